What follows belongs to an exercise in optimizing a design on an open flow for small area and a short achievable clock period; a production flow would make more cautious choices. At most, simulation tests tie the RTL to the original design; equivalence was not proved. The runs stand in the order in which they began. Some may have run side by side, so a run need not build on the results above it, and the first need not be the original design. Not every run is shown, and edits may drop behaviour that the tests do not exercise. Function not checked in runs 5 to 8: the RTL went through the layout flow alone. Power and IR drop assume default switching activity.

==> flow/design.v <==
module dds_gain_decimator #(
  parameter  int DATA_W     = 32,
  parameter  int GAIN_W     = 16,
  parameter  int DECIM_W    = 8,
  parameter  int FIFO_DEPTH = 8,
  localparam int LVL_W      = $clog2(FIFO_DEPTH) + 1,
  localparam int PTR_W      = $clog2(FIFO_DEPTH)
) (
  input  logic                  clock,
  input  logic                  reset,
  input  logic                  io_en,
  input  logic [DATA_W-1:0]     io_in_value,
  input  logic [GAIN_W-1:0]     io_gain,
  input  logic [DECIM_W-1:0]    io_decim,
  output logic                 io_out_valid,
  output logic [DATA_W-1:0]     io_out_bits,
  input  logic                  io_out_ready,
  output logic [LVL_W-1:0]      io_level,
  output logic [15:0]           io_overflow_cnt
);
  localparam int PROD_W = DATA_W + GAIN_W;
  localparam logic [LVL_W-1:0] FULL_LVL = LVL_W'(FIFO_DEPTH);
  localparam logic [DATA_W-1:0] SAT_MAX = {1'b0, {(DATA_W-1){1'b1}}};
  localparam logic [DATA_W-1:0] SAT_MIN = {1'b1, {(DATA_W-1){1'b0}}};
  logic signed [PROD_W-1:0] in_ext, gain_ext, prod, prod_sh;
  logic [PROD_W-DATA_W:0]   prod_hi;
  logic [DATA_W-1:0]        gained;
  logic [DATA_W-1:0]        s1;
  logic                     s1_valid;
  always_comb begin
    in_ext   = {{GAIN_W{io_in_value[DATA_W-1]}}, io_in_value};
    gain_ext = {{DATA_W{io_gain[GAIN_W-1]}}, io_gain};
    prod     = in_ext * gain_ext;
    prod_sh  = prod >>> (GAIN_W - 1);
    prod_hi  = prod_sh[PROD_W-1:DATA_W-1];
    if ((prod_hi == '0) || (prod_hi == '1)) gained = prod_sh[DATA_W-1:0];
    else if (prod_sh[PROD_W-1])             gained = SAT_MIN;
    else                                    gained = SAT_MAX;
  end
  always_ff @(posedge clock or negedge reset) begin
    if (!reset) begin
      s1       <= '0;
      s1_valid <= 1'b0;
    end else begin
      s1       <= gained;
      s1_valid <= io_en;
    end
  end
  logic [DECIM_W-1:0] cnt, d_q, d_eff;
  logic               emit;
  logic               dec_valid;
  logic [DATA_W-1:0]  dec_data;
  always_comb begin
    d_eff = (cnt == '0) ? io_decim : d_q;
    emit  = s1_valid && (cnt == d_eff);
  end
  always_ff @(posedge clock or negedge reset) begin
    if (!reset) begin
      cnt       <= '0;
      d_q       <= '0;
      dec_valid <= 1'b0;
      dec_data  <= '0;
    end else begin
      dec_valid <= emit;
      if (emit) dec_data <= s1;
      if (s1_valid) begin
        if (cnt == '0) d_q <= io_decim;
        cnt <= emit ? '0 : cnt + 1'b1;
      end
    end
  end
  logic [DATA_W-1:0] mem [FIFO_DEPTH];
  logic [PTR_W-1:0]  wr_ptr, rd_ptr, rd_nx;
  logic [LVL_W-1:0]  level, level_nx;
  logic [DATA_W-1:0] bits_q, head_nx;
  logic              pop, full, push_ok, drop;
  always_comb begin
    pop     = (level != '0) && io_out_ready;
    full    = (level == FULL_LVL);
    push_ok = dec_valid && (!full || pop);
    drop    = dec_valid && full && !pop;
    rd_nx   = pop ? rd_ptr + 1'b1 : rd_ptr;
    level_nx = level;
    case ({push_ok, pop})
      2'b10:   level_nx = level + 1'b1;
      2'b01:   level_nx = level - 1'b1;
      default: level_nx = level;
    endcase
    if (level_nx == '0)                   head_nx = '0;
    else if (push_ok && wr_ptr == rd_nx)  head_nx = dec_data;
    else                                  head_nx = mem[rd_nx];
  end
  always_ff @(posedge clock) begin
    if (push_ok) mem[wr_ptr] <= dec_data;
  end
  always_ff @(posedge clock or negedge reset) begin
    if (!reset) begin
      wr_ptr          <= '0;
      rd_ptr          <= '0;
      level           <= '0;
      bits_q          <= '0;
      io_overflow_cnt <= '0;
    end else begin
      if (push_ok) wr_ptr <= wr_ptr + 1'b1;
      rd_ptr <= rd_nx;
      level  <= level_nx;
      bits_q <= head_nx;
      if (drop && io_overflow_cnt != '1) io_overflow_cnt <= io_overflow_cnt + 1'b1;
    end
  end
  assign io_out_valid = (level != '0);
  assign io_out_bits  = bits_q;
  assign io_level     = level;
endmodule
==> flow/run.sh <==
#!/bin/bash
# synth_recipe.tcl (not shown) runs the flow's synth.tcl, then flattens the netlist and writes it again
# the make line also repeats each setting of config.mk as NAME=value (left out here)
make -C /OpenROAD-flow-scripts/flow DESIGN_CONFIG=/design/flow/config.mk WORK_HOME=/design/flow/orfs CLKGATE_MAP_FILE= SYNTH_SCRIPT=/design/flow/synth_recipe.tcl finish
==> flow/config.mk <==
export PLATFORM = sky130hd
export DESIGN_NAME = dds_gain_decimator
export DESIGN_NICKNAME = dds_gain_decimator
export VERILOG_FILES = /design/flow/design.v
export SDC_FILE = /design/flow/constraint.sdc
export NUM_CORES = 4
export LEC_CHECK = 0
export CAP_MARGIN = 20
export CORE_MARGIN = 2
export CORE_UTILIZATION = 40
export SLEW_MARGIN = 20
==> flow/constraint.sdc <==
create_clock -name core_clock -period 8.0 [get_ports {clock}]
set_input_delay 1.6000 -clock core_clock [delete_from_list [all_inputs] [get_ports {clock}]]
set_output_delay 1.6000 -clock core_clock [all_outputs]
set_load 0.01 [all_outputs]
==> results of run 1 <==
## worst max-delay path, cell delays in order
cell and delay [ns]:
clkdlybuf4s50_1 0.40, buf_4 0.17, buf_4 0.16, and2_1 0.17, fa_1 0.53, inv_1 0.05, fa_1 0.46, fa_1 0.54
inv_1 0.08, fa_1 0.50, fa_1 0.50, inv_1 0.05, fa_1 0.47, inv_1 0.04, ha_1 0.28, and3_4 0.18
nand2_2 0.06, or4_4 0.47, or3_1 0.36, o22ai_4 0.15, or2_4 0.18, buf_4 0.13, o211ai_4 0.07, o311a_1 0.31
maj3_2 0.31
## sequential cells by signal, summed over array words and instances (netlist names)
| register | cells |
|---|---|
| d_q | 8 |
| wr_ptr | 3 |
| dec_valid | 1 |
| io_overflow_cnt | 16 |
| s1_valid | 1 |
| mem | 256 |
| cnt | 8 |
| rd_ptr | 3 |
| bits_q | 32 |
| s1 | 32 |
| level | 4 |
| dec_data | 32 |
## cell type report
class | instances | area (um2) | share of cell area, %
clock buffer | 48 | 956 | 2.48
clock inverter | 15 | 105 | 0.272
inverter | 582 | 2180 | 5.66
multi-input combinational | 1722 | 19100 | 49.5
sequential | 396 | 11200 | 29.0
tap | 1070 | 1340 | 3.47
timing repair buffer | 406 | 3720 | 9.65
## timing repair
item,4_1_cts,5_1_grt
setup buffers,0,1
hold buffers,0,0
endpoints found under the hold margin,0,0
setup endpoints to repair,0,31
resized for setup,0,22
## cells in the mapped netlist (3+ instances only)
cell type / instances / area [um2]
fa_1: 486 / 9730
and2_1: 186 / 1160
and3_1: 8 / 50.1
nand4_1: 26 / 163
a21oi_1: 44 / 220
a31oi_1: 5 / 31.3
o21ai_1: 7 / 35.0
mux2i_1: 42 / 420
nand2_1: 325 / 1220
o211ai_1: 5 / 37.5
nor2_1: 86 / 323
xnor2_1: 46 / 403
dfrtp_1: 140 / 3500
o21a_1: 10 / 75.1
buf_1: 5 / 18.8
edfxtp_1: 256 / 7690
buf_2: 14 / 70.1
a211oi_1: 35 / 263
mux2_2: 37 / 417
nand2b_1: 8 / 50.1
or3_1: 7 / 43.8
xor2_1: 32 / 280
o21ai_0: 39 / 195
nand3_1: 11 / 55.1
inv_1: 580 / 2180
buf_6: 3 / 33.8
ha_1: 119 / 1490
clkbuf_1: 95 / 357
buf_4: 8 / 60.1
nor4_1: 3 / 18.8
mux4_2: 64 / 1440
a21o_1: 17 / 128
mux2_1: 5 / 56.3
a221oi_1: 3 / 26.3
nor2b_1: 6 / 37.5
nor3_1: 11 / 55.1
o21bai_1: 3 / 22.5
o2111ai_1: 3 / 26.3
## per-layer routing
metal  global-route usage (%)  vias to the layer above  routed length [um]
li1                         -                     9521                   -
met1                     25.3                    10778               33900
met2                     32.9                      509               38700
met3                     1.76                       81                3530
met4                     4.13                        0                1490
met5                        0                        -                   0
## cell families (layout without fill, tap and decap cells)
family / count (synthesis) / count (layout) / share of synthesized area (%)
simple gates: 696 / 696 / 10.2
flops: 396 / 396 / 34.0
compound gates: 193 / 193 / 3.95
xor+xnor: 79 / 79 / 2.16
fa+ha+maj: 606 / 606 / 34.2
mux: 148 / 148 / 7.10
buf+inv: 710 / 1051 / 8.36
## worst paths after layout
path | startpoint | endpoint | depth (start not counted)
min in group asynchronous | reset | bits_q[23]$_DFF_PN0_ | 1
worst max register to register | level[0]$_DFF_PN0_ | bits_q[19]$_DFF_PN0_ | 9
worst max-delay path | io_gain[4] | s1[26]$_DFF_PN0_ | 25
worst min register to register | s1[0]$_DFF_PN0_ | dec_data[0]$_DFFE_PN0P_ | 1
worst min-delay path | s1[0]$_DFF_PN0_ | dec_data[0]$_DFFE_PN0P_ | 1
max in group asynchronous | reset | io_overflow_cnt[14]$_DFFE_PN0P_ | 2
## per-stage QoR
step | instances | setup slack [ns] | util (%) | TNS [ns] | hold WS, ns
after global placement | 4174 | -0.359 | 45.8 | -7.39 | 0.447
after floorplan | 2828 | 0.285 | - | 0 | 0.439
final | 4239 | 0.208 | 47.2 | 0 | 0.476
after global routing | 4239 | -0.00798 | 47.2 | -0.0147 | 0.490
after detailed placement | 4175 | -0.395 | 45.8 | -9.43 | 0.462
after CTS | 4238 | 0.147 | 47.1 | 0 | 0.480
==> impl_metrics.py, run 1 <==
metrics = {
    "outcome": {
        "status": "complete, no violations",
    },
    "grt": {
        "grt_pass1_vias": 23072,
        "grt_max_degree": 97,
        "grt.total_usage_pct": 18.8,
        "grt_pass1_wl_um": 126000,
        "grt_overflow_total": 0,
        "grt_antenna_before_repair": 2,
    },
    "cells_and_area": {
        "drive_gt1_share_pct": 15.6,
        "num_antenna_cells": 0,
        "layout_common_cells": "580 x inv_1, 484 x fa_1, 325 x nand2_1, 263 x buf_4, 256 x edfxtp_1",
        "synthToLayoutAreaGrowth_pct": 17.4,
        "fill_cells": 7371,
        "layout_commonest_cell": "inv_1",
        "final_net_count": 3808,
        "design_area_um2": 38600,
    },
    "setup_path": {
        "r2r_slack_ns": 3.81,
        "worstPathMaxFanout": 8,
        "worstPathRequired_ns": 8.42,
        "crit_type": "in -> reg",
        "endpoint_kind": "flop",
        "critPathLaunchType": "input port",
        "critPathArrivalTime_ns": 8.21,
    },
    "place": {
        "place_area_um2": 37400,
        "hpwl_um": 59400,
        "io_buffers": 112,
        "gp_congestion": 0.902,
    },
    "synthesis": {
        "syn-num-nets": 3493,
        "synth.distinct_cells": 77,
        "async_flop_share_pct": 35.4,
        "yosysWarnings": 1,
        "synth.avg_cell_area_um2": 11.6,
        "yosys_register_bits": 396,
        "synthFlopType": "edfxtp_1",
        "syn-cell-area_um2": 32900,
        "synth_cells": 2828,
        "synth-edff-count": 256,
        "yosysSeqAreaShare_pct": 34.0,
    },
    "clock_tree": {
        "cts_tree": "built",
        "cts_buffers": 35,
        "cts.reportedPaths.clkPinSlew_ns": 0.06,
        "clock_tree.buffer_depth": 3,
        "clk_latency_ns": 0.54,
        "htree_num_levels": 2,
        "cts.sinks": 396,
        "cts-root-buf": "clkbuf_16",
    },
    "floorplan": {
        "die_area_um2": 84500,
        "core_area_um2": 81700,
        "die_w_um": 291,
        "initial_core_util_pct": 40.2,
        "io_pins": 113,
        "die_h_um": 291,
        "rows": 105,
    },
    "routing": {
        "drt_drc_violations_left": 0,
        "avgRoutedWirePerCell_um": 18.3,
        "drt-initial-drc-count": 1299,
        "routed_wl_um": 77600,
        "num_vias": 20889,
        "vias_per_cell": 4.93,
        "ant_nets": 0,
        "firstDrtPassIters": 5,
    },
    "timing": {
        "min_period_over_period_pct": 97.4,
        "fin_worst_skew_ns": 0.0257,
        "slew_violations": 0,
        "slew_headroom_pct": 31.9,
        "hold_violations": 0,
        "setup_viol": 0,
        "worstMarginPinSlew_ns": 1.02,
        "clock.fmax_mhz": 128,
        "finalCriticalPeriod_ns": 7.79,
    },
    "job": {
        "maxCapViolations": 0,
    },
    "hold_path": {
        "hold_class": "reg -> reg",
    },
}
Power of run 1 is left out: the tool's default activity adds up to more than one toggle a clock period on the data nets, which glitch-free logic cannot reach.
==> run 2: changes to the inputs <==
==> flow/design.v (replaced) <==
module dds_gain_decimator (
  input  logic        clock,
  input  logic        reset,
  input  logic        io_en,
  input  logic [31:0] io_in_value,
  input  logic [15:0] io_gain,
  input  logic [7:0]  io_decim,
  output logic        io_out_valid,
  output logic [31:0] io_out_bits,
  input  logic        io_out_ready,
  output logic [3:0]  io_level,
  output logic [15:0] io_overflow_cnt
);
  logic [31:0] a_q;
  logic [15:0] g_q;
  logic        v1;
  always_ff @(posedge clock) begin
    a_q <= io_in_value;
    g_q <= io_gain;
  end
  always_ff @(posedge clock or negedge reset) begin
    if (!reset) v1 <= 1'b0;
    else        v1 <= io_en;
  end
  logic        sat;
  logic [31:0] a;
  logic [15:0] g;
  assign sat = (a_q == 32'h8000_0000) && (g_q == 16'h8000);
  assign a   = {a_q[31:1], a_q[0] | sat};
  assign g   = g_q;
  wire bn0 = g[1];
  wire bo0 = g[0] ^ 1'b0;
  wire bt0 = (g[1] & ~g[0] & ~1'b0) | (~g[1] & g[0] & 1'b0);
  wire pp0_0 = ((bo0 & a[0]) | (bt0 & 1'b0)) ^ bn0;
  wire pp0_1 = ((bo0 & a[1]) | (bt0 & a[0])) ^ bn0;
  wire pp0_2 = ((bo0 & a[2]) | (bt0 & a[1])) ^ bn0;
  wire pp0_3 = ((bo0 & a[3]) | (bt0 & a[2])) ^ bn0;
  wire pp0_4 = ((bo0 & a[4]) | (bt0 & a[3])) ^ bn0;
  wire pp0_5 = ((bo0 & a[5]) | (bt0 & a[4])) ^ bn0;
  wire pp0_6 = ((bo0 & a[6]) | (bt0 & a[5])) ^ bn0;
  wire pp0_7 = ((bo0 & a[7]) | (bt0 & a[6])) ^ bn0;
  wire pp0_8 = ((bo0 & a[8]) | (bt0 & a[7])) ^ bn0;
  wire pp0_9 = ((bo0 & a[9]) | (bt0 & a[8])) ^ bn0;
  wire pp0_10 = ((bo0 & a[10]) | (bt0 & a[9])) ^ bn0;
  wire pp0_11 = ((bo0 & a[11]) | (bt0 & a[10])) ^ bn0;
  wire pp0_12 = ((bo0 & a[12]) | (bt0 & a[11])) ^ bn0;
  wire pp0_13 = ((bo0 & a[13]) | (bt0 & a[12])) ^ bn0;
  wire pp0_14 = ((bo0 & a[14]) | (bt0 & a[13])) ^ bn0;
  wire pp0_15 = ((bo0 & a[15]) | (bt0 & a[14])) ^ bn0;
  wire pp0_16 = ((bo0 & a[16]) | (bt0 & a[15])) ^ bn0;
  wire pp0_17 = ((bo0 & a[17]) | (bt0 & a[16])) ^ bn0;
  wire pp0_18 = ((bo0 & a[18]) | (bt0 & a[17])) ^ bn0;
  wire pp0_19 = ((bo0 & a[19]) | (bt0 & a[18])) ^ bn0;
  wire pp0_20 = ((bo0 & a[20]) | (bt0 & a[19])) ^ bn0;
  wire pp0_21 = ((bo0 & a[21]) | (bt0 & a[20])) ^ bn0;
  wire pp0_22 = ((bo0 & a[22]) | (bt0 & a[21])) ^ bn0;
  wire pp0_23 = ((bo0 & a[23]) | (bt0 & a[22])) ^ bn0;
  wire pp0_24 = ((bo0 & a[24]) | (bt0 & a[23])) ^ bn0;
  wire pp0_25 = ((bo0 & a[25]) | (bt0 & a[24])) ^ bn0;
  wire pp0_26 = ((bo0 & a[26]) | (bt0 & a[25])) ^ bn0;
  wire pp0_27 = ((bo0 & a[27]) | (bt0 & a[26])) ^ bn0;
  wire pp0_28 = ((bo0 & a[28]) | (bt0 & a[27])) ^ bn0;
  wire pp0_29 = ((bo0 & a[29]) | (bt0 & a[28])) ^ bn0;
  wire pp0_30 = ((bo0 & a[30]) | (bt0 & a[29])) ^ bn0;
  wire pp0_31 = ((bo0 & a[31]) | (bt0 & a[30])) ^ bn0;
  wire pp0_32 = ((bo0 & a[31]) | (bt0 & a[31])) ^ bn0;
  wire bn1 = g[3];
  wire bo1 = g[2] ^ g[1];
  wire bt1 = (g[3] & ~g[2] & ~g[1]) | (~g[3] & g[2] & g[1]);
  wire pp1_0 = ((bo1 & a[0]) | (bt1 & 1'b0)) ^ bn1;
  wire pp1_1 = ((bo1 & a[1]) | (bt1 & a[0])) ^ bn1;
  wire pp1_2 = ((bo1 & a[2]) | (bt1 & a[1])) ^ bn1;
  wire pp1_3 = ((bo1 & a[3]) | (bt1 & a[2])) ^ bn1;
  wire pp1_4 = ((bo1 & a[4]) | (bt1 & a[3])) ^ bn1;
  wire pp1_5 = ((bo1 & a[5]) | (bt1 & a[4])) ^ bn1;
  wire pp1_6 = ((bo1 & a[6]) | (bt1 & a[5])) ^ bn1;
  wire pp1_7 = ((bo1 & a[7]) | (bt1 & a[6])) ^ bn1;
  wire pp1_8 = ((bo1 & a[8]) | (bt1 & a[7])) ^ bn1;
  wire pp1_9 = ((bo1 & a[9]) | (bt1 & a[8])) ^ bn1;
  wire pp1_10 = ((bo1 & a[10]) | (bt1 & a[9])) ^ bn1;
  wire pp1_11 = ((bo1 & a[11]) | (bt1 & a[10])) ^ bn1;
  wire pp1_12 = ((bo1 & a[12]) | (bt1 & a[11])) ^ bn1;
  wire pp1_13 = ((bo1 & a[13]) | (bt1 & a[12])) ^ bn1;
  wire pp1_14 = ((bo1 & a[14]) | (bt1 & a[13])) ^ bn1;
  wire pp1_15 = ((bo1 & a[15]) | (bt1 & a[14])) ^ bn1;
  wire pp1_16 = ((bo1 & a[16]) | (bt1 & a[15])) ^ bn1;
  wire pp1_17 = ((bo1 & a[17]) | (bt1 & a[16])) ^ bn1;
  wire pp1_18 = ((bo1 & a[18]) | (bt1 & a[17])) ^ bn1;
  wire pp1_19 = ((bo1 & a[19]) | (bt1 & a[18])) ^ bn1;
  wire pp1_20 = ((bo1 & a[20]) | (bt1 & a[19])) ^ bn1;
  wire pp1_21 = ((bo1 & a[21]) | (bt1 & a[20])) ^ bn1;
  wire pp1_22 = ((bo1 & a[22]) | (bt1 & a[21])) ^ bn1;
  wire pp1_23 = ((bo1 & a[23]) | (bt1 & a[22])) ^ bn1;
  wire pp1_24 = ((bo1 & a[24]) | (bt1 & a[23])) ^ bn1;
  wire pp1_25 = ((bo1 & a[25]) | (bt1 & a[24])) ^ bn1;
  wire pp1_26 = ((bo1 & a[26]) | (bt1 & a[25])) ^ bn1;
  wire pp1_27 = ((bo1 & a[27]) | (bt1 & a[26])) ^ bn1;
  wire pp1_28 = ((bo1 & a[28]) | (bt1 & a[27])) ^ bn1;
  wire pp1_29 = ((bo1 & a[29]) | (bt1 & a[28])) ^ bn1;
  wire pp1_30 = ((bo1 & a[30]) | (bt1 & a[29])) ^ bn1;
  wire pp1_31 = ((bo1 & a[31]) | (bt1 & a[30])) ^ bn1;
  wire pp1_32 = ((bo1 & a[31]) | (bt1 & a[31])) ^ bn1;
  wire bn2 = g[5];
  wire bo2 = g[4] ^ g[3];
  wire bt2 = (g[5] & ~g[4] & ~g[3]) | (~g[5] & g[4] & g[3]);
  wire pp2_0 = ((bo2 & a[0]) | (bt2 & 1'b0)) ^ bn2;
  wire pp2_1 = ((bo2 & a[1]) | (bt2 & a[0])) ^ bn2;
  wire pp2_2 = ((bo2 & a[2]) | (bt2 & a[1])) ^ bn2;
  wire pp2_3 = ((bo2 & a[3]) | (bt2 & a[2])) ^ bn2;
  wire pp2_4 = ((bo2 & a[4]) | (bt2 & a[3])) ^ bn2;
  wire pp2_5 = ((bo2 & a[5]) | (bt2 & a[4])) ^ bn2;
  wire pp2_6 = ((bo2 & a[6]) | (bt2 & a[5])) ^ bn2;
  wire pp2_7 = ((bo2 & a[7]) | (bt2 & a[6])) ^ bn2;
  wire pp2_8 = ((bo2 & a[8]) | (bt2 & a[7])) ^ bn2;
  wire pp2_9 = ((bo2 & a[9]) | (bt2 & a[8])) ^ bn2;
  wire pp2_10 = ((bo2 & a[10]) | (bt2 & a[9])) ^ bn2;
  wire pp2_11 = ((bo2 & a[11]) | (bt2 & a[10])) ^ bn2;
  wire pp2_12 = ((bo2 & a[12]) | (bt2 & a[11])) ^ bn2;
  wire pp2_13 = ((bo2 & a[13]) | (bt2 & a[12])) ^ bn2;
  wire pp2_14 = ((bo2 & a[14]) | (bt2 & a[13])) ^ bn2;
  wire pp2_15 = ((bo2 & a[15]) | (bt2 & a[14])) ^ bn2;
  wire pp2_16 = ((bo2 & a[16]) | (bt2 & a[15])) ^ bn2;
  wire pp2_17 = ((bo2 & a[17]) | (bt2 & a[16])) ^ bn2;
  wire pp2_18 = ((bo2 & a[18]) | (bt2 & a[17])) ^ bn2;
  wire pp2_19 = ((bo2 & a[19]) | (bt2 & a[18])) ^ bn2;
  wire pp2_20 = ((bo2 & a[20]) | (bt2 & a[19])) ^ bn2;
  wire pp2_21 = ((bo2 & a[21]) | (bt2 & a[20])) ^ bn2;
  wire pp2_22 = ((bo2 & a[22]) | (bt2 & a[21])) ^ bn2;
  wire pp2_23 = ((bo2 & a[23]) | (bt2 & a[22])) ^ bn2;
  wire pp2_24 = ((bo2 & a[24]) | (bt2 & a[23])) ^ bn2;
  wire pp2_25 = ((bo2 & a[25]) | (bt2 & a[24])) ^ bn2;
  wire pp2_26 = ((bo2 & a[26]) | (bt2 & a[25])) ^ bn2;
  wire pp2_27 = ((bo2 & a[27]) | (bt2 & a[26])) ^ bn2;
  wire pp2_28 = ((bo2 & a[28]) | (bt2 & a[27])) ^ bn2;
  wire pp2_29 = ((bo2 & a[29]) | (bt2 & a[28])) ^ bn2;
  wire pp2_30 = ((bo2 & a[30]) | (bt2 & a[29])) ^ bn2;
  wire pp2_31 = ((bo2 & a[31]) | (bt2 & a[30])) ^ bn2;
  wire pp2_32 = ((bo2 & a[31]) | (bt2 & a[31])) ^ bn2;
  wire bn3 = g[7];
  wire bo3 = g[6] ^ g[5];
  wire bt3 = (g[7] & ~g[6] & ~g[5]) | (~g[7] & g[6] & g[5]);
  wire pp3_0 = ((bo3 & a[0]) | (bt3 & 1'b0)) ^ bn3;
  wire pp3_1 = ((bo3 & a[1]) | (bt3 & a[0])) ^ bn3;
  wire pp3_2 = ((bo3 & a[2]) | (bt3 & a[1])) ^ bn3;
  wire pp3_3 = ((bo3 & a[3]) | (bt3 & a[2])) ^ bn3;
  wire pp3_4 = ((bo3 & a[4]) | (bt3 & a[3])) ^ bn3;
  wire pp3_5 = ((bo3 & a[5]) | (bt3 & a[4])) ^ bn3;
  wire pp3_6 = ((bo3 & a[6]) | (bt3 & a[5])) ^ bn3;
  wire pp3_7 = ((bo3 & a[7]) | (bt3 & a[6])) ^ bn3;
  wire pp3_8 = ((bo3 & a[8]) | (bt3 & a[7])) ^ bn3;
  wire pp3_9 = ((bo3 & a[9]) | (bt3 & a[8])) ^ bn3;
  wire pp3_10 = ((bo3 & a[10]) | (bt3 & a[9])) ^ bn3;
  wire pp3_11 = ((bo3 & a[11]) | (bt3 & a[10])) ^ bn3;
  wire pp3_12 = ((bo3 & a[12]) | (bt3 & a[11])) ^ bn3;
  wire pp3_13 = ((bo3 & a[13]) | (bt3 & a[12])) ^ bn3;
  wire pp3_14 = ((bo3 & a[14]) | (bt3 & a[13])) ^ bn3;
  wire pp3_15 = ((bo3 & a[15]) | (bt3 & a[14])) ^ bn3;
  wire pp3_16 = ((bo3 & a[16]) | (bt3 & a[15])) ^ bn3;
  wire pp3_17 = ((bo3 & a[17]) | (bt3 & a[16])) ^ bn3;
  wire pp3_18 = ((bo3 & a[18]) | (bt3 & a[17])) ^ bn3;
  wire pp3_19 = ((bo3 & a[19]) | (bt3 & a[18])) ^ bn3;
  wire pp3_20 = ((bo3 & a[20]) | (bt3 & a[19])) ^ bn3;
  wire pp3_21 = ((bo3 & a[21]) | (bt3 & a[20])) ^ bn3;
  wire pp3_22 = ((bo3 & a[22]) | (bt3 & a[21])) ^ bn3;
  wire pp3_23 = ((bo3 & a[23]) | (bt3 & a[22])) ^ bn3;
  wire pp3_24 = ((bo3 & a[24]) | (bt3 & a[23])) ^ bn3;
  wire pp3_25 = ((bo3 & a[25]) | (bt3 & a[24])) ^ bn3;
  wire pp3_26 = ((bo3 & a[26]) | (bt3 & a[25])) ^ bn3;
  wire pp3_27 = ((bo3 & a[27]) | (bt3 & a[26])) ^ bn3;
  wire pp3_28 = ((bo3 & a[28]) | (bt3 & a[27])) ^ bn3;
  wire pp3_29 = ((bo3 & a[29]) | (bt3 & a[28])) ^ bn3;
  wire pp3_30 = ((bo3 & a[30]) | (bt3 & a[29])) ^ bn3;
  wire pp3_31 = ((bo3 & a[31]) | (bt3 & a[30])) ^ bn3;
  wire pp3_32 = ((bo3 & a[31]) | (bt3 & a[31])) ^ bn3;
  wire bn4 = g[9];
  wire bo4 = g[8] ^ g[7];
  wire bt4 = (g[9] & ~g[8] & ~g[7]) | (~g[9] & g[8] & g[7]);
  wire pp4_0 = ((bo4 & a[0]) | (bt4 & 1'b0)) ^ bn4;
  wire pp4_1 = ((bo4 & a[1]) | (bt4 & a[0])) ^ bn4;
  wire pp4_2 = ((bo4 & a[2]) | (bt4 & a[1])) ^ bn4;
  wire pp4_3 = ((bo4 & a[3]) | (bt4 & a[2])) ^ bn4;
  wire pp4_4 = ((bo4 & a[4]) | (bt4 & a[3])) ^ bn4;
  wire pp4_5 = ((bo4 & a[5]) | (bt4 & a[4])) ^ bn4;
  wire pp4_6 = ((bo4 & a[6]) | (bt4 & a[5])) ^ bn4;
  wire pp4_7 = ((bo4 & a[7]) | (bt4 & a[6])) ^ bn4;
  wire pp4_8 = ((bo4 & a[8]) | (bt4 & a[7])) ^ bn4;
  wire pp4_9 = ((bo4 & a[9]) | (bt4 & a[8])) ^ bn4;
  wire pp4_10 = ((bo4 & a[10]) | (bt4 & a[9])) ^ bn4;
  wire pp4_11 = ((bo4 & a[11]) | (bt4 & a[10])) ^ bn4;
  wire pp4_12 = ((bo4 & a[12]) | (bt4 & a[11])) ^ bn4;
  wire pp4_13 = ((bo4 & a[13]) | (bt4 & a[12])) ^ bn4;
  wire pp4_14 = ((bo4 & a[14]) | (bt4 & a[13])) ^ bn4;
  wire pp4_15 = ((bo4 & a[15]) | (bt4 & a[14])) ^ bn4;
  wire pp4_16 = ((bo4 & a[16]) | (bt4 & a[15])) ^ bn4;
  wire pp4_17 = ((bo4 & a[17]) | (bt4 & a[16])) ^ bn4;
  wire pp4_18 = ((bo4 & a[18]) | (bt4 & a[17])) ^ bn4;
  wire pp4_19 = ((bo4 & a[19]) | (bt4 & a[18])) ^ bn4;
  wire pp4_20 = ((bo4 & a[20]) | (bt4 & a[19])) ^ bn4;
  wire pp4_21 = ((bo4 & a[21]) | (bt4 & a[20])) ^ bn4;
  wire pp4_22 = ((bo4 & a[22]) | (bt4 & a[21])) ^ bn4;
  wire pp4_23 = ((bo4 & a[23]) | (bt4 & a[22])) ^ bn4;
  wire pp4_24 = ((bo4 & a[24]) | (bt4 & a[23])) ^ bn4;
  wire pp4_25 = ((bo4 & a[25]) | (bt4 & a[24])) ^ bn4;
  wire pp4_26 = ((bo4 & a[26]) | (bt4 & a[25])) ^ bn4;
  wire pp4_27 = ((bo4 & a[27]) | (bt4 & a[26])) ^ bn4;
  wire pp4_28 = ((bo4 & a[28]) | (bt4 & a[27])) ^ bn4;
  wire pp4_29 = ((bo4 & a[29]) | (bt4 & a[28])) ^ bn4;
  wire pp4_30 = ((bo4 & a[30]) | (bt4 & a[29])) ^ bn4;
  wire pp4_31 = ((bo4 & a[31]) | (bt4 & a[30])) ^ bn4;
  wire pp4_32 = ((bo4 & a[31]) | (bt4 & a[31])) ^ bn4;
  wire bn5 = g[11];
  wire bo5 = g[10] ^ g[9];
  wire bt5 = (g[11] & ~g[10] & ~g[9]) | (~g[11] & g[10] & g[9]);
  wire pp5_0 = ((bo5 & a[0]) | (bt5 & 1'b0)) ^ bn5;
  wire pp5_1 = ((bo5 & a[1]) | (bt5 & a[0])) ^ bn5;
  wire pp5_2 = ((bo5 & a[2]) | (bt5 & a[1])) ^ bn5;
  wire pp5_3 = ((bo5 & a[3]) | (bt5 & a[2])) ^ bn5;
  wire pp5_4 = ((bo5 & a[4]) | (bt5 & a[3])) ^ bn5;
  wire pp5_5 = ((bo5 & a[5]) | (bt5 & a[4])) ^ bn5;
  wire pp5_6 = ((bo5 & a[6]) | (bt5 & a[5])) ^ bn5;
  wire pp5_7 = ((bo5 & a[7]) | (bt5 & a[6])) ^ bn5;
  wire pp5_8 = ((bo5 & a[8]) | (bt5 & a[7])) ^ bn5;
  wire pp5_9 = ((bo5 & a[9]) | (bt5 & a[8])) ^ bn5;
  wire pp5_10 = ((bo5 & a[10]) | (bt5 & a[9])) ^ bn5;
  wire pp5_11 = ((bo5 & a[11]) | (bt5 & a[10])) ^ bn5;
  wire pp5_12 = ((bo5 & a[12]) | (bt5 & a[11])) ^ bn5;
  wire pp5_13 = ((bo5 & a[13]) | (bt5 & a[12])) ^ bn5;
  wire pp5_14 = ((bo5 & a[14]) | (bt5 & a[13])) ^ bn5;
  wire pp5_15 = ((bo5 & a[15]) | (bt5 & a[14])) ^ bn5;
  wire pp5_16 = ((bo5 & a[16]) | (bt5 & a[15])) ^ bn5;
  wire pp5_17 = ((bo5 & a[17]) | (bt5 & a[16])) ^ bn5;
  wire pp5_18 = ((bo5 & a[18]) | (bt5 & a[17])) ^ bn5;
  wire pp5_19 = ((bo5 & a[19]) | (bt5 & a[18])) ^ bn5;
  wire pp5_20 = ((bo5 & a[20]) | (bt5 & a[19])) ^ bn5;
  wire pp5_21 = ((bo5 & a[21]) | (bt5 & a[20])) ^ bn5;
  wire pp5_22 = ((bo5 & a[22]) | (bt5 & a[21])) ^ bn5;
  wire pp5_23 = ((bo5 & a[23]) | (bt5 & a[22])) ^ bn5;
  wire pp5_24 = ((bo5 & a[24]) | (bt5 & a[23])) ^ bn5;
  wire pp5_25 = ((bo5 & a[25]) | (bt5 & a[24])) ^ bn5;
  wire pp5_26 = ((bo5 & a[26]) | (bt5 & a[25])) ^ bn5;
  wire pp5_27 = ((bo5 & a[27]) | (bt5 & a[26])) ^ bn5;
  wire pp5_28 = ((bo5 & a[28]) | (bt5 & a[27])) ^ bn5;
  wire pp5_29 = ((bo5 & a[29]) | (bt5 & a[28])) ^ bn5;
  wire pp5_30 = ((bo5 & a[30]) | (bt5 & a[29])) ^ bn5;
  wire pp5_31 = ((bo5 & a[31]) | (bt5 & a[30])) ^ bn5;
  wire pp5_32 = ((bo5 & a[31]) | (bt5 & a[31])) ^ bn5;
  wire bn6 = g[13];
  wire bo6 = g[12] ^ g[11];
  wire bt6 = (g[13] & ~g[12] & ~g[11]) | (~g[13] & g[12] & g[11]);
  wire pp6_0 = ((bo6 & a[0]) | (bt6 & 1'b0)) ^ bn6;
  wire pp6_1 = ((bo6 & a[1]) | (bt6 & a[0])) ^ bn6;
  wire pp6_2 = ((bo6 & a[2]) | (bt6 & a[1])) ^ bn6;
  wire pp6_3 = ((bo6 & a[3]) | (bt6 & a[2])) ^ bn6;
  wire pp6_4 = ((bo6 & a[4]) | (bt6 & a[3])) ^ bn6;
  wire pp6_5 = ((bo6 & a[5]) | (bt6 & a[4])) ^ bn6;
  wire pp6_6 = ((bo6 & a[6]) | (bt6 & a[5])) ^ bn6;
  wire pp6_7 = ((bo6 & a[7]) | (bt6 & a[6])) ^ bn6;
  wire pp6_8 = ((bo6 & a[8]) | (bt6 & a[7])) ^ bn6;
  wire pp6_9 = ((bo6 & a[9]) | (bt6 & a[8])) ^ bn6;
  wire pp6_10 = ((bo6 & a[10]) | (bt6 & a[9])) ^ bn6;
  wire pp6_11 = ((bo6 & a[11]) | (bt6 & a[10])) ^ bn6;
  wire pp6_12 = ((bo6 & a[12]) | (bt6 & a[11])) ^ bn6;
  wire pp6_13 = ((bo6 & a[13]) | (bt6 & a[12])) ^ bn6;
  wire pp6_14 = ((bo6 & a[14]) | (bt6 & a[13])) ^ bn6;
  wire pp6_15 = ((bo6 & a[15]) | (bt6 & a[14])) ^ bn6;
  wire pp6_16 = ((bo6 & a[16]) | (bt6 & a[15])) ^ bn6;
  wire pp6_17 = ((bo6 & a[17]) | (bt6 & a[16])) ^ bn6;
  wire pp6_18 = ((bo6 & a[18]) | (bt6 & a[17])) ^ bn6;
  wire pp6_19 = ((bo6 & a[19]) | (bt6 & a[18])) ^ bn6;
  wire pp6_20 = ((bo6 & a[20]) | (bt6 & a[19])) ^ bn6;
  wire pp6_21 = ((bo6 & a[21]) | (bt6 & a[20])) ^ bn6;
  wire pp6_22 = ((bo6 & a[22]) | (bt6 & a[21])) ^ bn6;
  wire pp6_23 = ((bo6 & a[23]) | (bt6 & a[22])) ^ bn6;
  wire pp6_24 = ((bo6 & a[24]) | (bt6 & a[23])) ^ bn6;
  wire pp6_25 = ((bo6 & a[25]) | (bt6 & a[24])) ^ bn6;
  wire pp6_26 = ((bo6 & a[26]) | (bt6 & a[25])) ^ bn6;
  wire pp6_27 = ((bo6 & a[27]) | (bt6 & a[26])) ^ bn6;
  wire pp6_28 = ((bo6 & a[28]) | (bt6 & a[27])) ^ bn6;
  wire pp6_29 = ((bo6 & a[29]) | (bt6 & a[28])) ^ bn6;
  wire pp6_30 = ((bo6 & a[30]) | (bt6 & a[29])) ^ bn6;
  wire pp6_31 = ((bo6 & a[31]) | (bt6 & a[30])) ^ bn6;
  wire pp6_32 = ((bo6 & a[31]) | (bt6 & a[31])) ^ bn6;
  wire bn7 = g[15];
  wire bo7 = g[14] ^ g[13];
  wire bt7 = (g[15] & ~g[14] & ~g[13]) | (~g[15] & g[14] & g[13]);
  wire pp7_0 = ((bo7 & a[0]) | (bt7 & 1'b0)) ^ bn7;
  wire pp7_1 = ((bo7 & a[1]) | (bt7 & a[0])) ^ bn7;
  wire pp7_2 = ((bo7 & a[2]) | (bt7 & a[1])) ^ bn7;
  wire pp7_3 = ((bo7 & a[3]) | (bt7 & a[2])) ^ bn7;
  wire pp7_4 = ((bo7 & a[4]) | (bt7 & a[3])) ^ bn7;
  wire pp7_5 = ((bo7 & a[5]) | (bt7 & a[4])) ^ bn7;
  wire pp7_6 = ((bo7 & a[6]) | (bt7 & a[5])) ^ bn7;
  wire pp7_7 = ((bo7 & a[7]) | (bt7 & a[6])) ^ bn7;
  wire pp7_8 = ((bo7 & a[8]) | (bt7 & a[7])) ^ bn7;
  wire pp7_9 = ((bo7 & a[9]) | (bt7 & a[8])) ^ bn7;
  wire pp7_10 = ((bo7 & a[10]) | (bt7 & a[9])) ^ bn7;
  wire pp7_11 = ((bo7 & a[11]) | (bt7 & a[10])) ^ bn7;
  wire pp7_12 = ((bo7 & a[12]) | (bt7 & a[11])) ^ bn7;
  wire pp7_13 = ((bo7 & a[13]) | (bt7 & a[12])) ^ bn7;
  wire pp7_14 = ((bo7 & a[14]) | (bt7 & a[13])) ^ bn7;
  wire pp7_15 = ((bo7 & a[15]) | (bt7 & a[14])) ^ bn7;
  wire pp7_16 = ((bo7 & a[16]) | (bt7 & a[15])) ^ bn7;
  wire pp7_17 = ((bo7 & a[17]) | (bt7 & a[16])) ^ bn7;
  wire pp7_18 = ((bo7 & a[18]) | (bt7 & a[17])) ^ bn7;
  wire pp7_19 = ((bo7 & a[19]) | (bt7 & a[18])) ^ bn7;
  wire pp7_20 = ((bo7 & a[20]) | (bt7 & a[19])) ^ bn7;
  wire pp7_21 = ((bo7 & a[21]) | (bt7 & a[20])) ^ bn7;
  wire pp7_22 = ((bo7 & a[22]) | (bt7 & a[21])) ^ bn7;
  wire pp7_23 = ((bo7 & a[23]) | (bt7 & a[22])) ^ bn7;
  wire pp7_24 = ((bo7 & a[24]) | (bt7 & a[23])) ^ bn7;
  wire pp7_25 = ((bo7 & a[25]) | (bt7 & a[24])) ^ bn7;
  wire pp7_26 = ((bo7 & a[26]) | (bt7 & a[25])) ^ bn7;
  wire pp7_27 = ((bo7 & a[27]) | (bt7 & a[26])) ^ bn7;
  wire pp7_28 = ((bo7 & a[28]) | (bt7 & a[27])) ^ bn7;
  wire pp7_29 = ((bo7 & a[29]) | (bt7 & a[28])) ^ bn7;
  wire pp7_30 = ((bo7 & a[30]) | (bt7 & a[29])) ^ bn7;
  wire pp7_31 = ((bo7 & a[31]) | (bt7 & a[30])) ^ bn7;
  wire pp7_32 = ((bo7 & a[31]) | (bt7 & a[31])) ^ bn7;
  wire hs1 = bn1 ^ pp0_2;
  wire hc2 = bn1 & pp0_2;
  wire hs3 = pp0_3 ^ pp1_1;
  wire hc4 = pp0_3 & pp1_1;
  wire fs5 = bn2 ^ pp0_4 ^ pp1_2;
  wire fc6 = (bn2 & pp0_4) | (bn2 & pp1_2) | (pp0_4 & pp1_2);
  wire hs7 = pp2_0 ^ hc4;
  wire hc8 = pp2_0 & hc4;
  wire fs9 = pp0_5 ^ pp1_3 ^ pp2_1;
  wire fc10 = (pp0_5 & pp1_3) | (pp0_5 & pp2_1) | (pp1_3 & pp2_1);
  wire hs11 = fc6 ^ fs9;
  wire hc12 = fc6 & fs9;
  wire fs13 = bn3 ^ pp0_6 ^ pp1_4;
  wire fc14 = (bn3 & pp0_6) | (bn3 & pp1_4) | (pp0_6 & pp1_4);
  wire fs15 = pp2_2 ^ pp3_0 ^ fc10;
  wire fc16 = (pp2_2 & pp3_0) | (pp2_2 & fc10) | (pp3_0 & fc10);
  wire hs17 = fs13 ^ hc12;
  wire hc18 = fs13 & hc12;
  wire fs19 = pp0_7 ^ pp1_5 ^ pp2_3;
  wire fc20 = (pp0_7 & pp1_5) | (pp0_7 & pp2_3) | (pp1_5 & pp2_3);
  wire fs21 = pp3_1 ^ fc14 ^ fs19;
  wire fc22 = (pp3_1 & fc14) | (pp3_1 & fs19) | (fc14 & fs19);
  wire hs23 = fc16 ^ fs21;
  wire hc24 = fc16 & fs21;
  wire fs25 = bn4 ^ pp0_8 ^ pp1_6;
  wire fc26 = (bn4 & pp0_8) | (bn4 & pp1_6) | (pp0_8 & pp1_6);
  wire fs27 = pp2_4 ^ pp3_2 ^ pp4_0;
  wire fc28 = (pp2_4 & pp3_2) | (pp2_4 & pp4_0) | (pp3_2 & pp4_0);
  wire fs29 = fc20 ^ fs25 ^ fs27;
  wire fc30 = (fc20 & fs25) | (fc20 & fs27) | (fs25 & fs27);
  wire hs31 = fc22 ^ fs29;
  wire hc32 = fc22 & fs29;
  wire fs33 = pp0_9 ^ pp1_7 ^ pp2_5;
  wire fc34 = (pp0_9 & pp1_7) | (pp0_9 & pp2_5) | (pp1_7 & pp2_5);
  wire fs35 = pp3_3 ^ pp4_1 ^ fc26;
  wire fc36 = (pp3_3 & pp4_1) | (pp3_3 & fc26) | (pp4_1 & fc26);
  wire fs37 = fc28 ^ fs33 ^ fc30;
  wire fc38 = (fc28 & fs33) | (fc28 & fc30) | (fs33 & fc30);
  wire hs39 = fs35 ^ fs37;
  wire hc40 = fs35 & fs37;
  wire fs41 = bn5 ^ pp0_10 ^ pp1_8;
  wire fc42 = (bn5 & pp0_10) | (bn5 & pp1_8) | (pp0_10 & pp1_8);
  wire fs43 = pp2_6 ^ pp3_4 ^ pp4_2;
  wire fc44 = (pp2_6 & pp3_4) | (pp2_6 & pp4_2) | (pp3_4 & pp4_2);
  wire fs45 = pp5_0 ^ fc34 ^ fs41;
  wire fc46 = (pp5_0 & fc34) | (pp5_0 & fs41) | (fc34 & fs41);
  wire fs47 = fs43 ^ fc36 ^ fs45;
  wire fc48 = (fs43 & fc36) | (fs43 & fs45) | (fc36 & fs45);
  wire hs49 = fc38 ^ fs47;
  wire hc50 = fc38 & fs47;
  wire fs51 = pp0_11 ^ pp1_9 ^ pp2_7;
  wire fc52 = (pp0_11 & pp1_9) | (pp0_11 & pp2_7) | (pp1_9 & pp2_7);
  wire fs53 = pp3_5 ^ pp4_3 ^ pp5_1;
  wire fc54 = (pp3_5 & pp4_3) | (pp3_5 & pp5_1) | (pp4_3 & pp5_1);
  wire fs55 = fc42 ^ fc44 ^ fs51;
  wire fc56 = (fc42 & fc44) | (fc42 & fs51) | (fc44 & fs51);
  wire fs57 = fs53 ^ fc46 ^ fs55;
  wire fc58 = (fs53 & fc46) | (fs53 & fs55) | (fc46 & fs55);
  wire hs59 = fc48 ^ fs57;
  wire hc60 = fc48 & fs57;
  wire fs61 = bn6 ^ pp0_12 ^ pp1_10;
  wire fc62 = (bn6 & pp0_12) | (bn6 & pp1_10) | (pp0_12 & pp1_10);
  wire fs63 = pp2_8 ^ pp3_6 ^ pp4_4;
  wire fc64 = (pp2_8 & pp3_6) | (pp2_8 & pp4_4) | (pp3_6 & pp4_4);
  wire fs65 = pp5_2 ^ pp6_0 ^ fc52;
  wire fc66 = (pp5_2 & pp6_0) | (pp5_2 & fc52) | (pp6_0 & fc52);
  wire fs67 = fc54 ^ fs61 ^ fs63;
  wire fc68 = (fc54 & fs61) | (fc54 & fs63) | (fs61 & fs63);
  wire fs69 = fc56 ^ fs65 ^ fs67;
  wire fc70 = (fc56 & fs65) | (fc56 & fs67) | (fs65 & fs67);
  wire hs71 = fc58 ^ fs69;
  wire hc72 = fc58 & fs69;
  wire fs73 = pp0_13 ^ pp1_11 ^ pp2_9;
  wire fc74 = (pp0_13 & pp1_11) | (pp0_13 & pp2_9) | (pp1_11 & pp2_9);
  wire fs75 = pp3_7 ^ pp4_5 ^ pp5_3;
  wire fc76 = (pp3_7 & pp4_5) | (pp3_7 & pp5_3) | (pp4_5 & pp5_3);
  wire fs77 = pp6_1 ^ fc62 ^ fc64;
  wire fc78 = (pp6_1 & fc62) | (pp6_1 & fc64) | (fc62 & fc64);
  wire fs79 = fs73 ^ fs75 ^ fc66;
  wire fc80 = (fs73 & fs75) | (fs73 & fc66) | (fs75 & fc66);
  wire fs81 = fc68 ^ fs77 ^ fs79;
  wire fc82 = (fc68 & fs77) | (fc68 & fs79) | (fs77 & fs79);
  wire hs83 = fc70 ^ fs81;
  wire hc84 = fc70 & fs81;
  wire fs85 = bn7 ^ pp0_14 ^ pp1_12;
  wire fc86 = (bn7 & pp0_14) | (bn7 & pp1_12) | (pp0_14 & pp1_12);
  wire fs87 = pp2_10 ^ pp3_8 ^ pp4_6;
  wire fc88 = (pp2_10 & pp3_8) | (pp2_10 & pp4_6) | (pp3_8 & pp4_6);
  wire fs89 = pp5_4 ^ pp6_2 ^ pp7_0;
  wire fc90 = (pp5_4 & pp6_2) | (pp5_4 & pp7_0) | (pp6_2 & pp7_0);
  wire fs91 = fc74 ^ fc76 ^ fs85;
  wire fc92 = (fc74 & fc76) | (fc74 & fs85) | (fc76 & fs85);
  wire fs93 = fs87 ^ fs89 ^ fc78;
  wire fc94 = (fs87 & fs89) | (fs87 & fc78) | (fs89 & fc78);
  wire fs95 = fs91 ^ fc80 ^ fs93;
  wire fc96 = (fs91 & fc80) | (fs91 & fs93) | (fc80 & fs93);
  wire hs97 = fc82 ^ fs95;
  wire hc98 = fc82 & fs95;
  wire fs99 = pp0_15 ^ pp1_13 ^ pp2_11;
  wire fc100 = (pp0_15 & pp1_13) | (pp0_15 & pp2_11) | (pp1_13 & pp2_11);
  wire fs101 = pp3_9 ^ pp4_7 ^ pp5_5;
  wire fc102 = (pp3_9 & pp4_7) | (pp3_9 & pp5_5) | (pp4_7 & pp5_5);
  wire fs103 = pp6_3 ^ pp7_1 ^ fc86;
  wire fc104 = (pp6_3 & pp7_1) | (pp6_3 & fc86) | (pp7_1 & fc86);
  wire fs105 = fc88 ^ fc90 ^ fs99;
  wire fc106 = (fc88 & fc90) | (fc88 & fs99) | (fc90 & fs99);
  wire fs107 = fs101 ^ fc92 ^ fs103;
  wire fc108 = (fs101 & fc92) | (fs101 & fs103) | (fc92 & fs103);
  wire fs109 = fs105 ^ fc94 ^ fs107;
  wire fc110 = (fs105 & fc94) | (fs105 & fs107) | (fc94 & fs107);
  wire hs111 = fc96 ^ fs109;
  wire hc112 = fc96 & fs109;
  wire fs113 = pp0_16 ^ pp1_14 ^ pp2_12;
  wire fc114 = (pp0_16 & pp1_14) | (pp0_16 & pp2_12) | (pp1_14 & pp2_12);
  wire fs115 = pp3_10 ^ pp4_8 ^ pp5_6;
  wire fc116 = (pp3_10 & pp4_8) | (pp3_10 & pp5_6) | (pp4_8 & pp5_6);
  wire fs117 = pp6_4 ^ pp7_2 ^ fc100;
  wire fc118 = (pp6_4 & pp7_2) | (pp6_4 & fc100) | (pp7_2 & fc100);
  wire fs119 = fc102 ^ fs113 ^ fs115;
  wire fc120 = (fc102 & fs113) | (fc102 & fs115) | (fs113 & fs115);
  wire fs121 = fc104 ^ fc106 ^ fs117;
  wire fc122 = (fc104 & fc106) | (fc104 & fs117) | (fc106 & fs117);
  wire fs123 = fs119 ^ fc108 ^ fs121;
  wire fc124 = (fs119 & fc108) | (fs119 & fs121) | (fc108 & fs121);
  wire hs125 = fc110 ^ fs123;
  wire hc126 = fc110 & fs123;
  wire fs127 = pp0_17 ^ pp1_15 ^ pp2_13;
  wire fc128 = (pp0_17 & pp1_15) | (pp0_17 & pp2_13) | (pp1_15 & pp2_13);
  wire fs129 = pp3_11 ^ pp4_9 ^ pp5_7;
  wire fc130 = (pp3_11 & pp4_9) | (pp3_11 & pp5_7) | (pp4_9 & pp5_7);
  wire fs131 = pp6_5 ^ pp7_3 ^ fc114;
  wire fc132 = (pp6_5 & pp7_3) | (pp6_5 & fc114) | (pp7_3 & fc114);
  wire fs133 = fc116 ^ fs127 ^ fs129;
  wire fc134 = (fc116 & fs127) | (fc116 & fs129) | (fs127 & fs129);
  wire fs135 = fc118 ^ fc120 ^ fs131;
  wire fc136 = (fc118 & fc120) | (fc118 & fs131) | (fc120 & fs131);
  wire fs137 = fs133 ^ fc122 ^ fs135;
  wire fc138 = (fs133 & fc122) | (fs133 & fs135) | (fc122 & fs135);
  wire hs139 = fc124 ^ fs137;
  wire hc140 = fc124 & fs137;
  wire fs141 = pp0_18 ^ pp1_16 ^ pp2_14;
  wire fc142 = (pp0_18 & pp1_16) | (pp0_18 & pp2_14) | (pp1_16 & pp2_14);
  wire fs143 = pp3_12 ^ pp4_10 ^ pp5_8;
  wire fc144 = (pp3_12 & pp4_10) | (pp3_12 & pp5_8) | (pp4_10 & pp5_8);
  wire fs145 = pp6_6 ^ pp7_4 ^ fc128;
  wire fc146 = (pp6_6 & pp7_4) | (pp6_6 & fc128) | (pp7_4 & fc128);
  wire fs147 = fc130 ^ fs141 ^ fs143;
  wire fc148 = (fc130 & fs141) | (fc130 & fs143) | (fs141 & fs143);
  wire fs149 = fc132 ^ fc134 ^ fs145;
  wire fc150 = (fc132 & fc134) | (fc132 & fs145) | (fc134 & fs145);
  wire fs151 = fs147 ^ fc136 ^ fs149;
  wire fc152 = (fs147 & fc136) | (fs147 & fs149) | (fc136 & fs149);
  wire hs153 = fc138 ^ fs151;
  wire hc154 = fc138 & fs151;
  wire fs155 = pp0_19 ^ pp1_17 ^ pp2_15;
  wire fc156 = (pp0_19 & pp1_17) | (pp0_19 & pp2_15) | (pp1_17 & pp2_15);
  wire fs157 = pp3_13 ^ pp4_11 ^ pp5_9;
  wire fc158 = (pp3_13 & pp4_11) | (pp3_13 & pp5_9) | (pp4_11 & pp5_9);
  wire fs159 = pp6_7 ^ pp7_5 ^ fc142;
  wire fc160 = (pp6_7 & pp7_5) | (pp6_7 & fc142) | (pp7_5 & fc142);
  wire fs161 = fc144 ^ fs155 ^ fs157;
  wire fc162 = (fc144 & fs155) | (fc144 & fs157) | (fs155 & fs157);
  wire fs163 = fc146 ^ fc148 ^ fs159;
  wire fc164 = (fc146 & fc148) | (fc146 & fs159) | (fc148 & fs159);
  wire fs165 = fs161 ^ fc150 ^ fs163;
  wire fc166 = (fs161 & fc150) | (fs161 & fs163) | (fc150 & fs163);
  wire hs167 = fc152 ^ fs165;
  wire hc168 = fc152 & fs165;
  wire fs169 = pp0_20 ^ pp1_18 ^ pp2_16;
  wire fc170 = (pp0_20 & pp1_18) | (pp0_20 & pp2_16) | (pp1_18 & pp2_16);
  wire fs171 = pp3_14 ^ pp4_12 ^ pp5_10;
  wire fc172 = (pp3_14 & pp4_12) | (pp3_14 & pp5_10) | (pp4_12 & pp5_10);
  wire fs173 = pp6_8 ^ pp7_6 ^ fc156;
  wire fc174 = (pp6_8 & pp7_6) | (pp6_8 & fc156) | (pp7_6 & fc156);
  wire fs175 = fc158 ^ fs169 ^ fs171;
  wire fc176 = (fc158 & fs169) | (fc158 & fs171) | (fs169 & fs171);
  wire fs177 = fc160 ^ fc162 ^ fs173;
  wire fc178 = (fc160 & fc162) | (fc160 & fs173) | (fc162 & fs173);
  wire fs179 = fs175 ^ fc164 ^ fs177;
  wire fc180 = (fs175 & fc164) | (fs175 & fs177) | (fc164 & fs177);
  wire hs181 = fc166 ^ fs179;
  wire hc182 = fc166 & fs179;
  wire fs183 = pp0_21 ^ pp1_19 ^ pp2_17;
  wire fc184 = (pp0_21 & pp1_19) | (pp0_21 & pp2_17) | (pp1_19 & pp2_17);
  wire fs185 = pp3_15 ^ pp4_13 ^ pp5_11;
  wire fc186 = (pp3_15 & pp4_13) | (pp3_15 & pp5_11) | (pp4_13 & pp5_11);
  wire fs187 = pp6_9 ^ pp7_7 ^ fc170;
  wire fc188 = (pp6_9 & pp7_7) | (pp6_9 & fc170) | (pp7_7 & fc170);
  wire fs189 = fc172 ^ fs183 ^ fs185;
  wire fc190 = (fc172 & fs183) | (fc172 & fs185) | (fs183 & fs185);
  wire fs191 = fc174 ^ fc176 ^ fs187;
  wire fc192 = (fc174 & fc176) | (fc174 & fs187) | (fc176 & fs187);
  wire fs193 = fs189 ^ fc178 ^ fs191;
  wire fc194 = (fs189 & fc178) | (fs189 & fs191) | (fc178 & fs191);
  wire hs195 = fc180 ^ fs193;
  wire hc196 = fc180 & fs193;
  wire fs197 = pp0_22 ^ pp1_20 ^ pp2_18;
  wire fc198 = (pp0_22 & pp1_20) | (pp0_22 & pp2_18) | (pp1_20 & pp2_18);
  wire fs199 = pp3_16 ^ pp4_14 ^ pp5_12;
  wire fc200 = (pp3_16 & pp4_14) | (pp3_16 & pp5_12) | (pp4_14 & pp5_12);
  wire fs201 = pp6_10 ^ pp7_8 ^ fc184;
  wire fc202 = (pp6_10 & pp7_8) | (pp6_10 & fc184) | (pp7_8 & fc184);
  wire fs203 = fc186 ^ fs197 ^ fs199;
  wire fc204 = (fc186 & fs197) | (fc186 & fs199) | (fs197 & fs199);
  wire fs205 = fc188 ^ fc190 ^ fs201;
  wire fc206 = (fc188 & fc190) | (fc188 & fs201) | (fc190 & fs201);
  wire fs207 = fs203 ^ fc192 ^ fs205;
  wire fc208 = (fs203 & fc192) | (fs203 & fs205) | (fc192 & fs205);
  wire hs209 = fc194 ^ fs207;
  wire hc210 = fc194 & fs207;
  wire fs211 = pp0_23 ^ pp1_21 ^ pp2_19;
  wire fc212 = (pp0_23 & pp1_21) | (pp0_23 & pp2_19) | (pp1_21 & pp2_19);
  wire fs213 = pp3_17 ^ pp4_15 ^ pp5_13;
  wire fc214 = (pp3_17 & pp4_15) | (pp3_17 & pp5_13) | (pp4_15 & pp5_13);
  wire fs215 = pp6_11 ^ pp7_9 ^ fc198;
  wire fc216 = (pp6_11 & pp7_9) | (pp6_11 & fc198) | (pp7_9 & fc198);
  wire fs217 = fc200 ^ fs211 ^ fs213;
  wire fc218 = (fc200 & fs211) | (fc200 & fs213) | (fs211 & fs213);
  wire fs219 = fc202 ^ fc204 ^ fs215;
  wire fc220 = (fc202 & fc204) | (fc202 & fs215) | (fc204 & fs215);
  wire fs221 = fs217 ^ fc206 ^ fs219;
  wire fc222 = (fs217 & fc206) | (fs217 & fs219) | (fc206 & fs219);
  wire hs223 = fc208 ^ fs221;
  wire hc224 = fc208 & fs221;
  wire fs225 = pp0_24 ^ pp1_22 ^ pp2_20;
  wire fc226 = (pp0_24 & pp1_22) | (pp0_24 & pp2_20) | (pp1_22 & pp2_20);
  wire fs227 = pp3_18 ^ pp4_16 ^ pp5_14;
  wire fc228 = (pp3_18 & pp4_16) | (pp3_18 & pp5_14) | (pp4_16 & pp5_14);
  wire fs229 = pp6_12 ^ pp7_10 ^ fc212;
  wire fc230 = (pp6_12 & pp7_10) | (pp6_12 & fc212) | (pp7_10 & fc212);
  wire fs231 = fc214 ^ fs225 ^ fs227;
  wire fc232 = (fc214 & fs225) | (fc214 & fs227) | (fs225 & fs227);
  wire fs233 = fc216 ^ fc218 ^ fs229;
  wire fc234 = (fc216 & fc218) | (fc216 & fs229) | (fc218 & fs229);
  wire fs235 = fs231 ^ fc220 ^ fs233;
  wire fc236 = (fs231 & fc220) | (fs231 & fs233) | (fc220 & fs233);
  wire hs237 = fc222 ^ fs235;
  wire hc238 = fc222 & fs235;
  wire fs239 = pp0_25 ^ pp1_23 ^ pp2_21;
  wire fc240 = (pp0_25 & pp1_23) | (pp0_25 & pp2_21) | (pp1_23 & pp2_21);
  wire fs241 = pp3_19 ^ pp4_17 ^ pp5_15;
  wire fc242 = (pp3_19 & pp4_17) | (pp3_19 & pp5_15) | (pp4_17 & pp5_15);
  wire fs243 = pp6_13 ^ pp7_11 ^ fc226;
  wire fc244 = (pp6_13 & pp7_11) | (pp6_13 & fc226) | (pp7_11 & fc226);
  wire fs245 = fc228 ^ fs239 ^ fs241;
  wire fc246 = (fc228 & fs239) | (fc228 & fs241) | (fs239 & fs241);
  wire fs247 = fc230 ^ fc232 ^ fs243;
  wire fc248 = (fc230 & fc232) | (fc230 & fs243) | (fc232 & fs243);
  wire fs249 = fs245 ^ fc234 ^ fs247;
  wire fc250 = (fs245 & fc234) | (fs245 & fs247) | (fc234 & fs247);
  wire hs251 = fc236 ^ fs249;
  wire hc252 = fc236 & fs249;
  wire fs253 = pp0_26 ^ pp1_24 ^ pp2_22;
  wire fc254 = (pp0_26 & pp1_24) | (pp0_26 & pp2_22) | (pp1_24 & pp2_22);
  wire fs255 = pp3_20 ^ pp4_18 ^ pp5_16;
  wire fc256 = (pp3_20 & pp4_18) | (pp3_20 & pp5_16) | (pp4_18 & pp5_16);
  wire fs257 = pp6_14 ^ pp7_12 ^ fc240;
  wire fc258 = (pp6_14 & pp7_12) | (pp6_14 & fc240) | (pp7_12 & fc240);
  wire fs259 = fc242 ^ fs253 ^ fs255;
  wire fc260 = (fc242 & fs253) | (fc242 & fs255) | (fs253 & fs255);
  wire fs261 = fc244 ^ fc246 ^ fs257;
  wire fc262 = (fc244 & fc246) | (fc244 & fs257) | (fc246 & fs257);
  wire fs263 = fs259 ^ fc248 ^ fs261;
  wire fc264 = (fs259 & fc248) | (fs259 & fs261) | (fc248 & fs261);
  wire hs265 = fc250 ^ fs263;
  wire hc266 = fc250 & fs263;
  wire fs267 = pp0_27 ^ pp1_25 ^ pp2_23;
  wire fc268 = (pp0_27 & pp1_25) | (pp0_27 & pp2_23) | (pp1_25 & pp2_23);
  wire fs269 = pp3_21 ^ pp4_19 ^ pp5_17;
  wire fc270 = (pp3_21 & pp4_19) | (pp3_21 & pp5_17) | (pp4_19 & pp5_17);
  wire fs271 = pp6_15 ^ pp7_13 ^ fc254;
  wire fc272 = (pp6_15 & pp7_13) | (pp6_15 & fc254) | (pp7_13 & fc254);
  wire fs273 = fc256 ^ fs267 ^ fs269;
  wire fc274 = (fc256 & fs267) | (fc256 & fs269) | (fs267 & fs269);
  wire fs275 = fc258 ^ fc260 ^ fs271;
  wire fc276 = (fc258 & fc260) | (fc258 & fs271) | (fc260 & fs271);
  wire fs277 = fs273 ^ fc262 ^ fs275;
  wire fc278 = (fs273 & fc262) | (fs273 & fs275) | (fc262 & fs275);
  wire hs279 = fc264 ^ fs277;
  wire hc280 = fc264 & fs277;
  wire fs281 = pp0_28 ^ pp1_26 ^ pp2_24;
  wire fc282 = (pp0_28 & pp1_26) | (pp0_28 & pp2_24) | (pp1_26 & pp2_24);
  wire fs283 = pp3_22 ^ pp4_20 ^ pp5_18;
  wire fc284 = (pp3_22 & pp4_20) | (pp3_22 & pp5_18) | (pp4_20 & pp5_18);
  wire fs285 = pp6_16 ^ pp7_14 ^ fc268;
  wire fc286 = (pp6_16 & pp7_14) | (pp6_16 & fc268) | (pp7_14 & fc268);
  wire fs287 = fc270 ^ fs281 ^ fs283;
  wire fc288 = (fc270 & fs281) | (fc270 & fs283) | (fs281 & fs283);
  wire fs289 = fc272 ^ fc274 ^ fs285;
  wire fc290 = (fc272 & fc274) | (fc272 & fs285) | (fc274 & fs285);
  wire fs291 = fs287 ^ fc276 ^ fs289;
  wire fc292 = (fs287 & fc276) | (fs287 & fs289) | (fc276 & fs289);
  wire hs293 = fc278 ^ fs291;
  wire hc294 = fc278 & fs291;
  wire fs295 = pp0_29 ^ pp1_27 ^ pp2_25;
  wire fc296 = (pp0_29 & pp1_27) | (pp0_29 & pp2_25) | (pp1_27 & pp2_25);
  wire fs297 = pp3_23 ^ pp4_21 ^ pp5_19;
  wire fc298 = (pp3_23 & pp4_21) | (pp3_23 & pp5_19) | (pp4_21 & pp5_19);
  wire fs299 = pp6_17 ^ pp7_15 ^ fc282;
  wire fc300 = (pp6_17 & pp7_15) | (pp6_17 & fc282) | (pp7_15 & fc282);
  wire fs301 = fc284 ^ fs295 ^ fs297;
  wire fc302 = (fc284 & fs295) | (fc284 & fs297) | (fs295 & fs297);
  wire fs303 = fc286 ^ fc288 ^ fs299;
  wire fc304 = (fc286 & fc288) | (fc286 & fs299) | (fc288 & fs299);
  wire fs305 = fs301 ^ fc290 ^ fs303;
  wire fc306 = (fs301 & fc290) | (fs301 & fs303) | (fc290 & fs303);
  wire hs307 = fc292 ^ fs305;
  wire hc308 = fc292 & fs305;
  wire fs309 = pp0_30 ^ pp1_28 ^ pp2_26;
  wire fc310 = (pp0_30 & pp1_28) | (pp0_30 & pp2_26) | (pp1_28 & pp2_26);
  wire fs311 = pp3_24 ^ pp4_22 ^ pp5_20;
  wire fc312 = (pp3_24 & pp4_22) | (pp3_24 & pp5_20) | (pp4_22 & pp5_20);
  wire fs313 = pp6_18 ^ pp7_16 ^ fc296;
  wire fc314 = (pp6_18 & pp7_16) | (pp6_18 & fc296) | (pp7_16 & fc296);
  wire fs315 = fc298 ^ fs309 ^ fs311;
  wire fc316 = (fc298 & fs309) | (fc298 & fs311) | (fs309 & fs311);
  wire fs317 = fc300 ^ fc302 ^ fs313;
  wire fc318 = (fc300 & fc302) | (fc300 & fs313) | (fc302 & fs313);
  wire fs319 = fs315 ^ fc304 ^ fs317;
  wire fc320 = (fs315 & fc304) | (fs315 & fs317) | (fc304 & fs317);
  wire hs321 = fc306 ^ fs319;
  wire hc322 = fc306 & fs319;
  wire fs323 = pp0_31 ^ pp1_29 ^ pp2_27;
  wire fc324 = (pp0_31 & pp1_29) | (pp0_31 & pp2_27) | (pp1_29 & pp2_27);
  wire fs325 = pp3_25 ^ pp4_23 ^ pp5_21;
  wire fc326 = (pp3_25 & pp4_23) | (pp3_25 & pp5_21) | (pp4_23 & pp5_21);
  wire fs327 = pp6_19 ^ pp7_17 ^ fc310;
  wire fc328 = (pp6_19 & pp7_17) | (pp6_19 & fc310) | (pp7_17 & fc310);
  wire fs329 = fc312 ^ fs323 ^ fs325;
  wire fc330 = (fc312 & fs323) | (fc312 & fs325) | (fs323 & fs325);
  wire fs331 = fc314 ^ fc316 ^ fs327;
  wire fc332 = (fc314 & fc316) | (fc314 & fs327) | (fc316 & fs327);
  wire fs333 = fs329 ^ fc318 ^ fs331;
  wire fc334 = (fs329 & fc318) | (fs329 & fs331) | (fc318 & fs331);
  wire hs335 = fc320 ^ fs333;
  wire hc336 = fc320 & fs333;
  wire fs337 = 1'b1 ^ pp1_30 ^ pp2_28;
  wire fc338 = (1'b1 & pp1_30) | (1'b1 & pp2_28) | (pp1_30 & pp2_28);
  wire fs339 = pp3_26 ^ pp4_24 ^ pp5_22;
  wire fc340 = (pp3_26 & pp4_24) | (pp3_26 & pp5_22) | (pp4_24 & pp5_22);
  wire fs341 = pp6_20 ^ pp7_18 ^ ~pp0_32;
  wire fc342 = (pp6_20 & pp7_18) | (pp6_20 & ~pp0_32) | (pp7_18 & ~pp0_32);
  wire fs343 = fc324 ^ fc326 ^ fs337;
  wire fc344 = (fc324 & fc326) | (fc324 & fs337) | (fc326 & fs337);
  wire fs345 = fs339 ^ fs341 ^ fc328;
  wire fc346 = (fs339 & fs341) | (fs339 & fc328) | (fs341 & fc328);
  wire fs347 = fc330 ^ fs343 ^ fs345;
  wire fc348 = (fc330 & fs343) | (fc330 & fs345) | (fs343 & fs345);
  wire fs349 = fc332 ^ fc334 ^ fs347;
  wire fc350 = (fc332 & fc334) | (fc332 & fs347) | (fc334 & fs347);
  wire fs351 = 1'b1 ^ pp1_31 ^ pp2_29;
  wire fc352 = (1'b1 & pp1_31) | (1'b1 & pp2_29) | (pp1_31 & pp2_29);
  wire fs353 = pp3_27 ^ pp4_25 ^ pp5_23;
  wire fc354 = (pp3_27 & pp4_25) | (pp3_27 & pp5_23) | (pp4_25 & pp5_23);
  wire fs355 = pp6_21 ^ pp7_19 ^ fc338;
  wire fc356 = (pp6_21 & pp7_19) | (pp6_21 & fc338) | (pp7_19 & fc338);
  wire fs357 = fc340 ^ fs351 ^ fs353;
  wire fc358 = (fc340 & fs351) | (fc340 & fs353) | (fs351 & fs353);
  wire fs359 = fc342 ^ fc344 ^ fs355;
  wire fc360 = (fc342 & fc344) | (fc342 & fs355) | (fc344 & fs355);
  wire fs361 = fs357 ^ fc346 ^ fs359;
  wire fc362 = (fs357 & fc346) | (fs357 & fs359) | (fc346 & fs359);
  wire hs363 = fc348 ^ fs361;
  wire hc364 = fc348 & fs361;
  wire fs365 = pp2_30 ^ pp3_28 ^ pp4_26;
  wire fc366 = (pp2_30 & pp3_28) | (pp2_30 & pp4_26) | (pp3_28 & pp4_26);
  wire fs367 = pp5_24 ^ pp6_22 ^ pp7_20;
  wire fc368 = (pp5_24 & pp6_22) | (pp5_24 & pp7_20) | (pp6_22 & pp7_20);
  wire fs369 = ~pp1_32 ^ fc352 ^ fc354;
  wire fc370 = (~pp1_32 & fc352) | (~pp1_32 & fc354) | (fc352 & fc354);
  wire fs371 = fs365 ^ fs367 ^ fc356;
  wire fc372 = (fs365 & fs367) | (fs365 & fc356) | (fs367 & fc356);
  wire fs373 = fc358 ^ fs369 ^ fs371;
  wire fc374 = (fc358 & fs369) | (fc358 & fs371) | (fs369 & fs371);
  wire fs375 = fc360 ^ fc362 ^ fs373;
  wire fc376 = (fc360 & fc362) | (fc360 & fs373) | (fc362 & fs373);
  wire fs377 = 1'b1 ^ pp2_31 ^ pp3_29;
  wire fc378 = (1'b1 & pp2_31) | (1'b1 & pp3_29) | (pp2_31 & pp3_29);
  wire fs379 = pp4_27 ^ pp5_25 ^ pp6_23;
  wire fc380 = (pp4_27 & pp5_25) | (pp4_27 & pp6_23) | (pp5_25 & pp6_23);
  wire fs381 = pp7_21 ^ fc366 ^ fc368;
  wire fc382 = (pp7_21 & fc366) | (pp7_21 & fc368) | (fc366 & fc368);
  wire fs383 = fs377 ^ fs379 ^ fc370;
  wire fc384 = (fs377 & fs379) | (fs377 & fc370) | (fs379 & fc370);
  wire fs385 = fs381 ^ fc372 ^ fs383;
  wire fc386 = (fs381 & fc372) | (fs381 & fs383) | (fc372 & fs383);
  wire hs387 = fc374 ^ fs385;
  wire hc388 = fc374 & fs385;
  wire fs389 = pp3_30 ^ pp4_28 ^ pp5_26;
  wire fc390 = (pp3_30 & pp4_28) | (pp3_30 & pp5_26) | (pp4_28 & pp5_26);
  wire fs391 = pp6_24 ^ pp7_22 ^ ~pp2_32;
  wire fc392 = (pp6_24 & pp7_22) | (pp6_24 & ~pp2_32) | (pp7_22 & ~pp2_32);
  wire fs393 = fc378 ^ fc380 ^ fs389;
  wire fc394 = (fc378 & fc380) | (fc378 & fs389) | (fc380 & fs389);
  wire fs395 = fs391 ^ fc382 ^ fs393;
  wire fc396 = (fs391 & fc382) | (fs391 & fs393) | (fc382 & fs393);
  wire fs397 = fc384 ^ fs395 ^ fc386;
  wire fc398 = (fc384 & fs395) | (fc384 & fc386) | (fs395 & fc386);
  wire fs399 = 1'b1 ^ pp3_31 ^ pp4_29;
  wire fc400 = (1'b1 & pp3_31) | (1'b1 & pp4_29) | (pp3_31 & pp4_29);
  wire fs401 = pp5_27 ^ pp6_25 ^ pp7_23;
  wire fc402 = (pp5_27 & pp6_25) | (pp5_27 & pp7_23) | (pp6_25 & pp7_23);
  wire fs403 = fc390 ^ fs399 ^ fs401;
  wire fc404 = (fc390 & fs399) | (fc390 & fs401) | (fs399 & fs401);
  wire fs405 = fc392 ^ fc394 ^ fs403;
  wire fc406 = (fc392 & fc394) | (fc392 & fs403) | (fc394 & fs403);
  wire hs407 = fc396 ^ fs405;
  wire hc408 = fc396 & fs405;
  wire fs409 = pp4_30 ^ pp5_28 ^ pp6_26;
  wire fc410 = (pp4_30 & pp5_28) | (pp4_30 & pp6_26) | (pp5_28 & pp6_26);
  wire fs411 = pp7_24 ^ ~pp3_32 ^ fc400;
  wire fc412 = (pp7_24 & ~pp3_32) | (pp7_24 & fc400) | (~pp3_32 & fc400);
  wire fs413 = fc402 ^ fs409 ^ fc404;
  wire fc414 = (fc402 & fs409) | (fc402 & fc404) | (fs409 & fc404);
  wire fs415 = fs411 ^ fs413 ^ fc406;
  wire fc416 = (fs411 & fs413) | (fs411 & fc406) | (fs413 & fc406);
  wire fs417 = 1'b1 ^ pp4_31 ^ pp5_29;
  wire fc418 = (1'b1 & pp4_31) | (1'b1 & pp5_29) | (pp4_31 & pp5_29);
  wire fs419 = pp6_27 ^ pp7_25 ^ fc410;
  wire fc420 = (pp6_27 & pp7_25) | (pp6_27 & fc410) | (pp7_25 & fc410);
  wire fs421 = fs417 ^ fc412 ^ fs419;
  wire fc422 = (fs417 & fc412) | (fs417 & fs419) | (fc412 & fs419);
  wire hs423 = fc414 ^ fs421;
  wire hc424 = fc414 & fs421;
  wire fs425 = pp5_30 ^ pp6_28 ^ pp7_26;
  wire fc426 = (pp5_30 & pp6_28) | (pp5_30 & pp7_26) | (pp6_28 & pp7_26);
  wire fs427 = ~pp4_32 ^ fc418 ^ fs425;
  wire fc428 = (~pp4_32 & fc418) | (~pp4_32 & fs425) | (fc418 & fs425);
  wire fs429 = fc420 ^ fs427 ^ fc422;
  wire fc430 = (fc420 & fs427) | (fc420 & fc422) | (fs427 & fc422);
  wire fs431 = 1'b1 ^ pp5_31 ^ pp6_29;
  wire fc432 = (1'b1 & pp5_31) | (1'b1 & pp6_29) | (pp5_31 & pp6_29);
  wire fs433 = pp7_27 ^ fc426 ^ fs431;
  wire fc434 = (pp7_27 & fc426) | (pp7_27 & fs431) | (fc426 & fs431);
  wire hs435 = fc428 ^ fs433;
  wire hc436 = fc428 & fs433;
  wire fs437 = pp6_30 ^ pp7_28 ^ ~pp5_32;
  wire fc438 = (pp6_30 & pp7_28) | (pp6_30 & ~pp5_32) | (pp7_28 & ~pp5_32);
  wire fs439 = fc432 ^ fs437 ^ fc434;
  wire fc440 = (fc432 & fs437) | (fc432 & fc434) | (fs437 & fc434);
  wire fs441 = 1'b1 ^ pp6_31 ^ pp7_29;
  wire fc442 = (1'b1 & pp6_31) | (1'b1 & pp7_29) | (pp6_31 & pp7_29);
  wire hs443 = fs441 ^ fc438;
  wire hc444 = fs441 & fc438;
  wire fs445 = pp7_30 ^ ~pp6_32 ^ fc442;
  wire fc446 = (pp7_30 & ~pp6_32) | (pp7_30 & fc442) | (~pp6_32 & fc442);
  wire hs447 = 1'b1 ^ pp7_31;
  wire hc448 = 1'b1 & pp7_31;
  wire [46:0] r0 = {~pp7_32, fc446, hc444, fc440, hc436, fc430, hc424, fc416, hc408, fc398, hc388, fc376, hc364, fc350, hc336, hc322, hc308, hc294, hc280, hc266, hc252, hc238, hc224, hc210, hc196, hc182, hc168, hc154, hc140, hc126, hc112, hc98, hc84, hc72, hc60, hc50, hc40, hc32, hc24, hc18, fs15, hc8, fs5, hc2, pp1_0, pp0_1, pp0_0};
  wire [46:0] r1 = {hc448, hs447, fs445, hs443, fs439, hs435, fs429, hs423, fs415, hs407, fs397, hs387, fs375, hs363, fs349, hs335, hs321, hs307, hs293, hs279, hs265, hs251, hs237, hs223, hs209, hs195, hs181, hs167, hs153, hs139, hs125, hs111, hs97, hs83, hs71, hs59, hs49, hs39, hs31, hs23, hs17, hs11, hs7, hs3, hs1, 1'b0, bn0};
  logic [15:0] low_sum;
  assign low_sum = {1'b0, r0[14:0]} + {1'b0, r1[14:0]};
  logic [7:0] cnt, d_q;
  logic       cnt_zero, emit;
  assign cnt_zero = (cnt == 8'd0);
  assign emit = v1 && (cnt_zero ? (io_decim == 8'd0) : (cnt == d_q));
  always_ff @(posedge clock or negedge reset) begin
    if (!reset) begin
      cnt <= '0;
      d_q <= '0;
    end else if (v1) begin
      if (cnt_zero) d_q <= io_decim;
      cnt <= emit ? 8'd0 : cnt + 8'd1;
    end
  end
  logic [31:0] s_q, c_q;
  logic        ci_q;
  logic        dec_valid;
  always_ff @(posedge clock) begin
    s_q  <= r0[46:15];
    c_q  <= r1[46:15];
    ci_q <= low_sum[15];
  end
  always_ff @(posedge clock or negedge reset) begin
    if (!reset) dec_valid <= 1'b0;
    else        dec_valid <= emit;
  end
  logic [31:0] dec;
  assign dec = s_q + c_q + {31'd0, ci_q};
  logic [31:0] h_q;
  logic [31:0] mem [7];
  logic [6:0]  rd, wr;
  logic [3:0]  level;
  logic        empty, le1, full;
  logic [31:0] m_rd;
  assign m_rd = (mem[0] & {32{rd[0]}}) | (mem[1] & {32{rd[1]}}) |
                (mem[2] & {32{rd[2]}}) | (mem[3] & {32{rd[3]}}) |
                (mem[4] & {32{rd[4]}}) | (mem[5] & {32{rd[5]}}) |
                (mem[6] & {32{rd[6]}});
  logic ready;
  assign ready = io_out_ready;
  logic [3:0] lvl_r, lvl_n, level_nx;
  assign lvl_r = level + {3'd0, dec_valid} - {3'd0, !empty};
  assign lvl_n = level + {3'd0, dec_valid && !full};
  assign level_nx = ready ? lvl_r : lvl_n;
  logic m_push, m_pop, m_we;
  assign m_push = dec_valid && (ready ? !le1 : (!empty && !full));
  assign m_pop  = ready && !le1;
  assign m_we   = ready || !full;
  always_ff @(posedge clock) begin
    for (int i = 0; i < 7; i++)
      if (m_we && wr[i]) mem[i] <= dec;
    if (ready) h_q <= le1 ? dec : m_rd;
    else if (empty) h_q <= dec;
  end
  always_ff @(posedge clock or negedge reset) begin
    if (!reset) begin
      rd    <= 7'd1;
      wr    <= 7'd1;
      level <= '0;
      empty <= 1'b1;
      le1   <= 1'b1;
      full  <= 1'b0;
      io_overflow_cnt <= '0;
    end else begin
      if (m_push) wr <= {wr[5:0], wr[6]};
      if (m_pop)  rd <= {rd[5:0], rd[6]};
      level <= level_nx;
      empty <= (level_nx == 4'd0);
      le1   <= (level_nx <= 4'd1);
      full  <= (level_nx == 4'd8);
      if (dec_valid && full && !ready && io_overflow_cnt != 16'hFFFF)
        io_overflow_cnt <= io_overflow_cnt + 16'd1;
    end
  end
  assign io_out_valid = !empty;
  assign io_out_bits  = h_q;
  assign io_level     = level;
endmodule
==> run 2 against run 1 <==
  * Worst hold slack better by 0.022 ns
  * Area after synthesis fell by 7.7%
  * Still clean
  * Global-route usage increased by 2.6 points
  * Critical path type is now reg -> reg
  * Via count is 17% higher
  * Routed wire length up 9.4%
  * Count of clock-buffer cells in the layout up 16
  * Flip-flop and latch count is 28 higher
==> impl_metrics.py, run 2 <==
metrics = {
    "outcome": {
        "status": "complete, no violations",
    },
    "synthesis": {
        "yosysWarnings": 2,
        "yosysMostFrequentCell": "nand2_1",
        "yosysTopAreaCellShare_pct": 25.3,
        "async_flop_share_pct": 13.0,
        "synth.top_cells.by_count": "423 x nand2_1, 302 x clkbuf_1, 269 x nor2_1",
        "syn-num-nets": 3688,
        "synth_cells": 3349,
        "yosys_register_bits": 424,
        "synth.avg_cell_area_um2": 9.06,
        "synthTopCellsByArea": "edfxtp_1 25%, fa_1 12%, dfxtp_1 7.5%, nand2_1 5.2%, a21oi_1 4.3%",
        "synthFlopType": "edfxtp_1",
        "synth-edff-count": 256,
        "synth.distinct_cells": 79,
        "yosysSeqAreaShare_pct": 37.3,
        "synth_area_leader_cell": "edfxtp_1",
        "syn-cell-area_um2": 30300,
    },
    "place": {
        "gp_congestion": 0.877,
        "io_buffers": 112,
        "hpwl_um": 54300,
    },
    "grt": {
        "grt_pass1_vias": 22259,
        "grt.total_usage_pct": 21.4,
        "grt_antenna_before_repair": 0,
        "grt_overflow_total": 0,
        "grt_pass1_wl_um": 133000,
        "grt_max_degree": 113,
    },
    "routing": {
        "avgRoutedWirePerCell_um": 20.1,
        "routed_wl_um": 84900,
        "firstDrtPassIters": 6,
        "ant_nets": 0,
        "vias_per_cell": 5.80,
        "drt_drc_violations_left": 0,
        "drt-initial-drc-count": 2642,
        "num_vias": 24466,
    },
    "clock_tree": {
        "clk_latency_ns": 0.61,
        "cts-root-buf": "clkbuf_16",
        "cts-resized-gates": 0,
        "cts_tree": "built",
        "clock_tree.buffer_depth": 3,
        "cts.sinks": 424,
        "cts.reportedPaths.clkPinSlew_ns": 0.07,
        "cts_setup_buffers": 0,
        "cts_hold_buf": 0,
        "htree_num_levels": 2,
        "cts_buffers": 48,
    },
    "floorplan": {
        "die_h_um": 279,
        "die_area_um2": 78100,
        "die_w_um": 279,
        "rows": 100,
        "core_area_um2": 74800,
        "io_pins": 113,
        "initial_core_util_pct": 40.6,
    },
    "power": {
        "peakVddDrop_mv": 0.207,
        "power_switching_uw": 4320,
        "p_sw_share_pct": 40.1,
        "clkPwrFrac_pct": 19.9,
        "seqPwrFrac_pct": 32.5,
        "power.internal_uw": 6450,
        "power_uw": 10800,
        "p_leak_uw": 0.0127,
        "power_density_nw_per_um2": 322,
        "combPwrFrac_pct": 47.6,
    },
    "setup_path": {
        "critPathLaunchType": "flop",
        "path_buf_inv": 2,
        "worstPathRequired_ns": 8.49,
        "cp_cell_sequence": "and2_1 > buf_4 > nand2_1 > a21oi_1 > o21ai_0 > fa_1 > fa_1 > fa_1 > inv_1 > fa_1 > ha_1 > ha_1 > o21ai_0 > a21oi_1 > or3_1",
        "cp_common_cell": "fa_1",
        "crit_type": "reg -> reg",
        "slowest_delay_ns": 0.79,
        "endpoint_kind": "flop",
        "worstPathMaxFanout": 23,
        "crit_family": "adder cells",
        "critPathArrivalTime_ns": 5.80,
        "cpMaxStageDelayCell": "dfxtp_1",
    },
    "timing": {
        "fin_setup_tns_ns": 0,
        "min_period_over_period_pct": 66.3,
        "slew_violations": 0,
        "hold_violations": 0,
        "hold-worst-slack_ns": 0.498,
        "setup_viol": 0,
        "finalCriticalPeriod_ns": 5.30,
        "slew_headroom_pct": 27.5,
        "fin_worst_skew_ns": 0.0328,
        "clock.fmax_mhz": 189,
        "grt_setup_unrepaired": "false",
        "worstMarginPinSlew_ns": 1.09,
    },
    "cells_and_area": {
        "top_register": "mem",
        "fin_util_pct": 44.7,
        "num_antenna_cells": 0,
        "final_net_count": 3553,
        "largest_register_ffs": 224,
        "drive_gt1_share_pct": 6.27,
        "layout_commonest_cell": "nand2_1",
        "layout_common_cells": "421 x nand2_1, 265 x nor2_1, 262 x a21oi_1, 256 x edfxtp_1, 234 x o21ai_0",
        "synthToLayoutAreaGrowth_pct": 10.2,
    },
    "hold_path": {
        "hold_class": "reg -> reg",
    },
    "job": {
        "maxCapViolations": 0,
    },
}
-- run 2: cell types whose count changed after synthesis, sizes merged, moves of 70 or more --
cell	delta
o21ai	+202
nor2	+182
o22ai	+96
fa	-303
clkbuf	+206
dfxtp	+113
nand2	+96
a221oi	+74
a21oi	+220
a22oi	+132
dfrtp	-89
maj3	+70
inv	-382
and2	-164
-- run 2: power by group through the flow --
stage          logic (uW)  clock network (uW)  registers (uW)
3_3_place_gp         5020                   0            3540
5_1_grt              5810                2280            3530
6_report             5120                2150            3500
4_1_cts              5120                2200            3510
2_1_floorplan        3400                   0            3520
3_5_place_dp         5100                   0            3550
-- run 2: per-stage QoR --
step	instances	worst slack, ns	area, um2
after floorplan	3349	3.40	30300
after global placement	4133	2.77	31900
after detailed placement	4133	2.67	31900
after CTS	4221	2.69	33400
after global routing	4221	2.41	33400
final	4221	2.70	33400
-- run 2: worst reg2reg max path: cells and delay by family (launching register included) --
| family | cells | cell delay, ns |
|---|---|---|
| buffers and inverters | 2 | 0.39 |
| adders and majority gates | 6 | 2.59 |
| AOI/OAI and AO/OA | 4 | 0.50 |
| and+or+nand+nor | 3 | 0.90 |
| DFF | 1 | 0.79 |
-- run 2: layout make-up --
| class | count | area (um2) |
|---|---|---|
| clock buffers | 64 | 1310 |
| clock inverters | 24 | 236 |
| fillers | 7205 | 41400 |
| inverters | 201 | 754 |
| multi-input cells | 2353 | 16900 |
| flip-flops and latches | 424 | 11400 |
| well taps | 969 | 1210 |
| repair buffers | 186 | 1670 |
-- run 2: final timing paths --
| kind | end | startpoint | cells past startpoint | slack [ns] |
|---|---|---|---|---|
| setup / recovery | ci_q$_DFF_P_ | g_q[3]$_DFF_P_ | 15 | 2.70 |
| hold / removal | io_overflow_cnt[8]$_DFFE_PN0P_ | io_overflow_cnt[8]$_DFFE_PN0P_ | 1 | 0.50 |
| setup reg to reg | ci_q$_DFF_P_ | g_q[3]$_DFF_P_ | 15 | 2.70 |
| hold reg to reg | io_overflow_cnt[8]$_DFFE_PN0P_ | io_overflow_cnt[8]$_DFFE_PN0P_ | 1 | 0.50 |
| max in group asynchronous | level[3]$_DFF_PN0_ | reset | 2 | 6.36 |
| min in group asynchronous | io_overflow_cnt[7]$_DFFE_PN0P_ | reset | 2 | 1.15 |
-- run 2: kinds of logic after synthesis --
| family | after synthesis | synth area share (%) |
|---|---|---|
| AO/OA/AOI/OAI | 1022 | 21.5 |
| AND/OR/NAND/NOR | 855 | 11.9 |
| buffers and inverters | 572 | 7.15 |
| flip-flops | 424 | 37.3 |
| adder cells (fa/ha/maj) | 350 | 18.4 |
| XOR/XNOR | 101 | 2.92 |
| multiplexers | 25 | 0.895 |
-- run 2: per-layer routing --
layer / track usage [%] / vias up / part of all wire, %
met5: 0 / - / 0
met4: 5.80 / 0 / 2.4
met3: 2.70 / 114 / 7.0
met2: 33.8 / 947 / 46
met1: 30.8 / 11814 / 45
li1: - / 11591 / -
==> run 3: changes to the inputs <==
--- a/flow/config.mk
+++ b/flow/config.mk
@@ -10,2 +10,3 @@
 export CORE_UTILIZATION = 40
+export SETUP_SLACK_MARGIN = 3.0
 export SLEW_MARGIN = 20
==> run 3 against run 2 <==
  * Still clean
  * Area after synthesis unchanged
  * Synthesized cell count unchanged
  * Die area stayed put
  * First-iteration DRC count down 5.9%
  * Worst hold slack gained 0.0016 ns
  * Critical endpoint unchanged
  * Highest routed layer unchanged
==> impl_metrics.py, run 3 <==
metrics = {
    "clock_tree": {
        "cts_tree": "built",
        "clock_tree.buffer_depth": 3,
        "cts.reportedPaths.clkPinSlew_ns": 0.07,
        "cts_buffers": 48,
        "cts.sinks": 424,
        "cts-root-buf": "clkbuf_16",
        "clk_latency_ns": 0.61,
        "htree_num_levels": 2,
    },
    "setup_path": {
        "cpMaxStageDelayCell": "fa_1",
        "crit_type": "reg -> reg",
        "critPathArrivalTime_ns": 5.50,
        "endpoint_kind": "flop",
        "cp_cell_sequence": "buf_4 > nor4b_2 > nand4_1 > o31ai_4 > buf_6 > nand2_1 > xor2_1 > fa_1 > inv_1 > fa_1 > inv_1 > fa_1 > inv_1 > ha_1 > ha_1 > a21o_1 > a21oi_1 > nor2b_1 > o21ai_0 > a21oi_1 > or3_1",
        "critPathLaunchType": "flop",
        "worstPathRequired_ns": 8.49,
        "worstPathMaxFanout": 33,
        "r2r_slack_ns": 2.99,
        "crit_family": "adder cells",
        "slowest_delay_ns": 0.58,
        "path_buf_inv": 5,
    },
    "cells_and_area": {
        "drive_gt1_share_pct": 6.64,
        "layout_common_cells": "421 x nand2_1, 265 x nor2_1, 262 x a21oi_1, 256 x edfxtp_1, 234 x o21ai_0",
        "layout_commonest_cell": "nand2_1",
        "num_antenna_cells": 0,
        "synthToLayoutAreaGrowth_pct": 10.7,
        "top_register": "mem",
        "fin_util_pct": 44.9,
        "largest_register_ffs": 224,
        "final_net_count": 3556,
    },
    "timing": {
        "min_period_over_period_pct": 62.6,
        "slew_headroom_pct": 28.4,
        "finalCriticalPeriod_ns": 5.01,
        "hold-worst-slack_ns": 0.500,
        "hold_violations": 0,
        "fin_setup_tns_ns": 0,
        "fin_worst_skew_ns": 0.0315,
        "clock.fmax_mhz": 200,
        "worstMarginPinSlew_ns": 1.07,
        "setup_viol": 0,
        "grt_setup_unrepaired": "true",
        "slew_violations": 0,
    },
    "outcome": {
        "status": "complete, no violations",
    },
    "grt": {
        "grt_max_degree": 113,
        "grt_pass1_vias": 22349,
        "grt_antenna_before_repair": 0,
        "grt_overflow_total": 0,
        "grt_pass1_wl_um": 133000,
        "grt.total_usage_pct": 21.5,
    },
    "synthesis": {
        "yosysWarnings": 2,
        "syn-cell-area_um2": 30300,
        "synth.distinct_cells": 79,
        "synth.top_cells.by_count": "423 x nand2_1, 302 x clkbuf_1, 269 x nor2_1",
        "synthTopCellsByArea": "edfxtp_1 25%, fa_1 12%, dfxtp_1 7.5%, nand2_1 5.2%, a21oi_1 4.3%",
        "synthFlopType": "edfxtp_1",
        "syn-num-nets": 3688,
        "synth-edff-count": 256,
        "yosys_register_bits": 424,
        "yosysSeqAreaShare_pct": 37.3,
        "synth.avg_cell_area_um2": 9.06,
        "synth_area_leader_cell": "edfxtp_1",
        "yosysMostFrequentCell": "nand2_1",
        "yosysTopAreaCellShare_pct": 25.3,
        "async_flop_share_pct": 13.0,
        "synth_cells": 3349,
    },
    "routing": {
        "avgRoutedWirePerCell_um": 20.3,
        "vias_per_cell": 5.82,
        "num_vias": 24581,
        "drt_drc_violations_left": 0,
        "routed_wl_um": 85600,
        "firstDrtPassIters": 6,
        "ant_nets": 0,
        "drt-initial-drc-count": 2485,
    },
    "place": {
        "hpwl_um": 54300,
        "gp_congestion": 0.877,
        "io_buffers": 112,
    },
    "hold_path": {
        "hold_class": "reg -> reg",
    },
    "floorplan": {
        "core_area_um2": 74800,
        "die_area_um2": 78100,
        "die_h_um": 279,
        "die_w_um": 279,
        "io_pins": 113,
        "initial_core_util_pct": 40.6,
        "rows": 100,
    },
    "job": {
        "maxCapViolations": 0,
    },
    "power": {
        "power_density_nw_per_um2": 321,
        "p_leak_uw": 0.0128,
        "peakVddDrop_mv": 0.206,
        "power_uw": 10800,
    },
}
run 3: cell types whose count changed in the layout (fill, tap and decap cells not counted), sizes merged:
cell / previous run / this run
buf: 75 / 77
clkbuf: 64 / 65
run 3: area by class of cell:
class,count,area (um2)
clock inverters,24,236
inverters,201,754
multi-input cells,2353,17000
fillers,7183,41200
well taps,969,1210
repair buffers,189,1760
clock buffers,64,1310
flip-flops and latches,424,11400
run 3: timing repair:
item,4_1_cts,5_1_grt
pin swaps,0,2
hold buffers,0,0
setup endpoints to repair,3,9
setup buffers,1,1
cloned,0,1
gates resized for setup,13,15
run 3: cell families after synthesis:
family          after synthesis  share of synthesized area [%]
compound gates             1022                           21.5
simple gates                855                           11.9
buf+inv                     572                           7.15
flops                       424                           37.3
fa+ha+maj                   350                           18.4
xor+xnor                    101                           2.92
mux                          25                          0.895
run 3: worst register-to-register path, delay by kind of cell, from the launching register on:
kind	cells	cell delay, ns
and+or+nand+nor	5	1.03
DFF	1	0.29
xor gates and xnor gates	1	0.16
adders and majority gates	5	1.91
buffers and inverters	5	0.67
AOI/OAI and AO/OA	5	0.84
run 3: power by group:
part | internal [uW] | switching [uW] | total (uW)
clock | 1200 | 946 | 2150
sequential | 3340 | 157 | 3500
combinational | 1910 | 3220 | 5130
total | 6460 | 4320 | 10800
run 3: final timing paths:
check / start / endpoint / depth (start not counted)
setup / recovery: a_q[3]$_DFF_P_ / ci_q$_DFF_P_ / 21
hold / removal: io_overflow_cnt[8]$_DFFE_PN0P_ / io_overflow_cnt[8]$_DFFE_PN0P_ / 1
setup reg to reg: a_q[3]$_DFF_P_ / ci_q$_DFF_P_ / 21
hold reg to reg: io_overflow_cnt[8]$_DFFE_PN0P_ / io_overflow_cnt[8]$_DFFE_PN0P_ / 1
max in group asynchronous: reset / level[3]$_DFF_PN0_ / 2
min in group asynchronous: reset / rd[3]$_DFFE_PN0P_ / 2
run 3: layer usage:
metal	up-vias	track usage, %	wire length, um
met5	-	0	0
met4	0	5.62	1980
met3	110	2.74	6410
met2	1025	34.1	39100
met1	11839	31.0	38100
li1	11607	-	-
run 3: metrics by stage:
step	worst slack (ns)	instances	area, um2
CTS	3.02	4222	33500
global placement	2.77	4133	31900
detailed placement	2.67	4133	31900
finish	2.99	4224	33600
global route	2.83	4224	33600
floorplan	3.40	3349	30300
==> run 4: changes to the inputs <==
--- a/flow/config.mk
+++ b/flow/config.mk
@@ -7,2 +7,3 @@
 export LEC_CHECK = 0
+export ABC_CLOCK_PERIOD_IN_PS = 3000
 export CAP_MARGIN = 20
@@ -10,3 +11,2 @@
 export CORE_UTILIZATION = 40
-export SETUP_SLACK_MARGIN = 3.0
 export SLEW_MARGIN = 20
==> run 4 against run 3 <==
  * Still clean
  * First-iteration DRC count up 6.3%
  * Non-clock buffer count shrank 3
  * Via count fell by 0.47%
  * Synthesized cell count unchanged
  * Count of clock-buffer cells in the layout did not move
  * Power barely moved
  * Cell count is essentially flat
  * Routed wire length shrank 0.80%
  * Sequential power about the same
  * Critical path type unchanged
  * Largest cell class unchanged
  * Highest routed layer unchanged
==> impl_metrics.py, run 4 <==
metrics = {
    "outcome": {
        "status": "complete, no violations",
    },
    "timing": {
        "slew_headroom_pct": 27.5,
        "hold_violations": 0,
        "clock.fmax_mhz": 189,
        "setup_viol": 0,
        "grt_setup_unrepaired": "false",
        "worstMarginPinSlew_ns": 1.09,
        "fin_setup_tns_ns": 0,
        "finalCriticalPeriod_ns": 5.30,
        "slew_violations": 0,
        "fin_worst_skew_ns": 0.0328,
        "min_period_over_period_pct": 66.3,
    },
    "cells_and_area": {
        "design_area_um2": 33400,
        "layout_common_cells": "421 x nand2_1, 265 x nor2_1, 262 x a21oi_1, 256 x edfxtp_1, 234 x o21ai_0",
        "synthToLayoutAreaGrowth_pct": 10.2,
        "instances_no_fill": 4221,
        "largest_register_ffs": 224,
        "fill_cells": 7205,
        "layout_commonest_cell": "nand2_1",
        "final_net_count": 3553,
        "fin_util_pct": 44.7,
        "top_register": "mem",
        "drive_gt1_share_pct": 6.27,
        "num_antenna_cells": 0,
    },
    "clock_tree": {
        "cts_tree": "built",
        "cts_buffers": 48,
        "clock_tree.buffer_depth": 3,
        "cts.reportedPaths.clkPinSlew_ns": 0.07,
        "htree_num_levels": 2,
        "cts-root-buf": "clkbuf_16",
        "cts-resized-gates": 0,
        "cts_hold_buf": 0,
        "cts_setup_buffers": 0,
        "cts.sinks": 424,
        "clk_latency_ns": 0.61,
    },
    "setup_path": {
        "crit_family": "adder cells",
        "worstPathMaxFanout": 23,
        "path_buf_inv": 2,
        "worstPathRequired_ns": 8.49,
        "crit_type": "reg -> reg",
        "critPathArrivalTime_ns": 5.80,
        "cpMaxStageDelayCell": "dfxtp_1",
        "critPathLaunchType": "flop",
        "r2r_slack_ns": 2.70,
        "endpoint_kind": "flop",
        "slowest_delay_ns": 0.79,
        "cp_common_cell": "fa_1",
        "cp_cell_sequence": "and2_1 > buf_4 > nand2_1 > a21oi_1 > o21ai_0 > fa_1 > fa_1 > fa_1 > inv_1 > fa_1 > ha_1 > ha_1 > o21ai_0 > a21oi_1 > or3_1",
    },
    "power": {
        "power_density_nw_per_um2": 322,
        "p_sw_share_pct": 40.1,
        "clkPwrFrac_pct": 19.9,
        "combPwrFrac_pct": 47.6,
        "seqPwrFrac_pct": 32.5,
        "power_uw": 10800,
        "power.internal_uw": 6450,
        "p_leak_uw": 0.0127,
        "peakVddDrop_mv": 0.207,
        "power_switching_uw": 4320,
    },
    "synthesis": {
        "synth.distinct_cells": 79,
        "yosysTopAreaCellShare_pct": 25.3,
        "yosysWarnings": 2,
        "yosysMostFrequentCell": "nand2_1",
        "synthFlopType": "edfxtp_1",
        "synth.avg_cell_area_um2": 9.06,
        "yosys_register_bits": 424,
        "synth_area_leader_cell": "edfxtp_1",
        "synth-edff-count": 256,
        "syn-num-nets": 3688,
        "synth_cells": 3349,
        "yosysSeqAreaShare_pct": 37.3,
        "synth.top_cells.by_count": "423 x nand2_1, 302 x clkbuf_1, 269 x nor2_1",
        "async_flop_share_pct": 13.0,
        "syn-cell-area_um2": 30300,
        "synthTopCellsByArea": "edfxtp_1 25%, fa_1 12%, dfxtp_1 7.5%, nand2_1 5.2%, a21oi_1 4.3%",
    },
    "routing": {
        "ant_nets": 0,
        "wl_met1_um": 38000,
        "routed_wl_um": 84900,
        "avgRoutedWirePerCell_um": 20.1,
        "wl_met3_um": 5970,
        "firstDrtPassIters": 6,
        "num_vias": 24466,
        "vias_per_cell": 5.80,
        "drt-initial-drc-count": 2642,
        "wl_met2_um": 38900,
        "drt_drc_violations_left": 0,
        "topRoutingLayerUsed": "met4",
    },
    "floorplan": {
        "initial_core_util_pct": 40.6,
        "io_pins": 113,
        "core_area_um2": 74800,
        "die_h_um": 279,
        "die_w_um": 279,
        "rows": 100,
        "die_area_um2": 78100,
    },
    "grt": {
        "grt_antenna_before_repair": 0,
        "grt_pass1_vias": 22259,
        "grt_max_degree": 113,
        "grt_overflow_total": 0,
        "grt.total_usage_pct": 21.4,
        "grt_pass1_wl_um": 133000,
    },
    "job": {
        "maxCapViolations": 0,
    },
    "place": {
        "gp_congestion": 0.877,
        "io_buffers": 112,
        "place_inst": 4133,
        "place_area_um2": 31900,
        "hpwl_um": 54300,
    },
    "hold_path": {
        "hold_class": "reg -> reg",
    },
}
-- run 4: cell types whose count changed in the layout (fill, tap and decap cells not counted), sizes merged --
| cell | delta |
|---|---|
| buf | -2 |
| clkbuf | -1 |
-- run 4: worst register-to-register path, cell delays in order, from the launching register on --
cell and delay [ns]:
dfxtp_1 0.79, and2_1 0.50, buf_4 0.33, nand2_1 0.09, a21oi_1 0.13, o21ai_0 0.12, fa_1 0.49, fa_1 0.46
fa_1 0.56, inv_1 0.06, fa_1 0.49, ha_1 0.31, ha_1 0.28, o21ai_0 0.20, a21oi_1 0.05, or3_1 0.31
-- run 4: layout make-up --
class                   instances  area, um2  area share, %
inverters                     201        754           2.26
repair buffers                186       1670           5.00
multi-input cells            2353      16900           50.5
flip-flops and latches        424      11400           34.0
well taps                     969       1210           3.63
clock buffers                  64       1310           3.93
clock inverters                24        236          0.707
-- run 4: path summary, 6_finish.rpt --
check / depth (start not counted) / endpoint / startpoint
max: 15 / ci_q$_DFF_P_ / g_q[3]$_DFF_P_
min: 1 / io_overflow_cnt[8]$_DFFE_PN0P_ / io_overflow_cnt[8]$_DFFE_PN0P_
max reg2reg: 15 / ci_q$_DFF_P_ / g_q[3]$_DFF_P_
min reg2reg: 1 / io_overflow_cnt[8]$_DFFE_PN0P_ / io_overflow_cnt[8]$_DFFE_PN0P_
max in group asynchronous: 2 / level[3]$_DFF_PN0_ / reset
min in group asynchronous: 2 / io_overflow_cnt[7]$_DFFE_PN0P_ / reset
-- run 4: logic make-up (layout without fill, tap and decap cells) --
family | after synthesis | count (layout) | share of synthesized area (%)
compound gates | 1022 | 1022 | 21.5
mux | 25 | 25 | 0.895
flops | 424 | 424 | 37.3
xor+xnor | 101 | 101 | 2.92
buf+inv | 572 | 475 | 7.15
simple gates | 855 | 855 | 11.9
fa+ha+maj | 350 | 350 | 18.4
-- run 4: power by group through the flow --
stage | clock, uW | combinational (uW) | sequential, uW
6_report | 2150 | 5120 | 3500
5_1_grt | 2280 | 5810 | 3530
4_1_cts | 2200 | 5120 | 3510
3_5_place_dp | 0 | 5100 | 3550
3_3_place_gp | 0 | 5020 | 3540
2_1_floorplan | 0 | 3400 | 3520
-- run 4: routing by layer --
| layer | vias to the layer above | global-route usage (%) |
|---|---|---|
| met1 | 11814 | 30.8 |
| met2 | 947 | 33.8 |
| met4 | 0 | 5.80 |
| li1 | 11591 | - |
| met3 | 114 | 2.70 |
| met5 | - | 0 |
-- run 4: per-stage QoR --
| stage | hold slack, ns | setup WS (ns) |
|---|---|---|
| after floorplan | 0.489 | 3.40 |
| after CTS | 0.500 | 2.69 |
| after global placement | 0.485 | 2.77 |
| after detailed placement | 0.483 | 2.67 |
| after global routing | 0.528 | 2.41 |
| final | 0.498 | 2.70 |
==> run 5: changes to the inputs <==
--- a/flow/design.v
+++ b/flow/design.v
@@ -14,3 +14,4 @@
   logic [31:0] a_q;
-  logic [15:0] g_q;
+  logic [7:0]  bn, bo, bt;
+  logic        amin_q, gmin_q;
   logic        v1;
@@ -18,3 +19,10 @@
     a_q <= io_in_value;
-    g_q <= io_gain;
+    for (int j = 0; j < 8; j++) begin
+      bn[j] <= io_gain[2*j+1];
+      bo[j] <= io_gain[2*j] ^ ((j == 0) ? 1'b0 : io_gain[2*j-1]);
+      bt[j] <= io_gain[2*j+1] ? (!io_gain[2*j] && ((j == 0) ? 1'b1 : !io_gain[2*j-1]))
+                              : ( io_gain[2*j] && ((j == 0) ? 1'b0 :  io_gain[2*j-1]));
+    end
+    amin_q <= (io_in_value == 32'h8000_0000);
+    gmin_q <= (io_gain == 16'h8000);
   end
@@ -24,302 +32,274 @@
   end
-  logic        sat;
   logic [31:0] a;
-  logic [15:0] g;
-  assign sat = (a_q == 32'h8000_0000) && (g_q == 16'h8000);
-  assign a   = {a_q[31:1], a_q[0] | sat};
-  assign g   = g_q;
-  wire bn0 = g[1];
-  wire bo0 = g[0] ^ 1'b0;
-  wire bt0 = (g[1] & ~g[0] & ~1'b0) | (~g[1] & g[0] & 1'b0);
-  wire pp0_0 = ((bo0 & a[0]) | (bt0 & 1'b0)) ^ bn0;
-  wire pp0_1 = ((bo0 & a[1]) | (bt0 & a[0])) ^ bn0;
-  wire pp0_2 = ((bo0 & a[2]) | (bt0 & a[1])) ^ bn0;
-  wire pp0_3 = ((bo0 & a[3]) | (bt0 & a[2])) ^ bn0;
-  wire pp0_4 = ((bo0 & a[4]) | (bt0 & a[3])) ^ bn0;
-  wire pp0_5 = ((bo0 & a[5]) | (bt0 & a[4])) ^ bn0;
-  wire pp0_6 = ((bo0 & a[6]) | (bt0 & a[5])) ^ bn0;
-  wire pp0_7 = ((bo0 & a[7]) | (bt0 & a[6])) ^ bn0;
-  wire pp0_8 = ((bo0 & a[8]) | (bt0 & a[7])) ^ bn0;
-  wire pp0_9 = ((bo0 & a[9]) | (bt0 & a[8])) ^ bn0;
-  wire pp0_10 = ((bo0 & a[10]) | (bt0 & a[9])) ^ bn0;
-  wire pp0_11 = ((bo0 & a[11]) | (bt0 & a[10])) ^ bn0;
-  wire pp0_12 = ((bo0 & a[12]) | (bt0 & a[11])) ^ bn0;
-  wire pp0_13 = ((bo0 & a[13]) | (bt0 & a[12])) ^ bn0;
-  wire pp0_14 = ((bo0 & a[14]) | (bt0 & a[13])) ^ bn0;
-  wire pp0_15 = ((bo0 & a[15]) | (bt0 & a[14])) ^ bn0;
-  wire pp0_16 = ((bo0 & a[16]) | (bt0 & a[15])) ^ bn0;
-  wire pp0_17 = ((bo0 & a[17]) | (bt0 & a[16])) ^ bn0;
-  wire pp0_18 = ((bo0 & a[18]) | (bt0 & a[17])) ^ bn0;
-  wire pp0_19 = ((bo0 & a[19]) | (bt0 & a[18])) ^ bn0;
-  wire pp0_20 = ((bo0 & a[20]) | (bt0 & a[19])) ^ bn0;
-  wire pp0_21 = ((bo0 & a[21]) | (bt0 & a[20])) ^ bn0;
-  wire pp0_22 = ((bo0 & a[22]) | (bt0 & a[21])) ^ bn0;
-  wire pp0_23 = ((bo0 & a[23]) | (bt0 & a[22])) ^ bn0;
-  wire pp0_24 = ((bo0 & a[24]) | (bt0 & a[23])) ^ bn0;
-  wire pp0_25 = ((bo0 & a[25]) | (bt0 & a[24])) ^ bn0;
-  wire pp0_26 = ((bo0 & a[26]) | (bt0 & a[25])) ^ bn0;
-  wire pp0_27 = ((bo0 & a[27]) | (bt0 & a[26])) ^ bn0;
-  wire pp0_28 = ((bo0 & a[28]) | (bt0 & a[27])) ^ bn0;
-  wire pp0_29 = ((bo0 & a[29]) | (bt0 & a[28])) ^ bn0;
-  wire pp0_30 = ((bo0 & a[30]) | (bt0 & a[29])) ^ bn0;
-  wire pp0_31 = ((bo0 & a[31]) | (bt0 & a[30])) ^ bn0;
-  wire pp0_32 = ((bo0 & a[31]) | (bt0 & a[31])) ^ bn0;
-  wire bn1 = g[3];
-  wire bo1 = g[2] ^ g[1];
-  wire bt1 = (g[3] & ~g[2] & ~g[1]) | (~g[3] & g[2] & g[1]);
-  wire pp1_0 = ((bo1 & a[0]) | (bt1 & 1'b0)) ^ bn1;
-  wire pp1_1 = ((bo1 & a[1]) | (bt1 & a[0])) ^ bn1;
-  wire pp1_2 = ((bo1 & a[2]) | (bt1 & a[1])) ^ bn1;
-  wire pp1_3 = ((bo1 & a[3]) | (bt1 & a[2])) ^ bn1;
-  wire pp1_4 = ((bo1 & a[4]) | (bt1 & a[3])) ^ bn1;
-  wire pp1_5 = ((bo1 & a[5]) | (bt1 & a[4])) ^ bn1;
-  wire pp1_6 = ((bo1 & a[6]) | (bt1 & a[5])) ^ bn1;
-  wire pp1_7 = ((bo1 & a[7]) | (bt1 & a[6])) ^ bn1;
-  wire pp1_8 = ((bo1 & a[8]) | (bt1 & a[7])) ^ bn1;
-  wire pp1_9 = ((bo1 & a[9]) | (bt1 & a[8])) ^ bn1;
-  wire pp1_10 = ((bo1 & a[10]) | (bt1 & a[9])) ^ bn1;
-  wire pp1_11 = ((bo1 & a[11]) | (bt1 & a[10])) ^ bn1;
-  wire pp1_12 = ((bo1 & a[12]) | (bt1 & a[11])) ^ bn1;
-  wire pp1_13 = ((bo1 & a[13]) | (bt1 & a[12])) ^ bn1;
-  wire pp1_14 = ((bo1 & a[14]) | (bt1 & a[13])) ^ bn1;
-  wire pp1_15 = ((bo1 & a[15]) | (bt1 & a[14])) ^ bn1;
-  wire pp1_16 = ((bo1 & a[16]) | (bt1 & a[15])) ^ bn1;
-  wire pp1_17 = ((bo1 & a[17]) | (bt1 & a[16])) ^ bn1;
-  wire pp1_18 = ((bo1 & a[18]) | (bt1 & a[17])) ^ bn1;
-  wire pp1_19 = ((bo1 & a[19]) | (bt1 & a[18])) ^ bn1;
-  wire pp1_20 = ((bo1 & a[20]) | (bt1 & a[19])) ^ bn1;
-  wire pp1_21 = ((bo1 & a[21]) | (bt1 & a[20])) ^ bn1;
-  wire pp1_22 = ((bo1 & a[22]) | (bt1 & a[21])) ^ bn1;
-  wire pp1_23 = ((bo1 & a[23]) | (bt1 & a[22])) ^ bn1;
-  wire pp1_24 = ((bo1 & a[24]) | (bt1 & a[23])) ^ bn1;
-  wire pp1_25 = ((bo1 & a[25]) | (bt1 & a[24])) ^ bn1;
-  wire pp1_26 = ((bo1 & a[26]) | (bt1 & a[25])) ^ bn1;
-  wire pp1_27 = ((bo1 & a[27]) | (bt1 & a[26])) ^ bn1;
-  wire pp1_28 = ((bo1 & a[28]) | (bt1 & a[27])) ^ bn1;
-  wire pp1_29 = ((bo1 & a[29]) | (bt1 & a[28])) ^ bn1;
-  wire pp1_30 = ((bo1 & a[30]) | (bt1 & a[29])) ^ bn1;
-  wire pp1_31 = ((bo1 & a[31]) | (bt1 & a[30])) ^ bn1;
-  wire pp1_32 = ((bo1 & a[31]) | (bt1 & a[31])) ^ bn1;
-  wire bn2 = g[5];
-  wire bo2 = g[4] ^ g[3];
-  wire bt2 = (g[5] & ~g[4] & ~g[3]) | (~g[5] & g[4] & g[3]);
-  wire pp2_0 = ((bo2 & a[0]) | (bt2 & 1'b0)) ^ bn2;
-  wire pp2_1 = ((bo2 & a[1]) | (bt2 & a[0])) ^ bn2;
-  wire pp2_2 = ((bo2 & a[2]) | (bt2 & a[1])) ^ bn2;
-  wire pp2_3 = ((bo2 & a[3]) | (bt2 & a[2])) ^ bn2;
-  wire pp2_4 = ((bo2 & a[4]) | (bt2 & a[3])) ^ bn2;
-  wire pp2_5 = ((bo2 & a[5]) | (bt2 & a[4])) ^ bn2;
-  wire pp2_6 = ((bo2 & a[6]) | (bt2 & a[5])) ^ bn2;
-  wire pp2_7 = ((bo2 & a[7]) | (bt2 & a[6])) ^ bn2;
-  wire pp2_8 = ((bo2 & a[8]) | (bt2 & a[7])) ^ bn2;
-  wire pp2_9 = ((bo2 & a[9]) | (bt2 & a[8])) ^ bn2;
-  wire pp2_10 = ((bo2 & a[10]) | (bt2 & a[9])) ^ bn2;
-  wire pp2_11 = ((bo2 & a[11]) | (bt2 & a[10])) ^ bn2;
-  wire pp2_12 = ((bo2 & a[12]) | (bt2 & a[11])) ^ bn2;
-  wire pp2_13 = ((bo2 & a[13]) | (bt2 & a[12])) ^ bn2;
-  wire pp2_14 = ((bo2 & a[14]) | (bt2 & a[13])) ^ bn2;
-  wire pp2_15 = ((bo2 & a[15]) | (bt2 & a[14])) ^ bn2;
-  wire pp2_16 = ((bo2 & a[16]) | (bt2 & a[15])) ^ bn2;
-  wire pp2_17 = ((bo2 & a[17]) | (bt2 & a[16])) ^ bn2;
-  wire pp2_18 = ((bo2 & a[18]) | (bt2 & a[17])) ^ bn2;
-  wire pp2_19 = ((bo2 & a[19]) | (bt2 & a[18])) ^ bn2;
-  wire pp2_20 = ((bo2 & a[20]) | (bt2 & a[19])) ^ bn2;
-  wire pp2_21 = ((bo2 & a[21]) | (bt2 & a[20])) ^ bn2;
-  wire pp2_22 = ((bo2 & a[22]) | (bt2 & a[21])) ^ bn2;
-  wire pp2_23 = ((bo2 & a[23]) | (bt2 & a[22])) ^ bn2;
-  wire pp2_24 = ((bo2 & a[24]) | (bt2 & a[23])) ^ bn2;
-  wire pp2_25 = ((bo2 & a[25]) | (bt2 & a[24])) ^ bn2;
-  wire pp2_26 = ((bo2 & a[26]) | (bt2 & a[25])) ^ bn2;
-  wire pp2_27 = ((bo2 & a[27]) | (bt2 & a[26])) ^ bn2;
-  wire pp2_28 = ((bo2 & a[28]) | (bt2 & a[27])) ^ bn2;
-  wire pp2_29 = ((bo2 & a[29]) | (bt2 & a[28])) ^ bn2;
-  wire pp2_30 = ((bo2 & a[30]) | (bt2 & a[29])) ^ bn2;
-  wire pp2_31 = ((bo2 & a[31]) | (bt2 & a[30])) ^ bn2;
-  wire pp2_32 = ((bo2 & a[31]) | (bt2 & a[31])) ^ bn2;
-  wire bn3 = g[7];
-  wire bo3 = g[6] ^ g[5];
-  wire bt3 = (g[7] & ~g[6] & ~g[5]) | (~g[7] & g[6] & g[5]);
-  wire pp3_0 = ((bo3 & a[0]) | (bt3 & 1'b0)) ^ bn3;
-  wire pp3_1 = ((bo3 & a[1]) | (bt3 & a[0])) ^ bn3;
-  wire pp3_2 = ((bo3 & a[2]) | (bt3 & a[1])) ^ bn3;
-  wire pp3_3 = ((bo3 & a[3]) | (bt3 & a[2])) ^ bn3;
-  wire pp3_4 = ((bo3 & a[4]) | (bt3 & a[3])) ^ bn3;
-  wire pp3_5 = ((bo3 & a[5]) | (bt3 & a[4])) ^ bn3;
-  wire pp3_6 = ((bo3 & a[6]) | (bt3 & a[5])) ^ bn3;
-  wire pp3_7 = ((bo3 & a[7]) | (bt3 & a[6])) ^ bn3;
-  wire pp3_8 = ((bo3 & a[8]) | (bt3 & a[7])) ^ bn3;
-  wire pp3_9 = ((bo3 & a[9]) | (bt3 & a[8])) ^ bn3;
-  wire pp3_10 = ((bo3 & a[10]) | (bt3 & a[9])) ^ bn3;
-  wire pp3_11 = ((bo3 & a[11]) | (bt3 & a[10])) ^ bn3;
-  wire pp3_12 = ((bo3 & a[12]) | (bt3 & a[11])) ^ bn3;
-  wire pp3_13 = ((bo3 & a[13]) | (bt3 & a[12])) ^ bn3;
-  wire pp3_14 = ((bo3 & a[14]) | (bt3 & a[13])) ^ bn3;
-  wire pp3_15 = ((bo3 & a[15]) | (bt3 & a[14])) ^ bn3;
-  wire pp3_16 = ((bo3 & a[16]) | (bt3 & a[15])) ^ bn3;
-  wire pp3_17 = ((bo3 & a[17]) | (bt3 & a[16])) ^ bn3;
-  wire pp3_18 = ((bo3 & a[18]) | (bt3 & a[17])) ^ bn3;
-  wire pp3_19 = ((bo3 & a[19]) | (bt3 & a[18])) ^ bn3;
-  wire pp3_20 = ((bo3 & a[20]) | (bt3 & a[19])) ^ bn3;
-  wire pp3_21 = ((bo3 & a[21]) | (bt3 & a[20])) ^ bn3;
-  wire pp3_22 = ((bo3 & a[22]) | (bt3 & a[21])) ^ bn3;
-  wire pp3_23 = ((bo3 & a[23]) | (bt3 & a[22])) ^ bn3;
-  wire pp3_24 = ((bo3 & a[24]) | (bt3 & a[23])) ^ bn3;
-  wire pp3_25 = ((bo3 & a[25]) | (bt3 & a[24])) ^ bn3;
-  wire pp3_26 = ((bo3 & a[26]) | (bt3 & a[25])) ^ bn3;
-  wire pp3_27 = ((bo3 & a[27]) | (bt3 & a[26])) ^ bn3;
-  wire pp3_28 = ((bo3 & a[28]) | (bt3 & a[27])) ^ bn3;
-  wire pp3_29 = ((bo3 & a[29]) | (bt3 & a[28])) ^ bn3;
-  wire pp3_30 = ((bo3 & a[30]) | (bt3 & a[29])) ^ bn3;
-  wire pp3_31 = ((bo3 & a[31]) | (bt3 & a[30])) ^ bn3;
-  wire pp3_32 = ((bo3 & a[31]) | (bt3 & a[31])) ^ bn3;
-  wire bn4 = g[9];
-  wire bo4 = g[8] ^ g[7];
-  wire bt4 = (g[9] & ~g[8] & ~g[7]) | (~g[9] & g[8] & g[7]);
-  wire pp4_0 = ((bo4 & a[0]) | (bt4 & 1'b0)) ^ bn4;
-  wire pp4_1 = ((bo4 & a[1]) | (bt4 & a[0])) ^ bn4;
-  wire pp4_2 = ((bo4 & a[2]) | (bt4 & a[1])) ^ bn4;
-  wire pp4_3 = ((bo4 & a[3]) | (bt4 & a[2])) ^ bn4;
-  wire pp4_4 = ((bo4 & a[4]) | (bt4 & a[3])) ^ bn4;
-  wire pp4_5 = ((bo4 & a[5]) | (bt4 & a[4])) ^ bn4;
-  wire pp4_6 = ((bo4 & a[6]) | (bt4 & a[5])) ^ bn4;
-  wire pp4_7 = ((bo4 & a[7]) | (bt4 & a[6])) ^ bn4;
-  wire pp4_8 = ((bo4 & a[8]) | (bt4 & a[7])) ^ bn4;
-  wire pp4_9 = ((bo4 & a[9]) | (bt4 & a[8])) ^ bn4;
-  wire pp4_10 = ((bo4 & a[10]) | (bt4 & a[9])) ^ bn4;
-  wire pp4_11 = ((bo4 & a[11]) | (bt4 & a[10])) ^ bn4;
-  wire pp4_12 = ((bo4 & a[12]) | (bt4 & a[11])) ^ bn4;
-  wire pp4_13 = ((bo4 & a[13]) | (bt4 & a[12])) ^ bn4;
-  wire pp4_14 = ((bo4 & a[14]) | (bt4 & a[13])) ^ bn4;
-  wire pp4_15 = ((bo4 & a[15]) | (bt4 & a[14])) ^ bn4;
-  wire pp4_16 = ((bo4 & a[16]) | (bt4 & a[15])) ^ bn4;
-  wire pp4_17 = ((bo4 & a[17]) | (bt4 & a[16])) ^ bn4;
-  wire pp4_18 = ((bo4 & a[18]) | (bt4 & a[17])) ^ bn4;
-  wire pp4_19 = ((bo4 & a[19]) | (bt4 & a[18])) ^ bn4;
-  wire pp4_20 = ((bo4 & a[20]) | (bt4 & a[19])) ^ bn4;
-  wire pp4_21 = ((bo4 & a[21]) | (bt4 & a[20])) ^ bn4;
-  wire pp4_22 = ((bo4 & a[22]) | (bt4 & a[21])) ^ bn4;
-  wire pp4_23 = ((bo4 & a[23]) | (bt4 & a[22])) ^ bn4;
-  wire pp4_24 = ((bo4 & a[24]) | (bt4 & a[23])) ^ bn4;
-  wire pp4_25 = ((bo4 & a[25]) | (bt4 & a[24])) ^ bn4;
-  wire pp4_26 = ((bo4 & a[26]) | (bt4 & a[25])) ^ bn4;
-  wire pp4_27 = ((bo4 & a[27]) | (bt4 & a[26])) ^ bn4;
-  wire pp4_28 = ((bo4 & a[28]) | (bt4 & a[27])) ^ bn4;
-  wire pp4_29 = ((bo4 & a[29]) | (bt4 & a[28])) ^ bn4;
-  wire pp4_30 = ((bo4 & a[30]) | (bt4 & a[29])) ^ bn4;
-  wire pp4_31 = ((bo4 & a[31]) | (bt4 & a[30])) ^ bn4;
-  wire pp4_32 = ((bo4 & a[31]) | (bt4 & a[31])) ^ bn4;
-  wire bn5 = g[11];
-  wire bo5 = g[10] ^ g[9];
-  wire bt5 = (g[11] & ~g[10] & ~g[9]) | (~g[11] & g[10] & g[9]);
-  wire pp5_0 = ((bo5 & a[0]) | (bt5 & 1'b0)) ^ bn5;
-  wire pp5_1 = ((bo5 & a[1]) | (bt5 & a[0])) ^ bn5;
-  wire pp5_2 = ((bo5 & a[2]) | (bt5 & a[1])) ^ bn5;
-  wire pp5_3 = ((bo5 & a[3]) | (bt5 & a[2])) ^ bn5;
-  wire pp5_4 = ((bo5 & a[4]) | (bt5 & a[3])) ^ bn5;
-  wire pp5_5 = ((bo5 & a[5]) | (bt5 & a[4])) ^ bn5;
-  wire pp5_6 = ((bo5 & a[6]) | (bt5 & a[5])) ^ bn5;
-  wire pp5_7 = ((bo5 & a[7]) | (bt5 & a[6])) ^ bn5;
-  wire pp5_8 = ((bo5 & a[8]) | (bt5 & a[7])) ^ bn5;
-  wire pp5_9 = ((bo5 & a[9]) | (bt5 & a[8])) ^ bn5;
-  wire pp5_10 = ((bo5 & a[10]) | (bt5 & a[9])) ^ bn5;
-  wire pp5_11 = ((bo5 & a[11]) | (bt5 & a[10])) ^ bn5;
-  wire pp5_12 = ((bo5 & a[12]) | (bt5 & a[11])) ^ bn5;
-  wire pp5_13 = ((bo5 & a[13]) | (bt5 & a[12])) ^ bn5;
-  wire pp5_14 = ((bo5 & a[14]) | (bt5 & a[13])) ^ bn5;
-  wire pp5_15 = ((bo5 & a[15]) | (bt5 & a[14])) ^ bn5;
-  wire pp5_16 = ((bo5 & a[16]) | (bt5 & a[15])) ^ bn5;
-  wire pp5_17 = ((bo5 & a[17]) | (bt5 & a[16])) ^ bn5;
-  wire pp5_18 = ((bo5 & a[18]) | (bt5 & a[17])) ^ bn5;
-  wire pp5_19 = ((bo5 & a[19]) | (bt5 & a[18])) ^ bn5;
-  wire pp5_20 = ((bo5 & a[20]) | (bt5 & a[19])) ^ bn5;
-  wire pp5_21 = ((bo5 & a[21]) | (bt5 & a[20])) ^ bn5;
-  wire pp5_22 = ((bo5 & a[22]) | (bt5 & a[21])) ^ bn5;
-  wire pp5_23 = ((bo5 & a[23]) | (bt5 & a[22])) ^ bn5;
-  wire pp5_24 = ((bo5 & a[24]) | (bt5 & a[23])) ^ bn5;
-  wire pp5_25 = ((bo5 & a[25]) | (bt5 & a[24])) ^ bn5;
-  wire pp5_26 = ((bo5 & a[26]) | (bt5 & a[25])) ^ bn5;
-  wire pp5_27 = ((bo5 & a[27]) | (bt5 & a[26])) ^ bn5;
-  wire pp5_28 = ((bo5 & a[28]) | (bt5 & a[27])) ^ bn5;
-  wire pp5_29 = ((bo5 & a[29]) | (bt5 & a[28])) ^ bn5;
-  wire pp5_30 = ((bo5 & a[30]) | (bt5 & a[29])) ^ bn5;
-  wire pp5_31 = ((bo5 & a[31]) | (bt5 & a[30])) ^ bn5;
-  wire pp5_32 = ((bo5 & a[31]) | (bt5 & a[31])) ^ bn5;
-  wire bn6 = g[13];
-  wire bo6 = g[12] ^ g[11];
-  wire bt6 = (g[13] & ~g[12] & ~g[11]) | (~g[13] & g[12] & g[11]);
-  wire pp6_0 = ((bo6 & a[0]) | (bt6 & 1'b0)) ^ bn6;
-  wire pp6_1 = ((bo6 & a[1]) | (bt6 & a[0])) ^ bn6;
-  wire pp6_2 = ((bo6 & a[2]) | (bt6 & a[1])) ^ bn6;
-  wire pp6_3 = ((bo6 & a[3]) | (bt6 & a[2])) ^ bn6;
-  wire pp6_4 = ((bo6 & a[4]) | (bt6 & a[3])) ^ bn6;
-  wire pp6_5 = ((bo6 & a[5]) | (bt6 & a[4])) ^ bn6;
-  wire pp6_6 = ((bo6 & a[6]) | (bt6 & a[5])) ^ bn6;
-  wire pp6_7 = ((bo6 & a[7]) | (bt6 & a[6])) ^ bn6;
-  wire pp6_8 = ((bo6 & a[8]) | (bt6 & a[7])) ^ bn6;
-  wire pp6_9 = ((bo6 & a[9]) | (bt6 & a[8])) ^ bn6;
-  wire pp6_10 = ((bo6 & a[10]) | (bt6 & a[9])) ^ bn6;
-  wire pp6_11 = ((bo6 & a[11]) | (bt6 & a[10])) ^ bn6;
-  wire pp6_12 = ((bo6 & a[12]) | (bt6 & a[11])) ^ bn6;
-  wire pp6_13 = ((bo6 & a[13]) | (bt6 & a[12])) ^ bn6;
-  wire pp6_14 = ((bo6 & a[14]) | (bt6 & a[13])) ^ bn6;
-  wire pp6_15 = ((bo6 & a[15]) | (bt6 & a[14])) ^ bn6;
-  wire pp6_16 = ((bo6 & a[16]) | (bt6 & a[15])) ^ bn6;
-  wire pp6_17 = ((bo6 & a[17]) | (bt6 & a[16])) ^ bn6;
-  wire pp6_18 = ((bo6 & a[18]) | (bt6 & a[17])) ^ bn6;
-  wire pp6_19 = ((bo6 & a[19]) | (bt6 & a[18])) ^ bn6;
-  wire pp6_20 = ((bo6 & a[20]) | (bt6 & a[19])) ^ bn6;
-  wire pp6_21 = ((bo6 & a[21]) | (bt6 & a[20])) ^ bn6;
-  wire pp6_22 = ((bo6 & a[22]) | (bt6 & a[21])) ^ bn6;
-  wire pp6_23 = ((bo6 & a[23]) | (bt6 & a[22])) ^ bn6;
-  wire pp6_24 = ((bo6 & a[24]) | (bt6 & a[23])) ^ bn6;
-  wire pp6_25 = ((bo6 & a[25]) | (bt6 & a[24])) ^ bn6;
-  wire pp6_26 = ((bo6 & a[26]) | (bt6 & a[25])) ^ bn6;
-  wire pp6_27 = ((bo6 & a[27]) | (bt6 & a[26])) ^ bn6;
-  wire pp6_28 = ((bo6 & a[28]) | (bt6 & a[27])) ^ bn6;
-  wire pp6_29 = ((bo6 & a[29]) | (bt6 & a[28])) ^ bn6;
-  wire pp6_30 = ((bo6 & a[30]) | (bt6 & a[29])) ^ bn6;
-  wire pp6_31 = ((bo6 & a[31]) | (bt6 & a[30])) ^ bn6;
-  wire pp6_32 = ((bo6 & a[31]) | (bt6 & a[31])) ^ bn6;
-  wire bn7 = g[15];
-  wire bo7 = g[14] ^ g[13];
-  wire bt7 = (g[15] & ~g[14] & ~g[13]) | (~g[15] & g[14] & g[13]);
-  wire pp7_0 = ((bo7 & a[0]) | (bt7 & 1'b0)) ^ bn7;
-  wire pp7_1 = ((bo7 & a[1]) | (bt7 & a[0])) ^ bn7;
-  wire pp7_2 = ((bo7 & a[2]) | (bt7 & a[1])) ^ bn7;
-  wire pp7_3 = ((bo7 & a[3]) | (bt7 & a[2])) ^ bn7;
-  wire pp7_4 = ((bo7 & a[4]) | (bt7 & a[3])) ^ bn7;
-  wire pp7_5 = ((bo7 & a[5]) | (bt7 & a[4])) ^ bn7;
-  wire pp7_6 = ((bo7 & a[6]) | (bt7 & a[5])) ^ bn7;
-  wire pp7_7 = ((bo7 & a[7]) | (bt7 & a[6])) ^ bn7;
-  wire pp7_8 = ((bo7 & a[8]) | (bt7 & a[7])) ^ bn7;
-  wire pp7_9 = ((bo7 & a[9]) | (bt7 & a[8])) ^ bn7;
-  wire pp7_10 = ((bo7 & a[10]) | (bt7 & a[9])) ^ bn7;
-  wire pp7_11 = ((bo7 & a[11]) | (bt7 & a[10])) ^ bn7;
-  wire pp7_12 = ((bo7 & a[12]) | (bt7 & a[11])) ^ bn7;
-  wire pp7_13 = ((bo7 & a[13]) | (bt7 & a[12])) ^ bn7;
-  wire pp7_14 = ((bo7 & a[14]) | (bt7 & a[13])) ^ bn7;
-  wire pp7_15 = ((bo7 & a[15]) | (bt7 & a[14])) ^ bn7;
-  wire pp7_16 = ((bo7 & a[16]) | (bt7 & a[15])) ^ bn7;
-  wire pp7_17 = ((bo7 & a[17]) | (bt7 & a[16])) ^ bn7;
-  wire pp7_18 = ((bo7 & a[18]) | (bt7 & a[17])) ^ bn7;
-  wire pp7_19 = ((bo7 & a[19]) | (bt7 & a[18])) ^ bn7;
-  wire pp7_20 = ((bo7 & a[20]) | (bt7 & a[19])) ^ bn7;
-  wire pp7_21 = ((bo7 & a[21]) | (bt7 & a[20])) ^ bn7;
-  wire pp7_22 = ((bo7 & a[22]) | (bt7 & a[21])) ^ bn7;
-  wire pp7_23 = ((bo7 & a[23]) | (bt7 & a[22])) ^ bn7;
-  wire pp7_24 = ((bo7 & a[24]) | (bt7 & a[23])) ^ bn7;
-  wire pp7_25 = ((bo7 & a[25]) | (bt7 & a[24])) ^ bn7;
-  wire pp7_26 = ((bo7 & a[26]) | (bt7 & a[25])) ^ bn7;
-  wire pp7_27 = ((bo7 & a[27]) | (bt7 & a[26])) ^ bn7;
-  wire pp7_28 = ((bo7 & a[28]) | (bt7 & a[27])) ^ bn7;
-  wire pp7_29 = ((bo7 & a[29]) | (bt7 & a[28])) ^ bn7;
-  wire pp7_30 = ((bo7 & a[30]) | (bt7 & a[29])) ^ bn7;
-  wire pp7_31 = ((bo7 & a[31]) | (bt7 & a[30])) ^ bn7;
-  wire pp7_32 = ((bo7 & a[31]) | (bt7 & a[31])) ^ bn7;
-  wire hs1 = bn1 ^ pp0_2;
-  wire hc2 = bn1 & pp0_2;
+  assign a = {a_q[31:1], a_q[0] | (amin_q && gmin_q)};
+  wire pp0_0 = ((bo[0] & a[0]) | (bt[0] & 1'b0)) ^ bn[0];
+  wire pp0_1 = ((bo[0] & a[1]) | (bt[0] & a[0])) ^ bn[0];
+  wire pp0_2 = ((bo[0] & a[2]) | (bt[0] & a[1])) ^ bn[0];
+  wire pp0_3 = ((bo[0] & a[3]) | (bt[0] & a[2])) ^ bn[0];
+  wire pp0_4 = ((bo[0] & a[4]) | (bt[0] & a[3])) ^ bn[0];
+  wire pp0_5 = ((bo[0] & a[5]) | (bt[0] & a[4])) ^ bn[0];
+  wire pp0_6 = ((bo[0] & a[6]) | (bt[0] & a[5])) ^ bn[0];
+  wire pp0_7 = ((bo[0] & a[7]) | (bt[0] & a[6])) ^ bn[0];
+  wire pp0_8 = ((bo[0] & a[8]) | (bt[0] & a[7])) ^ bn[0];
+  wire pp0_9 = ((bo[0] & a[9]) | (bt[0] & a[8])) ^ bn[0];
+  wire pp0_10 = ((bo[0] & a[10]) | (bt[0] & a[9])) ^ bn[0];
+  wire pp0_11 = ((bo[0] & a[11]) | (bt[0] & a[10])) ^ bn[0];
+  wire pp0_12 = ((bo[0] & a[12]) | (bt[0] & a[11])) ^ bn[0];
+  wire pp0_13 = ((bo[0] & a[13]) | (bt[0] & a[12])) ^ bn[0];
+  wire pp0_14 = ((bo[0] & a[14]) | (bt[0] & a[13])) ^ bn[0];
+  wire pp0_15 = ((bo[0] & a[15]) | (bt[0] & a[14])) ^ bn[0];
+  wire pp0_16 = ((bo[0] & a[16]) | (bt[0] & a[15])) ^ bn[0];
+  wire pp0_17 = ((bo[0] & a[17]) | (bt[0] & a[16])) ^ bn[0];
+  wire pp0_18 = ((bo[0] & a[18]) | (bt[0] & a[17])) ^ bn[0];
+  wire pp0_19 = ((bo[0] & a[19]) | (bt[0] & a[18])) ^ bn[0];
+  wire pp0_20 = ((bo[0] & a[20]) | (bt[0] & a[19])) ^ bn[0];
+  wire pp0_21 = ((bo[0] & a[21]) | (bt[0] & a[20])) ^ bn[0];
+  wire pp0_22 = ((bo[0] & a[22]) | (bt[0] & a[21])) ^ bn[0];
+  wire pp0_23 = ((bo[0] & a[23]) | (bt[0] & a[22])) ^ bn[0];
+  wire pp0_24 = ((bo[0] & a[24]) | (bt[0] & a[23])) ^ bn[0];
+  wire pp0_25 = ((bo[0] & a[25]) | (bt[0] & a[24])) ^ bn[0];
+  wire pp0_26 = ((bo[0] & a[26]) | (bt[0] & a[25])) ^ bn[0];
+  wire pp0_27 = ((bo[0] & a[27]) | (bt[0] & a[26])) ^ bn[0];
+  wire pp0_28 = ((bo[0] & a[28]) | (bt[0] & a[27])) ^ bn[0];
+  wire pp0_29 = ((bo[0] & a[29]) | (bt[0] & a[28])) ^ bn[0];
+  wire pp0_30 = ((bo[0] & a[30]) | (bt[0] & a[29])) ^ bn[0];
+  wire pp0_31 = ((bo[0] & a[31]) | (bt[0] & a[30])) ^ bn[0];
+  wire pp0_32 = ((bo[0] & a[31]) | (bt[0] & a[31])) ^ bn[0];
+  wire pp1_0 = ((bo[1] & a[0]) | (bt[1] & 1'b0)) ^ bn[1];
+  wire pp1_1 = ((bo[1] & a[1]) | (bt[1] & a[0])) ^ bn[1];
+  wire pp1_2 = ((bo[1] & a[2]) | (bt[1] & a[1])) ^ bn[1];
+  wire pp1_3 = ((bo[1] & a[3]) | (bt[1] & a[2])) ^ bn[1];
+  wire pp1_4 = ((bo[1] & a[4]) | (bt[1] & a[3])) ^ bn[1];
+  wire pp1_5 = ((bo[1] & a[5]) | (bt[1] & a[4])) ^ bn[1];
+  wire pp1_6 = ((bo[1] & a[6]) | (bt[1] & a[5])) ^ bn[1];
+  wire pp1_7 = ((bo[1] & a[7]) | (bt[1] & a[6])) ^ bn[1];
+  wire pp1_8 = ((bo[1] & a[8]) | (bt[1] & a[7])) ^ bn[1];
+  wire pp1_9 = ((bo[1] & a[9]) | (bt[1] & a[8])) ^ bn[1];
+  wire pp1_10 = ((bo[1] & a[10]) | (bt[1] & a[9])) ^ bn[1];
+  wire pp1_11 = ((bo[1] & a[11]) | (bt[1] & a[10])) ^ bn[1];
+  wire pp1_12 = ((bo[1] & a[12]) | (bt[1] & a[11])) ^ bn[1];
+  wire pp1_13 = ((bo[1] & a[13]) | (bt[1] & a[12])) ^ bn[1];
+  wire pp1_14 = ((bo[1] & a[14]) | (bt[1] & a[13])) ^ bn[1];
+  wire pp1_15 = ((bo[1] & a[15]) | (bt[1] & a[14])) ^ bn[1];
+  wire pp1_16 = ((bo[1] & a[16]) | (bt[1] & a[15])) ^ bn[1];
+  wire pp1_17 = ((bo[1] & a[17]) | (bt[1] & a[16])) ^ bn[1];
+  wire pp1_18 = ((bo[1] & a[18]) | (bt[1] & a[17])) ^ bn[1];
+  wire pp1_19 = ((bo[1] & a[19]) | (bt[1] & a[18])) ^ bn[1];
+  wire pp1_20 = ((bo[1] & a[20]) | (bt[1] & a[19])) ^ bn[1];
+  wire pp1_21 = ((bo[1] & a[21]) | (bt[1] & a[20])) ^ bn[1];
+  wire pp1_22 = ((bo[1] & a[22]) | (bt[1] & a[21])) ^ bn[1];
+  wire pp1_23 = ((bo[1] & a[23]) | (bt[1] & a[22])) ^ bn[1];
+  wire pp1_24 = ((bo[1] & a[24]) | (bt[1] & a[23])) ^ bn[1];
+  wire pp1_25 = ((bo[1] & a[25]) | (bt[1] & a[24])) ^ bn[1];
+  wire pp1_26 = ((bo[1] & a[26]) | (bt[1] & a[25])) ^ bn[1];
+  wire pp1_27 = ((bo[1] & a[27]) | (bt[1] & a[26])) ^ bn[1];
+  wire pp1_28 = ((bo[1] & a[28]) | (bt[1] & a[27])) ^ bn[1];
+  wire pp1_29 = ((bo[1] & a[29]) | (bt[1] & a[28])) ^ bn[1];
+  wire pp1_30 = ((bo[1] & a[30]) | (bt[1] & a[29])) ^ bn[1];
+  wire pp1_31 = ((bo[1] & a[31]) | (bt[1] & a[30])) ^ bn[1];
+  wire pp1_32 = ((bo[1] & a[31]) | (bt[1] & a[31])) ^ bn[1];
+  wire pp2_0 = ((bo[2] & a[0]) | (bt[2] & 1'b0)) ^ bn[2];
+  wire pp2_1 = ((bo[2] & a[1]) | (bt[2] & a[0])) ^ bn[2];
+  wire pp2_2 = ((bo[2] & a[2]) | (bt[2] & a[1])) ^ bn[2];
+  wire pp2_3 = ((bo[2] & a[3]) | (bt[2] & a[2])) ^ bn[2];
+  wire pp2_4 = ((bo[2] & a[4]) | (bt[2] & a[3])) ^ bn[2];
+  wire pp2_5 = ((bo[2] & a[5]) | (bt[2] & a[4])) ^ bn[2];
+  wire pp2_6 = ((bo[2] & a[6]) | (bt[2] & a[5])) ^ bn[2];
+  wire pp2_7 = ((bo[2] & a[7]) | (bt[2] & a[6])) ^ bn[2];
+  wire pp2_8 = ((bo[2] & a[8]) | (bt[2] & a[7])) ^ bn[2];
+  wire pp2_9 = ((bo[2] & a[9]) | (bt[2] & a[8])) ^ bn[2];
+  wire pp2_10 = ((bo[2] & a[10]) | (bt[2] & a[9])) ^ bn[2];
+  wire pp2_11 = ((bo[2] & a[11]) | (bt[2] & a[10])) ^ bn[2];
+  wire pp2_12 = ((bo[2] & a[12]) | (bt[2] & a[11])) ^ bn[2];
+  wire pp2_13 = ((bo[2] & a[13]) | (bt[2] & a[12])) ^ bn[2];
+  wire pp2_14 = ((bo[2] & a[14]) | (bt[2] & a[13])) ^ bn[2];
+  wire pp2_15 = ((bo[2] & a[15]) | (bt[2] & a[14])) ^ bn[2];
+  wire pp2_16 = ((bo[2] & a[16]) | (bt[2] & a[15])) ^ bn[2];
+  wire pp2_17 = ((bo[2] & a[17]) | (bt[2] & a[16])) ^ bn[2];
+  wire pp2_18 = ((bo[2] & a[18]) | (bt[2] & a[17])) ^ bn[2];
+  wire pp2_19 = ((bo[2] & a[19]) | (bt[2] & a[18])) ^ bn[2];
+  wire pp2_20 = ((bo[2] & a[20]) | (bt[2] & a[19])) ^ bn[2];
+  wire pp2_21 = ((bo[2] & a[21]) | (bt[2] & a[20])) ^ bn[2];
+  wire pp2_22 = ((bo[2] & a[22]) | (bt[2] & a[21])) ^ bn[2];
+  wire pp2_23 = ((bo[2] & a[23]) | (bt[2] & a[22])) ^ bn[2];
+  wire pp2_24 = ((bo[2] & a[24]) | (bt[2] & a[23])) ^ bn[2];
+  wire pp2_25 = ((bo[2] & a[25]) | (bt[2] & a[24])) ^ bn[2];
+  wire pp2_26 = ((bo[2] & a[26]) | (bt[2] & a[25])) ^ bn[2];
+  wire pp2_27 = ((bo[2] & a[27]) | (bt[2] & a[26])) ^ bn[2];
+  wire pp2_28 = ((bo[2] & a[28]) | (bt[2] & a[27])) ^ bn[2];
+  wire pp2_29 = ((bo[2] & a[29]) | (bt[2] & a[28])) ^ bn[2];
+  wire pp2_30 = ((bo[2] & a[30]) | (bt[2] & a[29])) ^ bn[2];
+  wire pp2_31 = ((bo[2] & a[31]) | (bt[2] & a[30])) ^ bn[2];
+  wire pp2_32 = ((bo[2] & a[31]) | (bt[2] & a[31])) ^ bn[2];
+  wire pp3_0 = ((bo[3] & a[0]) | (bt[3] & 1'b0)) ^ bn[3];
+  wire pp3_1 = ((bo[3] & a[1]) | (bt[3] & a[0])) ^ bn[3];
+  wire pp3_2 = ((bo[3] & a[2]) | (bt[3] & a[1])) ^ bn[3];
+  wire pp3_3 = ((bo[3] & a[3]) | (bt[3] & a[2])) ^ bn[3];
+  wire pp3_4 = ((bo[3] & a[4]) | (bt[3] & a[3])) ^ bn[3];
+  wire pp3_5 = ((bo[3] & a[5]) | (bt[3] & a[4])) ^ bn[3];
+  wire pp3_6 = ((bo[3] & a[6]) | (bt[3] & a[5])) ^ bn[3];
+  wire pp3_7 = ((bo[3] & a[7]) | (bt[3] & a[6])) ^ bn[3];
+  wire pp3_8 = ((bo[3] & a[8]) | (bt[3] & a[7])) ^ bn[3];
+  wire pp3_9 = ((bo[3] & a[9]) | (bt[3] & a[8])) ^ bn[3];
+  wire pp3_10 = ((bo[3] & a[10]) | (bt[3] & a[9])) ^ bn[3];
+  wire pp3_11 = ((bo[3] & a[11]) | (bt[3] & a[10])) ^ bn[3];
+  wire pp3_12 = ((bo[3] & a[12]) | (bt[3] & a[11])) ^ bn[3];
+  wire pp3_13 = ((bo[3] & a[13]) | (bt[3] & a[12])) ^ bn[3];
+  wire pp3_14 = ((bo[3] & a[14]) | (bt[3] & a[13])) ^ bn[3];
+  wire pp3_15 = ((bo[3] & a[15]) | (bt[3] & a[14])) ^ bn[3];
+  wire pp3_16 = ((bo[3] & a[16]) | (bt[3] & a[15])) ^ bn[3];
+  wire pp3_17 = ((bo[3] & a[17]) | (bt[3] & a[16])) ^ bn[3];
+  wire pp3_18 = ((bo[3] & a[18]) | (bt[3] & a[17])) ^ bn[3];
+  wire pp3_19 = ((bo[3] & a[19]) | (bt[3] & a[18])) ^ bn[3];
+  wire pp3_20 = ((bo[3] & a[20]) | (bt[3] & a[19])) ^ bn[3];
+  wire pp3_21 = ((bo[3] & a[21]) | (bt[3] & a[20])) ^ bn[3];
+  wire pp3_22 = ((bo[3] & a[22]) | (bt[3] & a[21])) ^ bn[3];
+  wire pp3_23 = ((bo[3] & a[23]) | (bt[3] & a[22])) ^ bn[3];
+  wire pp3_24 = ((bo[3] & a[24]) | (bt[3] & a[23])) ^ bn[3];
+  wire pp3_25 = ((bo[3] & a[25]) | (bt[3] & a[24])) ^ bn[3];
+  wire pp3_26 = ((bo[3] & a[26]) | (bt[3] & a[25])) ^ bn[3];
+  wire pp3_27 = ((bo[3] & a[27]) | (bt[3] & a[26])) ^ bn[3];
+  wire pp3_28 = ((bo[3] & a[28]) | (bt[3] & a[27])) ^ bn[3];
+  wire pp3_29 = ((bo[3] & a[29]) | (bt[3] & a[28])) ^ bn[3];
+  wire pp3_30 = ((bo[3] & a[30]) | (bt[3] & a[29])) ^ bn[3];
+  wire pp3_31 = ((bo[3] & a[31]) | (bt[3] & a[30])) ^ bn[3];
+  wire pp3_32 = ((bo[3] & a[31]) | (bt[3] & a[31])) ^ bn[3];
+  wire pp4_0 = ((bo[4] & a[0]) | (bt[4] & 1'b0)) ^ bn[4];
+  wire pp4_1 = ((bo[4] & a[1]) | (bt[4] & a[0])) ^ bn[4];
+  wire pp4_2 = ((bo[4] & a[2]) | (bt[4] & a[1])) ^ bn[4];
+  wire pp4_3 = ((bo[4] & a[3]) | (bt[4] & a[2])) ^ bn[4];
+  wire pp4_4 = ((bo[4] & a[4]) | (bt[4] & a[3])) ^ bn[4];
+  wire pp4_5 = ((bo[4] & a[5]) | (bt[4] & a[4])) ^ bn[4];
+  wire pp4_6 = ((bo[4] & a[6]) | (bt[4] & a[5])) ^ bn[4];
+  wire pp4_7 = ((bo[4] & a[7]) | (bt[4] & a[6])) ^ bn[4];
+  wire pp4_8 = ((bo[4] & a[8]) | (bt[4] & a[7])) ^ bn[4];
+  wire pp4_9 = ((bo[4] & a[9]) | (bt[4] & a[8])) ^ bn[4];
+  wire pp4_10 = ((bo[4] & a[10]) | (bt[4] & a[9])) ^ bn[4];
+  wire pp4_11 = ((bo[4] & a[11]) | (bt[4] & a[10])) ^ bn[4];
+  wire pp4_12 = ((bo[4] & a[12]) | (bt[4] & a[11])) ^ bn[4];
+  wire pp4_13 = ((bo[4] & a[13]) | (bt[4] & a[12])) ^ bn[4];
+  wire pp4_14 = ((bo[4] & a[14]) | (bt[4] & a[13])) ^ bn[4];
+  wire pp4_15 = ((bo[4] & a[15]) | (bt[4] & a[14])) ^ bn[4];
+  wire pp4_16 = ((bo[4] & a[16]) | (bt[4] & a[15])) ^ bn[4];
+  wire pp4_17 = ((bo[4] & a[17]) | (bt[4] & a[16])) ^ bn[4];
+  wire pp4_18 = ((bo[4] & a[18]) | (bt[4] & a[17])) ^ bn[4];
+  wire pp4_19 = ((bo[4] & a[19]) | (bt[4] & a[18])) ^ bn[4];
+  wire pp4_20 = ((bo[4] & a[20]) | (bt[4] & a[19])) ^ bn[4];
+  wire pp4_21 = ((bo[4] & a[21]) | (bt[4] & a[20])) ^ bn[4];
+  wire pp4_22 = ((bo[4] & a[22]) | (bt[4] & a[21])) ^ bn[4];
+  wire pp4_23 = ((bo[4] & a[23]) | (bt[4] & a[22])) ^ bn[4];
+  wire pp4_24 = ((bo[4] & a[24]) | (bt[4] & a[23])) ^ bn[4];
+  wire pp4_25 = ((bo[4] & a[25]) | (bt[4] & a[24])) ^ bn[4];
+  wire pp4_26 = ((bo[4] & a[26]) | (bt[4] & a[25])) ^ bn[4];
+  wire pp4_27 = ((bo[4] & a[27]) | (bt[4] & a[26])) ^ bn[4];
+  wire pp4_28 = ((bo[4] & a[28]) | (bt[4] & a[27])) ^ bn[4];
+  wire pp4_29 = ((bo[4] & a[29]) | (bt[4] & a[28])) ^ bn[4];
+  wire pp4_30 = ((bo[4] & a[30]) | (bt[4] & a[29])) ^ bn[4];
+  wire pp4_31 = ((bo[4] & a[31]) | (bt[4] & a[30])) ^ bn[4];
+  wire pp4_32 = ((bo[4] & a[31]) | (bt[4] & a[31])) ^ bn[4];
+  wire pp5_0 = ((bo[5] & a[0]) | (bt[5] & 1'b0)) ^ bn[5];
+  wire pp5_1 = ((bo[5] & a[1]) | (bt[5] & a[0])) ^ bn[5];
+  wire pp5_2 = ((bo[5] & a[2]) | (bt[5] & a[1])) ^ bn[5];
+  wire pp5_3 = ((bo[5] & a[3]) | (bt[5] & a[2])) ^ bn[5];
+  wire pp5_4 = ((bo[5] & a[4]) | (bt[5] & a[3])) ^ bn[5];
+  wire pp5_5 = ((bo[5] & a[5]) | (bt[5] & a[4])) ^ bn[5];
+  wire pp5_6 = ((bo[5] & a[6]) | (bt[5] & a[5])) ^ bn[5];
+  wire pp5_7 = ((bo[5] & a[7]) | (bt[5] & a[6])) ^ bn[5];
+  wire pp5_8 = ((bo[5] & a[8]) | (bt[5] & a[7])) ^ bn[5];
+  wire pp5_9 = ((bo[5] & a[9]) | (bt[5] & a[8])) ^ bn[5];
+  wire pp5_10 = ((bo[5] & a[10]) | (bt[5] & a[9])) ^ bn[5];
+  wire pp5_11 = ((bo[5] & a[11]) | (bt[5] & a[10])) ^ bn[5];
+  wire pp5_12 = ((bo[5] & a[12]) | (bt[5] & a[11])) ^ bn[5];
+  wire pp5_13 = ((bo[5] & a[13]) | (bt[5] & a[12])) ^ bn[5];
+  wire pp5_14 = ((bo[5] & a[14]) | (bt[5] & a[13])) ^ bn[5];
+  wire pp5_15 = ((bo[5] & a[15]) | (bt[5] & a[14])) ^ bn[5];
+  wire pp5_16 = ((bo[5] & a[16]) | (bt[5] & a[15])) ^ bn[5];
+  wire pp5_17 = ((bo[5] & a[17]) | (bt[5] & a[16])) ^ bn[5];
+  wire pp5_18 = ((bo[5] & a[18]) | (bt[5] & a[17])) ^ bn[5];
+  wire pp5_19 = ((bo[5] & a[19]) | (bt[5] & a[18])) ^ bn[5];
+  wire pp5_20 = ((bo[5] & a[20]) | (bt[5] & a[19])) ^ bn[5];
+  wire pp5_21 = ((bo[5] & a[21]) | (bt[5] & a[20])) ^ bn[5];
+  wire pp5_22 = ((bo[5] & a[22]) | (bt[5] & a[21])) ^ bn[5];
+  wire pp5_23 = ((bo[5] & a[23]) | (bt[5] & a[22])) ^ bn[5];
+  wire pp5_24 = ((bo[5] & a[24]) | (bt[5] & a[23])) ^ bn[5];
+  wire pp5_25 = ((bo[5] & a[25]) | (bt[5] & a[24])) ^ bn[5];
+  wire pp5_26 = ((bo[5] & a[26]) | (bt[5] & a[25])) ^ bn[5];
+  wire pp5_27 = ((bo[5] & a[27]) | (bt[5] & a[26])) ^ bn[5];
+  wire pp5_28 = ((bo[5] & a[28]) | (bt[5] & a[27])) ^ bn[5];
+  wire pp5_29 = ((bo[5] & a[29]) | (bt[5] & a[28])) ^ bn[5];
+  wire pp5_30 = ((bo[5] & a[30]) | (bt[5] & a[29])) ^ bn[5];
+  wire pp5_31 = ((bo[5] & a[31]) | (bt[5] & a[30])) ^ bn[5];
+  wire pp5_32 = ((bo[5] & a[31]) | (bt[5] & a[31])) ^ bn[5];
+  wire pp6_0 = ((bo[6] & a[0]) | (bt[6] & 1'b0)) ^ bn[6];
+  wire pp6_1 = ((bo[6] & a[1]) | (bt[6] & a[0])) ^ bn[6];
+  wire pp6_2 = ((bo[6] & a[2]) | (bt[6] & a[1])) ^ bn[6];
+  wire pp6_3 = ((bo[6] & a[3]) | (bt[6] & a[2])) ^ bn[6];
+  wire pp6_4 = ((bo[6] & a[4]) | (bt[6] & a[3])) ^ bn[6];
+  wire pp6_5 = ((bo[6] & a[5]) | (bt[6] & a[4])) ^ bn[6];
+  wire pp6_6 = ((bo[6] & a[6]) | (bt[6] & a[5])) ^ bn[6];
+  wire pp6_7 = ((bo[6] & a[7]) | (bt[6] & a[6])) ^ bn[6];
+  wire pp6_8 = ((bo[6] & a[8]) | (bt[6] & a[7])) ^ bn[6];
+  wire pp6_9 = ((bo[6] & a[9]) | (bt[6] & a[8])) ^ bn[6];
+  wire pp6_10 = ((bo[6] & a[10]) | (bt[6] & a[9])) ^ bn[6];
+  wire pp6_11 = ((bo[6] & a[11]) | (bt[6] & a[10])) ^ bn[6];
+  wire pp6_12 = ((bo[6] & a[12]) | (bt[6] & a[11])) ^ bn[6];
+  wire pp6_13 = ((bo[6] & a[13]) | (bt[6] & a[12])) ^ bn[6];
+  wire pp6_14 = ((bo[6] & a[14]) | (bt[6] & a[13])) ^ bn[6];
+  wire pp6_15 = ((bo[6] & a[15]) | (bt[6] & a[14])) ^ bn[6];
+  wire pp6_16 = ((bo[6] & a[16]) | (bt[6] & a[15])) ^ bn[6];
+  wire pp6_17 = ((bo[6] & a[17]) | (bt[6] & a[16])) ^ bn[6];
+  wire pp6_18 = ((bo[6] & a[18]) | (bt[6] & a[17])) ^ bn[6];
+  wire pp6_19 = ((bo[6] & a[19]) | (bt[6] & a[18])) ^ bn[6];
+  wire pp6_20 = ((bo[6] & a[20]) | (bt[6] & a[19])) ^ bn[6];
+  wire pp6_21 = ((bo[6] & a[21]) | (bt[6] & a[20])) ^ bn[6];
+  wire pp6_22 = ((bo[6] & a[22]) | (bt[6] & a[21])) ^ bn[6];
+  wire pp6_23 = ((bo[6] & a[23]) | (bt[6] & a[22])) ^ bn[6];
+  wire pp6_24 = ((bo[6] & a[24]) | (bt[6] & a[23])) ^ bn[6];
+  wire pp6_25 = ((bo[6] & a[25]) | (bt[6] & a[24])) ^ bn[6];
+  wire pp6_26 = ((bo[6] & a[26]) | (bt[6] & a[25])) ^ bn[6];
+  wire pp6_27 = ((bo[6] & a[27]) | (bt[6] & a[26])) ^ bn[6];
+  wire pp6_28 = ((bo[6] & a[28]) | (bt[6] & a[27])) ^ bn[6];
+  wire pp6_29 = ((bo[6] & a[29]) | (bt[6] & a[28])) ^ bn[6];
+  wire pp6_30 = ((bo[6] & a[30]) | (bt[6] & a[29])) ^ bn[6];
+  wire pp6_31 = ((bo[6] & a[31]) | (bt[6] & a[30])) ^ bn[6];
+  wire pp6_32 = ((bo[6] & a[31]) | (bt[6] & a[31])) ^ bn[6];
+  wire pp7_0 = ((bo[7] & a[0]) | (bt[7] & 1'b0)) ^ bn[7];
+  wire pp7_1 = ((bo[7] & a[1]) | (bt[7] & a[0])) ^ bn[7];
+  wire pp7_2 = ((bo[7] & a[2]) | (bt[7] & a[1])) ^ bn[7];
+  wire pp7_3 = ((bo[7] & a[3]) | (bt[7] & a[2])) ^ bn[7];
+  wire pp7_4 = ((bo[7] & a[4]) | (bt[7] & a[3])) ^ bn[7];
+  wire pp7_5 = ((bo[7] & a[5]) | (bt[7] & a[4])) ^ bn[7];
+  wire pp7_6 = ((bo[7] & a[6]) | (bt[7] & a[5])) ^ bn[7];
+  wire pp7_7 = ((bo[7] & a[7]) | (bt[7] & a[6])) ^ bn[7];
+  wire pp7_8 = ((bo[7] & a[8]) | (bt[7] & a[7])) ^ bn[7];
+  wire pp7_9 = ((bo[7] & a[9]) | (bt[7] & a[8])) ^ bn[7];
+  wire pp7_10 = ((bo[7] & a[10]) | (bt[7] & a[9])) ^ bn[7];
+  wire pp7_11 = ((bo[7] & a[11]) | (bt[7] & a[10])) ^ bn[7];
+  wire pp7_12 = ((bo[7] & a[12]) | (bt[7] & a[11])) ^ bn[7];
+  wire pp7_13 = ((bo[7] & a[13]) | (bt[7] & a[12])) ^ bn[7];
+  wire pp7_14 = ((bo[7] & a[14]) | (bt[7] & a[13])) ^ bn[7];
+  wire pp7_15 = ((bo[7] & a[15]) | (bt[7] & a[14])) ^ bn[7];
+  wire pp7_16 = ((bo[7] & a[16]) | (bt[7] & a[15])) ^ bn[7];
+  wire pp7_17 = ((bo[7] & a[17]) | (bt[7] & a[16])) ^ bn[7];
+  wire pp7_18 = ((bo[7] & a[18]) | (bt[7] & a[17])) ^ bn[7];
+  wire pp7_19 = ((bo[7] & a[19]) | (bt[7] & a[18])) ^ bn[7];
+  wire pp7_20 = ((bo[7] & a[20]) | (bt[7] & a[19])) ^ bn[7];
+  wire pp7_21 = ((bo[7] & a[21]) | (bt[7] & a[20])) ^ bn[7];
+  wire pp7_22 = ((bo[7] & a[22]) | (bt[7] & a[21])) ^ bn[7];
+  wire pp7_23 = ((bo[7] & a[23]) | (bt[7] & a[22])) ^ bn[7];
+  wire pp7_24 = ((bo[7] & a[24]) | (bt[7] & a[23])) ^ bn[7];
+  wire pp7_25 = ((bo[7] & a[25]) | (bt[7] & a[24])) ^ bn[7];
+  wire pp7_26 = ((bo[7] & a[26]) | (bt[7] & a[25])) ^ bn[7];
+  wire pp7_27 = ((bo[7] & a[27]) | (bt[7] & a[26])) ^ bn[7];
+  wire pp7_28 = ((bo[7] & a[28]) | (bt[7] & a[27])) ^ bn[7];
+  wire pp7_29 = ((bo[7] & a[29]) | (bt[7] & a[28])) ^ bn[7];
+  wire pp7_30 = ((bo[7] & a[30]) | (bt[7] & a[29])) ^ bn[7];
+  wire pp7_31 = ((bo[7] & a[31]) | (bt[7] & a[30])) ^ bn[7];
+  wire pp7_32 = ((bo[7] & a[31]) | (bt[7] & a[31])) ^ bn[7];
+  wire hs1 = bn[1] ^ pp0_2;
+  wire hc2 = bn[1] & pp0_2;
   wire hs3 = pp0_3 ^ pp1_1;
   wire hc4 = pp0_3 & pp1_1;
-  wire fs5 = bn2 ^ pp0_4 ^ pp1_2;
-  wire fc6 = (bn2 & pp0_4) | (bn2 & pp1_2) | (pp0_4 & pp1_2);
+  wire fs5 = bn[2] ^ pp0_4 ^ pp1_2;
+  wire fc6 = (bn[2] & pp0_4) | (bn[2] & pp1_2) | (pp0_4 & pp1_2);
   wire hs7 = pp2_0 ^ hc4;
@@ -330,4 +310,4 @@
   wire hc12 = fc6 & fs9;
-  wire fs13 = bn3 ^ pp0_6 ^ pp1_4;
-  wire fc14 = (bn3 & pp0_6) | (bn3 & pp1_4) | (pp0_6 & pp1_4);
+  wire fs13 = bn[3] ^ pp0_6 ^ pp1_4;
+  wire fc14 = (bn[3] & pp0_6) | (bn[3] & pp1_4) | (pp0_6 & pp1_4);
   wire fs15 = pp2_2 ^ pp3_0 ^ fc10;
@@ -342,4 +322,4 @@
   wire hc24 = fc16 & fs21;
-  wire fs25 = bn4 ^ pp0_8 ^ pp1_6;
-  wire fc26 = (bn4 & pp0_8) | (bn4 & pp1_6) | (pp0_8 & pp1_6);
+  wire fs25 = bn[4] ^ pp0_8 ^ pp1_6;
+  wire fc26 = (bn[4] & pp0_8) | (bn[4] & pp1_6) | (pp0_8 & pp1_6);
   wire fs27 = pp2_4 ^ pp3_2 ^ pp4_0;
@@ -358,4 +338,4 @@
   wire hc40 = fs35 & fs37;
-  wire fs41 = bn5 ^ pp0_10 ^ pp1_8;
-  wire fc42 = (bn5 & pp0_10) | (bn5 & pp1_8) | (pp0_10 & pp1_8);
+  wire fs41 = bn[5] ^ pp0_10 ^ pp1_8;
+  wire fc42 = (bn[5] & pp0_10) | (bn[5] & pp1_8) | (pp0_10 & pp1_8);
   wire fs43 = pp2_6 ^ pp3_4 ^ pp4_2;
@@ -378,4 +358,4 @@
   wire hc60 = fc48 & fs57;
-  wire fs61 = bn6 ^ pp0_12 ^ pp1_10;
-  wire fc62 = (bn6 & pp0_12) | (bn6 & pp1_10) | (pp0_12 & pp1_10);
+  wire fs61 = bn[6] ^ pp0_12 ^ pp1_10;
+  wire fc62 = (bn[6] & pp0_12) | (bn[6] & pp1_10) | (pp0_12 & pp1_10);
   wire fs63 = pp2_8 ^ pp3_6 ^ pp4_4;
@@ -402,4 +382,4 @@
   wire hc84 = fc70 & fs81;
-  wire fs85 = bn7 ^ pp0_14 ^ pp1_12;
-  wire fc86 = (bn7 & pp0_14) | (bn7 & pp1_12) | (pp0_14 & pp1_12);
+  wire fs85 = bn[7] ^ pp0_14 ^ pp1_12;
+  wire fc86 = (bn[7] & pp0_14) | (bn[7] & pp1_12) | (pp0_14 & pp1_12);
   wire fs87 = pp2_10 ^ pp3_8 ^ pp4_6;
@@ -767,5 +747,6 @@
   wire [46:0] r0 = {~pp7_32, fc446, hc444, fc440, hc436, fc430, hc424, fc416, hc408, fc398, hc388, fc376, hc364, fc350, hc336, hc322, hc308, hc294, hc280, hc266, hc252, hc238, hc224, hc210, hc196, hc182, hc168, hc154, hc140, hc126, hc112, hc98, hc84, hc72, hc60, hc50, hc40, hc32, hc24, hc18, fs15, hc8, fs5, hc2, pp1_0, pp0_1, pp0_0};
-  wire [46:0] r1 = {hc448, hs447, fs445, hs443, fs439, hs435, fs429, hs423, fs415, hs407, fs397, hs387, fs375, hs363, fs349, hs335, hs321, hs307, hs293, hs279, hs265, hs251, hs237, hs223, hs209, hs195, hs181, hs167, hs153, hs139, hs125, hs111, hs97, hs83, hs71, hs59, hs49, hs39, hs31, hs23, hs17, hs11, hs7, hs3, hs1, 1'b0, bn0};
-  logic [15:0] low_sum;
-  assign low_sum = {1'b0, r0[14:0]} + {1'b0, r1[14:0]};
+  wire [46:0] r1 = {hc448, hs447, fs445, hs443, fs439, hs435, fs429, hs423, fs415, hs407, fs397, hs387, fs375, hs363, fs349, hs335, hs321, hs307, hs293, hs279, hs265, hs251, hs237, hs223, hs209, hs195, hs181, hs167, hs153, hs139, hs125, hs111, hs97, hs83, hs71, hs59, hs49, hs39, hs31, hs23, hs17, hs11, hs7, hs3, hs1, 1'b0, bn[0]};
+  localparam int LOW = 8;
+  logic [LOW:0] low_sum;
+  assign low_sum = {1'b0, r0[LOW-1:0]} + {1'b0, r1[LOW-1:0]};
   logic [7:0] cnt, d_q;
@@ -783,9 +764,9 @@
   end
-  logic [31:0] s_q, c_q;
-  logic        ci_q;
+  logic [46:LOW] s_q, c_q;
+  logic          ci_q;
   logic        dec_valid;
   always_ff @(posedge clock) begin
-    s_q  <= r0[46:15];
-    c_q  <= r1[46:15];
-    ci_q <= low_sum[15];
+    s_q  <= r0[46:LOW];
+    c_q  <= r1[46:LOW];
+    ci_q <= low_sum[LOW];
   end
@@ -795,4 +776,6 @@
   end
-  logic [31:0] dec;
-  assign dec = s_q + c_q + {31'd0, ci_q};
+  logic [46:LOW] dec_full;
+  logic [31:0]   dec;
+  assign dec_full = s_q + c_q + {{(46-LOW){1'b0}}, ci_q};
+  assign dec = dec_full[46:15];
   logic [31:0] h_q;
--- a/flow/config.mk
+++ b/flow/config.mk
@@ -7,3 +7,2 @@
 export LEC_CHECK = 0
-export ABC_CLOCK_PERIOD_IN_PS = 3000
 export CAP_MARGIN = 20
@@ -11,2 +10,3 @@
 export CORE_UTILIZATION = 40
+export SETUP_SLACK_MARGIN = 5.0
 export SLEW_MARGIN = 20
==> run 5 against run 4 <==
  * Critical path type unchanged
  * Clock skew up 0.021 ns
  * Power rose by 14%
  * Still clean
  * Setup slack better by 2.0 ns
  * First-iteration DRC count fell by 37%
==> impl_metrics.py, run 5 <==
metrics = {
    "synthesis": {
        "yosysMostFrequentCell": "a22oi_1",
        "async_flop_share_pct": 12.3,
        "yosysWarnings": 2,
        "synth.top_cells.by_count": "291 x a22oi_1, 256 x edfxtp_1, 203 x inv_1",
        "synthSimpleGateAreaFrac_pct": 4.80,
        "synth_mux_area_share_pct": 1.19,
        "synth-xor-area-share_pct": 10.6,
        "synth-adder-area-share_pct": 18.6,
        "synth_comb_area_leader": "adder cells",
        "synth_compound_area_share_pct": 15.0,
        "synth.avg_cell_area_um2": 11.6,
        "synth-edff-count": 256,
        "synthTopCellsByArea": "edfxtp_1 29%, fa_1 13%, dfxtp_1 10%, a22oi_1 8.1%, xor2_1 6.2%",
        "syn-cell-area_um2": 26900,
        "yosysSeqAreaShare_pct": 43.8,
        "yosys_register_bits": 448,
        "synthFlopType": "edfxtp_1",
        "syn-num-nets": 2667,
        "synth_cells": 2315,
        "synth.distinct_cells": 72,
        "synth_area_leader_cell": "edfxtp_1",
        "yosysTopAreaCellShare_pct": 28.5,
    },
    "floorplan": {
        "die_w_um": 264,
        "io_pins": 113,
        "core_area_um2": 66900,
        "rows": 95,
        "die_h_um": 264,
        "die_area_um2": 69400,
        "initial_core_util_pct": 40.3,
    },
    "timing": {
        "fin_worst_skew_ns": 0.0533,
        "clock.fmax_mhz": 298,
        "worstMarginPinSlew_ns": 0.906,
        "slew_violations": 0,
        "hold_violations": 0,
        "grt_setup_unrepaired": "true",
        "finalCriticalPeriod_ns": 3.35,
        "min_period_over_period_pct": 41.9,
        "setup_viol": 0,
        "slew_headroom_pct": 39.1,
        "fin_setup_tns_ns": 0,
    },
    "clock_tree": {
        "cts-root-buf": "clkbuf_16",
        "cts.sinks": 448,
        "cts_buffers": 50,
        "clk_latency_ns": 0.63,
        "clock_tree.buffer_depth": 3,
        "cts.reportedPaths.clkPinSlew_ns": 0.06,
        "cts_tree": "built",
        "htree_num_levels": 2,
    },
    "routing": {
        "vias_per_cell": 5.67,
        "firstDrtPassIters": 6,
        "num_vias": 18904,
        "ant_nets": 0,
        "routed_wl_um": 74400,
        "avgRoutedWirePerCell_um": 22.3,
        "drt-initial-drc-count": 1668,
        "drt_drc_violations_left": 0,
    },
    "setup_path": {
        "critPathLaunchType": "flop",
        "path_buf_inv": 5,
        "cp_cell_sequence": "clkbuf_16 > buf_6 > a22oi_2 > xor2_2 > fa_2 > inv_2 > fa_2 > inv_2 > fa_1 > fa_1 > inv_1 > ha_2",
        "endpoint_kind": "flop",
        "cpMaxStageDelayCell": "fa_2",
        "r2r_start": "bt[2]$_DFF_P_",
        "worstPathMaxFanout": 8,
        "worstPathRequired_ns": 8.56,
        "critPathArrivalTime_ns": 3.91,
        "worstSetupStartpoint": "bt[2]$_DFF_P_",
        "crit_type": "reg -> reg",
        "crit_family": "adder cells",
        "slowest_delay_ns": 0.60,
    },
    "cells_and_area": {
        "top_register": "mem",
        "design_area_um2": 33200,
        "layout_common_cells": "256 x edfxtp_1, 175 x a22oi_1, 167 x xor2_1, 155 x inv_1, 118 x fa_1",
        "synthToLayoutAreaGrowth_pct": 23.3,
        "largest_register_ffs": 224,
        "instances_no_fill": 3333,
        "num_antenna_cells": 0,
        "layout_commonest_cell": "edfxtp_1",
        "drive_gt1_share_pct": 26.3,
        "fill_cells": 5735,
        "top_regs": "mem x224, c_q x39, s_q x39",
        "final_net_count": 2772,
    },
    "grt": {
        "grt_pass1_vias": 19722,
        "grt_max_degree": 56,
        "grt_overflow_total": 0,
        "grt_antenna_before_repair": 0,
        "grt.total_usage_pct": 20.7,
        "grt_pass1_wl_um": 113000,
    },
    "power": {
        "peakVddDrop_mv": 0.200,
        "p_leak_uw": 0.0128,
        "power_density_nw_per_um2": 371,
        "power_uw": 12300,
    },
    "job": {
        "maxCapViolations": 0,
    },
    "place": {
        "hpwl_um": 43700,
        "place_inst": 3115,
        "gp_congestion": 0.812,
        "place_area_um2": 29100,
        "io_buffers": 112,
    },
    "outcome": {
        "status": "complete, no violations",
    },
    "hold_path": {
        "hold_class": "reg -> reg",
        "worstHoldStart": "io_overflow_cnt[11]$_DFFE_PN0P_",
    },
}
run 5: cell types whose count changed after synthesis, sizes merged, moves of 38 or more:
cell	before	now
nand2	423	74
a22oi	133	291
xor2	67	190
a21oi	264	49
o22ai	97	3
nor2	269	55
clkbuf	304	179
o21ai	248	45
xnor2	34	135
a221oi	77	15
buf	67	29
maj3	71	0
run 5: where the power goes:
part	switching [uW]	internal (uW)	total, uW
clock network	961	1260	2220
registers	223	3590	3820
logic	3780	2490	6270
total	4960	7340	12300
run 5: final cells by class:
| cell class | count | area, um2 | share of cell area, % |
|---|---|---|---|
| multi-input cells | 1456 | 14800 | 44.5 |
| flip-flops and latches | 448 | 12000 | 36.1 |
| repair buffers | 261 | 2980 | 8.98 |
| clock buffers | 62 | 1330 | 4.01 |
| well taps | 873 | 1090 | 3.29 |
| inverters | 203 | 762 | 2.29 |
| clock inverters | 30 | 284 | 0.855 |
run 5: final timing paths:
| check | end | slack (ns) | cells past startpoint |
|---|---|---|---|
| max in group asynchronous | level[1]$_DFF_PN0_ | 6.42 | 2 |
| hold reg to reg | io_overflow_cnt[11]$_DFFE_PN0P_ | 0.51 | 1 |
| min in group asynchronous | io_overflow_cnt[10]$_DFFE_PN0P_ | 1.08 | 2 |
| setup reg to reg | c_q[28]$_DFF_P_ | 4.65 | 12 |
| setup / recovery | c_q[28]$_DFF_P_ | 4.65 | 12 |
| hold / removal | io_overflow_cnt[11]$_DFFE_PN0P_ | 0.51 | 1 |
run 5: cell families after synthesis:
logic type               after synthesis
multiplexers                          29
AO/OA/AOI/OAI                        547
adder cells (fa/ha/maj)              292
AND/OR/NAND/NOR                      262
buffers and inverters                412
XOR/XNOR                             325
flip-flops                           448
run 5: metrics by stage:
step,hold WS (ns),worst slack [ns],util [%]
global route,0.531,4.58,49.6
CTS,0.500,4.70,48.2
detailed placement,0.495,4.11,43.4
finish,0.507,4.65,49.6
floorplan,0.489,4.79,-
global placement,0.489,4.15,43.4
run 5: layer usage:
metal  track usage, %  up-vias  wire (um)
li1                 -     8425          -
met1             26.8     9469      30400
met2             34.8      817      35600
met3             3.55      193       5550
met4             7.46        0       2880
met5                0        -          0
run 5: repair_timing:
action | CTS | global route
setup buffers | 74 | 36
resized for setup | 268 | 135
setup endpoints to repair | 480 | 153
hold buffers | 0 | 0
cloned | 10 | 6
pin swaps | 60 | 73
hold endpoints to repair | 0 | 0
==> run 6: changes to the inputs <==
--- a/flow/config.mk
+++ b/flow/config.mk
@@ -10,3 +10,2 @@
 export CORE_UTILIZATION = 40
-export SETUP_SLACK_MARGIN = 5.0
 export SLEW_MARGIN = 20
==> run 6 against run 5 <==
  * Flip-flop and latch count unchanged
  * Still clean
  * Core utilization decreased by 4.7 points
  * Fmax decreased by 12%
  * First-iteration DRC count increased by 3.4%
  * Clock skew decreased by 0.018 ns
  * Combinational power decreased by 11%
  * Die area unchanged
  * Setup slack got worse by 0.48 ns
==> impl_metrics.py, run 6 <==
metrics = {
    "outcome": {
        "status": "complete, no violations",
    },
    "synthesis": {
        "syn-cell-area_um2": 26900,
        "async_flop_share_pct": 12.3,
        "yosysSeqAreaShare_pct": 43.8,
        "synth-edff-count": 256,
        "synthTopCellsByArea": "edfxtp_1 29%, fa_1 13%, dfxtp_1 10%, a22oi_1 8.1%, xor2_1 6.2%",
        "synth_area_leader_cell": "edfxtp_1",
        "yosysMostFrequentCell": "a22oi_1",
        "yosysTopAreaCellShare_pct": 28.5,
        "synthFlopType": "edfxtp_1",
        "synth_cells": 2315,
        "synth.avg_cell_area_um2": 11.6,
        "synth.distinct_cells": 72,
        "yosys_register_bits": 448,
        "synth.top_cells.by_count": "291 x a22oi_1, 256 x edfxtp_1, 203 x inv_1",
        "syn-num-nets": 2667,
        "yosysWarnings": 2,
    },
    "timing": {
        "fin_setup_tns_ns": 0,
        "slew_violations": 0,
        "grt_setup_unrepaired": "false",
        "worstMarginPinSlew_ns": 1.11,
        "hold-worst-slack_ns": 0.517,
        "setup_viol": 0,
        "min_period_over_period_pct": 47.9,
        "finalCriticalPeriod_ns": 3.83,
        "clock.fmax_mhz": 261,
        "hold_violations": 0,
        "slew_headroom_pct": 26.1,
        "fin_worst_skew_ns": 0.0353,
    },
    "place": {
        "io_buffers": 112,
        "hpwl_um": 42200,
        "place_area_um2": 28500,
        "gp_congestion": 0.874,
    },
    "clock_tree": {
        "htree_num_levels": 2,
        "cts_hold_buf": 0,
        "cts-resized-gates": 0,
        "clk_latency_ns": 0.60,
        "cts_setup_buffers": 0,
        "cts_tree": "built",
        "clock_tree.buffer_depth": 3,
        "cts.sinks": 448,
        "cts_buffers": 47,
        "cts-root-buf": "clkbuf_16",
        "cts.reportedPaths.clkPinSlew_ns": 0.06,
    },
    "setup_path": {
        "crit_type": "reg -> reg",
        "endpoint_kind": "flop",
        "worstPathMaxFanout": 34,
        "cp_common_cell": "fa_1",
        "r2r_start": "bn[1]$_DFF_P_",
        "slowest_delay_ns": 1.06,
        "critPathLaunchType": "flop",
        "r2r_cells": 9,
        "r2r_slack_ns": 4.17,
        "worstPathRequired_ns": 8.47,
        "cpMaxStageDelayCell": "dfxtp_2",
        "r2r_end": "c_q[16]$_DFF_P_",
        "critPathArrivalTime_ns": 4.30,
        "cp_cell_sequence": "xor2_1 > fa_1 > inv_1 > fa_1 > inv_1 > fa_1 > fa_1 > inv_1 > ha_1",
    },
    "cells_and_area": {
        "num_antenna_cells": 0,
        "top_register": "mem",
        "design_area_um2": 30100,
        "synthToLayoutAreaGrowth_pct": 11.6,
        "largest_register_ffs": 224,
        "final_net_count": 2645,
        "layout_commonest_cell": "a22oi_1",
        "drive_gt1_share_pct": 7.29,
        "fill_cells": 6142,
        "layout_common_cells": "291 x a22oi_1, 256 x edfxtp_1, 203 x inv_1, 190 x xor2_1, 181 x fa_1",
        "top_regs": "mem x224, c_q x39, s_q x39",
    },
    "job": {
        "maxCapViolations": 0,
    },
    "grt": {
        "grt.total_usage_pct": 19.2,
        "grt_pass1_vias": 18771,
        "grt_max_degree": 56,
        "grt_antenna_before_repair": 0,
        "grt_pass1_wl_um": 107000,
        "grt_overflow_total": 0,
    },
    "routing": {
        "drt_drc_violations_left": 0,
        "firstDrtPassIters": 6,
        "num_vias": 18049,
        "routed_wl_um": 67400,
        "drt-initial-drc-count": 1725,
        "avgRoutedWirePerCell_um": 21.0,
        "ant_nets": 0,
        "vias_per_cell": 5.63,
    },
    "floorplan": {
        "die_w_um": 264,
        "die_area_um2": 69400,
        "die_h_um": 264,
        "rows": 95,
        "initial_core_util_pct": 40.3,
        "io_pins": 113,
        "core_area_um2": 66900,
    },
    "hold_path": {
        "holdPathEnd": "io_overflow_cnt[5]$_DFFE_PN0P_",
        "worstHoldStart": "io_overflow_cnt[5]$_DFFE_PN0P_",
        "hold_class": "reg -> reg",
        "holdPathStages": 1,
    },
    "power": {
        "power_density_nw_per_um2": 385,
        "p_leak_uw": 0.0116,
        "peakVddDrop_mv": 0.204,
    },
}
run 6: cell counts after synthesis:
No cell type changed its count.
run 6: worst max-delay path: cells and delay by family (launching register included):
| kind | cells | cell delay (ns) |
|---|---|---|
| buf+inv | 3 | 0.19 |
| xor+xnor | 1 | 0.20 |
| flops | 1 | 1.06 |
| fa+ha+maj | 5 | 2.23 |
run 6: cell type report:
| class | instances | area, um2 | share of cell area (%) |
|---|---|---|---|
| multi-input combinational | 1455 | 13500 | 45.0 |
| tap | 873 | 1090 | 3.63 |
| clock inverter | 28 | 273 | 0.908 |
| inverter | 203 | 762 | 2.54 |
| sequential | 448 | 11800 | 39.4 |
| clock buffer | 59 | 1260 | 4.20 |
| timing repair buffer | 138 | 1310 | 4.36 |
run 6: cell families after synthesis:
group           count (synthesis)  synth area share [%]
compound gates                547                  15.0
simple gates                  262                  4.80
xor+xnor                      325                  10.6
mux                            29                  1.19
fa+ha+maj                     292                  18.6
buf+inv                       412                  6.02
flops                         448                  43.8
run 6: worst max path at each step:
stage                        from           endpoint  slack [ns]
global placement     io_out_ready  wr[6]$_DFFE_PN0P_        3.78
CTS                 bt[1]$_DFF_P_    c_q[16]$_DFF_P_        3.82
global route        bn[1]$_DFF_P_    c_q[16]$_DFF_P_        4.04
floorplan           bn[2]$_DFF_P_    c_q[16]$_DFF_P_        4.34
detailed placement   io_out_ready  wr[6]$_DFFE_PN0P_        3.64
finish              bn[1]$_DFF_P_    c_q[16]$_DFF_P_        4.17
run 6: power by group:
group / switching, uW / internal (uW) / leakage (uW) / total (uW)
logic: 3430 / 2140 / 0.00671 / 5570
registers: 259 / 3600 / 0.00417 / 3860
clock network: 919 / 1230 / 0.000758 / 2150
total: 4610 / 6970 / 0.0116 / 11600
run 6: per-layer routing:
layer | part of all wire [%] | vias to the layer above | global-route usage, %
li1 | - | 8155 | -
met1 | 44 | 9051 | 26.5
met2 | 46 | 730 | 31.2
met3 | 7.2 | 113 | 3.34
met4 | 2.2 | 0 | 5.33
met5 | 0 | - | 0
run 6: per-stage QoR:
stage	worst slack (ns)	utilization (%)	std cells	total power, uW
2_1_floorplan	4.34	-	2315	7630
3_3_place_gp	3.78	42.6	3117	9270
5_1_grt	4.04	44.9	3204	12600
3_5_place_dp	3.64	42.6	3117	9470
4_1_cts	3.82	44.9	3204	11700
6_report	4.17	44.9	3204	11600
==> run 7: changes to the inputs <==
==> flow/design.v (replaced) <==
module dds_gain_decimator (
  input  logic        clock,
  input  logic        reset,
  input  logic        io_en,
  input  logic [31:0] io_in_value,
  input  logic [15:0] io_gain,
  input  logic [7:0]  io_decim,
  output logic        io_out_valid,
  output logic [31:0] io_out_bits,
  input  logic        io_out_ready,
  output logic [3:0]  io_level,
  output logic [15:0] io_overflow_cnt
);
  logic [31:0] a_q;
  logic [7:0]  bn, bo, bt;
  logic        amin_q, gmin_q;
  logic        v1;
  always_ff @(posedge clock) begin
    a_q <= io_in_value;
    for (int j = 0; j < 8; j++) begin
      bn[j] <= io_gain[2*j+1];
      bo[j] <= io_gain[2*j] ^ ((j == 0) ? 1'b0 : io_gain[2*j-1]);
      bt[j] <= io_gain[2*j+1] ? (!io_gain[2*j] && ((j == 0) ? 1'b1 : !io_gain[2*j-1]))
                              : ( io_gain[2*j] && ((j == 0) ? 1'b0 :  io_gain[2*j-1]));
    end
    amin_q <= (io_in_value == 32'h8000_0000);
    gmin_q <= (io_gain == 16'h8000);
  end
  always_ff @(posedge clock or negedge reset) begin
    if (!reset) v1 <= 1'b0;
    else        v1 <= io_en;
  end
  logic [31:0] a;
  assign a = {a_q[31:1], a_q[0] | (amin_q && gmin_q)};
  wire pp0_0 = ((bo[0] & a[0]) | (bt[0] & 1'b0)) ^ bn[0];
  wire pp0_1 = ((bo[0] & a[1]) | (bt[0] & a[0])) ^ bn[0];
  wire pp0_2 = ((bo[0] & a[2]) | (bt[0] & a[1])) ^ bn[0];
  wire pp0_3 = ((bo[0] & a[3]) | (bt[0] & a[2])) ^ bn[0];
  wire pp0_4 = ((bo[0] & a[4]) | (bt[0] & a[3])) ^ bn[0];
  wire pp0_5 = ((bo[0] & a[5]) | (bt[0] & a[4])) ^ bn[0];
  wire pp0_6 = ((bo[0] & a[6]) | (bt[0] & a[5])) ^ bn[0];
  wire pp0_7 = ((bo[0] & a[7]) | (bt[0] & a[6])) ^ bn[0];
  wire pp0_8 = ((bo[0] & a[8]) | (bt[0] & a[7])) ^ bn[0];
  wire pp0_9 = ((bo[0] & a[9]) | (bt[0] & a[8])) ^ bn[0];
  wire pp0_10 = ((bo[0] & a[10]) | (bt[0] & a[9])) ^ bn[0];
  wire pp0_11 = ((bo[0] & a[11]) | (bt[0] & a[10])) ^ bn[0];
  wire pp0_12 = ((bo[0] & a[12]) | (bt[0] & a[11])) ^ bn[0];
  wire pp0_13 = ((bo[0] & a[13]) | (bt[0] & a[12])) ^ bn[0];
  wire pp0_14 = ((bo[0] & a[14]) | (bt[0] & a[13])) ^ bn[0];
  wire pp0_15 = ((bo[0] & a[15]) | (bt[0] & a[14])) ^ bn[0];
  wire pp0_16 = ((bo[0] & a[16]) | (bt[0] & a[15])) ^ bn[0];
  wire pp0_17 = ((bo[0] & a[17]) | (bt[0] & a[16])) ^ bn[0];
  wire pp0_18 = ((bo[0] & a[18]) | (bt[0] & a[17])) ^ bn[0];
  wire pp0_19 = ((bo[0] & a[19]) | (bt[0] & a[18])) ^ bn[0];
  wire pp0_20 = ((bo[0] & a[20]) | (bt[0] & a[19])) ^ bn[0];
  wire pp0_21 = ((bo[0] & a[21]) | (bt[0] & a[20])) ^ bn[0];
  wire pp0_22 = ((bo[0] & a[22]) | (bt[0] & a[21])) ^ bn[0];
  wire pp0_23 = ((bo[0] & a[23]) | (bt[0] & a[22])) ^ bn[0];
  wire pp0_24 = ((bo[0] & a[24]) | (bt[0] & a[23])) ^ bn[0];
  wire pp0_25 = ((bo[0] & a[25]) | (bt[0] & a[24])) ^ bn[0];
  wire pp0_26 = ((bo[0] & a[26]) | (bt[0] & a[25])) ^ bn[0];
  wire pp0_27 = ((bo[0] & a[27]) | (bt[0] & a[26])) ^ bn[0];
  wire pp0_28 = ((bo[0] & a[28]) | (bt[0] & a[27])) ^ bn[0];
  wire pp0_29 = ((bo[0] & a[29]) | (bt[0] & a[28])) ^ bn[0];
  wire pp0_30 = ((bo[0] & a[30]) | (bt[0] & a[29])) ^ bn[0];
  wire pp0_31 = ((bo[0] & a[31]) | (bt[0] & a[30])) ^ bn[0];
  wire pp0_32 = ((bo[0] & a[31]) | (bt[0] & a[31])) ^ bn[0];
  wire pp1_0 = ((bo[1] & a[0]) | (bt[1] & 1'b0)) ^ bn[1];
  wire pp1_1 = ((bo[1] & a[1]) | (bt[1] & a[0])) ^ bn[1];
  wire pp1_2 = ((bo[1] & a[2]) | (bt[1] & a[1])) ^ bn[1];
  wire pp1_3 = ((bo[1] & a[3]) | (bt[1] & a[2])) ^ bn[1];
  wire pp1_4 = ((bo[1] & a[4]) | (bt[1] & a[3])) ^ bn[1];
  wire pp1_5 = ((bo[1] & a[5]) | (bt[1] & a[4])) ^ bn[1];
  wire pp1_6 = ((bo[1] & a[6]) | (bt[1] & a[5])) ^ bn[1];
  wire pp1_7 = ((bo[1] & a[7]) | (bt[1] & a[6])) ^ bn[1];
  wire pp1_8 = ((bo[1] & a[8]) | (bt[1] & a[7])) ^ bn[1];
  wire pp1_9 = ((bo[1] & a[9]) | (bt[1] & a[8])) ^ bn[1];
  wire pp1_10 = ((bo[1] & a[10]) | (bt[1] & a[9])) ^ bn[1];
  wire pp1_11 = ((bo[1] & a[11]) | (bt[1] & a[10])) ^ bn[1];
  wire pp1_12 = ((bo[1] & a[12]) | (bt[1] & a[11])) ^ bn[1];
  wire pp1_13 = ((bo[1] & a[13]) | (bt[1] & a[12])) ^ bn[1];
  wire pp1_14 = ((bo[1] & a[14]) | (bt[1] & a[13])) ^ bn[1];
  wire pp1_15 = ((bo[1] & a[15]) | (bt[1] & a[14])) ^ bn[1];
  wire pp1_16 = ((bo[1] & a[16]) | (bt[1] & a[15])) ^ bn[1];
  wire pp1_17 = ((bo[1] & a[17]) | (bt[1] & a[16])) ^ bn[1];
  wire pp1_18 = ((bo[1] & a[18]) | (bt[1] & a[17])) ^ bn[1];
  wire pp1_19 = ((bo[1] & a[19]) | (bt[1] & a[18])) ^ bn[1];
  wire pp1_20 = ((bo[1] & a[20]) | (bt[1] & a[19])) ^ bn[1];
  wire pp1_21 = ((bo[1] & a[21]) | (bt[1] & a[20])) ^ bn[1];
  wire pp1_22 = ((bo[1] & a[22]) | (bt[1] & a[21])) ^ bn[1];
  wire pp1_23 = ((bo[1] & a[23]) | (bt[1] & a[22])) ^ bn[1];
  wire pp1_24 = ((bo[1] & a[24]) | (bt[1] & a[23])) ^ bn[1];
  wire pp1_25 = ((bo[1] & a[25]) | (bt[1] & a[24])) ^ bn[1];
  wire pp1_26 = ((bo[1] & a[26]) | (bt[1] & a[25])) ^ bn[1];
  wire pp1_27 = ((bo[1] & a[27]) | (bt[1] & a[26])) ^ bn[1];
  wire pp1_28 = ((bo[1] & a[28]) | (bt[1] & a[27])) ^ bn[1];
  wire pp1_29 = ((bo[1] & a[29]) | (bt[1] & a[28])) ^ bn[1];
  wire pp1_30 = ((bo[1] & a[30]) | (bt[1] & a[29])) ^ bn[1];
  wire pp1_31 = ((bo[1] & a[31]) | (bt[1] & a[30])) ^ bn[1];
  wire pp1_32 = ((bo[1] & a[31]) | (bt[1] & a[31])) ^ bn[1];
  wire pp2_0 = ((bo[2] & a[0]) | (bt[2] & 1'b0)) ^ bn[2];
  wire pp2_1 = ((bo[2] & a[1]) | (bt[2] & a[0])) ^ bn[2];
  wire pp2_2 = ((bo[2] & a[2]) | (bt[2] & a[1])) ^ bn[2];
  wire pp2_3 = ((bo[2] & a[3]) | (bt[2] & a[2])) ^ bn[2];
  wire pp2_4 = ((bo[2] & a[4]) | (bt[2] & a[3])) ^ bn[2];
  wire pp2_5 = ((bo[2] & a[5]) | (bt[2] & a[4])) ^ bn[2];
  wire pp2_6 = ((bo[2] & a[6]) | (bt[2] & a[5])) ^ bn[2];
  wire pp2_7 = ((bo[2] & a[7]) | (bt[2] & a[6])) ^ bn[2];
  wire pp2_8 = ((bo[2] & a[8]) | (bt[2] & a[7])) ^ bn[2];
  wire pp2_9 = ((bo[2] & a[9]) | (bt[2] & a[8])) ^ bn[2];
  wire pp2_10 = ((bo[2] & a[10]) | (bt[2] & a[9])) ^ bn[2];
  wire pp2_11 = ((bo[2] & a[11]) | (bt[2] & a[10])) ^ bn[2];
  wire pp2_12 = ((bo[2] & a[12]) | (bt[2] & a[11])) ^ bn[2];
  wire pp2_13 = ((bo[2] & a[13]) | (bt[2] & a[12])) ^ bn[2];
  wire pp2_14 = ((bo[2] & a[14]) | (bt[2] & a[13])) ^ bn[2];
  wire pp2_15 = ((bo[2] & a[15]) | (bt[2] & a[14])) ^ bn[2];
  wire pp2_16 = ((bo[2] & a[16]) | (bt[2] & a[15])) ^ bn[2];
  wire pp2_17 = ((bo[2] & a[17]) | (bt[2] & a[16])) ^ bn[2];
  wire pp2_18 = ((bo[2] & a[18]) | (bt[2] & a[17])) ^ bn[2];
  wire pp2_19 = ((bo[2] & a[19]) | (bt[2] & a[18])) ^ bn[2];
  wire pp2_20 = ((bo[2] & a[20]) | (bt[2] & a[19])) ^ bn[2];
  wire pp2_21 = ((bo[2] & a[21]) | (bt[2] & a[20])) ^ bn[2];
  wire pp2_22 = ((bo[2] & a[22]) | (bt[2] & a[21])) ^ bn[2];
  wire pp2_23 = ((bo[2] & a[23]) | (bt[2] & a[22])) ^ bn[2];
  wire pp2_24 = ((bo[2] & a[24]) | (bt[2] & a[23])) ^ bn[2];
  wire pp2_25 = ((bo[2] & a[25]) | (bt[2] & a[24])) ^ bn[2];
  wire pp2_26 = ((bo[2] & a[26]) | (bt[2] & a[25])) ^ bn[2];
  wire pp2_27 = ((bo[2] & a[27]) | (bt[2] & a[26])) ^ bn[2];
  wire pp2_28 = ((bo[2] & a[28]) | (bt[2] & a[27])) ^ bn[2];
  wire pp2_29 = ((bo[2] & a[29]) | (bt[2] & a[28])) ^ bn[2];
  wire pp2_30 = ((bo[2] & a[30]) | (bt[2] & a[29])) ^ bn[2];
  wire pp2_31 = ((bo[2] & a[31]) | (bt[2] & a[30])) ^ bn[2];
  wire pp2_32 = ((bo[2] & a[31]) | (bt[2] & a[31])) ^ bn[2];
  wire pp3_0 = ((bo[3] & a[0]) | (bt[3] & 1'b0)) ^ bn[3];
  wire pp3_1 = ((bo[3] & a[1]) | (bt[3] & a[0])) ^ bn[3];
  wire pp3_2 = ((bo[3] & a[2]) | (bt[3] & a[1])) ^ bn[3];
  wire pp3_3 = ((bo[3] & a[3]) | (bt[3] & a[2])) ^ bn[3];
  wire pp3_4 = ((bo[3] & a[4]) | (bt[3] & a[3])) ^ bn[3];
  wire pp3_5 = ((bo[3] & a[5]) | (bt[3] & a[4])) ^ bn[3];
  wire pp3_6 = ((bo[3] & a[6]) | (bt[3] & a[5])) ^ bn[3];
  wire pp3_7 = ((bo[3] & a[7]) | (bt[3] & a[6])) ^ bn[3];
  wire pp3_8 = ((bo[3] & a[8]) | (bt[3] & a[7])) ^ bn[3];
  wire pp3_9 = ((bo[3] & a[9]) | (bt[3] & a[8])) ^ bn[3];
  wire pp3_10 = ((bo[3] & a[10]) | (bt[3] & a[9])) ^ bn[3];
  wire pp3_11 = ((bo[3] & a[11]) | (bt[3] & a[10])) ^ bn[3];
  wire pp3_12 = ((bo[3] & a[12]) | (bt[3] & a[11])) ^ bn[3];
  wire pp3_13 = ((bo[3] & a[13]) | (bt[3] & a[12])) ^ bn[3];
  wire pp3_14 = ((bo[3] & a[14]) | (bt[3] & a[13])) ^ bn[3];
  wire pp3_15 = ((bo[3] & a[15]) | (bt[3] & a[14])) ^ bn[3];
  wire pp3_16 = ((bo[3] & a[16]) | (bt[3] & a[15])) ^ bn[3];
  wire pp3_17 = ((bo[3] & a[17]) | (bt[3] & a[16])) ^ bn[3];
  wire pp3_18 = ((bo[3] & a[18]) | (bt[3] & a[17])) ^ bn[3];
  wire pp3_19 = ((bo[3] & a[19]) | (bt[3] & a[18])) ^ bn[3];
  wire pp3_20 = ((bo[3] & a[20]) | (bt[3] & a[19])) ^ bn[3];
  wire pp3_21 = ((bo[3] & a[21]) | (bt[3] & a[20])) ^ bn[3];
  wire pp3_22 = ((bo[3] & a[22]) | (bt[3] & a[21])) ^ bn[3];
  wire pp3_23 = ((bo[3] & a[23]) | (bt[3] & a[22])) ^ bn[3];
  wire pp3_24 = ((bo[3] & a[24]) | (bt[3] & a[23])) ^ bn[3];
  wire pp3_25 = ((bo[3] & a[25]) | (bt[3] & a[24])) ^ bn[3];
  wire pp3_26 = ((bo[3] & a[26]) | (bt[3] & a[25])) ^ bn[3];
  wire pp3_27 = ((bo[3] & a[27]) | (bt[3] & a[26])) ^ bn[3];
  wire pp3_28 = ((bo[3] & a[28]) | (bt[3] & a[27])) ^ bn[3];
  wire pp3_29 = ((bo[3] & a[29]) | (bt[3] & a[28])) ^ bn[3];
  wire pp3_30 = ((bo[3] & a[30]) | (bt[3] & a[29])) ^ bn[3];
  wire pp3_31 = ((bo[3] & a[31]) | (bt[3] & a[30])) ^ bn[3];
  wire pp3_32 = ((bo[3] & a[31]) | (bt[3] & a[31])) ^ bn[3];
  wire pp4_0 = ((bo[4] & a[0]) | (bt[4] & 1'b0)) ^ bn[4];
  wire pp4_1 = ((bo[4] & a[1]) | (bt[4] & a[0])) ^ bn[4];
  wire pp4_2 = ((bo[4] & a[2]) | (bt[4] & a[1])) ^ bn[4];
  wire pp4_3 = ((bo[4] & a[3]) | (bt[4] & a[2])) ^ bn[4];
  wire pp4_4 = ((bo[4] & a[4]) | (bt[4] & a[3])) ^ bn[4];
  wire pp4_5 = ((bo[4] & a[5]) | (bt[4] & a[4])) ^ bn[4];
  wire pp4_6 = ((bo[4] & a[6]) | (bt[4] & a[5])) ^ bn[4];
  wire pp4_7 = ((bo[4] & a[7]) | (bt[4] & a[6])) ^ bn[4];
  wire pp4_8 = ((bo[4] & a[8]) | (bt[4] & a[7])) ^ bn[4];
  wire pp4_9 = ((bo[4] & a[9]) | (bt[4] & a[8])) ^ bn[4];
  wire pp4_10 = ((bo[4] & a[10]) | (bt[4] & a[9])) ^ bn[4];
  wire pp4_11 = ((bo[4] & a[11]) | (bt[4] & a[10])) ^ bn[4];
  wire pp4_12 = ((bo[4] & a[12]) | (bt[4] & a[11])) ^ bn[4];
  wire pp4_13 = ((bo[4] & a[13]) | (bt[4] & a[12])) ^ bn[4];
  wire pp4_14 = ((bo[4] & a[14]) | (bt[4] & a[13])) ^ bn[4];
  wire pp4_15 = ((bo[4] & a[15]) | (bt[4] & a[14])) ^ bn[4];
  wire pp4_16 = ((bo[4] & a[16]) | (bt[4] & a[15])) ^ bn[4];
  wire pp4_17 = ((bo[4] & a[17]) | (bt[4] & a[16])) ^ bn[4];
  wire pp4_18 = ((bo[4] & a[18]) | (bt[4] & a[17])) ^ bn[4];
  wire pp4_19 = ((bo[4] & a[19]) | (bt[4] & a[18])) ^ bn[4];
  wire pp4_20 = ((bo[4] & a[20]) | (bt[4] & a[19])) ^ bn[4];
  wire pp4_21 = ((bo[4] & a[21]) | (bt[4] & a[20])) ^ bn[4];
  wire pp4_22 = ((bo[4] & a[22]) | (bt[4] & a[21])) ^ bn[4];
  wire pp4_23 = ((bo[4] & a[23]) | (bt[4] & a[22])) ^ bn[4];
  wire pp4_24 = ((bo[4] & a[24]) | (bt[4] & a[23])) ^ bn[4];
  wire pp4_25 = ((bo[4] & a[25]) | (bt[4] & a[24])) ^ bn[4];
  wire pp4_26 = ((bo[4] & a[26]) | (bt[4] & a[25])) ^ bn[4];
  wire pp4_27 = ((bo[4] & a[27]) | (bt[4] & a[26])) ^ bn[4];
  wire pp4_28 = ((bo[4] & a[28]) | (bt[4] & a[27])) ^ bn[4];
  wire pp4_29 = ((bo[4] & a[29]) | (bt[4] & a[28])) ^ bn[4];
  wire pp4_30 = ((bo[4] & a[30]) | (bt[4] & a[29])) ^ bn[4];
  wire pp4_31 = ((bo[4] & a[31]) | (bt[4] & a[30])) ^ bn[4];
  wire pp4_32 = ((bo[4] & a[31]) | (bt[4] & a[31])) ^ bn[4];
  wire pp5_0 = ((bo[5] & a[0]) | (bt[5] & 1'b0)) ^ bn[5];
  wire pp5_1 = ((bo[5] & a[1]) | (bt[5] & a[0])) ^ bn[5];
  wire pp5_2 = ((bo[5] & a[2]) | (bt[5] & a[1])) ^ bn[5];
  wire pp5_3 = ((bo[5] & a[3]) | (bt[5] & a[2])) ^ bn[5];
  wire pp5_4 = ((bo[5] & a[4]) | (bt[5] & a[3])) ^ bn[5];
  wire pp5_5 = ((bo[5] & a[5]) | (bt[5] & a[4])) ^ bn[5];
  wire pp5_6 = ((bo[5] & a[6]) | (bt[5] & a[5])) ^ bn[5];
  wire pp5_7 = ((bo[5] & a[7]) | (bt[5] & a[6])) ^ bn[5];
  wire pp5_8 = ((bo[5] & a[8]) | (bt[5] & a[7])) ^ bn[5];
  wire pp5_9 = ((bo[5] & a[9]) | (bt[5] & a[8])) ^ bn[5];
  wire pp5_10 = ((bo[5] & a[10]) | (bt[5] & a[9])) ^ bn[5];
  wire pp5_11 = ((bo[5] & a[11]) | (bt[5] & a[10])) ^ bn[5];
  wire pp5_12 = ((bo[5] & a[12]) | (bt[5] & a[11])) ^ bn[5];
  wire pp5_13 = ((bo[5] & a[13]) | (bt[5] & a[12])) ^ bn[5];
  wire pp5_14 = ((bo[5] & a[14]) | (bt[5] & a[13])) ^ bn[5];
  wire pp5_15 = ((bo[5] & a[15]) | (bt[5] & a[14])) ^ bn[5];
  wire pp5_16 = ((bo[5] & a[16]) | (bt[5] & a[15])) ^ bn[5];
  wire pp5_17 = ((bo[5] & a[17]) | (bt[5] & a[16])) ^ bn[5];
  wire pp5_18 = ((bo[5] & a[18]) | (bt[5] & a[17])) ^ bn[5];
  wire pp5_19 = ((bo[5] & a[19]) | (bt[5] & a[18])) ^ bn[5];
  wire pp5_20 = ((bo[5] & a[20]) | (bt[5] & a[19])) ^ bn[5];
  wire pp5_21 = ((bo[5] & a[21]) | (bt[5] & a[20])) ^ bn[5];
  wire pp5_22 = ((bo[5] & a[22]) | (bt[5] & a[21])) ^ bn[5];
  wire pp5_23 = ((bo[5] & a[23]) | (bt[5] & a[22])) ^ bn[5];
  wire pp5_24 = ((bo[5] & a[24]) | (bt[5] & a[23])) ^ bn[5];
  wire pp5_25 = ((bo[5] & a[25]) | (bt[5] & a[24])) ^ bn[5];
  wire pp5_26 = ((bo[5] & a[26]) | (bt[5] & a[25])) ^ bn[5];
  wire pp5_27 = ((bo[5] & a[27]) | (bt[5] & a[26])) ^ bn[5];
  wire pp5_28 = ((bo[5] & a[28]) | (bt[5] & a[27])) ^ bn[5];
  wire pp5_29 = ((bo[5] & a[29]) | (bt[5] & a[28])) ^ bn[5];
  wire pp5_30 = ((bo[5] & a[30]) | (bt[5] & a[29])) ^ bn[5];
  wire pp5_31 = ((bo[5] & a[31]) | (bt[5] & a[30])) ^ bn[5];
  wire pp5_32 = ((bo[5] & a[31]) | (bt[5] & a[31])) ^ bn[5];
  wire pp6_0 = ((bo[6] & a[0]) | (bt[6] & 1'b0)) ^ bn[6];
  wire pp6_1 = ((bo[6] & a[1]) | (bt[6] & a[0])) ^ bn[6];
  wire pp6_2 = ((bo[6] & a[2]) | (bt[6] & a[1])) ^ bn[6];
  wire pp6_3 = ((bo[6] & a[3]) | (bt[6] & a[2])) ^ bn[6];
  wire pp6_4 = ((bo[6] & a[4]) | (bt[6] & a[3])) ^ bn[6];
  wire pp6_5 = ((bo[6] & a[5]) | (bt[6] & a[4])) ^ bn[6];
  wire pp6_6 = ((bo[6] & a[6]) | (bt[6] & a[5])) ^ bn[6];
  wire pp6_7 = ((bo[6] & a[7]) | (bt[6] & a[6])) ^ bn[6];
  wire pp6_8 = ((bo[6] & a[8]) | (bt[6] & a[7])) ^ bn[6];
  wire pp6_9 = ((bo[6] & a[9]) | (bt[6] & a[8])) ^ bn[6];
  wire pp6_10 = ((bo[6] & a[10]) | (bt[6] & a[9])) ^ bn[6];
  wire pp6_11 = ((bo[6] & a[11]) | (bt[6] & a[10])) ^ bn[6];
  wire pp6_12 = ((bo[6] & a[12]) | (bt[6] & a[11])) ^ bn[6];
  wire pp6_13 = ((bo[6] & a[13]) | (bt[6] & a[12])) ^ bn[6];
  wire pp6_14 = ((bo[6] & a[14]) | (bt[6] & a[13])) ^ bn[6];
  wire pp6_15 = ((bo[6] & a[15]) | (bt[6] & a[14])) ^ bn[6];
  wire pp6_16 = ((bo[6] & a[16]) | (bt[6] & a[15])) ^ bn[6];
  wire pp6_17 = ((bo[6] & a[17]) | (bt[6] & a[16])) ^ bn[6];
  wire pp6_18 = ((bo[6] & a[18]) | (bt[6] & a[17])) ^ bn[6];
  wire pp6_19 = ((bo[6] & a[19]) | (bt[6] & a[18])) ^ bn[6];
  wire pp6_20 = ((bo[6] & a[20]) | (bt[6] & a[19])) ^ bn[6];
  wire pp6_21 = ((bo[6] & a[21]) | (bt[6] & a[20])) ^ bn[6];
  wire pp6_22 = ((bo[6] & a[22]) | (bt[6] & a[21])) ^ bn[6];
  wire pp6_23 = ((bo[6] & a[23]) | (bt[6] & a[22])) ^ bn[6];
  wire pp6_24 = ((bo[6] & a[24]) | (bt[6] & a[23])) ^ bn[6];
  wire pp6_25 = ((bo[6] & a[25]) | (bt[6] & a[24])) ^ bn[6];
  wire pp6_26 = ((bo[6] & a[26]) | (bt[6] & a[25])) ^ bn[6];
  wire pp6_27 = ((bo[6] & a[27]) | (bt[6] & a[26])) ^ bn[6];
  wire pp6_28 = ((bo[6] & a[28]) | (bt[6] & a[27])) ^ bn[6];
  wire pp6_29 = ((bo[6] & a[29]) | (bt[6] & a[28])) ^ bn[6];
  wire pp6_30 = ((bo[6] & a[30]) | (bt[6] & a[29])) ^ bn[6];
  wire pp6_31 = ((bo[6] & a[31]) | (bt[6] & a[30])) ^ bn[6];
  wire pp6_32 = ((bo[6] & a[31]) | (bt[6] & a[31])) ^ bn[6];
  wire pp7_0 = ((bo[7] & a[0]) | (bt[7] & 1'b0)) ^ bn[7];
  wire pp7_1 = ((bo[7] & a[1]) | (bt[7] & a[0])) ^ bn[7];
  wire pp7_2 = ((bo[7] & a[2]) | (bt[7] & a[1])) ^ bn[7];
  wire pp7_3 = ((bo[7] & a[3]) | (bt[7] & a[2])) ^ bn[7];
  wire pp7_4 = ((bo[7] & a[4]) | (bt[7] & a[3])) ^ bn[7];
  wire pp7_5 = ((bo[7] & a[5]) | (bt[7] & a[4])) ^ bn[7];
  wire pp7_6 = ((bo[7] & a[6]) | (bt[7] & a[5])) ^ bn[7];
  wire pp7_7 = ((bo[7] & a[7]) | (bt[7] & a[6])) ^ bn[7];
  wire pp7_8 = ((bo[7] & a[8]) | (bt[7] & a[7])) ^ bn[7];
  wire pp7_9 = ((bo[7] & a[9]) | (bt[7] & a[8])) ^ bn[7];
  wire pp7_10 = ((bo[7] & a[10]) | (bt[7] & a[9])) ^ bn[7];
  wire pp7_11 = ((bo[7] & a[11]) | (bt[7] & a[10])) ^ bn[7];
  wire pp7_12 = ((bo[7] & a[12]) | (bt[7] & a[11])) ^ bn[7];
  wire pp7_13 = ((bo[7] & a[13]) | (bt[7] & a[12])) ^ bn[7];
  wire pp7_14 = ((bo[7] & a[14]) | (bt[7] & a[13])) ^ bn[7];
  wire pp7_15 = ((bo[7] & a[15]) | (bt[7] & a[14])) ^ bn[7];
  wire pp7_16 = ((bo[7] & a[16]) | (bt[7] & a[15])) ^ bn[7];
  wire pp7_17 = ((bo[7] & a[17]) | (bt[7] & a[16])) ^ bn[7];
  wire pp7_18 = ((bo[7] & a[18]) | (bt[7] & a[17])) ^ bn[7];
  wire pp7_19 = ((bo[7] & a[19]) | (bt[7] & a[18])) ^ bn[7];
  wire pp7_20 = ((bo[7] & a[20]) | (bt[7] & a[19])) ^ bn[7];
  wire pp7_21 = ((bo[7] & a[21]) | (bt[7] & a[20])) ^ bn[7];
  wire pp7_22 = ((bo[7] & a[22]) | (bt[7] & a[21])) ^ bn[7];
  wire pp7_23 = ((bo[7] & a[23]) | (bt[7] & a[22])) ^ bn[7];
  wire pp7_24 = ((bo[7] & a[24]) | (bt[7] & a[23])) ^ bn[7];
  wire pp7_25 = ((bo[7] & a[25]) | (bt[7] & a[24])) ^ bn[7];
  wire pp7_26 = ((bo[7] & a[26]) | (bt[7] & a[25])) ^ bn[7];
  wire pp7_27 = ((bo[7] & a[27]) | (bt[7] & a[26])) ^ bn[7];
  wire pp7_28 = ((bo[7] & a[28]) | (bt[7] & a[27])) ^ bn[7];
  wire pp7_29 = ((bo[7] & a[29]) | (bt[7] & a[28])) ^ bn[7];
  wire pp7_30 = ((bo[7] & a[30]) | (bt[7] & a[29])) ^ bn[7];
  wire pp7_31 = ((bo[7] & a[31]) | (bt[7] & a[30])) ^ bn[7];
  wire pp7_32 = ((bo[7] & a[31]) | (bt[7] & a[31])) ^ bn[7];
  wire hs1 = bn[5] ^ pp0_10;
  wire hc2 = bn[5] & pp0_10;
  wire hs3 = pp0_11 ^ pp1_9;
  wire hc4 = pp0_11 & pp1_9;
  wire fs5 = bn[6] ^ pp0_12 ^ pp1_10;
  wire fc6 = (bn[6] & pp0_12) | (bn[6] & pp1_10) | (pp0_12 & pp1_10);
  wire hs7 = pp2_8 ^ pp3_6;
  wire hc8 = pp2_8 & pp3_6;
  wire fs9 = pp0_13 ^ pp1_11 ^ pp2_9;
  wire fc10 = (pp0_13 & pp1_11) | (pp0_13 & pp2_9) | (pp1_11 & pp2_9);
  wire hs11 = pp3_7 ^ pp4_5;
  wire hc12 = pp3_7 & pp4_5;
  wire fs13 = bn[7] ^ pp0_14 ^ pp1_12;
  wire fc14 = (bn[7] & pp0_14) | (bn[7] & pp1_12) | (pp0_14 & pp1_12);
  wire fs15 = pp2_10 ^ pp3_8 ^ pp4_6;
  wire fc16 = (pp2_10 & pp3_8) | (pp2_10 & pp4_6) | (pp3_8 & pp4_6);
  wire hs17 = pp5_4 ^ pp6_2;
  wire hc18 = pp5_4 & pp6_2;
  wire fs19 = pp0_15 ^ pp1_13 ^ pp2_11;
  wire fc20 = (pp0_15 & pp1_13) | (pp0_15 & pp2_11) | (pp1_13 & pp2_11);
  wire fs21 = pp3_9 ^ pp4_7 ^ pp5_5;
  wire fc22 = (pp3_9 & pp4_7) | (pp3_9 & pp5_5) | (pp4_7 & pp5_5);
  wire hs23 = pp6_3 ^ pp7_1;
  wire hc24 = pp6_3 & pp7_1;
  wire fs25 = pp0_16 ^ pp1_14 ^ pp2_12;
  wire fc26 = (pp0_16 & pp1_14) | (pp0_16 & pp2_12) | (pp1_14 & pp2_12);
  wire fs27 = pp3_10 ^ pp4_8 ^ pp5_6;
  wire fc28 = (pp3_10 & pp4_8) | (pp3_10 & pp5_6) | (pp4_8 & pp5_6);
  wire hs29 = pp6_4 ^ pp7_2;
  wire hc30 = pp6_4 & pp7_2;
  wire fs31 = pp0_17 ^ pp1_15 ^ pp2_13;
  wire fc32 = (pp0_17 & pp1_15) | (pp0_17 & pp2_13) | (pp1_15 & pp2_13);
  wire fs33 = pp3_11 ^ pp4_9 ^ pp5_7;
  wire fc34 = (pp3_11 & pp4_9) | (pp3_11 & pp5_7) | (pp4_9 & pp5_7);
  wire hs35 = pp6_5 ^ pp7_3;
  wire hc36 = pp6_5 & pp7_3;
  wire fs37 = pp0_18 ^ pp1_16 ^ pp2_14;
  wire fc38 = (pp0_18 & pp1_16) | (pp0_18 & pp2_14) | (pp1_16 & pp2_14);
  wire fs39 = pp3_12 ^ pp4_10 ^ pp5_8;
  wire fc40 = (pp3_12 & pp4_10) | (pp3_12 & pp5_8) | (pp4_10 & pp5_8);
  wire hs41 = pp6_6 ^ pp7_4;
  wire hc42 = pp6_6 & pp7_4;
  wire fs43 = pp0_19 ^ pp1_17 ^ pp2_15;
  wire fc44 = (pp0_19 & pp1_17) | (pp0_19 & pp2_15) | (pp1_17 & pp2_15);
  wire fs45 = pp3_13 ^ pp4_11 ^ pp5_9;
  wire fc46 = (pp3_13 & pp4_11) | (pp3_13 & pp5_9) | (pp4_11 & pp5_9);
  wire hs47 = pp6_7 ^ pp7_5;
  wire hc48 = pp6_7 & pp7_5;
  wire fs49 = pp0_20 ^ pp1_18 ^ pp2_16;
  wire fc50 = (pp0_20 & pp1_18) | (pp0_20 & pp2_16) | (pp1_18 & pp2_16);
  wire fs51 = pp3_14 ^ pp4_12 ^ pp5_10;
  wire fc52 = (pp3_14 & pp4_12) | (pp3_14 & pp5_10) | (pp4_12 & pp5_10);
  wire hs53 = pp6_8 ^ pp7_6;
  wire hc54 = pp6_8 & pp7_6;
  wire fs55 = pp0_21 ^ pp1_19 ^ pp2_17;
  wire fc56 = (pp0_21 & pp1_19) | (pp0_21 & pp2_17) | (pp1_19 & pp2_17);
  wire fs57 = pp3_15 ^ pp4_13 ^ pp5_11;
  wire fc58 = (pp3_15 & pp4_13) | (pp3_15 & pp5_11) | (pp4_13 & pp5_11);
  wire hs59 = pp6_9 ^ pp7_7;
  wire hc60 = pp6_9 & pp7_7;
  wire fs61 = pp0_22 ^ pp1_20 ^ pp2_18;
  wire fc62 = (pp0_22 & pp1_20) | (pp0_22 & pp2_18) | (pp1_20 & pp2_18);
  wire fs63 = pp3_16 ^ pp4_14 ^ pp5_12;
  wire fc64 = (pp3_16 & pp4_14) | (pp3_16 & pp5_12) | (pp4_14 & pp5_12);
  wire hs65 = pp6_10 ^ pp7_8;
  wire hc66 = pp6_10 & pp7_8;
  wire fs67 = pp0_23 ^ pp1_21 ^ pp2_19;
  wire fc68 = (pp0_23 & pp1_21) | (pp0_23 & pp2_19) | (pp1_21 & pp2_19);
  wire fs69 = pp3_17 ^ pp4_15 ^ pp5_13;
  wire fc70 = (pp3_17 & pp4_15) | (pp3_17 & pp5_13) | (pp4_15 & pp5_13);
  wire hs71 = pp6_11 ^ pp7_9;
  wire hc72 = pp6_11 & pp7_9;
  wire fs73 = pp0_24 ^ pp1_22 ^ pp2_20;
  wire fc74 = (pp0_24 & pp1_22) | (pp0_24 & pp2_20) | (pp1_22 & pp2_20);
  wire fs75 = pp3_18 ^ pp4_16 ^ pp5_14;
  wire fc76 = (pp3_18 & pp4_16) | (pp3_18 & pp5_14) | (pp4_16 & pp5_14);
  wire hs77 = pp6_12 ^ pp7_10;
  wire hc78 = pp6_12 & pp7_10;
  wire fs79 = pp0_25 ^ pp1_23 ^ pp2_21;
  wire fc80 = (pp0_25 & pp1_23) | (pp0_25 & pp2_21) | (pp1_23 & pp2_21);
  wire fs81 = pp3_19 ^ pp4_17 ^ pp5_15;
  wire fc82 = (pp3_19 & pp4_17) | (pp3_19 & pp5_15) | (pp4_17 & pp5_15);
  wire hs83 = pp6_13 ^ pp7_11;
  wire hc84 = pp6_13 & pp7_11;
  wire fs85 = pp0_26 ^ pp1_24 ^ pp2_22;
  wire fc86 = (pp0_26 & pp1_24) | (pp0_26 & pp2_22) | (pp1_24 & pp2_22);
  wire fs87 = pp3_20 ^ pp4_18 ^ pp5_16;
  wire fc88 = (pp3_20 & pp4_18) | (pp3_20 & pp5_16) | (pp4_18 & pp5_16);
  wire hs89 = pp6_14 ^ pp7_12;
  wire hc90 = pp6_14 & pp7_12;
  wire fs91 = pp0_27 ^ pp1_25 ^ pp2_23;
  wire fc92 = (pp0_27 & pp1_25) | (pp0_27 & pp2_23) | (pp1_25 & pp2_23);
  wire fs93 = pp3_21 ^ pp4_19 ^ pp5_17;
  wire fc94 = (pp3_21 & pp4_19) | (pp3_21 & pp5_17) | (pp4_19 & pp5_17);
  wire hs95 = pp6_15 ^ pp7_13;
  wire hc96 = pp6_15 & pp7_13;
  wire fs97 = pp0_28 ^ pp1_26 ^ pp2_24;
  wire fc98 = (pp0_28 & pp1_26) | (pp0_28 & pp2_24) | (pp1_26 & pp2_24);
  wire fs99 = pp3_22 ^ pp4_20 ^ pp5_18;
  wire fc100 = (pp3_22 & pp4_20) | (pp3_22 & pp5_18) | (pp4_20 & pp5_18);
  wire hs101 = pp6_16 ^ pp7_14;
  wire hc102 = pp6_16 & pp7_14;
  wire fs103 = pp0_29 ^ pp1_27 ^ pp2_25;
  wire fc104 = (pp0_29 & pp1_27) | (pp0_29 & pp2_25) | (pp1_27 & pp2_25);
  wire fs105 = pp3_23 ^ pp4_21 ^ pp5_19;
  wire fc106 = (pp3_23 & pp4_21) | (pp3_23 & pp5_19) | (pp4_21 & pp5_19);
  wire hs107 = pp6_17 ^ pp7_15;
  wire hc108 = pp6_17 & pp7_15;
  wire fs109 = pp0_30 ^ pp1_28 ^ pp2_26;
  wire fc110 = (pp0_30 & pp1_28) | (pp0_30 & pp2_26) | (pp1_28 & pp2_26);
  wire fs111 = pp3_24 ^ pp4_22 ^ pp5_20;
  wire fc112 = (pp3_24 & pp4_22) | (pp3_24 & pp5_20) | (pp4_22 & pp5_20);
  wire hs113 = pp6_18 ^ pp7_16;
  wire hc114 = pp6_18 & pp7_16;
  wire fs115 = pp0_31 ^ pp1_29 ^ pp2_27;
  wire fc116 = (pp0_31 & pp1_29) | (pp0_31 & pp2_27) | (pp1_29 & pp2_27);
  wire fs117 = pp3_25 ^ pp4_23 ^ pp5_21;
  wire fc118 = (pp3_25 & pp4_23) | (pp3_25 & pp5_21) | (pp4_23 & pp5_21);
  wire hs119 = pp6_19 ^ pp7_17;
  wire hc120 = pp6_19 & pp7_17;
  wire fs121 = pp1_30 ^ pp2_28 ^ pp3_26;
  wire fc122 = (pp1_30 & pp2_28) | (pp1_30 & pp3_26) | (pp2_28 & pp3_26);
  wire fs123 = pp4_24 ^ pp5_22 ^ pp6_20;
  wire fc124 = (pp4_24 & pp5_22) | (pp4_24 & pp6_20) | (pp5_22 & pp6_20);
  wire hs125 = pp7_18 ^ pp0_32;
  wire hc126 = pp7_18 & pp0_32;
  wire fs127 = pp1_31 ^ pp2_29 ^ pp3_27;
  wire fc128 = (pp1_31 & pp2_29) | (pp1_31 & pp3_27) | (pp2_29 & pp3_27);
  wire fs129 = pp4_25 ^ pp5_23 ^ pp6_21;
  wire fc130 = (pp4_25 & pp5_23) | (pp4_25 & pp6_21) | (pp5_23 & pp6_21);
  wire hs131 = pp7_19 ^ pp0_32;
  wire hc132 = pp7_19 & pp0_32;
  wire fs133 = pp2_30 ^ pp3_28 ^ pp4_26;
  wire fc134 = (pp2_30 & pp3_28) | (pp2_30 & pp4_26) | (pp3_28 & pp4_26);
  wire fs135 = pp5_24 ^ pp6_22 ^ pp7_20;
  wire fc136 = (pp5_24 & pp6_22) | (pp5_24 & pp7_20) | (pp6_22 & pp7_20);
  wire hs137 = ~pp1_32 ^ ~pp0_32;
  wire hc138 = ~pp1_32 & ~pp0_32;
  wire fs139 = 1'b1 ^ pp2_31 ^ pp3_29;
  wire fc140 = (1'b1 & pp2_31) | (1'b1 & pp3_29) | (pp2_31 & pp3_29);
  wire fs141 = pp4_27 ^ pp5_25 ^ pp6_23;
  wire fc142 = (pp4_27 & pp5_25) | (pp4_27 & pp6_23) | (pp5_25 & pp6_23);
  wire fs143 = pp3_30 ^ pp4_28 ^ pp5_26;
  wire fc144 = (pp3_30 & pp4_28) | (pp3_30 & pp5_26) | (pp4_28 & pp5_26);
  wire hs145 = 1'b1 ^ pp3_31;
  wire hc146 = 1'b1 & pp3_31;
  wire hs147 = bn[2] ^ pp0_4;
  wire hc148 = bn[2] & pp0_4;
  wire hs149 = pp0_5 ^ pp1_3;
  wire hc150 = pp0_5 & pp1_3;
  wire fs151 = bn[3] ^ pp0_6 ^ pp1_4;
  wire fc152 = (bn[3] & pp0_6) | (bn[3] & pp1_4) | (pp0_6 & pp1_4);
  wire hs153 = pp0_7 ^ pp1_5;
  wire hc154 = pp0_7 & pp1_5;
  wire fs155 = bn[4] ^ pp0_8 ^ pp1_6;
  wire fc156 = (bn[4] & pp0_8) | (bn[4] & pp1_6) | (pp0_8 & pp1_6);
  wire hs157 = pp2_4 ^ pp3_2;
  wire hc158 = pp2_4 & pp3_2;
  wire fs159 = pp0_9 ^ pp1_7 ^ pp2_5;
  wire fc160 = (pp0_9 & pp1_7) | (pp0_9 & pp2_5) | (pp1_7 & pp2_5);
  wire hs161 = pp3_3 ^ pp4_1;
  wire hc162 = pp3_3 & pp4_1;
  wire fs163 = pp1_8 ^ pp2_6 ^ pp3_4;
  wire fc164 = (pp1_8 & pp2_6) | (pp1_8 & pp3_4) | (pp2_6 & pp3_4);
  wire fs165 = pp4_2 ^ pp5_0 ^ hs1;
  wire fc166 = (pp4_2 & pp5_0) | (pp4_2 & hs1) | (pp5_0 & hs1);
  wire fs167 = pp2_7 ^ pp3_5 ^ pp4_3;
  wire fc168 = (pp2_7 & pp3_5) | (pp2_7 & pp4_3) | (pp3_5 & pp4_3);
  wire fs169 = pp5_1 ^ hc2 ^ hs3;
  wire fc170 = (pp5_1 & hc2) | (pp5_1 & hs3) | (hc2 & hs3);
  wire fs171 = pp4_4 ^ pp5_2 ^ pp6_0;
  wire fc172 = (pp4_4 & pp5_2) | (pp4_4 & pp6_0) | (pp5_2 & pp6_0);
  wire fs173 = hc4 ^ fs5 ^ hs7;
  wire fc174 = (hc4 & fs5) | (hc4 & hs7) | (fs5 & hs7);
  wire fs175 = pp5_3 ^ pp6_1 ^ fc6;
  wire fc176 = (pp5_3 & pp6_1) | (pp5_3 & fc6) | (pp6_1 & fc6);
  wire fs177 = hc8 ^ fs9 ^ hs11;
  wire fc178 = (hc8 & fs9) | (hc8 & hs11) | (fs9 & hs11);
  wire fs179 = pp7_0 ^ fc10 ^ hc12;
  wire fc180 = (pp7_0 & fc10) | (pp7_0 & hc12) | (fc10 & hc12);
  wire fs181 = fs13 ^ fs15 ^ hs17;
  wire fc182 = (fs13 & fs15) | (fs13 & hs17) | (fs15 & hs17);
  wire fs183 = fc14 ^ fc16 ^ hc18;
  wire fc184 = (fc14 & fc16) | (fc14 & hc18) | (fc16 & hc18);
  wire fs185 = fs19 ^ fs21 ^ hs23;
  wire fc186 = (fs19 & fs21) | (fs19 & hs23) | (fs21 & hs23);
  wire fs187 = fc20 ^ fc22 ^ hc24;
  wire fc188 = (fc20 & fc22) | (fc20 & hc24) | (fc22 & hc24);
  wire fs189 = fs25 ^ fs27 ^ hs29;
  wire fc190 = (fs25 & fs27) | (fs25 & hs29) | (fs27 & hs29);
  wire fs191 = fc26 ^ fc28 ^ hc30;
  wire fc192 = (fc26 & fc28) | (fc26 & hc30) | (fc28 & hc30);
  wire fs193 = fs31 ^ fs33 ^ hs35;
  wire fc194 = (fs31 & fs33) | (fs31 & hs35) | (fs33 & hs35);
  wire fs195 = fc32 ^ fc34 ^ hc36;
  wire fc196 = (fc32 & fc34) | (fc32 & hc36) | (fc34 & hc36);
  wire fs197 = fs37 ^ fs39 ^ hs41;
  wire fc198 = (fs37 & fs39) | (fs37 & hs41) | (fs39 & hs41);
  wire fs199 = fc38 ^ fc40 ^ hc42;
  wire fc200 = (fc38 & fc40) | (fc38 & hc42) | (fc40 & hc42);
  wire fs201 = fs43 ^ fs45 ^ hs47;
  wire fc202 = (fs43 & fs45) | (fs43 & hs47) | (fs45 & hs47);
  wire fs203 = fc44 ^ fc46 ^ hc48;
  wire fc204 = (fc44 & fc46) | (fc44 & hc48) | (fc46 & hc48);
  wire fs205 = fs49 ^ fs51 ^ hs53;
  wire fc206 = (fs49 & fs51) | (fs49 & hs53) | (fs51 & hs53);
  wire fs207 = fc50 ^ fc52 ^ hc54;
  wire fc208 = (fc50 & fc52) | (fc50 & hc54) | (fc52 & hc54);
  wire fs209 = fs55 ^ fs57 ^ hs59;
  wire fc210 = (fs55 & fs57) | (fs55 & hs59) | (fs57 & hs59);
  wire fs211 = fc56 ^ fc58 ^ hc60;
  wire fc212 = (fc56 & fc58) | (fc56 & hc60) | (fc58 & hc60);
  wire fs213 = fs61 ^ fs63 ^ hs65;
  wire fc214 = (fs61 & fs63) | (fs61 & hs65) | (fs63 & hs65);
  wire fs215 = fc62 ^ fc64 ^ hc66;
  wire fc216 = (fc62 & fc64) | (fc62 & hc66) | (fc64 & hc66);
  wire fs217 = fs67 ^ fs69 ^ hs71;
  wire fc218 = (fs67 & fs69) | (fs67 & hs71) | (fs69 & hs71);
  wire fs219 = fc68 ^ fc70 ^ hc72;
  wire fc220 = (fc68 & fc70) | (fc68 & hc72) | (fc70 & hc72);
  wire fs221 = fs73 ^ fs75 ^ hs77;
  wire fc222 = (fs73 & fs75) | (fs73 & hs77) | (fs75 & hs77);
  wire fs223 = fc74 ^ fc76 ^ hc78;
  wire fc224 = (fc74 & fc76) | (fc74 & hc78) | (fc76 & hc78);
  wire fs225 = fs79 ^ fs81 ^ hs83;
  wire fc226 = (fs79 & fs81) | (fs79 & hs83) | (fs81 & hs83);
  wire fs227 = fc80 ^ fc82 ^ hc84;
  wire fc228 = (fc80 & fc82) | (fc80 & hc84) | (fc82 & hc84);
  wire fs229 = fs85 ^ fs87 ^ hs89;
  wire fc230 = (fs85 & fs87) | (fs85 & hs89) | (fs87 & hs89);
  wire fs231 = fc86 ^ fc88 ^ hc90;
  wire fc232 = (fc86 & fc88) | (fc86 & hc90) | (fc88 & hc90);
  wire fs233 = fs91 ^ fs93 ^ hs95;
  wire fc234 = (fs91 & fs93) | (fs91 & hs95) | (fs93 & hs95);
  wire fs235 = fc92 ^ fc94 ^ hc96;
  wire fc236 = (fc92 & fc94) | (fc92 & hc96) | (fc94 & hc96);
  wire fs237 = fs97 ^ fs99 ^ hs101;
  wire fc238 = (fs97 & fs99) | (fs97 & hs101) | (fs99 & hs101);
  wire fs239 = fc98 ^ fc100 ^ hc102;
  wire fc240 = (fc98 & fc100) | (fc98 & hc102) | (fc100 & hc102);
  wire fs241 = fs103 ^ fs105 ^ hs107;
  wire fc242 = (fs103 & fs105) | (fs103 & hs107) | (fs105 & hs107);
  wire fs243 = fc104 ^ fc106 ^ hc108;
  wire fc244 = (fc104 & fc106) | (fc104 & hc108) | (fc106 & hc108);
  wire fs245 = fs109 ^ fs111 ^ hs113;
  wire fc246 = (fs109 & fs111) | (fs109 & hs113) | (fs111 & hs113);
  wire fs247 = fc110 ^ fc112 ^ hc114;
  wire fc248 = (fc110 & fc112) | (fc110 & hc114) | (fc112 & hc114);
  wire fs249 = fs115 ^ fs117 ^ hs119;
  wire fc250 = (fs115 & fs117) | (fs115 & hs119) | (fs117 & hs119);
  wire fs251 = fc116 ^ fc118 ^ hc120;
  wire fc252 = (fc116 & fc118) | (fc116 & hc120) | (fc118 & hc120);
  wire fs253 = fs121 ^ fs123 ^ hs125;
  wire fc254 = (fs121 & fs123) | (fs121 & hs125) | (fs123 & hs125);
  wire fs255 = fc122 ^ fc124 ^ hc126;
  wire fc256 = (fc122 & fc124) | (fc122 & hc126) | (fc124 & hc126);
  wire fs257 = fs127 ^ fs129 ^ hs131;
  wire fc258 = (fs127 & fs129) | (fs127 & hs131) | (fs129 & hs131);
  wire fs259 = fc128 ^ fc130 ^ hc132;
  wire fc260 = (fc128 & fc130) | (fc128 & hc132) | (fc130 & hc132);
  wire fs261 = fs133 ^ fs135 ^ hs137;
  wire fc262 = (fs133 & fs135) | (fs133 & hs137) | (fs135 & hs137);
  wire fs263 = pp7_21 ^ fc134 ^ fc136;
  wire fc264 = (pp7_21 & fc134) | (pp7_21 & fc136) | (fc134 & fc136);
  wire fs265 = fs139 ^ fs141 ^ hc138;
  wire fc266 = (fs139 & fs141) | (fs139 & hc138) | (fs141 & hc138);
  wire fs267 = pp6_24 ^ pp7_22 ^ ~pp2_32;
  wire fc268 = (pp6_24 & pp7_22) | (pp6_24 & ~pp2_32) | (pp7_22 & ~pp2_32);
  wire fs269 = fc140 ^ fc142 ^ fs143;
  wire fc270 = (fc140 & fc142) | (fc140 & fs143) | (fc142 & fs143);
  wire fs271 = pp4_29 ^ pp5_27 ^ pp6_25;
  wire fc272 = (pp4_29 & pp5_27) | (pp4_29 & pp6_25) | (pp5_27 & pp6_25);
  wire fs273 = pp7_23 ^ fc144 ^ hs145;
  wire fc274 = (pp7_23 & fc144) | (pp7_23 & hs145) | (fc144 & hs145);
  wire fs275 = pp4_30 ^ pp5_28 ^ pp6_26;
  wire fc276 = (pp4_30 & pp5_28) | (pp4_30 & pp6_26) | (pp5_28 & pp6_26);
  wire fs277 = pp7_24 ^ ~pp3_32 ^ hc146;
  wire fc278 = (pp7_24 & ~pp3_32) | (pp7_24 & hc146) | (~pp3_32 & hc146);
  wire fs279 = 1'b1 ^ pp4_31 ^ pp5_29;
  wire fc280 = (1'b1 & pp4_31) | (1'b1 & pp5_29) | (pp4_31 & pp5_29);
  wire hs281 = pp6_27 ^ pp7_25;
  wire hc282 = pp6_27 & pp7_25;
  wire fs283 = pp5_30 ^ pp6_28 ^ pp7_26;
  wire fc284 = (pp5_30 & pp6_28) | (pp5_30 & pp7_26) | (pp6_28 & pp7_26);
  wire hs285 = 1'b1 ^ pp5_31;
  wire hc286 = 1'b1 & pp5_31;
  wire hs287 = bn[1] ^ pp0_2;
  wire hc288 = bn[1] & pp0_2;
  wire hs289 = pp0_3 ^ pp1_1;
  wire hc290 = pp0_3 & pp1_1;
  wire fs291 = pp1_2 ^ pp2_0 ^ hs147;
  wire fc292 = (pp1_2 & pp2_0) | (pp1_2 & hs147) | (pp2_0 & hs147);
  wire fs293 = pp2_1 ^ hc148 ^ hs149;
  wire fc294 = (pp2_1 & hc148) | (pp2_1 & hs149) | (hc148 & hs149);
  wire fs295 = pp2_2 ^ pp3_0 ^ hc150;
  wire fc296 = (pp2_2 & pp3_0) | (pp2_2 & hc150) | (pp3_0 & hc150);
  wire fs297 = pp2_3 ^ pp3_1 ^ fc152;
  wire fc298 = (pp2_3 & pp3_1) | (pp2_3 & fc152) | (pp3_1 & fc152);
  wire fs299 = pp4_0 ^ hc154 ^ fs155;
  wire fc300 = (pp4_0 & hc154) | (pp4_0 & fs155) | (hc154 & fs155);
  wire fs301 = fc156 ^ hc158 ^ fs159;
  wire fc302 = (fc156 & hc158) | (fc156 & fs159) | (hc158 & fs159);
  wire fs303 = fc160 ^ hc162 ^ fs163;
  wire fc304 = (fc160 & hc162) | (fc160 & fs163) | (hc162 & fs163);
  wire fs305 = fc164 ^ fs167 ^ fc166;
  wire fc306 = (fc164 & fs167) | (fc164 & fc166) | (fs167 & fc166);
  wire fs307 = fc168 ^ fs171 ^ fc170;
  wire fc308 = (fc168 & fs171) | (fc168 & fc170) | (fs171 & fc170);
  wire fs309 = fc172 ^ fc174 ^ fs175;
  wire fc310 = (fc172 & fc174) | (fc172 & fs175) | (fc174 & fs175);
  wire fs311 = fc176 ^ fc178 ^ fs179;
  wire fc312 = (fc176 & fc178) | (fc176 & fs179) | (fc178 & fs179);
  wire fs313 = fc180 ^ fc182 ^ fs183;
  wire fc314 = (fc180 & fc182) | (fc180 & fs183) | (fc182 & fs183);
  wire fs315 = fc184 ^ fc186 ^ fs187;
  wire fc316 = (fc184 & fc186) | (fc184 & fs187) | (fc186 & fs187);
  wire fs317 = fc188 ^ fc190 ^ fs191;
  wire fc318 = (fc188 & fc190) | (fc188 & fs191) | (fc190 & fs191);
  wire fs319 = fc192 ^ fc194 ^ fs195;
  wire fc320 = (fc192 & fc194) | (fc192 & fs195) | (fc194 & fs195);
  wire fs321 = fc196 ^ fc198 ^ fs199;
  wire fc322 = (fc196 & fc198) | (fc196 & fs199) | (fc198 & fs199);
  wire fs323 = fc200 ^ fc202 ^ fs203;
  wire fc324 = (fc200 & fc202) | (fc200 & fs203) | (fc202 & fs203);
  wire fs325 = fc204 ^ fc206 ^ fs207;
  wire fc326 = (fc204 & fc206) | (fc204 & fs207) | (fc206 & fs207);
  wire fs327 = fc208 ^ fc210 ^ fs211;
  wire fc328 = (fc208 & fc210) | (fc208 & fs211) | (fc210 & fs211);
  wire fs329 = fc212 ^ fc214 ^ fs215;
  wire fc330 = (fc212 & fc214) | (fc212 & fs215) | (fc214 & fs215);
  wire fs331 = fc216 ^ fc218 ^ fs219;
  wire fc332 = (fc216 & fc218) | (fc216 & fs219) | (fc218 & fs219);
  wire fs333 = fc220 ^ fc222 ^ fs223;
  wire fc334 = (fc220 & fc222) | (fc220 & fs223) | (fc222 & fs223);
  wire fs335 = fc224 ^ fc226 ^ fs227;
  wire fc336 = (fc224 & fc226) | (fc224 & fs227) | (fc226 & fs227);
  wire fs337 = fc228 ^ fc230 ^ fs231;
  wire fc338 = (fc228 & fc230) | (fc228 & fs231) | (fc230 & fs231);
  wire fs339 = fc232 ^ fc234 ^ fs235;
  wire fc340 = (fc232 & fc234) | (fc232 & fs235) | (fc234 & fs235);
  wire fs341 = fc236 ^ fc238 ^ fs239;
  wire fc342 = (fc236 & fc238) | (fc236 & fs239) | (fc238 & fs239);
  wire fs343 = fc240 ^ fc242 ^ fs243;
  wire fc344 = (fc240 & fc242) | (fc240 & fs243) | (fc242 & fs243);
  wire fs345 = fc244 ^ fc246 ^ fs247;
  wire fc346 = (fc244 & fc246) | (fc244 & fs247) | (fc246 & fs247);
  wire fs347 = fc248 ^ fc250 ^ fs251;
  wire fc348 = (fc248 & fc250) | (fc248 & fs251) | (fc250 & fs251);
  wire fs349 = fc252 ^ fc254 ^ fs255;
  wire fc350 = (fc252 & fc254) | (fc252 & fs255) | (fc254 & fs255);
  wire fs351 = fc256 ^ fc258 ^ fs259;
  wire fc352 = (fc256 & fc258) | (fc256 & fs259) | (fc258 & fs259);
  wire fs353 = fc260 ^ fs263 ^ fc262;
  wire fc354 = (fc260 & fs263) | (fc260 & fc262) | (fs263 & fc262);
  wire fs355 = fs267 ^ fc264 ^ fs269;
  wire fc356 = (fs267 & fc264) | (fs267 & fs269) | (fc264 & fs269);
  wire fs357 = fs271 ^ fc268 ^ fc270;
  wire fc358 = (fs271 & fc268) | (fs271 & fc270) | (fc268 & fc270);
  wire fs359 = fc272 ^ fs275 ^ fc274;
  wire fc360 = (fc272 & fs275) | (fc272 & fc274) | (fs275 & fc274);
  wire fs361 = fc276 ^ fs279 ^ hs281;
  wire fc362 = (fc276 & fs279) | (fc276 & hs281) | (fs279 & hs281);
  wire fs363 = ~pp4_32 ^ fc280 ^ hc282;
  wire fc364 = (~pp4_32 & fc280) | (~pp4_32 & hc282) | (fc280 & hc282);
  wire fs365 = pp6_29 ^ pp7_27 ^ fc284;
  wire fc366 = (pp6_29 & pp7_27) | (pp6_29 & fc284) | (pp7_27 & fc284);
  wire fs367 = pp6_30 ^ pp7_28 ^ ~pp5_32;
  wire fc368 = (pp6_30 & pp7_28) | (pp6_30 & ~pp5_32) | (pp7_28 & ~pp5_32);
  wire hs369 = 1'b1 ^ pp6_31;
  wire hc370 = 1'b1 & pp6_31;
  wire [46:0] r0 = {~pp7_32, 1'b1, hc370, fc368, fc366, fc364, fc362, fc360, fc358, fc356, fc354, fc352, fc350, fc348, fc346, fc344, fc342, fc340, fc338, fc336, fc334, fc332, fc330, fc328, fc326, fc324, fc322, fc320, fc318, fc316, fc314, fc312, fc310, fc308, fc306, fc304, fc302, fc300, fc298, fc296, fc294, fc292, hc290, hc288, hs287, pp0_1, bn[0]};
  wire [46:0] r1 = {1'b0, pp7_31, pp7_30, hs369, fs367, fs365, fs363, fs361, fs359, fs357, fs355, fs353, fs351, fs349, fs347, fs345, fs343, fs341, fs339, fs337, fs335, fs333, fs331, fs329, fs327, fs325, fs323, fs321, fs319, fs317, fs315, fs313, fs311, fs309, fs307, fs305, fs303, fs301, fs299, fs297, fs295, fs293, fs291, hs289, pp1_0, 1'b0, pp0_0};
  wire [46:0] r2 = {1'b0, 1'b0, ~pp6_32, pp7_29, hc286, hs285, fs283, fc278, fs277, fs273, fc266, fs265, fs261, fs257, fs253, fs249, fs245, fs241, fs237, fs233, fs229, fs225, fs221, fs217, fs213, fs209, fs205, fs201, fs197, fs193, fs189, fs185, fs181, fs177, fs173, fs169, fs165, hs161, hs157, hs153, fs151, 1'b0, 1'b0, 1'b0, 1'b0, 1'b0, 1'b0};
  localparam int LOW = 6;
  logic [LOW:0] low_sum;
  assign low_sum = {1'b0, r0[LOW-1:0]} + {1'b0, r1[LOW-1:0]};
  logic [7:0] cnt, d_q;
  logic       cnt_zero, emit;
  assign cnt_zero = (cnt == 8'd0);
  assign emit = v1 && (cnt_zero ? (io_decim == 8'd0) : (cnt == d_q));
  always_ff @(posedge clock or negedge reset) begin
    if (!reset) begin
      cnt <= '0;
      d_q <= '0;
    end else if (v1) begin
      if (cnt_zero) d_q <= io_decim;
      cnt <= emit ? 8'd0 : cnt + 8'd1;
    end
  end
  logic [46:LOW] s_q, c_q, t_q;
  logic          ci_q;
  logic        dec_valid;
  always_ff @(posedge clock) begin
    s_q  <= r0[46:LOW];
    c_q  <= r1[46:LOW];
    t_q  <= r2[46:LOW];
    ci_q <= low_sum[LOW];
  end
  always_ff @(posedge clock or negedge reset) begin
    if (!reset) dec_valid <= 1'b0;
    else        dec_valid <= emit;
  end
  logic [46:LOW] dec_full;
  logic [31:0]   dec;
  logic [46:LOW] fa_s, fa_c;
  assign fa_s = s_q ^ c_q ^ t_q;
  assign fa_c = (s_q & c_q) | (s_q & t_q) | (c_q & t_q);
  assign dec_full = fa_s + {fa_c[45:LOW], ci_q};
  assign dec = dec_full[46:15];
  logic [31:0] h_q;
  logic [31:0] mem [7];
  logic [6:0]  rd, wr;
  logic [3:0]  level;
  logic        empty, le1, full;
  logic [31:0] m_rd;
  assign m_rd = (mem[0] & {32{rd[0]}}) | (mem[1] & {32{rd[1]}}) |
                (mem[2] & {32{rd[2]}}) | (mem[3] & {32{rd[3]}}) |
                (mem[4] & {32{rd[4]}}) | (mem[5] & {32{rd[5]}}) |
                (mem[6] & {32{rd[6]}});
  logic ready;
  assign ready = io_out_ready;
  logic [3:0] lvl_r, lvl_n, level_nx;
  assign lvl_r = level + {3'd0, dec_valid} - {3'd0, !empty};
  assign lvl_n = level + {3'd0, dec_valid && !full};
  assign level_nx = ready ? lvl_r : lvl_n;
  logic m_push, m_pop, m_we, h_dec;
  assign h_dec  = ready ? le1 : empty;
  assign m_push = dec_valid && (ready ? !le1 : (!empty && !full));
  assign m_pop  = ready && !le1;
  assign m_we   = ready || !full;
  always_ff @(posedge clock) begin
    for (int i = 0; i < 7; i++)
      if (m_we && wr[i]) mem[i] <= dec;
    if (h_dec)      h_q <= dec;
    else if (ready) h_q <= m_rd;
  end
  always_ff @(posedge clock or negedge reset) begin
    if (!reset) begin
      rd    <= 7'd1;
      wr    <= 7'd1;
      level <= '0;
      empty <= 1'b1;
      le1   <= 1'b1;
      full  <= 1'b0;
      io_overflow_cnt <= '0;
    end else begin
      if (m_push) wr <= {wr[5:0], wr[6]};
      if (m_pop)  rd <= {rd[5:0], rd[6]};
      level <= level_nx;
      empty <= (level_nx == 4'd0);
      le1   <= (level_nx <= 4'd1);
      full  <= (level_nx == 4'd8);
      if (dec_valid && full && !ready && io_overflow_cnt != 16'hFFFF)
        io_overflow_cnt <= io_overflow_cnt + 16'd1;
    end
  end
  assign io_out_valid = !empty;
  assign io_out_bits  = h_q;
  assign io_level     = level;
endmodule
--- a/flow/config.mk
+++ b/flow/config.mk
@@ -10,2 +10,3 @@
 export CORE_UTILIZATION = 40
+export SETUP_SLACK_MARGIN = 5.0
 export SLEW_MARGIN = 20
==> run 7 against run 6 <==
  * Still clean
  * Cell count decreased by 1.3%
  * Setup slack improved by 0.50 ns
  * Register-to-register slack improved by 0.50 ns
==> impl_metrics.py, run 7 <==
metrics = {
    "cells_and_area": {
        "drive_gt1_share_pct": 17.2,
        "top_regs": "mem x224, c_q x40, s_q x40",
        "fin_util_pct": 48.0,
        "layout_common_cells": "265 x a22oi_1, 256 x edfxtp_1, 205 x xnor2_1, 187 x fa_1, 152 x dfxtp_1",
        "num_antenna_cells": 0,
        "final_net_count": 2599,
        "layout_commonest_cell": "a22oi_1",
        "largest_register_ffs": 224,
        "fill_cells": 5859,
        "top_register": "mem",
        "synthToLayoutAreaGrowth_pct": 19.0,
    },
    "setup_path": {
        "slowest_delay_ns": 0.55,
        "endpoint_kind": "flop",
        "worstPathMaxFanout": 8,
        "cpMaxStageDelayCell": "fa_1",
        "critPathLaunchType": "flop",
        "crit_type": "reg -> reg",
        "worstPathRequired_ns": 8.38,
        "critPathArrivalTime_ns": 3.71,
        "cp_cell_sequence": "inv_2 > fa_1 > inv_2 > ha_4 > nand4_1 > a21oi_4 > buf_4 > o21ai_2 > a21oi_2 > o21ai_2 > a21oi_2 > a211oi_2 > xnor2_2 > buf_4 > o21a_1",
    },
    "clock_tree": {
        "cts.reportedPaths.clkPinSlew_ns": 0.06,
        "cts_tree": "built",
        "htree_num_levels": 2,
        "clk_latency_ns": 0.63,
        "cts-root-buf": "clkbuf_16",
        "clock_tree.buffer_depth": 3,
        "cts_buffers": 50,
        "cts.sinks": 489,
    },
    "grt": {
        "grt_max_degree": 65,
        "grt_pass1_wl_um": 108000,
        "grt.total_usage_pct": 19.6,
        "grt_pass1_vias": 18901,
        "grt_antenna_before_repair": 0,
        "grt_overflow_total": 0,
    },
    "synthesis": {
        "yosysTopAreaCellShare_pct": 28.5,
        "async_flop_share_pct": 11.2,
        "synth_area_leader_cell": "edfxtp_1",
        "yosys_register_bits": 489,
        "synthFlopType": "edfxtp_1",
        "synth.avg_cell_area_um2": 12.5,
        "syn-cell-area_um2": 27000,
        "synthTopCellsByArea": "edfxtp_1 29%, fa_1 14%, dfxtp_1 13%, a22oi_1 7.4%, xnor2_1 7.3%",
        "yosysSeqAreaShare_pct": 46.8,
        "synth.distinct_cells": 76,
        "syn-num-nets": 2514,
        "yosysWarnings": 2,
        "synth.top_cells.by_count": "265 x a22oi_1, 256 x edfxtp_1, 226 x xnor2_1",
        "synth-edff-count": 256,
        "yosysMostFrequentCell": "a22oi_1",
        "synth_cells": 2165,
    },
    "outcome": {
        "status": "complete, no violations",
    },
    "timing": {
        "slew_headroom_pct": 38.7,
        "setup_viol": 0,
        "hold-worst-slack_ns": 0.508,
        "fin_setup_tns_ns": 0,
        "worstMarginPinSlew_ns": 0.920,
        "finalCriticalPeriod_ns": 3.33,
        "clock.fmax_mhz": 301,
        "grt_setup_unrepaired": "true",
        "slew_violations": 0,
        "setup_ws_ns": 4.67,
        "hold_violations": 0,
        "fin_worst_skew_ns": 0.0258,
        "min_period_over_period_pct": 41.6,
    },
    "place": {
        "post-place-ws_ns": 4.02,
        "gp_congestion": 0.837,
        "hpwl_um": 42200,
        "io_buffers": 112,
    },
    "routing": {
        "firstDrtPassIters": 6,
        "avgRoutedWirePerCell_um": 21.8,
        "ant_nets": 0,
        "vias_per_cell": 5.56,
        "drt-initial-drc-count": 1358,
        "num_vias": 17591,
        "drt_drc_violations_left": 0,
        "routed_wl_um": 68800,
    },
    "floorplan": {
        "die_w_um": 264,
        "core_area_um2": 66900,
        "die_h_um": 264,
        "io_pins": 113,
        "rows": 95,
        "initial_core_util_pct": 40.3,
        "die_area_um2": 69500,
    },
    "job": {
        "maxCapViolations": 0,
    },
    "hold_path": {
        "hold_class": "reg -> reg",
    },
}
run 7: cell count changes in the layout (fill, tap and decap cells not counted), moves of 26 or more:
cell | previous run | this run
inv_1 | 203 | 135
xnor2_1 | 135 | 205
ha_1 | 111 | 81
dfxtp_1 | 125 | 152
dlygate4sd2_1 | 0 | 49
xor2_1 | 190 | 91
nand2_1 | 74 | 39
clkdlybuf4s50_1 | 111 | 57
buf_4 | 26 | 72
a21oi_1 | 48 | 19
buf_6 | 0 | 34
a22oi_1 | 291 | 265
run 7: logic make-up (layout without fill, tap and decap cells):
logic type / Yosys count / after routing / share of synthesized area [%]
AO/OA/AOI/OAI: 498 / 498 / 14.0
flip-flops: 489 / 489 / 46.8
buffers and inverters: 334 / 458 / 4.74
XOR/XNOR: 327 / 327 / 10.6
adder cells (fa/ha/maj): 289 / 289 / 18.6
AND/OR/NAND/NOR: 195 / 196 / 3.78
multiplexers: 33 / 33 / 1.37
run 7: timing repair:
action	4_1_cts	5_1_grt
setup endpoints to repair	569	241
hold buffers	0	0
setup buffers	53	35
pin swaps	55	50
gates resized for setup	191	83
cloned	1	0
run 7: path summary, 6_finish.rpt:
check                           cells past startpoint  slack (ns)                      startpoint                         endpoint
worst max register to register                     15        4.67                  t_q[2]$_DFF_P_                h_q[17]$_DFFE_PP_
max in group asynchronous                           2        6.37                           reset                rd[6]$_DFFE_PN0P_
worst min-delay path                                1        0.51  io_overflow_cnt[8]$_DFFE_PN0P_   io_overflow_cnt[8]$_DFFE_PN0P_
min in group asynchronous                           2        1.11                           reset  io_overflow_cnt[11]$_DFFE_PN0P_
worst min register to register                      1        0.51  io_overflow_cnt[8]$_DFFE_PN0P_   io_overflow_cnt[8]$_DFFE_PN0P_
worst max-delay path                               15        4.67                  t_q[2]$_DFF_P_                h_q[17]$_DFFE_PP_
run 7: worst max-delay path, delay by kind of cell (launching register included):
family | cells | cell delay [ns]
compound gates | 7 | 1.18
xor+xnor | 1 | 0.16
fa+ha+maj | 2 | 0.83
buf+inv | 4 | 0.43
flops | 1 | 0.32
simple gates | 1 | 0.18
run 7: metal layers:
| layer | part of all wire, % | track usage (%) |
|---|---|---|
| met1 | 43 | 26.3 |
| met5 | 0 | 0 |
| met3 | 6.7 | 3.38 |
| met2 | 47 | 32.1 |
| met4 | 3.0 | 6.86 |
run 7: layout make-up:
cell class | instances | area [um2] | share of cell area (%)
Multi-Input combinational cell | 1343 | 14000 | 43.7
Clock inverter | 27 | 305 | 0.951
Clock buffer | 65 | 1380 | 4.30
Inverter | 142 | 537 | 1.67
Sequential cell | 489 | 12700 | 39.5
Timing Repair Buffer | 224 | 2090 | 6.51
Tap cell | 873 | 1090 | 3.40
run 7: metrics by stage:
stage	instances	cell area, um2
5_1_grt	3163	32100
2_1_floorplan	2165	27000
3_3_place_gp	2982	28700
4_1_cts	3128	31500
6_report	3163	32100
3_5_place_dp	2982	28700
Power of run 7 is not shown: the default activity estimate is doubtful for this run.
==> run 8: changes to the inputs <==
--- a/flow/design.v
+++ b/flow/design.v
@@ -668,5 +668,84 @@
   wire hc370 = 1'b1 & pp6_31;
-  wire [46:0] r0 = {~pp7_32, 1'b1, hc370, fc368, fc366, fc364, fc362, fc360, fc358, fc356, fc354, fc352, fc350, fc348, fc346, fc344, fc342, fc340, fc338, fc336, fc334, fc332, fc330, fc328, fc326, fc324, fc322, fc320, fc318, fc316, fc314, fc312, fc310, fc308, fc306, fc304, fc302, fc300, fc298, fc296, fc294, fc292, hc290, hc288, hs287, pp0_1, bn[0]};
-  wire [46:0] r1 = {1'b0, pp7_31, pp7_30, hs369, fs367, fs365, fs363, fs361, fs359, fs357, fs355, fs353, fs351, fs349, fs347, fs345, fs343, fs341, fs339, fs337, fs335, fs333, fs331, fs329, fs327, fs325, fs323, fs321, fs319, fs317, fs315, fs313, fs311, fs309, fs307, fs305, fs303, fs301, fs299, fs297, fs295, fs293, fs291, hs289, pp1_0, 1'b0, pp0_0};
-  wire [46:0] r2 = {1'b0, 1'b0, ~pp6_32, pp7_29, hc286, hs285, fs283, fc278, fs277, fs273, fc266, fs265, fs261, fs257, fs253, fs249, fs245, fs241, fs237, fs233, fs229, fs225, fs221, fs217, fs213, fs209, fs205, fs201, fs197, fs193, fs189, fs185, fs181, fs177, fs173, fs169, fs165, hs161, hs157, hs153, fs151, 1'b0, 1'b0, 1'b0, 1'b0, 1'b0, 1'b0};
+  wire hs371 = fs151 ^ fc294;
+  wire hc372 = fs151 & fc294;
+  wire fs373 = hs153 ^ fc296 ^ fs297;
+  wire fc374 = (hs153 & fc296) | (hs153 & fs297) | (fc296 & fs297);
+  wire fs375 = hs157 ^ fc298 ^ fs299;
+  wire fc376 = (hs157 & fc298) | (hs157 & fs299) | (fc298 & fs299);
+  wire fs377 = hs161 ^ fc300 ^ fs301;
+  wire fc378 = (hs161 & fc300) | (hs161 & fs301) | (fc300 & fs301);
+  wire fs379 = fc302 ^ fs303 ^ fs165;
+  wire fc380 = (fc302 & fs303) | (fc302 & fs165) | (fs303 & fs165);
+  wire fs381 = fc304 ^ fs169 ^ fs305;
+  wire fc382 = (fc304 & fs169) | (fc304 & fs305) | (fs169 & fs305);
+  wire fs383 = fs173 ^ fc306 ^ fs307;
+  wire fc384 = (fs173 & fc306) | (fs173 & fs307) | (fc306 & fs307);
+  wire fs385 = fs177 ^ fc308 ^ fs309;
+  wire fc386 = (fs177 & fc308) | (fs177 & fs309) | (fc308 & fs309);
+  wire fs387 = fs181 ^ fc310 ^ fs311;
+  wire fc388 = (fs181 & fc310) | (fs181 & fs311) | (fc310 & fs311);
+  wire fs389 = fs185 ^ fc312 ^ fs313;
+  wire fc390 = (fs185 & fc312) | (fs185 & fs313) | (fc312 & fs313);
+  wire fs391 = fs189 ^ fc314 ^ fs315;
+  wire fc392 = (fs189 & fc314) | (fs189 & fs315) | (fc314 & fs315);
+  wire fs393 = fs193 ^ fc316 ^ fs317;
+  wire fc394 = (fs193 & fc316) | (fs193 & fs317) | (fc316 & fs317);
+  wire fs395 = fs197 ^ fc318 ^ fs319;
+  wire fc396 = (fs197 & fc318) | (fs197 & fs319) | (fc318 & fs319);
+  wire fs397 = fs201 ^ fc320 ^ fs321;
+  wire fc398 = (fs201 & fc320) | (fs201 & fs321) | (fc320 & fs321);
+  wire fs399 = fs205 ^ fc322 ^ fs323;
+  wire fc400 = (fs205 & fc322) | (fs205 & fs323) | (fc322 & fs323);
+  wire fs401 = fs209 ^ fc324 ^ fs325;
+  wire fc402 = (fs209 & fc324) | (fs209 & fs325) | (fc324 & fs325);
+  wire fs403 = fs213 ^ fc326 ^ fs327;
+  wire fc404 = (fs213 & fc326) | (fs213 & fs327) | (fc326 & fs327);
+  wire fs405 = fs217 ^ fc328 ^ fs329;
+  wire fc406 = (fs217 & fc328) | (fs217 & fs329) | (fc328 & fs329);
+  wire fs407 = fs221 ^ fc330 ^ fs331;
+  wire fc408 = (fs221 & fc330) | (fs221 & fs331) | (fc330 & fs331);
+  wire fs409 = fs225 ^ fc332 ^ fs333;
+  wire fc410 = (fs225 & fc332) | (fs225 & fs333) | (fc332 & fs333);
+  wire fs411 = fs229 ^ fc334 ^ fs335;
+  wire fc412 = (fs229 & fc334) | (fs229 & fs335) | (fc334 & fs335);
+  wire fs413 = fs233 ^ fc336 ^ fs337;
+  wire fc414 = (fs233 & fc336) | (fs233 & fs337) | (fc336 & fs337);
+  wire fs415 = fs237 ^ fc338 ^ fs339;
+  wire fc416 = (fs237 & fc338) | (fs237 & fs339) | (fc338 & fs339);
+  wire fs417 = fs241 ^ fc340 ^ fs341;
+  wire fc418 = (fs241 & fc340) | (fs241 & fs341) | (fc340 & fs341);
+  wire fs419 = fs245 ^ fc342 ^ fs343;
+  wire fc420 = (fs245 & fc342) | (fs245 & fs343) | (fc342 & fs343);
+  wire fs421 = fs249 ^ fc344 ^ fs345;
+  wire fc422 = (fs249 & fc344) | (fs249 & fs345) | (fc344 & fs345);
+  wire fs423 = fs253 ^ fc346 ^ fs347;
+  wire fc424 = (fs253 & fc346) | (fs253 & fs347) | (fc346 & fs347);
+  wire fs425 = fs257 ^ fc348 ^ fs349;
+  wire fc426 = (fs257 & fc348) | (fs257 & fs349) | (fc348 & fs349);
+  wire fs427 = fs261 ^ fc350 ^ fs351;
+  wire fc428 = (fs261 & fc350) | (fs261 & fs351) | (fc350 & fs351);
+  wire fs429 = fs265 ^ fc352 ^ fs353;
+  wire fc430 = (fs265 & fc352) | (fs265 & fs353) | (fc352 & fs353);
+  wire fs431 = fc266 ^ fc354 ^ fs355;
+  wire fc432 = (fc266 & fc354) | (fc266 & fs355) | (fc354 & fs355);
+  wire fs433 = fs273 ^ fs357 ^ fc356;
+  wire fc434 = (fs273 & fs357) | (fs273 & fc356) | (fs357 & fc356);
+  wire fs435 = fs277 ^ fc358 ^ fs359;
+  wire fc436 = (fs277 & fc358) | (fs277 & fs359) | (fc358 & fs359);
+  wire fs437 = fc278 ^ fs361 ^ fc360;
+  wire fc438 = (fc278 & fs361) | (fc278 & fc360) | (fs361 & fc360);
+  wire fs439 = fs283 ^ fc362 ^ fs363;
+  wire fc440 = (fs283 & fc362) | (fs283 & fs363) | (fc362 & fs363);
+  wire fs441 = hs285 ^ fc364 ^ fs365;
+  wire fc442 = (hs285 & fc364) | (hs285 & fs365) | (fc364 & fs365);
+  wire fs443 = hc286 ^ fs367 ^ fc366;
+  wire fc444 = (hc286 & fs367) | (hc286 & fc366) | (fs367 & fc366);
+  wire fs445 = pp7_29 ^ hs369 ^ fc368;
+  wire fc446 = (pp7_29 & hs369) | (pp7_29 & fc368) | (hs369 & fc368);
+  wire fs447 = pp7_30 ^ ~pp6_32 ^ hc370;
+  wire fc448 = (pp7_30 & ~pp6_32) | (pp7_30 & hc370) | (~pp6_32 & hc370);
+  wire hs449 = 1'b1 ^ pp7_31;
+  wire hc450 = 1'b1 & pp7_31;
+  wire [46:0] r0 = {hc450, fc448, fc446, fc444, fc442, fc440, fc438, fc436, fc434, fc432, fc430, fc428, fc426, fc424, fc422, fc420, fc418, fc416, fc414, fc412, fc410, fc408, fc406, fc404, fc402, fc400, fc398, fc396, fc394, fc392, fc390, fc388, fc386, fc384, fc382, fc380, fc378, fc376, fc374, hc372, hs371, fc292, hc290, hc288, pp1_0, pp0_1, bn[0]};
+  wire [46:0] r1 = {~pp7_32, hs449, fs447, fs445, fs443, fs441, fs439, fs437, fs435, fs433, fs431, fs429, fs427, fs425, fs423, fs421, fs419, fs417, fs415, fs413, fs411, fs409, fs407, fs405, fs403, fs401, fs399, fs397, fs395, fs393, fs391, fs389, fs387, fs385, fs383, fs381, fs379, fs377, fs375, fs373, fs295, fs293, fs291, hs289, hs287, 1'b0, pp0_0};
   localparam int LOW = 6;
@@ -687,3 +766,3 @@
   end
-  logic [46:LOW] s_q, c_q, t_q;
+  logic [46:LOW] s_q, c_q;
   logic          ci_q;
@@ -693,3 +772,2 @@
     c_q  <= r1[46:LOW];
-    t_q  <= r2[46:LOW];
     ci_q <= low_sum[LOW];
@@ -702,6 +780,3 @@
   logic [31:0]   dec;
-  logic [46:LOW] fa_s, fa_c;
-  assign fa_s = s_q ^ c_q ^ t_q;
-  assign fa_c = (s_q & c_q) | (s_q & t_q) | (c_q & t_q);
-  assign dec_full = fa_s + {fa_c[45:LOW], ci_q};
+  assign dec_full = s_q + c_q + {{(46-LOW){1'b0}}, ci_q};
   assign dec = dec_full[46:15];
==> run 8 against run 7 <==
  * Cell area grew 3.0%
  * Area after synthesis shrank 0.57%
  * Synthesized cell count grew 4.9%
  * Clock skew shrank 0.0050 ns
  * Sequential share of layout area shrank 3.0 points
  * Worst hold slack lost 0.015 ns
  * Cell count grew 3.9%
  * First-iteration DRC count grew 41%
  * Setup slack gained 0.20 ns
  * Critical path depth shrank 5
  * Non-clock buffer count grew 33
  * Fmax grew 6.3%
==> impl_metrics.py, run 8 <==
metrics = {
    "outcome": {
        "status": "complete, no violations",
    },
    "clock_tree": {
        "cts.sinks": 452,
        "htree_num_levels": 2,
        "cts_buffers": 48,
        "clock_tree.buffer_depth": 3,
        "cts-root-buf": "clkbuf_16",
        "clk_latency_ns": 0.62,
        "cts.reportedPaths.clkPinSlew_ns": 0.06,
        "cts_tree": "built",
    },
    "hold_path": {
        "hold_class": "reg -> reg",
        "worstHoldStart": "io_overflow_cnt[5]$_DFFE_PN0P_",
        "holdPathEnd": "io_overflow_cnt[5]$_DFFE_PN0P_",
        "holdPathStages": 1,
    },
    "place": {
        "place_inst": 3072,
        "hpwl_um": 42000,
        "gp_congestion": 0.836,
        "post-place-ws_ns": 4.04,
        "io_buffers": 112,
        "place_area_um2": 28500,
    },
    "synthesis": {
        "yosysTopAreaCellShare_pct": 28.7,
        "syn-cell-area_um2": 26800,
        "syn-num-nets": 2622,
        "synth.avg_cell_area_um2": 11.8,
        "synth-edff-count": 256,
        "yosys_register_bits": 452,
        "synth_area_leader_cell": "edfxtp_1",
        "synthTopCellsByArea": "edfxtp_1 29%, fa_1 14%, dfxtp_1 11%, a22oi_1 7.5%, xnor2_1 6.8%",
        "synth_cells": 2272,
        "yosysMostFrequentCell": "a22oi_1",
        "yosysWarnings": 2,
        "yosysSeqAreaShare_pct": 44.3,
        "synth.top_cells.by_count": "269 x a22oi_1, 256 x edfxtp_1, 233 x inv_1",
        "async_flop_share_pct": 12.2,
        "synth.distinct_cells": 73,
        "synthFlopType": "edfxtp_1",
    },
    "cells_and_area": {
        "final_net_count": 2733,
        "num_antenna_cells": 0,
        "layout_commonest_cell": "edfxtp_1",
        "design_area_um2": 33100,
        "fill_cells": 5681,
        "instances_no_fill": 3286,
        "top_regs": "mem x224, c_q x41, s_q x41",
        "synthToLayoutAreaGrowth_pct": 23.3,
        "largest_register_ffs": 224,
        "multi_input_area_um2": 14300,
        "layout_common_cells": "256 x edfxtp_1, 202 x inv_1, 186 x xnor2_1, 178 x a22oi_1, 134 x fa_1",
        "register_area_um2": 12100,
        "top_register": "mem",
        "drive_gt1_share_pct": 23.9,
    },
    "timing": {
        "fin_setup_tns_ns": 0,
        "slew_headroom_pct": 40.2,
        "setup_viol": 0,
        "finalCriticalPeriod_ns": 3.13,
        "fin_worst_skew_ns": 0.0209,
        "slew_violations": 0,
        "grt_setup_unrepaired": "true",
        "min_period_over_period_pct": 39.1,
        "setup_ws_ns": 4.87,
        "clock.fmax_mhz": 320,
        "hold_violations": 0,
        "worstMarginPinSlew_ns": 0.890,
    },
    "job": {
        "maxCapViolations": 0,
    },
    "setup_path": {
        "endpoint_kind": "flop",
        "critPathLaunchType": "flop",
        "crit_family": "adder cells",
        "crit_type": "reg -> reg",
        "r2r_cells": 10,
        "critPathArrivalTime_ns": 3.59,
        "cpMaxStageDelayCell": "fa_1",
        "worstPathRequired_ns": 8.46,
        "r2r_slack_ns": 4.87,
        "cp_common_cell": "fa_1",
        "slowest_delay_ns": 0.54,
        "cp_cell_sequence": "buf_12 > a22oi_2 > xor2_1 > fa_1 > inv_1 > fa_1 > inv_1 > fa_1 > inv_1 > fa_1",
        "worstPathMaxFanout": 8,
        "r2r_end": "c_q[24]$_DFF_P_",
        "path_buf_inv": 4,
        "r2r_start": "bo[0]$_DFF_P_",
    },
    "routing": {
        "drt_drc_violations_left": 0,
        "avgRoutedWirePerCell_um": 22.9,
        "ant_nets": 0,
        "drt-initial-drc-count": 1915,
        "routed_wl_um": 75400,
        "num_vias": 18683,
        "firstDrtPassIters": 6,
        "vias_per_cell": 5.69,
    },
    "floorplan": {
        "core_area_um2": 66100,
        "initial_core_util_pct": 40.6,
        "die_h_um": 263,
        "die_area_um2": 69100,
        "io_pins": 113,
        "rows": 94,
        "die_w_um": 263,
    },
    "power": {
        "peakVddDrop_mv": 0.203,
        "p_leak_uw": 0.0129,
        "power.internal_uw": 7240,
        "combPwrFrac_pct": 48.8,
        "clkPwrFrac_pct": 18.7,
        "power_switching_uw": 4830,
        "power_density_nw_per_um2": 365,
        "seqPwrFrac_pct": 32.4,
        "p_sw_share_pct": 40.0,
        "power_uw": 12100,
    },
    "grt": {
        "grt_max_degree": 56,
        "grt_pass1_wl_um": 114000,
        "grt.total_usage_pct": 21.2,
        "grt_antenna_before_repair": 1,
        "grt_pass1_vias": 19458,
        "grt_overflow_total": 0,
    },
}
==> run 8: changes by cell type in the layout (fill, tap and decap cells not counted), moves of 25 or more <==
cell / previous run / this run
a22oi_2: 0 / 91
inv_2: 5 / 32
dfxtp_4: 2 / 44
dfxtp_1: 152 / 88
a22oi_1: 265 / 178
inv_1: 135 / 202
buf_6: 34 / 9
fa_2: 0 / 52
a21oi_1: 19 / 46
fa_1: 187 / 134
buf_12: 5 / 32
==> run 8: area by class of cell <==
type / count / share of cell area [%]
multi-input cells: 1389 / 43.2
clock buffers: 59 / 3.82
flip-flops and latches: 452 / 36.5
inverters: 235 / 2.68
clock inverters: 30 / 1.11
repair buffers: 257 / 9.35
well taps: 864 / 3.27
==> run 8: how the worst max path moves through the flow <==
stage	startpoint	to	slack, ns	cells past startpoint
global route	bt[2]$_DFF_P_	c_q[26]$_DFF_P_	4.83	10
detailed placement	io_out_ready	mem[2][30]$_DFFE_PP_	4.04	3
global placement	io_out_ready	mem[1][30]$_DFFE_PP_	4.11	3
finish	bo[0]$_DFF_P_	c_q[24]$_DFF_P_	4.87	10
floorplan	bn[3]$_DFF_P_	c_q[15]$_DFF_P_	4.94	9
CTS	bo[3]$_DFF_P_	c_q[25]$_DFF_P_	4.92	10
==> run 8: per-stage QoR <==
| step | utilization [%] | hold WS (ns) |
|---|---|---|
| floorplan | - | 0.489 |
| global placement | 43.1 | 0.484 |
| detailed placement | 43.1 | 0.487 |
| CTS | 47.9 | 0.495 |
| global route | 50.0 | 0.523 |
| finish | 50.0 | 0.493 |
==> run 8: timing repair <==
item | 4_1_cts | 5_1_grt
setup buffers | 56 | 45
pin swaps | 43 | 102
endpoints found under the setup margin | 373 | 111
cloned | 16 | 8
hold buffers | 0 | 0
gates resized for setup | 277 | 192
==> run 8: metal layers <==
metal | global-route usage, % | up-vias | share of wire (%)
li1 | - | 8219 | -
met1 | 27.7 | 9244 | 41
met2 | 34.4 | 972 | 46
met3 | 3.32 | 246 | 8.0
met4 | 10.2 | 2 | 5.0
met5 | 0 | - | 0.019
==> run 8: cells by family (layout without fill, tap and decap cells) <==
family,count (synthesis),after routing,synth area share [%]
AOI/OAI and AO/OA,528,528,14.8
DFF,452,452,44.3
buffers and inverters,432,581,6.07
xor gates and xnor gates,324,324,10.7
adders and majority gates,290,290,18.7
and+or+nand+nor,215,216,4.00
muxes,31,31,1.30
==> run 8: power groups by stage <==
stage          registers, uW  clock network [uW]  logic, uW
4_1_cts                 3920                2310       5500
3_5_place_dp            3990                   0       5280
5_1_grt                 3950                2400       6570
3_3_place_gp            3990                   0       5080
2_1_floorplan           3860                   0       3690
6_report                3910                2260       5890
==> run 9: changes to the inputs <==
--- a/flow/design.v
+++ b/flow/design.v
@@ -786,3 +786,3 @@
   logic [3:0]  level;
-  logic        empty, le1, full;
+  logic        valid, empty, le1, full;
   logic [31:0] m_rd;
@@ -792,2 +792,3 @@
                 (mem[6] & {32{rd[6]}});
+  assign empty = !valid;
   logic ready;
@@ -814,3 +815,3 @@
       level <= '0;
-      empty <= 1'b1;
+      valid <= 1'b0;
       le1   <= 1'b1;
@@ -822,3 +823,3 @@
       level <= level_nx;
-      empty <= (level_nx == 4'd0);
+      valid <= (level_nx != 4'd0);
       le1   <= (level_nx <= 4'd1);
@@ -829,3 +830,3 @@
   end
-  assign io_out_valid = !empty;
+  assign io_out_valid = valid;
   assign io_out_bits  = h_q;
--- a/flow/config.mk
+++ b/flow/config.mk
@@ -9,3 +9,5 @@
 export CORE_MARGIN = 2
-export CORE_UTILIZATION = 40
+export CORE_UTILIZATION = 65
+export CTS_CLUSTER_DIAMETER = 150
+export CTS_CLUSTER_SIZE = 30
 export SETUP_SLACK_MARGIN = 5.0
==> run 9 against run 8 <==
  * Global-route usage rose by 12 points
  * Synthesized cell count did not move
  * First-iteration DRC count rose by 16%
==> impl_metrics.py, run 9 <==
metrics = {
    "hold_path": {
        "hold_class": "reg -> reg",
    },
    "cells_and_area": {
        "top_regs": "mem x224, c_q x41, s_q x41",
        "design_area_um2": 31600,
        "layout_commonest_cell": "edfxtp_1",
        "largest_register_ffs": 224,
        "num_antenna_cells": 0,
        "layout_common_cells": "256 x edfxtp_1, 198 x inv_1, 188 x a22oi_1, 178 x xnor2_1, 130 x fa_1",
        "synthToLayoutAreaGrowth_pct": 17.9,
        "final_net_count": 2683,
        "drive_gt1_share_pct": 22.3,
        "top_register": "mem",
    },
    "floorplan": {
        "core_area_um2": 40700,
        "die_area_um2": 42800,
        "rows": 74,
        "die_h_um": 207,
        "initial_core_util_pct": 65.7,
        "io_pins": 113,
        "die_w_um": 207,
    },
    "job": {
        "maxCapViolations": 0,
    },
    "grt": {
        "grt_use_met2_pct": 54.2,
        "grt_busiest_layer": "met2",
        "met3_usage_pct": 5.16,
        "grt_max_degree": 56,
        "grt_overflow_total": 0,
        "grt_antenna_before_repair": 0,
        "grt.total_usage_pct": 32.7,
        "grt_pass1_vias": 18757,
        "grt_pass1_wl_um": 107000,
        "grtUsageMet1_pct": 43.8,
    },
    "clock_tree": {
        "clk_latency_ns": 0.57,
        "cts_tree": "built",
        "htree_num_levels": 1,
        "cts_buffers": 19,
        "cts-root-buf": "clkbuf_16",
        "cts.reportedPaths.clkPinSlew_ns": 0.11,
        "clock_tree.buffer_depth": 3,
        "cts.sinks": 452,
    },
    "timing": {
        "fin_setup_tns_ns": 0,
        "slew_headroom_pct": 28.0,
        "fin_worst_skew_ns": 0.0162,
        "min_period_over_period_pct": 39.7,
        "grt_setup_unrepaired": "true",
        "slew_violations": 0,
        "clock.fmax_mhz": 315,
        "worstMarginPinSlew_ns": 1.08,
        "hold_violations": 0,
        "finalCriticalPeriod_ns": 3.17,
        "setup_ws_ns": 4.83,
        "setup_viol": 0,
    },
    "synthesis": {
        "synth-edff-count": 256,
        "yosysTopAreaCellShare_pct": 28.7,
        "synth.avg_cell_area_um2": 11.8,
        "synth.distinct_cells": 69,
        "yosysWarnings": 2,
        "synthFlopType": "edfxtp_1",
        "yosysSeqAreaShare_pct": 44.4,
        "syn-cell-area_um2": 26800,
        "syn-num-nets": 2622,
        "synthTopCellsByArea": "edfxtp_1 29%, fa_1 14%, dfxtp_1 11%, a22oi_1 7.8%, xnor2_1 6.7%",
        "synth_cells": 2272,
        "yosysMostFrequentCell": "a22oi_1",
        "synth_area_leader_cell": "edfxtp_1",
        "yosys_register_bits": 452,
        "async_flop_share_pct": 12.2,
        "synth.top_cells.by_count": "277 x a22oi_1, 256 x edfxtp_1, 232 x inv_1",
    },
    "place": {
        "post-place-ws_ns": 3.49,
        "io_buffers": 112,
        "gp_congestion": 0.848,
        "hpwl_um": 40700,
        "place_area_um2": 28000,
    },
    "setup_path": {
        "endpoint_kind": "flop",
        "path_buf_inv": 5,
        "worstPathMaxFanout": 5,
        "crit_type": "reg -> reg",
        "crit_family": "adder cells",
        "cpMaxStageDelayCell": "fa_1",
        "slowest_delay_ns": 0.55,
        "critPathLaunchType": "flop",
        "worstPathRequired_ns": 8.51,
        "critPathArrivalTime_ns": 3.69,
        "cp_cell_sequence": "buf_12 > buf_4 > a22oi_2 > xor2_1 > fa_2 > inv_1 > fa_1 > inv_2 > fa_1 > inv_1 > fa_2",
    },
    "routing": {
        "ant_nets": 0,
        "num_vias": 19118,
        "drt-initial-drc-count": 2228,
        "drt_drc_violations_left": 0,
        "routed_wl_um": 74600,
        "firstDrtPassIters": 7,
        "vias_per_cell": 6.64,
        "avgRoutedWirePerCell_um": 25.9,
    },
    "power": {
        "p_leak_uw": 0.0123,
        "power_density_nw_per_um2": 353,
        "peakVddDrop_mv": 0.235,
    },
    "outcome": {
        "status": "complete, no violations",
    },
}
-- run 9: changes by cell type in the layout (fill, tap and decap cells not counted), sizes merged, moves of 6 or more --
cell / before / now
clkbuf: 69 / 42
o21a: 7 / 15
buf: 136 / 117
xor2: 112 / 120
nor2b: 9 / 3
nand3: 24 / 8
clkinv: 15 / 0
nand4: 21 / 38
nor2: 55 / 47
a22oi: 269 / 277
xnor2: 212 / 204
a31oi: 34 / 26
-- run 9: cell type report --
cell class,count,area (um2)
clock buffers,31,520
fillers,2522,9170
clock inverters,3,41.3
inverters,234,883
repair buffers,242,2970
flip-flops and latches,452,12100
well taps,532,666
multi-input cells,1384,14400
-- run 9: repair_timing --
item / in CTS / in global routing
gates resized for setup: 279 / 200
setup buffers: 50 / 36
hold endpoints to repair: 0 / 0
pin swaps: 34 / 100
cloned: 14 / 11
hold buffers: 0 / 0
setup endpoints to repair: 501 / 173
-- run 9: final timing paths --
kind	from	end	slack, ns	cells past startpoint
worst max register to register	bo[2]$_DFF_P_	c_q[20]$_DFF_P_	4.83	11
worst min-delay path	io_overflow_cnt[5]$_DFFE_PN0P_	io_overflow_cnt[5]$_DFFE_PN0P_	0.50	1
worst max-delay path	bo[2]$_DFF_P_	c_q[20]$_DFF_P_	4.83	11
worst min register to register	io_overflow_cnt[5]$_DFFE_PN0P_	io_overflow_cnt[5]$_DFFE_PN0P_	0.50	1
min in group asynchronous	reset	d_q[4]$_DFFE_PN0P_	1.15	2
max in group asynchronous	reset	rd[4]$_DFFE_PN0P_	6.35	2
-- run 9: logic make-up (layout without fill, tap and decap cells) --
kind of cell	after synthesis	count (layout)	synth area share, %
buffers and inverters	437	510	6.17
multiplexers	33	33	1.38
AO/OA/AOI/OAI	527	527	14.6
adder cells (fa/ha/maj)	290	290	18.8
flip-flops	452	452	44.4
XOR/XNOR	324	324	10.6
AND/OR/NAND/NOR	209	210	4.06
-- run 9: routing by layer --
| layer | part of all wire, % | vias to the layer above |
|---|---|---|
| met5 | 0 | - |
| met4 | 5.7 | 0 |
| met3 | 9.8 | 348 |
| met2 | 47 | 1212 |
| met1 | 38 | 9437 |
| li1 | - | 8121 |
-- run 9: worst register-to-register path: cells and delay by family (launching register included) --
kind            cells  cell delay [ns]
fa+ha+maj           4             1.82
buf+inv             5             0.47
flops               1             0.42
xor+xnor            1             0.26
compound gates      1             0.15
-- run 9: per-stage QoR --
| stage | hold slack [ns] | instances | power (uW) | util, % |
|---|---|---|---|---|
| finish | 0.496 | 2878 | 11100 | 77.5 |
| global placement | 0.481 | 2733 | 8850 | 68.7 |
| floorplan | 0.489 | 2272 | 7460 | - |
| detailed placement | 0.484 | 2733 | 9080 | 68.7 |
| CTS | 0.499 | 2831 | 10500 | 74.1 |
| global route | 0.519 | 2878 | 11900 | 77.5 |
-- run 9: power breakdown --
group	switching [uW]	internal [uW]	total (uW)
Clock	721	468	1190
Sequential	238	3680	3920
Combinational	3660	2360	6030
Total	4620	6510	11100
==> run 10: changes to the inputs <==
==> flow/design.v (replaced) <==
module dds_gain_decimator (
  input  logic        clock,
  input  logic        reset,
  input  logic        io_en,
  input  logic [31:0] io_in_value,
  input  logic [15:0] io_gain,
  input  logic [7:0]  io_decim,
  output logic        io_out_valid,
  output logic [31:0] io_out_bits,
  input  logic        io_out_ready,
  output logic [3:0]  io_level,
  output logic [15:0] io_overflow_cnt
);
  logic [31:0] a_q;
  logic [7:0]  bn, bo, bt;
  logic        amin_q, gmin_q;
  logic        v1;
  always_ff @(posedge clock) begin
    a_q <= io_in_value;
    for (int j = 0; j < 8; j++) begin
      bn[j] <= io_gain[2*j+1];
      bo[j] <= io_gain[2*j] ^ ((j == 0) ? 1'b0 : io_gain[2*j-1]);
      bt[j] <= io_gain[2*j+1] ? (!io_gain[2*j] && ((j == 0) ? 1'b1 : !io_gain[2*j-1]))
                              : ( io_gain[2*j] && ((j == 0) ? 1'b0 :  io_gain[2*j-1]));
    end
    amin_q <= (io_in_value == 32'h8000_0000);
    gmin_q <= (io_gain == 16'h8000);
  end
  always_ff @(posedge clock or negedge reset) begin
    if (!reset) v1 <= 1'b0;
    else        v1 <= io_en;
  end
  logic [31:0] a;
  assign a = {a_q[31:1], a_q[0] | (amin_q && gmin_q)};
  wire pp0_0 = ((bo[0] & a[0]) | (bt[0] & 1'b0)) ^ bn[0];
  wire pp0_1 = ((bo[0] & a[1]) | (bt[0] & a[0])) ^ bn[0];
  wire pp0_2 = ((bo[0] & a[2]) | (bt[0] & a[1])) ^ bn[0];
  wire pp0_3 = ((bo[0] & a[3]) | (bt[0] & a[2])) ^ bn[0];
  wire pp0_4 = ((bo[0] & a[4]) | (bt[0] & a[3])) ^ bn[0];
  wire pp0_5 = ((bo[0] & a[5]) | (bt[0] & a[4])) ^ bn[0];
  wire pp0_6 = ((bo[0] & a[6]) | (bt[0] & a[5])) ^ bn[0];
  wire pp0_7 = ((bo[0] & a[7]) | (bt[0] & a[6])) ^ bn[0];
  wire pp0_8 = ((bo[0] & a[8]) | (bt[0] & a[7])) ^ bn[0];
  wire pp0_9 = ((bo[0] & a[9]) | (bt[0] & a[8])) ^ bn[0];
  wire pp0_10 = ((bo[0] & a[10]) | (bt[0] & a[9])) ^ bn[0];
  wire pp0_11 = ((bo[0] & a[11]) | (bt[0] & a[10])) ^ bn[0];
  wire pp0_12 = ((bo[0] & a[12]) | (bt[0] & a[11])) ^ bn[0];
  wire pp0_13 = ((bo[0] & a[13]) | (bt[0] & a[12])) ^ bn[0];
  wire pp0_14 = ((bo[0] & a[14]) | (bt[0] & a[13])) ^ bn[0];
  wire pp0_15 = ((bo[0] & a[15]) | (bt[0] & a[14])) ^ bn[0];
  wire pp0_16 = ((bo[0] & a[16]) | (bt[0] & a[15])) ^ bn[0];
  wire pp0_17 = ((bo[0] & a[17]) | (bt[0] & a[16])) ^ bn[0];
  wire pp0_18 = ((bo[0] & a[18]) | (bt[0] & a[17])) ^ bn[0];
  wire pp0_19 = ((bo[0] & a[19]) | (bt[0] & a[18])) ^ bn[0];
  wire pp0_20 = ((bo[0] & a[20]) | (bt[0] & a[19])) ^ bn[0];
  wire pp0_21 = ((bo[0] & a[21]) | (bt[0] & a[20])) ^ bn[0];
  wire pp0_22 = ((bo[0] & a[22]) | (bt[0] & a[21])) ^ bn[0];
  wire pp0_23 = ((bo[0] & a[23]) | (bt[0] & a[22])) ^ bn[0];
  wire pp0_24 = ((bo[0] & a[24]) | (bt[0] & a[23])) ^ bn[0];
  wire pp0_25 = ((bo[0] & a[25]) | (bt[0] & a[24])) ^ bn[0];
  wire pp0_26 = ((bo[0] & a[26]) | (bt[0] & a[25])) ^ bn[0];
  wire pp0_27 = ((bo[0] & a[27]) | (bt[0] & a[26])) ^ bn[0];
  wire pp0_28 = ((bo[0] & a[28]) | (bt[0] & a[27])) ^ bn[0];
  wire pp0_29 = ((bo[0] & a[29]) | (bt[0] & a[28])) ^ bn[0];
  wire pp0_30 = ((bo[0] & a[30]) | (bt[0] & a[29])) ^ bn[0];
  wire pp0_31 = ((bo[0] & a[31]) | (bt[0] & a[30])) ^ bn[0];
  wire pp0_32 = ((bo[0] & a[31]) | (bt[0] & a[31])) ^ bn[0];
  wire pp1_0 = ((bo[1] & a[0]) | (bt[1] & 1'b0)) ^ bn[1];
  wire pp1_1 = ((bo[1] & a[1]) | (bt[1] & a[0])) ^ bn[1];
  wire pp1_2 = ((bo[1] & a[2]) | (bt[1] & a[1])) ^ bn[1];
  wire pp1_3 = ((bo[1] & a[3]) | (bt[1] & a[2])) ^ bn[1];
  wire pp1_4 = ((bo[1] & a[4]) | (bt[1] & a[3])) ^ bn[1];
  wire pp1_5 = ((bo[1] & a[5]) | (bt[1] & a[4])) ^ bn[1];
  wire pp1_6 = ((bo[1] & a[6]) | (bt[1] & a[5])) ^ bn[1];
  wire pp1_7 = ((bo[1] & a[7]) | (bt[1] & a[6])) ^ bn[1];
  wire pp1_8 = ((bo[1] & a[8]) | (bt[1] & a[7])) ^ bn[1];
  wire pp1_9 = ((bo[1] & a[9]) | (bt[1] & a[8])) ^ bn[1];
  wire pp1_10 = ((bo[1] & a[10]) | (bt[1] & a[9])) ^ bn[1];
  wire pp1_11 = ((bo[1] & a[11]) | (bt[1] & a[10])) ^ bn[1];
  wire pp1_12 = ((bo[1] & a[12]) | (bt[1] & a[11])) ^ bn[1];
  wire pp1_13 = ((bo[1] & a[13]) | (bt[1] & a[12])) ^ bn[1];
  wire pp1_14 = ((bo[1] & a[14]) | (bt[1] & a[13])) ^ bn[1];
  wire pp1_15 = ((bo[1] & a[15]) | (bt[1] & a[14])) ^ bn[1];
  wire pp1_16 = ((bo[1] & a[16]) | (bt[1] & a[15])) ^ bn[1];
  wire pp1_17 = ((bo[1] & a[17]) | (bt[1] & a[16])) ^ bn[1];
  wire pp1_18 = ((bo[1] & a[18]) | (bt[1] & a[17])) ^ bn[1];
  wire pp1_19 = ((bo[1] & a[19]) | (bt[1] & a[18])) ^ bn[1];
  wire pp1_20 = ((bo[1] & a[20]) | (bt[1] & a[19])) ^ bn[1];
  wire pp1_21 = ((bo[1] & a[21]) | (bt[1] & a[20])) ^ bn[1];
  wire pp1_22 = ((bo[1] & a[22]) | (bt[1] & a[21])) ^ bn[1];
  wire pp1_23 = ((bo[1] & a[23]) | (bt[1] & a[22])) ^ bn[1];
  wire pp1_24 = ((bo[1] & a[24]) | (bt[1] & a[23])) ^ bn[1];
  wire pp1_25 = ((bo[1] & a[25]) | (bt[1] & a[24])) ^ bn[1];
  wire pp1_26 = ((bo[1] & a[26]) | (bt[1] & a[25])) ^ bn[1];
  wire pp1_27 = ((bo[1] & a[27]) | (bt[1] & a[26])) ^ bn[1];
  wire pp1_28 = ((bo[1] & a[28]) | (bt[1] & a[27])) ^ bn[1];
  wire pp1_29 = ((bo[1] & a[29]) | (bt[1] & a[28])) ^ bn[1];
  wire pp1_30 = ((bo[1] & a[30]) | (bt[1] & a[29])) ^ bn[1];
  wire pp1_31 = ((bo[1] & a[31]) | (bt[1] & a[30])) ^ bn[1];
  wire pp1_32 = ((bo[1] & a[31]) | (bt[1] & a[31])) ^ bn[1];
  wire pp2_0 = ((bo[2] & a[0]) | (bt[2] & 1'b0)) ^ bn[2];
  wire pp2_1 = ((bo[2] & a[1]) | (bt[2] & a[0])) ^ bn[2];
  wire pp2_2 = ((bo[2] & a[2]) | (bt[2] & a[1])) ^ bn[2];
  wire pp2_3 = ((bo[2] & a[3]) | (bt[2] & a[2])) ^ bn[2];
  wire pp2_4 = ((bo[2] & a[4]) | (bt[2] & a[3])) ^ bn[2];
  wire pp2_5 = ((bo[2] & a[5]) | (bt[2] & a[4])) ^ bn[2];
  wire pp2_6 = ((bo[2] & a[6]) | (bt[2] & a[5])) ^ bn[2];
  wire pp2_7 = ((bo[2] & a[7]) | (bt[2] & a[6])) ^ bn[2];
  wire pp2_8 = ((bo[2] & a[8]) | (bt[2] & a[7])) ^ bn[2];
  wire pp2_9 = ((bo[2] & a[9]) | (bt[2] & a[8])) ^ bn[2];
  wire pp2_10 = ((bo[2] & a[10]) | (bt[2] & a[9])) ^ bn[2];
  wire pp2_11 = ((bo[2] & a[11]) | (bt[2] & a[10])) ^ bn[2];
  wire pp2_12 = ((bo[2] & a[12]) | (bt[2] & a[11])) ^ bn[2];
  wire pp2_13 = ((bo[2] & a[13]) | (bt[2] & a[12])) ^ bn[2];
  wire pp2_14 = ((bo[2] & a[14]) | (bt[2] & a[13])) ^ bn[2];
  wire pp2_15 = ((bo[2] & a[15]) | (bt[2] & a[14])) ^ bn[2];
  wire pp2_16 = ((bo[2] & a[16]) | (bt[2] & a[15])) ^ bn[2];
  wire pp2_17 = ((bo[2] & a[17]) | (bt[2] & a[16])) ^ bn[2];
  wire pp2_18 = ((bo[2] & a[18]) | (bt[2] & a[17])) ^ bn[2];
  wire pp2_19 = ((bo[2] & a[19]) | (bt[2] & a[18])) ^ bn[2];
  wire pp2_20 = ((bo[2] & a[20]) | (bt[2] & a[19])) ^ bn[2];
  wire pp2_21 = ((bo[2] & a[21]) | (bt[2] & a[20])) ^ bn[2];
  wire pp2_22 = ((bo[2] & a[22]) | (bt[2] & a[21])) ^ bn[2];
  wire pp2_23 = ((bo[2] & a[23]) | (bt[2] & a[22])) ^ bn[2];
  wire pp2_24 = ((bo[2] & a[24]) | (bt[2] & a[23])) ^ bn[2];
  wire pp2_25 = ((bo[2] & a[25]) | (bt[2] & a[24])) ^ bn[2];
  wire pp2_26 = ((bo[2] & a[26]) | (bt[2] & a[25])) ^ bn[2];
  wire pp2_27 = ((bo[2] & a[27]) | (bt[2] & a[26])) ^ bn[2];
  wire pp2_28 = ((bo[2] & a[28]) | (bt[2] & a[27])) ^ bn[2];
  wire pp2_29 = ((bo[2] & a[29]) | (bt[2] & a[28])) ^ bn[2];
  wire pp2_30 = ((bo[2] & a[30]) | (bt[2] & a[29])) ^ bn[2];
  wire pp2_31 = ((bo[2] & a[31]) | (bt[2] & a[30])) ^ bn[2];
  wire pp2_32 = ((bo[2] & a[31]) | (bt[2] & a[31])) ^ bn[2];
  wire pp3_0 = ((bo[3] & a[0]) | (bt[3] & 1'b0)) ^ bn[3];
  wire pp3_1 = ((bo[3] & a[1]) | (bt[3] & a[0])) ^ bn[3];
  wire pp3_2 = ((bo[3] & a[2]) | (bt[3] & a[1])) ^ bn[3];
  wire pp3_3 = ((bo[3] & a[3]) | (bt[3] & a[2])) ^ bn[3];
  wire pp3_4 = ((bo[3] & a[4]) | (bt[3] & a[3])) ^ bn[3];
  wire pp3_5 = ((bo[3] & a[5]) | (bt[3] & a[4])) ^ bn[3];
  wire pp3_6 = ((bo[3] & a[6]) | (bt[3] & a[5])) ^ bn[3];
  wire pp3_7 = ((bo[3] & a[7]) | (bt[3] & a[6])) ^ bn[3];
  wire pp3_8 = ((bo[3] & a[8]) | (bt[3] & a[7])) ^ bn[3];
  wire pp3_9 = ((bo[3] & a[9]) | (bt[3] & a[8])) ^ bn[3];
  wire pp3_10 = ((bo[3] & a[10]) | (bt[3] & a[9])) ^ bn[3];
  wire pp3_11 = ((bo[3] & a[11]) | (bt[3] & a[10])) ^ bn[3];
  wire pp3_12 = ((bo[3] & a[12]) | (bt[3] & a[11])) ^ bn[3];
  wire pp3_13 = ((bo[3] & a[13]) | (bt[3] & a[12])) ^ bn[3];
  wire pp3_14 = ((bo[3] & a[14]) | (bt[3] & a[13])) ^ bn[3];
  wire pp3_15 = ((bo[3] & a[15]) | (bt[3] & a[14])) ^ bn[3];
  wire pp3_16 = ((bo[3] & a[16]) | (bt[3] & a[15])) ^ bn[3];
  wire pp3_17 = ((bo[3] & a[17]) | (bt[3] & a[16])) ^ bn[3];
  wire pp3_18 = ((bo[3] & a[18]) | (bt[3] & a[17])) ^ bn[3];
  wire pp3_19 = ((bo[3] & a[19]) | (bt[3] & a[18])) ^ bn[3];
  wire pp3_20 = ((bo[3] & a[20]) | (bt[3] & a[19])) ^ bn[3];
  wire pp3_21 = ((bo[3] & a[21]) | (bt[3] & a[20])) ^ bn[3];
  wire pp3_22 = ((bo[3] & a[22]) | (bt[3] & a[21])) ^ bn[3];
  wire pp3_23 = ((bo[3] & a[23]) | (bt[3] & a[22])) ^ bn[3];
  wire pp3_24 = ((bo[3] & a[24]) | (bt[3] & a[23])) ^ bn[3];
  wire pp3_25 = ((bo[3] & a[25]) | (bt[3] & a[24])) ^ bn[3];
  wire pp3_26 = ((bo[3] & a[26]) | (bt[3] & a[25])) ^ bn[3];
  wire pp3_27 = ((bo[3] & a[27]) | (bt[3] & a[26])) ^ bn[3];
  wire pp3_28 = ((bo[3] & a[28]) | (bt[3] & a[27])) ^ bn[3];
  wire pp3_29 = ((bo[3] & a[29]) | (bt[3] & a[28])) ^ bn[3];
  wire pp3_30 = ((bo[3] & a[30]) | (bt[3] & a[29])) ^ bn[3];
  wire pp3_31 = ((bo[3] & a[31]) | (bt[3] & a[30])) ^ bn[3];
  wire pp3_32 = ((bo[3] & a[31]) | (bt[3] & a[31])) ^ bn[3];
  wire pp4_0 = ((bo[4] & a[0]) | (bt[4] & 1'b0)) ^ bn[4];
  wire pp4_1 = ((bo[4] & a[1]) | (bt[4] & a[0])) ^ bn[4];
  wire pp4_2 = ((bo[4] & a[2]) | (bt[4] & a[1])) ^ bn[4];
  wire pp4_3 = ((bo[4] & a[3]) | (bt[4] & a[2])) ^ bn[4];
  wire pp4_4 = ((bo[4] & a[4]) | (bt[4] & a[3])) ^ bn[4];
  wire pp4_5 = ((bo[4] & a[5]) | (bt[4] & a[4])) ^ bn[4];
  wire pp4_6 = ((bo[4] & a[6]) | (bt[4] & a[5])) ^ bn[4];
  wire pp4_7 = ((bo[4] & a[7]) | (bt[4] & a[6])) ^ bn[4];
  wire pp4_8 = ((bo[4] & a[8]) | (bt[4] & a[7])) ^ bn[4];
  wire pp4_9 = ((bo[4] & a[9]) | (bt[4] & a[8])) ^ bn[4];
  wire pp4_10 = ((bo[4] & a[10]) | (bt[4] & a[9])) ^ bn[4];
  wire pp4_11 = ((bo[4] & a[11]) | (bt[4] & a[10])) ^ bn[4];
  wire pp4_12 = ((bo[4] & a[12]) | (bt[4] & a[11])) ^ bn[4];
  wire pp4_13 = ((bo[4] & a[13]) | (bt[4] & a[12])) ^ bn[4];
  wire pp4_14 = ((bo[4] & a[14]) | (bt[4] & a[13])) ^ bn[4];
  wire pp4_15 = ((bo[4] & a[15]) | (bt[4] & a[14])) ^ bn[4];
  wire pp4_16 = ((bo[4] & a[16]) | (bt[4] & a[15])) ^ bn[4];
  wire pp4_17 = ((bo[4] & a[17]) | (bt[4] & a[16])) ^ bn[4];
  wire pp4_18 = ((bo[4] & a[18]) | (bt[4] & a[17])) ^ bn[4];
  wire pp4_19 = ((bo[4] & a[19]) | (bt[4] & a[18])) ^ bn[4];
  wire pp4_20 = ((bo[4] & a[20]) | (bt[4] & a[19])) ^ bn[4];
  wire pp4_21 = ((bo[4] & a[21]) | (bt[4] & a[20])) ^ bn[4];
  wire pp4_22 = ((bo[4] & a[22]) | (bt[4] & a[21])) ^ bn[4];
  wire pp4_23 = ((bo[4] & a[23]) | (bt[4] & a[22])) ^ bn[4];
  wire pp4_24 = ((bo[4] & a[24]) | (bt[4] & a[23])) ^ bn[4];
  wire pp4_25 = ((bo[4] & a[25]) | (bt[4] & a[24])) ^ bn[4];
  wire pp4_26 = ((bo[4] & a[26]) | (bt[4] & a[25])) ^ bn[4];
  wire pp4_27 = ((bo[4] & a[27]) | (bt[4] & a[26])) ^ bn[4];
  wire pp4_28 = ((bo[4] & a[28]) | (bt[4] & a[27])) ^ bn[4];
  wire pp4_29 = ((bo[4] & a[29]) | (bt[4] & a[28])) ^ bn[4];
  wire pp4_30 = ((bo[4] & a[30]) | (bt[4] & a[29])) ^ bn[4];
  wire pp4_31 = ((bo[4] & a[31]) | (bt[4] & a[30])) ^ bn[4];
  wire pp4_32 = ((bo[4] & a[31]) | (bt[4] & a[31])) ^ bn[4];
  wire pp5_0 = ((bo[5] & a[0]) | (bt[5] & 1'b0)) ^ bn[5];
  wire pp5_1 = ((bo[5] & a[1]) | (bt[5] & a[0])) ^ bn[5];
  wire pp5_2 = ((bo[5] & a[2]) | (bt[5] & a[1])) ^ bn[5];
  wire pp5_3 = ((bo[5] & a[3]) | (bt[5] & a[2])) ^ bn[5];
  wire pp5_4 = ((bo[5] & a[4]) | (bt[5] & a[3])) ^ bn[5];
  wire pp5_5 = ((bo[5] & a[5]) | (bt[5] & a[4])) ^ bn[5];
  wire pp5_6 = ((bo[5] & a[6]) | (bt[5] & a[5])) ^ bn[5];
  wire pp5_7 = ((bo[5] & a[7]) | (bt[5] & a[6])) ^ bn[5];
  wire pp5_8 = ((bo[5] & a[8]) | (bt[5] & a[7])) ^ bn[5];
  wire pp5_9 = ((bo[5] & a[9]) | (bt[5] & a[8])) ^ bn[5];
  wire pp5_10 = ((bo[5] & a[10]) | (bt[5] & a[9])) ^ bn[5];
  wire pp5_11 = ((bo[5] & a[11]) | (bt[5] & a[10])) ^ bn[5];
  wire pp5_12 = ((bo[5] & a[12]) | (bt[5] & a[11])) ^ bn[5];
  wire pp5_13 = ((bo[5] & a[13]) | (bt[5] & a[12])) ^ bn[5];
  wire pp5_14 = ((bo[5] & a[14]) | (bt[5] & a[13])) ^ bn[5];
  wire pp5_15 = ((bo[5] & a[15]) | (bt[5] & a[14])) ^ bn[5];
  wire pp5_16 = ((bo[5] & a[16]) | (bt[5] & a[15])) ^ bn[5];
  wire pp5_17 = ((bo[5] & a[17]) | (bt[5] & a[16])) ^ bn[5];
  wire pp5_18 = ((bo[5] & a[18]) | (bt[5] & a[17])) ^ bn[5];
  wire pp5_19 = ((bo[5] & a[19]) | (bt[5] & a[18])) ^ bn[5];
  wire pp5_20 = ((bo[5] & a[20]) | (bt[5] & a[19])) ^ bn[5];
  wire pp5_21 = ((bo[5] & a[21]) | (bt[5] & a[20])) ^ bn[5];
  wire pp5_22 = ((bo[5] & a[22]) | (bt[5] & a[21])) ^ bn[5];
  wire pp5_23 = ((bo[5] & a[23]) | (bt[5] & a[22])) ^ bn[5];
  wire pp5_24 = ((bo[5] & a[24]) | (bt[5] & a[23])) ^ bn[5];
  wire pp5_25 = ((bo[5] & a[25]) | (bt[5] & a[24])) ^ bn[5];
  wire pp5_26 = ((bo[5] & a[26]) | (bt[5] & a[25])) ^ bn[5];
  wire pp5_27 = ((bo[5] & a[27]) | (bt[5] & a[26])) ^ bn[5];
  wire pp5_28 = ((bo[5] & a[28]) | (bt[5] & a[27])) ^ bn[5];
  wire pp5_29 = ((bo[5] & a[29]) | (bt[5] & a[28])) ^ bn[5];
  wire pp5_30 = ((bo[5] & a[30]) | (bt[5] & a[29])) ^ bn[5];
  wire pp5_31 = ((bo[5] & a[31]) | (bt[5] & a[30])) ^ bn[5];
  wire pp5_32 = ((bo[5] & a[31]) | (bt[5] & a[31])) ^ bn[5];
  wire pp6_0 = ((bo[6] & a[0]) | (bt[6] & 1'b0)) ^ bn[6];
  wire pp6_1 = ((bo[6] & a[1]) | (bt[6] & a[0])) ^ bn[6];
  wire pp6_2 = ((bo[6] & a[2]) | (bt[6] & a[1])) ^ bn[6];
  wire pp6_3 = ((bo[6] & a[3]) | (bt[6] & a[2])) ^ bn[6];
  wire pp6_4 = ((bo[6] & a[4]) | (bt[6] & a[3])) ^ bn[6];
  wire pp6_5 = ((bo[6] & a[5]) | (bt[6] & a[4])) ^ bn[6];
  wire pp6_6 = ((bo[6] & a[6]) | (bt[6] & a[5])) ^ bn[6];
  wire pp6_7 = ((bo[6] & a[7]) | (bt[6] & a[6])) ^ bn[6];
  wire pp6_8 = ((bo[6] & a[8]) | (bt[6] & a[7])) ^ bn[6];
  wire pp6_9 = ((bo[6] & a[9]) | (bt[6] & a[8])) ^ bn[6];
  wire pp6_10 = ((bo[6] & a[10]) | (bt[6] & a[9])) ^ bn[6];
  wire pp6_11 = ((bo[6] & a[11]) | (bt[6] & a[10])) ^ bn[6];
  wire pp6_12 = ((bo[6] & a[12]) | (bt[6] & a[11])) ^ bn[6];
  wire pp6_13 = ((bo[6] & a[13]) | (bt[6] & a[12])) ^ bn[6];
  wire pp6_14 = ((bo[6] & a[14]) | (bt[6] & a[13])) ^ bn[6];
  wire pp6_15 = ((bo[6] & a[15]) | (bt[6] & a[14])) ^ bn[6];
  wire pp6_16 = ((bo[6] & a[16]) | (bt[6] & a[15])) ^ bn[6];
  wire pp6_17 = ((bo[6] & a[17]) | (bt[6] & a[16])) ^ bn[6];
  wire pp6_18 = ((bo[6] & a[18]) | (bt[6] & a[17])) ^ bn[6];
  wire pp6_19 = ((bo[6] & a[19]) | (bt[6] & a[18])) ^ bn[6];
  wire pp6_20 = ((bo[6] & a[20]) | (bt[6] & a[19])) ^ bn[6];
  wire pp6_21 = ((bo[6] & a[21]) | (bt[6] & a[20])) ^ bn[6];
  wire pp6_22 = ((bo[6] & a[22]) | (bt[6] & a[21])) ^ bn[6];
  wire pp6_23 = ((bo[6] & a[23]) | (bt[6] & a[22])) ^ bn[6];
  wire pp6_24 = ((bo[6] & a[24]) | (bt[6] & a[23])) ^ bn[6];
  wire pp6_25 = ((bo[6] & a[25]) | (bt[6] & a[24])) ^ bn[6];
  wire pp6_26 = ((bo[6] & a[26]) | (bt[6] & a[25])) ^ bn[6];
  wire pp6_27 = ((bo[6] & a[27]) | (bt[6] & a[26])) ^ bn[6];
  wire pp6_28 = ((bo[6] & a[28]) | (bt[6] & a[27])) ^ bn[6];
  wire pp6_29 = ((bo[6] & a[29]) | (bt[6] & a[28])) ^ bn[6];
  wire pp6_30 = ((bo[6] & a[30]) | (bt[6] & a[29])) ^ bn[6];
  wire pp6_31 = ((bo[6] & a[31]) | (bt[6] & a[30])) ^ bn[6];
  wire pp6_32 = ((bo[6] & a[31]) | (bt[6] & a[31])) ^ bn[6];
  wire pp7_0 = ((bo[7] & a[0]) | (bt[7] & 1'b0)) ^ bn[7];
  wire pp7_1 = ((bo[7] & a[1]) | (bt[7] & a[0])) ^ bn[7];
  wire pp7_2 = ((bo[7] & a[2]) | (bt[7] & a[1])) ^ bn[7];
  wire pp7_3 = ((bo[7] & a[3]) | (bt[7] & a[2])) ^ bn[7];
  wire pp7_4 = ((bo[7] & a[4]) | (bt[7] & a[3])) ^ bn[7];
  wire pp7_5 = ((bo[7] & a[5]) | (bt[7] & a[4])) ^ bn[7];
  wire pp7_6 = ((bo[7] & a[6]) | (bt[7] & a[5])) ^ bn[7];
  wire pp7_7 = ((bo[7] & a[7]) | (bt[7] & a[6])) ^ bn[7];
  wire pp7_8 = ((bo[7] & a[8]) | (bt[7] & a[7])) ^ bn[7];
  wire pp7_9 = ((bo[7] & a[9]) | (bt[7] & a[8])) ^ bn[7];
  wire pp7_10 = ((bo[7] & a[10]) | (bt[7] & a[9])) ^ bn[7];
  wire pp7_11 = ((bo[7] & a[11]) | (bt[7] & a[10])) ^ bn[7];
  wire pp7_12 = ((bo[7] & a[12]) | (bt[7] & a[11])) ^ bn[7];
  wire pp7_13 = ((bo[7] & a[13]) | (bt[7] & a[12])) ^ bn[7];
  wire pp7_14 = ((bo[7] & a[14]) | (bt[7] & a[13])) ^ bn[7];
  wire pp7_15 = ((bo[7] & a[15]) | (bt[7] & a[14])) ^ bn[7];
  wire pp7_16 = ((bo[7] & a[16]) | (bt[7] & a[15])) ^ bn[7];
  wire pp7_17 = ((bo[7] & a[17]) | (bt[7] & a[16])) ^ bn[7];
  wire pp7_18 = ((bo[7] & a[18]) | (bt[7] & a[17])) ^ bn[7];
  wire pp7_19 = ((bo[7] & a[19]) | (bt[7] & a[18])) ^ bn[7];
  wire pp7_20 = ((bo[7] & a[20]) | (bt[7] & a[19])) ^ bn[7];
  wire pp7_21 = ((bo[7] & a[21]) | (bt[7] & a[20])) ^ bn[7];
  wire pp7_22 = ((bo[7] & a[22]) | (bt[7] & a[21])) ^ bn[7];
  wire pp7_23 = ((bo[7] & a[23]) | (bt[7] & a[22])) ^ bn[7];
  wire pp7_24 = ((bo[7] & a[24]) | (bt[7] & a[23])) ^ bn[7];
  wire pp7_25 = ((bo[7] & a[25]) | (bt[7] & a[24])) ^ bn[7];
  wire pp7_26 = ((bo[7] & a[26]) | (bt[7] & a[25])) ^ bn[7];
  wire pp7_27 = ((bo[7] & a[27]) | (bt[7] & a[26])) ^ bn[7];
  wire pp7_28 = ((bo[7] & a[28]) | (bt[7] & a[27])) ^ bn[7];
  wire pp7_29 = ((bo[7] & a[29]) | (bt[7] & a[28])) ^ bn[7];
  wire pp7_30 = ((bo[7] & a[30]) | (bt[7] & a[29])) ^ bn[7];
  wire pp7_31 = ((bo[7] & a[31]) | (bt[7] & a[30])) ^ bn[7];
  wire pp7_32 = ((bo[7] & a[31]) | (bt[7] & a[31])) ^ bn[7];
  wire hs1 = bn[3] ^ pp0_6;
  wire hc2 = bn[3] & pp0_6;
  wire hs3 = pp0_7 ^ pp1_5;
  wire hc4 = pp0_7 & pp1_5;
  wire fp7 = bn[4] ^ pp0_8;
  wire fs5 = fp7 ^ pp1_6;
  wire fc6 = fp7 ? pp1_6 : bn[4];
  wire hs8 = pp2_4 ^ pp3_2;
  wire hc9 = pp2_4 & pp3_2;
  wire fp12 = pp0_9 ^ pp1_7;
  wire fs10 = fp12 ^ pp2_5;
  wire fc11 = fp12 ? pp2_5 : pp0_9;
  wire hs13 = pp3_3 ^ pp4_1;
  wire hc14 = pp3_3 & pp4_1;
  wire fp17 = bn[5] ^ pp0_10;
  wire fs15 = fp17 ^ pp1_8;
  wire fc16 = fp17 ? pp1_8 : bn[5];
  wire fp20 = pp2_6 ^ pp3_4;
  wire fs18 = fp20 ^ pp4_2;
  wire fc19 = fp20 ? pp4_2 : pp2_6;
  wire fp23 = pp0_11 ^ pp1_9;
  wire fs21 = fp23 ^ pp2_7;
  wire fc22 = fp23 ? pp2_7 : pp0_11;
  wire fp26 = bn[6] ^ pp0_12;
  wire fs24 = fp26 ^ pp1_10;
  wire fc25 = fp26 ? pp1_10 : bn[6];
  wire hs27 = pp2_8 ^ pp3_6;
  wire hc28 = pp2_8 & pp3_6;
  wire fp31 = pp0_13 ^ pp1_11;
  wire fs29 = fp31 ^ pp2_9;
  wire fc30 = fp31 ? pp2_9 : pp0_13;
  wire hs32 = pp3_7 ^ pp4_5;
  wire hc33 = pp3_7 & pp4_5;
  wire fp36 = bn[7] ^ pp0_14;
  wire fs34 = fp36 ^ pp1_12;
  wire fc35 = fp36 ? pp1_12 : bn[7];
  wire fp39 = pp2_10 ^ pp3_8;
  wire fs37 = fp39 ^ pp4_6;
  wire fc38 = fp39 ? pp4_6 : pp2_10;
  wire hs40 = pp5_4 ^ pp6_2;
  wire hc41 = pp5_4 & pp6_2;
  wire fp44 = pp0_15 ^ pp1_13;
  wire fs42 = fp44 ^ pp2_11;
  wire fc43 = fp44 ? pp2_11 : pp0_15;
  wire fp47 = pp3_9 ^ pp4_7;
  wire fs45 = fp47 ^ pp5_5;
  wire fc46 = fp47 ? pp5_5 : pp3_9;
  wire hs48 = pp6_3 ^ pp7_1;
  wire hc49 = pp6_3 & pp7_1;
  wire fp52 = pp0_16 ^ pp1_14;
  wire fs50 = fp52 ^ pp2_12;
  wire fc51 = fp52 ? pp2_12 : pp0_16;
  wire fp55 = pp3_10 ^ pp4_8;
  wire fs53 = fp55 ^ pp5_6;
  wire fc54 = fp55 ? pp5_6 : pp3_10;
  wire hs56 = pp6_4 ^ pp7_2;
  wire hc57 = pp6_4 & pp7_2;
  wire fp60 = pp0_17 ^ pp1_15;
  wire fs58 = fp60 ^ pp2_13;
  wire fc59 = fp60 ? pp2_13 : pp0_17;
  wire fp63 = pp3_11 ^ pp4_9;
  wire fs61 = fp63 ^ pp5_7;
  wire fc62 = fp63 ? pp5_7 : pp3_11;
  wire hs64 = pp6_5 ^ pp7_3;
  wire hc65 = pp6_5 & pp7_3;
  wire fp68 = pp0_18 ^ pp1_16;
  wire fs66 = fp68 ^ pp2_14;
  wire fc67 = fp68 ? pp2_14 : pp0_18;
  wire fp71 = pp3_12 ^ pp4_10;
  wire fs69 = fp71 ^ pp5_8;
  wire fc70 = fp71 ? pp5_8 : pp3_12;
  wire hs72 = pp6_6 ^ pp7_4;
  wire hc73 = pp6_6 & pp7_4;
  wire fp76 = pp0_19 ^ pp1_17;
  wire fs74 = fp76 ^ pp2_15;
  wire fc75 = fp76 ? pp2_15 : pp0_19;
  wire fp79 = pp3_13 ^ pp4_11;
  wire fs77 = fp79 ^ pp5_9;
  wire fc78 = fp79 ? pp5_9 : pp3_13;
  wire hs80 = pp6_7 ^ pp7_5;
  wire hc81 = pp6_7 & pp7_5;
  wire fp84 = pp0_20 ^ pp1_18;
  wire fs82 = fp84 ^ pp2_16;
  wire fc83 = fp84 ? pp2_16 : pp0_20;
  wire fp87 = pp3_14 ^ pp4_12;
  wire fs85 = fp87 ^ pp5_10;
  wire fc86 = fp87 ? pp5_10 : pp3_14;
  wire hs88 = pp6_8 ^ pp7_6;
  wire hc89 = pp6_8 & pp7_6;
  wire fp92 = pp0_21 ^ pp1_19;
  wire fs90 = fp92 ^ pp2_17;
  wire fc91 = fp92 ? pp2_17 : pp0_21;
  wire fp95 = pp3_15 ^ pp4_13;
  wire fs93 = fp95 ^ pp5_11;
  wire fc94 = fp95 ? pp5_11 : pp3_15;
  wire hs96 = pp6_9 ^ pp7_7;
  wire hc97 = pp6_9 & pp7_7;
  wire fp100 = pp0_22 ^ pp1_20;
  wire fs98 = fp100 ^ pp2_18;
  wire fc99 = fp100 ? pp2_18 : pp0_22;
  wire fp103 = pp3_16 ^ pp4_14;
  wire fs101 = fp103 ^ pp5_12;
  wire fc102 = fp103 ? pp5_12 : pp3_16;
  wire hs104 = pp6_10 ^ pp7_8;
  wire hc105 = pp6_10 & pp7_8;
  wire fp108 = pp0_23 ^ pp1_21;
  wire fs106 = fp108 ^ pp2_19;
  wire fc107 = fp108 ? pp2_19 : pp0_23;
  wire fp111 = pp3_17 ^ pp4_15;
  wire fs109 = fp111 ^ pp5_13;
  wire fc110 = fp111 ? pp5_13 : pp3_17;
  wire hs112 = pp6_11 ^ pp7_9;
  wire hc113 = pp6_11 & pp7_9;
  wire fp116 = pp0_24 ^ pp1_22;
  wire fs114 = fp116 ^ pp2_20;
  wire fc115 = fp116 ? pp2_20 : pp0_24;
  wire fp119 = pp3_18 ^ pp4_16;
  wire fs117 = fp119 ^ pp5_14;
  wire fc118 = fp119 ? pp5_14 : pp3_18;
  wire hs120 = pp6_12 ^ pp7_10;
  wire hc121 = pp6_12 & pp7_10;
  wire fp124 = pp0_25 ^ pp1_23;
  wire fs122 = fp124 ^ pp2_21;
  wire fc123 = fp124 ? pp2_21 : pp0_25;
  wire fp127 = pp3_19 ^ pp4_17;
  wire fs125 = fp127 ^ pp5_15;
  wire fc126 = fp127 ? pp5_15 : pp3_19;
  wire hs128 = pp6_13 ^ pp7_11;
  wire hc129 = pp6_13 & pp7_11;
  wire fp132 = pp0_26 ^ pp1_24;
  wire fs130 = fp132 ^ pp2_22;
  wire fc131 = fp132 ? pp2_22 : pp0_26;
  wire fp135 = pp3_20 ^ pp4_18;
  wire fs133 = fp135 ^ pp5_16;
  wire fc134 = fp135 ? pp5_16 : pp3_20;
  wire hs136 = pp6_14 ^ pp7_12;
  wire hc137 = pp6_14 & pp7_12;
  wire fp140 = pp0_27 ^ pp1_25;
  wire fs138 = fp140 ^ pp2_23;
  wire fc139 = fp140 ? pp2_23 : pp0_27;
  wire fp143 = pp3_21 ^ pp4_19;
  wire fs141 = fp143 ^ pp5_17;
  wire fc142 = fp143 ? pp5_17 : pp3_21;
  wire hs144 = pp6_15 ^ pp7_13;
  wire hc145 = pp6_15 & pp7_13;
  wire fp148 = pp0_28 ^ pp1_26;
  wire fs146 = fp148 ^ pp2_24;
  wire fc147 = fp148 ? pp2_24 : pp0_28;
  wire fp151 = pp3_22 ^ pp4_20;
  wire fs149 = fp151 ^ pp5_18;
  wire fc150 = fp151 ? pp5_18 : pp3_22;
  wire hs152 = pp6_16 ^ pp7_14;
  wire hc153 = pp6_16 & pp7_14;
  wire fp156 = pp0_29 ^ pp1_27;
  wire fs154 = fp156 ^ pp2_25;
  wire fc155 = fp156 ? pp2_25 : pp0_29;
  wire fp159 = pp3_23 ^ pp4_21;
  wire fs157 = fp159 ^ pp5_19;
  wire fc158 = fp159 ? pp5_19 : pp3_23;
  wire hs160 = pp6_17 ^ pp7_15;
  wire hc161 = pp6_17 & pp7_15;
  wire fp164 = pp0_30 ^ pp1_28;
  wire fs162 = fp164 ^ pp2_26;
  wire fc163 = fp164 ? pp2_26 : pp0_30;
  wire fp167 = pp3_24 ^ pp4_22;
  wire fs165 = fp167 ^ pp5_20;
  wire fc166 = fp167 ? pp5_20 : pp3_24;
  wire hs168 = pp6_18 ^ pp7_16;
  wire hc169 = pp6_18 & pp7_16;
  wire fp172 = pp0_31 ^ pp1_29;
  wire fs170 = fp172 ^ pp2_27;
  wire fc171 = fp172 ? pp2_27 : pp0_31;
  wire fp175 = pp3_25 ^ pp4_23;
  wire fs173 = fp175 ^ pp5_21;
  wire fc174 = fp175 ? pp5_21 : pp3_25;
  wire hs176 = pp6_19 ^ pp7_17;
  wire hc177 = pp6_19 & pp7_17;
  wire fp180 = pp1_30 ^ pp2_28;
  wire fs178 = fp180 ^ pp3_26;
  wire fc179 = fp180 ? pp3_26 : pp1_30;
  wire fp183 = pp4_24 ^ pp5_22;
  wire fs181 = fp183 ^ pp6_20;
  wire fc182 = fp183 ? pp6_20 : pp4_24;
  wire hs184 = pp7_18 ^ pp0_32;
  wire hc185 = pp7_18 & pp0_32;
  wire fp188 = pp1_31 ^ pp2_29;
  wire fs186 = fp188 ^ pp3_27;
  wire fc187 = fp188 ? pp3_27 : pp1_31;
  wire fp191 = pp4_25 ^ pp5_23;
  wire fs189 = fp191 ^ pp6_21;
  wire fc190 = fp191 ? pp6_21 : pp4_25;
  wire hs192 = pp7_19 ^ pp0_32;
  wire hc193 = pp7_19 & pp0_32;
  wire fp196 = pp2_30 ^ pp3_28;
  wire fs194 = fp196 ^ pp4_26;
  wire fc195 = fp196 ? pp4_26 : pp2_30;
  wire fp199 = pp5_24 ^ pp6_22;
  wire fs197 = fp199 ^ pp7_20;
  wire fc198 = fp199 ? pp7_20 : pp5_24;
  wire hs200 = ~pp1_32 ^ ~pp0_32;
  wire hc201 = ~pp1_32 & ~pp0_32;
  wire fp204 = 1'b1 ^ pp2_31;
  wire fs202 = fp204 ^ pp3_29;
  wire fc203 = fp204 ? pp3_29 : 1'b1;
  wire fp207 = pp4_27 ^ pp5_25;
  wire fs205 = fp207 ^ pp6_23;
  wire fc206 = fp207 ? pp6_23 : pp4_27;
  wire fp210 = pp3_30 ^ pp4_28;
  wire fs208 = fp210 ^ pp5_26;
  wire fc209 = fp210 ? pp5_26 : pp3_30;
  wire hs211 = 1'b1 ^ pp3_31;
  wire hc212 = 1'b1 & pp3_31;
  wire hs213 = bn[2] ^ pp0_4;
  wire hc214 = bn[2] & pp0_4;
  wire hs215 = pp0_5 ^ pp1_3;
  wire hc216 = pp0_5 & pp1_3;
  wire fp219 = pp1_4 ^ pp2_2;
  wire fs217 = fp219 ^ pp3_0;
  wire fc218 = fp219 ? pp3_0 : pp1_4;
  wire fp222 = pp2_3 ^ pp3_1;
  wire fs220 = fp222 ^ hc2;
  wire fc221 = fp222 ? hc2 : pp2_3;
  wire fp225 = pp4_0 ^ hc4;
  wire fs223 = fp225 ^ fs5;
  wire fc224 = fp225 ? fs5 : pp4_0;
  wire fp228 = fc6 ^ hc9;
  wire fs226 = fp228 ^ fs10;
  wire fc227 = fp228 ? fs10 : fc6;
  wire fp231 = pp5_0 ^ fc11;
  wire fs229 = fp231 ^ hc14;
  wire fc230 = fp231 ? hc14 : pp5_0;
  wire hs232 = fs15 ^ fs18;
  wire hc233 = fs15 & fs18;
  wire fp236 = pp3_5 ^ pp4_3;
  wire fs234 = fp236 ^ pp5_1;
  wire fc235 = fp236 ? pp5_1 : pp3_5;
  wire fp239 = fc16 ^ fc19;
  wire fs237 = fp239 ^ fs21;
  wire fc238 = fp239 ? fs21 : fc16;
  wire fp242 = pp4_4 ^ pp5_2;
  wire fs240 = fp242 ^ pp6_0;
  wire fc241 = fp242 ? pp6_0 : pp4_4;
  wire fp245 = fc22 ^ fs24;
  wire fs243 = fp245 ^ hs27;
  wire fc244 = fp245 ? hs27 : fc22;
  wire fp248 = pp5_3 ^ pp6_1;
  wire fs246 = fp248 ^ fc25;
  wire fc247 = fp248 ? fc25 : pp5_3;
  wire fp251 = hc28 ^ fs29;
  wire fs249 = fp251 ^ hs32;
  wire fc250 = fp251 ? hs32 : hc28;
  wire fp254 = pp7_0 ^ fc30;
  wire fs252 = fp254 ^ hc33;
  wire fc253 = fp254 ? hc33 : pp7_0;
  wire fp257 = fs34 ^ fs37;
  wire fs255 = fp257 ^ hs40;
  wire fc256 = fp257 ? hs40 : fs34;
  wire fp260 = fc35 ^ fc38;
  wire fs258 = fp260 ^ hc41;
  wire fc259 = fp260 ? hc41 : fc35;
  wire fp263 = fs42 ^ fs45;
  wire fs261 = fp263 ^ hs48;
  wire fc262 = fp263 ? hs48 : fs42;
  wire fp266 = fc43 ^ fc46;
  wire fs264 = fp266 ^ hc49;
  wire fc265 = fp266 ? hc49 : fc43;
  wire fp269 = fs50 ^ fs53;
  wire fs267 = fp269 ^ hs56;
  wire fc268 = fp269 ? hs56 : fs50;
  wire fp272 = fc51 ^ fc54;
  wire fs270 = fp272 ^ hc57;
  wire fc271 = fp272 ? hc57 : fc51;
  wire fp275 = fs58 ^ fs61;
  wire fs273 = fp275 ^ hs64;
  wire fc274 = fp275 ? hs64 : fs58;
  wire fp278 = fc59 ^ fc62;
  wire fs276 = fp278 ^ hc65;
  wire fc277 = fp278 ? hc65 : fc59;
  wire fp281 = fs66 ^ fs69;
  wire fs279 = fp281 ^ hs72;
  wire fc280 = fp281 ? hs72 : fs66;
  wire fp284 = fc67 ^ fc70;
  wire fs282 = fp284 ^ hc73;
  wire fc283 = fp284 ? hc73 : fc67;
  wire fp287 = fs74 ^ fs77;
  wire fs285 = fp287 ^ hs80;
  wire fc286 = fp287 ? hs80 : fs74;
  wire fp290 = fc75 ^ fc78;
  wire fs288 = fp290 ^ hc81;
  wire fc289 = fp290 ? hc81 : fc75;
  wire fp293 = fs82 ^ fs85;
  wire fs291 = fp293 ^ hs88;
  wire fc292 = fp293 ? hs88 : fs82;
  wire fp296 = fc83 ^ fc86;
  wire fs294 = fp296 ^ hc89;
  wire fc295 = fp296 ? hc89 : fc83;
  wire fp299 = fs90 ^ fs93;
  wire fs297 = fp299 ^ hs96;
  wire fc298 = fp299 ? hs96 : fs90;
  wire fp302 = fc91 ^ fc94;
  wire fs300 = fp302 ^ hc97;
  wire fc301 = fp302 ? hc97 : fc91;
  wire fp305 = fs98 ^ fs101;
  wire fs303 = fp305 ^ hs104;
  wire fc304 = fp305 ? hs104 : fs98;
  wire fp308 = fc99 ^ fc102;
  wire fs306 = fp308 ^ hc105;
  wire fc307 = fp308 ? hc105 : fc99;
  wire fp311 = fs106 ^ fs109;
  wire fs309 = fp311 ^ hs112;
  wire fc310 = fp311 ? hs112 : fs106;
  wire fp314 = fc107 ^ fc110;
  wire fs312 = fp314 ^ hc113;
  wire fc313 = fp314 ? hc113 : fc107;
  wire fp317 = fs114 ^ fs117;
  wire fs315 = fp317 ^ hs120;
  wire fc316 = fp317 ? hs120 : fs114;
  wire fp320 = fc115 ^ fc118;
  wire fs318 = fp320 ^ hc121;
  wire fc319 = fp320 ? hc121 : fc115;
  wire fp323 = fs122 ^ fs125;
  wire fs321 = fp323 ^ hs128;
  wire fc322 = fp323 ? hs128 : fs122;
  wire fp326 = fc123 ^ fc126;
  wire fs324 = fp326 ^ hc129;
  wire fc325 = fp326 ? hc129 : fc123;
  wire fp329 = fs130 ^ fs133;
  wire fs327 = fp329 ^ hs136;
  wire fc328 = fp329 ? hs136 : fs130;
  wire fp332 = fc131 ^ fc134;
  wire fs330 = fp332 ^ hc137;
  wire fc331 = fp332 ? hc137 : fc131;
  wire fp335 = fs138 ^ fs141;
  wire fs333 = fp335 ^ hs144;
  wire fc334 = fp335 ? hs144 : fs138;
  wire fp338 = fc139 ^ fc142;
  wire fs336 = fp338 ^ hc145;
  wire fc337 = fp338 ? hc145 : fc139;
  wire fp341 = fs146 ^ fs149;
  wire fs339 = fp341 ^ hs152;
  wire fc340 = fp341 ? hs152 : fs146;
  wire fp344 = fc147 ^ fc150;
  wire fs342 = fp344 ^ hc153;
  wire fc343 = fp344 ? hc153 : fc147;
  wire fp347 = fs154 ^ fs157;
  wire fs345 = fp347 ^ hs160;
  wire fc346 = fp347 ? hs160 : fs154;
  wire fp350 = fc155 ^ fc158;
  wire fs348 = fp350 ^ hc161;
  wire fc349 = fp350 ? hc161 : fc155;
  wire fp353 = fs162 ^ fs165;
  wire fs351 = fp353 ^ hs168;
  wire fc352 = fp353 ? hs168 : fs162;
  wire fp356 = fc163 ^ fc166;
  wire fs354 = fp356 ^ hc169;
  wire fc355 = fp356 ? hc169 : fc163;
  wire fp359 = fs170 ^ fs173;
  wire fs357 = fp359 ^ hs176;
  wire fc358 = fp359 ? hs176 : fs170;
  wire fp362 = fc171 ^ fc174;
  wire fs360 = fp362 ^ hc177;
  wire fc361 = fp362 ? hc177 : fc171;
  wire fp365 = fs178 ^ fs181;
  wire fs363 = fp365 ^ hs184;
  wire fc364 = fp365 ? hs184 : fs178;
  wire fp368 = fc179 ^ fc182;
  wire fs366 = fp368 ^ hc185;
  wire fc367 = fp368 ? hc185 : fc179;
  wire fp371 = fs186 ^ fs189;
  wire fs369 = fp371 ^ hs192;
  wire fc370 = fp371 ? hs192 : fs186;
  wire fp374 = fc187 ^ fc190;
  wire fs372 = fp374 ^ hc193;
  wire fc373 = fp374 ? hc193 : fc187;
  wire fp377 = fs194 ^ fs197;
  wire fs375 = fp377 ^ hs200;
  wire fc376 = fp377 ? hs200 : fs194;
  wire fp380 = pp7_21 ^ fc195;
  wire fs378 = fp380 ^ fc198;
  wire fc379 = fp380 ? fc198 : pp7_21;
  wire fp383 = fs202 ^ fs205;
  wire fs381 = fp383 ^ hc201;
  wire fc382 = fp383 ? hc201 : fs202;
  wire fp386 = pp6_24 ^ pp7_22;
  wire fs384 = fp386 ^ ~pp2_32;
  wire fc385 = fp386 ? ~pp2_32 : pp6_24;
  wire fp389 = fc203 ^ fc206;
  wire fs387 = fp389 ^ fs208;
  wire fc388 = fp389 ? fs208 : fc203;
  wire fp392 = pp4_29 ^ pp5_27;
  wire fs390 = fp392 ^ pp6_25;
  wire fc391 = fp392 ? pp6_25 : pp4_29;
  wire fp395 = pp7_23 ^ fc209;
  wire fs393 = fp395 ^ hs211;
  wire fc394 = fp395 ? hs211 : pp7_23;
  wire fp398 = pp4_30 ^ pp5_28;
  wire fs396 = fp398 ^ pp6_26;
  wire fc397 = fp398 ? pp6_26 : pp4_30;
  wire fp401 = pp7_24 ^ ~pp3_32;
  wire fs399 = fp401 ^ hc212;
  wire fc400 = fp401 ? hc212 : pp7_24;
  wire fp404 = 1'b1 ^ pp4_31;
  wire fs402 = fp404 ^ pp5_29;
  wire fc403 = fp404 ? pp5_29 : 1'b1;
  wire hs405 = pp6_27 ^ pp7_25;
  wire hc406 = pp6_27 & pp7_25;
  wire fp409 = pp5_30 ^ pp6_28;
  wire fs407 = fp409 ^ pp7_26;
  wire fc408 = fp409 ? pp7_26 : pp5_30;
  wire hs410 = 1'b1 ^ pp5_31;
  wire hc411 = 1'b1 & pp5_31;
  wire hs412 = bn[1] ^ pp0_2;
  wire hc413 = bn[1] & pp0_2;
  wire hs414 = pp0_3 ^ pp1_1;
  wire hc415 = pp0_3 & pp1_1;
  wire fp418 = pp1_2 ^ pp2_0;
  wire fs416 = fp418 ^ hs213;
  wire fc417 = fp418 ? hs213 : pp1_2;
  wire fp421 = pp2_1 ^ hc214;
  wire fs419 = fp421 ^ hs215;
  wire fc420 = fp421 ? hs215 : pp2_1;
  wire fp424 = hc216 ^ fs217;
  wire fs422 = fp424 ^ hs1;
  wire fc423 = fp424 ? hs1 : hc216;
  wire fp427 = fc218 ^ hs3;
  wire fs425 = fp427 ^ fs220;
  wire fc426 = fp427 ? fs220 : fc218;
  wire fp430 = hs8 ^ fc221;
  wire fs428 = fp430 ^ fs223;
  wire fc429 = fp430 ? fs223 : hs8;
  wire fp433 = hs13 ^ fc224;
  wire fs431 = fp433 ^ fs226;
  wire fc432 = fp433 ? fs226 : hs13;
  wire fp436 = fc227 ^ fs229;
  wire fs434 = fp436 ^ hs232;
  wire fc435 = fp436 ? hs232 : fc227;
  wire fp439 = fs234 ^ fc230;
  wire fs437 = fp439 ^ hc233;
  wire fc438 = fp439 ? hc233 : fs234;
  wire fp442 = fc235 ^ fs240;
  wire fs440 = fp442 ^ fc238;
  wire fc441 = fp442 ? fc238 : fc235;
  wire fp445 = fc241 ^ fc244;
  wire fs443 = fp445 ^ fs246;
  wire fc444 = fp445 ? fs246 : fc241;
  wire fp448 = fc247 ^ fc250;
  wire fs446 = fp448 ^ fs252;
  wire fc447 = fp448 ? fs252 : fc247;
  wire fp451 = fc253 ^ fc256;
  wire fs449 = fp451 ^ fs258;
  wire fc450 = fp451 ? fs258 : fc253;
  wire fp454 = fc259 ^ fc262;
  wire fs452 = fp454 ^ fs264;
  wire fc453 = fp454 ? fs264 : fc259;
  wire fp457 = fc265 ^ fc268;
  wire fs455 = fp457 ^ fs270;
  wire fc456 = fp457 ? fs270 : fc265;
  wire fp460 = fc271 ^ fc274;
  wire fs458 = fp460 ^ fs276;
  wire fc459 = fp460 ? fs276 : fc271;
  wire fp463 = fc277 ^ fc280;
  wire fs461 = fp463 ^ fs282;
  wire fc462 = fp463 ? fs282 : fc277;
  wire fp466 = fc283 ^ fc286;
  wire fs464 = fp466 ^ fs288;
  wire fc465 = fp466 ? fs288 : fc283;
  wire fp469 = fc289 ^ fc292;
  wire fs467 = fp469 ^ fs294;
  wire fc468 = fp469 ? fs294 : fc289;
  wire fp472 = fc295 ^ fc298;
  wire fs470 = fp472 ^ fs300;
  wire fc471 = fp472 ? fs300 : fc295;
  wire fp475 = fc301 ^ fc304;
  wire fs473 = fp475 ^ fs306;
  wire fc474 = fp475 ? fs306 : fc301;
  wire fp478 = fc307 ^ fc310;
  wire fs476 = fp478 ^ fs312;
  wire fc477 = fp478 ? fs312 : fc307;
  wire fp481 = fc313 ^ fc316;
  wire fs479 = fp481 ^ fs318;
  wire fc480 = fp481 ? fs318 : fc313;
  wire fp484 = fc319 ^ fc322;
  wire fs482 = fp484 ^ fs324;
  wire fc483 = fp484 ? fs324 : fc319;
  wire fp487 = fc325 ^ fc328;
  wire fs485 = fp487 ^ fs330;
  wire fc486 = fp487 ? fs330 : fc325;
  wire fp490 = fc331 ^ fc334;
  wire fs488 = fp490 ^ fs336;
  wire fc489 = fp490 ? fs336 : fc331;
  wire fp493 = fc337 ^ fc340;
  wire fs491 = fp493 ^ fs342;
  wire fc492 = fp493 ? fs342 : fc337;
  wire fp496 = fc343 ^ fc346;
  wire fs494 = fp496 ^ fs348;
  wire fc495 = fp496 ? fs348 : fc343;
  wire fp499 = fc349 ^ fc352;
  wire fs497 = fp499 ^ fs354;
  wire fc498 = fp499 ? fs354 : fc349;
  wire fp502 = fc355 ^ fc358;
  wire fs500 = fp502 ^ fs360;
  wire fc501 = fp502 ? fs360 : fc355;
  wire fp505 = fc361 ^ fc364;
  wire fs503 = fp505 ^ fs366;
  wire fc504 = fp505 ? fs366 : fc361;
  wire fp508 = fc367 ^ fc370;
  wire fs506 = fp508 ^ fs372;
  wire fc507 = fp508 ? fs372 : fc367;
  wire fp511 = fc373 ^ fs378;
  wire fs509 = fp511 ^ fc376;
  wire fc510 = fp511 ? fc376 : fc373;
  wire fp514 = fs384 ^ fc379;
  wire fs512 = fp514 ^ fc382;
  wire fc513 = fp514 ? fc382 : fs384;
  wire fp517 = fs390 ^ fc385;
  wire fs515 = fp517 ^ fc388;
  wire fc516 = fp517 ? fc388 : fs390;
  wire fp520 = fc391 ^ fs396;
  wire fs518 = fp520 ^ fc394;
  wire fc519 = fp520 ? fc394 : fc391;
  wire fp523 = fc397 ^ fs402;
  wire fs521 = fp523 ^ hs405;
  wire fc522 = fp523 ? hs405 : fc397;
  wire fp526 = ~pp4_32 ^ fc403;
  wire fs524 = fp526 ^ hc406;
  wire fc525 = fp526 ? hc406 : ~pp4_32;
  wire fp529 = pp6_29 ^ pp7_27;
  wire fs527 = fp529 ^ fc408;
  wire fc528 = fp529 ? fc408 : pp6_29;
  wire fp532 = pp6_30 ^ pp7_28;
  wire fs530 = fp532 ^ ~pp5_32;
  wire fc531 = fp532 ? ~pp5_32 : pp6_30;
  wire hs533 = 1'b1 ^ pp6_31;
  wire hc534 = 1'b1 & pp6_31;
  wire hs535 = fs237 ^ fc435;
  wire hc536 = fs237 & fc435;
  wire fp539 = fs243 ^ fc438;
  wire fs537 = fp539 ^ fs440;
  wire fc538 = fp539 ? fs440 : fs243;
  wire fp542 = fs249 ^ fc441;
  wire fs540 = fp542 ^ fs443;
  wire fc541 = fp542 ? fs443 : fs249;
  wire fp545 = fs255 ^ fc444;
  wire fs543 = fp545 ^ fs446;
  wire fc544 = fp545 ? fs446 : fs255;
  wire fp548 = fs261 ^ fc447;
  wire fs546 = fp548 ^ fs449;
  wire fc547 = fp548 ? fs449 : fs261;
  wire fp551 = fs267 ^ fc450;
  wire fs549 = fp551 ^ fs452;
  wire fc550 = fp551 ? fs452 : fs267;
  wire fp554 = fs273 ^ fc453;
  wire fs552 = fp554 ^ fs455;
  wire fc553 = fp554 ? fs455 : fs273;
  wire fp557 = fs279 ^ fc456;
  wire fs555 = fp557 ^ fs458;
  wire fc556 = fp557 ? fs458 : fs279;
  wire fp560 = fs285 ^ fc459;
  wire fs558 = fp560 ^ fs461;
  wire fc559 = fp560 ? fs461 : fs285;
  wire fp563 = fs291 ^ fc462;
  wire fs561 = fp563 ^ fs464;
  wire fc562 = fp563 ? fs464 : fs291;
  wire fp566 = fs297 ^ fc465;
  wire fs564 = fp566 ^ fs467;
  wire fc565 = fp566 ? fs467 : fs297;
  wire fp569 = fs303 ^ fc468;
  wire fs567 = fp569 ^ fs470;
  wire fc568 = fp569 ? fs470 : fs303;
  wire fp572 = fs309 ^ fc471;
  wire fs570 = fp572 ^ fs473;
  wire fc571 = fp572 ? fs473 : fs309;
  wire fp575 = fs315 ^ fc474;
  wire fs573 = fp575 ^ fs476;
  wire fc574 = fp575 ? fs476 : fs315;
  wire fp578 = fs321 ^ fc477;
  wire fs576 = fp578 ^ fs479;
  wire fc577 = fp578 ? fs479 : fs321;
  wire fp581 = fs327 ^ fc480;
  wire fs579 = fp581 ^ fs482;
  wire fc580 = fp581 ? fs482 : fs327;
  wire fp584 = fs333 ^ fc483;
  wire fs582 = fp584 ^ fs485;
  wire fc583 = fp584 ? fs485 : fs333;
  wire fp587 = fs339 ^ fc486;
  wire fs585 = fp587 ^ fs488;
  wire fc586 = fp587 ? fs488 : fs339;
  wire fp590 = fs345 ^ fc489;
  wire fs588 = fp590 ^ fs491;
  wire fc589 = fp590 ? fs491 : fs345;
  wire fp593 = fs351 ^ fc492;
  wire fs591 = fp593 ^ fs494;
  wire fc592 = fp593 ? fs494 : fs351;
  wire fp596 = fs357 ^ fc495;
  wire fs594 = fp596 ^ fs497;
  wire fc595 = fp596 ? fs497 : fs357;
  wire fp599 = fs363 ^ fc498;
  wire fs597 = fp599 ^ fs500;
  wire fc598 = fp599 ? fs500 : fs363;
  wire fp602 = fs369 ^ fc501;
  wire fs600 = fp602 ^ fs503;
  wire fc601 = fp602 ? fs503 : fs369;
  wire fp605 = fs375 ^ fc504;
  wire fs603 = fp605 ^ fs506;
  wire fc604 = fp605 ? fs506 : fs375;
  wire fp608 = fs381 ^ fc507;
  wire fs606 = fp608 ^ fs509;
  wire fc607 = fp608 ? fs509 : fs381;
  wire fp611 = fs387 ^ fc510;
  wire fs609 = fp611 ^ fs512;
  wire fc610 = fp611 ? fs512 : fs387;
  wire fp614 = fs393 ^ fc513;
  wire fs612 = fp614 ^ fs515;
  wire fc613 = fp614 ? fs515 : fs393;
  wire fp617 = fs399 ^ fc516;
  wire fs615 = fp617 ^ fs518;
  wire fc616 = fp617 ? fs518 : fs399;
  wire fp620 = fc400 ^ fs521;
  wire fs618 = fp620 ^ fc519;
  wire fc619 = fp620 ? fc519 : fc400;
  wire fp623 = fs407 ^ fc522;
  wire fs621 = fp623 ^ fs524;
  wire fc622 = fp623 ? fs524 : fs407;
  wire fp626 = hs410 ^ fc525;
  wire fs624 = fp626 ^ fs527;
  wire fc625 = fp626 ? fs527 : hs410;
  wire fp629 = hc411 ^ fs530;
  wire fs627 = fp629 ^ fc528;
  wire fc628 = fp629 ? fc528 : hc411;
  wire fp632 = pp7_29 ^ hs533;
  wire fs630 = fp632 ^ fc531;
  wire fc631 = fp632 ? fc531 : pp7_29;
  wire fp635 = pp7_30 ^ ~pp6_32;
  wire fs633 = fp635 ^ hc534;
  wire fc634 = fp635 ? hc534 : pp7_30;
  wire hs636 = 1'b1 ^ pp7_31;
  wire hc637 = 1'b1 & pp7_31;
  wire [46:0] r0 = {hc637, fc634, fc631, fc628, fc625, fc622, fc619, fc616, fc613, fc610, fc607, fc604, fc601, fc598, fc595, fc592, fc589, fc586, fc583, fc580, fc577, fc574, fc571, fc568, fc565, fc562, fc559, fc556, fc553, fc550, fc547, fc544, fc541, fc538, hc536, hs535, fc432, fc429, fc426, fc423, fc420, fc417, hc415, hc413, pp1_0, pp0_1, bn[0]};
  wire [46:0] r1 = {~pp7_32, hs636, fs633, fs630, fs627, fs624, fs621, fs618, fs615, fs612, fs609, fs606, fs603, fs600, fs597, fs594, fs591, fs588, fs585, fs582, fs579, fs576, fs573, fs570, fs567, fs564, fs561, fs558, fs555, fs552, fs549, fs546, fs543, fs540, fs537, fs437, fs434, fs431, fs428, fs425, fs422, fs419, fs416, hs414, hs412, 1'b0, pp0_0};
  localparam int LOW = 11;
  logic [LOW:0] low_sum;
  assign low_sum = {1'b0, r0[LOW-1:0]} + {1'b0, r1[LOW-1:0]};
  logic [7:0] cnt, d_q;
  logic       cnt_zero, emit;
  assign cnt_zero = (cnt == 8'd0);
  assign emit = v1 && (cnt_zero ? (io_decim == 8'd0) : (cnt == d_q));
  always_ff @(posedge clock or negedge reset) begin
    if (!reset) begin
      cnt <= '0;
      d_q <= '0;
    end else if (v1) begin
      if (cnt_zero) d_q <= io_decim;
      cnt <= emit ? 8'd0 : cnt + 8'd1;
    end
  end
  logic [46:LOW] s_q, c_q;
  logic          ci_q;
  logic        dec_valid;
  always_ff @(posedge clock) begin
    s_q  <= r0[46:LOW];
    c_q  <= r1[46:LOW];
    ci_q <= low_sum[LOW];
  end
  always_ff @(posedge clock or negedge reset) begin
    if (!reset) dec_valid <= 1'b0;
    else        dec_valid <= emit;
  end
  logic [46:LOW] dec_full;
  logic [31:0]   dec;
  assign dec_full = s_q + c_q + {{(46-LOW){1'b0}}, ci_q};
  assign dec = dec_full[46:15];
  logic [31:0] h_q;
  logic [31:0] mem [7];
  logic [6:0]  rd, wr;
  logic [3:0]  level;
  logic        valid, empty, le1, full;
  logic [31:0] m_rd;
  assign m_rd = (mem[0] & {32{rd[0]}}) | (mem[1] & {32{rd[1]}}) |
                (mem[2] & {32{rd[2]}}) | (mem[3] & {32{rd[3]}}) |
                (mem[4] & {32{rd[4]}}) | (mem[5] & {32{rd[5]}}) |
                (mem[6] & {32{rd[6]}});
  assign empty = !valid;
  logic ready;
  assign ready = io_out_ready;
  logic [3:0] lvl_r, lvl_n, level_nx;
  assign lvl_r = level + {3'd0, dec_valid} - {3'd0, !empty};
  assign lvl_n = level + {3'd0, dec_valid && !full};
  assign level_nx = ready ? lvl_r : lvl_n;
  logic m_push, m_pop, m_we, h_dec;
  assign h_dec  = ready ? le1 : empty;
  assign m_push = dec_valid && (ready ? !le1 : (!empty && !full));
  assign m_pop  = ready && !le1;
  assign m_we   = ready || !full;
  always_ff @(posedge clock) begin
    for (int i = 0; i < 7; i++)
      if (m_we && wr[i]) mem[i] <= dec;
    if (h_dec)      h_q <= dec;
    else if (ready) h_q <= m_rd;
  end
  always_ff @(posedge clock or negedge reset) begin
    if (!reset) begin
      rd    <= 7'd1;
      wr    <= 7'd1;
      level <= '0;
      valid <= 1'b0;
      le1   <= 1'b1;
      full  <= 1'b0;
      io_overflow_cnt <= '0;
    end else begin
      if (m_push) wr <= {wr[5:0], wr[6]};
      if (m_pop)  rd <= {rd[5:0], rd[6]};
      level <= level_nx;
      valid <= (level_nx != 4'd0);
      le1   <= (level_nx <= 4'd1);
      full  <= (level_nx == 4'd8);
      if (dec_valid && full && !ready && io_overflow_cnt != 16'hFFFF)
        io_overflow_cnt <= io_overflow_cnt + 16'd1;
    end
  end
  assign io_out_valid = valid;
  assign io_out_bits  = h_q;
  assign io_level     = level;
endmodule
--- a/flow/config.mk
+++ b/flow/config.mk
@@ -10,3 +10,3 @@
 export CORE_UTILIZATION = 65
-export CTS_CLUSTER_DIAMETER = 150
+export CTS_CLUSTER_DIAMETER = 100
 export CTS_CLUSTER_SIZE = 30
==> run 10 against run 9 <==
  * Sequential share of layout area grew 0.91 points
  * Worst hold slack gained 0.037 ns
  * Clock power grew 7%
  * Cell area shrank 4.7%
  * Critical path depth shrank 10
  * Sequential power shrank 2%
  * Critical endpoint is now io_out_bits[29]
  * Highest routed layer unchanged
==> impl_metrics.py, run 10 <==
metrics = {
    "synthesis": {
        "syn-num-nets": 2602,
        "synth-xor-area-share_pct": 22.4,
        "synth-edff-count": 256,
        "synth_cells": 2437,
        "synth_comb_area_leader": "XOR/XNOR gates",
        "synth_mux_area_share_pct": 1.41,
        "yosys_register_bits": 442,
        "async_flop_share_pct": 12.4,
        "yosysSeqAreaShare_pct": 42.2,
        "synth.top_cells.by_count": "506 x xnor2_1, 268 x a22oi_1, 256 x edfxtp_1",
        "yosysTopAreaCellShare_pct": 27.8,
        "synth_compound_area_share_pct": 13.8,
        "synthFlopType": "edfxtp_1",
        "synth.avg_cell_area_um2": 11.4,
        "yosysWarnings": 2,
        "synth.distinct_cells": 67,
        "synthTopCellsByArea": "edfxtp_1 28%, xnor2_1 16%, dfxtp_1 9.5%, a22oi_1 7.3%, dfrtp_1 4.7%",
        "synth-adder-area-share_pct": 10.4,
        "syn-cell-area_um2": 27700,
        "synth_area_leader_cell": "edfxtp_1",
        "synthSimpleGateAreaFrac_pct": 5.29,
        "yosysMostFrequentCell": "xnor2_1",
    },
    "setup_path": {
        "slowest_delay_ns": 0.44,
        "cpMaxStageDelayCell": "edfxtp_1",
        "critPathLaunchType": "flop",
        "r2r_slack_ns": 5.09,
        "r2r_start": "c_q[22]$_DFF_P_",
        "endpoint_kind": "output port",
        "worstPathMaxFanout": 1,
        "crit_type": "reg -> out",
        "r2r_cells": 10,
        "path_buf_inv": 1,
        "worstSetupStartpoint": "h_q[29]$_DFFE_PP_",
        "critPathArrivalTime_ns": 1.32,
        "crit_family": "flip-flops",
        "cp_cell_sequence": "dlygate4sd2_1",
        "worstPathRequired_ns": 6.40,
        "r2r_end": "h_q[24]$_DFFE_PP_",
    },
    "routing": {
        "vias_per_cell": 6.44,
        "drt_drc_violations_left": 0,
        "avgRoutedWirePerCell_um": 23.0,
        "drt-initial-drc-count": 1698,
        "routed_wl_um": 68900,
        "num_vias": 19288,
        "ant_nets": 0,
        "firstDrtPassIters": 6,
    },
    "timing": {
        "min_period_over_period_pct": 36.5,
        "finalCriticalPeriod_ns": 2.92,
        "slew_headroom_pct": 35.4,
        "clock.fmax_mhz": 342,
        "fin_worst_skew_ns": 0.0411,
        "grt_setup_unrepaired": "true",
        "setup_viol": 0,
        "worstMarginPinSlew_ns": 0.962,
        "slew_violations": 0,
        "fin_setup_tns_ns": 0,
        "hold_violations": 0,
    },
    "power": {
        "power_density_nw_per_um2": 386,
        "peakVddDrop_mv": 0.283,
        "p_leak_uw": 0.0112,
    },
    "cells_and_area": {
        "layout_commonest_cell": "xnor2_1",
        "fill_cells": 3049,
        "top_regs": "mem x224, c_q x36, s_q x36",
        "synthToLayoutAreaGrowth_pct": 8.72,
        "register_area_um2": 11800,
        "final_net_count": 2609,
        "multi_input_area_um2": 15000,
        "design_area_um2": 30100,
        "drive_gt1_share_pct": 11.1,
        "num_antenna_cells": 0,
        "layout_common_cells": "496 x xnor2_1, 267 x a22oi_1, 256 x edfxtp_1, 120 x maj3_1, 110 x nand2_1",
        "top_register": "mem",
        "largest_register_ffs": 224,
    },
    "floorplan": {
        "io_pins": 113,
        "die_h_um": 210,
        "die_area_um2": 44300,
        "rows": 75,
        "die_w_um": 210,
        "core_area_um2": 42000,
        "initial_core_util_pct": 65.9,
    },
    "clock_tree": {
        "clk_latency_ns": 0.57,
        "cts.reportedPaths.clkPinSlew_ns": 0.11,
        "cts.sinks": 442,
        "cts-root-buf": "clkbuf_16",
        "clock_tree.buffer_depth": 3,
        "cts_tree": "built",
        "htree_num_levels": 1,
        "cts_hold_buf": 0,
        "cts_buffers": 21,
    },
    "job": {
        "maxCapViolations": 0,
    },
    "place": {
        "gp_congestion": 0.908,
        "place_area_um2": 28700,
        "io_buffers": 112,
        "hpwl_um": 42300,
    },
    "grt": {
        "grt_pass1_wl_um": 106000,
        "grt_pass1_vias": 19367,
        "grt_max_degree": 56,
        "grt.total_usage_pct": 30.4,
        "grt_antenna_before_repair": 0,
        "grt_overflow_total": 0,
    },
    "hold_path": {
        "worstHoldStart": "level[3]$_DFF_PN0_",
        "holdPathEnd": "level[3]$_DFF_PN0_",
        "holdPathStages": 1,
        "hold_class": "reg -> reg",
    },
    "outcome": {
        "status": "complete, no violations",
    },
}
-- run 10: cell count changes in the layout (fill, tap and decap cells not counted), moves of 27 or more --
cell     previous run  this run
a22oi_1           188       267
inv_2              34         0
maj3_2              0        31
nand2_1            48       110
maj3_1              0       120
xnor2_1           178       496
dfxtp_4            43        12
inv_1             198        60
buf_4              66        39
fa_1              130         1
fa_2               56         0
a22oi_2            89         4
xnor3_1             0        45
xor2_1            103        63
-- run 10: repair_timing --
| action | CTS | global route |
|---|---|---|
| gates resized for setup | 126 | 68 |
| setup buffers | 23 | 13 |
| endpoints found under the hold margin | 0 | 0 |
| endpoints found under the setup margin | 446 | 148 |
| pin swaps | 2 | 15 |
| cloned | 1 | 1 |
-- run 10: routing by layer --
layer | wire length, um | track usage, % | vias to the layer above | part of all wire [%]
met5 | 0 | 0 | - | 0
met1 | 27500 | 38.8 | 9454 | 40
met4 | 2210 | 10.2 | 0 | 3.2
li1 | - | - | 8853 | -
met2 | 33700 | 53.6 | 828 | 49
met3 | 5420 | 4.05 | 153 | 7.9
-- run 10: worst max path at each step --
stage                                           end  slack, ns  cells past startpoint
finish                              io_out_bits[29]       5.08                      1
global route                      h_q[17]$_DFFE_PP_       4.86                     11
CTS                                    ci_q$_DFF_P_       5.00                     12
detailed placement                h_q[29]$_DFFE_PP_       3.32                      6
global placement                  h_q[29]$_DFFE_PP_       3.43                      6
floorplan           io_overflow_cnt[15]$_DFFE_PN0P_       4.97                      8
-- run 10: report_power, final --
| group | switching [uW] | total (uW) | leakage [uW] | internal, uW |
|---|---|---|---|---|
| sequential | 247 | 3830 | 0.00414 | 3590 |
| combinational | 3680 | 6520 | 0.00677 | 2840 |
| clock | 737 | 1270 | 0.000321 | 529 |
-- run 10: cell type report --
cell class	instances	share of cell area, %
multi-input combinational	1749	49.9
tap	539	2.24
inverter	60	0.748
sequential	442	39.2
clock inverter	5	0.387
clock buffer	32	1.88
timing repair buffer	170	5.64
-- run 10: logic make-up (layout without fill, tap and decap cells) --
kind of cell | Yosys count | after routing
compound gates | 519 | 519
xor+xnor | 627 | 627
fa+ha+maj | 256 | 256
buf+inv | 247 | 267
flops | 442 | 442
mux | 35 | 35
simple gates | 311 | 312
-- run 10: metrics by stage --
| stage | setup slack (ns) | power, uW | cells | utilization [%] | hold WS, ns |
|---|---|---|---|---|---|
| 2_1_floorplan | 4.97 | 8440 | 2437 | - | 0.489 |
| 5_1_grt | 4.86 | 12300 | 2997 | 71.6 | 0.551 |
| 3_5_place_dp | 3.32 | 9990 | 2922 | 68.2 | 0.489 |
| 3_3_place_gp | 3.43 | 9810 | 2922 | 68.2 | 0.479 |
| 6_report | 5.08 | 11600 | 2997 | 71.6 | 0.533 |
| 4_1_cts | 5.00 | 11400 | 2983 | 70.6 | 0.531 |
==> run 11: too many edits to list; what changed since run 10 <==
flow/design.v: 1021 -> 1225 lines; modules unchanged: 0
  dds_gain_decimator: edited, 1021 -> 1225 lines, shown in part
==> module dds_gain_decimator as of run 11, first 45 of 1225 lines <==
module dds_gain_decimator (
  input  logic        clock,
  input  logic        reset,
  input  logic        io_en,
  input  logic [31:0] io_in_value,
  input  logic [15:0] io_gain,
  input  logic [7:0]  io_decim,
  output logic        io_out_valid,
  output logic [31:0] io_out_bits,
  input  logic        io_out_ready,
  output logic [3:0]  io_level,
  output logic [15:0] io_overflow_cnt
);
  logic [31:0] a_q;
  logic [7:0]  bn, bo, bt;
  logic        amin_q, gmin_q;
  logic        v1;
  always_ff @(posedge clock) begin
    a_q <= io_in_value;
    for (int j = 0; j < 8; j++) begin
      bn[j] <= io_gain[2*j+1];
      bo[j] <= io_gain[2*j] ^ ((j == 0) ? 1'b0 : io_gain[2*j-1]);
      bt[j] <= io_gain[2*j+1] ? (!io_gain[2*j] && ((j == 0) ? 1'b1 : !io_gain[2*j-1]))
                              : ( io_gain[2*j] && ((j == 0) ? 1'b0 :  io_gain[2*j-1]));
    end
    amin_q <= (io_in_value == 32'h8000_0000);
    gmin_q <= (io_gain == 16'h8000);
  end
  always_ff @(posedge clock or negedge reset) begin
    if (!reset) v1 <= 1'b0;
    else        v1 <= io_en;
  end
  logic [31:0] a;
  assign a = {a_q[31:1], a_q[0] | (amin_q && gmin_q)};
  wire pp0_0 = ((bo[0] & a[0]) | (bt[0] & 1'b0)) ^ bn[0];
  wire pp0_1 = ((bo[0] & a[1]) | (bt[0] & a[0])) ^ bn[0];
  wire pp0_2 = ((bo[0] & a[2]) | (bt[0] & a[1])) ^ bn[0];
  wire pp0_3 = ((bo[0] & a[3]) | (bt[0] & a[2])) ^ bn[0];
  wire pp0_4 = ((bo[0] & a[4]) | (bt[0] & a[3])) ^ bn[0];
  wire pp0_5 = ((bo[0] & a[5]) | (bt[0] & a[4])) ^ bn[0];
  wire pp0_6 = ((bo[0] & a[6]) | (bt[0] & a[5])) ^ bn[0];
  wire pp0_7 = ((bo[0] & a[7]) | (bt[0] & a[6])) ^ bn[0];
  wire pp0_8 = ((bo[0] & a[8]) | (bt[0] & a[7])) ^ bn[0];
  wire pp0_9 = ((bo[0] & a[9]) | (bt[0] & a[8])) ^ bn[0];
  wire pp0_10 = ((bo[0] & a[10]) | (bt[0] & a[9])) ^ bn[0];
==> run 11 against run 10 <==
  * Via count decreased by 0.29%
  * Combinational power is 3.1% higher
  * Sequential share of layout area grew 0.33 points
  * Cell count grew 0.77%
  * Largest cell class unchanged
==> impl_metrics.py, run 11 <==
metrics = {
    "timing": {
        "fin_setup_tns_ns": 0,
        "hold-worst-slack_ns": 0.522,
        "setup_viol": 0,
        "hold_violations": 0,
        "slew_violations": 0,
        "slew_headroom_pct": 39.8,
        "grt_setup_unrepaired": "true",
        "min_period_over_period_pct": 37.1,
        "fin_worst_skew_ns": 0.0321,
        "clock.fmax_mhz": 337,
        "worstMarginPinSlew_ns": 0.903,
        "finalCriticalPeriod_ns": 2.97,
    },
    "clock_tree": {
        "cts_tree": "built",
        "cts_buffers": 20,
        "cts_hold_buf": 0,
        "cts-root-buf": "clkbuf_16",
        "clk_latency_ns": 0.58,
        "htree_num_levels": 1,
        "clock_tree.buffer_depth": 3,
        "cts.sinks": 446,
        "cts.reportedPaths.clkPinSlew_ns": 0.11,
    },
    "floorplan": {
        "die_area_um2": 44400,
        "io_pins": 113,
        "core_area_um2": 42000,
        "initial_core_util_pct": 66.1,
        "die_w_um": 211,
        "rows": 75,
        "die_h_um": 211,
    },
    "synthesis": {
        "synthTopCellsByArea": "edfxtp_1 28%, xnor2_1 17%, dfxtp_1 9.7%, a22oi_1 7.5%, ha_1 4.7%",
        "yosysSeqAreaShare_pct": 42.4,
        "synth_area_leader_cell": "edfxtp_1",
        "synthFlopType": "edfxtp_1",
        "synth-adder-area-share_pct": 11.5,
        "synth_compound_area_share_pct": 13.7,
        "synth.top_cells.by_count": "544 x xnor2_1, 278 x a22oi_1, 256 x edfxtp_1",
        "yosysMostFrequentCell": "xnor2_1",
        "synth.avg_cell_area_um2": 11.3,
        "synth-edff-count": 256,
        "synth_cells": 2459,
        "synthSimpleGateAreaFrac_pct": 4.36,
        "yosysTopAreaCellShare_pct": 27.7,
        "synth_comb_area_leader": "XOR/XNOR gates",
        "yosys_register_bits": 446,
        "syn-cell-area_um2": 27800,
        "synth.distinct_cells": 66,
        "synth-xor-area-share_pct": 22.0,
        "yosysWarnings": 2,
        "async_flop_share_pct": 12.3,
        "synth_mux_area_share_pct": 1.19,
        "syn-num-nets": 2628,
    },
    "grt": {
        "grt.total_usage_pct": 30.1,
        "grt_pass1_vias": 19316,
        "grt_pass1_wl_um": 105000,
        "grt_max_degree": 56,
        "grt_overflow_total": 0,
        "grt_antenna_before_repair": 0,
    },
    "routing": {
        "vias_per_cell": 6.37,
        "avgRoutedWirePerCell_um": 22.2,
        "ant_nets": 0,
        "num_vias": 19233,
        "firstDrtPassIters": 8,
        "drt_drc_violations_left": 0,
        "routed_wl_um": 67200,
        "drt-initial-drc-count": 1872,
    },
    "place": {
        "place_area_um2": 28700,
        "hpwl_um": 40800,
        "gp_congestion": 0.857,
        "place_inst": 2954,
        "io_buffers": 112,
    },
    "cells_and_area": {
        "synthToLayoutAreaGrowth_pct": 8.04,
        "register_area_um2": 11800,
        "layout_common_cells": "534 x xnor2_1, 278 x a22oi_1, 256 x edfxtp_1, 114 x xor2_1, 97 x ha_1",
        "largest_register_ffs": 224,
        "final_net_count": 2636,
        "num_antenna_cells": 0,
        "top_register": "mem",
        "fill_cells": 3105,
        "layout_commonest_cell": "xnor2_1",
        "instances_no_fill": 3020,
        "top_regs": "mem x224, c_q x38, s_q x38",
        "design_area_um2": 30000,
        "drive_gt1_share_pct": 13.8,
        "multi_input_area_um2": 15000,
    },
    "setup_path": {
        "endpoint_kind": "flop",
        "r2r_end": "h_q[31]$_DFFE_PP_",
        "crit_type": "reg -> reg",
        "critPathLaunchType": "flop",
        "endpoint": "h_q[31]$_DFFE_PP_",
        "r2r_start": "c_q[36]$_DFF_P_",
        "worstPathMaxFanout": 8,
        "r2r_cells": 10,
        "worstSetupStartpoint": "c_q[36]$_DFF_P_",
        "worstPathRequired_ns": 8.33,
        "r2r_slack_ns": 5.03,
        "critPathArrivalTime_ns": 3.29,
    },
    "power": {
        "power_uw": 11900,
        "power.internal_uw": 7220,
        "p_leak_uw": 0.0108,
        "clkPwrFrac_pct": 10.3,
        "power_switching_uw": 4700,
        "peakVddDrop_mv": 0.238,
        "power_density_nw_per_um2": 397,
        "seqPwrFrac_pct": 33.4,
        "p_sw_share_pct": 39.4,
        "combPwrFrac_pct": 56.3,
    },
    "hold_path": {
        "holdPathStages": 1,
        "hold_class": "reg -> reg",
    },
    "outcome": {
        "status": "complete, no violations",
    },
    "job": {
        "maxCapViolations": 0,
    },
}
[run 11: cell count changes in the layout (fill, tap and decap cells not counted), moves of 18 or more]
| cell | change |
|---|---|
| xnor2_1 | +38 |
| xor2_1 | +51 |
| maj3_2 | +53 |
| nand2_1 | -35 |
| xnor3_1 | -44 |
| maj3_1 | -36 |
| inv_1 | +18 |
[run 11: worst min path at each step]
stage | startpoint | to | slack [ns]
global route | io_overflow_cnt[11]$_DFFE_PN0P_ | io_overflow_cnt[11]$_DFFE_PN0P_ | 0.55
global placement | io_overflow_cnt[9]$_DFFE_PN0P_ | io_overflow_cnt[9]$_DFFE_PN0P_ | 0.49
finish | io_overflow_cnt[11]$_DFFE_PN0P_ | io_overflow_cnt[11]$_DFFE_PN0P_ | 0.52
CTS | io_overflow_cnt[11]$_DFFE_PN0P_ | io_overflow_cnt[11]$_DFFE_PN0P_ | 0.52
floorplan | wr[1]$_DFFE_PN0P_ | wr[2]$_DFFE_PN0P_ | 0.49
detailed placement | io_overflow_cnt[9]$_DFFE_PN0P_ | io_overflow_cnt[9]$_DFFE_PN0P_ | 0.50
[run 11: routing by layer]
layer | part of all wire [%] | vias to the layer above | global-route usage [%]
met5 | 0 | - | 0
met1 | 40 | 9384 | 38.1
met3 | 7.5 | 179 | 3.52
li1 | - | 8846 | -
met4 | 3.2 | 0 | 10.8
met2 | 49 | 824 | 53.3
[run 11: stage by stage]
stage / setup slack [ns] / utilization, %
floorplan: 5.01 / -
global placement: 3.68 / 68.4
detailed placement: 3.61 / 68.4
CTS: 4.98 / 70.7
global route: 4.91 / 71.4
finish: 5.03 / 71.4
[run 11: final cells by class]
| type | count | area share [%] |
|---|---|---|
| clock buffers | 31 | 1.81 |
| multi-input cells | 1753 | 50.2 |
| clock inverters | 5 | 0.329 |
| flip-flops and latches | 446 | 39.5 |
| inverters | 78 | 0.976 |
| well taps | 539 | 2.25 |
| repair buffers | 168 | 5.00 |
[run 11: cell families after synthesis]
kind of cell	after synthesis
and+or+nand+nor	252
adders and majority gates	277
muxes	30
DFF	446
buffers and inverters	263
AOI/OAI and AO/OA	509
xor gates and xnor gates	682
[run 11: repair_timing]
item	4_1_cts	5_1_grt
setup buffers	19	8
setup endpoints to repair	520	173
gates resized for setup	108	59
cloned	3	0
pin swaps	5	15
[run 11: critical path, stage by stage (launching register included)]
cell      delay (ns)
dfxtp_1         0.32
ha_2            0.40
and3_4          0.25
nand2b_4        0.07
or4_4           0.56
a211oi_4        0.22
o21ai_1         0.16
nand4b_1        0.16
a31oi_2         0.16
xnor2_4         0.21
o21a_1          0.20
[run 11: power by group through the flow]
stage               sequential, uW  clock, uW  combinational [uW]
finish                        3980       1230                6720
global route                  4010       1330                7340
CTS                           3970       1260                6460
detailed placement            4040          0                6190
global placement              4030          0                5990
floorplan                     3910          0                4820
==> run 12: changes to the inputs <==
--- a/flow/design.v
+++ b/flow/design.v
@@ -1168,3 +1168,2 @@
   logic [31:0] mem [7];
-  logic [6:0]  rd, wr;
   logic [3:0]  level;
@@ -1172,6 +1171,9 @@
   logic [31:0] m_rd;
-  assign m_rd = (mem[0] & {32{rd[0]}}) | (mem[1] & {32{rd[1]}}) |
-                (mem[2] & {32{rd[2]}}) | (mem[3] & {32{rd[3]}}) |
-                (mem[4] & {32{rd[4]}}) | (mem[5] & {32{rd[5]}}) |
-                (mem[6] & {32{rd[6]}});
+  logic [6:0] rsel;
+  always_comb
+    for (int i = 0; i < 7; i++) rsel[i] = (level == 4'(i + 2));
+  assign m_rd = (mem[0] & {32{rsel[0]}}) | (mem[1] & {32{rsel[1]}}) |
+                (mem[2] & {32{rsel[2]}}) | (mem[3] & {32{rsel[3]}}) |
+                (mem[4] & {32{rsel[4]}}) | (mem[5] & {32{rsel[5]}}) |
+                (mem[6] & {32{rsel[6]}});
   assign empty = !valid;
@@ -1183,6 +1185,4 @@
   assign level_nx = ready ? lvl_r : lvl_n;
-  logic m_push, m_pop, m_we;
+  logic m_push;
   assign m_push = dec_valid && (ready ? !le1 : (!empty && !full));
-  assign m_pop  = ready && !le1;
-  assign m_we   = ready || !full;
   logic [31:0] h_nx;
@@ -1197,4 +1197,6 @@
   always_ff @(posedge clock) begin
-    for (int i = 0; i < 7; i++)
-      if (m_we && wr[i]) mem[i] <= dec;
+    if (m_push) begin
+      mem[0] <= dec;
+      for (int i = 1; i < 7; i++) mem[i] <= mem[i-1];
+    end
     h_q <= h_nx;
@@ -1203,4 +1205,2 @@
     if (!reset) begin
-      rd    <= 7'd1;
-      wr    <= 7'd1;
       level <= '0;
@@ -1211,4 +1211,2 @@
     end else begin
-      if (m_push) wr <= {wr[5:0], wr[6]};
-      if (m_pop)  rd <= {rd[5:0], rd[6]};
       level <= level_nx;
==> run 12 against run 11 <==
  * Combinational power decreased by 6.5%
  * Flip-flop and latch count fell by 14
  * Setup slack worse by 0.074 ns
  * Sequential power is 17% lower
  * Highest routed layer unchanged
==> impl_metrics.py, run 12 <==
metrics = {
    "synthesis": {
        "yosysMostFrequentCell": "xnor2_1",
        "yosys_register_bits": 432,
        "syn-num-nets": 2630,
        "synth.distinct_cells": 65,
        "synthFlopType": "edfxtp_1",
        "synth_cells": 2458,
        "yosysSeqAreaShare_pct": 41.8,
        "synth_area_leader_cell": "edfxtp_1",
        "async_flop_share_pct": 9.49,
        "yosysTopAreaCellShare_pct": 28.1,
        "synth-edff-count": 256,
        "yosysWarnings": 2,
        "syn-cell-area_um2": 27300,
        "synthTopCellsByArea": "edfxtp_1 28%, xnor2_1 18%, dfxtp_1 9.9%, a22oi_1 7.9%, ha_1 4.9%",
        "synth.avg_cell_area_um2": 11.1,
        "synth.top_cells.by_count": "550 x xnor2_1, 289 x a22oi_1, 256 x edfxtp_1",
    },
    "cells_and_area": {
        "final_net_count": 2641,
        "instances_no_fill": 3020,
        "layout_commonest_cell": "xnor2_1",
        "fill_cells": 3135,
        "num_antenna_cells": 0,
        "top_regs": "mem x224, c_q x38, s_q x38",
        "layout_common_cells": "548 x xnor2_1, 289 x a22oi_1, 256 x edfxtp_1, 108 x xor2_1, 104 x ha_1",
        "drive_gt1_share_pct": 11.3,
        "synthToLayoutAreaGrowth_pct": 7.94,
        "largest_register_ffs": 224,
        "register_area_um2": 11500,
        "top_register": "mem",
        "multi_input_area_um2": 14900,
    },
    "timing": {
        "slew_violations": 0,
        "hold_violations": 0,
        "slew_headroom_pct": 29.9,
        "worstMarginPinSlew_ns": 1.05,
        "finalCriticalPeriod_ns": 3.04,
        "fin_setup_tns_ns": 0,
        "setup_viol": 0,
        "grt_setup_unrepaired": "true",
        "clock.fmax_mhz": 329,
        "fin_worst_skew_ns": 0.0252,
        "hold-worst-slack_ns": 0.460,
        "setup_ws_ns": 4.96,
        "min_period_over_period_pct": 38.0,
    },
    "clock_tree": {
        "cts_buffers": 19,
        "cts.sinks": 432,
        "htree_num_levels": 1,
        "cts_hold_buf": 0,
        "cts_tree": "built",
        "cts.reportedPaths.clkPinSlew_ns": 0.11,
        "clock_tree.buffer_depth": 3,
        "cts-root-buf": "clkbuf_16",
        "clk_latency_ns": 0.56,
    },
    "floorplan": {
        "rows": 75,
        "io_pins": 113,
        "initial_core_util_pct": 65.6,
        "die_h_um": 209,
        "die_w_um": 209,
        "core_area_um2": 41700,
        "die_area_um2": 43700,
    },
    "setup_path": {
        "worstPathRequired_ns": 8.25,
        "crit_family": "buffers and inverters",
        "critPathLaunchType": "input port",
        "cpMaxStageDelayCell": "bufbuf_16",
        "r2r_cells": 12,
        "cp_cell_sequence": "clkdlybuf4s50_1 > buf_4 > nand2b_4 > nor2_2 > o21a_4 > bufbuf_16",
        "path_buf_inv": 3,
        "slowest_delay_ns": 0.41,
        "critPathArrivalTime_ns": 3.29,
        "path_depth": 6,
        "crit_type": "in -> reg",
        "endpoint_kind": "flop",
        "worstPathMaxFanout": 46,
    },
    "routing": {
        "drt-initial-drc-count": 1860,
        "vias_per_cell": 6.37,
        "num_vias": 19240,
        "avgRoutedWirePerCell_um": 22.6,
        "routed_wl_um": 68400,
        "drt_drc_violations_left": 0,
        "firstDrtPassIters": 8,
        "ant_nets": 0,
    },
    "place": {
        "hpwl_um": 42700,
        "post-place-ws_ns": 2.97,
        "gp_congestion": 0.847,
        "place_inst": 2951,
        "io_buffers": 112,
    },
    "job": {
        "maxCapViolations": 0,
    },
    "hold_path": {
        "holdPathStages": 0,
        "hold_class": "reg -> reg",
    },
    "grt": {
        "grt_pass1_vias": 19456,
        "grt_pass1_wl_um": 106000,
        "grt_max_degree": 48,
        "grt.total_usage_pct": 30.6,
        "grt_overflow_total": 0,
        "grt_antenna_before_repair": 0,
    },
    "power": {
        "peakVddDrop_mv": 0.213,
        "p_leak_uw": 0.0105,
        "power_density_nw_per_um2": 364,
        "power_uw": 10700,
    },
    "outcome": {
        "status": "complete, no violations",
    },
}
==> run 12: worst paths after layout <==
path                                 startpoint                         endpoint  slack (ns)
setup / recovery                   io_out_ready              mem[2][5]$_DFFE_PP_        4.96
hold / removal             mem[5][23]$_DFFE_PP_             mem[6][23]$_DFFE_PP_        0.46
setup reg to reg                s_q[29]$_DFF_P_                h_q[26]$_DFFE_PP_        5.00
hold reg to reg            mem[5][23]$_DFFE_PP_             mem[6][23]$_DFFE_PP_        0.46
max in group asynchronous                 reset  io_overflow_cnt[15]$_DFFE_PN0P_        6.19
min in group asynchronous                 reset               d_q[2]$_DFFE_PN0P_        1.17
==> run 12: area by class of cell <==
type	count	share of cell area [%]
clock buffer	28	1.73
timing repair buffer	167	5.51
inverter	67	0.866
clock inverter	5	0.212
tap	539	2.29
sequential	432	39.0
multi-input combinational	1782	50.4
==> run 12: kinds of logic (layout without fill, tap and decap cells) <==
group | count (synthesis) | after routing | share of synthesized area (%)
and+or+nand+nor | 281 | 284 | 4.66
adders and majority gates | 265 | 265 | 11.1
DFF | 432 | 432 | 41.8
muxes | 37 | 37 | 1.44
xor gates and xnor gates | 684 | 684 | 22.7
AOI/OAI and AO/OA | 510 | 512 | 13.5
buffers and inverters | 249 | 267 | 4.85
==> run 12: where the power goes <==
| group | internal [uW] | switching [uW] | leakage [uW] |
|---|---|---|---|
| sequential | 2960 | 328 | 0.00397 |
| clock | 464 | 699 | 0.000270 |
| combinational | 2900 | 3390 | 0.00621 |
==> run 12: metrics by stage <==
step | area (um2) | utilization (%)
CTS | 29200 | 70.1
global route | 29500 | 70.8
detailed placement | 28300 | 67.9
floorplan | 27400 | -
global placement | 28300 | 67.9
finish | 29500 | 70.8
==> run 12: metal layers <==
layer  part of all wire, %  vias to the layer above  routed length (um)  GRT usage (%)
met4                   2.9                        0                2020           11.1
met3                   6.9                      155                4730           3.61
li1                      -                     8819                   -              -
met5                     0                        -                   0              0
met2                    50                      835               34100           54.5
met1                    40                     9431               27500           38.5
==> run 12: repair_timing <==
item | CTS | global route
setup buffers | 21 | 5
hold endpoints to repair | 0 | 0
pin swaps | 6 | 8
resized for setup | 92 | 54
setup endpoints to repair | 337 | 264
gates cloned | 8 | 2
==> run 13: changes to the inputs <==
--- a/flow/design.v
+++ b/flow/design.v
@@ -1186,3 +1186,3 @@
   logic m_push;
-  assign m_push = dec_valid && (ready ? !le1 : (!empty && !full));
+  assign m_push = (dec_valid && ready) || (dec_valid && !full);
   logic [31:0] h_nx;
@@ -1212,5 +1212,5 @@
       level <= level_nx;
-      valid <= (level_nx != 4'd0);
-      le1   <= (level_nx <= 4'd1);
-      full  <= (level_nx == 4'd8);
+      valid <= ready ? (lvl_r != 4'd0) : (lvl_n != 4'd0);
+      le1   <= ready ? (lvl_r <= 4'd1) : (lvl_n <= 4'd1);
+      full  <= ready ? (lvl_r == 4'd8) : (lvl_n == 4'd8);
       if (dec_valid && full && !ready && io_overflow_cnt != 16'hFFFF)
==> run 13 against run 12 <==
  * Sequential power decreased by 2%
  * Via count fell by 0.68%
  * Synthesized cell count down 1.3%
  * Setup slack gained 0.013 ns
  * Clock skew is 0.0022 ns higher
  * Cell area increased by 1.1%
  * Global-route usage is 0.76 points lower
  * Worst hold slack got worse by 0.0080 ns
  * Die area is 0.12% higher
  * Critical endpoint is now h_q[26]$_DFFE_PP_
==> impl_metrics.py, run 13 <==
metrics = {
    "power": {
        "power_density_nw_per_um2": 360,
        "clkPwrFrac_pct": 11.5,
        "peakVddDrop_mv": 0.227,
        "combPwrFrac_pct": 58.3,
        "p_sw_share_pct": 40.4,
        "p_leak_uw": 0.0112,
        "power_switching_uw": 4330,
        "seqPwrFrac_pct": 30.2,
        "power.internal_uw": 6390,
    },
    "synthesis": {
        "syn-cell-area_um2": 27300,
        "synth.top_cells.by_count": "461 x xnor2_1, 286 x a22oi_1, 256 x edfxtp_1",
        "synthFlopType": "edfxtp_1",
        "synth-edff-count": 256,
        "synth.avg_cell_area_um2": 11.3,
        "synthTopCellsByArea": "edfxtp_1 28%, xnor2_1 15%, dfxtp_1 9.9%, a22oi_1 7.9%, ha_1 4.9%",
        "synth_area_leader_cell": "edfxtp_1",
        "syn-num-nets": 2597,
        "yosys_register_bits": 432,
        "synth_cells": 2425,
        "yosysTopAreaCellShare_pct": 28.1,
        "yosysMostFrequentCell": "xnor2_1",
        "yosysWarnings": 2,
        "yosysSeqAreaShare_pct": 41.8,
        "async_flop_share_pct": 9.49,
        "synth.distinct_cells": 67,
    },
    "clock_tree": {
        "htree_num_levels": 1,
        "clk_latency_ns": 0.56,
        "cts-root-buf": "clkbuf_16",
        "cts.reportedPaths.clkPinSlew_ns": 0.11,
        "cts_tree": "built",
        "cts_buffers": 20,
        "cts.sinks": 432,
        "clock_tree.buffer_depth": 3,
    },
    "cells_and_area": {
        "synthToLayoutAreaGrowth_pct": 8.99,
        "final_net_count": 2611,
        "multi_input_area_um2": 15000,
        "num_antenna_cells": 0,
        "top_regs": "mem x224, c_q x38, s_q x38",
        "layout_common_cells": "457 x xnor2_1, 286 x a22oi_1, 256 x edfxtp_1, 151 x nand2_1, 123 x maj3_1",
        "drive_gt1_share_pct": 10.1,
        "fin_util_pct": 71.4,
        "instances_no_fill": 2992,
        "register_area_um2": 11500,
        "fill_cells": 3108,
        "top_register": "mem",
        "layout_commonest_cell": "xnor2_1",
        "largest_register_ffs": 224,
    },
    "floorplan": {
        "die_area_um2": 43700,
        "core_area_um2": 41800,
        "initial_core_util_pct": 65.5,
        "io_pins": 113,
        "rows": 75,
        "die_h_um": 209,
        "die_w_um": 209,
    },
    "timing": {
        "slew_headroom_pct": 26.8,
        "finalCriticalPeriod_ns": 3.03,
        "fin_setup_tns_ns": 0,
        "hold_violations": 0,
        "min_period_over_period_pct": 37.8,
        "hold-worst-slack_ns": 0.452,
        "grt_setup_unrepaired": "true",
        "fin_worst_skew_ns": 0.0274,
        "setup_viol": 0,
        "clock.fmax_mhz": 330,
        "slew_violations": 0,
        "worstMarginPinSlew_ns": 1.10,
    },
    "routing": {
        "drt-initial-drc-count": 1976,
        "drt_drc_violations_left": 0,
        "routed_wl_um": 66600,
        "ant_nets": 0,
        "firstDrtPassIters": 7,
        "vias_per_cell": 6.39,
        "num_vias": 19109,
        "avgRoutedWirePerCell_um": 22.3,
    },
    "setup_path": {
        "endpoint_kind": "flop",
        "critPathLaunchType": "flop",
        "critPathArrivalTime_ns": 3.32,
        "crit_type": "reg -> reg",
        "worstPathMaxFanout": 4,
        "worstPathRequired_ns": 8.29,
    },
    "job": {
        "maxCapViolations": 0,
    },
    "place": {
        "hpwl_um": 42200,
        "io_buffers": 112,
        "place_inst": 2923,
        "gp_congestion": 0.834,
    },
    "grt": {
        "grt_pass1_wl_um": 104000,
        "grt.total_usage_pct": 29.9,
        "grt_pass1_vias": 19015,
        "grt_max_degree": 113,
        "grt_antenna_before_repair": 0,
        "grt_overflow_total": 0,
    },
    "outcome": {
        "status": "complete, no violations",
    },
    "hold_path": {
        "hold_class": "reg -> reg",
    },
}
## run 13: cell types whose count changed in the layout (fill, tap and decap cells not counted), moves of 5 or more
cell / previous run / this run
maj3_1: 93 / 123
a21o_1: 20 / 25
nor2_1: 103 / 74
nand2_1: 86 / 151
buf_6: 4 / 10
xor2_1: 108 / 86
or2_1: 1 / 17
dfxtp_2: 36 / 41
maj3_2: 60 / 29
a21oi_1: 45 / 34
xnor2_1: 548 / 457
nand3_1: 10 / 16
xnor3_1: 3 / 51
## run 13: cells by family after synthesis
logic type,share of synthesized area [%]
simple gates,5.55
fa+ha+maj,10.9
buf+inv,4.47
xor+xnor,22.8
compound gates,13.2
mux,1.32
flops,41.8
## run 13: worst paths after layout
| kind | start | to | slack [ns] | cells past startpoint |
|---|---|---|---|---|
| max | c_q[18]$_DFF_P_ | h_q[26]$_DFFE_PP_ | 4.97 | 11 |
| min | mem[4][27]$_DFFE_PP_ | mem[5][27]$_DFFE_PP_ | 0.45 | 0 |
| max reg2reg | c_q[18]$_DFF_P_ | h_q[26]$_DFFE_PP_ | 4.97 | 11 |
| min reg2reg | mem[4][27]$_DFFE_PP_ | mem[5][27]$_DFFE_PP_ | 0.45 | 0 |
| max in group asynchronous | reset | level[2]$_DFF_PN0_ | 6.21 | 1 |
| min in group asynchronous | reset | io_overflow_cnt[5]$_DFFE_PN0P_ | 1.16 | 1 |
## run 13: timing repair
| item | in CTS | in global routing |
|---|---|---|
| pin swaps | 14 | 9 |
| endpoints found under the setup margin | 407 | 59 |
| setup buffers | 25 | 5 |
| endpoints found under the hold margin | 0 | 0 |
| hold buffers | 0 | 0 |
| resized for setup | 125 | 39 |
| gates cloned | 2 | 0 |
## run 13: through the flow
step / total power (uW) / cell area [um2] / worst slack (ns)
2_1_floorplan: 7660 / 27400 / 2.23
4_1_cts: 10600 / 29500 / 4.99
3_3_place_gp: 9040 / 28500 / 3.81
3_5_place_dp: 9160 / 28500 / 3.75
5_1_grt: 11400 / 29800 / 4.89
6_report: 10700 / 29800 / 4.97
## run 13: worst max-delay path: stages, from the launching register on
cell and delay, ns:
dfxtp_2 0.34, ha_4 0.25, and4_4 0.19, a21o_1 0.19
a211oi_4 0.36, a2111oi_4 0.14, or3b_4 0.41, a21o_1 0.21
fa_2 0.37, xor2_2 0.16, nor2_1 0.10, a41oi_1 0.05
## run 13: cell type report
type,count,area share (%)
Clock buffer,31,1.89
Clock inverter,5,0.302
Inverter,69,0.957
Multi-Input combinational cell,1744,50.3
Sequential cell,432,38.6
Tap cell,539,2.26
Timing Repair Buffer,172,5.74
## run 13: metal layers
metal / global-route usage [%] / wire, um
met1: 40.4 / 27500
met2: 50.8 / 32300
met3: 3.61 / 4980
met4: 8.62 / 1840
met5: 0 / 0
## run 13: power groups by stage
stage	combinational (uW)	clock [uW]	sequential, uW
2_1_floorplan	4490	0	3170
3_3_place_gp	5770	0	3270
3_5_place_dp	5890	0	3270
4_1_cts	6090	1280	3240
5_1_grt	6800	1330	3270
6_report	6250	1240	3240

-- port drivers added, routing unchanged --
Ports are ideal in the flow. The routed layouts listed here were re-timed in OpenROAD. Step 1 (the two cells are an assumption about what drives the block):
set clk [get_ports {clock}]
set_driving_cell -lib_cell sky130_fd_sc_hd__clkbuf_16 $clk
set_driving_cell -lib_cell sky130_fd_sc_hd__buf_2 [delete_from_list [all_inputs] $clk]
Step 2 times the ports against the registers' clock, not the clock port: input delays grow and output delays shrink by t, the midpoint of the rising clock arrivals with the driver on. Three values: no drivers, after step 1, after step 2; two values: the first two.
| run | shift t [ns] | slack for setup (ns) | worst hold slack (ns) | worst slew at a driven data input, ns |
|---|---|---|---|---|
| run 1 | 0.584 | 0.208 / 0.241 / -0.343 | 0.476 / 0.476 / 0.476 | 0.05 |
| run 2 | 0.655 | 2.698 / 2.698 / 2.698 | 0.498 / 0.498 / 0.498 | 0.04 |
| run 3 | 0.655 | 2.990 / 2.990 / 2.990 | 0.500 / 0.500 / 0.500 | 0.04 |
| run 4 | 0.655 | 2.698 / 2.698 / 2.698 | 0.498 / 0.498 / 0.498 | 0.04 |
| run 5 | 0.669 | 4.649 / 4.649 / 4.649 | 0.507 / 0.507 / 0.507 | 0.03 |
| run 6 | 0.641 | 4.172 / 4.172 / 3.700 | 0.517 / 0.517 / 0.517 | 0.05 |
| run 7 | 0.671 | 4.674 / 4.674 / 4.313 | 0.508 / 0.508 / 0.508 | 0.04 |
| run 8 | 0.667 | 4.872 / 4.872 / 4.753 | 0.493 / 0.493 / 0.493 | 0.06 |
| run 9 | 0.613 | 4.826 / 4.826 / 4.521 | 0.496 / 0.496 / 0.496 | 0.04 |
| run 10 | 0.605 | 5.077 / 5.021 / 4.697 | 0.533 / 0.533 / 0.533 | 0.04 |
| run 11 | 0.618 | 5.033 / 5.004 / 4.536 | 0.522 / 0.522 / 0.522 | 0.04 |
| run 12 | 0.605 | 4.959 / 4.974 / 4.380 | 0.460 / 0.460 / 0.460 | 0.04 |
| run 13 | 0.605 | 4.972 / 4.972 / 4.527 | 0.452 / 0.452 / 0.452 | 0.04 |
Met with ideal ports but missed after step 2: setup timing in run 1. For run 12, which loses most, drivers alone change the setup slack by +0.015 ns; drivers and shift together by -0.579 ns.
